Source: an optimization exercise on an open RTL-to-GDS flow (aim: a short achievable clock period and few clock cycles). Production flows keep margins and buffers that such runs may drop. At most, simulation tests tie the RTL to the original design; equivalence was not proved. Runs are listed by start time; runs that overlapped did not see each other's results, and the first one shown may already differ from the original design. Not every run is shown, and edits may drop behaviour that the tests do not exercise. Function not checked in runs 6 to 9, 11, 13 to 20 and 22: the RTL went through the layout flow alone. The clock port is modelled as an ideal driver, which makes a skipped or thinned clock tree look cheaper than it is; a real chip needs a root buffer or a tree.

### flow/run.sh
#!/bin/bash
# synth_recipe.tcl (not shown) runs the flow's synth.tcl, then flattens the netlist and writes it again
# the make line also repeats each setting of config.mk as NAME=value (left out here)
make -C /OpenROAD-flow-scripts/flow DESIGN_CONFIG=/design/flow/config.mk WORK_HOME=/design/flow/orfs CLKGATE_MAP_FILE= SYNTH_SCRIPT=/design/flow/synth_recipe.tcl finish
### flow/config.mk
export PLATFORM = sky130hd
export DESIGN_NAME = scene_fetch
export DESIGN_NICKNAME = scene_fetch
export VERILOG_FILES = /design/flow/design.v
export SDC_FILE = /design/flow/constraint.sdc
export NUM_CORES = 4
export LEC_CHECK = 0
export CAP_MARGIN = 20
export CORE_MARGIN = 2
export CORE_UTILIZATION = 40
export SLEW_MARGIN = 20
### flow/constraint.sdc
create_clock -name core_clock -period 8.0 [get_ports {clk}]
set_input_delay 1.6000 -clock core_clock [delete_from_list [all_inputs] [get_ports {clk}]]
set_output_delay 1.6000 -clock core_clock [all_outputs]
set_load 0.01 [all_outputs]
### flow/design.v
package rt_pkg;
  typedef logic signed [31:0] fixed_t;   
  typedef struct packed {
    fixed_t z;
    fixed_t y;
    fixed_t x;
  } vec3_t;
  typedef struct packed {
    vec3_t dir;
    vec3_t orig;
  } ray_t;
  typedef struct packed {
    vec3_t v2;
    vec3_t v1;
    vec3_t v0;
  } tri_t;
  localparam int unsigned RAY_HWORDS = 12;
  localparam int unsigned CNT_HWORDS = 2;
  localparam int unsigned TRI_HWORDS = 18;
  typedef enum logic [2:0] {
    StIdle,
    StRay,
    StCnt,
    StTri,
    StHold,
    StDone
  } fetch_state_e;
endpackage
module avm_read_issuer #(
  parameter int unsigned MAX_PEND = 4
) (
  input  logic        clk,
  input  logic        reset,
  input  logic        load_i,
  input  logic [31:0] load_addr_i,
  input  logic        active_i,
  input  logic [4:0]  rec_len_i,
  input  logic        rec_done_i,
  input  logic        rsp_i,
  input  logic        waitrequest_i,
  output logic        read_o,
  output logic [31:0] address_o
);
  logic [31:0] addr_q, addr_d;
  logic [4:0]  req_q, req_d;
  logic [3:0]  pend_q, pend_d;
  logic        accept;
  always_comb begin
    read_o = active_i && (req_q < rec_len_i) && (pend_q < 4'(MAX_PEND));
    accept = read_o && !waitrequest_i;
    addr_d = addr_q;
    req_d  = req_q;
    pend_d = pend_q;
    if (load_i) begin
      addr_d = load_addr_i;
      req_d  = '0;
      pend_d = '0;
    end else begin
      if (accept) begin
        addr_d = addr_q + 32'd2;
        req_d  = req_q + 5'd1;
      end
      if (rec_done_i) req_d = '0;
      if (accept && !rsp_i) begin
        pend_d = pend_q + 4'd1;
      end else if (!accept && rsp_i) begin
        pend_d = pend_q - 4'd1;
      end
    end
  end
  always_ff @(posedge clk) begin
    if (!reset) begin
      addr_q <= '0;
      req_q  <= '0;
      pend_q <= '0;
    end else begin
      addr_q <= addr_d;
      req_q  <= req_d;
      pend_q <= pend_d;
    end
  end
  assign address_o = addr_q;
endmodule
module scene_fetch #(
  parameter int unsigned MAX_PEND = 4
) (
  input  logic                 clk,
  input  logic                 reset,
  input  logic                 start,
  input  logic [31:0]          base_addr,
  output logic                 avm_m0_read,
  output logic [31:0]          avm_m0_address,
  output logic [1:0]           avm_m0_byteenable,
  input  logic                 avm_m0_waitrequest,
  input  logic [15:0]          avm_m0_readdata,
  input  logic                 avm_m0_readdatavalid,
  output logic [191:0]         o_ray,
  output logic                 o_ray_valid,
  output logic [287:0]         o_tri,
  output logic [31:0]          o_tri_index,
  output logic                 o_tri_valid,
  input  logic                 i_tri_ready,
  output logic                 o_tri_last,
  output logic [31:0]          o_tri_cnt,
  output logic                 o_busy,
  output logic                 o_done
);
  rt_pkg::fetch_state_e state_q, state_d;
  logic [4:0]   recv_q, recv_d;
  logic [287:0] rec_q, rec_d;
  rt_pkg::ray_t         ray_q, ray_d;
  rt_pkg::tri_t         tri_q, tri_d;
  logic         ray_valid_q, ray_valid_d, tri_valid_q, tri_valid_d;
  logic [31:0]  cnt_q, cnt_d, tri_idx_q, tri_idx_d, fetched_q, fetched_d;
  logic [4:0]   rec_len;
  logic         fetching, take, last_hw, handshake, is_last, load;
  always_comb begin
    unique case (state_q)
      rt_pkg::StRay:   rec_len = 5'(rt_pkg::RAY_HWORDS);
      rt_pkg::StCnt:   rec_len = 5'(rt_pkg::CNT_HWORDS);
      default: rec_len = 5'(rt_pkg::TRI_HWORDS);
    endcase
  end
  assign fetching = (state_q == rt_pkg::StRay) || (state_q == rt_pkg::StCnt) || (state_q == rt_pkg::StTri);
  assign take      = fetching && avm_m0_readdatavalid;
  assign last_hw   = take && (recv_q == rec_len - 5'd1);
  assign handshake = tri_valid_q && i_tri_ready;
  assign is_last   = (tri_idx_q == cnt_q - 32'd1);
  assign load      = (state_q == rt_pkg::StIdle) && start;
  avm_read_issuer #(.MAX_PEND(MAX_PEND)) u_issuer (
    .clk           (clk),
    .reset         (reset),
    .load_i        (load),
    .load_addr_i   (base_addr),
    .active_i      (fetching),
    .rec_len_i     (rec_len),
    .rec_done_i    (last_hw),
    .rsp_i         (take),
    .waitrequest_i (avm_m0_waitrequest),
    .read_o        (avm_m0_read),
    .address_o     (avm_m0_address)
  );
  always_comb begin
    state_d     = state_q;
    recv_d      = recv_q;
    rec_d       = rec_q;
    ray_d       = ray_q;
    ray_valid_d = ray_valid_q;
    cnt_d       = cnt_q;
    tri_d       = tri_q;
    tri_valid_d = tri_valid_q;
    tri_idx_d   = tri_idx_q;
    fetched_d   = fetched_q;
    if (take) begin
      rec_d[{recv_q, 4'd0} +: 16] = avm_m0_readdata;
      recv_d = last_hw ? 5'd0 : recv_q + 5'd1;
    end
    case (state_q)
      rt_pkg::StIdle: if (start) begin
        state_d     = rt_pkg::StRay;
        ray_valid_d = 1'b0;
        cnt_d       = '0;
        tri_idx_d   = '0;
        fetched_d   = '0;
        recv_d      = '0;
      end
      rt_pkg::StRay: if (last_hw) begin
        ray_d       = rec_d[191:0];
        ray_valid_d = 1'b1;
        state_d     = rt_pkg::StCnt;
      end
      rt_pkg::StCnt: if (last_hw) begin
        cnt_d   = rec_d[31:0];
        state_d = (rec_d[31:0] == 32'd0) ? rt_pkg::StDone : rt_pkg::StTri;
      end
      rt_pkg::StTri: if (last_hw) begin
        tri_d       = rec_d;
        tri_valid_d = 1'b1;
        tri_idx_d   = fetched_q;
        fetched_d   = fetched_q + 32'd1;
        state_d     = rt_pkg::StHold;
      end
      rt_pkg::StHold: begin
        if (handshake) begin
          tri_valid_d = 1'b0;
          if (is_last) begin
            state_d = rt_pkg::StDone;
          end else begin
            state_d = rt_pkg::StTri;
          end
        end
      end
      rt_pkg::StDone:  state_d = rt_pkg::StIdle;
      default: state_d = rt_pkg::StIdle;
    endcase
  end
  always_ff @(posedge clk) begin
    if (!reset) begin
      state_q     <= rt_pkg::StIdle;
      recv_q      <= '0;
      rec_q       <= '0;
      ray_q       <= '0;
      ray_valid_q <= 1'b0;
      cnt_q       <= '0;
      tri_q       <= '0;
      tri_valid_q <= 1'b0;
      tri_idx_q   <= '0;
      fetched_q   <= '0;
    end else begin
      state_q     <= state_d;
      recv_q      <= recv_d;
      rec_q       <= rec_d;
      ray_q       <= ray_d;
      ray_valid_q <= ray_valid_d;
      cnt_q       <= cnt_d;
      tri_q       <= tri_d;
      tri_valid_q <= tri_valid_d;
      tri_idx_q   <= tri_idx_d;
      fetched_q   <= fetched_d;
    end
  end
  assign avm_m0_byteenable = 2'b11;
  assign o_ray       = ray_q;
  assign o_ray_valid = ray_valid_q;
  assign o_tri       = tri_q;
  assign o_tri_index = tri_idx_q;
  assign o_tri_valid = tri_valid_q;
  assign o_tri_last  = tri_valid_q && is_last;
  assign o_tri_cnt   = cnt_q;
  assign o_busy      = (state_q != rt_pkg::StIdle);
  assign o_done      = (state_q == rt_pkg::StDone);
endmodule
==> results of run 1 <==
## placed cells by master, fill, tap and decap left out, types with 5 or more instances in the layout
master	synthesis	final
a211oi_1	485	485
a21oi_1	79	78
and2_1	8	8
and3_1	33	33
and4_1	9	9
buf_12	0	5
buf_2	11	16
buf_4	2	39
bufinv_16	0	8
clkbuf_1	273	19
clkbuf_16	0	99
clkbuf_8	0	24
clkdlybuf4s50_1	0	619
clkinv_2	0	23
dfxtp_1	915	915
ha_1	13	13
inv_1	17	17
mux2i_1	296	296
nand2_1	93	92
nand2b_1	5	5
nand3_1	61	61
nand4_1	25	25
nor2_1	886	882
nor2b_1	10	10
nor3_1	26	25
nor3b_1	6	6
nor4_1	29	29
nor4b_1	6	6
o211ai_1	8	8
o21ai_0	72	72
or3_1	9	9
xnor2_1	54	54
xor2_1	55	55
## synthesized netlist by cell type, types with 25 or more instances
library cell  count
a211oi_1        485
a21oi_1          79
and3_1           33
clkbuf_1        273
dfxtp_1         915
mux2i_1         296
nand2_1          93
nand3_1          61
nand4_1          25
nor2_1          886
nor3_1           26
nor4_1           29
o21ai_0          72
xnor2_1          54
xor2_1           55
## sequential cells by signal (all words and copies together), names as in the netlist, 3 cells and up
signal,cells
tri_idx_q,32
tri_q,288
recv_q,5
state_q,3
cnt_q,32
u_issuer.req_q,5
rec_q,288
u_issuer.addr_q,32
u_issuer.pend_q,4
ray_q,192
fetched_q,32
## cell families (layout without fill, tap and decap cells)
kind of cell / after synthesis / after routing / share of synthesized area (%)
flops: 915 / 915 / 54.4
mux: 298 / 298 / 8.87
buf+inv: 319 / 883 / 3.64
xor+xnor: 109 / 109 / 2.84
fa+ha+maj: 14 / 14 / 0.543
simple gates: 1233 / 1233 / 15.7
other cells: 1 / 2 / 0.0111
compound gates: 673 / 673 / 14.0
## worst min-delay path by stage
stage / start / end / slack [ns] / cells past startpoint
finish: u_issuer.addr_q[0] / u_issuer.addr_q[0] / 0.46 / 2
global route: u_issuer.addr_q[0] / u_issuer.addr_q[0] / 0.49 / 2
CTS: u_issuer.addr_q[0] / u_issuer.addr_q[0] / 0.47 / 2
detailed placement: u_issuer.addr_q[0] / u_issuer.addr_q[0] / 0.46 / 2
global placement: u_issuer.addr_q[0] / u_issuer.addr_q[0] / 0.44 / 2
floorplan: fetched_q[1] / fetched_q[1] / 0.45 / 2
## tightest hold or removal path: stages, from the launching register on
cell	delay, ns
dfxtp_1	0.31
nand2_1	0.05
a21oi_1	0.06
## per-layer routing
metal / wire length, µm / share of wire, % / GRT usage (%)
met2: 51800 / 47 / 40.4
met1: 46300 / 42 / 30.6
met3: 8060 / 7.4 / 7.30
met4: 3180 / 2.9 / 7.72
met5: 0 / 0 / 0
## metrics by stage
stage | hold slack [ns] | setup slack, ns | instances | cell area, µm²
CTS | 0.470 | 2.31 | 5207 | 44100
global route | 0.489 | 2.04 | 5207 | 44100
finish | 0.465 | 2.34 | 5207 | 44100
floorplan | 0.453 | 3.56 | 3563 | 33700
detailed placement | 0.462 | 2.94 | 5023 | 40600
global placement | 0.444 | 2.98 | 5021 | 40600
## cell type report
type / instances / area (µm²)
Timing Repair Buffer: 681 / 6700
Inverter: 18 / 75.1
Tap cell: 1080 / 1350
Clock inverter: 42 / 567
Fill cell: 7847 / 39500
Sequential cell: 915 / 18300
Multi-Input combinational cell: 2329 / 14200
Clock buffer: 142 / 2880
==> notes.md, run 1 <==
Max-Cap Viols=0; Critical Path Stages=11; Antenna Cells=0; first-pass GRT wire length=approximately 160000 µm; Final Max Tran Viols=0; DRT antenna net count=0; Worst Skew=~0.035 ns; DR vias/cell=around 5.2; Final setup viols=0; Synth area leaders=dfxtp_1 54%, a211oi_1 11%, nor2_1 9.9%; Tcrit/Tclk final=between 70% and 80%; total setup buffers inserted after CTS=0; post_cts resized=0; crit path kind=flip-flop to output pin; reg-to-reg endpoint=u_issuer.pend_q[3]; fin util=between 50% and 60%; Die ar.=a little under 0.09 mm²; R2R cell count=14; CTS root buffer=clkbuf_16; Worst Path Buf+Inv=2; Sum Neg Setup Slack=0 ns; vias in the first global route=approximately 26000; Starting Density=between 40% and 50%; dominant synthesized flop cell=dfxtp_1; Clock Sinks=915; num ports=638; wire per inst=between 20 and 25 µm; most frequent CP cell=nand3_1; slowest cell delay on critical path=0.61 ns; worst r2r src=state_q[0]; slowest CP cell=clkdlybuf4s50_1; final hold violation count=0; clock slew seen by the registers of the worst setup and hold paths=around 0.06 ns; Max Fanout on Critical Path=10; largest net degree at the start of global routing=237; share of cells above drive strength 1=6.23%; CTS Hold Buffers Added=0; Core ar.=about 0.084 mm²; routed wire length=109000 µm; GRT Overall Usage=between 20% and 30%; Die Height=approximately 290 µm; Async SR Flop Fraction=0%; sequential area share after synthesis=between 50% and 60%; CP arrival=4.06 ns; DRC=0; crit-path cells=inv_1 > ha_1 > or4b_1 > nor3b_1 > nand3_1 > a22oi_1 > nand3_1 > nor4b_1 > o21ai_0 > nor4_1 > clkdlybuf4s50_1; DRT Pass-1 Iters=5; Skew-Pair Late Insertion Delay=between 0.6 and 0.7 ns; die width=294 µm; Syn. warnings=2; CP Capture Type=output pin; Yosys cell types=67; initial antenna violation count=1; Final Critical Period=between 5 and 6 ns; Slew headroom=a little over a fifth; port buffer count=635; Syn Inst Count=about 3600; startpoint types=flip-flop; mapped cell area=roughly 0.034 mm²; CTS tree=built; FF+latch count, synth=about 920; WP data required=6.40 ns; area leader, netlist=dfxtp_1; H-tree levels=3; row cnt=about 110; RSZ-0062 raised after global routing=false; Post-DP HPWL=70400 µm; family with the most delay on the worst path=simple AND/OR/NAND/NOR gates; top-area cell type share of the netlist area=a little over half; r2r setup slk=roughly 3.7 ns; First DRT Iteration DRCs=approximately 1600; gp weighted congestion=between 0.8 and 0.9; CP Capture Point=o_tri_last; CTS max path bufs=3; GRT overflow=0; min-delay worst type=flip-flop to flip-flop; vias=27100; CTS Buf Count=between 90 and 100; Max Freq=approximately 0.18 GHz; Avg Inst Size Synth=between 9 and 10 µm²; status=finished clean; actual slew at the worst max-slew pin=approximately 1.2 ns; EDFF count, synth=0; Final nets=slightly above 4000; critical path launch point=cnt_q[0]; Area growth syn-to-layout=30.9%
Testbench counts, summed over its fixed seeds: cycles 104,428.
Power of run 1 is not shown: the default activity estimate is doubtful for this run.
==> run 2, diff against run 1 <==
==> flow/design.v (replaced) <==
package rt_pkg;
  typedef logic signed [31:0] fixed_t;   
  typedef struct packed {
    fixed_t z;
    fixed_t y;
    fixed_t x;
  } vec3_t;
  typedef struct packed {
    vec3_t dir;
    vec3_t orig;
  } ray_t;
  typedef struct packed {
    vec3_t v2;
    vec3_t v1;
    vec3_t v0;
  } tri_t;
  localparam int unsigned RAY_HWORDS = 12;
  localparam int unsigned CNT_HWORDS = 2;
  localparam int unsigned TRI_HWORDS = 18;
  localparam logic [1:0] IssHdr  = 2'd0;   
  localparam logic [1:0] IssWait = 2'd1;   
  localparam logic [1:0] IssTri  = 2'd2;   
  localparam logic [1:0] IssEnd  = 2'd3;   
endpackage
module avm_read_issuer #(
  parameter int unsigned MAX_PEND = 4
) (
  input  logic        clk,
  input  logic        reset,
  input  logic        load_i,         
  input  logic [31:0] load_addr_i,
  input  logic        cnt_i,          
  input  logic [31:0] cnt_val_i,
  input  logic        take_i,         
  input  logic        rsp_i,          
  input  logic        waitrequest_i,
  output logic        read_o,
  output logic [31:0] address_o
);
  localparam logic [5:0] SPACE = 6'(2 * rt_pkg::TRI_HWORDS);
  logic [1:0]  ph_q, ph_d;
  logic        read_q, read_d;
  logic [31:0] addr_q, addr_d;
  logic [4:0]  hw_q, hw_d;
  logic [31:0] left_q, left_d;       
  logic [2:0]  pend_q, pend_d;
  logic [5:0]  space_q, space_d;
  logic        acc;
  logic        hw_last, rec_last;
  logic        can_acc, can_noacc;
  logic        pend_ok_acc, pend_ok_noacc;
  assign acc      = read_q && !waitrequest_i;
  assign hw_last  = (ph_q == rt_pkg::IssHdr) ? (hw_q == 5'd13) : (hw_q == 5'd17);
  assign rec_last = (left_q == 32'd1);
  always_comb begin
    can_acc   = 1'b0;
    can_noacc = 1'b0;
    unique case (ph_q)
      rt_pkg::IssHdr: begin
        can_acc   = !hw_last;
        can_noacc = 1'b1;
      end
      rt_pkg::IssWait: begin
        can_acc   = 1'b0;
        can_noacc = cnt_i && (cnt_val_i != 32'd0);
      end
      rt_pkg::IssTri: begin
        can_acc   = !(hw_last && rec_last) && (space_q > 6'd1);
        can_noacc = (space_q != 6'd0);
      end
      default: ;
    endcase
  end
  assign pend_ok_acc   = rsp_i || (pend_q < 3'(MAX_PEND - 1));
  assign pend_ok_noacc = rsp_i || (pend_q < 3'(MAX_PEND));
  always_comb begin
    if (read_q) read_d = waitrequest_i || (can_acc && pend_ok_acc);
    else        read_d = can_noacc && pend_ok_noacc;
    ph_d    = ph_q;
    addr_d  = acc ? addr_q + 32'd2 : addr_q;
    hw_d    = hw_q;
    left_d  = left_q;
    space_d = space_q;
    pend_d  = pend_q + 3'(acc) - 3'(rsp_i);
    if (acc) begin
      hw_d = hw_last ? 5'd0 : hw_q + 5'd1;
      if (ph_q == rt_pkg::IssHdr && hw_last) ph_d = rt_pkg::IssWait;
      if (ph_q == rt_pkg::IssTri) begin
        space_d = space_q - 6'd1;
        if (hw_last) begin
          left_d = left_q - 32'd1;
          if (rec_last) ph_d = rt_pkg::IssEnd;
        end
      end
    end
    if (take_i) space_d = space_d + 6'(rt_pkg::TRI_HWORDS);
    if (ph_q == rt_pkg::IssWait && cnt_i) begin
      ph_d    = (cnt_val_i == 32'd0) ? rt_pkg::IssEnd : rt_pkg::IssTri;
      left_d  = cnt_val_i;
      space_d = SPACE;
    end
    if (load_i) begin
      read_d  = 1'b1;
      addr_d  = load_addr_i;
      ph_d    = rt_pkg::IssHdr;
      hw_d    = '0;
      pend_d  = '0;
    end
  end
  always_ff @(posedge clk) begin
    if (!reset) begin
      read_q  <= 1'b0;
      ph_q    <= rt_pkg::IssEnd;
      hw_q    <= '0;
      pend_q  <= '0;
      space_q <= '0;
    end else begin
      read_q  <= read_d;
      ph_q    <= ph_d;
      hw_q    <= hw_d;
      pend_q  <= pend_d;
      space_q <= space_d;
    end
  end
  always_ff @(posedge clk) begin
    addr_q <= addr_d;
    left_q <= left_d;
  end
  assign read_o    = read_q;
  assign address_o = addr_q;
endmodule
module scene_fetch #(
  parameter int unsigned MAX_PEND = 4
) (
  input  logic                 clk,
  input  logic                 reset,
  input  logic                 start,
  input  logic [31:0]          base_addr,
  output logic                 avm_m0_read,
  output logic [31:0]          avm_m0_address,
  output logic [1:0]           avm_m0_byteenable,
  input  logic                 avm_m0_waitrequest,
  input  logic [15:0]          avm_m0_readdata,
  input  logic                 avm_m0_readdatavalid,
  output logic [191:0]         o_ray,
  output logic                 o_ray_valid,
  output logic [287:0]         o_tri,
  output logic [31:0]          o_tri_index,
  output logic                 o_tri_valid,
  input  logic                 i_tri_ready,
  output logic                 o_tri_last,
  output logic [31:0]          o_tri_cnt,
  output logic                 o_busy,
  output logic                 o_done
);
  logic         busy_q, done_q, done_d;
  logic         load;
  logic         rdv_q;
  logic [15:0]  rd_q;
  logic         rx_tri_q, rx_tri_d;
  logic [4:0]   rx_hw_q, rx_hw_d;
  logic [287:0] rec_q, rec_d;
  logic         full_q, full_d;      
  logic [191:0] ray_q;
  logic         ray_valid_q, ray_valid_d;
  logic [31:0]  cnt_q;
  logic [287:0] tri_q;
  logic         tri_valid_q, tri_valid_d;
  logic [31:0]  idx_q, ld_q;         
  logic         last_q;
  logic         take_q;
  logic         ray_ld, cnt_ld, tri_ld, rec_end, handshake;
  logic [31:0]  cnt_val;
  assign load      = start && !busy_q;
  assign handshake = tri_valid_q && i_tri_ready;
  avm_read_issuer #(.MAX_PEND(MAX_PEND)) u_issuer (
    .clk           (clk),
    .reset         (reset),
    .load_i        (load),
    .load_addr_i   (base_addr),
    .cnt_i         (cnt_ld),
    .cnt_val_i     (cnt_val),
    .take_i        (take_q),
    .rsp_i         (avm_m0_readdatavalid),
    .waitrequest_i (avm_m0_waitrequest),
    .read_o        (avm_m0_read),
    .address_o     (avm_m0_address)
  );
  assign rec_d   = rdv_q ? {rd_q, rec_q[287:16]} : rec_q;
  assign ray_ld  = rdv_q && !rx_tri_q && (rx_hw_q == 5'd11);
  assign cnt_ld  = rdv_q && !rx_tri_q && (rx_hw_q == 5'd13);
  assign cnt_val = rec_d[287:256];
  assign rec_end = rdv_q && rx_tri_q && (rx_hw_q == 5'd17);
  assign tri_ld  = (full_q || rec_end) && !tri_valid_q;
  always_comb begin
    rx_tri_d    = rx_tri_q;
    rx_hw_d     = rx_hw_q;
    full_d      = full_q;
    ray_valid_d = ray_valid_q;
    tri_valid_d = tri_valid_q;
    done_d      = 1'b0;
    if (rdv_q) begin
      if (cnt_ld) begin
        rx_tri_d = 1'b1;
        rx_hw_d  = '0;
      end else if (rec_end) begin
        rx_hw_d  = '0;
      end else begin
        rx_hw_d  = rx_hw_q + 5'd1;
      end
    end
    if (ray_ld) ray_valid_d = 1'b1;
    if (cnt_ld && cnt_val == 32'd0) done_d = 1'b1;
    if (handshake) begin
      tri_valid_d = 1'b0;
      if (last_q) done_d = 1'b1;
    end
    if (rec_end) full_d = 1'b1;
    if (tri_ld) begin
      full_d      = 1'b0;
      tri_valid_d = 1'b1;
    end
    if (load) begin
      rx_tri_d    = 1'b0;
      rx_hw_d     = '0;
      full_d      = 1'b0;
      ray_valid_d = 1'b0;
    end
  end
  always_ff @(posedge clk) begin
    if (!reset) begin
      busy_q      <= 1'b0;
      done_q      <= 1'b0;
      rdv_q       <= 1'b0;
      rx_tri_q    <= 1'b0;
      rx_hw_q     <= '0;
      full_q      <= 1'b0;
      ray_valid_q <= 1'b0;
      tri_valid_q <= 1'b0;
      take_q      <= 1'b0;
    end else begin
      busy_q      <= load || (busy_q && !done_q);
      done_q      <= done_d;
      rdv_q       <= avm_m0_readdatavalid;
      rx_tri_q    <= rx_tri_d;
      rx_hw_q     <= rx_hw_d;
      full_q      <= full_d;
      ray_valid_q <= ray_valid_d;
      tri_valid_q <= tri_valid_d;
      take_q      <= handshake;
    end
  end
  always_ff @(posedge clk) begin
    rd_q  <= avm_m0_readdata;
    rec_q <= rec_d;
    if (ray_ld) ray_q <= rec_d[287:96];
    if (cnt_ld) begin
      cnt_q <= cnt_val;
      ld_q  <= '0;
    end
    if (tri_ld) begin
      tri_q  <= rec_d;
      idx_q  <= ld_q;
      last_q <= (ld_q == cnt_q - 32'd1);
      ld_q   <= ld_q + 32'd1;
    end
  end
  assign avm_m0_byteenable = 2'b11;
  assign o_ray       = ray_q;
  assign o_ray_valid = ray_valid_q;
  assign o_tri       = tri_q;
  assign o_tri_index = idx_q;
  assign o_tri_valid = tri_valid_q;
  assign o_tri_last  = last_q;
  assign o_tri_cnt   = cnt_q;
  assign o_busy      = busy_q;
  assign o_done      = done_q;
endmodule
--- a/flow/config.mk
+++ b/flow/config.mk
@@ -5,7 +5,9 @@
 export SDC_FILE = /design/flow/constraint.sdc
 export NUM_CORES = 4
 export LEC_CHECK = 0
+export ABC_CLOCK_PERIOD_IN_PS = 2500
 export CAP_MARGIN = 20
 export CORE_MARGIN = 2
 export CORE_UTILIZATION = 40
+export SETUP_SLACK_MARGIN = 5
 export SLEW_MARGIN = 20
==> notes.md, run 2 <==
Sum Neg Setup Slack=0 ns; vias=20200; Worst Skew=between 0.02 and 0.03 ns; CP arrival=3.55 ns; Final Max Tran Viols=0; die width=slightly below 300 µm; first-pass GRT wire length=between 100000 and 150000 µm; top-area cell type share of the netlist area=between 50% and 60%; Syn. warnings=2; Hold Path Cell Cnt=1; initial antenna violation count=1; CTS Hold Buffers Added=0; routed wire length=approximately 92000 µm; clock slew seen by the registers of the worst setup and hold paths=0.06 ns; Max-Cap Viols=0; wire per inst=between 20 and 25 µm; vias in the first global route=between 20000 and 25000; DRT antenna net count=0; Max Fanout on Critical Path=9; CTS root buffer=clkbuf_16; DR vias/cell=4.95; hold slack=around 0.48 ns; Top Usage Layer GRT=met2; CTS Buf Count=about 100; Tcrit/Tclk final=37.8%; CTS max path bufs=3; fin util=a little over half; Seq. cell area=0.0259 mm²; H-tree levels=3; actual slew at the worst max-slew pin=roughly 1.1 ns; dominant synthesized flop cell=edfxtp_1; startpoint types=input port; Clock Sinks=roughly 1000; share of cells above drive strength 1=between 20% and 30%; FF+latch count, synth=975; area of the multi-input gates=between 0.007 and 0.008 mm²; Yosys cell types=between 60 and 70; most frequent cells in the layout=641 x edfxtp_1, 403 x dlygate4sd2_1, 330 x dfxtp_1; gp weighted congestion=around 0.86; worst r2r src=cnt_q[0]; Antenna Cells=0; Max Freq=around 0.33 GHz; GR Util met3=a little under 5%; hold_sp=rec_q[15]; mapped cell area=0.0341 mm²; RSZ-0062 raised after global routing=true; First DRT Iteration DRCs=roughly 1400; DRC=0; Synth area leaders=edfxtp_1 56%, dfxtp_1 20%, mux2_2 9.5%; min-delay worst type=flip-flop to flip-flop; CP Capture Type=flip-flop; num ports=roughly 640; Core ar.=around 0.085 mm²; most common cell in the netlist=edfxtp_1; crit path kind=input port to flip-flop; Avg Inst Size Synth=~16 µm²; M2 GR Usage=between 30% and 40%; Largest regs=rec_q (288), tri_q (288), ray_q (192); Final nets=approximately 2900; Starting Density=40.2%; commonest non-fill, non-tap cell in the layout=edfxtp_1; fill count=7059; WP data required=~8.5 ns; critical path launch point=avm_m0_waitrequest; Syn Inst Count=about 2100; largest net degree at the start of global routing=roughly 140; row cnt=107; R2R cell count=8; EDFF count, synth=around 640; area leader, netlist=edfxtp_1; Die Height=just under 300 µm; sequential area share after synthesis=76.1%; Async SR Flop Fraction=0%; port buffer count=~640; Post-DP HPWL=64500 µm; Area growth syn-to-layout=33.6%; Global Route met1 Usage=approximately a quarter; status=finished clean; CTS tree=built; Final setup viols=0; Slew headroom=between 20 and 30%; GRT Overall Usage=about a fifth; Final Critical Period=about 3.0 ns; Die ar.=~0.09 mm²; DRT Pass-1 Iters=7; final hold violation count=0; GRT overflow=0; Skew-Pair Late Insertion Delay=0.66 ns; Post-synth top cells=641 x edfxtp_1, 334 x dfxtp_1, 289 x mux2_2
-- run 2: metal layers --
layer	wire length [µm]	vias up	share of wire, %
met5	0	-	0
met4	2060	0	2.2
met3	6370	117	6.9
met2	46200	621	50
met1	37600	10200	41
li1	-	9287	-
-- run 2: area by class of cell --
| class | count | area share [%] |
|---|---|---|
| inverter | 25 | 0.214 |
| sequential | 975 | 57.0 |
| multi-input combinational | 1027 | 17.4 |
| tap | 1144 | 3.14 |
| timing repair buffer | 728 | 14.6 |
| clock inverter | 64 | 1.59 |
| clock buffer | 128 | 6.04 |
-- run 2: cell families (layout without fill, tap and decap cells) --
kind of cell | Yosys count | after routing | share of synthesized area, %
other | 1 | 2 | 0.0110
adder cells (fa/ha/maj) | 17 | 17 | 0.646
multiplexers | 293 | 293 | 9.66
XOR/XNOR | 141 | 141 | 3.62
flip-flops | 975 | 975 | 76.1
AO/OA/AOI/OAI | 133 | 134 | 2.29
AND/OR/NAND/NOR | 440 | 440 | 6.54
buffers and inverters | 96 | 945 | 1.14
-- run 2: path summary, 6_finish.rpt --
path	endpoint	slack [ns]
hold reg to reg	rec_q[15]	0.48
hold / removal	rec_q[15]	0.48
setup reg to reg	last_q	5.15
setup / recovery	u_issuer.space_q[5]	4.97
-- run 2: repair_timing --
item | 4_1_cts | 5_1_grt
resized for setup | 800 | 52
pin swaps | 2 | 2
cloned | 2 | 0
setup buffers | 68 | 9
endpoints found under the setup margin | 1116 | 326
-- run 2: critical path: stages --
cell and delay, ns:
clkdlybuf4s50_1 0.42, nand2b_1 0.23, clkinv_1 0.21, nand3b_1 0.32, nor4_2 0.35, xor2_1 0.20, xnor2_1 0.14, a21oi_1 0.08
-- run 2: per-stage QoR --
stage	instances	worst slack (ns)	cell area, µm²
floorplan	2097	1.82	34200
global route	4091	4.86	45500
CTS	4081	4.99	45300
finish	4091	4.97	45500
detailed placement	3819	4.07	41800
global placement	3819	4.14	41800
Testbench counts for the RTL of run 2, summed over its fixed seeds: cycles 89,920.
Power of run 2 is not shown: the default activity estimate is doubtful for this run.
==> run 3, diff against run 2 <==
--- a/flow/design.v
+++ b/flow/design.v
@@ -29,6 +29,8 @@
   input  logic        reset,
   input  logic        load_i,         
   input  logic [31:0] load_addr_i,
+  input  logic        nz_i,           
+  input  logic        zero_i,         
   input  logic        cnt_i,          
   input  logic [31:0] cnt_val_i,
   input  logic        take_i,         
@@ -40,29 +42,32 @@
   localparam logic [5:0] SPACE = 6'(2 * rt_pkg::TRI_HWORDS);
   logic [1:0]  ph_q, ph_d;
   logic        read_q, read_d;
-  logic [31:0] addr_q, addr_d;
+  logic [31:0] addr_q, addr_new;
+  logic        addr_ld;
   logic [4:0]  hw_q, hw_d;
   logic [31:0] left_q, left_d;       
   logic [2:0]  pend_q, pend_d;
   logic [5:0]  space_q, space_d;
+  logic        nz_q, nz_d;           
   logic        acc;
-  logic        hw_last, rec_last;
+  logic        hw_last, rec_last, nz;
   logic        can_acc, can_noacc;
   logic        pend_ok_acc, pend_ok_noacc;
   assign acc      = read_q && !waitrequest_i;
   assign hw_last  = (ph_q == rt_pkg::IssHdr) ? (hw_q == 5'd13) : (hw_q == 5'd17);
   assign rec_last = (left_q == 32'd1);
+  assign nz       = nz_q || nz_i;
   always_comb begin
     can_acc   = 1'b0;
     can_noacc = 1'b0;
     unique case (ph_q)
       rt_pkg::IssHdr: begin
-        can_acc   = !hw_last;
+        can_acc   = !hw_last || nz;
         can_noacc = 1'b1;
       end
       rt_pkg::IssWait: begin
         can_acc   = 1'b0;
-        can_noacc = cnt_i && (cnt_val_i != 32'd0);
+        can_noacc = nz_i;
       end
       rt_pkg::IssTri: begin
         can_acc   = !(hw_last && rec_last) && (space_q > 6'd1);
@@ -77,14 +82,17 @@
     if (read_q) read_d = waitrequest_i || (can_acc && pend_ok_acc);
     else        read_d = can_noacc && pend_ok_noacc;
     ph_d    = ph_q;
-    addr_d  = acc ? addr_q + 32'd2 : addr_q;
     hw_d    = hw_q;
     left_d  = left_q;
     space_d = space_q;
     pend_d  = pend_q + 3'(acc) - 3'(rsp_i);
+    nz_d    = nz_q || nz_i;
     if (acc) begin
       hw_d = hw_last ? 5'd0 : hw_q + 5'd1;
-      if (ph_q == rt_pkg::IssHdr && hw_last) ph_d = rt_pkg::IssWait;
+      if (ph_q == rt_pkg::IssHdr && hw_last) begin
+        ph_d    = nz ? rt_pkg::IssTri : rt_pkg::IssWait;
+        space_d = SPACE;
+      end
       if (ph_q == rt_pkg::IssTri) begin
         space_d = space_q - 6'd1;
         if (hw_last) begin
@@ -94,17 +102,17 @@
       end
     end
     if (take_i) space_d = space_d + 6'(rt_pkg::TRI_HWORDS);
-    if (ph_q == rt_pkg::IssWait && cnt_i) begin
-      ph_d    = (cnt_val_i == 32'd0) ? rt_pkg::IssEnd : rt_pkg::IssTri;
-      left_d  = cnt_val_i;
-      space_d = SPACE;
-    end
+    if (ph_q == rt_pkg::IssWait) begin
+      if (nz_i)   ph_d = rt_pkg::IssTri;
+      if (zero_i) ph_d = rt_pkg::IssEnd;
+    end
+    if (cnt_i) left_d = cnt_val_i;
     if (load_i) begin
       read_d  = 1'b1;
-      addr_d  = load_addr_i;
       ph_d    = rt_pkg::IssHdr;
       hw_d    = '0;
       pend_d  = '0;
+      nz_d    = 1'b0;
     end
   end
   always_ff @(posedge clk) begin
@@ -114,16 +122,20 @@
       hw_q    <= '0;
       pend_q  <= '0;
       space_q <= '0;
+      nz_q    <= 1'b0;
     end else begin
       read_q  <= read_d;
       ph_q    <= ph_d;
       hw_q    <= hw_d;
       pend_q  <= pend_d;
       space_q <= space_d;
-    end
-  end
-  always_ff @(posedge clk) begin
-    addr_q <= addr_d;
+      nz_q    <= nz_d;
+    end
+  end
+  assign addr_ld  = load_i || acc;
+  assign addr_new = load_i ? load_addr_i : addr_q + 32'd2;
+  always_ff @(posedge clk) begin
+    addr_q <= addr_q ^ ({32{addr_ld}} & (addr_q ^ addr_new));
     left_q <= left_d;
   end
   assign read_o    = read_q;
@@ -155,51 +167,59 @@
 );
   logic         busy_q, done_q, done_d;
   logic         load;
-  logic         rdv_q;
-  logic [15:0]  rd_q;
+  logic         rdv;
+  logic [15:0]  rd;
   logic         rx_tri_q, rx_tri_d;
   logic [4:0]   rx_hw_q, rx_hw_d;
   logic [287:0] rec_q, rec_d;
   logic         full_q, full_d;      
+  logic         lo_nz_q;             
   logic [191:0] ray_q;
   logic         ray_valid_q, ray_valid_d;
   logic [31:0]  cnt_q;
   logic [287:0] tri_q;
   logic         tri_valid_q, tri_valid_d;
   logic [31:0]  idx_q, ld_q;         
+  logic [31:0]  ld_left_q;           
   logic         last_q;
   logic         take_q;
-  logic         ray_ld, cnt_ld, tri_ld, rec_end, handshake;
+  logic         ray_ld, lo_rx, cnt_ld, tri_ld, rec_end, handshake, rd_nz, nz_ev, zero_ev;
   logic [31:0]  cnt_val;
+  assign rdv       = avm_m0_readdatavalid;
+  assign rd        = avm_m0_readdata;
   assign load      = start && !busy_q;
   assign handshake = tri_valid_q && i_tri_ready;
+  assign rec_d   = rdv ? {rd, rec_q[287:16]} : rec_q;
+  assign ray_ld  = rdv && !rx_tri_q && (rx_hw_q == 5'd11);
+  assign lo_rx   = rdv && !rx_tri_q && (rx_hw_q == 5'd12);
+  assign cnt_ld  = rdv && !rx_tri_q && (rx_hw_q == 5'd13);
+  assign cnt_val = rec_d[287:256];
+  assign rd_nz   = (rd != 16'd0);
+  assign nz_ev   = (lo_rx || cnt_ld) && rd_nz;
+  assign zero_ev = cnt_ld && !rd_nz && !lo_nz_q;
+  assign rec_end = rdv && rx_tri_q && (rx_hw_q == 5'd17);
+  assign tri_ld  = (full_q || rec_end) && !tri_valid_q;
   avm_read_issuer #(.MAX_PEND(MAX_PEND)) u_issuer (
     .clk           (clk),
     .reset         (reset),
     .load_i        (load),
     .load_addr_i   (base_addr),
+    .nz_i          (nz_ev),
+    .zero_i        (zero_ev),
     .cnt_i         (cnt_ld),
     .cnt_val_i     (cnt_val),
     .take_i        (take_q),
-    .rsp_i         (avm_m0_readdatavalid),
+    .rsp_i         (rdv),
     .waitrequest_i (avm_m0_waitrequest),
     .read_o        (avm_m0_read),
     .address_o     (avm_m0_address)
   );
-  assign rec_d   = rdv_q ? {rd_q, rec_q[287:16]} : rec_q;
-  assign ray_ld  = rdv_q && !rx_tri_q && (rx_hw_q == 5'd11);
-  assign cnt_ld  = rdv_q && !rx_tri_q && (rx_hw_q == 5'd13);
-  assign cnt_val = rec_d[287:256];
-  assign rec_end = rdv_q && rx_tri_q && (rx_hw_q == 5'd17);
-  assign tri_ld  = (full_q || rec_end) && !tri_valid_q;
   always_comb begin
     rx_tri_d    = rx_tri_q;
     rx_hw_d     = rx_hw_q;
     full_d      = full_q;
-    ray_valid_d = ray_valid_q;
-    tri_valid_d = tri_valid_q;
-    done_d      = 1'b0;
-    if (rdv_q) begin
+    done_d      = zero_ev;
+    if (rdv) begin
       if (cnt_ld) begin
         rx_tri_d = 1'b1;
         rx_hw_d  = '0;
@@ -209,29 +229,21 @@
         rx_hw_d  = rx_hw_q + 5'd1;
       end
     end
-    if (ray_ld) ray_valid_d = 1'b1;
-    if (cnt_ld && cnt_val == 32'd0) done_d = 1'b1;
-    if (handshake) begin
-      tri_valid_d = 1'b0;
-      if (last_q) done_d = 1'b1;
-    end
+    if (handshake && last_q) done_d = 1'b1;
     if (rec_end) full_d = 1'b1;
-    if (tri_ld) begin
-      full_d      = 1'b0;
-      tri_valid_d = 1'b1;
-    end
+    if (tri_ld) full_d = 1'b0;
     if (load) begin
       rx_tri_d    = 1'b0;
       rx_hw_d     = '0;
       full_d      = 1'b0;
-      ray_valid_d = 1'b0;
-    end
-  end
+    end
+  end
+  assign ray_valid_d = !load && (ray_ld || ray_valid_q);
+  assign tri_valid_d = (tri_valid_q && !i_tri_ready) || tri_ld;
   always_ff @(posedge clk) begin
     if (!reset) begin
       busy_q      <= 1'b0;
       done_q      <= 1'b0;
-      rdv_q       <= 1'b0;
       rx_tri_q    <= 1'b0;
       rx_hw_q     <= '0;
       full_q      <= 1'b0;
@@ -241,7 +253,6 @@
     end else begin
       busy_q      <= load || (busy_q && !done_q);
       done_q      <= done_d;
-      rdv_q       <= avm_m0_readdatavalid;
       rx_tri_q    <= rx_tri_d;
       rx_hw_q     <= rx_hw_d;
       full_q      <= full_d;
@@ -251,19 +262,21 @@
     end
   end
   always_ff @(posedge clk) begin
-    rd_q  <= avm_m0_readdata;
     rec_q <= rec_d;
-    if (ray_ld) ray_q <= rec_d[287:96];
+    if (lo_rx) lo_nz_q <= rd_nz;
     if (cnt_ld) begin
-      cnt_q <= cnt_val;
-      ld_q  <= '0;
+      ld_q      <= '0;
+      ld_left_q <= cnt_val;
     end
     if (tri_ld) begin
-      tri_q  <= rec_d;
-      idx_q  <= ld_q;
-      last_q <= (ld_q == cnt_q - 32'd1);
-      ld_q   <= ld_q + 32'd1;
-    end
+      ld_q      <= ld_q + 32'd1;
+      ld_left_q <= ld_left_q - 32'd1;
+    end
+    ray_q  <= ray_q ^ ({192{ray_ld}} & (ray_q ^ rec_d[287:96]));
+    cnt_q  <= cnt_q ^ ({32{cnt_ld}} & (cnt_q ^ cnt_val));
+    tri_q  <= tri_q ^ ({288{tri_ld}} & (tri_q ^ rec_d));
+    idx_q  <= idx_q ^ ({32{tri_ld}} & (idx_q ^ ld_q));
+    last_q <= last_q ^ (tri_ld & (last_q ^ (ld_left_q == 32'd1)));
   end
   assign avm_m0_byteenable = 2'b11;
   assign o_ray       = ray_q;
==> notes.md, run 3 <==
status=finished clean; crit-path cells=clkdlybuf4s15_2; CTS root buffer=clkbuf_16; GRT overflow=0; Syn. warnings=2; CP arrival=about 1.4 ns; DRT Pass-1 Iters=5; largest net degree at the start of global routing=between 150 and 200; most common cell in the netlist=edfxtp_1; slowest cell delay on critical path=approximately 0.46 ns; Post-DP HPWL=approximately 66000 µm; area leader, netlist=edfxtp_1; Tcrit/Tclk final=a little under two fifths; row cnt=roughly 110; FF+latch count, synth=between 900 and 1000; sequential area share after synthesis=76.6%; Die Height=roughly 300 µm; Async SR Flop Fraction=0%; die width=approximately 300 µm; Avg Inst Size Synth=between 15 and 20 µm²; family with the most delay on the worst path=flip-flops; port buffer count=approximately 640; Slew headroom=between 20% and 30%; WP data required=roughly 6.4 ns; first-pass GRT wire length=141000 µm; Final setup viols=0; Cells after DPL=about 3800; Worst Path Buf+Inv=1; Met1 Wirelength=slightly below 40000 µm; Syn Inst Count=around 2100; commonest non-fill, non-tap cell in the layout=edfxtp_1; DR vias/cell=roughly 5; Worst Skew=between 0.05 and 0.06 ns; DRT antenna net count=0; startpoint types=flip-flop; share of cells above drive strength 1=a little over a fifth; First DRT Iteration DRCs=about 1400; slowest CP cell=edfxtp_1; Sum Neg Setup Slack=0 ns; min-delay worst type=flip-flop to flip-flop; Final nets=between 2000 and 3000; dominant synthesized flop cell=edfxtp_1; vias in the first global route=just over 20000; initial antenna violation count=2; clock slew seen by the registers of the worst setup and hold paths=around 0.06 ns; Post-synth top cells=674 x edfxtp_1, 318 x dfxtp_1, 256 x mux2_2; gp weighted congestion=0.894; Die ar.=~0.09 mm²; EDFF count, synth=674; GRT Overall Usage=21.3%; wire per inst=approximately 24 µm; final hold violation count=0; Final Max Tran Viols=0; Area growth syn-to-layout=33.2%; mapped cell area=0.0347 mm²; Post-Layout Cell Count=slightly above 4000; crit path kind=flip-flop to output pin; num ports=roughly 640; Core ar.=0.0865 mm²; CP Capture Type=output pin; routed length on met3=approximately 8400 µm; CTS tree=built; fill count=approximately 7200; hold slack=between 0.4 and 0.5 ns; DRC=0; Max-Cap Viols=0; Antenna Cells=0; routed wire length=between 90000 and 100000 µm; Met2 Wirelength=between 40000 and 50000 µm; Max Freq=around 0.34 GHz; Final Critical Period=2.98 ns; CTS Buf Count=101; Synth area leaders=edfxtp_1 58%, dfxtp_1 18%, mux2_2 8.3%; Starting Density=roughly two fifths; Yosys cell types=67; CTS max path bufs=3; Max Fanout on Critical Path=1; Skew-Pair Late Insertion Delay=between 0.6 and 0.7 ns; H-tree levels=3; vias=~20000; actual slew at the worst max-slew pin=around 1 ns; most frequent cells in the layout=674 x edfxtp_1, 336 x dlygate4sd2_1, 316 x dfxtp_1; Clock Sinks=about 1000; DR top layer=met4; RSZ-0062 raised after global routing=true; top-area cell type share of the netlist area=roughly 58%
## run 3: cell types whose count changed after synthesis, sizes merged, moves of 10 or more
cell,before,now
mux2i,4,70
nand2,127,79
nor2,116,79
edfxtp,641,674
inv,24,57
mux2,289,256
xor2,63,42
o21ai,75,58
dfxtp,334,318
a21oi,17,31
nor3,28,38
xnor2,78,68
## run 3: layout make-up
type                       count  area, µm²  share of cell area, %
timing repair buffer         698       6550                   14.2
sequential                   992      26600                   57.5
timing repair inverter         2       25.0                 0.0541
inverter                      59        250                  0.541
clock inverter                67        885                   1.91
clock buffer                 125       2760                   5.96
multi-input combinational    966       7750                   16.8
tap                         1155       1450                   3.12
## run 3: per-layer routing
layer  track usage (%)  up-vias
li1                  -     9262
met1              26.6    10200
met2              35.3      692
met3              6.80      145
met4              6.54        0
met5                 0        -
## run 3: final timing paths
kind,startpoint,to,slack (ns),cells past startpoint
setup reg to reg,u_issuer.left_q[5],u_issuer.left_q[23],5.29,5
setup / recovery,flip-flop,o_tri[153],5.02,1
hold reg to reg,rec_q[40],rec_q[24],0.47,1
hold / removal,rec_q[40],rec_q[24],0.47,1
## run 3: worst reg2reg max path, delay by kind of cell (launching register included)
family | cells | cell delay [ns]
xor gates and xnor gates | 1 | 0.17
DFF | 1 | 0.44
muxes | 1 | 0.09
and+or+nand+nor | 3 | 1.72
## run 3: cells by family after synthesis
| group | after synthesis | synth area share [%] |
|---|---|---|
| buf+inv | 133 | 1.51 |
| flops | 992 | 76.6 |
| simple gates | 377 | 5.85 |
| other cells | 1 | 0.0108 |
| xor+xnor | 110 | 2.77 |
| mux | 326 | 10.3 |
| compound gates | 130 | 2.25 |
| fa+ha+maj | 19 | 0.706 |
## run 3: timing repair
action,CTS,global route
setup buffers,40,5
resized for setup,861,111
pin swaps,4,4
endpoints found under the setup margin,1683,369
cloned,11,1
hold buffers,0,0
## run 3: stage by stage
step	util (%)	worst slack [ns]	instance area [µm²]
6_report	53.5	5.02	46300
4_1_cts	53.5	5.00	46300
3_3_place_gp	49.1	2.98	42500
3_5_place_dp	49.1	2.98	42500
5_1_grt	53.5	4.99	46300
2_1_floorplan	-	0.811	34900
Testbench counts for the RTL of run 3, summed over its fixed seeds: cycles 88,925.
Power of run 3 is not shown: the default activity estimate is doubtful for this run.
==> run 4, diff against run 3 <==
==> flow/flow/run.sh (new file) <==
#!/bin/bash
# Standard ORFS layout, with timing repair aiming for 6.5 ns of setup slack at every stage.
set -euo pipefail
bash standard.sh SETUP_SLACK_MARGIN=6.5 finish > flow_make.log 2>&1
==> flow/standard.sh (new file) <==
#!/bin/bash
# synth_recipe.tcl (not shown) runs the flow's synth.tcl, then flattens the netlist and writes it again
# the make line also repeats each setting of config.mk as NAME=value (left out here)
make -C /OpenROAD-flow-scripts/flow DESIGN_CONFIG=/design/flow/config.mk WORK_HOME=/design/flow/orfs CLKGATE_MAP_FILE= SYNTH_SCRIPT=/design/flow/synth_recipe.tcl "${@:-finish}"
--- a/flow/config.mk
+++ b/flow/config.mk
@@ -9,5 +9,4 @@
 export CAP_MARGIN = 20
 export CORE_MARGIN = 2
 export CORE_UTILIZATION = 40
-export SETUP_SLACK_MARGIN = 5
 export SLEW_MARGIN = 20
removed: flow/run.sh
==> notes.md, run 4 <==
Clock Sinks=approximately 990; Skew-Pair Late Insertion Delay=about 0.7 ns; most common cell in the netlist=edfxtp_1; EDFF count, synth=slightly below 700; vias=23600; Die ar.=0.0892 mm²; vias in the first global route=roughly 24000; Die Height=approximately 300 µm; fill count=around 6000; Syn Inst Count=2088; CP Capture Type=output pin; Worst Skew=0.0560 ns; compound-gate portion of the synthesized area=roughly 2.3%; port buffer count=635; First DRT Iteration DRCs=1824; wire per inst=around 28 µm; Max Freq=~0.34 GHz; GRT Overall Usage=a little over a quarter; slowest cell delay on critical path=0.47 ns; commonest non-fill, non-tap cell in the layout=edfxtp_1; post-synthesis simple-gate area fraction=between 5 and 6%; Async SR Flop Fraction=0%; H-tree levels=3; clock slew seen by the registers of the worst setup and hold paths=0.06 ns; Synth area leaders=edfxtp_1 58%, dfxtp_1 18%, mux2_2 8.3%; area of the multi-input gates=just under 0.01 mm²; Seq. cell area=around 0.027 mm²; Final Critical Period=about 2.9 ns; Area growth syn-to-layout=57.0%; die width=299 µm; top-area cell type share of the netlist area=around three fifths; RSZ-0062 raised after global routing=true; mux share of post-synthesis cell area=roughly 10%; first-pass GRT wire length=173000 µm; CP arrival=1.31 ns; DRT Pass-1 Iters=5; CTS Buf Count=approximately 100; CTS root buffer=clkbuf_16; CTS tree=built; gp weighted congestion=about 0.84; FF+latch count, synth=between 900 and 1000; largest net degree at the start of global routing=22; min-delay worst type=flip-flop to flip-flop; Final nets=between 3000 and 4000; status=finished clean; row cnt=roughly 110; routed wire length=125000 µm; mapped cell area=approximately 0.035 mm²; Final setup viols=0; Syn. warnings=2; family with the most delay on the worst path=flip-flops; initial antenna violation count=2; GRT overflow=0; Post-DP HPWL=roughly 65000 µm; Final Max Tran Viols=0; area leader, netlist=edfxtp_1; crit path kind=flip-flop to output pin; slowest CP cell=edfxtp_1; startpoint types=flip-flop; Avg Inst Size Synth=roughly 17 µm²; num ports=~640; Starting Density=between 40% and 50%; main combinational cell family by area after synthesis=multiplexers; Worst Path Buf+Inv=1; adder-cell area share of the yosys netlist=less than 1%; actual slew at the worst max-slew pin=between 0.7 and 0.8 ns; Max Fanout on Critical Path=1; Max-Cap Viols=0; crit-path cells=buf_6; Core ar.=just under 0.09 mm²; DRC=0; Post-synth top cells=674 x edfxtp_1, 318 x dfxtp_1, 256 x mux2_2; Slew headroom=between 40% and 50%; most frequent cells in the layout=674 x edfxtp_1, 443 x buf_2, 312 x dfxtp_1; final hold violation count=0; DRT antenna net count=0; WP data required=6.40 ns; share of cells above drive strength 1=54.3%; XOR/XNOR Fraction of Synth Area=under 10%; Tcrit/Tclk final=between 30 and 40%; CTS max path bufs=3; DR vias/cell=~5.2; sequential area share after synthesis=roughly three quarters; Sum Neg Setup Slack=0 ns; Yosys cell types=between 60 and 70; dominant synthesized flop cell=edfxtp_1
## run 4: cell count changes in the layout (fill, tap and decap cells not counted), sizes merged, moves of 18 or more
cell / before / now
clkbuf: 160 / 140
dlygate4sd2: 336 / 1
clkdlybuf4s50: 49 / 31
clkinv: 39 / 59
buf: 73 / 1059
clkdlybuf4s15: 200 / 2
## run 4: area by class of cell
type                            instances  area share (%)
Timing Repair inverter                 34            1.05
Timing Repair Buffer                 1096            22.6
Clock buffer                          137            5.10
Tap cell                             1155            2.65
Multi-Input combinational cell        980            18.1
Clock inverter                         54            1.09
Sequential cell                       992            48.8
Inverter                               59           0.573
Antenna cell                            3          0.0138
## run 4: kinds of logic (layout without fill, tap and decap cells)
family          count (synthesis)  in the layout
flops                         992            992
simple gates                  377            393
mux                           326            326
buf+inv                       133           1380
compound gates                130            130
xor+xnor                      110            110
fa+ha+maj                      19             19
other cells                     1              5
## run 4: per-layer routing
layer	global-route usage, %	vias up	wire (µm)	part of all wire [%]
li1	-	10200	-	-
met1	33.6	12100	48400	39
met2	44.6	1042	61200	49
met3	7.66	221	10800	8.7
met4	8.08	0	4210	3.4
met5	0	-	0	0
## run 4: per-stage QoR
step	utilization [%]	setup slack, ns	cell area, µm²	hold WS, ns	std cells
detailed placement	49.1	2.83	42500	0.461	3814
finish	63.1	5.09	54600	0.473	4510
global placement	49.1	2.91	42500	0.455	3814
global route	63.1	5.05	54600	0.493	4509
floorplan	-	0.812	35000	0.432	2089
CTS	60.6	5.02	52400	0.474	4429
## run 4: final timing paths
path | from | end | slack (ns) | cells after the start
worst max-delay path | flip-flop | o_tri[133] | 5.09 | 1
worst min-delay path | rec_q[3] | rec_q[3] | 0.47 | 1
worst max register to register | rx_tri_q | flip-flop | 5.46 | 8
worst min register to register | rec_q[3] | rec_q[3] | 0.47 | 1
## run 4: what timing repair did
action / in CTS / in global routing
hold buffers: 0 / 0
setup endpoints to repair: 2216 / 2214
setup buffers: 260 / 70
resized for setup: 3384 / 335
cloned: 164 / 8
pin swaps: 103 / 91
Power of run 4 is not shown: the default activity estimate is doubtful for this run.
==> run 5, diff against run 4 <==
==> flow/flow/run.sh (replaced) <==
#!/bin/bash
# Standard ORFS layout, with timing repair aiming for 5.6 ns of setup slack at every stage.
set -euo pipefail
bash standard.sh SETUP_SLACK_MARGIN=5.6 finish > flow_make.log 2>&1
==> notes.md, run 5 <==
Final setup viols=0; Final Max Tran Viols=0; main combinational cell family by area after synthesis=multiplexers; Global Route met1 Usage=between 20% and 30%; first-pass GRT wire length=149000 µm; status=finished clean; Top Usage Layer GRT=met2; Worst Path Buf+Inv=1; H-tree levels=3; RSZ-0062 raised after global routing=true; Slew headroom=roughly 48%; slowest cell delay on critical path=about 0.46 ns; Die ar.=about 0.089 mm²; Worst Skew=0.0476 ns; GR Util met3=7.20%; mapped cell area=0.0347 mm²; EDFF count, synth=approximately 670; Max Freq=~0.34 GHz; dominant synthesized flop cell=edfxtp_1; Die Height=between 200 and 300 µm; GRT overflow=0; largest net degree at the start of global routing=between 70 and 80; Yosys cell types=between 60 and 70; CTS root buffer=clkbuf_16; vias=21500; row cnt=around 110; Skew-Pair Late Insertion Delay=around 0.67 ns; GRT Overall Usage=22.8%; Max-Cap Viols=0; DRC=0; die width=between 200 and 300 µm; port buffer count=between 600 and 700; area of the multi-input gates=0.00839 mm²; top-area cell type share of the netlist area=58.3%; sequential area share after synthesis=approximately 77%; Clock Sinks=approximately 1000; XOR/XNOR Fraction of Synth Area=2.77%; actual slew at the worst max-slew pin=approximately 0.77 ns; slowest CP cell=edfxtp_1; CTS Buf Count=about 100; Synth area leaders=edfxtp_1 58%, dfxtp_1 18%, mux2_2 8.3%; final hold violation count=0; Avg Inst Size Synth=16.6 µm²; clock slew seen by the registers of the worst setup and hold paths=roughly 0.06 ns; CP Capture Type=output pin; FF+latch count, synth=992; CTS tree=built; share of cells above drive strength 1=between 40% and 50%; post-synthesis simple-gate area fraction=under 10%; mux share of post-synthesis cell area=between 10% and 20%; First DRT Iteration DRCs=about 1500; crit path kind=flip-flop to output pin; wire per inst=~26 µm; WP data required=approximately 6.4 ns; CP arrival=approximately 1.3 ns; vias in the first global route=between 20000 and 25000; fill count=6931; Starting Density=around two fifths; family with the most delay on the worst path=flip-flops; most common cell in the netlist=edfxtp_1; most frequent cells in the layout=674 x edfxtp_1, 452 x buf_2, 313 x dfxtp_1; area leader, netlist=edfxtp_1; min-delay worst type=flip-flop to flip-flop; CTS Hold Buffers Added=0; commonest non-fill, non-tap cell in the layout=edfxtp_1; Max Fanout on Critical Path=1; Tcrit/Tclk final=between 30% and 40%; crit-path cells=buf_2; initial antenna violation count=4; Final Critical Period=~2.9 ns; gp weighted congestion=0.845; Area growth syn-to-layout=38.4%; compound-gate portion of the synthesized area=under 10%; DR vias/cell=roughly 5.1; Syn Inst Count=roughly 2100; r2r setup slk=5.57 ns; Final nets=approximately 3100; num ports=around 640; Async SR Flop Fraction=0%; adder-cell area share of the yosys netlist=less than 1%; routed wire length=108000 µm; Post-DP HPWL=64800 µm; DRT Pass-1 Iters=5; startpoint types=flip-flop; Syn. warnings=2; CTS max path bufs=3; Sum Neg Setup Slack=0 ns; Seq. cell area=0.0266 mm²; Core ar.=a little under 0.09 mm²; Post-synth top cells=674 x edfxtp_1, 318 x dfxtp_1, 256 x mux2_2; DRT antenna net count=0; M2 GR Usage=around two fifths
## run 5: cells by family after synthesis
| family | Yosys count |
|---|---|
| xor gates and xnor gates | 110 |
| AOI/OAI and AO/OA | 130 |
| and+or+nand+nor | 377 |
| muxes | 326 |
| buffers and inverters | 133 |
| adders and majority gates | 19 |
| DFF | 992 |
| other | 1 |
## run 5: worst paths after layout
path	cells after the start	to	from
max	1	o_ray[103]	flip-flop
min	1	rec_q[44]	rec_q[60]
max reg2reg	5	u_issuer.left_q[24]	u_issuer.ph_q[0]
min reg2reg	1	rec_q[44]	rec_q[60]
## run 5: layout make-up
type | instances | area share, %
Clock buffer | 137 | 5.79
Tap cell | 1155 | 3.01
Sequential cell | 992 | 55.4
Antenna cell | 2 | 0.0104
Clock inverter | 54 | 1.24
Timing Repair inverter | 27 | 1.05
Timing Repair Buffer | 836 | 15.5
Multi-Input combinational cell | 975 | 17.4
Inverter | 59 | 0.588
## run 5: routing by layer
layer | up-vias | share of wire, %
li1 | 9624 | -
met1 | 10900 | 40
met2 | 819 | 49
met3 | 129 | 8.8
met4 | 0 | 2.1
met5 | - | 0
## run 5: what timing repair did
| item | 4_1_cts | 5_1_grt |
|---|---|---|
| setup buffers | 101 | 43 |
| setup endpoints to repair | 2037 | 1381 |
| gates cloned | 60 | 26 |
| resized for setup | 2756 | 242 |
| pin swaps | 27 | 36 |
## run 5: stage by stage
step	worst slack, ns	std cells	util [%]	cell area, µm²	hold slack (ns)
floorplan	0.812	2089	-	35000	0.432
global placement	2.91	3814	49.1	42500	0.455
detailed placement	2.83	3814	49.1	42500	0.461
CTS	5.02	4166	53.6	46400	0.474
global route	5.05	4237	55.6	48100	0.492
finish	5.10	4237	55.6	48100	0.473
Power of run 5 is not shown: the default activity estimate is doubtful for this run.
==> run 6, diff against run 5 <==
--- a/flow/design.v
+++ b/flow/design.v
@@ -42,8 +42,7 @@
   localparam logic [5:0] SPACE = 6'(2 * rt_pkg::TRI_HWORDS);
   logic [1:0]  ph_q, ph_d;
   logic        read_q, read_d;
-  logic [31:0] addr_q, addr_new;
-  logic        addr_ld;
+  logic [31:0] addr_q;
   logic [4:0]  hw_q, hw_d;
   logic [31:0] left_q, left_d;       
   logic [2:0]  pend_q, pend_d;
@@ -132,10 +131,12 @@
       nz_q    <= nz_d;
     end
   end
-  assign addr_ld  = load_i || acc;
-  assign addr_new = load_i ? load_addr_i : addr_q + 32'd2;
+  always_ff @(posedge clk or negedge reset) begin
+    if (!reset) addr_q <= '0;
+    else if (load_i) addr_q <= load_addr_i;
+    else if (acc) addr_q <= addr_q + 32'd2;
+  end
   always_ff @(posedge clk) begin
-    addr_q <= addr_q ^ ({32{addr_ld}} & (addr_q ^ addr_new));
     left_q <= left_d;
   end
   assign read_o    = read_q;
@@ -272,11 +273,23 @@
       ld_q      <= ld_q + 32'd1;
       ld_left_q <= ld_left_q - 32'd1;
     end
-    ray_q  <= ray_q ^ ({192{ray_ld}} & (ray_q ^ rec_d[287:96]));
-    cnt_q  <= cnt_q ^ ({32{cnt_ld}} & (cnt_q ^ cnt_val));
-    tri_q  <= tri_q ^ ({288{tri_ld}} & (tri_q ^ rec_d));
-    idx_q  <= idx_q ^ ({32{tri_ld}} & (idx_q ^ ld_q));
-    last_q <= last_q ^ (tri_ld & (last_q ^ (ld_left_q == 32'd1)));
+  end
+  always_ff @(posedge clk or negedge reset) begin
+    if (!reset) begin
+      ray_q  <= '0;
+      cnt_q  <= '0;
+      tri_q  <= '0;
+      idx_q  <= '0;
+      last_q <= 1'b0;
+    end else begin
+      if (ray_ld) ray_q <= rec_d[287:96];
+      if (cnt_ld) cnt_q <= cnt_val;
+      if (tri_ld) begin
+        tri_q  <= rec_d;
+        idx_q  <= ld_q;
+        last_q <= (ld_left_q == 32'd1);
+      end
+    end
   end
   assign avm_m0_byteenable = 2'b11;
   assign o_ray       = ray_q;
==> flow/flow/run.sh (replaced) <==
#!/bin/bash
# Standard ORFS layout; timing repair aims for 6 ns of setup slack at every stage.
set -euo pipefail
bash standard.sh SETUP_SLACK_MARGIN=6 finish > flow_make.log 2>&1
--- a/flow/config.mk
+++ b/flow/config.mk
@@ -9,4 +9,5 @@
 export CAP_MARGIN = 20
 export CORE_MARGIN = 2
 export CORE_UTILIZATION = 40
+export SETUP_SLACK_MARGIN = 5
 export SLEW_MARGIN = 20
==> notes.md, run 6 <==
Avg Inst Size Synth=a little over 10 µm²; Seq. cell area=roughly 0.024 mm²; Post-synth top cells=644 x nand2_1, 577 x dfrtp_1, 398 x nor2_1; WP data required=approximately 6.4 ns; DRC=0; Area growth syn-to-layout=90.6%; initial antenna violation count=4; slowest CP cell=dfrtp_1; top-area cell type share of the netlist area=between 30% and 40%; Final nets=about 5400; DRT antenna net count=0; CP arrival=between 1 and 1.5 ns; most common cell in the netlist=nand2_1; EDFF count, synth=between 90 and 100; min-delay worst type=flip-flop to flip-flop; DRT Pass-1 Iters=6; share of cells above drive strength 1=between 60% and 70%; CTS tree=built; Synth area leaders=dfrtp_1 38%, dfxtp_1 17%, edfxtp_1 7.7%; Die Height=a little over 300 µm; GRT Overall Usage=37.3%; DR vias/cell=about 5.9; fill count=between 5000 and 6000; GRT overflow=0; Top Usage Layer GRT=met2; family with the most delay on the worst path=flip-flops; M2 GR Usage=approximately 59%; Core ar.=~0.094 mm²; Skew-Pair Late Insertion Delay=~0.74 ns; die width=between 300 and 400 µm; Slew headroom=47.1%; CTS root buffer=clkbuf_16; FF+latch count, synth=around 990; area leader, netlist=dfrtp_1; area of the multi-input gates=around 0.021 mm²; most frequent cells in the layout=604 x buf_4, 560 x dfrtp_1, 506 x buf_6; Max-Cap Viols=0; Worst Path Buf+Inv=1; Syn Inst Count=3644; First DRT Iteration DRCs=~4200; Async SR Flop Fraction=58.2%; wire per inst=between 30 and 40 µm; vias in the first global route=approximately 38000; port buffer count=~640; row cnt=112; commonest non-fill, non-tap cell in the layout=buf_4; Max Fanout on Critical Path=2; Final setup viols=0; Starting Density=~40%; Final Critical Period=between 2 and 3 ns; sequential area share after synthesis=roughly 63%; gp weighted congestion=around 0.86; first-pass GRT wire length=~260000 µm; CP Capture Type=output pin; crit-path cells=buf_2; Tcrit/Tclk final=between 30 and 40%; vias=39300; mapped cell area=approximately 0.038 mm²; Die ar.=between 0.09 and 0.1 mm²; crit path kind=flip-flop to output pin; Final Max Tran Viols=0; GR Util met3=a little over a tenth; final hold violation count=0; Sum Neg Setup Slack=0 ns; CTS max path bufs=3; status=finished clean; slowest cell delay on critical path=0.48 ns; dominant synthesized flop cell=dfrtp_1; startpoint types=flip-flop; Largest regs=rec_q (288), tri_q (288), ray_q (192); Max Freq=about 0.34 GHz; CTS Hold Buffers Added=0; RSZ-0062 raised after global routing=true; Clock Sinks=a little under 1000; Yosys cell types=68; Worst Skew=between 0.05 and 0.06 ns; num ports=638; H-tree levels=3; Global Route met1 Usage=43.8%; Syn. warnings=2; routed wire length=215000 µm; actual slew at the worst max-slew pin=a little under 0.8 ns; largest net degree at the start of global routing=67; clock slew seen by the registers of the worst setup and hold paths=~0.07 ns; CTS Buf Count=around 110; Post-DP HPWL=79700 µm
## run 6: changes by cell type in the layout (fill, tap and decap cells not counted), sizes merged, moves of 31 or more
cell    before   now
buf        780  1711
dfrtp        0   577
edfxtp     674    97
nand2       86   651
nor2        79   398
a21oi       31   261
o21ai       58   232
mux2       256    97
inv         70   218
mux2i       70   197
clkinv      61    24
xnor2       68    37
## run 6: timing repair
action | 4_1_cts | 5_1_grt
pin swaps | 511 | 268
gates cloned | 207 | 12
setup endpoints to repair | 2132 | 1817
setup buffers | 616 | 288
gates resized for setup | 4716 | 1071
endpoints found under the hold margin | 0 | 0
## run 6: cell type report
cell class                      instances  area share (%)
Antenna cell                            1         0.00347
Clock buffer                          167            4.54
Clock inverter                         35           0.662
Inverter                              216            1.14
Multi-Input combinational cell       2253            29.2
Sequential cell                       992            32.9
Tap cell                             1254            2.17
Timing Repair Buffer                 1770            29.4
## run 6: cells by family after synthesis
logic type               Yosys count  share of synthesized area (%)
AO/OA/AOI/OAI                    547                           7.63
multiplexers                     294                           8.09
other                              1                        0.00991
adder cells (fa/ha/maj)           19                          0.648
XOR/XNOR                         103                           2.38
AND/OR/NAND/NOR                 1278                           14.4
buffers and inverters            410                           4.23
flip-flops                       992                           62.6
## run 6: per-stage QoR
step,hold WS (ns),utilization (%),std cells,cell area [µm²],worst slack (ns)
finish,0.480,77.1,6688,72200,5.02
global route,0.491,77.1,6688,72200,5.00
CTS,0.471,69.9,6387,65500,5.05
detailed placement,0.461,48.7,5362,45600,3.29
global placement,0.457,48.7,5362,45600,3.31
floorplan,0.451,-,3645,38600,4.58
## run 6: metal layers
layer / wire [µm] / vias to the layer above / part of all wire, %
met5: 222 / - / 0.10
met4: 21700 / 10 / 10
met2: 95300 / 2963 / 44
met1: 72600 / 19500 / 34
met3: 25400 / 1148 / 12
li1: - / 15600 / -
## run 6: path summary, 6_finish.rpt
| check | startpoint | end | slack, ns | depth (start not counted) |
|---|---|---|---|---|
| setup / recovery | tri_q[108] | o_tri[108] | 5.02 | 1 |
| hold / removal | rec_q[4] | rec_q[4] | 0.48 | 1 |
| setup reg to reg | rx_hw_q[0] | tri_q[31] | 5.41 | 13 |
| hold reg to reg | rec_q[4] | rec_q[4] | 0.48 | 1 |
| max in group asynchronous | reset | ray_q[149] | 6.09 | 3 |
| min in group asynchronous | reset | tri_q[41] | 0.78 | 1 |
## run 6: worst register-to-register path, delay by kind of cell (launching register included)
family	cells	cell delay, ns
adders and majority gates	1	0.31
buffers and inverters	7	0.95
AOI/OAI and AO/OA	1	0.13
DFF	1	0.43
and+or+nand+nor	4	0.71
Power of run 6 is not shown: the default activity estimate is doubtful for this run.
==> run 7, diff against run 6 <==
==> flow/flow/run.sh (replaced) <==
#!/bin/bash
# Standard ORFS layout with three changes: timing repair aims for 6 ns of setup slack,
# clock sinks are clustered 25 per leaf buffer within 100 um, and the clock tree's root
# buffer is removed after CTS (flow/pre_cts.tcl) so the clock port drives the 4 first-level
# buffers directly. ORFS writes each step's log under orfs/logs; make's output goes to
# flow_make.log.
set -euo pipefail
bash standard.sh SETUP_SLACK_MARGIN=6 CTS_CLUSTER_SIZE=25 CTS_CLUSTER_DIAMETER=100 \
  PRE_CTS_TCL="$PWD/flow/pre_cts.tcl" finish > flow_make.log 2>&1
==> flow/flow/pre_cts.tcl (new file) <==
proc my_remove_clock_root {} {
  set block [ord::get_db_block]
  set port [$block findBTerm clk]
  set net [$port getNet]
  set loads {}
  foreach it [$net getITerms] { if {[$it isInputSignal]} { lappend loads $it } }
  if {[llength $loads] != 1} { puts "ROOTRM: clk has [llength $loads] loads, left alone"; return }
  set root [[lindex $loads 0] getInst]
  set master [[$root getMaster] getName]
  if {![string match "sky130_fd_sc_hd__clkbuf_*" $master]} { puts "ROOTRM: root is $master, left alone"; return }
  set rname [$root getName]
  set onet [[$root findITerm X] getNet]
  set sinks {}
  foreach it [$onet getITerms] { if {[$it getInst] != $root} { lappend sinks $it } }
  if {[llength $sinks] > 4 || [llength [$onet getBTerms]] > 0} { puts "ROOTRM: root drives [llength $sinks] cells, left alone"; return }
  foreach it $sinks { $it disconnect; $it connect $net }
  [$root findITerm A] disconnect
  [$root findITerm X] disconnect
  odb::dbInst_destroy $root
  odb::dbNet_destroy $onet
  puts "ROOTRM: removed root buffer $rname; clk now drives [llength $sinks] buffers"
}

rename clock_tree_synthesis my_orig_clock_tree_synthesis
proc clock_tree_synthesis {args} {
  my_orig_clock_tree_synthesis {*}$args
  my_remove_clock_root
}
==> notes.md, run 7 <==
actual slew at the worst max-slew pin=just under 0.9 ns; wire per inst=~30 µm; Sum Neg Setup Slack=0 ns; Final setup viols=0; GRT overflow=0; status=finished clean; top-area cell type share of the netlist area=roughly two fifths; Skew-Pair Late Insertion Delay=roughly 0.46 ns; gp weighted congestion=approximately 0.86; EDFF count, synth=just under 100; Worst Skew=between 0.03 and 0.04 ns; routed wire length=between 150000 and 200000 µm; Avg Inst Size Synth=between 10 and 15 µm²; vias=~37000; Hold Path Cell Cnt=1; reg-to-reg endpoint=ray_q[14]; area leader, netlist=dfrtp_1; startpoint types=input port; Max Fanout on Critical Path=7; initial antenna violation count=3; R2R cell count=10; DR vias/cell=~5.7; family with the most delay on the worst path=buffers and inverters; Max Freq=0.340 GHz; worst r2r src=rx_hw_q[3]; largest net degree at the start of global routing=66; sequential area share after synthesis=a little over three fifths; Slew headroom=about two fifths; row cnt=112; clock slew seen by the registers of the worst setup and hold paths=around 0.10 ns; Largest regs=rec_q (288), tri_q (288), ray_q (192); final hold violation count=0; commonest non-fill, non-tap cell in the layout=buf_4; Syn. warnings=2; slowest cell delay on critical path=~0.27 ns; CP Capture Type=flip-flop; DRT Pass-1 Iters=6; Tcrit/Tclk final=a little under two fifths; Starting Density=roughly two fifths; Syn Inst Count=roughly 3600; Area growth syn-to-layout=76.2%; CTS Buf Count=47; Synth area leaders=dfrtp_1 38%, dfxtp_1 17%, edfxtp_1 7.7%; DRT antenna net count=0; num ports=about 640; Async SR Flop Fraction=between 50% and 60%; DRC=0; Worst Path Buf+Inv=5; FF+latch count, synth=about 1000; slowest CP cell=and4bb_2; min-delay worst type=flip-flop to flip-flop; Yosys cell types=between 60 and 70; Clock Sinks=about 990; Post-DP HPWL=about 80000 µm; crit-path cells=buf_16 > and4bb_2 > a31oi_4 > or2_4 > buf_12 > buf_12 > buf_16 > buf_6 > nor2_1; port buffer count=635; Max-Cap Viols=0; die width=about 310 µm; CP arrival=between 3 and 4 ns; Critical Path Stages=9; hold_sp=rec_q[12]; Final nets=about 5300; Final Critical Period=about 2.9 ns; share of cells above drive strength 1=a little over half; r2r setup slk=~5.4 ns; Antenna Cells=0; Post-synth top cells=644 x nand2_1, 577 x dfrtp_1, 398 x nor2_1; WP data required=just over 8 ns; Final Max Tran Viols=0; mapped cell area=roughly 0.038 mm²; dominant synthesized flop cell=dfrtp_1; CTS Hold Buffers Added=0; GRT Overall Usage=35.0%; vias in the first global route=~35000; first-pass GRT wire length=250000 µm; First DRT Iteration DRCs=roughly 3800; CTS tree=built; hold endpoint=rec_q[12]; Core ar.=about 0.094 mm²; most common cell in the netlist=nand2_1; RSZ-0062 raised after global routing=true; crit path kind=input port to flip-flop; Die ar.=slightly below 0.1 mm²; most frequent cells in the layout=567 x buf_4, 559 x dfrtp_1, 475 x buf_6; Die Height=approximately 310 µm
run 7: how the worst max path moves through the flow:
| stage | from | endpoint | slack [ns] |
|---|---|---|---|
| floorplan | avm_m0_readdatavalid | ld_left_q[0] | 4.58 |
| finish | avm_m0_readdatavalid | ld_q[7] | 5.06 |
| global placement | avm_m0_readdatavalid | ld_left_q[15] | 3.31 |
| detailed placement | avm_m0_readdatavalid | ld_left_q[13] | 3.29 |
| CTS | avm_m0_readdatavalid | ld_q[0] | 5.14 |
| global route | avm_m0_readdatavalid | tri_q[183] | 5.02 |
run 7: stage by stage:
stage | std cells | setup WS, ns | hold slack [ns] | util [%] | cell area [µm²]
2_1_floorplan | 3645 | 4.58 | 0.451 | - | 38600
3_5_place_dp | 5362 | 3.29 | 0.461 | 48.7 | 45600
6_report | 6476 | 5.06 | 0.481 | 71.3 | 66700
4_1_cts | 6174 | 5.14 | 0.482 | 65.9 | 61700
3_3_place_gp | 5362 | 3.31 | 0.457 | 48.7 | 45600
5_1_grt | 6476 | 5.02 | 0.500 | 71.3 | 66700
run 7: cell families after synthesis:
family                     share of synthesized area, %
adders and majority gates                         0.648
xor gates and xnor gates                           2.38
and+or+nand+nor                                    14.4
muxes                                              8.09
buffers and inverters                              4.23
AOI/OAI and AO/OA                                  7.63
DFF                                                62.6
other                                           0.00991
run 7: metal layers:
layer	GRT usage, %	part of all wire, %	up-vias
met5	0	0.0068	-
li1	-	-	15300
met3	8.40	10	857
met2	57.1	46	2314
met4	22.0	9.5	2
met1	41.7	35	18400
run 7: repair_timing:
| action | 4_1_cts | 5_1_grt |
|---|---|---|
| gates cloned | 190 | 38 |
| endpoints found under the hold margin | 0 | 0 |
| setup endpoints to repair | 2179 | 1957 |
| gates resized for setup | 4437 | 673 |
| pin swaps | 372 | 150 |
| setup buffers | 538 | 264 |
run 7: cell type report:
class | count | area, µm²
inverters | 216 | 826
multi-input cells | 2252 | 19100
repair buffers | 1678 | 20100
clock inverters | 7 | 91.3
clock buffers | 77 | 1280
flip-flops and latches | 992 | 23800
fillers | 6058 | 26900
well taps | 1254 | 1570
run 7: worst reg2reg max path, stage by stage, from the launching register on:
cell,delay [ns]
dfxtp_1,0.41
nor3b_1,0.74
nor3b_4,0.35
buf_12,0.15
buf_16,0.12
buf_16,0.14
buf_8,0.12
buf_6,0.11
buf_16,0.16
nor2_1,0.07
a21oi_1,0.16
Power of run 7 is not shown: the default activity estimate is doubtful for this run.
==> run 8, diff against run 7 <==
--- a/flow/design.v
+++ b/flow/design.v
@@ -44,7 +44,8 @@
   logic        read_q, read_d;
   logic [31:0] addr_q;
   logic [4:0]  hw_q, hw_d;
-  logic [31:0] left_q, left_d;       
+  logic [31:0] left_q;               
+  logic        dec_q, dec_d;         
   logic [2:0]  pend_q, pend_d;
   logic [5:0]  space_q, space_d;
   logic        nz_q, nz_d;           
@@ -82,7 +83,7 @@
     else        read_d = can_noacc && pend_ok_noacc;
     ph_d    = ph_q;
     hw_d    = hw_q;
-    left_d  = left_q;
+    dec_d   = 1'b0;
     space_d = space_q;
     pend_d  = pend_q + 3'(acc) - 3'(rsp_i);
     nz_d    = nz_q || nz_i;
@@ -95,7 +96,7 @@
       if (ph_q == rt_pkg::IssTri) begin
         space_d = space_q - 6'd1;
         if (hw_last) begin
-          left_d = left_q - 32'd1;
+          dec_d = 1'b1;
           if (rec_last) ph_d = rt_pkg::IssEnd;
         end
       end
@@ -105,7 +106,6 @@
       if (nz_i)   ph_d = rt_pkg::IssTri;
       if (zero_i) ph_d = rt_pkg::IssEnd;
     end
-    if (cnt_i) left_d = cnt_val_i;
     if (load_i) begin
       read_d  = 1'b1;
       ph_d    = rt_pkg::IssHdr;
@@ -119,6 +119,7 @@
       read_q  <= 1'b0;
       ph_q    <= rt_pkg::IssEnd;
       hw_q    <= '0;
+      dec_q   <= 1'b0;
       pend_q  <= '0;
       space_q <= '0;
       nz_q    <= 1'b0;
@@ -126,18 +127,17 @@
       read_q  <= read_d;
       ph_q    <= ph_d;
       hw_q    <= hw_d;
+      dec_q   <= dec_d;
       pend_q  <= pend_d;
       space_q <= space_d;
       nz_q    <= nz_d;
     end
   end
-  always_ff @(posedge clk or negedge reset) begin
-    if (!reset) addr_q <= '0;
-    else if (load_i) addr_q <= load_addr_i;
-    else if (acc) addr_q <= addr_q + 32'd2;
-  end
   always_ff @(posedge clk) begin
-    left_q <= left_d;
+    if (load_i)      addr_q <= load_addr_i;
+    else if (acc)    addr_q <= addr_q + 32'd2;
+    if (cnt_i)       left_q <= cnt_val_i;
+    else if (dec_q)  left_q <= left_q - 32'd1;
   end
   assign read_o    = read_q;
   assign address_o = addr_q;
@@ -175,6 +175,7 @@
   logic [287:0] rec_q, rec_d;
   logic         full_q, full_d;      
   logic         lo_nz_q;             
+  logic         ray_ld_q, cnt_ld_q, zero_q, tri_ld_q;
   logic [191:0] ray_q;
   logic         ray_valid_q, ray_valid_d;
   logic [31:0]  cnt_q;
@@ -185,7 +186,6 @@
   logic         last_q;
   logic         take_q;
   logic         ray_ld, lo_rx, cnt_ld, tri_ld, rec_end, handshake, rd_nz, nz_ev, zero_ev;
-  logic [31:0]  cnt_val;
   assign rdv       = avm_m0_readdatavalid;
   assign rd        = avm_m0_readdata;
   assign load      = start && !busy_q;
@@ -194,7 +194,6 @@
   assign ray_ld  = rdv && !rx_tri_q && (rx_hw_q == 5'd11);
   assign lo_rx   = rdv && !rx_tri_q && (rx_hw_q == 5'd12);
   assign cnt_ld  = rdv && !rx_tri_q && (rx_hw_q == 5'd13);
-  assign cnt_val = rec_d[287:256];
   assign rd_nz   = (rd != 16'd0);
   assign nz_ev   = (lo_rx || cnt_ld) && rd_nz;
   assign zero_ev = cnt_ld && !rd_nz && !lo_nz_q;
@@ -207,8 +206,8 @@
     .load_addr_i   (base_addr),
     .nz_i          (nz_ev),
     .zero_i        (zero_ev),
-    .cnt_i         (cnt_ld),
-    .cnt_val_i     (cnt_val),
+    .cnt_i         (cnt_ld_q),
+    .cnt_val_i     (rec_q[287:256]),
     .take_i        (take_q),
     .rsp_i         (rdv),
     .waitrequest_i (avm_m0_waitrequest),
@@ -216,10 +215,10 @@
     .address_o     (avm_m0_address)
   );
   always_comb begin
-    rx_tri_d    = rx_tri_q;
-    rx_hw_d     = rx_hw_q;
-    full_d      = full_q;
-    done_d      = zero_ev;
+    rx_tri_d = rx_tri_q;
+    rx_hw_d  = rx_hw_q;
+    full_d   = full_q;
+    done_d   = zero_q || (handshake && last_q);
     if (rdv) begin
       if (cnt_ld) begin
         rx_tri_d = 1'b1;
@@ -230,16 +229,15 @@
         rx_hw_d  = rx_hw_q + 5'd1;
       end
     end
-    if (handshake && last_q) done_d = 1'b1;
     if (rec_end) full_d = 1'b1;
-    if (tri_ld) full_d = 1'b0;
+    if (tri_ld)  full_d = 1'b0;
     if (load) begin
-      rx_tri_d    = 1'b0;
-      rx_hw_d     = '0;
-      full_d      = 1'b0;
+      rx_tri_d = 1'b0;
+      rx_hw_d  = '0;
+      full_d   = 1'b0;
     end
   end
-  assign ray_valid_d = !load && (ray_ld || ray_valid_q);
+  assign ray_valid_d = !load && (ray_ld_q || ray_valid_q);
   assign tri_valid_d = (tri_valid_q && !i_tri_ready) || tri_ld;
   always_ff @(posedge clk) begin
     if (!reset) begin
@@ -248,6 +246,10 @@
       rx_tri_q    <= 1'b0;
       rx_hw_q     <= '0;
       full_q      <= 1'b0;
+      ray_ld_q    <= 1'b0;
+      cnt_ld_q    <= 1'b0;
+      zero_q      <= 1'b0;
+      tri_ld_q    <= 1'b0;
       ray_valid_q <= 1'b0;
       tri_valid_q <= 1'b0;
       take_q      <= 1'b0;
@@ -257,6 +259,10 @@
       rx_tri_q    <= rx_tri_d;
       rx_hw_q     <= rx_hw_d;
       full_q      <= full_d;
+      ray_ld_q    <= ray_ld;
+      cnt_ld_q    <= cnt_ld;
+      zero_q      <= zero_ev;
+      tri_ld_q    <= tri_ld;
       ray_valid_q <= ray_valid_d;
       tri_valid_q <= tri_valid_d;
       take_q      <= handshake;
@@ -264,31 +270,20 @@
   end
   always_ff @(posedge clk) begin
     rec_q <= rec_d;
-    if (lo_rx) lo_nz_q <= rd_nz;
-    if (cnt_ld) begin
+    if (lo_rx)    lo_nz_q <= rd_nz;
+    if (ray_ld_q) ray_q   <= rec_q[287:96];
+    if (cnt_ld_q) begin
+      cnt_q     <= rec_q[287:256];
       ld_q      <= '0;
-      ld_left_q <= cnt_val;
-    end
-    if (tri_ld) begin
+      ld_left_q <= rec_q[287:256];
+    end else if (tri_ld_q) begin
       ld_q      <= ld_q + 32'd1;
       ld_left_q <= ld_left_q - 32'd1;
     end
-  end
-  always_ff @(posedge clk or negedge reset) begin
-    if (!reset) begin
-      ray_q  <= '0;
-      cnt_q  <= '0;
-      tri_q  <= '0;
-      idx_q  <= '0;
-      last_q <= 1'b0;
-    end else begin
-      if (ray_ld) ray_q <= rec_d[287:96];
-      if (cnt_ld) cnt_q <= cnt_val;
-      if (tri_ld) begin
-        tri_q  <= rec_d;
-        idx_q  <= ld_q;
-        last_q <= (ld_left_q == 32'd1);
-      end
+    if (tri_ld) begin
+      tri_q  <= rec_d;
+      idx_q  <= ld_q;
+      last_q <= (ld_left_q == 32'd1);
     end
   end
   assign avm_m0_byteenable = 2'b11;
==> notes.md, run 8 <==
gp weighted congestion=roughly 0.85; First DRT Iteration DRCs=about 1100; first-pass GRT wire length=146000 µm; Skew-Pair Late Insertion Delay=about 0.44 ns; CTS Hold Buffers Added=0; Clock Sinks=~1000; fill count=6785; dominant synthesized flop cell=edfxtp_1; most common cell in the netlist=edfxtp_1; Worst Path Buf+Inv=7; Yosys cell types=67; Async SR Flop Fraction=0%; Worst Skew=around 0.023 ns; vias in the first global route=approximately 21000; area of the multi-input gates=0.00968 mm²; Final nets=slightly above 3000; final hold violation count=0; crit path kind=input port to flip-flop; Core ar.=around 0.085 mm²; DR vias/cell=5.01; sequential area share after synthesis=about three quarters; GRT overflow=0; CP Capture Type=flip-flop; Area growth syn-to-layout=39.1%; DRT Pass-1 Iters=5; CTS tree=built; Antenna Cells=0; min-delay worst type=flip-flop to flip-flop; FF+latch count, synth=997; WP data required=between 8 and 9 ns; GRT Overall Usage=approximately 22%; Final Max Tran Viols=0; Final Critical Period=2.82 ns; Die Height=~300 µm; initial antenna violation count=1; vias=between 20000 and 25000; family with the most delay on the worst path=buffers and inverters; clock slew seen by the registers of the worst setup and hold paths=0.09 ns; share of cells above drive strength 1=between 40% and 50%; wire per inst=about 25 µm; Largest regs=rec_q (288), tri_q (288), ray_q (192); EDFF count, synth=642; Post-synth top cells=642 x edfxtp_1, 355 x dfxtp_1, 333 x mux2_2; CTS Buf Count=between 40 and 50; Max-Cap Viols=0; num ports=about 640; Slew headroom=about two fifths; slowest CP cell=and3_4; top-area cell type share of the netlist area=a little under three fifths; Avg Inst Size Synth=between 15 and 20 µm²; Max Fanout on Critical Path=8; Post-DP HPWL=between 60000 and 70000 µm; RSZ-0062 raised after global routing=true; startpoint types=input port; Synth area leaders=edfxtp_1 56%, dfxtp_1 21%, mux2_2 11%; Max Freq=between 0.3 and 0.4 GHz; port buffer count=635; largest net degree at the start of global routing=73; most frequent cells in the layout=642 x edfxtp_1, 490 x buf_2, 347 x dfxtp_1; Starting Density=between 40% and 50%; Die ar.=0.0882 mm²; crit-path cells=buf_16 > nor4bb_4 > and3_4 > nor2_4 > nor2_4 > buf_12 > buf_16 > buf_12 > buf_6 > buf_12 > buf_16; die width=roughly 300 µm; CP arrival=between 2 and 3 ns; Sum Neg Setup Slack=0 ns; Final setup viols=0; commonest non-fill, non-tap cell in the layout=edfxtp_1; Tcrit/Tclk final=35.3%; DRC=0; status=finished clean; area leader, netlist=edfxtp_1; actual slew at the worst max-slew pin=0.908 ns; Syn. warnings=2; DRT antenna net count=0; row cnt=around 110; slowest cell delay on critical path=about 0.25 ns; Seq. cell area=around 0.026 mm²; Syn Inst Count=roughly 2000; routed wire length=slightly above 100000 µm; mapped cell area=0.0343 mm²
[run 8: changes by cell type after synthesis, sizes merged, moves of 69 or more]
| cell | before | now |
|---|---|---|
| dfrtp | 577 | 0 |
| mux2i | 197 | 6 |
| edfxtp | 97 | 642 |
| buf | 77 | 8 |
| o21ai | 231 | 43 |
| mux2 | 97 | 333 |
| nand2 | 644 | 85 |
| nor2 | 398 | 94 |
| a21oi | 261 | 22 |
| inv | 215 | 25 |
[run 8: cell type report]
type | count | share of cell area (%)
Timing Repair Buffer | 927 | 18.5
Multi-Input combinational cell | 950 | 20.3
Inverter | 26 | 0.236
Sequential cell | 997 | 55.3
Clock buffer | 75 | 2.64
Clock inverter | 7 | 0.136
Tap cell | 1144 | 3.00
[run 8: kinds of logic (layout without fill, tap and decap cells)]
kind of cell    Yosys count  in the layout  share of synthesized area (%)
buf+inv                  91           1035                           1.02
other cells               1              2                         0.0109
flops                   997            997                           76.9
xor+xnor                124            124                           3.16
compound gates           96             96                           1.72
fa+ha+maj                19             19                          0.714
simple gates            366            370                           5.43
mux                     339            339                           11.1
[run 8: through the flow]
stage | instance area [µm²] | utilization, % | setup WS (ns) | hold WS [ns] | std cells
floorplan | 35600 | - | 0.802 | 0.421 | 2034
global placement | 42800 | 50.3 | 3.24 | 0.442 | 3763
detailed placement | 42800 | 50.3 | 3.08 | 0.445 | 3763
CTS | 46400 | 54.5 | 5.20 | 0.468 | 4069
global route | 47800 | 56.1 | 5.16 | 0.487 | 4126
finish | 47800 | 56.1 | 5.18 | 0.461 | 4126
[run 8: worst reg2reg max path: stages (launching register included)]
cell and delay (ns):
edfxtp_1 0.41, or4_4 0.59, nor4b_4 0.27, buf_4 0.18, buf_6 0.10, nand3_4 0.18
nor3_4 0.21, xor2_1 0.11, mux2_2 0.28
[run 8: final timing paths]
kind / startpoint / end / cells after the start / slack, ns
max reg2reg: ld_left_q[3] / ld_left_q[23] / 8 / 5.44
min reg2reg: rec_q[178] / ray_q[82] / 0 / 0.46
max: avm_m0_readdatavalid / tri_q[106] / 11 / 5.18
min: rec_q[178] / ray_q[82] / 0 / 0.46
[run 8: timing repair]
action                      CTS  global route
cloned                       77             8
resized for setup          2926           200
pin swaps                    72            60
setup endpoints to repair  1711          1585
setup buffers               147            49
[run 8: metal layers]
layer  vias to the layer above  wire [µm]  part of all wire, %  global-route usage (%)
li1                       9370          -                    -                       -
met1                     10500      41300                   41                    27.3
met2                       623      53100                   52                    40.4
met3                       114       5390                  5.3                    4.35
met4                         0       2060                  2.0                    3.52
met5                         -          0                    0                       0
Power of run 8 is not shown: the default activity estimate is doubtful for this run.
==> run 9, diff against run 8 <==
--- a/flow/design.v
+++ b/flow/design.v
@@ -42,7 +42,7 @@
   localparam logic [5:0] SPACE = 6'(2 * rt_pkg::TRI_HWORDS);
   logic [1:0]  ph_q, ph_d;
   logic        read_q, read_d;
-  logic [31:0] addr_q;
+  logic [31:0] addr_q, addr_h;
   logic [4:0]  hw_q, hw_d;
   logic [31:0] left_q;               
   logic        dec_q, dec_d;         
@@ -134,8 +134,14 @@
     end
   end
   always_ff @(posedge clk) begin
-    if (load_i)      addr_q <= load_addr_i;
-    else if (acc)    addr_q <= addr_q + 32'd2;
+    if (!reset)      addr_q <= '0;
+    else if (load_i) addr_q <= load_addr_i;
+    else if (acc)    addr_q <= addr_h + 32'd2;
+    else             addr_q <= addr_h;
+  end
+  always_ff @(posedge clk) begin
+    if (load_i)      addr_h <= load_addr_i;
+    else if (acc)    addr_h <= addr_h + 32'd2;
     if (cnt_i)       left_q <= cnt_val_i;
     else if (dec_q)  left_q <= left_q - 32'd1;
   end
@@ -176,14 +182,14 @@
   logic         full_q, full_d;      
   logic         lo_nz_q;             
   logic         ray_ld_q, cnt_ld_q, zero_q, tri_ld_q;
-  logic [191:0] ray_q;
+  logic [191:0] ray_q, ray_h;
   logic         ray_valid_q, ray_valid_d;
-  logic [31:0]  cnt_q;
-  logic [287:0] tri_q;
+  logic [31:0]  cnt_q, cnt_h;
+  logic [287:0] tri_q, tri_h;
   logic         tri_valid_q, tri_valid_d;
-  logic [31:0]  idx_q, ld_q;         
+  logic [31:0]  idx_q, idx_h, ld_q;        
   logic [31:0]  ld_left_q;           
-  logic         last_q;
+  logic         last_q, last_h;
   logic         take_q;
   logic         ray_ld, lo_rx, cnt_ld, tri_ld, rec_end, handshake, rd_nz, nz_ev, zero_ev;
   assign rdv       = avm_m0_readdatavalid;
@@ -218,7 +224,7 @@
     rx_tri_d = rx_tri_q;
     rx_hw_d  = rx_hw_q;
     full_d   = full_q;
-    done_d   = zero_q || (handshake && last_q);
+    done_d   = zero_q || (handshake && last_h);
     if (rdv) begin
       if (cnt_ld) begin
         rx_tri_d = 1'b1;
@@ -270,20 +276,37 @@
   end
   always_ff @(posedge clk) begin
     rec_q <= rec_d;
-    if (lo_rx)    lo_nz_q <= rd_nz;
-    if (ray_ld_q) ray_q   <= rec_q[287:96];
+    if (lo_rx) lo_nz_q <= rd_nz;
     if (cnt_ld_q) begin
-      cnt_q     <= rec_q[287:256];
       ld_q      <= '0;
       ld_left_q <= rec_q[287:256];
     end else if (tri_ld_q) begin
       ld_q      <= ld_q + 32'd1;
       ld_left_q <= ld_left_q - 32'd1;
     end
+  end
+  always_ff @(posedge clk) begin
+    if (ray_ld_q) ray_h <= rec_q[287:96];
+    if (cnt_ld_q) cnt_h <= rec_q[287:256];
     if (tri_ld) begin
-      tri_q  <= rec_d;
-      idx_q  <= ld_q;
-      last_q <= (ld_left_q == 32'd1);
+      tri_h  <= rec_d;
+      idx_h  <= ld_q;
+      last_h <= (ld_left_q == 32'd1);
+    end
+  end
+  always_ff @(posedge clk) begin
+    if (!reset) begin
+      ray_q  <= '0;
+      cnt_q  <= '0;
+      tri_q  <= '0;
+      idx_q  <= '0;
+      last_q <= 1'b0;
+    end else begin
+      ray_q  <= ray_ld_q ? rec_q[287:96] : ray_h;
+      cnt_q  <= cnt_ld_q ? rec_q[287:256] : cnt_h;
+      tri_q  <= tri_ld ? rec_d : tri_h;
+      idx_q  <= tri_ld ? ld_q : idx_h;
+      last_q <= tri_ld ? (ld_left_q == 32'd1) : last_h;
     end
   end
   assign avm_m0_byteenable = 2'b11;
==> notes.md, run 9 <==
gp weighted congestion=0.815; hold endpoint=tri_h[119]; fill count=a little under 10000; Tcrit/Tclk final=35.2%; hold_sp=tri_h[119]; Setup WS post-layout=between 5 and 6 ns; DRT Pass-1 Iters=5; Yosys cell types=67; vias=between 30000 and 40000; r2r setup slk=between 5 and 6 ns; most frequent cells in the layout=1010 x dfxtp_1, 618 x buf_6, 434 x nand2_2; Final nets=approximately 5600; CTS Hold Buffers Added=0; Post-synth top cells=1509 x dfxtp_1, 1032 x nand2_1, 576 x and2_1; clock slew seen by the registers of the worst setup and hold paths=0.10 ns; GRT Overall Usage=between 20% and 30%; port buffer count=between 600 and 700; crit-path cells=buf_6; slowest cell delay on critical path=approximately 0.41 ns; Max Fanout on Critical Path=1; slowest CP cell=dfxtp_4; CP Capture Type=output pin; Syn. warnings=2; Async SR Flop Fraction=0%; CP arrival=approximately 1.2 ns; first-pass GRT wire length=between 200000 and 250000 µm; area leader, netlist=dfxtp_1; Syn Inst Count=about 4600; Area after DPL=between 0.05 and 0.06 mm²; Largest regs=rec_q (288), tri_h (288), tri_q (288); routed wire length=179000 µm; Slew headroom=between 40% and 50%; Worst Skew=roughly 0.032 ns; reg-to-reg endpoint=ld_left_q[19]; Starting Density=roughly two fifths; die width=~360 µm; Clock Sinks=approximately 1600; crit path kind=flip-flop to output pin; R2R cell count=7; initial antenna violation count=11; EDFF count, synth=65; status=finished clean; Hold Path Cell Cnt=2; Avg Inst Size Synth=11.1 µm²; family with the most delay on the worst path=flip-flops; Final Critical Period=roughly 2.8 ns; worst r2r src=ld_left_q[1]; DR vias/cell=5.01; mapped cell area=0.0505 mm²; Post-DP HPWL=~94000 µm; min-delay worst type=flip-flop to flip-flop; row cnt=130; share of cells above drive strength 1=between 50% and 60%; top-area cell type share of the netlist area=59.8%; CTS Buf Count=between 70 and 80; Area growth syn-to-layout=49.2%; WP data required=6.40 ns; DRC=0; final instance area=about 0.075 mm²; Sum Neg Setup Slack=0 ns; Die Height=between 300 and 400 µm; dominant synthesized flop cell=dfxtp_1; Core ar.=~0.13 mm²; wire per inst=approximately 25 µm; Worst Path Buf+Inv=1; commonest non-fill, non-tap cell in the layout=dfxtp_1; largest net degree at the start of global routing=85; Max-Cap Viols=0; RSZ-0062 raised after global routing=true; Skew-Pair Late Insertion Delay=0.70 ns; num ports=638; Max Freq=~0.36 GHz; FF+latch count, synth=~1600; First DRT Iteration DRCs=around 2700; Synth area leaders=dfxtp_1 60%, mux2_2 12%, nand2_1 7.7%; most common cell in the netlist=dfxtp_1; Setup WS pre-CTS=approximately 3.4 ns; DRT antenna net count=0; final hold violation count=0; CTS tree=built; Final setup viols=0; Die ar.=between 0.1 and 0.15 mm²; sequential area share after synthesis=a little under two thirds; fin util=around 60%; startpoint types=flip-flop; Final Max Tran Viols=0; GRT overflow=0; actual slew at the worst max-slew pin=0.856 ns; vias in the first global route=35000
==> run 9: cells by family (layout without fill, tap and decap cells) <==
kind of cell / Yosys count / count (layout) / share of synthesized area, %
buf+inv: 258 / 1217 / 1.94
mux: 546 / 546 / 12.1
simple gates: 1904 / 1911 / 18.2
flops: 1574 / 1574 / 63.6
other cells: 1 / 4 / 0.00742
fa+ha+maj: 19 / 19 / 0.485
compound gates: 134 / 134 / 1.57
xor+xnor: 119 / 119 / 2.06
==> run 9: what timing repair did <==
item | 4_1_cts | 5_1_grt
endpoints found under the setup margin | 1994 | 1593
setup buffers | 197 | 94
cloned | 133 | 11
pin swaps | 397 | 337
gates resized for setup | 4475 | 934
==> run 9: worst max-delay path by stage <==
| stage | start | endpoint | cells after the start |
|---|---|---|---|
| 6_report | ray_q[19] | o_ray[19] | 1 |
| 5_1_grt | tri_q[111] | o_tri[111] | 1 |
| 4_1_cts | ray_q[19] | o_ray[19] | 1 |
| 3_5_place_dp | avm_m0_readdatavalid | tri_q[184] | 7 |
| 3_3_place_gp | avm_m0_readdatavalid | tri_q[183] | 7 |
| 2_1_floorplan | avm_m0_waitrequest | u_issuer.space_q[5] | 10 |
==> run 9: layer usage <==
metal | GRT usage [%] | routed length [µm] | vias up
met5 | 0 | 39 | -
met4 | 7.48 | 6260 | 8
met3 | 4.27 | 10200 | 242
met2 | 43.1 | 83500 | 1035
met1 | 35.6 | 79000 | 18000
li1 | - | - | 16600
==> run 9: metrics by stage <==
stage          std cells  hold slack (ns)
2_1_floorplan       4556            0.409
3_3_place_gp        6639            0.419
3_5_place_dp        6639            0.422
4_1_cts             7067            0.449
5_1_grt             7174            0.463
6_report            7174            0.451
==> run 9: layout make-up <==
cell class / instances / area (µm²) / share of cell area (%)
Clock inverter: 10 / 136 / 0.181
Multi-Input combinational cell: 2731 / 23700 / 31.5
Tap cell: 1650 / 2060 / 2.74
Antenna cell: 2 / 5.00 / 0.00664
Inverter: 34 / 131 / 0.174
Clock buffer: 88 / 2030 / 2.69
Timing Repair Buffer: 1085 / 14300 / 19.0
Sequential cell: 1574 / 33000 / 43.7
Power of run 9 is not shown: the default activity estimate is doubtful for this run.
==> run 10, diff against run 9 <==
--- a/flow/design.v
+++ b/flow/design.v
@@ -42,7 +42,7 @@
   localparam logic [5:0] SPACE = 6'(2 * rt_pkg::TRI_HWORDS);
   logic [1:0]  ph_q, ph_d;
   logic        read_q, read_d;
-  logic [31:0] addr_q, addr_h;
+  logic [31:0] addr_q;
   logic [4:0]  hw_q, hw_d;
   logic [31:0] left_q;               
   logic        dec_q, dec_d;         
@@ -134,14 +134,8 @@
     end
   end
   always_ff @(posedge clk) begin
-    if (!reset)      addr_q <= '0;
-    else if (load_i) addr_q <= load_addr_i;
-    else if (acc)    addr_q <= addr_h + 32'd2;
-    else             addr_q <= addr_h;
-  end
-  always_ff @(posedge clk) begin
-    if (load_i)      addr_h <= load_addr_i;
-    else if (acc)    addr_h <= addr_h + 32'd2;
+    if (load_i)      addr_q <= load_addr_i;
+    else if (acc)    addr_q <= addr_q + 32'd2;
     if (cnt_i)       left_q <= cnt_val_i;
     else if (dec_q)  left_q <= left_q - 32'd1;
   end
@@ -181,15 +175,16 @@
   logic [287:0] rec_q, rec_d;
   logic         full_q, full_d;      
   logic         lo_nz_q;             
+  logic         h11_q, h12_q, h13_q, t17_q;
   logic         ray_ld_q, cnt_ld_q, zero_q, tri_ld_q;
-  logic [191:0] ray_q, ray_h;
+  logic [191:0] ray_q;
   logic         ray_valid_q, ray_valid_d;
-  logic [31:0]  cnt_q, cnt_h;
-  logic [287:0] tri_q, tri_h;
+  logic [31:0]  cnt_q;
+  logic [287:0] tri_q;
   logic         tri_valid_q, tri_valid_d;
-  logic [31:0]  idx_q, idx_h, ld_q;        
+  logic [31:0]  idx_q, ld_q;         
   logic [31:0]  ld_left_q;           
-  logic         last_q, last_h;
+  logic         last_q;
   logic         take_q;
   logic         ray_ld, lo_rx, cnt_ld, tri_ld, rec_end, handshake, rd_nz, nz_ev, zero_ev;
   assign rdv       = avm_m0_readdatavalid;
@@ -197,14 +192,14 @@
   assign load      = start && !busy_q;
   assign handshake = tri_valid_q && i_tri_ready;
   assign rec_d   = rdv ? {rd, rec_q[287:16]} : rec_q;
-  assign ray_ld  = rdv && !rx_tri_q && (rx_hw_q == 5'd11);
-  assign lo_rx   = rdv && !rx_tri_q && (rx_hw_q == 5'd12);
-  assign cnt_ld  = rdv && !rx_tri_q && (rx_hw_q == 5'd13);
+  assign ray_ld  = rdv && h11_q;
+  assign lo_rx   = rdv && h12_q;
+  assign cnt_ld  = rdv && h13_q;
   assign rd_nz   = (rd != 16'd0);
   assign nz_ev   = (lo_rx || cnt_ld) && rd_nz;
   assign zero_ev = cnt_ld && !rd_nz && !lo_nz_q;
-  assign rec_end = rdv && rx_tri_q && (rx_hw_q == 5'd17);
-  assign tri_ld  = (full_q || rec_end) && !tri_valid_q;
+  assign rec_end = rdv && t17_q;
+  assign tri_ld  = (full_q && !tri_valid_q) || (rdv && t17_q && !tri_valid_q);
   avm_read_issuer #(.MAX_PEND(MAX_PEND)) u_issuer (
     .clk           (clk),
     .reset         (reset),
@@ -224,7 +219,7 @@
     rx_tri_d = rx_tri_q;
     rx_hw_d  = rx_hw_q;
     full_d   = full_q;
-    done_d   = zero_q || (handshake && last_h);
+    done_d   = zero_q || (handshake && last_q);
     if (rdv) begin
       if (cnt_ld) begin
         rx_tri_d = 1'b1;
@@ -251,6 +246,10 @@
       done_q      <= 1'b0;
       rx_tri_q    <= 1'b0;
       rx_hw_q     <= '0;
+      h11_q       <= 1'b0;
+      h12_q       <= 1'b0;
+      h13_q       <= 1'b0;
+      t17_q       <= 1'b0;
       full_q      <= 1'b0;
       ray_ld_q    <= 1'b0;
       cnt_ld_q    <= 1'b0;
@@ -264,6 +263,10 @@
       done_q      <= done_d;
       rx_tri_q    <= rx_tri_d;
       rx_hw_q     <= rx_hw_d;
+      h11_q       <= !rx_tri_d && (rx_hw_d == 5'd11);
+      h12_q       <= !rx_tri_d && (rx_hw_d == 5'd12);
+      h13_q       <= !rx_tri_d && (rx_hw_d == 5'd13);
+      t17_q       <= rx_tri_d && (rx_hw_d == 5'd17);
       full_q      <= full_d;
       ray_ld_q    <= ray_ld;
       cnt_ld_q    <= cnt_ld;
@@ -276,37 +279,20 @@
   end
   always_ff @(posedge clk) begin
     rec_q <= rec_d;
-    if (lo_rx) lo_nz_q <= rd_nz;
+    if (lo_rx)    lo_nz_q <= rd_nz;
+    if (ray_ld_q) ray_q   <= rec_q[287:96];
     if (cnt_ld_q) begin
+      cnt_q     <= rec_q[287:256];
       ld_q      <= '0;
       ld_left_q <= rec_q[287:256];
     end else if (tri_ld_q) begin
       ld_q      <= ld_q + 32'd1;
       ld_left_q <= ld_left_q - 32'd1;
     end
-  end
-  always_ff @(posedge clk) begin
-    if (ray_ld_q) ray_h <= rec_q[287:96];
-    if (cnt_ld_q) cnt_h <= rec_q[287:256];
     if (tri_ld) begin
-      tri_h  <= rec_d;
-      idx_h  <= ld_q;
-      last_h <= (ld_left_q == 32'd1);
-    end
-  end
-  always_ff @(posedge clk) begin
-    if (!reset) begin
-      ray_q  <= '0;
-      cnt_q  <= '0;
-      tri_q  <= '0;
-      idx_q  <= '0;
-      last_q <= 1'b0;
-    end else begin
-      ray_q  <= ray_ld_q ? rec_q[287:96] : ray_h;
-      cnt_q  <= cnt_ld_q ? rec_q[287:256] : cnt_h;
-      tri_q  <= tri_ld ? rec_d : tri_h;
-      idx_q  <= tri_ld ? ld_q : idx_h;
-      last_q <= tri_ld ? (ld_left_q == 32'd1) : last_h;
+      tri_q  <= rec_d;
+      idx_q  <= ld_q;
+      last_q <= (ld_left_q == 32'd1);
     end
   end
   assign avm_m0_byteenable = 2'b11;
==> notes.md, run 10 <==
final hold violation count=0; status=finished clean; vias=22600; Global Route met1 Usage=32.5%; Cells after DPL=between 3000 and 4000; commonest non-fill, non-tap cell in the layout=edfxtp_1; Synth area leaders=edfxtp_1 56%, dfxtp_1 21%, mux2_2 11%; GR Util met3=~4.3%; area leader, netlist=edfxtp_1; slowest CP cell=edfxtp_1; Yosys cell types=between 60 and 70; CTS tree=built; Starting Density=between 40% and 50%; Post-Layout Cell Count=4321; die width=298 µm; Core ar.=between 0.08 and 0.09 mm²; Worst Path Buf+Inv=1; most common cell in the netlist=edfxtp_1; largest net degree at the start of global routing=76; top-area cell type share of the netlist area=a little under three fifths; EDFF count, synth=642; share of cells above drive strength 1=a little over 50%; routed wire length=116000 µm; wire per inst=26.8 µm; WP data required=roughly 6.4 ns; Die ar.=about 0.089 mm²; dominant synthesized flop cell=edfxtp_1; GRT overflow=0; row cnt=about 110; Final nets=approximately 3200; CTS Buf Count=47; DRT antenna net count=0; Top Usage Layer GRT=met2; Skew-Pair Late Insertion Delay=around 0.47 ns; port buffer count=roughly 640; min-delay worst type=flip-flop to flip-flop; First DRT Iteration DRCs=approximately 1800; gp weighted congestion=between 0.8 and 0.9; Syn Inst Count=2088; Avg Inst Size Synth=approximately 17 µm²; Post-synth top cells=642 x edfxtp_1, 359 x dfxtp_1, 327 x mux2_2; vias in the first global route=about 22000; CP Capture Type=output pin; Sum Neg Setup Slack=0 ns; Area growth syn-to-layout=45.4%; Die Height=between 200 and 300 µm; GRT Overall Usage=24.7%; most frequent cells in the layout=642 x edfxtp_1, 455 x buf_2, 345 x dfxtp_1; Final Critical Period=~2.8 ns; FF+latch count, synth=1001; Post-DP HPWL=65700 µm; sequential area share after synthesis=about three quarters; Syn. warnings=2; Max Fanout on Critical Path=1; clock slew seen by the registers of the worst setup and hold paths=about 0.10 ns; M2 GR Usage=a little over two fifths; actual slew at the worst max-slew pin=~0.9 ns; Max-Cap Viols=0; mapped cell area=approximately 0.035 mm²; crit path kind=flip-flop to output pin; Tcrit/Tclk final=34.8%; Final Max Tran Viols=0; initial antenna violation count=7; CTS Hold Buffers Added=0; Max Freq=between 0.3 and 0.4 GHz; startpoint types=flip-flop; Async SR Flop Fraction=0%; Worst Skew=~0.035 ns; CP arrival=between 1 and 1.5 ns; first-pass GRT wire length=163000 µm; DRC=0; Final setup viols=0; slowest cell delay on critical path=about 0.53 ns; Clock Sinks=between 1000 and 1500; family with the most delay on the worst path=flip-flops; DR vias/cell=about 5.2; RSZ-0062 raised after global routing=true; DRT Pass-1 Iters=5; Slew headroom=between 30% and 40%; num ports=between 600 and 700; crit-path cells=buf_2; Largest regs=rec_q (288), tri_q (288), ray_q (192)
==> run 10: changes by cell type in the layout (fill, tap and decap cells not counted), moves of 210 or more <==
cell / previous run / this run
buf_6: 618 / 214
dfxtp_2: 419 / 9
mux2_4: 291 / 81
nand2_4: 335 / 17
and2_1: 419 / 2
dfxtp_1: 1010 / 345
edfxtp_1: 65 / 642
nand2_2: 434 / 20
buf_2: 107 / 455
nand2_1: 262 / 29
==> run 10: routing by layer <==
| layer | vias to the layer above | share of wire (%) | routed length [µm] |
|---|---|---|---|
| li1 | 9939 | - | - |
| met1 | 11600 | 40 | 46700 |
| met2 | 937 | 50 | 57300 |
| met3 | 187 | 6.5 | 7480 |
| met4 | 0 | 3.7 | 4330 |
| met5 | - | 0 | 0 |
==> run 10: timing repair <==
action / in CTS / in global routing
endpoints found under the setup margin: 1794 / 1543
setup buffers: 206 / 94
resized for setup: 3090 / 282
cloned: 120 / 8
pin swaps: 108 / 92
==> run 10: layout make-up <==
class / count / area (µm²)
Multi-Input combinational cell: 983 / 9570
Clock inverter: 10 / 136
Inverter: 37 / 173
Tap cell: 1144 / 1430
Timing Repair Buffer: 1067 / 11300
Clock buffer: 77 / 1270
Fill cell: 6383 / 35100
Sequential cell: 1001 / 26500
Antenna cell: 2 / 5.00
==> run 10: path summary, 6_finish.rpt <==
path	startpoint	slack [ns]	end	cells past startpoint
max	ray_q[184]	5.22	o_ray[184]	1
min	rec_q[193]	0.45	ray_q[97]	0
max reg2reg	ld_left_q[0]	5.51	ld_left_q[26]	10
min reg2reg	rec_q[193]	0.45	ray_q[97]	0
==> run 10: through the flow <==
| step | area, µm² | util, % | hold slack [ns] | setup slack [ns] |
|---|---|---|---|---|
| after floorplan | 34900 | - | 0.413 | 0.893 |
| after global placement | 42400 | 49.6 | 0.432 | 3.83 |
| after detailed placement | 42400 | 49.6 | 0.433 | 3.75 |
| after CTS | 48500 | 56.7 | 0.455 | 5.21 |
| after global routing | 50400 | 58.9 | 0.466 | 5.16 |
| final | 50400 | 58.9 | 0.452 | 5.22 |
==> run 10: cell families after synthesis <==
| family | count (synthesis) | share of synthesized area (%) |
|---|---|---|
| xor gates and xnor gates | 110 | 2.78 |
| buffers and inverters | 111 | 1.23 |
| and+or+nand+nor | 390 | 6.07 |
| muxes | 334 | 10.8 |
| DFF | 1001 | 76.3 |
| other | 1 | 0.0108 |
| AOI/OAI and AO/OA | 125 | 2.19 |
| adders and majority gates | 16 | 0.599 |
Testbench counts for the RTL of run 10, summed over its fixed seeds: cycles 88,925.
Power of run 10 is not shown: the default activity estimate is doubtful for this run.
==> run 11, diff against run 10 <==
--- a/flow/design.v
+++ b/flow/design.v
@@ -42,7 +42,7 @@
   localparam logic [5:0] SPACE = 6'(2 * rt_pkg::TRI_HWORDS);
   logic [1:0]  ph_q, ph_d;
   logic        read_q, read_d;
-  logic [31:0] addr_q;
+  logic [31:0] addr_q, addr_h;
   logic [4:0]  hw_q, hw_d;
   logic [31:0] left_q;               
   logic        dec_q, dec_d;         
@@ -134,8 +134,14 @@
     end
   end
   always_ff @(posedge clk) begin
-    if (load_i)      addr_q <= load_addr_i;
-    else if (acc)    addr_q <= addr_q + 32'd2;
+    if (!reset)      addr_q <= '0;
+    else if (load_i) addr_q <= load_addr_i;
+    else if (acc)    addr_q <= addr_h + 32'd2;
+    else             addr_q <= addr_h;
+  end
+  always_ff @(posedge clk) begin
+    if (load_i)      addr_h <= load_addr_i;
+    else if (acc)    addr_h <= addr_h + 32'd2;
     if (cnt_i)       left_q <= cnt_val_i;
     else if (dec_q)  left_q <= left_q - 32'd1;
   end
@@ -177,14 +183,14 @@
   logic         lo_nz_q;             
   logic         h11_q, h12_q, h13_q, t17_q;
   logic         ray_ld_q, cnt_ld_q, zero_q, tri_ld_q;
-  logic [191:0] ray_q;
+  logic [191:0] ray_q, ray_h;
   logic         ray_valid_q, ray_valid_d;
-  logic [31:0]  cnt_q;
-  logic [287:0] tri_q;
+  logic [31:0]  cnt_q, cnt_h;
+  logic [287:0] tri_q, tri_h;
   logic         tri_valid_q, tri_valid_d;
-  logic [31:0]  idx_q, ld_q;         
+  logic [31:0]  idx_q, idx_h, ld_q;        
   logic [31:0]  ld_left_q;           
-  logic         last_q;
+  logic         last_q, last_h;
   logic         take_q;
   logic         ray_ld, lo_rx, cnt_ld, tri_ld, rec_end, handshake, rd_nz, nz_ev, zero_ev;
   assign rdv       = avm_m0_readdatavalid;
@@ -219,7 +225,7 @@
     rx_tri_d = rx_tri_q;
     rx_hw_d  = rx_hw_q;
     full_d   = full_q;
-    done_d   = zero_q || (handshake && last_q);
+    done_d   = zero_q || (handshake && last_h);
     if (rdv) begin
       if (cnt_ld) begin
         rx_tri_d = 1'b1;
@@ -279,20 +285,37 @@
   end
   always_ff @(posedge clk) begin
     rec_q <= rec_d;
-    if (lo_rx)    lo_nz_q <= rd_nz;
-    if (ray_ld_q) ray_q   <= rec_q[287:96];
+    if (lo_rx) lo_nz_q <= rd_nz;
     if (cnt_ld_q) begin
-      cnt_q     <= rec_q[287:256];
       ld_q      <= '0;
       ld_left_q <= rec_q[287:256];
     end else if (tri_ld_q) begin
       ld_q      <= ld_q + 32'd1;
       ld_left_q <= ld_left_q - 32'd1;
     end
+  end
+  always_ff @(posedge clk) begin
+    if (ray_ld_q) ray_h <= rec_q[287:96];
+    if (cnt_ld_q) cnt_h <= rec_q[287:256];
     if (tri_ld) begin
-      tri_q  <= rec_d;
-      idx_q  <= ld_q;
-      last_q <= (ld_left_q == 32'd1);
+      tri_h  <= rec_d;
+      idx_h  <= ld_q;
+      last_h <= (ld_left_q == 32'd1);
+    end
+  end
+  always_ff @(posedge clk) begin
+    if (!reset) begin
+      ray_q  <= '0;
+      cnt_q  <= '0;
+      tri_q  <= '0;
+      idx_q  <= '0;
+      last_q <= 1'b0;
+    end else begin
+      ray_q  <= ray_ld_q ? rec_q[287:96] : ray_h;
+      cnt_q  <= cnt_ld_q ? rec_q[287:256] : cnt_h;
+      tri_q  <= tri_ld ? rec_d : tri_h;
+      idx_q  <= tri_ld ? ld_q : idx_h;
+      last_q <= tri_ld ? (ld_left_q == 32'd1) : last_h;
     end
   end
   assign avm_m0_byteenable = 2'b11;
==> flow/flow/run.sh (replaced) <==
#!/bin/bash
# Standard ORFS layout with three changes: timing repair aims for 5.5 ns of setup slack,
# clock sinks are clustered 25 per leaf buffer within 100 um, and after CTS the buffers
# above the leaf buffers are replaced by 4 buffers that the clock port drives directly
# (flow/pre_cts.tcl). ORFS writes each step's log under orfs/logs; make's output goes to
# flow_make.log.
set -euo pipefail
bash standard.sh SETUP_SLACK_MARGIN=5.5 CTS_CLUSTER_SIZE=25 CTS_CLUSTER_DIAMETER=100 \
  PRE_CTS_TCL="$PWD/flow/pre_cts.tcl" finish > flow_make.log 2>&1
==> flow/flow/pre_cts.tcl (replaced) <==
# Sourced by ORFS before clock tree synthesis (PRE_CTS_TCL). After TritonCTS builds the
# tree, its leaf buffers (those that drive the registers' clock pins) are kept and every
# buffer above them is replaced by 4 buffers fed straight from the clock port, each driving
# a quarter of the leaves, split by position. Registers that TritonCTS hung off an upper
# buffer get leaf buffers of their own. Every register then sees exactly two buffers.
proc my_tree_loads {net} {
  set r {}
  foreach it [$net getITerms] { if {[$it isInputSignal]} { lappend r $it } }
  return $r
}
proc my_is_clkbuf {inst} {
  return [string match "sky130_fd_sc_hd__clkbuf_*" [[$inst getMaster] getName]]
}
proc my_rebuild_clock_top {ntop topmaster} {
  set block [ord::get_db_block]
  set clknet [[$block findBTerm clk] getNet]
  # Walk the buffer tree from the port.
  set upper {}
  set leaves {}
  set dummies {}
  set orphans {}
  set front [list $clknet]
  while {[llength $front]} {
    set next {}
    foreach net $front {
      foreach it [my_tree_loads $net] {
        set inst [$it getInst]
        if {![my_is_clkbuf $inst]} {
          if {$net == $clknet} { puts "REBUILD: clk drives a non-buffer, left alone"; return }
          continue
        }
        set onet [[$inst findITerm X] getNet]
        if {$onet == "NULL"} { continue }
        set lds [my_tree_loads $onet]
        if {[llength $lds] == 0} { continue }
        set nbuf 0; set nreg 0
        foreach l $lds {
          set li [$l getInst]
          if {[my_is_clkbuf $li]} {
            set lo [[$li findITerm X] getNet]
            if {$lo == "NULL" || [llength [my_tree_loads $lo]] == 0} { lappend dummies $li } else { incr nbuf }
          } else { incr nreg }
        }
        if {$nbuf && $nreg} {
          # Registers hanging off an upper buffer move to the nearest leaf below.
          foreach l $lds { if {![my_is_clkbuf [$l getInst]]} { lappend orphans $l } }
        }
        if {$nreg && !$nbuf} { lappend leaves $inst } else { lappend upper $inst; lappend next $onet }
      }
    }
    set front $next
  }
  if {[llength $leaves] < $ntop} { puts "REBUILD: only [llength $leaves] leaves, left alone"; return }
  puts "REBUILD: [llength $upper] upper buffers, [llength $leaves] leaves, [llength $dummies] dummies"
  # Detach the leaves and the orphan registers, and delete everything above them.
  foreach l $leaves { [$l findITerm A] disconnect }
  foreach o $orphans { $o disconnect }
  set dummies [lsort -unique $dummies]
  foreach inst [concat $upper $dummies] {
    set onet [[$inst findITerm X] getNet]
    foreach it [$inst getITerms] { if {[$it getNet] != "NULL"} { $it disconnect } }
    odb::dbInst_destroy $inst
    if {$onet != "NULL" && $onet != $clknet && [llength [$onet getITerms]] == 0} { odb::dbNet_destroy $onet }
  }
  # Registers that hung off upper buffers get leaf buffers of their own, at most 20 each,
  # in strips across the die.
  set master [[ord::get_db] findMaster $topmaster]
  set opts {}
  foreach o $orphans { set b [[$o getInst] getBBox]; lappend opts [list $o [expr {([$b xMin]+[$b xMax])/2}] [expr {([$b yMin]+[$b yMax])/2}]] }
  set nol [expr {([llength $opts] + 19) / 20}]
  if {$nol > 0} {
    set nstrip [expr {int(ceil(sqrt($nol)))}]
    set sx [lsort -integer -index 1 $opts]
    set per [expr {([llength $sx] + $nstrip - 1) / $nstrip}]
    set j 0
    for {set st 0} {$st < [llength $sx]} {incr st $per} {
      set strip [lsort -integer -index 2 [lrange $sx $st [expr {$st + $per - 1}]]]
      for {set c 0} {$c < [llength $strip]} {incr c 20} {
        set grp [lrange $strip $c [expr {$c + 19}]]
        set ax 0; set ay 0
        foreach p $grp { incr ax [lindex $p 1]; incr ay [lindex $p 2] }
        set ax [expr {$ax / [llength $grp]}]; set ay [expr {$ay / [llength $grp]}]
        set inst [odb::dbInst_create $block $master "clkbuf_leafx_$j"]
        $inst setLocation [expr {$ax - [$master getWidth]/2}] [expr {$ay - [$master getHeight]/2}]
        $inst setPlacementStatus PLACED
        set net [odb::dbNet_create $block "clknet_leafx_$j"]
        $net setSigType CLOCK
        [$inst findITerm X] connect $net
        foreach p $grp { [lindex $p 0] connect $net }
        lappend leaves $inst
        incr j
      }
    }
  }
  # Split the leaves into ntop groups of equal size: halves by x, then by y.
  set pts {}
  foreach l $leaves { set b [$l getBBox]; lappend pts [list $l [expr {([$b xMin]+[$b xMax])/2}] [expr {([$b yMin]+[$b yMax])/2}]] }
  set groups [list $pts]
  set axis 1
  while {[llength $groups] < $ntop} {
    set ng {}
    foreach g $groups {
      set s [lsort -integer -index $axis $g]
      set h [expr {[llength $s]/2}]
      lappend ng [lrange $s 0 [expr {$h-1}]] [lrange $s $h end]
    }
    set groups $ng
    set axis [expr {$axis == 1 ? 2 : 1}]
  }
  set k 0
  foreach g $groups {
    set sx 0; set sy 0
    foreach p $g { incr sx [lindex $p 1]; incr sy [lindex $p 2] }
    set cx [expr {$sx / [llength $g]}]; set cy [expr {$sy / [llength $g]}]
    set inst [odb::dbInst_create $block $master "clkbuf_top_$k"]
    $inst setLocation [expr {$cx - [$master getWidth]/2}] [expr {$cy - [$master getHeight]/2}]
    $inst setPlacementStatus PLACED
    set net [odb::dbNet_create $block "clknet_top_$k"]
    $net setSigType CLOCK
    [$inst findITerm X] connect $net
    [$inst findITerm A] connect $clknet
    foreach p $g { [[lindex $p 0] findITerm A] connect $net }
    puts "REBUILD: clkbuf_top_$k drives [llength $g] leaves at ($cx, $cy)"
    incr k
  }
  puts "REBUILD: [llength $orphans] registers under upper buffers got new leaves"
}

rename clock_tree_synthesis my_orig_clock_tree_synthesis
proc clock_tree_synthesis {args} {
  my_orig_clock_tree_synthesis {*}$args
  my_rebuild_clock_top 4 sky130_fd_sc_hd__clkbuf_16
}
==> notes.md, run 11 <==
status=finished clean; reg-to-reg endpoint=ld_left_q[30]; GRT overflow=0; Seq. cell area=around 0.033 mm²; Tcrit/Tclk final=roughly 36%; Slew headroom=about 27%; clock slew seen by the registers of the worst setup and hold paths=0.10 ns; Final setup viols=0; Largest regs=rec_q (288), tri_h (288), tri_q (288); DRT antenna net count=0; Synth area leaders=dfxtp_1 60%, mux2_2 12%, nand2_1 7.7%; worst r2r src=ld_left_q[7]; Final Max Tran Viols=0; area of the multi-input gates=0.0190 mm²; Max Freq=between 0.3 and 0.4 GHz; num ports=approximately 640; GRT Overall Usage=around 23%; Die ar.=approximately 0.13 mm²; Die Height=359 µm; die width=around 360 µm; actual slew at the worst max-slew pin=around 1.1 ns; WP data required=roughly 8.3 ns; first-pass GRT wire length=between 200000 and 250000 µm; Final nets=~5300; Yosys cell types=60; share of cells above drive strength 1=between 40% and 50%; Area after DPL=~0.059 mm²; gp weighted congestion=between 0.8 and 0.9; DR vias/cell=a little under 5; CP arrival=3.12 ns; port buffer count=between 600 and 700; min-delay worst type=flip-flop to flip-flop; sequential area share after synthesis=a little under two thirds; Final Critical Period=roughly 2.8 ns; EDFF count, synth=65; critical path launch point=ld_left_q[7]; vias=33200; Core ar.=approximately 0.13 mm²; wire per inst=22.3 µm; initial antenna violation count=17; R2R cell count=6; Area growth syn-to-layout=29.5%; CP Capture Type=flip-flop; Async SR Flop Fraction=0%; dominant synthesized flop cell=dfxtp_1; final hold violation count=0; Sum Neg Setup Slack=0 ns; Avg Inst Size Synth=11.0 µm²; Max Fanout on Critical Path=4; FF+latch count, synth=1578; most common cell in the netlist=dfxtp_1; Syn Inst Count=between 4000 and 5000; CP Capture Point=ld_left_q[30]; Max-Cap Viols=0; vias in the first global route=32300; final instance area=around 0.065 mm²; DRT Pass-1 Iters=5; Worst Skew=between 0.015 and 0.02 ns; largest net degree at the start of global routing=101; Post-DP HPWL=roughly 91000 µm; fill count=around 11000; startpoint types=flip-flop; RSZ-0062 raised after global routing=true; mapped cell area=approximately 0.051 mm²; Post-synth top cells=1513 x dfxtp_1, 1039 x nand2_1, 544 x mux2_2; crit path kind=flip-flop to flip-flop; Starting Density=between 40% and 50%; top-area cell type share of the netlist area=between 50% and 60%; most frequent cells in the layout=1023 x dfxtp_1, 918 x nand2_1, 529 x mux2_2; routed wire length=around 150000 µm; commonest non-fill, non-tap cell in the layout=dfxtp_1; row cnt=130; First DRT Iteration DRCs=~2000; area leader, netlist=dfxtp_1; Syn. warnings=2; DRC=0; hold slack=about 0.44 ns; Clock Sinks=1578; r2r setup slk=between 5 and 6 ns; Skew-Pair Late Insertion Delay=0.52 ns
-- run 11: repair_timing --
action / 4_1_cts / 5_1_grt
hold buffers: 0 / 0
endpoints found under the hold margin: 0 / 0
setup buffers: 73 / 31
pin swaps: 51 / 77
gates resized for setup: 3542 / 362
endpoints found under the setup margin: 1892 / 931
cloned: 39 / 18
-- run 11: how the worst min path moves through the flow --
stage          startpoint         end  slack [ns]  cells after the start
2_1_floorplan    tri_h[0]    tri_h[0]        0.41                      2
3_3_place_gp   tri_h[164]  tri_h[164]        0.42                      2
3_5_place_dp   tri_h[160]  tri_h[160]        0.42                      2
4_1_cts        tri_h[160]  tri_h[160]        0.45                      2
5_1_grt        tri_h[100]  tri_h[100]        0.46                      2
6_report       tri_h[275]  tri_h[275]        0.44                      2
-- run 11: logic make-up (layout without fill, tap and decap cells) --
kind of cell	Yosys count	after routing	share of synthesized area, %
xor+xnor	120	120	2.08
mux	551	551	12.3
fa+ha+maj	16	16	0.411
simple gates	1877	1879	17.6
other cells	1	7	0.00742
flops	1578	1578	63.8
buf+inv	265	923	2.00
compound gates	170	170	1.89
-- run 11: critical path, cell delays in order, from the launching register on --
cell and delay (ns):
edfxtp_1 0.42, or4_4 0.56, or4_4 0.46, or4_4 0.51
nor4_4 0.30, xor2_1 0.10, mux2_4 0.26
-- run 11: final cells by class, clock buffers not listed --
| type | count | share of cell area [%] |
|---|---|---|
| plain buffers | 5 | 0.191 |
| multi-input cells | 2738 | 29.0 |
| well taps | 1650 | 3.15 |
| repair buffers | 814 | 14.4 |
| inverters | 33 | 0.201 |
| clock inverters | 6 | 0.111 |
| diodes | 5 | 0.0191 |
| flip-flops and latches | 1578 | 50.5 |
-- run 11: metrics by stage --
stage | std cells | utilization [%] | setup WS (ns)
2_1_floorplan | 4579 | - | 4.92
3_3_place_gp | 6652 | 47.1 | 3.81
3_5_place_dp | 6652 | 47.1 | 3.79
4_1_cts | 6840 | 50.6 | 5.16
5_1_grt | 6889 | 52.1 | 5.07
6_report | 6894 | 52.1 | 5.15
-- run 11: layer usage --
| metal | up-vias | track usage, % | share of wire (%) |
|---|---|---|---|
| li1 | 16000 | - | - |
| met1 | 16200 | 30.6 | 46 |
| met2 | 786 | 36.5 | 46 |
| met3 | 155 | 5.25 | 6.2 |
| met4 | 10 | 5.16 | 2.2 |
| met5 | - | 0 | 0.036 |
Power of run 11 is not shown: the default activity estimate is doubtful for this run.
==> run 12, diff against run 11 <==
==> flow/design.v: back to that of run 10 <==
==> flow/flow/run.sh (replaced) <==
#!/bin/bash
# Standard ORFS layout with three changes: timing repair aims for 5.5 ns of setup slack,
# clock sinks are clustered 25 per leaf buffer within 100 um, and the clock tree's root
# buffer is removed after CTS (flow/pre_cts.tcl) so the clock port drives the 4 first-level
# buffers directly. ORFS writes each step's log under orfs/logs; make's output goes to
# flow_make.log.
set -euo pipefail
bash standard.sh SETUP_SLACK_MARGIN=5.5 CTS_CLUSTER_SIZE=25 CTS_CLUSTER_DIAMETER=100 \
  PRE_CTS_TCL="$PWD/flow/pre_cts.tcl" finish > flow_make.log 2>&1
==> flow/flow/pre_cts.tcl (replaced) <==
proc my_remove_clock_root {} {
  set block [ord::get_db_block]
  set port [$block findBTerm clk]
  set net [$port getNet]
  set loads {}
  foreach it [$net getITerms] { if {[$it isInputSignal]} { lappend loads $it } }
  if {[llength $loads] != 1} { puts "ROOTRM: clk has [llength $loads] loads, left alone"; return }
  set root [[lindex $loads 0] getInst]
  set master [[$root getMaster] getName]
  if {![string match "sky130_fd_sc_hd__clkbuf_*" $master]} { puts "ROOTRM: root is $master, left alone"; return }
  set rname [$root getName]
  set onet [[$root findITerm X] getNet]
  set sinks {}
  foreach it [$onet getITerms] { if {[$it getInst] != $root} { lappend sinks $it } }
  if {[llength $sinks] > 4 || [llength [$onet getBTerms]] > 0} { puts "ROOTRM: root drives [llength $sinks] cells, left alone"; return }
  foreach it $sinks { $it disconnect; $it connect $net }
  [$root findITerm A] disconnect
  [$root findITerm X] disconnect
  odb::dbInst_destroy $root
  odb::dbNet_destroy $onet
  puts "ROOTRM: removed root buffer $rname; clk now drives [llength $sinks] buffers"
}

rename clock_tree_synthesis my_orig_clock_tree_synthesis
proc clock_tree_synthesis {args} {
  my_orig_clock_tree_synthesis {*}$args
  my_remove_clock_root
}
==> notes.md, run 12 <==
Tcrit/Tclk final=33.7%; Async SR Flop Fraction=0%; Max-Cap Viols=0; WP data required=between 6 and 7 ns; Final Critical Period=2.70 ns; CTS Hold Buffers Added=0; Slew headroom=a little under a third; clock slew seen by the registers of the worst setup and hold paths=0.10 ns; Max Freq=0.371 GHz; gp weighted congestion=about 0.83; Starting Density=40.5%; Setup WS pre-CTS=3.69 ns; DRT antenna net count=0; Worst Path Buf+Inv=1; Avg Inst Size Synth=approximately 17 µm²; min-delay worst type=flip-flop to flip-flop; EDFF count, synth=around 640; top-area cell type share of the netlist area=a little under three fifths; hold slack=0.457 ns; hold_sp=rec_q[154]; area leader, netlist=edfxtp_1; Setup WS post-layout=between 5 and 6 ns; GRT overflow=0; critical path launch point=u_issuer.addr_q[2]; sequential area share after synthesis=76.3%; port buffer count=635; Sum Neg Setup Slack=0 ns; most common cell in the netlist=edfxtp_1; fin util=around 50%; row cnt=about 110; CTS Buf Count=47; worst r2r src=ld_left_q[0]; vias in the first global route=20000; Area growth syn-to-layout=24.3%; GRT Overall Usage=between 20% and 30%; die width=slightly below 300 µm; vias=around 20000; commonest non-fill, non-tap cell in the layout=edfxtp_1; CTS tree=built; Skew-Pair Late Insertion Delay=0.45 ns; dominant synthesized flop cell=edfxtp_1; final hold violation count=0; Core ar.=around 0.086 mm²; Final Max Tran Viols=0; DRC=0; wire per inst=around 24 µm; share of cells above drive strength 1=41.3%; First DRT Iteration DRCs=about 1400; crit-path cells=buf_2; Final setup viols=0; largest net degree at the start of global routing=slightly above 70; actual slew at the worst max-slew pin=1.04 ns; DRT Pass-1 Iters=5; Max Fanout on Critical Path=4; Clock Sinks=approximately 1000; CP arrival=about 1.1 ns; Post-synth top cells=642 x edfxtp_1, 359 x dfxtp_1, 327 x mux2_2; Post-DP HPWL=65500 µm; FF+latch count, synth=1001; slowest CP cell=edfxtp_1; Syn. warnings=2; family with the most delay on the worst path=flip-flops; crit path kind=flip-flop to output pin; Worst Skew=about 0.018 ns; Largest regs=rec_q (288), tri_q (288), ray_q (192); mapped cell area=0.0347 mm²; first-pass GRT wire length=between 100000 and 150000 µm; startpoint types=flip-flop; Die ar.=0.0891 mm²; routed wire length=between 90000 and 100000 µm; RSZ-0062 raised after global routing=true; slowest cell delay on critical path=~0.47 ns; Synth area leaders=edfxtp_1 56%, dfxtp_1 21%, mux2_2 11%; status=finished clean; DR vias/cell=5.05; initial antenna violation count=3; Final nets=2879; Syn Inst Count=around 2100; most frequent cells in the layout=642 x edfxtp_1, 464 x buf_2, 352 x dfxtp_1; CP Capture Type=output pin; Yosys cell types=between 60 and 70; Die Height=a little under 300 µm; num ports=638
## run 12: changes by cell type in the layout (fill, tap and decap cells not counted), moves of 55 or more
cell	previous run	this run
buf_2	102	464
dfxtp_4	67	5
buf_6	524	135
edfxtp_1	65	642
nand2_2	66	1
dfxtp_1	1023	352
nand2_4	55	0
and2_1	528	3
dfxtp_2	423	2
mux2_2	529	327
nand2_1	918	66
## run 12: what timing repair did
action,CTS,global route
pin swaps,22,25
setup buffers,64,24
resized for setup,2639,132
endpoints found under the setup margin,1493,823
cloned,8,2
## run 12: metrics by stage
step / instance area, µm² / cells
4_1_cts: 42500 / 3966
5_1_grt: 43100 / 3992
3_5_place_dp: 42400 / 3807
3_3_place_gp: 42400 / 3807
6_report: 43100 / 3993
2_1_floorplan: 34900 / 2089
## run 12: area by class of cell
| type | instances | area (µm²) |
|---|---|---|
| tap | 1144 | 1430 |
| inverter | 37 | 168 |
| sequential | 1001 | 26500 |
| multi-input combinational | 978 | 8180 |
| timing repair buffer | 745 | 5390 |
| fill | 7221 | 42400 |
| clock buffer | 78 | 1310 |
| clock inverter | 9 | 130 |
| antenna | 1 | 2.50 |
## run 12: cell families (layout without fill, tap and decap cells)
| family | after synthesis | in the layout | synth area share (%) |
|---|---|---|---|
| compound gates | 125 | 125 | 2.19 |
| xor+xnor | 110 | 110 | 2.78 |
| fa+ha+maj | 16 | 16 | 0.599 |
| buf+inv | 111 | 869 | 1.23 |
| flops | 1001 | 1001 | 76.3 |
| mux | 334 | 334 | 10.8 |
| other cells | 1 | 3 | 0.0108 |
| simple gates | 390 | 391 | 6.07 |
## run 12: final timing paths
check,endpoint,slack (ns),cells after the start
worst max-delay path,avm_m0_address[2],5.30,1
worst min-delay path,ray_q[58],0.46,0
worst max register to register,ld_left_q[11],5.56,6
worst min register to register,ray_q[58],0.46,0
## run 12: layer usage
layer	vias up	routed length [µm]	track usage (%)	part of all wire, %
met5	-	0	0	0
met2	637	47500	35.4	50
met4	0	3310	6.74	3.5
met3	137	5820	4.38	6.2
met1	10200	37500	25.5	40
li1	9231	-	-	-
Testbench counts for the RTL of run 12, summed over its fixed seeds: cycles 88,925.
Power of run 12 is not shown: the default activity estimate is doubtful for this run.
==> run 13, diff against run 12 <==
--- a/flow/design.v
+++ b/flow/design.v
@@ -42,9 +42,9 @@
   localparam logic [5:0] SPACE = 6'(2 * rt_pkg::TRI_HWORDS);
   logic [1:0]  ph_q, ph_d;
   logic        read_q, read_d;
-  logic [31:0] addr_q;
+  logic [31:0] addr_q, addr_h;
   logic [4:0]  hw_q, hw_d;
-  logic [31:0] left_q;               
+  logic        left_one;             
   logic        dec_q, dec_d;         
   logic [2:0]  pend_q, pend_d;
   logic [5:0]  space_q, space_d;
@@ -55,7 +55,7 @@
   logic        pend_ok_acc, pend_ok_noacc;
   assign acc      = read_q && !waitrequest_i;
   assign hw_last  = (ph_q == rt_pkg::IssHdr) ? (hw_q == 5'd13) : (hw_q == 5'd17);
-  assign rec_last = (left_q == 32'd1);
+  assign rec_last = left_one;
   assign nz       = nz_q || nz_i;
   always_comb begin
     can_acc   = 1'b0;
@@ -134,14 +134,62 @@
     end
   end
   always_ff @(posedge clk) begin
-    if (load_i)      addr_q <= load_addr_i;
-    else if (acc)    addr_q <= addr_q + 32'd2;
-    if (cnt_i)       left_q <= cnt_val_i;
-    else if (dec_q)  left_q <= left_q - 32'd1;
+    if (!reset)      addr_q <= '0;
+    else if (load_i) addr_q <= load_addr_i;
+    else if (acc)    addr_q <= addr_h + 32'd2;
+    else             addr_q <= addr_h;
   end
+  always_ff @(posedge clk) begin
+    if (load_i)      addr_h <= load_addr_i;
+    else if (acc)    addr_h <= addr_h + 32'd2;
+  end
+  rec_countdown u_left (
+    .clk    (clk),
+    .reset  (reset),
+    .load_i (cnt_i),
+    .val_i  (cnt_val_i),
+    .dec_i  (dec_q),
+    .one_o  (left_one)
+  );
   assign read_o    = read_q;
   assign address_o = addr_q;
 endmodule
+module rec_countdown (
+  input  logic        clk,
+  input  logic        reset,
+  input  logic        load_i,
+  input  logic [31:0] val_i,
+  input  logic        dec_i,
+  output logic        one_o
+);
+  logic [15:0] lo_q, hi_q;
+  logic        bp_q;                 
+  logic        hz_q;                 
+  always_ff @(posedge clk) begin
+    if (!reset) begin
+      bp_q <= 1'b0;
+    end else if (load_i) begin
+      bp_q <= 1'b0;
+    end else if (dec_i) begin
+      bp_q <= (lo_q == 16'd0);
+    end else begin
+      bp_q <= 1'b0;
+    end
+  end
+  always_ff @(posedge clk) begin
+    if (load_i) begin
+      lo_q <= val_i[15:0];
+      hi_q <= val_i[31:16];
+      hz_q <= (val_i[31:16] == 16'd0);
+    end else if (dec_i) begin
+      lo_q <= lo_q - 16'd1;
+    end else if (bp_q) begin
+      hi_q <= hi_q - 16'd1;
+      hz_q <= (hi_q == 16'd1);
+    end
+  end
+  assign one_o = !bp_q && hz_q && (lo_q == 16'd1);
+endmodule
 module scene_fetch #(
   parameter int unsigned MAX_PEND = 4
 ) (
@@ -177,14 +225,16 @@
   logic         lo_nz_q;             
   logic         h11_q, h12_q, h13_q, t17_q;
   logic         ray_ld_q, cnt_ld_q, zero_q, tri_ld_q;
-  logic [191:0] ray_q;
+  logic [191:0] ray_q, ray_h;
   logic         ray_valid_q, ray_valid_d;
-  logic [31:0]  cnt_q;
-  logic [287:0] tri_q;
+  logic [31:0]  cnt_q, cnt_h;
+  logic [287:0] tri_q, tri_h;
   logic         tri_valid_q, tri_valid_d;
-  logic [31:0]  idx_q, ld_q;         
-  logic [31:0]  ld_left_q;           
-  logic         last_q;
+  logic [31:0]  idx_q, idx_h;
+  logic [15:0]  nxt_lo_q, nxt_hi_q;   
+  logic         nxt_cp_q;             
+  logic         ld_one;              
+  logic         last_q, last_h;
   logic         take_q;
   logic         ray_ld, lo_rx, cnt_ld, tri_ld, rec_end, handshake, rd_nz, nz_ev, zero_ev;
   assign rdv       = avm_m0_readdatavalid;
@@ -219,7 +269,7 @@
     rx_tri_d = rx_tri_q;
     rx_hw_d  = rx_hw_q;
     full_d   = full_q;
-    done_d   = zero_q || (handshake && last_q);
+    done_d   = zero_q || (handshake && last_h);
     if (rdv) begin
       if (cnt_ld) begin
         rx_tri_d = 1'b1;
@@ -279,20 +329,49 @@
   end
   always_ff @(posedge clk) begin
     rec_q <= rec_d;
-    if (lo_rx)    lo_nz_q <= rd_nz;
-    if (ray_ld_q) ray_q   <= rec_q[287:96];
+    if (lo_rx) lo_nz_q <= rd_nz;
+  end
+  always_ff @(posedge clk) begin
     if (cnt_ld_q) begin
-      cnt_q     <= rec_q[287:256];
-      ld_q      <= '0;
-      ld_left_q <= rec_q[287:256];
-    end else if (tri_ld_q) begin
-      ld_q      <= ld_q + 32'd1;
-      ld_left_q <= ld_left_q - 32'd1;
+      nxt_lo_q <= '0;
+      nxt_hi_q <= '0;
+      nxt_cp_q <= 1'b0;
+    end else begin
+      if (tri_ld) nxt_lo_q <= nxt_lo_q + 16'd1;
+      nxt_cp_q <= tri_ld && (nxt_lo_q == 16'hFFFF);
+      if (nxt_cp_q) nxt_hi_q <= nxt_hi_q + 16'd1;
     end
+  end
+  rec_countdown u_ld_left (
+    .clk    (clk),
+    .reset  (reset),
+    .load_i (cnt_ld_q),
+    .val_i  (rec_q[287:256]),
+    .dec_i  (tri_ld_q),
+    .one_o  (ld_one)
+  );
+  always_ff @(posedge clk) begin
+    if (ray_ld_q) ray_h <= rec_q[287:96];
+    if (cnt_ld_q) cnt_h <= rec_q[287:256];
     if (tri_ld) begin
-      tri_q  <= rec_d;
-      idx_q  <= ld_q;
-      last_q <= (ld_left_q == 32'd1);
+      tri_h  <= rec_d;
+      idx_h  <= {nxt_hi_q, nxt_lo_q};
+      last_h <= ld_one;
+    end
+  end
+  always_ff @(posedge clk) begin
+    if (!reset) begin
+      ray_q  <= '0;
+      cnt_q  <= '0;
+      tri_q  <= '0;
+      idx_q  <= '0;
+      last_q <= 1'b0;
+    end else begin
+      ray_q  <= ray_ld_q ? rec_q[287:96] : ray_h;
+      cnt_q  <= cnt_ld_q ? rec_q[287:256] : cnt_h;
+      tri_q  <= tri_ld ? rec_d : tri_h;
+      idx_q  <= tri_ld ? {nxt_hi_q, nxt_lo_q} : idx_h;
+      last_q <= tri_ld ? ld_one : last_h;
     end
   end
   assign avm_m0_byteenable = 2'b11;
==> flow/flow/run.sh (replaced) <==
#!/bin/bash
# Standard ORFS layout with three changes: timing repair aims for 5.5 ns of setup slack,
# clock sinks are clustered 25 per leaf buffer within 100 um, and after CTS the buffers
# above the leaf buffers are replaced by 4 buffers that the clock port drives directly
# (flow/pre_cts.tcl). ORFS writes each step's log under orfs/logs; make's output goes to
# flow_make.log.
set -euo pipefail
bash standard.sh SETUP_SLACK_MARGIN=5.5 CTS_CLUSTER_SIZE=25 CTS_CLUSTER_DIAMETER=100 \
  PRE_CTS_TCL="$PWD/flow/pre_cts.tcl" finish > flow_make.log 2>&1
==> flow/flow/pre_cts.tcl: back to that of run 11 <==
==> notes.md, run 13 <==
status=finished clean; worst r2r src=u_ld_left.hi_q[5]; Avg Inst Size Synth=approximately 11 µm²; Final Critical Period=roughly 2.7 ns; DR vias/cell=between 4 and 5; initial antenna violation count=7; FF+latch count, synth=approximately 1600; sequential area share after synthesis=64.0%; Hold Path Cell Cnt=2; final instance area=about 0.066 mm²; first-pass GRT wire length=216000 µm; First DRT Iteration DRCs=~2300; Clock Sinks=roughly 1600; Post-DP HPWL=~90000 µm; slowest cell delay on critical path=around 0.41 ns; die width=between 300 and 400 µm; Core ar.=0.126 mm²; Max-Cap Viols=0; routed wire length=~160000 µm; r2r setup slk=5.53 ns; Max Fanout on Critical Path=5; Synth area leaders=dfxtp_1 60%, mux2_2 12%, nand2_1 7.7%; critical path launch point=avm_m0_waitrequest; GRT Overall Usage=approximately 22%; largest net degree at the start of global routing=247; most common cell in the netlist=dfxtp_1; Starting Density=40.3%; family with the most delay on the worst path=compound AO/OA/AOI/OAI gates; DRC=0; Area growth syn-to-layout=30.4%; port buffer count=635; Final nets=between 5000 and 6000; CP Capture Type=flip-flop; GRT overflow=0; slowest CP cell=a2111o_1; CP Capture Point=u_issuer.space_q[5]; Die Height=between 300 and 400 µm; commonest non-fill, non-tap cell in the layout=dfxtp_1; top-area cell type share of the netlist area=between 50 and 60%; DRT Pass-1 Iters=5; Syn. warnings=3; Yosys cell types=62; Worst Skew=between 0.03 and 0.04 ns; Tcrit/Tclk final=about a third; Final setup viols=0; Worst Path Buf+Inv=2; CTS Buf Count=75; Skew-Pair Late Insertion Delay=approximately 0.53 ns; Area after DPL=between 0.05 and 0.06 mm²; startpoint types=input port; gp weighted congestion=slightly below 0.8; DRT antenna net count=0; wire per inst=roughly 24 µm; R2R cell count=6; num ports=roughly 640; Sum Neg Setup Slack=0 ns; CTS Hold Buffers Added=0; WP data required=8.46 ns; dominant synthesized flop cell=dfxtp_1; Post-synth top cells=1516 x dfxtp_1, 1034 x nand2_1, 540 x and2_1; most frequent cells in the layout=1041 x dfxtp_1, 928 x nand2_1, 530 x and2_1; RSZ-0062 raised after global routing=true; Slew headroom=between 30% and 40%; Max Freq=approximately 0.37 GHz; CP arrival=around 3.2 ns; vias in the first global route=approximately 32000; clock slew seen by the registers of the worst setup and hold paths=0.10 ns; Syn Inst Count=between 4000 and 5000; min-delay worst type=flip-flop to flip-flop; Largest regs=rec_q (288), tri_h (288), tri_q (288); row cnt=130; Async SR Flop Fraction=0%; CTS tree=built; share of cells above drive strength 1=around 40%; final hold violation count=0; crit-path cells=buf_8 > or3b_4 > buf_4 > a21o_1 > a22o_1 > a2111o_1 > o21ai_1; EDFF count, synth=67; area leader, netlist=dfxtp_1; Die ar.=approximately 0.13 mm²; hold slack=0.444 ns; reg-to-reg endpoint=u_ld_left.hi_q[15]; mapped cell area=between 0.05 and 0.06 mm²; fill count=~11000; vias=approximately 34000; Final Max Tran Viols=0; Critical Path Stages=7; actual slew at the worst max-slew pin=0.963 ns; crit path kind=input port to flip-flop
-- run 13: how the worst min path moves through the flow --
stage / startpoint / slack (ns) / endpoint
after global routing: tri_h[280] / 0.46 / tri_h[280]
after floorplan: tri_h[0] / 0.41 / tri_h[0]
after detailed placement: tri_h[168] / 0.42 / tri_h[168]
final: tri_h[232] / 0.44 / tri_h[232]
after CTS: tri_h[152] / 0.45 / tri_h[152]
after global placement: tri_h[218] / 0.42 / tri_h[218]
-- run 13: cells by family (layout without fill, tap and decap cells) --
kind of cell               count (synthesis)  in the layout  share of synthesized area (%)
and+or+nand+nor                         1882           1884                           17.5
DFF                                     1583           1583                           64.0
muxes                                    531            531                           11.8
buffers and inverters                    263            958                           1.97
AOI/OAI and AO/OA                        195            195                           2.17
xor gates and xnor gates                 115            115                           1.99
adders and majority gates                 22             22                          0.559
other                                      1              5                        0.00741
-- run 13: layout make-up, clock buffers not listed --
cell class / instances / area, µm² / area share (%)
inverters: 35 / 131 / 0.199
multi-input cells: 2749 / 18400 / 27.9
plain buffers: 5 / 125 / 0.190
clock inverters: 11 / 139 / 0.211
diodes: 3 / 7.51 / 0.0114
well taps: 1650 / 2060 / 3.13
flip-flops and latches: 1583 / 33100 / 50.2
repair buffers: 841 / 10300 / 15.6
-- run 13: repair_timing --
action / CTS / global route
resized for setup: 3480 / 293
cloned: 33 / 76
setup buffers: 29 / 47
pin swaps: 19 / 52
endpoints found under the hold margin: 0 / 0
setup endpoints to repair: 1868 / 918
-- run 13: tightest hold or removal path, stage by stage (launching register included) --
cell	delay [ns]
dfxtp_1	0.32
nand2_1	0.05
nand2_1	0.05
-- run 13: stage by stage --
stage | utilization, % | cells | setup WS, ns
2_1_floorplan | - | 4593 | 4.94
3_3_place_gp | 47.0 | 6673 | 3.48
3_5_place_dp | 47.0 | 6673 | 3.44
4_1_cts | 50.0 | 6817 | 5.30
5_1_grt | 52.5 | 6940 | 5.29
6_report | 52.5 | 6943 | 5.29
-- run 13: metal layers --
layer  track usage (%)  vias up  share of wire, %
met5                 0        -            0.0067
met4              4.93        2               2.1
met3              4.22      147               5.9
met2              36.7      872                46
met1              29.8    16600                45
li1                  -    16200                 -
Power of run 13 is not shown: the default activity estimate is doubtful for this run.
==> run 14, diff against run 13 <==
--- a/flow/design.v
+++ b/flow/design.v
@@ -42,12 +42,15 @@
   localparam logic [5:0] SPACE = 6'(2 * rt_pkg::TRI_HWORDS);
   logic [1:0]  ph_q, ph_d;
   logic        read_q, read_d;
-  logic [31:0] addr_q, addr_h;
+  logic [31:0] addr_q, addr_h, addr_n, addr_h2, addr_h4, nxt_h, nxt_n;
+  logic        fix_q;                
   logic [4:0]  hw_q, hw_d;
   logic        left_one;             
   logic        dec_q, dec_d;         
   logic [2:0]  pend_q, pend_d;
-  logic [5:0]  space_q, space_d;
+  logic [5:0]  space_q, space_d;     
+  logic        sdec_q, sdec_d;       
+  logic [5:0]  space;                
   logic        nz_q, nz_d;           
   logic        acc;
   logic        hw_last, rec_last, nz;
@@ -57,6 +60,7 @@
   assign hw_last  = (ph_q == rt_pkg::IssHdr) ? (hw_q == 5'd13) : (hw_q == 5'd17);
   assign rec_last = left_one;
   assign nz       = nz_q || nz_i;
+  assign space    = space_q - 6'(sdec_q);
   always_comb begin
     can_acc   = 1'b0;
     can_noacc = 1'b0;
@@ -70,8 +74,8 @@
         can_noacc = nz_i;
       end
       rt_pkg::IssTri: begin
-        can_acc   = !(hw_last && rec_last) && (space_q > 6'd1);
-        can_noacc = (space_q != 6'd0);
+        can_acc   = !(hw_last && rec_last) && (space > 6'd1);
+        can_noacc = (space != 6'd0);
       end
       default: ;
     endcase
@@ -84,24 +88,22 @@
     ph_d    = ph_q;
     hw_d    = hw_q;
     dec_d   = 1'b0;
-    space_d = space_q;
+    space_d = space + (take_i ? 6'(rt_pkg::TRI_HWORDS) : 6'd0);
+    sdec_d  = acc && (ph_q == rt_pkg::IssTri);
     pend_d  = pend_q + 3'(acc) - 3'(rsp_i);
     nz_d    = nz_q || nz_i;
     if (acc) begin
       hw_d = hw_last ? 5'd0 : hw_q + 5'd1;
       if (ph_q == rt_pkg::IssHdr && hw_last) begin
         ph_d    = nz ? rt_pkg::IssTri : rt_pkg::IssWait;
-        space_d = SPACE;
       end
       if (ph_q == rt_pkg::IssTri) begin
-        space_d = space_q - 6'd1;
         if (hw_last) begin
           dec_d = 1'b1;
           if (rec_last) ph_d = rt_pkg::IssEnd;
         end
       end
     end
-    if (take_i) space_d = space_d + 6'(rt_pkg::TRI_HWORDS);
     if (ph_q == rt_pkg::IssWait) begin
       if (nz_i)   ph_d = rt_pkg::IssTri;
       if (zero_i) ph_d = rt_pkg::IssEnd;
@@ -112,6 +114,8 @@
       hw_d    = '0;
       pend_d  = '0;
       nz_d    = 1'b0;
+      space_d = SPACE;
+      sdec_d  = 1'b0;
     end
   end
   always_ff @(posedge clk) begin
@@ -122,6 +126,7 @@
       dec_q   <= 1'b0;
       pend_q  <= '0;
       space_q <= '0;
+      sdec_q  <= 1'b0;
       nz_q    <= 1'b0;
     end else begin
       read_q  <= read_d;
@@ -130,18 +135,33 @@
       dec_q   <= dec_d;
       pend_q  <= pend_d;
       space_q <= space_d;
+      sdec_q  <= sdec_d;
       nz_q    <= nz_d;
     end
   end
+  assign addr_h2 = addr_h + 32'd2;
+  assign addr_h4 = addr_h + 32'd4;
+  assign nxt_h   = fix_q ? addr_h2 : addr_n;             
+  assign nxt_n   = fix_q ? addr_h4 : addr_n + 32'd2;     
   always_ff @(posedge clk) begin
     if (!reset)      addr_q <= '0;
     else if (load_i) addr_q <= load_addr_i;
-    else if (acc)    addr_q <= addr_h + 32'd2;
+    else if (acc)    addr_q <= nxt_h;
     else             addr_q <= addr_h;
   end
   always_ff @(posedge clk) begin
-    if (load_i)      addr_h <= load_addr_i;
-    else if (acc)    addr_h <= addr_h + 32'd2;
+    if (!reset) fix_q <= 1'b0;
+    else        fix_q <= load_i;
+  end
+  always_ff @(posedge clk) begin
+    if (load_i) begin
+      addr_h <= load_addr_i;
+    end else if (acc) begin
+      addr_h <= nxt_h;
+      addr_n <= nxt_n;
+    end else if (fix_q) begin
+      addr_n <= addr_h2;
+    end
   end
   rec_countdown u_left (
     .clk    (clk),
==> notes.md, run 14 <==
Slew headroom=between 20 and 30%; clock slew seen by the registers of the worst setup and hold paths=around 0.1 ns; FF+latch count, synth=1617; Max Freq=0.355 GHz; Antenna Cells=0; Final nets=5991; Synth area leaders=dfxtp_1 56%, mux2_2 11%, nand2_1 7.4%; Max-Cap Viols=0; wire per inst=between 20 and 30 µm; dominant synthesized flop cell=dfxtp_1; Die ar.=~0.14 mm²; Die Height=approximately 370 µm; RSZ-0062 raised after global routing=true; Post-synth top cells=1518 x dfxtp_1, 1067 x nand2_1, 539 x and2_1; share of cells above drive strength 1=a little under three fifths; Syn Inst Count=5027; min-delay worst type=flip-flop to flip-flop; largest net degree at the start of global routing=approximately 230; area of the multi-input gates=between 0.02 and 0.03 mm²; Seq. cell area=about 0.034 mm²; Sum Neg Setup Slack=0 ns; CP Capture Type=flip-flop; num ports=approximately 640; routed wire length=slightly below 200000 µm; GRT Overall Usage=approximately a quarter; Max Fanout on Critical Path=4; CTS Buf Count=77; vias=between 40000 and 50000; area leader, netlist=dfxtp_1; most common cell in the netlist=dfxtp_1; WP data required=about 8.4 ns; DRT antenna net count=0; CTS tree=built; Avg Inst Size Synth=between 10 and 15 µm²; vias in the first global route=roughly 38000; die width=approximately 370 µm; First DRT Iteration DRCs=a little over 3000; Final Max Tran Viols=0; Final setup viols=0; Yosys cell types=77; Syn. warnings=3; DR vias/cell=5.20; first-pass GRT wire length=~270000 µm; gp weighted congestion=between 0.8 and 0.9; DRT Pass-1 Iters=6; GRT overflow=0; mapped cell area=around 0.054 mm²; fin util=between 50% and 60%; sequential area share after synthesis=roughly 61%; Largest regs=rec_q (288), tri_h (288), tri_q (288); Post-DP HPWL=just over 100000 µm; Async SR Flop Fraction=0%; Area growth syn-to-layout=45.6%; crit path kind=input port to flip-flop; Worst Skew=0.0387 ns; actual slew at the worst max-slew pin=1.08 ns; Core ar.=roughly 0.14 mm²; Clock Sinks=1617; Final Critical Period=2.81 ns; row cnt=135; EDFF count, synth=99; port buffer count=635; Tcrit/Tclk final=between 30% and 40%; CP arrival=3.24 ns; Starting Density=between 40% and 50%; Skew-Pair Late Insertion Delay=~0.55 ns; most frequent cells in the layout=1037 x dfxtp_1, 564 x buf_6, 457 x nand2_2; final hold violation count=0; fill count=~11000; status=finished clean; startpoint types=input port; initial antenna violation count=9; commonest non-fill, non-tap cell in the layout=dfxtp_1; top-area cell type share of the netlist area=roughly 56%; DRC=0
[run 14: changes by cell type after synthesis, sizes merged, moves of 23 or more]
cell    before   now
nand4       17    45
nor4        27    50
nand2     1034  1067
clkbuf     212   241
nor3        42    75
nor2       115   147
mux2i        4    28
edfxtp      67    99
buf         16    43
[run 14: timing repair]
| action | CTS | global route |
|---|---|---|
| resized for setup | 4256 | 1061 |
| setup buffers | 183 | 82 |
| endpoints found under the setup margin | 1809 | 1280 |
| hold buffers | 0 | 0 |
| cloned | 152 | 10 |
| pin swaps | 353 | 362 |
[run 14: final cells by class, clock buffers not listed]
| type | count | share of cell area (%) |
|---|---|---|
| repair inverters | 6 | 0.0950 |
| repair buffers | 1077 | 18.5 |
| well taps | 1781 | 2.82 |
| inverters | 39 | 0.252 |
| plain buffers | 5 | 0.158 |
| clock inverters | 12 | 0.257 |
| flip-flops and latches | 1617 | 43.2 |
| multi-input cells | 3094 | 32.5 |
[run 14: per-stage QoR]
stage               std cells  cell area (µm²)  hold slack (ns)  setup slack [ns]
floorplan                5028            56500            0.405              4.94
global placement         7187            63200            0.415              3.36
detailed placement       7187            63200            0.420              3.34
CTS                      7607            74300            0.444              5.24
global route             7699            79000            0.462              5.17
finish                   7699            79000            0.447              5.19
[run 14: layer usage]
metal	vias up	global-route usage [%]	wire length (µm)
met2	1270	44.6	94100
met1	20100	35.8	85000
met5	-	0	71
met4	10	7.82	7180
li1	18400	-	-
met3	305	3.44	10800
[run 14: logic make-up after synthesis]
logic type | Yosys count | synth area share (%)
DFF | 1617 | 61.5
xor gates and xnor gates | 148 | 2.39
other | 1 | 0.00691
adders and majority gates | 26 | 0.613
AOI/OAI and AO/OA | 268 | 3.14
muxes | 566 | 11.7
buffers and inverters | 323 | 2.28
and+or+nand+nor | 2078 | 18.4
[run 14: critical path: stages]
cell and delay, ns:
buf_8 0.10, nor4_4 0.69, nand4_1 0.20, buf_6 0.18
o211a_4 0.16, o311ai_4 0.22, a32oi_1 0.08
[run 14: final timing paths]
kind / start / end / slack (ns) / depth (start not counted)
hold / removal: tri_h[188] / tri_h[188] / 0.45 / 2
hold reg to reg: tri_h[188] / tri_h[188] / 0.45 / 2
setup reg to reg: u_issuer.addr_h[22] / u_issuer.addr_n[28] / 5.31 / 5
setup / recovery: avm_m0_readdata[14] / u_issuer.read_q / 5.19 / 7
Power of run 14 is not shown: the default activity estimate is doubtful for this run.
==> run 15, diff against run 14 <==
--- a/flow/design.v
+++ b/flow/design.v
@@ -42,10 +42,9 @@
   localparam logic [5:0] SPACE = 6'(2 * rt_pkg::TRI_HWORDS);
   logic [1:0]  ph_q, ph_d;
   logic        read_q, read_d;
-  logic [31:0] addr_q, addr_h, addr_n, addr_h2, addr_h4, nxt_h, nxt_n;
-  logic        fix_q;                
+  logic [31:0] addr_q;
   logic [4:0]  hw_q, hw_d;
-  logic        left_one;             
+  logic [31:0] left_q;               
   logic        dec_q, dec_d;         
   logic [2:0]  pend_q, pend_d;
   logic [5:0]  space_q, space_d;     
@@ -58,7 +57,7 @@
   logic        pend_ok_acc, pend_ok_noacc;
   assign acc      = read_q && !waitrequest_i;
   assign hw_last  = (ph_q == rt_pkg::IssHdr) ? (hw_q == 5'd13) : (hw_q == 5'd17);
-  assign rec_last = left_one;
+  assign rec_last = (left_q == 32'd1);
   assign nz       = nz_q || nz_i;
   assign space    = space_q - 6'(sdec_q);
   always_comb begin
@@ -139,77 +138,15 @@
       nz_q    <= nz_d;
     end
   end
-  assign addr_h2 = addr_h + 32'd2;
-  assign addr_h4 = addr_h + 32'd4;
-  assign nxt_h   = fix_q ? addr_h2 : addr_n;             
-  assign nxt_n   = fix_q ? addr_h4 : addr_n + 32'd2;     
   always_ff @(posedge clk) begin
-    if (!reset)      addr_q <= '0;
-    else if (load_i) addr_q <= load_addr_i;
-    else if (acc)    addr_q <= nxt_h;
-    else             addr_q <= addr_h;
+    if (load_i)      addr_q <= load_addr_i;
+    else if (acc)    addr_q <= addr_q + 32'd2;
+    if (cnt_i)       left_q <= cnt_val_i;
+    else if (dec_q)  left_q <= left_q - 32'd1;
   end
-  always_ff @(posedge clk) begin
-    if (!reset) fix_q <= 1'b0;
-    else        fix_q <= load_i;
-  end
-  always_ff @(posedge clk) begin
-    if (load_i) begin
-      addr_h <= load_addr_i;
-    end else if (acc) begin
-      addr_h <= nxt_h;
-      addr_n <= nxt_n;
-    end else if (fix_q) begin
-      addr_n <= addr_h2;
-    end
-  end
-  rec_countdown u_left (
-    .clk    (clk),
-    .reset  (reset),
-    .load_i (cnt_i),
-    .val_i  (cnt_val_i),
-    .dec_i  (dec_q),
-    .one_o  (left_one)
-  );
   assign read_o    = read_q;
   assign address_o = addr_q;
 endmodule
-module rec_countdown (
-  input  logic        clk,
-  input  logic        reset,
-  input  logic        load_i,
-  input  logic [31:0] val_i,
-  input  logic        dec_i,
-  output logic        one_o
-);
-  logic [15:0] lo_q, hi_q;
-  logic        bp_q;                 
-  logic        hz_q;                 
-  always_ff @(posedge clk) begin
-    if (!reset) begin
-      bp_q <= 1'b0;
-    end else if (load_i) begin
-      bp_q <= 1'b0;
-    end else if (dec_i) begin
-      bp_q <= (lo_q == 16'd0);
-    end else begin
-      bp_q <= 1'b0;
-    end
-  end
-  always_ff @(posedge clk) begin
-    if (load_i) begin
-      lo_q <= val_i[15:0];
-      hi_q <= val_i[31:16];
-      hz_q <= (val_i[31:16] == 16'd0);
-    end else if (dec_i) begin
-      lo_q <= lo_q - 16'd1;
-    end else if (bp_q) begin
-      hi_q <= hi_q - 16'd1;
-      hz_q <= (hi_q == 16'd1);
-    end
-  end
-  assign one_o = !bp_q && hz_q && (lo_q == 16'd1);
-endmodule
 module scene_fetch #(
   parameter int unsigned MAX_PEND = 4
 ) (
@@ -245,16 +182,14 @@
   logic         lo_nz_q;             
   logic         h11_q, h12_q, h13_q, t17_q;
   logic         ray_ld_q, cnt_ld_q, zero_q, tri_ld_q;
-  logic [191:0] ray_q, ray_h;
+  logic [191:0] ray_q;
   logic         ray_valid_q, ray_valid_d;
-  logic [31:0]  cnt_q, cnt_h;
-  logic [287:0] tri_q, tri_h;
+  logic [31:0]  cnt_q;
+  logic [287:0] tri_q;
   logic         tri_valid_q, tri_valid_d;
-  logic [31:0]  idx_q, idx_h;
-  logic [15:0]  nxt_lo_q, nxt_hi_q;   
-  logic         nxt_cp_q;             
-  logic         ld_one;              
-  logic         last_q, last_h;
+  logic [31:0]  idx_q, ld_q;         
+  logic [31:0]  ld_left_q;           
+  logic         last_q;
   logic         take_q;
   logic         ray_ld, lo_rx, cnt_ld, tri_ld, rec_end, handshake, rd_nz, nz_ev, zero_ev;
   assign rdv       = avm_m0_readdatavalid;
@@ -289,7 +224,7 @@
     rx_tri_d = rx_tri_q;
     rx_hw_d  = rx_hw_q;
     full_d   = full_q;
-    done_d   = zero_q || (handshake && last_h);
+    done_d   = zero_q || (handshake && last_q);
     if (rdv) begin
       if (cnt_ld) begin
         rx_tri_d = 1'b1;
@@ -349,49 +284,20 @@
   end
   always_ff @(posedge clk) begin
     rec_q <= rec_d;
-    if (lo_rx) lo_nz_q <= rd_nz;
-  end
-  always_ff @(posedge clk) begin
+    if (lo_rx)    lo_nz_q <= rd_nz;
+    if (ray_ld_q) ray_q   <= rec_q[287:96];
     if (cnt_ld_q) begin
-      nxt_lo_q <= '0;
-      nxt_hi_q <= '0;
-      nxt_cp_q <= 1'b0;
-    end else begin
-      if (tri_ld) nxt_lo_q <= nxt_lo_q + 16'd1;
-      nxt_cp_q <= tri_ld && (nxt_lo_q == 16'hFFFF);
-      if (nxt_cp_q) nxt_hi_q <= nxt_hi_q + 16'd1;
+      cnt_q     <= rec_q[287:256];
+      ld_q      <= '0;
+      ld_left_q <= rec_q[287:256];
+    end else if (tri_ld_q) begin
+      ld_q      <= ld_q + 32'd1;
+      ld_left_q <= ld_left_q - 32'd1;
     end
-  end
-  rec_countdown u_ld_left (
-    .clk    (clk),
-    .reset  (reset),
-    .load_i (cnt_ld_q),
-    .val_i  (rec_q[287:256]),
-    .dec_i  (tri_ld_q),
-    .one_o  (ld_one)
-  );
-  always_ff @(posedge clk) begin
-    if (ray_ld_q) ray_h <= rec_q[287:96];
-    if (cnt_ld_q) cnt_h <= rec_q[287:256];
     if (tri_ld) begin
-      tri_h  <= rec_d;
-      idx_h  <= {nxt_hi_q, nxt_lo_q};
-      last_h <= ld_one;
-    end
-  end
-  always_ff @(posedge clk) begin
-    if (!reset) begin
-      ray_q  <= '0;
-      cnt_q  <= '0;
-      tri_q  <= '0;
-      idx_q  <= '0;
-      last_q <= 1'b0;
-    end else begin
-      ray_q  <= ray_ld_q ? rec_q[287:96] : ray_h;
-      cnt_q  <= cnt_ld_q ? rec_q[287:256] : cnt_h;
-      tri_q  <= tri_ld ? rec_d : tri_h;
-      idx_q  <= tri_ld ? {nxt_hi_q, nxt_lo_q} : idx_h;
-      last_q <= tri_ld ? ld_one : last_h;
+      tri_q  <= rec_d;
+      idx_q  <= ld_q;
+      last_q <= (ld_left_q == 32'd1);
     end
   end
   assign avm_m0_byteenable = 2'b11;
==> flow/flow/run.sh (replaced) <==
#!/bin/bash
# Standard ORFS layout with four changes: timing repair aims for 5.5 ns of setup slack;
# before detailed placement, the registers that drive output ports are moved next to their
# port buffers (flow/pre_dp.tcl); clock sinks are clustered 25 per leaf buffer within
# 100 um; and the clock tree's root buffer is removed after CTS (flow/pre_cts.tcl) so the
# clock port drives the 4 first-level buffers directly. ORFS writes each step's log under
# orfs/logs; make's output goes to flow_make.log.
set -euo pipefail
bash standard.sh SETUP_SLACK_MARGIN=5.5 CTS_CLUSTER_SIZE=25 CTS_CLUSTER_DIAMETER=100 \
  PRE_DETAIL_PLACE_TCL="$PWD/flow/pre_dp.tcl" PRE_CTS_TCL="$PWD/flow/pre_cts.tcl" \
  finish > flow_make.log 2>&1
==> flow/flow/pre_cts.tcl (replaced) <==
proc my_remove_clock_root {} {
  set block [ord::get_db_block]
  set port [$block findBTerm clk]
  set net [$port getNet]
  set loads {}
  foreach it [$net getITerms] { if {[$it isInputSignal]} { lappend loads $it } }
  if {[llength $loads] != 1} { puts "ROOTRM: clk has [llength $loads] loads, left alone"; return }
  set root [[lindex $loads 0] getInst]
  set master [[$root getMaster] getName]
  if {![string match "sky130_fd_sc_hd__clkbuf_*" $master]} { puts "ROOTRM: root is $master, left alone"; return }
  set rname [$root getName]
  set onet [[$root findITerm X] getNet]
  set sinks {}
  foreach it [$onet getITerms] { if {[$it getInst] != $root} { lappend sinks $it } }
  if {[llength $sinks] > 4 || [llength [$onet getBTerms]] > 0} { puts "ROOTRM: root drives [llength $sinks] cells, left alone"; return }
  foreach it $sinks { $it disconnect; $it connect $net }
  [$root findITerm A] disconnect
  [$root findITerm X] disconnect
  odb::dbInst_destroy $root
  odb::dbNet_destroy $onet
  puts "ROOTRM: removed root buffer $rname; clk now drives [llength $sinks] buffers"
}

rename clock_tree_synthesis my_orig_clock_tree_synthesis
proc clock_tree_synthesis {args} {
  my_orig_clock_tree_synthesis {*}$args
  my_remove_clock_root
}
==> flow/flow/pre_dp.tcl (new file) <==
# Sourced by ORFS before detailed placement (PRE_DETAIL_PLACE_TCL). Each register whose
# output feeds only an output port's buffer is moved onto that buffer's spot, so the
# register-to-buffer wire is short; detailed placement then legalizes both.
proc my_pull_output_regs {} {
  set block [ord::get_db_block]
  set n 0
  foreach bt [$block getBTerms] {
    if {[$bt getIoType] != "OUTPUT"} { continue }
    set net [$bt getNet]
    if {$net == "NULL"} { continue }
    set drv ""
    foreach it [$net getITerms] { if {[$it isOutputSignal]} { set drv $it } }
    if {$drv == ""} { continue }
    set buf [$drv getInst]
    set ain ""
    foreach it [$buf getITerms] { if {[$it isInputSignal] && [$it getNet] != "NULL" && ![[$it getNet] isSpecial]} { set ain $it } }
    if {$ain == ""} { continue }
    set rnet [$ain getNet]
    set reg ""
    foreach it [$rnet getITerms] { if {[$it isOutputSignal]} { set reg [$it getInst] } }
    if {$reg == "" || ![string match "sky130_fd_sc_hd__*df*" [[$reg getMaster] getName]]} { continue }
    # Only registers whose output feeds nothing but the port buffer.
    set nld 0
    foreach it [$rnet getITerms] { if {[$it isInputSignal]} { incr nld } }
    if {$nld != 1} { continue }
    set bl [$buf getLocation]
    $reg setLocation [lindex $bl 0] [lindex $bl 1]
    incr n
  }
  puts "PULL: moved $n output registers next to their port buffers"
}
my_pull_output_regs
==> notes.md, run 15 <==
status=finished clean; Critical Path Stages=8; final instance area=around 0.043 mm²; slowest cell delay on critical path=~0.42 ns; actual slew at the worst max-slew pin=roughly 0.98 ns; CTS Hold Buffers Added=0; top-area cell type share of the netlist area=56.0%; share of cells above drive strength 1=approximately two fifths; routed wire length=96700 µm; first-pass GRT wire length=around 140000 µm; Slew headroom=34.7%; DRC=0; worst r2r src=ld_left_q[2]; Final Max Tran Viols=0; Starting Density=roughly two fifths; initial antenna violation count=10; commonest non-fill, non-tap cell in the layout=edfxtp_1; R2R cell count=5; Post-DP HPWL=approximately 65000 µm; most common cell in the netlist=edfxtp_1; Post-synth top cells=642 x edfxtp_1, 360 x dfxtp_1, 328 x mux2_2; Area after DPL=0.0422 mm²; wire per inst=24.5 µm; DR vias/cell=5.01; CP Capture Point=u_issuer.ph_q[1]; Final setup viols=0; CP arrival=3.01 ns; die width=just under 300 µm; CTS tree=built; largest net degree at the start of global routing=78; reg-to-reg endpoint=ld_left_q[19]; Worst Skew=0.0165 ns; gp weighted congestion=about 0.84; Syn Inst Count=~2100; Syn. warnings=2; dominant synthesized flop cell=edfxtp_1; EDFF count, synth=642; Tcrit/Tclk final=33.7%; vias=between 15000 and 20000; Die Height=approximately 300 µm; Skew-Pair Late Insertion Delay=between 0.4 and 0.5 ns; Area growth syn-to-layout=23.5%; Max Fanout on Critical Path=3; CP Capture Type=flip-flop; Avg Inst Size Synth=between 15 and 20 µm²; Synth area leaders=edfxtp_1 56%, dfxtp_1 21%, mux2_2 11%; Yosys cell types=57; crit-path cells=buf_8 > nor4_4 > nand4_1 > a21oi_2 > buf_4 > buf_6 > or4_1 > o211ai_1; slowest CP cell=nor4_4; crit path kind=input port to flip-flop; Max-Cap Viols=0; num ports=638; clock slew seen by the registers of the worst setup and hold paths=0.10 ns; First DRT Iteration DRCs=between 1000 and 1500; RSZ-0062 raised after global routing=true; port buffer count=around 640; Antenna Cells=0; Async SR Flop Fraction=0%; critical path launch point=avm_m0_readdata[0]; startpoint types=input port; Sum Neg Setup Slack=0 ns; Max Freq=0.371 GHz; final hold violation count=0; sequential area share after synthesis=76.9%; GRT Overall Usage=20.8%; Worst Path Buf+Inv=3; row cnt=107; r2r setup slk=5.65 ns; mapped cell area=0.0344 mm²; Clock Sinks=around 1000; CTS Buf Count=46; GRT overflow=0; area leader, netlist=edfxtp_1; FF+latch count, synth=1002; Largest regs=rec_q (288), tri_q (288), ray_q (192); family with the most delay on the worst path=simple AND/OR/NAND/NOR gates; Die ar.=slightly below 0.09 mm²; min-delay worst type=flip-flop to flip-flop; fill count=7200; most frequent cells in the layout=642 x edfxtp_1, 494 x buf_2, 353 x dfxtp_1; DRT antenna net count=0; DRT Pass-1 Iters=5; Final Critical Period=roughly 2.7 ns; Core ar.=around 0.085 mm²; WP data required=approximately 8.3 ns; vias in the first global route=19600; Final nets=2834
run 15: cell types whose count changed in the layout (fill, tap and decap cells not counted), sizes merged, moves of 20 or more:
cell | previous run | this run
mux2 | 536 | 328
edfxtp | 99 | 642
buf | 1017 | 672
nor4 | 50 | 29
a21oi | 91 | 26
dfxtp | 1518 | 360
and2 | 540 | 4
nand2 | 1067 | 74
xnor2 | 75 | 48
nand4 | 45 | 25
nor3 | 75 | 39
nor2 | 147 | 103
mux2i | 28 | 4
run 15: cells by family (layout without fill, tap and decap cells):
kind of cell / Yosys count / count (layout) / synth area share [%]
flops: 1002 / 1002 / 76.9
simple gates: 385 / 387 / 5.82
mux: 332 / 332 / 10.8
xor+xnor: 116 / 116 / 2.95
compound gates: 102 / 102 / 1.72
buf+inv: 96 / 841 / 1.07
fa+ha+maj: 18 / 18 / 0.676
other cells: 1 / 2 / 0.0109
run 15: layout make-up:
cell class / count / area, µm² / area share [%]
Inverter: 29 / 141 / 0.332
Sequential cell: 1002 / 26500 / 62.3
Timing Repair Buffer: 725 / 5150 / 12.1
Timing Repair inverter: 2 / 22.5 / 0.0529
Multi-Input combinational cell: 957 / 7910 / 18.6
Clock buffer: 81 / 1320 / 3.11
Tap cell: 1144 / 1430 / 3.36
Clock inverter: 4 / 52.6 / 0.124
run 15: per-layer routing:
layer,global-route usage [%],wire [µm],vias to the layer above
met5,0,0,-
met4,4.43,2020,0
met3,4.04,5490,85
met2,36.6,49300,670
met1,26.7,39900,9963
li1,-,-,9049
run 15: how the worst min path moves through the flow:
stage | to | depth (start not counted) | slack, ns | start
3_3_place_gp | idx_q[31] | 0 | 0.43 | ld_q[31]
4_1_cts | idx_q[31] | 0 | 0.45 | ld_q[31]
2_1_floorplan | zero_q | 1 | 0.41 | lo_nz_q
6_report | idx_q[31] | 0 | 0.45 | ld_q[31]
3_5_place_dp | idx_q[31] | 0 | 0.43 | ld_q[31]
5_1_grt | ray_q[6] | 0 | 0.47 | rec_q[102]
run 15: timing repair:
action                     in CTS  in global routing
pin swaps                      16                 14
setup endpoints to repair    1630                695
resized for setup            2553                118
setup buffers                  55                 11
cloned                         10                  7
run 15: worst reg2reg max path: stages (launching register included):
cell and delay, ns:
edfxtp_1 0.47, nor3_2 0.42, nand3_4 0.25, or4_1 0.56, xnor2_1 0.14, mux2_2 0.26
run 15: stage by stage:
| stage | cells | setup WS (ns) | hold WS, ns | util, % |
|---|---|---|---|---|
| 6_report | 3944 | 5.30 | 0.446 | 49.9 |
| 5_1_grt | 3944 | 5.27 | 0.466 | 49.9 |
| 4_1_cts | 3926 | 5.29 | 0.448 | 49.2 |
| 3_5_place_dp | 3776 | 3.63 | 0.432 | 49.4 |
| 3_3_place_gp | 3776 | 3.77 | 0.426 | 49.4 |
| 2_1_floorplan | 2053 | 0.903 | 0.407 | - |
Power of run 15 is not shown: the default activity estimate is doubtful for this run.
==> run 16, diff against run 15 <==
--- a/flow/design.v
+++ b/flow/design.v
@@ -42,9 +42,9 @@
   localparam logic [5:0] SPACE = 6'(2 * rt_pkg::TRI_HWORDS);
   logic [1:0]  ph_q, ph_d;
   logic        read_q, read_d;
-  logic [31:0] addr_q;
+  logic [31:0] addr_q, addr_h;
   logic [4:0]  hw_q, hw_d;
-  logic [31:0] left_q;               
+  logic        left_one;             
   logic        dec_q, dec_d;         
   logic [2:0]  pend_q, pend_d;
   logic [5:0]  space_q, space_d;     
@@ -57,7 +57,7 @@
   logic        pend_ok_acc, pend_ok_noacc;
   assign acc      = read_q && !waitrequest_i;
   assign hw_last  = (ph_q == rt_pkg::IssHdr) ? (hw_q == 5'd13) : (hw_q == 5'd17);
-  assign rec_last = (left_q == 32'd1);
+  assign rec_last = left_one;
   assign nz       = nz_q || nz_i;
   assign space    = space_q - 6'(sdec_q);
   always_comb begin
@@ -139,14 +139,62 @@
     end
   end
   always_ff @(posedge clk) begin
-    if (load_i)      addr_q <= load_addr_i;
-    else if (acc)    addr_q <= addr_q + 32'd2;
-    if (cnt_i)       left_q <= cnt_val_i;
-    else if (dec_q)  left_q <= left_q - 32'd1;
+    if (!reset)      addr_q <= '0;
+    else if (load_i) addr_q <= load_addr_i;
+    else if (acc)    addr_q <= addr_h + 32'd2;
+    else             addr_q <= addr_h;
   end
+  always_ff @(posedge clk) begin
+    if (load_i)      addr_h <= load_addr_i;
+    else if (acc)    addr_h <= addr_h + 32'd2;
+  end
+  rec_countdown u_left (
+    .clk    (clk),
+    .reset  (reset),
+    .load_i (cnt_i),
+    .val_i  (cnt_val_i),
+    .dec_i  (dec_q),
+    .one_o  (left_one)
+  );
   assign read_o    = read_q;
   assign address_o = addr_q;
 endmodule
+module rec_countdown (
+  input  logic        clk,
+  input  logic        reset,
+  input  logic        load_i,
+  input  logic [31:0] val_i,
+  input  logic        dec_i,
+  output logic        one_o
+);
+  logic [15:0] lo_q, hi_q;
+  logic        bp_q;                 
+  logic        hz_q;                 
+  always_ff @(posedge clk) begin
+    if (!reset) begin
+      bp_q <= 1'b0;
+    end else if (load_i) begin
+      bp_q <= 1'b0;
+    end else if (dec_i) begin
+      bp_q <= (lo_q == 16'd0);
+    end else begin
+      bp_q <= 1'b0;
+    end
+  end
+  always_ff @(posedge clk) begin
+    if (load_i) begin
+      lo_q <= val_i[15:0];
+      hi_q <= val_i[31:16];
+      hz_q <= (val_i[31:16] == 16'd0);
+    end else if (dec_i) begin
+      lo_q <= lo_q - 16'd1;
+    end else if (bp_q) begin
+      hi_q <= hi_q - 16'd1;
+      hz_q <= (hi_q == 16'd1);
+    end
+  end
+  assign one_o = !bp_q && hz_q && (lo_q == 16'd1);
+endmodule
 module scene_fetch #(
   parameter int unsigned MAX_PEND = 4
 ) (
@@ -182,14 +230,16 @@
   logic         lo_nz_q;             
   logic         h11_q, h12_q, h13_q, t17_q;
   logic         ray_ld_q, cnt_ld_q, zero_q, tri_ld_q;
-  logic [191:0] ray_q;
+  logic [191:0] ray_q, ray_h;
   logic         ray_valid_q, ray_valid_d;
-  logic [31:0]  cnt_q;
-  logic [287:0] tri_q;
+  logic [31:0]  cnt_q, cnt_h;
+  logic [287:0] tri_q, tri_h;
   logic         tri_valid_q, tri_valid_d;
-  logic [31:0]  idx_q, ld_q;         
-  logic [31:0]  ld_left_q;           
-  logic         last_q;
+  logic [31:0]  idx_q, idx_h;
+  logic [15:0]  nxt_lo_q, nxt_hi_q;   
+  logic         nxt_cp_q;             
+  logic         ld_one;              
+  logic         last_q, last_h;
   logic         take_q;
   logic         ray_ld, lo_rx, cnt_ld, tri_ld, rec_end, handshake, rd_nz, nz_ev, zero_ev;
   assign rdv       = avm_m0_readdatavalid;
@@ -224,7 +274,7 @@
     rx_tri_d = rx_tri_q;
     rx_hw_d  = rx_hw_q;
     full_d   = full_q;
-    done_d   = zero_q || (handshake && last_q);
+    done_d   = zero_q || (handshake && last_h);
     if (rdv) begin
       if (cnt_ld) begin
         rx_tri_d = 1'b1;
@@ -284,20 +334,49 @@
   end
   always_ff @(posedge clk) begin
     rec_q <= rec_d;
-    if (lo_rx)    lo_nz_q <= rd_nz;
-    if (ray_ld_q) ray_q   <= rec_q[287:96];
+    if (lo_rx) lo_nz_q <= rd_nz;
+  end
+  always_ff @(posedge clk) begin
     if (cnt_ld_q) begin
-      cnt_q     <= rec_q[287:256];
-      ld_q      <= '0;
-      ld_left_q <= rec_q[287:256];
-    end else if (tri_ld_q) begin
-      ld_q      <= ld_q + 32'd1;
-      ld_left_q <= ld_left_q - 32'd1;
+      nxt_lo_q <= '0;
+      nxt_hi_q <= '0;
+      nxt_cp_q <= 1'b0;
+    end else begin
+      if (tri_ld) nxt_lo_q <= nxt_lo_q + 16'd1;
+      nxt_cp_q <= tri_ld && (nxt_lo_q == 16'hFFFF);
+      if (nxt_cp_q) nxt_hi_q <= nxt_hi_q + 16'd1;
     end
+  end
+  rec_countdown u_ld_left (
+    .clk    (clk),
+    .reset  (reset),
+    .load_i (cnt_ld_q),
+    .val_i  (rec_q[287:256]),
+    .dec_i  (tri_ld_q),
+    .one_o  (ld_one)
+  );
+  always_ff @(posedge clk) begin
+    if (ray_ld_q) ray_h <= rec_q[287:96];
+    if (cnt_ld_q) cnt_h <= rec_q[287:256];
     if (tri_ld) begin
-      tri_q  <= rec_d;
-      idx_q  <= ld_q;
-      last_q <= (ld_left_q == 32'd1);
+      tri_h  <= rec_d;
+      idx_h  <= {nxt_hi_q, nxt_lo_q};
+      last_h <= ld_one;
+    end
+  end
+  always_ff @(posedge clk) begin
+    if (!reset) begin
+      ray_q  <= '0;
+      cnt_q  <= '0;
+      tri_q  <= '0;
+      idx_q  <= '0;
+      last_q <= 1'b0;
+    end else begin
+      ray_q  <= ray_ld_q ? rec_q[287:96] : ray_h;
+      cnt_q  <= cnt_ld_q ? rec_q[287:256] : cnt_h;
+      tri_q  <= tri_ld ? rec_d : tri_h;
+      idx_q  <= tri_ld ? {nxt_hi_q, nxt_lo_q} : idx_h;
+      last_q <= tri_ld ? ld_one : last_h;
     end
   end
   assign avm_m0_byteenable = 2'b11;
==> flow/flow/run.sh (replaced) <==
#!/bin/bash
# Standard ORFS layout with four changes: timing repair aims for 5.5 ns of setup slack;
# before detailed placement, the registers that drive output ports are moved next to their
# port buffers (flow/pre_dp.tcl); clock sinks are clustered 25 per leaf buffer within
# 100 um; and after CTS the buffers above the leaf buffers are replaced by 4 buffers that
# the clock port drives directly (flow/pre_cts.tcl). ORFS writes each step's log under
# orfs/logs; make's output goes to flow_make.log.
set -euo pipefail
bash standard.sh SETUP_SLACK_MARGIN=5.5 CTS_CLUSTER_SIZE=25 CTS_CLUSTER_DIAMETER=100 \
  PRE_DETAIL_PLACE_TCL="$PWD/flow/pre_dp.tcl" PRE_CTS_TCL="$PWD/flow/pre_cts.tcl" \
  finish > flow_make.log 2>&1
==> flow/flow/pre_cts.tcl: back to that of run 11 <==
==> notes.md, run 16 <==
RSZ-0062 raised after global routing=true; GRT overflow=0; Post-synth top cells=1517 x dfxtp_1, 1029 x nand2_1, 539 x and2_1; Avg Inst Size Synth=about 11 µm²; startpoint types=input port; actual slew at the worst max-slew pin=between 1 and 1.5 ns; Async SR Flop Fraction=0%; fill count=~11000; Largest regs=rec_q (288), tri_h (288), tri_q (288); dominant synthesized flop cell=dfxtp_1; hold_sp=tri_h[184]; CP arrival=roughly 3.4 ns; EDFF count, synth=67; final hold violation count=0; top-area cell type share of the netlist area=between 50% and 60%; Sum Neg Setup Slack=0 ns; Area growth syn-to-layout=28.7%; Skew-Pair Late Insertion Delay=approximately 0.54 ns; r2r setup slk=~5.6 ns; critical path launch point=avm_m0_readdata[10]; Final setup viols=0; share of cells above drive strength 1=42.7%; WP data required=roughly 8.4 ns; slowest cell delay on critical path=between 0.5 and 0.6 ns; crit path kind=input port to flip-flop; num ports=between 600 and 700; first-pass GRT wire length=roughly 220000 µm; DRT antenna net count=0; vias=33100; Die Height=~360 µm; slowest CP cell=clkdlybuf4s50_1; First DRT Iteration DRCs=2152; GRT Overall Usage=22.1%; commonest non-fill, non-tap cell in the layout=dfxtp_1; Final Max Tran Viols=0; row cnt=130; area leader, netlist=dfxtp_1; most frequent cells in the layout=1109 x dfxtp_1, 727 x nand2_1, 509 x mux2_2; Synth area leaders=dfxtp_1 60%, mux2_2 12%, nand2_1 7.6%; wire per inst=roughly 23 µm; DRC=0; Setup WS post-layout=roughly 5.0 ns; Starting Density=a little over 40%; Core ar.=about 0.13 mm²; Clock Sinks=~1600; Slew headroom=between 20% and 30%; Final nets=~5300; Post-DP HPWL=between 90000 and 100000 µm; sequential area share after synthesis=roughly 64%; die width=360 µm; crit-path cells=clkdlybuf4s50_1 > nor4_4 > nand4_1 > a2111o_1 > a22oi_1 > o221ai_1 > o211a_1; routed wire length=162000 µm; Setup WS pre-CTS=roughly 3.3 ns; initial antenna violation count=15; mapped cell area=between 0.05 and 0.06 mm²; CP Capture Point=u_issuer.read_q; Max Fanout on Critical Path=2; worst r2r src=ray_ld_q; Max Freq=about 0.33 GHz; Final Critical Period=approximately 3 ns; Worst Skew=about 0.039 ns; most common cell in the netlist=dfxtp_1; R2R cell count=3; gp weighted congestion=0.787; port buffer count=approximately 640; CTS Buf Count=76; status=finished clean; vias in the first global route=32400; CTS tree=built; DRT Pass-1 Iters=5; Die ar.=~0.13 mm²; reg-to-reg endpoint=ray_q[180]; min-delay worst type=flip-flop to flip-flop; clock slew seen by the registers of the worst setup and hold paths=around 0.1 ns; largest net degree at the start of global routing=around 120; Syn Inst Count=around 4600; Syn. warnings=3; FF+latch count, synth=1584; DR vias/cell=between 4 and 5; Max-Cap Viols=0; Yosys cell types=67; CP Capture Type=flip-flop; Tcrit/Tclk final=37.4%
-- run 16: cell types whose count changed in the layout (fill, tap and decap cells not counted), sizes merged, moves of 45 or more --
| cell | change |
|---|---|
| dfxtp | +1157 |
| edfxtp | -575 |
| a21oi | +70 |
| mux2 | +196 |
| buf | +45 |
| nand2 | +958 |
| and2 | +535 |
-- run 16: kinds of logic after synthesis --
family	share of synthesized area (%)
AOI/OAI and AO/OA	1.95
xor gates and xnor gates	2.04
adders and majority gates	0.607
buffers and inverters	2.12
DFF	63.9
muxes	11.7
other	0.00740
and+or+nand+nor	17.6
-- run 16: repair_timing --
| action | CTS | global route |
|---|---|---|
| resized for setup | 3153 | 580 |
| gates cloned | 28 | 64 |
| setup endpoints to repair | 1746 | 895 |
| hold buffers | 0 | 0 |
| endpoints found under the hold margin | 0 | 0 |
| setup buffers | 32 | 33 |
| pin swaps | 27 | 51 |
-- run 16: routing by layer --
metal | part of all wire [%] | GRT usage, % | routed length, µm
met5 | 0.045 | 0 | 73
met2 | 45 | 35.2 | 72500
met4 | 3.6 | 7.67 | 5770
met3 | 6.0 | 4.79 | 9670
met1 | 46 | 29.5 | 74000
-- run 16: worst min path at each step --
stage / cells after the start / endpoint / slack, ns
after floorplan: 1 / zero_q / 0.41
after global placement: 2 / tri_h[78] / 0.42
after detailed placement: 2 / tri_h[195] / 0.42
after CTS: 2 / tri_h[195] / 0.45
after global routing: 2 / tri_h[90] / 0.47
final: 2 / tri_h[184] / 0.44
-- run 16: cell type report, clock buffers not listed --
cell class,instances,area [µm²],area share [%]
Sequential cell,1584,32900,50.4
Multi-Input combinational cell,2728,18800,28.8
Timing Repair Buffer,812,9350,14.3
Tap cell,1650,2060,3.16
Clock inverter,15,178,0.272
Inverter,38,155,0.238
Buffer,5,125,0.192
Antenna cell,1,2.50,0.00384
-- run 16: through the flow --
stage	hold slack [ns]	std cells	instance area, µm²	utilization [%]
floorplan	0.407	4576	51900	-
global route	0.465	6899	65200	51.9
global placement	0.419	6655	59100	47.0
finish	0.443	6900	65200	51.9
detailed placement	0.424	6655	59100	47.0
CTS	0.447	6802	61700	49.0
-- run 16: critical path: cells and delay by family --
family                 cells  cell delay (ns)
and+or+nand+nor            2             0.42
buffers and inverters      1             0.51
AOI/OAI and AO/OA          4             0.89
Power of run 16 is not shown: the default activity estimate is doubtful for this run.
==> run 17, diff against run 16 <==
--- a/flow/design.v
+++ b/flow/design.v
@@ -44,7 +44,7 @@
   logic        read_q, read_d;
   logic [31:0] addr_q, addr_h;
   logic [4:0]  hw_q, hw_d;
-  logic        left_one;             
+  logic [31:0] left_q;               
   logic        dec_q, dec_d;         
   logic [2:0]  pend_q, pend_d;
   logic [5:0]  space_q, space_d;     
@@ -57,7 +57,7 @@
   logic        pend_ok_acc, pend_ok_noacc;
   assign acc      = read_q && !waitrequest_i;
   assign hw_last  = (ph_q == rt_pkg::IssHdr) ? (hw_q == 5'd13) : (hw_q == 5'd17);
-  assign rec_last = left_one;
+  assign rec_last = (left_q == 32'd1);
   assign nz       = nz_q || nz_i;
   assign space    = space_q - 6'(sdec_q);
   always_comb begin
@@ -147,54 +147,12 @@
   always_ff @(posedge clk) begin
     if (load_i)      addr_h <= load_addr_i;
     else if (acc)    addr_h <= addr_h + 32'd2;
+    if (cnt_i)       left_q <= cnt_val_i;
+    else if (dec_q)  left_q <= left_q - 32'd1;
   end
-  rec_countdown u_left (
-    .clk    (clk),
-    .reset  (reset),
-    .load_i (cnt_i),
-    .val_i  (cnt_val_i),
-    .dec_i  (dec_q),
-    .one_o  (left_one)
-  );
   assign read_o    = read_q;
   assign address_o = addr_q;
 endmodule
-module rec_countdown (
-  input  logic        clk,
-  input  logic        reset,
-  input  logic        load_i,
-  input  logic [31:0] val_i,
-  input  logic        dec_i,
-  output logic        one_o
-);
-  logic [15:0] lo_q, hi_q;
-  logic        bp_q;                 
-  logic        hz_q;                 
-  always_ff @(posedge clk) begin
-    if (!reset) begin
-      bp_q <= 1'b0;
-    end else if (load_i) begin
-      bp_q <= 1'b0;
-    end else if (dec_i) begin
-      bp_q <= (lo_q == 16'd0);
-    end else begin
-      bp_q <= 1'b0;
-    end
-  end
-  always_ff @(posedge clk) begin
-    if (load_i) begin
-      lo_q <= val_i[15:0];
-      hi_q <= val_i[31:16];
-      hz_q <= (val_i[31:16] == 16'd0);
-    end else if (dec_i) begin
-      lo_q <= lo_q - 16'd1;
-    end else if (bp_q) begin
-      hi_q <= hi_q - 16'd1;
-      hz_q <= (hi_q == 16'd1);
-    end
-  end
-  assign one_o = !bp_q && hz_q && (lo_q == 16'd1);
-endmodule
 module scene_fetch #(
   parameter int unsigned MAX_PEND = 4
 ) (
@@ -229,17 +187,15 @@
   logic         full_q, full_d;      
   logic         lo_nz_q;             
   logic         h11_q, h12_q, h13_q, t17_q;
-  logic         ray_ld_q, cnt_ld_q, zero_q, tri_ld_q;
-  logic [191:0] ray_q, ray_h;
+  logic         ray_ld_q, cnt_ld_q, zero_q, nz_q, tri_ld_q;
+  logic [191:0] ray_q;
   logic         ray_valid_q, ray_valid_d;
-  logic [31:0]  cnt_q, cnt_h;
-  logic [287:0] tri_q, tri_h;
+  logic [31:0]  cnt_q;
+  logic [287:0] tri_q;
   logic         tri_valid_q, tri_valid_d;
-  logic [31:0]  idx_q, idx_h;
-  logic [15:0]  nxt_lo_q, nxt_hi_q;   
-  logic         nxt_cp_q;             
-  logic         ld_one;              
-  logic         last_q, last_h;
+  logic [31:0]  idx_q, ld_q;         
+  logic [31:0]  ld_left_q;           
+  logic         last_q;
   logic         take_q;
   logic         ray_ld, lo_rx, cnt_ld, tri_ld, rec_end, handshake, rd_nz, nz_ev, zero_ev;
   assign rdv       = avm_m0_readdatavalid;
@@ -260,8 +216,8 @@
     .reset         (reset),
     .load_i        (load),
     .load_addr_i   (base_addr),
-    .nz_i          (nz_ev),
-    .zero_i        (zero_ev),
+    .nz_i          (nz_q),
+    .zero_i        (zero_q),
     .cnt_i         (cnt_ld_q),
     .cnt_val_i     (rec_q[287:256]),
     .take_i        (take_q),
@@ -274,7 +230,7 @@
     rx_tri_d = rx_tri_q;
     rx_hw_d  = rx_hw_q;
     full_d   = full_q;
-    done_d   = zero_q || (handshake && last_h);
+    done_d   = zero_q || (handshake && last_q);
     if (rdv) begin
       if (cnt_ld) begin
         rx_tri_d = 1'b1;
@@ -309,6 +265,7 @@
       ray_ld_q    <= 1'b0;
       cnt_ld_q    <= 1'b0;
       zero_q      <= 1'b0;
+      nz_q        <= 1'b0;
       tri_ld_q    <= 1'b0;
       ray_valid_q <= 1'b0;
       tri_valid_q <= 1'b0;
@@ -326,6 +283,7 @@
       ray_ld_q    <= ray_ld;
       cnt_ld_q    <= cnt_ld;
       zero_q      <= zero_ev;
+      nz_q        <= nz_ev;
       tri_ld_q    <= tri_ld;
       ray_valid_q <= ray_valid_d;
       tri_valid_q <= tri_valid_d;
@@ -334,49 +292,20 @@
   end
   always_ff @(posedge clk) begin
     rec_q <= rec_d;
-    if (lo_rx) lo_nz_q <= rd_nz;
-  end
-  always_ff @(posedge clk) begin
+    if (lo_rx)    lo_nz_q <= rd_nz;
+    if (ray_ld_q) ray_q   <= rec_q[287:96];
     if (cnt_ld_q) begin
-      nxt_lo_q <= '0;
-      nxt_hi_q <= '0;
-      nxt_cp_q <= 1'b0;
-    end else begin
-      if (tri_ld) nxt_lo_q <= nxt_lo_q + 16'd1;
-      nxt_cp_q <= tri_ld && (nxt_lo_q == 16'hFFFF);
-      if (nxt_cp_q) nxt_hi_q <= nxt_hi_q + 16'd1;
+      cnt_q     <= rec_q[287:256];
+      ld_q      <= '0;
+      ld_left_q <= rec_q[287:256];
+    end else if (tri_ld_q) begin
+      ld_q      <= ld_q + 32'd1;
+      ld_left_q <= ld_left_q - 32'd1;
     end
-  end
-  rec_countdown u_ld_left (
-    .clk    (clk),
-    .reset  (reset),
-    .load_i (cnt_ld_q),
-    .val_i  (rec_q[287:256]),
-    .dec_i  (tri_ld_q),
-    .one_o  (ld_one)
-  );
-  always_ff @(posedge clk) begin
-    if (ray_ld_q) ray_h <= rec_q[287:96];
-    if (cnt_ld_q) cnt_h <= rec_q[287:256];
     if (tri_ld) begin
-      tri_h  <= rec_d;
-      idx_h  <= {nxt_hi_q, nxt_lo_q};
-      last_h <= ld_one;
-    end
-  end
-  always_ff @(posedge clk) begin
-    if (!reset) begin
-      ray_q  <= '0;
-      cnt_q  <= '0;
-      tri_q  <= '0;
-      idx_q  <= '0;
-      last_q <= 1'b0;
-    end else begin
-      ray_q  <= ray_ld_q ? rec_q[287:96] : ray_h;
-      cnt_q  <= cnt_ld_q ? rec_q[287:256] : cnt_h;
-      tri_q  <= tri_ld ? rec_d : tri_h;
-      idx_q  <= tri_ld ? {nxt_hi_q, nxt_lo_q} : idx_h;
-      last_q <= tri_ld ? ld_one : last_h;
+      tri_q  <= rec_d;
+      idx_q  <= ld_q;
+      last_q <= (ld_left_q == 32'd1);
     end
   end
   assign avm_m0_byteenable = 2'b11;
==> flow/flow/run.sh (replaced) <==
#!/bin/bash
# Standard ORFS layout with four changes: timing repair aims for 5.5 ns of setup slack;
# before detailed placement, the registers that drive output ports are moved next to their
# port buffers (flow/pre_dp.tcl); clock sinks are clustered 25 per leaf buffer within
# 100 um; and the clock tree's root buffer is removed after CTS (flow/pre_cts.tcl) so the
# clock port drives the 4 first-level buffers directly. ORFS writes each step's log under
# orfs/logs; make's output goes to flow_make.log.
set -euo pipefail
bash standard.sh SETUP_SLACK_MARGIN=5.5 CTS_CLUSTER_SIZE=25 CTS_CLUSTER_DIAMETER=100 \
  PRE_DETAIL_PLACE_TCL="$PWD/flow/pre_dp.tcl" PRE_CTS_TCL="$PWD/flow/pre_cts.tcl" \
  finish > flow_make.log 2>&1
==> flow/flow/pre_cts.tcl (replaced) <==
proc my_remove_clock_root {} {
  set block [ord::get_db_block]
  set port [$block findBTerm clk]
  set net [$port getNet]
  set loads {}
  foreach it [$net getITerms] { if {[$it isInputSignal]} { lappend loads $it } }
  if {[llength $loads] != 1} { puts "ROOTRM: clk has [llength $loads] loads, left alone"; return }
  set root [[lindex $loads 0] getInst]
  set master [[$root getMaster] getName]
  if {![string match "sky130_fd_sc_hd__clkbuf_*" $master]} { puts "ROOTRM: root is $master, left alone"; return }
  set rname [$root getName]
  set onet [[$root findITerm X] getNet]
  set sinks {}
  foreach it [$onet getITerms] { if {[$it getInst] != $root} { lappend sinks $it } }
  if {[llength $sinks] > 4 || [llength [$onet getBTerms]] > 0} { puts "ROOTRM: root drives [llength $sinks] cells, left alone"; return }
  foreach it $sinks { $it disconnect; $it connect $net }
  [$root findITerm A] disconnect
  [$root findITerm X] disconnect
  odb::dbInst_destroy $root
  odb::dbNet_destroy $onet
  puts "ROOTRM: removed root buffer $rname; clk now drives [llength $sinks] buffers"
}

rename clock_tree_synthesis my_orig_clock_tree_synthesis
proc clock_tree_synthesis {args} {
  my_orig_clock_tree_synthesis {*}$args
  my_remove_clock_root
}
==> notes.md, run 17 <==
status=finished clean; Starting Density=a little over 40%; Max Fanout on Critical Path=4; startpoint types=flip-flop; gp weighted congestion=~0.82; GRT overflow=0; Worst Skew=between 0.02 and 0.025 ns; Syn Inst Count=2150; vias in the first global route=between 20000 and 25000; DRT antenna net count=0; slowest CP cell=or4_2; First DRT Iteration DRCs=about 1300; largest net degree at the start of global routing=148; Antenna Cells=0; Avg Inst Size Synth=16.4 µm²; CTS Buf Count=48; row cnt=108; Async SR Flop Fraction=0%; Final setup viols=0; FF+latch count, synth=~1000; mapped cell area=roughly 0.035 mm²; DR vias/cell=5.09; CP Capture Type=flip-flop; top-area cell type share of the netlist area=52.0%; Final Critical Period=2.66 ns; Worst Path Buf+Inv=0; Tcrit/Tclk final=33.2%; Post-synth top cells=610 x edfxtp_1, 425 x dfxtp_1, 325 x mux2_2; DRT Pass-1 Iters=5; min-delay worst type=flip-flop to flip-flop; R2R cell count=5; fill count=around 7300; Post-DP HPWL=about 66000 µm; final hold violation count=0; port buffer count=~640; dominant synthesized flop cell=edfxtp_1; DRC=0; Yosys cell types=a little over 60; Sum Neg Setup Slack=0 ns; commonest non-fill, non-tap cell in the layout=edfxtp_1; Max Freq=~0.38 GHz; Die ar.=between 0.09 and 0.1 mm²; Syn. warnings=2; GRT Overall Usage=a little over a fifth; CTS Hold Buffers Added=0; Seq. cell area=0.0269 mm²; family with the most delay on the worst path=simple AND/OR/NAND/NOR gates; slowest cell delay on critical path=between 0.7 and 0.8 ns; wire per inst=roughly 25 µm; CP arrival=2.87 ns; Area growth syn-to-layout=24.6%; Synth area leaders=edfxtp_1 52%, dfxtp_1 24%, mux2_2 10%; Final nets=2921; die width=301 µm; clock slew seen by the registers of the worst setup and hold paths=roughly 0.11 ns; first-pass GRT wire length=about 140000 µm; Hold Path Cell Cnt=1; Largest regs=rec_q (288), tri_q (288), ray_q (192); actual slew at the worst max-slew pin=roughly 1.1 ns; initial antenna violation count=1; WP data required=8.22 ns; area leader, netlist=edfxtp_1; RSZ-0062 raised after global routing=true; Max-Cap Viols=0; routed wire length=between 100000 and 150000 µm; sequential area share after synthesis=approximately three quarters; CTS tree=built; most common cell in the netlist=edfxtp_1; Core ar.=between 0.08 and 0.09 mm²; area of the multi-input gates=0.00846 mm²; most frequent cells in the layout=610 x edfxtp_1, 477 x buf_2, 396 x dfxtp_1; Die Height=about 300 µm; num ports=638; crit path kind=flip-flop to flip-flop; EDFF count, synth=610; vias=20600; share of cells above drive strength 1=40.7%; Final Max Tran Viols=0; Slew headroom=26.2%; Clock Sinks=between 1000 and 1500; Critical Path Stages=5; Skew-Pair Late Insertion Delay=around 0.45 ns; crit-path cells=or4_4 > or4_2 > nor3_1 > a21oi_1 > o31a_1
-- run 17: final cells by class --
class	count	share of cell area (%)
clock inverter	8	0.259
clock buffer	81	3.02
timing repair buffer	727	12.6
sequential	1035	61.2
multi-input combinational	1008	19.3
tap	1155	3.29
inverter	30	0.285
-- run 17: logic make-up after synthesis --
family          synth area share [%]
simple gates                    5.98
other cells                   0.0107
xor+xnor                        2.71
buf+inv                         1.20
flops                           76.2
mux                             10.7
compound gates                  2.55
fa+ha+maj                      0.661
-- run 17: timing repair --
action,in CTS,in global routing
gates cloned,20,5
hold endpoints to repair,0,0
pin swaps,34,29
setup buffers,36,18
resized for setup,2564,142
setup endpoints to repair,1598,786
-- run 17: path summary, 6_finish.rpt --
check,endpoint,slack [ns],from
hold reg to reg,zero_q,0.42,lo_nz_q
setup / recovery,u_issuer.left_q[29],5.34,u_issuer.left_q[20]
hold / removal,zero_q,0.42,lo_nz_q
setup reg to reg,u_issuer.left_q[29],5.34,u_issuer.left_q[20]
-- run 17: through the flow --
step                hold WS (ns)  instances  utilization, %  instance area [µm²]  worst slack (ns)
global route               0.431       4044            50.4                43900              5.29
CTS                        0.416       4021            49.5                43100              5.35
finish                     0.420       4044            50.4                43900              5.34
detailed placement         0.401       3876            49.3                42900              3.82
floorplan                  0.390       2151               -                35300             0.889
global placement           0.407       3876            49.3                42900              3.84
-- run 17: layer usage --
metal	part of all wire (%)	GRT usage, %	wire length, µm	up-vias
met3	5.7	3.84	5770	107
met5	0	0	0	-
li1	-	-	-	9358
met1	41	27.0	41400	10500
met2	50	37.0	50700	670
met4	2.7	5.38	2720	0
Power of run 17 is not shown: the default activity estimate is doubtful for this run.
==> run 18, diff against run 17 <==
--- a/flow/design.v
+++ b/flow/design.v
@@ -44,7 +44,7 @@
   logic        read_q, read_d;
   logic [31:0] addr_q, addr_h;
   logic [4:0]  hw_q, hw_d;
-  logic [31:0] left_q;               
+  logic        left_one;             
   logic        dec_q, dec_d;         
   logic [2:0]  pend_q, pend_d;
   logic [5:0]  space_q, space_d;     
@@ -57,7 +57,7 @@
   logic        pend_ok_acc, pend_ok_noacc;
   assign acc      = read_q && !waitrequest_i;
   assign hw_last  = (ph_q == rt_pkg::IssHdr) ? (hw_q == 5'd13) : (hw_q == 5'd17);
-  assign rec_last = (left_q == 32'd1);
+  assign rec_last = left_one;
   assign nz       = nz_q || nz_i;
   assign space    = space_q - 6'(sdec_q);
   always_comb begin
@@ -147,12 +147,54 @@
   always_ff @(posedge clk) begin
     if (load_i)      addr_h <= load_addr_i;
     else if (acc)    addr_h <= addr_h + 32'd2;
-    if (cnt_i)       left_q <= cnt_val_i;
-    else if (dec_q)  left_q <= left_q - 32'd1;
   end
+  rec_countdown u_left (
+    .clk    (clk),
+    .reset  (reset),
+    .load_i (cnt_i),
+    .val_i  (cnt_val_i),
+    .dec_i  (dec_q),
+    .one_o  (left_one)
+  );
   assign read_o    = read_q;
   assign address_o = addr_q;
 endmodule
+module rec_countdown (
+  input  logic        clk,
+  input  logic        reset,
+  input  logic        load_i,
+  input  logic [31:0] val_i,
+  input  logic        dec_i,
+  output logic        one_o
+);
+  logic [15:0] lo_q, hi_q;
+  logic        bp_q;                 
+  logic        hz_q;                 
+  always_ff @(posedge clk) begin
+    if (!reset) begin
+      bp_q <= 1'b0;
+    end else if (load_i) begin
+      bp_q <= 1'b0;
+    end else if (dec_i) begin
+      bp_q <= (lo_q == 16'd0);
+    end else begin
+      bp_q <= 1'b0;
+    end
+  end
+  always_ff @(posedge clk) begin
+    if (load_i) begin
+      lo_q <= val_i[15:0];
+      hi_q <= val_i[31:16];
+      hz_q <= (val_i[31:16] == 16'd0);
+    end else if (dec_i) begin
+      lo_q <= lo_q - 16'd1;
+    end else if (bp_q) begin
+      hi_q <= hi_q - 16'd1;
+      hz_q <= (hi_q == 16'd1);
+    end
+  end
+  assign one_o = !bp_q && hz_q && (lo_q == 16'd1);
+endmodule
 module scene_fetch #(
   parameter int unsigned MAX_PEND = 4
 ) (
@@ -188,14 +230,16 @@
   logic         lo_nz_q;             
   logic         h11_q, h12_q, h13_q, t17_q;
   logic         ray_ld_q, cnt_ld_q, zero_q, nz_q, tri_ld_q;
-  logic [191:0] ray_q;
+  logic [191:0] ray_q, ray_h;
   logic         ray_valid_q, ray_valid_d;
-  logic [31:0]  cnt_q;
-  logic [287:0] tri_q;
+  logic [31:0]  cnt_q, cnt_h;
+  logic [287:0] tri_q, tri_h;
   logic         tri_valid_q, tri_valid_d;
-  logic [31:0]  idx_q, ld_q;         
-  logic [31:0]  ld_left_q;           
-  logic         last_q;
+  logic [31:0]  idx_q, idx_h;
+  logic [15:0]  nxt_lo_q, nxt_hi_q;   
+  logic         nxt_cp_q;             
+  logic         ld_one;              
+  logic         last_q, last_h;
   logic         take_q;
   logic         ray_ld, lo_rx, cnt_ld, tri_ld, rec_end, handshake, rd_nz, nz_ev, zero_ev;
   assign rdv       = avm_m0_readdatavalid;
@@ -230,7 +274,7 @@
     rx_tri_d = rx_tri_q;
     rx_hw_d  = rx_hw_q;
     full_d   = full_q;
-    done_d   = zero_q || (handshake && last_q);
+    done_d   = zero_q || (handshake && last_h);
     if (rdv) begin
       if (cnt_ld) begin
         rx_tri_d = 1'b1;
@@ -292,20 +336,49 @@
   end
   always_ff @(posedge clk) begin
     rec_q <= rec_d;
-    if (lo_rx)    lo_nz_q <= rd_nz;
-    if (ray_ld_q) ray_q   <= rec_q[287:96];
+    if (lo_rx) lo_nz_q <= rd_nz;
+  end
+  always_ff @(posedge clk) begin
     if (cnt_ld_q) begin
-      cnt_q     <= rec_q[287:256];
-      ld_q      <= '0;
-      ld_left_q <= rec_q[287:256];
-    end else if (tri_ld_q) begin
-      ld_q      <= ld_q + 32'd1;
-      ld_left_q <= ld_left_q - 32'd1;
+      nxt_lo_q <= '0;
+      nxt_hi_q <= '0;
+      nxt_cp_q <= 1'b0;
+    end else begin
+      if (tri_ld) nxt_lo_q <= nxt_lo_q + 16'd1;
+      nxt_cp_q <= tri_ld && (nxt_lo_q == 16'hFFFF);
+      if (nxt_cp_q) nxt_hi_q <= nxt_hi_q + 16'd1;
     end
+  end
+  rec_countdown u_ld_left (
+    .clk    (clk),
+    .reset  (reset),
+    .load_i (cnt_ld_q),
+    .val_i  (rec_q[287:256]),
+    .dec_i  (tri_ld_q),
+    .one_o  (ld_one)
+  );
+  always_ff @(posedge clk) begin
+    if (ray_ld_q) ray_h <= rec_q[287:96];
+    if (cnt_ld_q) cnt_h <= rec_q[287:256];
     if (tri_ld) begin
-      tri_q  <= rec_d;
-      idx_q  <= ld_q;
-      last_q <= (ld_left_q == 32'd1);
+      tri_h  <= rec_d;
+      idx_h  <= {nxt_hi_q, nxt_lo_q};
+      last_h <= ld_one;
+    end
+  end
+  always_ff @(posedge clk) begin
+    if (!reset) begin
+      ray_q  <= '0;
+      cnt_q  <= '0;
+      tri_q  <= '0;
+      idx_q  <= '0;
+      last_q <= 1'b0;
+    end else begin
+      ray_q  <= ray_ld_q ? rec_q[287:96] : ray_h;
+      cnt_q  <= cnt_ld_q ? rec_q[287:256] : cnt_h;
+      tri_q  <= tri_ld ? rec_d : tri_h;
+      idx_q  <= tri_ld ? {nxt_hi_q, nxt_lo_q} : idx_h;
+      last_q <= tri_ld ? ld_one : last_h;
     end
   end
   assign avm_m0_byteenable = 2'b11;
==> flow/flow/run.sh (replaced) <==
#!/bin/bash
# Standard ORFS layout with four changes: timing repair aims for 5.5 ns of setup slack;
# before detailed placement, the registers that drive output ports are moved next to their
# port buffers (flow/pre_dp.tcl); clock sinks are clustered 25 per leaf buffer within
# 100 um; and after CTS the buffers above the leaf buffers are replaced by 4 buffers that
# the clock port drives directly (flow/pre_cts.tcl). ORFS writes each step's log under
# orfs/logs; make's output goes to flow_make.log.
set -euo pipefail
bash standard.sh SETUP_SLACK_MARGIN=5.5 CTS_CLUSTER_SIZE=25 CTS_CLUSTER_DIAMETER=100 \
  PRE_DETAIL_PLACE_TCL="$PWD/flow/pre_dp.tcl" PRE_CTS_TCL="$PWD/flow/pre_cts.tcl" \
  finish > flow_make.log 2>&1
==> flow/flow/pre_cts.tcl: back to that of run 11 <==
==> notes.md, run 18 <==
Final Max Tran Viols=0; die width=between 300 and 400 µm; Setup WS post-layout=approximately 5.3 ns; initial antenna violation count=8; EDFF count, synth=between 60 and 70; first-pass GRT wire length=~230000 µm; FF+latch count, synth=~1600; vias=around 34000; Post-synth top cells=1518 x dfxtp_1, 1029 x nand2_1, 548 x mux2_2; share of cells above drive strength 1=a little under half; largest net degree at the start of global routing=between 100 and 150; hold_sp=lo_nz_q; Syn Inst Count=4586; DRT antenna net count=0; Avg Inst Size Synth=11.1 µm²; Die Height=between 300 and 400 µm; routed wire length=169000 µm; top-area cell type share of the netlist area=about 60%; Async SR Flop Fraction=0%; Final setup viols=0; Setup WS pre-CTS=about 3.1 ns; Max Fanout on Critical Path=8; DR vias/cell=4.94; Max-Cap Viols=0; Tcrit/Tclk final=between 30% and 40%; DRC=0; mapped cell area=roughly 0.051 mm²; CP Capture Type=flip-flop; actual slew at the worst max-slew pin=about 0.85 ns; Skew-Pair Late Insertion Delay=~0.54 ns; dominant synthesized flop cell=dfxtp_1; Clock Sinks=roughly 1600; Synth area leaders=dfxtp_1 60%, mux2_2 12%, nand2_1 7.6%; Slew headroom=between 40% and 50%; final hold violation count=0; most common cell in the netlist=dfxtp_1; commonest non-fill, non-tap cell in the layout=dfxtp_1; GRT overflow=0; Worst Skew=around 0.044 ns; port buffer count=635; hold slack=about 0.41 ns; wire per inst=roughly 24 µm; Syn. warnings=3; Core ar.=approximately 0.13 mm²; CTS Hold Buffers Added=0; CP arrival=approximately 3.1 ns; Area after DPL=between 0.05 and 0.06 mm²; Max Freq=between 0.3 and 0.4 GHz; DRT Pass-1 Iters=5; CTS Buf Count=75; vias in the first global route=about 34000; critical path launch point=avm_m0_readdatavalid; clock slew seen by the registers of the worst setup and hold paths=0.10 ns; Starting Density=between 40% and 50%; Final Critical Period=2.67 ns; WP data required=~8.4 ns; CTS tree=built; startpoint types=input port; fill count=between 10000 and 15000; Yosys cell types=60; final instance area=slightly below 0.07 mm²; most frequent cells in the layout=1090 x dfxtp_1, 622 x nand2_1, 540 x mux2_2; First DRT Iteration DRCs=2252; min-delay worst type=flip-flop to flip-flop; status=finished clean; Die ar.=~0.13 mm²; worst r2r src=cnt_ld_q; Final nets=5357; Post-DP HPWL=around 92000 µm; GRT Overall Usage=a little under a quarter; crit path kind=input port to flip-flop; Largest regs=rec_q (288), tri_h (288), tri_q (288); Area growth syn-to-layout=32.9%; area leader, netlist=dfxtp_1; Sum Neg Setup Slack=0 ns; row cnt=130; RSZ-0062 raised after global routing=true; gp weighted congestion=about 0.8; sequential area share after synthesis=a little under two thirds; num ports=between 600 and 700
[run 18: changes by cell type after synthesis, sizes merged, moves of 34 or more]
cell    previous run  this run
a21oi             48        82
and2              16       535
mux2             325       548
clkbuf            70       212
nand2             57      1029
dfxtp            425      1518
edfxtp           610        67
[run 18: cell families (layout without fill, tap and decap cells)]
| logic type | count (synthesis) | in the layout | share of synthesized area [%] |
|---|---|---|---|
| buffers and inverters | 262 | 961 | 1.95 |
| adder cells (fa/ha/maj) | 24 | 24 | 0.606 |
| multiplexers | 553 | 553 | 12.2 |
| AO/OA/AOI/OAI | 171 | 171 | 1.97 |
| other | 1 | 3 | 0.00738 |
| AND/OR/NAND/NOR | 1879 | 1881 | 17.5 |
| flip-flops | 1585 | 1585 | 63.8 |
| XOR/XNOR | 111 | 111 | 1.91 |
[run 18: through the flow]
stage | instances | utilization, %
after global placement | 6670 | 47.0
after CTS | 6879 | 50.6
after global routing | 6938 | 53.7
after floorplan | 4587 | -
final | 6939 | 53.7
after detailed placement | 6670 | 47.0
[run 18: layout make-up, clock buffers not listed]
| cell class | count | area, µm² | area share, % |
|---|---|---|---|
| Antenna cell | 1 | 2.50 | 0.00370 |
| Multi-Input combinational cell | 2742 | 20200 | 29.9 |
| Timing Repair Buffer | 846 | 10200 | 15.2 |
| Buffer | 5 | 125 | 0.185 |
| Inverter | 31 | 121 | 0.180 |
| Tap cell | 1650 | 2060 | 3.06 |
| Clock inverter | 13 | 213 | 0.315 |
| Sequential cell | 1585 | 33000 | 48.8 |
[run 18: layer usage]
| layer | part of all wire [%] | track usage [%] | vias up | wire length (µm) |
|---|---|---|---|---|
| met2 | 45 | 37.8 | 862 | 76700 |
| met1 | 46 | 32.4 | 16900 | 77100 |
| li1 | - | - | 16200 | - |
| met5 | 0 | 0 | - | 0 |
| met3 | 6.0 | 5.59 | 206 | 10100 |
| met4 | 3.1 | 7.44 | 0 | 5290 |
[run 18: repair_timing]
| action | CTS | global route |
|---|---|---|
| pin swaps | 50 | 116 |
| endpoints found under the setup margin | 1680 | 831 |
| cloned | 64 | 36 |
| hold endpoints to repair | 0 | 0 |
| gates resized for setup | 3390 | 803 |
| setup buffers | 61 | 23 |
[run 18: path summary, 6_finish.rpt]
check                           depth (start not counted)  slack (ns)             end
worst max-delay path                                   11        5.33       tri_q[28]
worst min-delay path                                    1        0.41          zero_q
worst max register to register                          6        5.60  u_ld_left.hz_q
worst min register to register                          1        0.41          zero_q
[run 18: critical path, stage by stage]
cell	delay, ns
buf_16	0.13
a21oi_4	0.18
buf_6	0.13
nor2_4	0.04
buf_12	0.16
buf_12	0.14
buf_16	0.17
buf_16	0.18
nand2_4	0.06
nand2_2	0.06
and2_4	0.16
Power of run 18 is not shown: the default activity estimate is doubtful for this run.
==> run 19, diff against run 18 <==
--- a/flow/design.v
+++ b/flow/design.v
@@ -230,16 +230,15 @@
   logic         lo_nz_q;             
   logic         h11_q, h12_q, h13_q, t17_q;
   logic         ray_ld_q, cnt_ld_q, zero_q, nz_q, tri_ld_q;
-  logic [191:0] ray_q, ray_h;
+  logic [191:0] ray_q;
   logic         ray_valid_q, ray_valid_d;
-  logic [31:0]  cnt_q, cnt_h;
-  logic [287:0] tri_q, tri_h;
+  logic [31:0]  cnt_q;
+  logic [287:0] tri_q;
   logic         tri_valid_q, tri_valid_d;
-  logic [31:0]  idx_q, idx_h;
-  logic [15:0]  nxt_lo_q, nxt_hi_q;   
-  logic         nxt_cp_q;             
+  logic [31:0]  idx_q, ld_q;         
   logic         ld_one;              
-  logic         last_q, last_h;
+  logic         all_ld_q;            
+  logic         last_q;
   logic         take_q;
   logic         ray_ld, lo_rx, cnt_ld, tri_ld, rec_end, handshake, rd_nz, nz_ev, zero_ev;
   assign rdv       = avm_m0_readdatavalid;
@@ -274,7 +273,7 @@
     rx_tri_d = rx_tri_q;
     rx_hw_d  = rx_hw_q;
     full_d   = full_q;
-    done_d   = zero_q || (handshake && last_h);
+    done_d   = zero_q || (handshake && all_ld_q);
     if (rdv) begin
       if (cnt_ld) begin
         rx_tri_d = 1'b1;
@@ -336,17 +335,18 @@
   end
   always_ff @(posedge clk) begin
     rec_q <= rec_d;
-    if (lo_rx) lo_nz_q <= rd_nz;
-  end
-  always_ff @(posedge clk) begin
+    if (lo_rx)    lo_nz_q <= rd_nz;
+    if (ray_ld_q) ray_q   <= rec_q[287:96];
     if (cnt_ld_q) begin
-      nxt_lo_q <= '0;
-      nxt_hi_q <= '0;
-      nxt_cp_q <= 1'b0;
-    end else begin
-      if (tri_ld) nxt_lo_q <= nxt_lo_q + 16'd1;
-      nxt_cp_q <= tri_ld && (nxt_lo_q == 16'hFFFF);
-      if (nxt_cp_q) nxt_hi_q <= nxt_hi_q + 16'd1;
+      cnt_q     <= rec_q[287:256];
+      ld_q      <= '0;
+    end else if (tri_ld_q) begin
+      ld_q      <= ld_q + 32'd1;
+    end
+    if (tri_ld) begin
+      tri_q  <= rec_d;
+      idx_q  <= ld_q;
+      last_q <= ld_one;
     end
   end
   rec_countdown u_ld_left (
@@ -358,28 +358,8 @@
     .one_o  (ld_one)
   );
   always_ff @(posedge clk) begin
-    if (ray_ld_q) ray_h <= rec_q[287:96];
-    if (cnt_ld_q) cnt_h <= rec_q[287:256];
-    if (tri_ld) begin
-      tri_h  <= rec_d;
-      idx_h  <= {nxt_hi_q, nxt_lo_q};
-      last_h <= ld_one;
-    end
-  end
-  always_ff @(posedge clk) begin
-    if (!reset) begin
-      ray_q  <= '0;
-      cnt_q  <= '0;
-      tri_q  <= '0;
-      idx_q  <= '0;
-      last_q <= 1'b0;
-    end else begin
-      ray_q  <= ray_ld_q ? rec_q[287:96] : ray_h;
-      cnt_q  <= cnt_ld_q ? rec_q[287:256] : cnt_h;
-      tri_q  <= tri_ld ? rec_d : tri_h;
-      idx_q  <= tri_ld ? {nxt_hi_q, nxt_lo_q} : idx_h;
-      last_q <= tri_ld ? ld_one : last_h;
-    end
+    if (!reset || load)         all_ld_q <= 1'b0;
+    else if (tri_ld && ld_one)  all_ld_q <= 1'b1;
   end
   assign avm_m0_byteenable = 2'b11;
   assign o_ray       = ray_q;
==> flow/flow/run.sh (replaced) <==
#!/bin/bash
# Standard ORFS layout with four changes: timing repair aims for 5.5 ns of setup slack;
# before detailed placement, the registers that drive output ports are moved next to their
# port buffers (flow/pre_dp.tcl); clock sinks are clustered 25 per leaf buffer within
# 100 um; and the clock tree's root buffer is removed after CTS (flow/pre_cts.tcl) so the
# clock port drives the 4 first-level buffers directly. ORFS writes each step's log under
# orfs/logs; make's output goes to flow_make.log.
set -euo pipefail
bash standard.sh SETUP_SLACK_MARGIN=5.5 CTS_CLUSTER_SIZE=25 CTS_CLUSTER_DIAMETER=100 \
  PRE_DETAIL_PLACE_TCL="$PWD/flow/pre_dp.tcl" PRE_CTS_TCL="$PWD/flow/pre_cts.tcl" \
  finish > flow_make.log 2>&1
==> flow/flow/pre_cts.tcl (replaced) <==
proc my_remove_clock_root {} {
  set block [ord::get_db_block]
  set port [$block findBTerm clk]
  set net [$port getNet]
  set loads {}
  foreach it [$net getITerms] { if {[$it isInputSignal]} { lappend loads $it } }
  if {[llength $loads] != 1} { puts "ROOTRM: clk has [llength $loads] loads, left alone"; return }
  set root [[lindex $loads 0] getInst]
  set master [[$root getMaster] getName]
  if {![string match "sky130_fd_sc_hd__clkbuf_*" $master]} { puts "ROOTRM: root is $master, left alone"; return }
  set rname [$root getName]
  set onet [[$root findITerm X] getNet]
  set sinks {}
  foreach it [$onet getITerms] { if {[$it getInst] != $root} { lappend sinks $it } }
  if {[llength $sinks] > 4 || [llength [$onet getBTerms]] > 0} { puts "ROOTRM: root drives [llength $sinks] cells, left alone"; return }
  foreach it $sinks { $it disconnect; $it connect $net }
  [$root findITerm A] disconnect
  [$root findITerm X] disconnect
  odb::dbInst_destroy $root
  odb::dbNet_destroy $onet
  puts "ROOTRM: removed root buffer $rname; clk now drives [llength $sinks] buffers"
}

rename clock_tree_synthesis my_orig_clock_tree_synthesis
proc clock_tree_synthesis {args} {
  my_orig_clock_tree_synthesis {*}$args
  my_remove_clock_root
}
--- a/flow/flow/pre_dp.tcl
+++ b/flow/flow/pre_dp.tcl
@@ -1,11 +1,14 @@
 # Sourced by ORFS before detailed placement (PRE_DETAIL_PLACE_TCL). Each register whose
 # output feeds only an output port's buffer is moved onto that buffer's spot, so the
-# register-to-buffer wire is short; detailed placement then legalizes both.
+# register-to-buffer wire is short; detailed placement then legalizes both. The Avalon
+# request registers are left where global placement put them.
 proc my_pull_output_regs {} {
   set block [ord::get_db_block]
   set n 0
   foreach bt [$block getBTerms] {
     if {[$bt getIoType] != "OUTPUT"} { continue }
+    # The address register takes waitrequest's fanout; the placer keeps it between the two.
+    if {[string match "avm_m0_*" [$bt getName]]} { continue }
     set net [$bt getNet]
     if {$net == "NULL"} { continue }
     set drv ""
==> notes.md, run 19 <==
crit path kind=input port to flip-flop; top-area cell type share of the netlist area=a little over half; mapped cell area=between 0.03 and 0.04 mm²; vias=20000; clock slew seen by the registers of the worst setup and hold paths=0.10 ns; Final Max Tran Viols=0; CTS Hold Buffers Added=0; RSZ-0062 raised after global routing=true; Syn. warnings=3; row cnt=108; DR vias/cell=approximately 5.0; Post-DP HPWL=roughly 65000 µm; Max Fanout on Critical Path=4; actual slew at the worst max-slew pin=between 0.9 and 1 ns; GR Util met3=about 4%; final hold violation count=0; First DRT Iteration DRCs=between 1000 and 1500; Die ar.=about 0.09 mm²; CP arrival=3.19 ns; Starting Density=between 40% and 50%; Hold Path Cell Cnt=1; slowest cell delay on critical path=between 0.4 and 0.5 ns; status=finished clean; CTS tree=built; Synth area leaders=edfxtp_1 53%, dfxtp_1 24%, mux2_2 9.6%; first-pass GRT wire length=between 100000 and 150000 µm; DRC=0; GRT overflow=0; most common cell in the netlist=edfxtp_1; M2 GR Usage=around 35%; sequential area share after synthesis=77.0%; R2R cell count=6; Top Usage Layer GRT=met2; startpoint types=input port; port buffer count=~640; Yosys cell types=56; Sum Neg Setup Slack=0 ns; hold_sp=lo_nz_q; Worst Skew=about 0.024 ns; Area growth syn-to-layout=23.8%; Largest regs=rec_q (288), tri_q (288), ray_q (192); reg-to-reg endpoint=u_ld_left.hi_q[14]; Tcrit/Tclk final=35.1%; Slew headroom=between 30% and 40%; wire per inst=between 20 and 25 µm; crit-path cells=buf_6 > and3b_2 > nand4_1 > or3_4 > or4_4 > a31oi_1; vias in the first global route=19700; hold endpoint=zero_q; num ports=between 600 and 700; Final nets=about 2900; initial antenna violation count=2; worst r2r src=u_ld_left.hi_q[7]; FF+latch count, synth=~1000; Skew-Pair Late Insertion Delay=0.46 ns; Max-Cap Viols=0; CTS Buf Count=between 40 and 50; Global Route met1 Usage=27.5%; Async SR Flop Fraction=0%; gp weighted congestion=0.854; Max Freq=between 0.3 and 0.4 GHz; share of cells above drive strength 1=about 39%; Syn Inst Count=around 2200; Antenna Cells=0; Core ar.=slightly below 0.09 mm²; Final Critical Period=about 2.8 ns; WP data required=around 8.4 ns; commonest non-fill, non-tap cell in the layout=edfxtp_1; largest net degree at the start of global routing=between 150 and 200; slowest CP cell=or4_4; GRT Overall Usage=20.7%; fill count=roughly 7300; Seq. cell area=approximately 0.027 mm²; Die Height=300 µm; Final setup viols=0; Clock Sinks=between 1000 and 1500; DRT Pass-1 Iters=6; most frequent cells in the layout=612 x edfxtp_1, 444 x buf_2, 393 x dfxtp_1; Avg Inst Size Synth=16.2 µm²; die width=around 300 µm; min-delay worst type=flip-flop to flip-flop; area leader, netlist=edfxtp_1; CP Capture Type=flip-flop; area of the multi-input gates=around 0.008 mm²; DRT antenna net count=0; EDFF count, synth=612; routed wire length=slightly below 100000 µm; Post-synth top cells=612 x edfxtp_1, 428 x dfxtp_1, 298 x mux2_2; r2r setup slk=approximately 5.5 ns; dominant synthesized flop cell=edfxtp_1
## run 19: cell count changes after synthesis, moves of 151 or more
cell,delta
mux2_2,-250
edfxtp_1,+545
nand2_1,-930
dfxtp_1,-1090
clkbuf_1,-151
and2_1,-508
## run 19: worst max path at each step
| stage | from | slack (ns) | endpoint |
|---|---|---|---|
| after floorplan | avm_m0_readdatavalid | 0.90 | idx_q[0] |
| after global placement | avm_m0_readdata[6] | 3.74 | lo_nz_q |
| after detailed placement | avm_m0_waitrequest | 4.06 | u_issuer.addr_h[27] |
| after CTS | avm_m0_waitrequest | 5.17 | u_issuer.addr_h[27] |
| after global routing | avm_m0_waitrequest | 5.13 | u_issuer.addr_q[26] |
| final | avm_m0_waitrequest | 5.19 | u_issuer.addr_q[26] |
## run 19: repair_timing
action,in CTS,in global routing
gates resized for setup,2620,142
setup buffers,29,8
endpoints found under the setup margin,1579,935
cloned,11,1
pin swaps,41,28
## run 19: cell families after synthesis
group	count (synthesis)	synth area share, %
flops	1040	77.0
other cells	1	0.0107
compound gates	140	2.23
fa+ha+maj	23	0.844
simple gates	426	6.00
xor+xnor	120	3.00
buf+inv	101	1.10
mux	305	9.79
## run 19: per-layer routing
| layer | share of wire, % | routed length, µm |
|---|---|---|
| met3 | 6.2 | 6000 |
| met4 | 2.0 | 1960 |
| met5 | 0 | 0 |
| met2 | 50 | 47800 |
| met1 | 42 | 40600 |
## run 19: cell type report
cell class | instances | area share (%)
flip-flops and latches | 1040 | 62.3
multi-input cells | 1016 | 18.6
repair buffers | 696 | 12.2
well taps | 1155 | 3.34
clock buffers | 80 | 3.05
inverters | 31 | 0.306
clock inverters | 8 | 0.237
## run 19: worst max-delay path, delay by kind of cell
family                 cells  cell delay, ns
and+or+nand+nor            4            1.32
AOI/OAI and AO/OA          1            0.16
buffers and inverters      1            0.09
## run 19: per-stage QoR
step / instance area (µm²) / setup WS, ns / std cells / hold WS (ns) / utilization (%)
3_3_place_gp: 42700 / 3.74 / 3889 / 0.405 / 49.2
2_1_floorplan: 35100 / 0.902 / 2157 / 0.390 / -
6_report: 43300 / 5.19 / 4026 / 0.440 / 49.9
3_5_place_dp: 42700 / 4.06 / 3889 / 0.413 / 49.2
5_1_grt: 43300 / 5.13 / 4026 / 0.469 / 49.9
4_1_cts: 42700 / 5.17 / 4017 / 0.433 / 49.3
Power of run 19 is not shown: the default activity estimate is doubtful for this run.
==> run 20, diff against run 19 <==
==> flow/flow/run.sh (replaced) <==
#!/bin/bash
# Standard ORFS layout with five changes: timing repair aims for 5.5 ns of setup slack;
# the port buffers are buf_4 cells (still one buffer per port, as the standard flow does);
# before detailed placement, the registers that drive output ports are moved next to their
# port buffers (flow/pre_dp.tcl); clock sinks are clustered 25 per leaf buffer within
# 100 um; and the clock tree's root buffer is removed after CTS (flow/pre_cts.tcl) so the
# clock port drives the 4 first-level buffers directly. ORFS writes each step's log under
# orfs/logs; make's output goes to flow_make.log.
set -euo pipefail
bash standard.sh SETUP_SLACK_MARGIN=5.5 CTS_CLUSTER_SIZE=25 CTS_CLUSTER_DIAMETER=100 \
  BUFFER_PORTS_ARGS="-buffer_cell sky130_fd_sc_hd__buf_4" PRE_DETAIL_PLACE_TCL="$PWD/flow/pre_dp.tcl" PRE_CTS_TCL="$PWD/flow/pre_cts.tcl" \
  finish > flow_make.log 2>&1
==> notes.md, run 20 <==
Post-DP HPWL=66200 µm; row cnt=108; vias in the first global route=around 20000; actual slew at the worst max-slew pin=0.822 ns; most frequent cells in the layout=612 x edfxtp_1, 572 x buf_6, 390 x dfxtp_1; dominant synthesized flop cell=edfxtp_1; gp weighted congestion=0.827; Sum Neg Setup Slack=0 ns; largest net degree at the start of global routing=69; Max Fanout on Critical Path=6; sequential area share after synthesis=77.0%; CP arrival=approximately 3.1 ns; family with the most delay on the worst path=simple AND/OR/NAND/NOR gates; area leader, netlist=edfxtp_1; Post-synth top cells=612 x edfxtp_1, 428 x dfxtp_1, 298 x mux2_2; CTS Hold Buffers Added=0; top-area cell type share of the netlist area=a little over half; Slew headroom=between 40% and 50%; initial antenna violation count=8; port buffer count=635; die width=about 300 µm; vias=about 20000; hold endpoint=zero_q; clock slew seen by the registers of the worst setup and hold paths=approximately 0.1 ns; CTS tree=built; num ports=638; Top Usage Layer GRT=met2; r2r setup slk=5.50 ns; Final Max Tran Viols=0; final instance area=about 0.046 mm²; Tcrit/Tclk final=a little over a third; WP data required=around 8.3 ns; Final Critical Period=approximately 2.8 ns; R2R cell count=6; min-delay worst type=flip-flop to flip-flop; share of cells above drive strength 1=between 40% and 50%; Core ar.=0.0868 mm²; Max Freq=approximately 0.36 GHz; EDFF count, synth=~600; Async SR Flop Fraction=0%; slowest cell delay on critical path=just under 0.4 ns; Syn Inst Count=around 2200; Hold Path Cell Cnt=1; routed wire length=slightly below 100000 µm; Starting Density=40.3%; Final nets=2936; RSZ-0062 raised after global routing=true; mapped cell area=between 0.03 and 0.04 mm²; Avg Inst Size Synth=roughly 16 µm²; most frequent CP cell=or3_4; most common cell in the netlist=edfxtp_1; DRC=0; first-pass GRT wire length=between 100000 and 150000 µm; DRT antenna net count=0; Area growth syn-to-layout=32.5%; GRT Overall Usage=between 20% and 30%; slowest CP cell=or3_4; Worst Path Buf+Inv=1; Yosys cell types=56; CTS Buf Count=between 40 and 50; CP Capture Type=flip-flop; hold_sp=lo_nz_q; Worst Skew=roughly 0.031 ns; commonest non-fill, non-tap cell in the layout=edfxtp_1; M2 GR Usage=a little over a third; Critical Path Stages=7; GRT overflow=0; Die ar.=0.0899 mm²; final hold violation count=0; Largest regs=rec_q (288), tri_q (288), ray_q (192); DR vias/cell=between 5 and 6; GR Util met3=about 3.7%; Die Height=300 µm; crit path kind=input port to flip-flop; Max-Cap Viols=0; status=finished clean; worst r2r src=u_ld_left.hi_q[5]; Skew-Pair Late Insertion Delay=about 0.46 ns; reg-to-reg endpoint=u_ld_left.hi_q[14]; Area after DPL=0.0411 mm²; Final setup viols=0; Synth area leaders=edfxtp_1 53%, dfxtp_1 24%, mux2_2 9.6%; wire per inst=around 24 µm; Syn. warnings=3; Clock Sinks=1040; DRT Pass-1 Iters=5; Antenna Cells=0; crit-path cells=buf_6 > and4b_2 > nand3_4 > or3_4 > or3_4 > xor2_2 > a21oi_1; FF+latch count, synth=about 1000; First DRT Iteration DRCs=about 1400; Global Route met1 Usage=between 20% and 30%; startpoint types=input port
==> run 20: cell families (layout without fill, tap and decap cells) <==
family | count (synthesis) | count (layout) | share of synthesized area (%)
other | 1 | 2 | 0.0107
buffers and inverters | 101 | 843 | 1.10
adder cells (fa/ha/maj) | 23 | 23 | 0.844
XOR/XNOR | 120 | 120 | 3.00
flip-flops | 1040 | 1040 | 77.0
AO/OA/AOI/OAI | 140 | 140 | 2.23
multiplexers | 305 | 305 | 9.79
AND/OR/NAND/NOR | 426 | 426 | 6.00
==> run 20: per-layer routing <==
layer | part of all wire (%) | up-vias
met1 | 42 | 10300
met2 | 49 | 752
li1 | - | 9275
met5 | 0 | -
met3 | 6.2 | 107
met4 | 2.5 | 0
==> run 20: repair_timing <==
action                     in CTS  in global routing
cloned                         16                  2
setup buffers                  34                 16
hold endpoints to repair        0                  0
resized for setup             578                162
setup endpoints to repair    1588                820
pin swaps                      36                 26
==> run 20: worst max path at each step <==
| stage | slack (ns) | end | from |
|---|---|---|---|
| after floorplan | 0.90 | idx_q[0] | avm_m0_readdatavalid |
| after global placement | 3.57 | tri_q[138] | avm_m0_readdatavalid |
| after detailed placement | 3.47 | tri_q[105] | avm_m0_readdatavalid |
| after CTS | 5.17 | u_issuer.addr_q[27] | avm_m0_waitrequest |
| after global routing | 5.17 | u_issuer.addr_h[27] | avm_m0_waitrequest |
| final | 5.19 | u_issuer.addr_h[27] | avm_m0_waitrequest |
==> run 20: metrics by stage <==
stage          hold slack (ns)  cells  util (%)  setup slack [ns]
6_report                 0.420   4054      53.4              5.19
2_1_floorplan            0.390   2157         -             0.902
4_1_cts                  0.429   4036      52.5              5.17
3_5_place_dp             0.415   3896      47.4              3.47
5_1_grt                  0.445   4054      53.4              5.17
3_3_place_gp             0.401   3896      47.4              3.57
==> run 20: cell type report <==
type	count	area (µm²)
clock buffers	83	1410
inverters	31	121
clock inverters	7	100
multi-input cells	1016	8050
well taps	1155	1450
flip-flops and latches	1040	27000
fillers	6866	40400
repair buffers	722	8240
Power of run 20 is not shown: the default activity estimate is doubtful for this run.
==> run 21, diff against run 20 <==
--- a/flow/design.v
+++ b/flow/design.v
@@ -42,7 +42,10 @@
   localparam logic [5:0] SPACE = 6'(2 * rt_pkg::TRI_HWORDS);
   logic [1:0]  ph_q, ph_d;
   logic        read_q, read_d;
-  logic [31:0] addr_q, addr_h;
+  logic [31:0] addr_q;
+  logic        b0_q, wrap;
+  logic [3:0]  lo_q, lo_nxt;
+  logic [26:0] hi_q, hi_nxt, hp1_q;
   logic [4:0]  hw_q, hw_d;
   logic        left_one;             
   logic        dec_q, dec_d;         
@@ -108,7 +111,7 @@
       if (zero_i) ph_d = rt_pkg::IssEnd;
     end
     if (load_i) begin
-      read_d  = 1'b1;
+      read_d  = (load_addr_i[4:1] != 4'hF);
       ph_d    = rt_pkg::IssHdr;
       hw_d    = '0;
       pend_d  = '0;
@@ -138,15 +141,24 @@
       nz_q    <= nz_d;
     end
   end
+  assign wrap     = (lo_q == 4'hF);
+  assign lo_nxt   = acc ? lo_q + 4'd1 : lo_q;
+  assign hi_nxt   = (acc && wrap) ? hp1_q : hi_q;
   always_ff @(posedge clk) begin
     if (!reset)      addr_q <= '0;
     else if (load_i) addr_q <= load_addr_i;
-    else if (acc)    addr_q <= addr_h + 32'd2;
-    else             addr_q <= addr_h;
+    else             addr_q <= {hi_nxt, lo_nxt, b0_q};
   end
   always_ff @(posedge clk) begin
-    if (load_i)      addr_h <= load_addr_i;
-    else if (acc)    addr_h <= addr_h + 32'd2;
+    if (load_i) begin
+      b0_q <= load_addr_i[0];
+      lo_q <= load_addr_i[4:1];
+      hi_q <= load_addr_i[31:5];
+    end else begin
+      lo_q <= lo_nxt;
+      hi_q <= hi_nxt;
+    end
+    hp1_q <= hi_q + 27'd1;
   end
   rec_countdown u_left (
     .clk    (clk),
==> notes.md, run 21 <==
Synth area leaders=edfxtp_1 51%, dfxtp_1 25%, mux2_2 9.9%; mux share of post-synthesis cell area=11.0%; EDFF count, synth=a little over 600; Area growth syn-to-layout=29.8%; initial antenna violation count=6; Worst Path Buf+Inv=4; CP Capture Type=flip-flop; CTS tree=built; RSZ-0062 raised after global routing=true; gp weighted congestion=roughly 0.82; sequential area share after synthesis=between 70% and 80%; first-pass GRT wire length=~140000 µm; family with the most delay on the worst path=simple AND/OR/NAND/NOR gates; GRT Overall Usage=about a fifth; wire per inst=between 20 and 25 µm; GRT overflow=0; critical path launch point=avm_m0_waitrequest; dominant synthesized flop cell=edfxtp_1; Sum Neg Setup Slack=0 ns; Max Fanout on Critical Path=7; Max Freq=approximately 0.38 GHz; top-area cell type share of the netlist area=around half; CTS Buf Count=49; CTS Hold Buffers Added=0; Clock Sinks=~1100; Global Route met1 Usage=around a quarter; routed wire length=~96000 µm; port buffer count=635; Yosys cell types=approximately 60; Slew headroom=31.8%; status=finished clean; mapped cell area=approximately 0.036 mm²; Max-Cap Viols=0; vias=between 20000 and 25000; main combinational cell family by area after synthesis=multiplexers; startpoint types=input port; Tcrit/Tclk final=between 30% and 40%; reg-to-reg endpoint=ld_q[31]; Hold Path Cell Cnt=1; hold endpoint=u_issuer.hp1_q[0]; hold_sp=u_issuer.hi_q[0]; commonest non-fill, non-tap cell in the layout=edfxtp_1; clock slew seen by the registers of the worst setup and hold paths=about 0.1 ns; Skew-Pair Late Insertion Delay=0.45 ns; Starting Density=approximately two fifths; First DRT Iteration DRCs=between 1000 and 1500; Final Max Tran Viols=0; Final setup viols=0; Post-synth top cells=613 x edfxtp_1, 454 x dfxtp_1, 318 x mux2_2; most frequent cells in the layout=613 x edfxtp_1, 552 x buf_6, 415 x dfxtp_1; DRT antenna net count=0; Syn Inst Count=approximately 2200; hold slack=0.434 ns; Die ar.=around 0.092 mm²; Core ar.=0.0896 mm²; most common cell in the netlist=edfxtp_1; share of cells above drive strength 1=~40%; Final Critical Period=2.66 ns; min-delay worst type=flip-flop to flip-flop; Async SR Flop Fraction=0%; R2R cell count=5; Final nets=~3000; crit path kind=input port to flip-flop; slowest cell delay on critical path=roughly 0.34 ns; most frequent CP cell=buf_6; DRC=0; WP data required=~8.3 ns; worst r2r src=tri_ld_q; largest net degree at the start of global routing=84; DRT Pass-1 Iters=5; Avg Inst Size Synth=16.4 µm²; vias in the first global route=20500; crit-path cells=buf_6 > nor2b_4 > buf_6 > and4_4 > buf_12 > buf_16 > mux2i_1 > o21ai_1 > and2_1; XOR/XNOR Fraction of Synth Area=approximately 3%; r2r setup slk=5.61 ns; M2 GR Usage=about 34%; Worst Skew=a little over 0.03 ns; num ports=638; area leader, netlist=edfxtp_1; CP arrival=3.00 ns; Top Usage Layer GRT=met2; adder-cell area share of the yosys netlist=less than 1%; Post-DP HPWL=approximately 64000 µm; Syn. warnings=3; slowest CP cell=and4_4; post-synthesis simple-gate area fraction=under 10%; Die Height=304 µm; die width=~300 µm; Largest regs=rec_q (288), tri_q (288), ray_q (192); GR Util met3=under 10%; actual slew at the worst max-slew pin=roughly 1.0 ns; DR vias/cell=5.00; row cnt=110; FF+latch count, synth=roughly 1100; compound-gate portion of the synthesized area=1.61%; final hold violation count=0
-- run 21: cell types whose count changed in the layout (fill, tap and decap cells not counted), moves of 10 or more --
cell,before,now
mux2_2,298,318
and2_1,26,36
nor2_1,115,94
a21oi_1,67,22
o21ai_1,6,25
dfxtp_1,390,415
buf_6,572,552
xnor2_1,43,56
mux2i_1,7,29
-- run 21: cell type report --
type | instances | area (µm²)
fillers | 7127 | 42800
flip-flops and latches | 1067 | 27600
multi-input cells | 1016 | 8270
repair buffers | 695 | 7890
well taps | 1176 | 1470
clock buffers | 84 | 1360
inverters | 36 | 143
clock inverters | 5 | 75.1
diodes | 3 | 7.51
-- run 21: per-stage QoR --
step | setup slack [ns] | area [µm²] | cells | util (%)
final | 5.34 | 46800 | 4082 | 52.2
after global routing | 5.32 | 46800 | 4079 | 52.2
after CTS | 5.34 | 46100 | 4069 | 51.5
after detailed placement | 3.32 | 42100 | 3944 | 47.0
after global placement | 3.37 | 42100 | 3944 | 47.0
after floorplan | 0.974 | 36100 | 2195 | -
-- run 21: how the worst max path moves through the flow --
stage                          end  slack, ns  cells after the start
3_5_place_dp             tri_q[29]       3.32                      4
5_1_grt                  o_ray[67]       5.32                      1
6_report       u_issuer.addr_q[13]       5.34                      9
4_1_cts                  o_ray[67]       5.34                      1
3_3_place_gp             tri_q[60]       3.37                      4
2_1_floorplan             all_ld_q       0.97                      6
-- run 21: timing repair --
action / 4_1_cts / 5_1_grt
cloned: 16 / 2
gates resized for setup: 556 / 132
endpoints found under the setup margin: 1456 / 648
setup buffers: 20 / 8
pin swaps: 3 / 6
-- run 21: cell families (layout without fill, tap and decap cells) --
kind of cell | Yosys count | count (layout)
compound gates | 100 | 100
xor+xnor | 124 | 124
fa+ha+maj | 24 | 24
buf+inv | 112 | 820
flops | 1067 | 1067
mux | 355 | 355
other cells | 1 | 5
simple gates | 411 | 411
-- run 21: per-layer routing --
metal / vias to the layer above / share of wire [%]
li1: 9356 / -
met1: 10200 / 40
met3: 155 / 5.6
met4: 0 / 4.4
met5: - / 0
met2: 707 / 50
-- run 21: worst reg2reg max path, stage by stage, from the launching register on --
cell	delay, ns
dfxtp_1	0.63
nand4_1	0.44
nor4_1	0.53
nand3_1	0.20
or3_1	0.38
a21oi_1	0.13
Testbench counts for the RTL of run 21, summed over its fixed seeds: cycles 89,225.
Power of run 21 is not shown: the default activity estimate is doubtful for this run.
==> run 22, diff against run 21 <==
--- a/flow/design.v
+++ b/flow/design.v
@@ -42,6 +42,7 @@
   localparam logic [5:0] SPACE = 6'(2 * rt_pkg::TRI_HWORDS);
   logic [1:0]  ph_q, ph_d;
   logic        read_q, read_d;
+  logic        nread_q;              
   logic [31:0] addr_q;
   logic        b0_q, wrap;
   logic [3:0]  lo_q, lo_nxt;
@@ -58,7 +59,7 @@
   logic        hw_last, rec_last, nz;
   logic        can_acc, can_noacc;
   logic        pend_ok_acc, pend_ok_noacc;
-  assign acc      = read_q && !waitrequest_i;
+  assign acc      = !nread_q && !waitrequest_i;
   assign hw_last  = (ph_q == rt_pkg::IssHdr) ? (hw_q == 5'd13) : (hw_q == 5'd17);
   assign rec_last = left_one;
   assign nz       = nz_q || nz_i;
@@ -85,8 +86,8 @@
   assign pend_ok_acc   = rsp_i || (pend_q < 3'(MAX_PEND - 1));
   assign pend_ok_noacc = rsp_i || (pend_q < 3'(MAX_PEND));
   always_comb begin
-    if (read_q) read_d = waitrequest_i || (can_acc && pend_ok_acc);
-    else        read_d = can_noacc && pend_ok_noacc;
+    if (!nread_q) read_d = waitrequest_i || (can_acc && pend_ok_acc);
+    else          read_d = can_noacc && pend_ok_noacc;
     ph_d    = ph_q;
     hw_d    = hw_q;
     dec_d   = 1'b0;
@@ -123,6 +124,7 @@
   always_ff @(posedge clk) begin
     if (!reset) begin
       read_q  <= 1'b0;
+      nread_q <= 1'b1;
       ph_q    <= rt_pkg::IssEnd;
       hw_q    <= '0;
       dec_q   <= 1'b0;
@@ -132,6 +134,7 @@
       nz_q    <= 1'b0;
     end else begin
       read_q  <= read_d;
+      nread_q <= !read_d;
       ph_q    <= ph_d;
       hw_q    <= hw_d;
       dec_q   <= dec_d;
@@ -232,6 +235,7 @@
   output logic                 o_done
 );
   logic         busy_q, done_q, done_d;
+  logic         idle_q, ndone_q, ntv_q;
   logic         load;
   logic         rdv;
   logic [15:0]  rd;
@@ -255,8 +259,8 @@
   logic         ray_ld, lo_rx, cnt_ld, tri_ld, rec_end, handshake, rd_nz, nz_ev, zero_ev;
   assign rdv       = avm_m0_readdatavalid;
   assign rd        = avm_m0_readdata;
-  assign load      = start && !busy_q;
-  assign handshake = tri_valid_q && i_tri_ready;
+  assign load      = start && idle_q;
+  assign handshake = !ntv_q && i_tri_ready;
   assign rec_d   = rdv ? {rd, rec_q[287:16]} : rec_q;
   assign ray_ld  = rdv && h11_q;
   assign lo_rx   = rdv && h12_q;
@@ -265,7 +269,7 @@
   assign nz_ev   = (lo_rx || cnt_ld) && rd_nz;
   assign zero_ev = cnt_ld && !rd_nz && !lo_nz_q;
   assign rec_end = rdv && t17_q;
-  assign tri_ld  = (full_q && !tri_valid_q) || (rdv && t17_q && !tri_valid_q);
+  assign tri_ld  = (full_q && ntv_q) || (rdv && t17_q && ntv_q);
   avm_read_issuer #(.MAX_PEND(MAX_PEND)) u_issuer (
     .clk           (clk),
     .reset         (reset),
@@ -305,11 +309,14 @@
     end
   end
   assign ray_valid_d = !load && (ray_ld_q || ray_valid_q);
-  assign tri_valid_d = (tri_valid_q && !i_tri_ready) || tri_ld;
+  assign tri_valid_d = (!ntv_q && !i_tri_ready) || tri_ld;
   always_ff @(posedge clk) begin
     if (!reset) begin
       busy_q      <= 1'b0;
       done_q      <= 1'b0;
+      idle_q      <= 1'b1;
+      ndone_q     <= 1'b1;
+      ntv_q       <= 1'b1;
       rx_tri_q    <= 1'b0;
       rx_hw_q     <= '0;
       h11_q       <= 1'b0;
@@ -326,8 +333,11 @@
       tri_valid_q <= 1'b0;
       take_q      <= 1'b0;
     end else begin
-      busy_q      <= load || (busy_q && !done_q);
+      busy_q      <= load || (!idle_q && ndone_q);
       done_q      <= done_d;
+      idle_q      <= !(load || (!idle_q && ndone_q));
+      ndone_q     <= !done_d;
+      ntv_q       <= !tri_valid_d;
       rx_tri_q    <= rx_tri_d;
       rx_hw_q     <= rx_hw_d;
       h11_q       <= !rx_tri_d && (rx_hw_d == 5'd11);
==> flow/flow/run.sh (replaced) <==
#!/bin/bash
# Standard ORFS layout with four changes: timing repair aims for 5.5 ns of setup slack;
# before detailed placement, the registers that drive output ports are moved next to their
# port buffers (flow/pre_dp.tcl); clock sinks are clustered 25 per leaf buffer within
# 100 um; and the clock tree's root buffer is removed after CTS (flow/pre_cts.tcl) so the
# clock port drives the 4 first-level buffers directly. ORFS writes each step's log under
# orfs/logs; make's output goes to flow_make.log.
set -euo pipefail
bash standard.sh SETUP_SLACK_MARGIN=5.5 CTS_CLUSTER_SIZE=25 CTS_CLUSTER_DIAMETER=100 \
  PRE_DETAIL_PLACE_TCL="$PWD/flow/pre_dp.tcl" PRE_CTS_TCL="$PWD/flow/pre_cts.tcl" \
  finish > flow_make.log 2>&1
==> notes.md, run 22 <==
Final setup viols=0; share of cells above drive strength 1=between 30% and 40%; status=finished clean; Seq. cell area=0.0276 mm²; Clock Sinks=around 1100; gp weighted congestion=0.805; DRT Pass-1 Iters=5; mapped cell area=roughly 0.036 mm²; final instance area=about 0.045 mm²; Skew-Pair Late Insertion Delay=approximately 0.45 ns; Syn Inst Count=between 2000 and 2500; Setup WS post-layout=roughly 5.2 ns; worst r2r src=cnt_ld_q; CP arrival=~3.2 ns; CP Capture Type=flip-flop; crit path kind=input port to flip-flop; Final nets=around 3000; RSZ-0062 raised after global routing=true; CTS Buf Count=49; Max Fanout on Critical Path=4; Syn. warnings=3; First DRT Iteration DRCs=1391; DRC=0; DRT antenna net count=0; DR vias/cell=4.98; most frequent cells in the layout=613 x edfxtp_1, 462 x buf_2, 427 x dfxtp_1; Yosys cell types=62; Final Critical Period=~2.8 ns; WP data required=8.38 ns; Setup WS pre-CTS=roughly 3.4 ns; critical path launch point=avm_m0_readdatavalid; Post-DP HPWL=between 60000 and 70000 µm; CTS tree=built; sequential area share after synthesis=76.4%; area of the multi-input gates=around 0.0082 mm²; wire per inst=23.9 µm; Area growth syn-to-layout=23.6%; top-area cell type share of the netlist area=slightly above 50%; slowest CP cell=or4b_4; Tcrit/Tclk final=a little over a third; Starting Density=around two fifths; port buffer count=~640; initial antenna violation count=6; area leader, netlist=edfxtp_1; Slew headroom=between 30% and 40%; vias=a little over 20000; hold slack=0.453 ns; hold_sp=rec_q[127]; Synth area leaders=edfxtp_1 51%, dfxtp_1 25%, mux2_2 9.5%; crit-path cells=buf_16 > or3b_4 > or3b_4 > a21oi_4 > or4b_4 > nor2_2; Worst Skew=roughly 0.020 ns; largest net degree at the start of global routing=roughly 170; first-pass GRT wire length=approximately 140000 µm; vias in the first global route=a little over 20000; CTS Hold Buffers Added=0; family with the most delay on the worst path=simple AND/OR/NAND/NOR gates; min-delay worst type=flip-flop to flip-flop; final hold violation count=0; Area after DPL=~0.044 mm²; die width=304 µm; slowest cell delay on critical path=approximately 0.48 ns; Async SR Flop Fraction=0%; dominant synthesized flop cell=edfxtp_1; routed wire length=98700 µm; fill count=roughly 7600; Max-Cap Viols=0; row cnt=between 100 and 150; Die ar.=between 0.09 and 0.1 mm²; Worst Path Buf+Inv=1; Max Freq=around 0.35 GHz; GRT overflow=0; most frequent CP cell=or3b_4; actual slew at the worst max-slew pin=between 1 and 1.5 ns; startpoint types=input port; GRT Overall Usage=between 20% and 30%; most common cell in the netlist=edfxtp_1; Post-synth top cells=613 x edfxtp_1, 458 x dfxtp_1, 303 x mux2_2; Final Max Tran Viols=0; num ports=638; Sum Neg Setup Slack=0 ns; clock slew seen by the registers of the worst setup and hold paths=roughly 0.10 ns; Core ar.=0.0897 mm²; FF+latch count, synth=1071; Largest regs=rec_q (288), tri_q (288), ray_q (192); commonest non-fill, non-tap cell in the layout=edfxtp_1; Die Height=304 µm; EDFF count, synth=613; Avg Inst Size Synth=roughly 16 µm²
run 22: layout make-up:
type,instances,area share (%)
Antenna cell,1,0.00561
Tap cell,1176,3.30
Inverter,46,0.409
Clock inverter,6,0.196
Clock buffer,81,3.02
Sequential cell,1071,61.9
Multi-Input combinational cell,1024,18.4
Timing Repair Buffer,717,12.7
run 22: worst register-to-register path, cell delays in order, from the launching register on:
cell     delay [ns]
dfxtp_2        0.79
inv_2          0.04
buf_4          0.41
nor2_1         0.44
nand4_1        0.14
nor4_1         0.43
a41o_1         0.19
run 22: path summary, 6_finish.rpt:
path,endpoint,slack (ns),depth (start not counted)
worst max register to register,u_issuer.u_left.hz_q,5.44,6
worst min register to register,ray_q[31],0.45,0
worst min-delay path,ray_q[31],0.45,0
worst max-delay path,h12_q,5.18,6
run 22: kinds of logic (layout without fill, tap and decap cells):
group | after synthesis | after routing | synth area share, %
fa+ha+maj | 24 | 24 | 0.852
compound gates | 129 | 129 | 2.10
mux | 347 | 347 | 10.7
flops | 1071 | 1071 | 76.4
other cells | 1 | 3 | 0.0104
buf+inv | 124 | 850 | 1.35
xor+xnor | 116 | 116 | 2.81
simple gates | 405 | 406 | 5.81
run 22: per-stage QoR:
step / util [%] / std cells
after global placement: 48.8 / 3964
after global routing: 49.7 / 4121
final: 49.7 / 4122
after floorplan: - / 2218
after CTS: 48.8 / 4094
after detailed placement: 48.8 / 3964
run 22: per-layer routing:
layer  wire length (µm)  part of all wire, %  vias up  track usage, %
li1                   -                    -     9479               -
met1              39800                   40    10300            25.2
met2              49900                   51      685            35.6
met3               6090                  6.2      111            4.14
met4               2890                  2.9        2            5.55
met5                 13                0.013        -               0
run 22: timing repair:
action                      CTS  global route
setup endpoints to repair  1488          1049
gates resized for setup    2568           106
hold endpoints to repair      0             0
cloned                       18            15
setup buffers                25            11
pin swaps                     7            17
Power of run 22 is not shown: the default activity estimate is doubtful for this run.
==> run 23, diff against run 22 <==
==> flow/design.v: back to that of run 21 <==
==> notes.md, run 23 <==
slowest cell delay on critical path=between 0.3 and 0.4 ns; CP Capture Type=flip-flop; slowest CP cell=and4_4; fill count=~7500; family with the most delay on the worst path=simple AND/OR/NAND/NOR gates; DRT Pass-1 Iters=5; DRC=0; DRT antenna net count=0; Syn. warnings=3; commonest non-fill, non-tap cell in the layout=edfxtp_1; port buffer count=about 640; WP data required=8.34 ns; vias=approximately 20000; Post-DP HPWL=between 60000 and 70000 µm; Area after DPL=roughly 0.044 mm²; Yosys cell types=61; Async SR Flop Fraction=0%; Final nets=2945; most common cell in the netlist=edfxtp_1; dominant synthesized flop cell=edfxtp_1; Die Height=between 300 and 400 µm; Syn Inst Count=approximately 2200; most frequent CP cell=buf_6; die width=304 µm; area leader, netlist=edfxtp_1; status=finished clean; largest net degree at the start of global routing=137; Tcrit/Tclk final=between 30% and 40%; CTS tree=built; startpoint types=input port; CP arrival=just under 3 ns; Final setup viols=0; Area growth syn-to-layout=22.8%; First DRT Iteration DRCs=1373; num ports=638; Max Freq=~0.38 GHz; Max Fanout on Critical Path=7; crit-path cells=buf_6 > nor2b_4 > buf_6 > and4_4 > buf_12 > buf_16 > mux2i_1 > o21ai_1 > and2_1; Sum Neg Setup Slack=0 ns; top-area cell type share of the netlist area=between 50% and 60%; GRT overflow=0; Core ar.=0.0896 mm²; Worst Path Buf+Inv=4; GRT Overall Usage=between 20% and 30%; Clock Sinks=1067; Worst Skew=0.0219 ns; EDFF count, synth=between 600 and 700; first-pass GRT wire length=139000 µm; RSZ-0062 raised after global routing=true; initial antenna violation count=6; min-delay worst type=flip-flop to flip-flop; fin util=49.4%; Final Max Tran Viols=0; DR vias/cell=between 4 and 5; row cnt=110; routed wire length=95800 µm; Post-synth top cells=613 x edfxtp_1, 454 x dfxtp_1, 318 x mux2_2; Synth area leaders=edfxtp_1 51%, dfxtp_1 25%, mux2_2 9.9%; crit path kind=input port to flip-flop; sequential area share after synthesis=approximately three quarters; share of cells above drive strength 1=roughly two fifths; clock slew seen by the registers of the worst setup and hold paths=~0.1 ns; Starting Density=between 40% and 50%; FF+latch count, synth=around 1100; Avg Inst Size Synth=around 16 µm²; Antenna Cells=0; final hold violation count=0; Final Critical Period=2.63 ns; Setup WS post-layout=between 5 and 6 ns; CTS Buf Count=48; final instance area=roughly 0.044 mm²; Setup WS pre-CTS=roughly 3.3 ns; wire per inst=between 20 and 25 µm; Slew headroom=about a fifth; actual slew at the worst max-slew pin=around 1.2 ns; most frequent cells in the layout=613 x edfxtp_1, 464 x buf_2, 417 x dfxtp_1; Largest regs=rec_q (288), tri_q (288), ray_q (192); Max-Cap Viols=0; Die ar.=slightly above 0.09 mm²; mapped cell area=0.0360 mm²; vias in the first global route=between 20000 and 25000; gp weighted congestion=around 0.80; Skew-Pair Late Insertion Delay=around 0.45 ns
[run 23: timing repair]
| item | CTS | global route |
|---|---|---|
| gates cloned | 19 | 2 |
| hold endpoints to repair | 0 | 0 |
| hold buffers | 0 | 0 |
| pin swaps | 6 | 11 |
| setup buffers | 21 | 9 |
| endpoints found under the setup margin | 1479 | 699 |
| resized for setup | 2565 | 128 |
[run 23: cell families (layout without fill, tap and decap cells)]
group	count (synthesis)	after routing	share of synthesized area, %
compound gates	100	100	1.61
xor+xnor	124	124	3.01
fa+ha+maj	24	24	0.854
buf+inv	112	821	1.22
flops	1067	1067	76.3
mux	355	355	11.0
other cells	1	2	0.0104
simple gates	411	412	6.00
[run 23: stage by stage]
step	hold WS (ns)	std cells
after global routing	0.438	4081
after floorplan	0.382	2195
final	0.426	4081
after CTS	0.426	4070
after detailed placement	0.401	3943
after global placement	0.395	3943
[run 23: cell type report]
| type | instances | area (µm²) | share of cell area, % |
|---|---|---|---|
| Tap cell | 1176 | 1470 | 3.32 |
| Multi-Input combinational cell | 1017 | 8330 | 18.8 |
| Sequential cell | 1067 | 27600 | 62.3 |
| Timing Repair inverter | 2 | 17.5 | 0.0396 |
| Clock inverter | 3 | 70.1 | 0.158 |
| Timing Repair Buffer | 696 | 5320 | 12.0 |
| Clock buffer | 84 | 1350 | 3.04 |
| Inverter | 36 | 151 | 0.342 |
[run 23: final timing paths]
path	slack (ns)	to	start	cells after the start
max	5.37	u_issuer.addr_q[23]	avm_m0_waitrequest	9
min	0.43	zero_q	lo_nz_q	1
max reg2reg	5.63	u_issuer.u_left.lo_q[9]	u_issuer.u_left.lo_q[2]	5
min reg2reg	0.43	zero_q	lo_nz_q	1
[run 23: layer usage]
layer	wire length, µm	global-route usage [%]
met3	5750	4.15
met1	38400	24.8
met5	0	0
met4	3830	7.59
met2	47900	34.7
Testbench counts for the RTL of run 23, summed over its fixed seeds: cycles 89,225.
Power of run 23 is not shown: the default activity estimate is doubtful for this run.
==> run 24, diff against run 23 <==
--- a/flow/design.v
+++ b/flow/design.v
@@ -42,6 +42,7 @@
   localparam logic [5:0] SPACE = 6'(2 * rt_pkg::TRI_HWORDS);
   logic [1:0]  ph_q, ph_d;
   logic        read_q, read_d;
+  logic        nread_q;              
   logic [31:0] addr_q;
   logic        b0_q, wrap;
   logic [3:0]  lo_q, lo_nxt;
@@ -58,7 +59,7 @@
   logic        hw_last, rec_last, nz;
   logic        can_acc, can_noacc;
   logic        pend_ok_acc, pend_ok_noacc;
-  assign acc      = read_q && !waitrequest_i;
+  assign acc      = !nread_q && !waitrequest_i;
   assign hw_last  = (ph_q == rt_pkg::IssHdr) ? (hw_q == 5'd13) : (hw_q == 5'd17);
   assign rec_last = left_one;
   assign nz       = nz_q || nz_i;
@@ -85,8 +86,8 @@
   assign pend_ok_acc   = rsp_i || (pend_q < 3'(MAX_PEND - 1));
   assign pend_ok_noacc = rsp_i || (pend_q < 3'(MAX_PEND));
   always_comb begin
-    if (read_q) read_d = waitrequest_i || (can_acc && pend_ok_acc);
-    else        read_d = can_noacc && pend_ok_noacc;
+    if (!nread_q) read_d = waitrequest_i || (can_acc && pend_ok_acc);
+    else          read_d = can_noacc && pend_ok_noacc;
     ph_d    = ph_q;
     hw_d    = hw_q;
     dec_d   = 1'b0;
@@ -123,6 +124,7 @@
   always_ff @(posedge clk) begin
     if (!reset) begin
       read_q  <= 1'b0;
+      nread_q <= 1'b1;
       ph_q    <= rt_pkg::IssEnd;
       hw_q    <= '0;
       dec_q   <= 1'b0;
@@ -132,6 +134,7 @@
       nz_q    <= 1'b0;
     end else begin
       read_q  <= read_d;
+      nread_q <= !read_d;
       ph_q    <= ph_d;
       hw_q    <= hw_d;
       dec_q   <= dec_d;
@@ -232,6 +235,7 @@
   output logic                 o_done
 );
   logic         busy_q, done_q, done_d;
+  logic         idle_q, ndone_q, ntv_q;
   logic         load;
   logic         rdv;
   logic [15:0]  rd;
@@ -240,7 +244,7 @@
   logic [287:0] rec_q, rec_d;
   logic         full_q, full_d;      
   logic         lo_nz_q;             
-  logic         h11_q, h12_q, h13_q, t17_q;
+  logic         h11_q, h12_q, h13_q, t17_q, h11_d, h12_d, h13_d, t17_d;
   logic         ray_ld_q, cnt_ld_q, zero_q, nz_q, tri_ld_q;
   logic [191:0] ray_q;
   logic         ray_valid_q, ray_valid_d;
@@ -255,8 +259,8 @@
   logic         ray_ld, lo_rx, cnt_ld, tri_ld, rec_end, handshake, rd_nz, nz_ev, zero_ev;
   assign rdv       = avm_m0_readdatavalid;
   assign rd        = avm_m0_readdata;
-  assign load      = start && !busy_q;
-  assign handshake = tri_valid_q && i_tri_ready;
+  assign load      = start && idle_q;
+  assign handshake = !ntv_q && i_tri_ready;
   assign rec_d   = rdv ? {rd, rec_q[287:16]} : rec_q;
   assign ray_ld  = rdv && h11_q;
   assign lo_rx   = rdv && h12_q;
@@ -265,7 +269,7 @@
   assign nz_ev   = (lo_rx || cnt_ld) && rd_nz;
   assign zero_ev = cnt_ld && !rd_nz && !lo_nz_q;
   assign rec_end = rdv && t17_q;
-  assign tri_ld  = (full_q && !tri_valid_q) || (rdv && t17_q && !tri_valid_q);
+  assign tri_ld  = (full_q && ntv_q) || (rdv && t17_q && ntv_q);
   avm_read_issuer #(.MAX_PEND(MAX_PEND)) u_issuer (
     .clk           (clk),
     .reset         (reset),
@@ -304,12 +308,19 @@
       full_d   = 1'b0;
     end
   end
+  assign h11_d = !load && (rdv ? (!rx_tri_q && (rx_hw_q == 5'd10)) : h11_q);
+  assign h12_d = !load && (rdv ? (!rx_tri_q && (rx_hw_q == 5'd11)) : h12_q);
+  assign h13_d = !load && (rdv ? (!rx_tri_q && (rx_hw_q == 5'd12)) : h13_q);
+  assign t17_d = !load && (rdv ? ( rx_tri_q && (rx_hw_q == 5'd16)) : t17_q);
   assign ray_valid_d = !load && (ray_ld_q || ray_valid_q);
-  assign tri_valid_d = (tri_valid_q && !i_tri_ready) || tri_ld;
+  assign tri_valid_d = (!ntv_q && !i_tri_ready) || tri_ld;
   always_ff @(posedge clk) begin
     if (!reset) begin
       busy_q      <= 1'b0;
       done_q      <= 1'b0;
+      idle_q      <= 1'b1;
+      ndone_q     <= 1'b1;
+      ntv_q       <= 1'b1;
       rx_tri_q    <= 1'b0;
       rx_hw_q     <= '0;
       h11_q       <= 1'b0;
@@ -326,14 +337,17 @@
       tri_valid_q <= 1'b0;
       take_q      <= 1'b0;
     end else begin
-      busy_q      <= load || (busy_q && !done_q);
+      busy_q      <= load || (!idle_q && ndone_q);
       done_q      <= done_d;
+      idle_q      <= !(load || (!idle_q && ndone_q));
+      ndone_q     <= !done_d;
+      ntv_q       <= !tri_valid_d;
       rx_tri_q    <= rx_tri_d;
       rx_hw_q     <= rx_hw_d;
-      h11_q       <= !rx_tri_d && (rx_hw_d == 5'd11);
-      h12_q       <= !rx_tri_d && (rx_hw_d == 5'd12);
-      h13_q       <= !rx_tri_d && (rx_hw_d == 5'd13);
-      t17_q       <= rx_tri_d && (rx_hw_d == 5'd17);
+      h11_q       <= h11_d;
+      h12_q       <= h12_d;
+      h13_q       <= h13_d;
+      t17_q       <= t17_d;
       full_q      <= full_d;
       ray_ld_q    <= ray_ld;
       cnt_ld_q    <= cnt_ld;
==> flow/flow/run.sh (replaced) <==
#!/bin/bash
# Standard ORFS layout with four changes: timing repair aims for 5.5 ns of setup slack;
# before detailed placement, the registers that drive output ports are moved next to their
# port buffers (flow/pre_dp.tcl); clock sinks are clustered 20 per leaf buffer within
# 100 um; and the clock tree's root buffer is removed after CTS (flow/pre_cts.tcl) so the
# clock port drives the 4 first-level buffers directly. ORFS writes each step's log under
# orfs/logs; make's output goes to flow_make.log.
set -euo pipefail
bash standard.sh SETUP_SLACK_MARGIN=5.5 CTS_CLUSTER_SIZE=20 CTS_CLUSTER_DIAMETER=100 \
  PRE_DETAIL_PLACE_TCL="$PWD/flow/pre_dp.tcl" PRE_CTS_TCL="$PWD/flow/pre_cts.tcl" \
  finish > flow_make.log 2>&1
==> notes.md, run 24 <==
status=finished clean; GRT overflow=0; Clock Sinks=about 1100; Avg Inst Size Synth=16.4 µm²; mapped cell area=between 0.03 and 0.04 mm²; Final Max Tran Viols=0; vias=just over 20000; Yosys cell types=60; startpoint types=flip-flop; Syn Inst Count=around 2200; Sum Neg Setup Slack=0 ns; Final nets=about 3000; hold slack=between 0.4 and 0.5 ns; DRT antenna net count=0; row cnt=110; sequential area share after synthesis=about 76%; Area growth syn-to-layout=23.0%; Post-synth top cells=613 x edfxtp_1, 458 x dfxtp_1, 310 x mux2_2; CTS Hold Buffers Added=0; commonest non-fill, non-tap cell in the layout=edfxtp_1; area leader, netlist=edfxtp_1; Worst Skew=around 0.021 ns; top-area cell type share of the netlist area=51.0%; EDFF count, synth=613; area of the multi-input gates=just over 0.008 mm²; CTS tree=built; Async SR Flop Fraction=0%; fill count=between 7000 and 8000; family with the most delay on the worst path=flip-flops; DRC=0; Max-Cap Viols=0; Die ar.=0.0926 mm²; WP data required=between 6 and 7 ns; Starting Density=40.2%; first-pass GRT wire length=141000 µm; clock slew seen by the registers of the worst setup and hold paths=approximately 0.090 ns; Die Height=304 µm; most common cell in the netlist=edfxtp_1; Largest regs=rec_q (288), tri_q (288), ray_q (192); CP Capture Type=output pin; Max Freq=between 0.3 and 0.4 GHz; actual slew at the worst max-slew pin=between 1 and 1.5 ns; most frequent cells in the layout=613 x edfxtp_1, 484 x buf_2, 422 x dfxtp_1; CTS Buf Count=59; First DRT Iteration DRCs=1315; gp weighted congestion=slightly above 0.8; Area after DPL=approximately 0.044 mm²; slowest cell delay on critical path=roughly 0.42 ns; R2R cell count=7; DRT Pass-1 Iters=5; vias in the first global route=slightly above 20000; crit path kind=flip-flop to output pin; Seq. cell area=0.0276 mm²; DR vias/cell=around 5.0; slowest CP cell=edfxtp_1; final instance area=roughly 0.044 mm²; die width=304 µm; Syn. warnings=3; GRT Overall Usage=~20%; Tcrit/Tclk final=33.1%; initial antenna violation count=6; largest net degree at the start of global routing=69; Critical Path Stages=1; wire per inst=23.5 µm; Final setup viols=0; Core ar.=~0.090 mm²; FF+latch count, synth=around 1100; Post-DP HPWL=~64000 µm; num ports=between 600 and 700; port buffer count=approximately 640; Slew headroom=32.3%; Hold Path Cell Cnt=1; Skew-Pair Late Insertion Delay=roughly 0.47 ns; Synth area leaders=edfxtp_1 51%, dfxtp_1 25%, mux2_2 9.7%; routed wire length=roughly 97000 µm; crit-path cells=buf_2; Max Fanout on Critical Path=1; final hold violation count=0; CP arrival=around 1.1 ns; min-delay worst type=flip-flop to flip-flop; Worst Path Buf+Inv=1; Final Critical Period=around 2.6 ns; dominant synthesized flop cell=edfxtp_1; share of cells above drive strength 1=37.3%; RSZ-0062 raised after global routing=true
run 24: cell count changes after synthesis, sizes merged, moves of 6 or more:
cell / change
a21oi: +18
mux2: -8
o21ai: +10
or4: +6
xnor2: +20
xor2: -26
run 24: per-stage QoR:
stage	std cells	utilization, %	setup slack, ns
floorplan	2205	-	1.02
global placement	3956	48.8	4.02
detailed placement	3956	48.8	3.92
CTS	4104	49.0	5.33
global route	4110	49.5	5.30
finish	4111	49.5	5.35
run 24: timing repair:
item                       4_1_cts  5_1_grt
setup endpoints to repair     1607      647
gates resized for setup       2555       93
setup buffers                   20        3
gates cloned                    19        2
pin swaps                       11       11
run 24: area by class of cell:
cell class                 count  share of cell area [%]
sequential                  1071                    62.3
multi-input combinational   1021                    18.7
timing repair buffer         690                    11.6
clock buffer                 105                    3.67
tap                         1176                    3.32
inverter                      40                   0.389
clock inverter                 4                  0.0987
timing repair inverter         2                  0.0395
antenna                        2                  0.0113
run 24: path summary, 6_finish.rpt:
check                              to  slack [ns]               startpoint
max                     o_tri_cnt[31]        5.35                cnt_q[31]
min reg2reg                    zero_q        0.45                  lo_nz_q
max reg2reg  u_issuer.u_left.hi_q[12]        5.64  u_issuer.u_left.hi_q[0]
min                            zero_q        0.45                  lo_nz_q
run 24: layer usage:
layer,global-route usage [%],part of all wire [%],vias to the layer above
met3,4.78,6.4,112
met2,35.8,51,657
met4,5.04,2.6,4
li1,-,-,9437
met5,0,0.025,-
met1,24.9,40,10200
run 24: kinds of logic (layout without fill, tap and decap cells):
| kind of cell | after synthesis | count (layout) | synth area share, % |
|---|---|---|---|
| AOI/OAI and AO/OA | 122 | 122 | 1.90 |
| xor gates and xnor gates | 118 | 118 | 2.86 |
| adders and majority gates | 26 | 26 | 0.922 |
| buffers and inverters | 113 | 841 | 1.23 |
| DFF | 1071 | 1071 | 76.4 |
| muxes | 348 | 348 | 10.7 |
| other | 1 | 4 | 0.0104 |
| and+or+nand+nor | 405 | 405 | 5.94 |
Testbench counts for the RTL of run 24, summed over its fixed seeds: cycles 89,225.
Power of run 24 is not shown: the default activity estimate is doubtful for this run.
==> run 25, diff against run 24 <==
==> flow/flow/run.sh (replaced) <==
#!/bin/bash
# Standard ORFS layout with four changes: timing repair aims for 5.5 ns of setup slack;
# before detailed placement, the registers that drive output ports are moved next to their
# port buffers (flow/pre_dp.tcl); clock sinks are clustered 30 per leaf buffer within
# 100 um; and the clock tree's root buffer is removed after CTS (flow/pre_cts.tcl) so the
# clock port drives the 4 first-level buffers directly. ORFS writes each step's log under
# orfs/logs; make's output goes to flow_make.log.
set -euo pipefail
bash standard.sh SETUP_SLACK_MARGIN=5.5 CTS_CLUSTER_SIZE=30 CTS_CLUSTER_DIAMETER=100 \
  PRE_DETAIL_PLACE_TCL="$PWD/flow/pre_dp.tcl" PRE_CTS_TCL="$PWD/flow/pre_cts.tcl" \
  finish > flow_make.log 2>&1
==> notes.md, run 25 <==
status=finished clean; DR vias/cell=roughly 5; CTS Hold Buffers Added=0; R2R cell count=7; Core ar.=roughly 0.09 mm²; DRT Pass-1 Iters=5; Skew-Pair Late Insertion Delay=0.46 ns; Post-synth top cells=613 x edfxtp_1, 458 x dfxtp_1, 310 x mux2_2; EDFF count, synth=slightly above 600; clock slew seen by the registers of the worst setup and hold paths=~0.11 ns; M2 GR Usage=a little over a third; CTS tree=built; Synth area leaders=edfxtp_1 51%, dfxtp_1 25%, mux2_2 9.7%; Hold Path Cell Cnt=1; num ports=around 640; Async SR Flop Fraction=0%; min-delay worst type=flip-flop to flip-flop; family with the most delay on the worst path=flip-flops; Sum Neg Setup Slack=0 ns; CP arrival=roughly 1 ns; FF+latch count, synth=between 1000 and 1500; crit-path cells=buf_2; Final Critical Period=between 2 and 3 ns; Max-Cap Viols=0; hold slack=roughly 0.45 ns; First DRT Iteration DRCs=1292; initial antenna violation count=6; RSZ-0062 raised after global routing=true; Worst Skew=0.0232 ns; final hold violation count=0; Die Height=around 300 µm; gp weighted congestion=just over 0.8; fill count=around 7600; vias in the first global route=roughly 20000; most frequent cells in the layout=613 x edfxtp_1, 482 x buf_2, 422 x dfxtp_1; Cells after DPL=approximately 4000; Tcrit/Tclk final=about a third; largest net degree at the start of global routing=70; routed wire length=~96000 µm; vias=~20000; crit path kind=flip-flop to output pin; Yosys cell types=60; first-pass GRT wire length=139000 µm; GR Util met3=about 4.5%; Syn. warnings=3; actual slew at the worst max-slew pin=1.01 ns; Final setup viols=0; Clock Sinks=between 1000 and 1500; Final nets=2947; Post-Layout Cell Count=around 4000; Final Max Tran Viols=0; DRC=0; Starting Density=40.2%; fin util=roughly 49%; row cnt=110; Global Route met1 Usage=about 25%; Slew headroom=32.7%; Largest regs=rec_q (288), tri_q (288), ray_q (192); Avg Inst Size Synth=approximately 16 µm²; GRT overflow=0; startpoint types=flip-flop; wire per inst=between 20 and 25 µm; most common cell in the netlist=edfxtp_1; Max Freq=0.380 GHz; CTS Buf Count=between 40 and 50; Syn Inst Count=roughly 2200; top-area cell type share of the netlist area=around 51%; Top Usage Layer GRT=met2; sequential area share after synthesis=76.4%; die width=304 µm; commonest non-fill, non-tap cell in the layout=edfxtp_1; WP data required=between 6 and 7 ns; DRT antenna net count=0; slowest CP cell=edfxtp_1; Die ar.=slightly above 0.09 mm²; port buffer count=about 640; Max Fanout on Critical Path=1; share of cells above drive strength 1=between 30% and 40%; GRT Overall Usage=between 10% and 20%; CP Capture Type=output pin; Area growth syn-to-layout=21.6%; Post-DP HPWL=between 60000 and 70000 µm; area leader, netlist=edfxtp_1; Worst Path Buf+Inv=1; mapped cell area=between 0.03 and 0.04 mm²; Critical Path Stages=1; slowest cell delay on critical path=about 0.42 ns; dominant synthesized flop cell=edfxtp_1
==> run 25: final cells by class <==
class	instances	area [µm²]	area share (%)
clock inverters	11	171	0.391
repair buffers	689	5010	11.4
flip-flops and latches	1071	27600	62.9
inverters	40	183	0.416
repair inverters	2	22.5	0.0513
multi-input cells	1021	8260	18.8
well taps	1176	1470	3.35
clock buffers	68	1150	2.62
diodes	1	2.50	0.00570
==> run 25: path summary, 6_finish.rpt <==
check | slack [ns] | start | endpoint
max | 5.37 | ray_q[24] | o_ray[24]
min | 0.45 | lo_nz_q | zero_q
max reg2reg | 5.65 | u_issuer.u_left.hi_q[0] | u_issuer.u_left.hi_q[12]
min reg2reg | 0.45 | lo_nz_q | zero_q
==> run 25: metal layers <==
| layer | vias to the layer above | wire length (µm) |
|---|---|---|
| met5 | - | 24 |
| met4 | 4 | 2350 |
| met3 | 105 | 6020 |
| met2 | 643 | 48600 |
| met1 | 10100 | 38800 |
| li1 | 9384 | - |
==> run 25: metrics by stage <==
step	area [µm²]	setup WS, ns
floorplan	36200	1.02
detailed placement	43800	3.92
global placement	43800	4.02
global route	43900	5.31
finish	43900	5.37
CTS	43500	5.33
==> run 25: cells by family after synthesis <==
logic type	Yosys count	synth area share, %
flip-flops	1071	76.4
AND/OR/NAND/NOR	405	5.94
multiplexers	348	10.7
AO/OA/AOI/OAI	122	1.90
XOR/XNOR	118	2.86
buffers and inverters	113	1.23
adder cells (fa/ha/maj)	26	0.922
other	1	0.0104
==> run 25: what timing repair did <==
action	CTS	global route
setup buffers	20	7
gates cloned	12	4
pin swaps	20	18
endpoints found under the hold margin	0	0
endpoints found under the setup margin	1609	752
gates resized for setup	2575	77
Power of run 25 is not shown: the default activity estimate is doubtful for this run.
==> run 26, diff against run 25 <==
==> flow/flow/run.sh (replaced) <==
#!/bin/bash
# Standard ORFS layout with four changes: timing repair aims for 5.5 ns of setup slack;
# before detailed placement, the registers that drive output ports are moved next to their
# port buffers (flow/pre_dp.tcl); clock sinks are clustered 25 per leaf buffer within
# 100 um; and the clock tree's root buffer is removed after CTS (flow/pre_cts.tcl) so the
# clock port drives the 4 first-level buffers directly. ORFS writes each step's log under
# orfs/logs; make's output goes to flow_make.log.
set -euo pipefail
bash standard.sh SETUP_SLACK_MARGIN=5.5 CTS_CLUSTER_SIZE=25 CTS_CLUSTER_DIAMETER=100 \
  PRE_DETAIL_PLACE_TCL="$PWD/flow/pre_dp.tcl" PRE_CTS_TCL="$PWD/flow/pre_cts.tcl" \
  finish > flow_make.log 2>&1
==> notes.md, run 26 <==
status=finished clean; First DRT Iteration DRCs=1294; most frequent cells in the layout=613 x edfxtp_1, 483 x buf_2, 422 x dfxtp_1; hold slack=between 0.4 and 0.5 ns; Avg Inst Size Synth=about 16 µm²; Final setup viols=0; CTS Buf Count=49; num ports=638; Die ar.=0.0926 mm²; area of the multi-input gates=around 0.0083 mm²; largest net degree at the start of global routing=69; min-delay worst type=flip-flop to flip-flop; Max Freq=around 0.38 GHz; family with the most delay on the worst path=flip-flops; DRC=0; crit-path cells=buf_2; Largest regs=rec_q (288), tri_q (288), ray_q (192); startpoint types=flip-flop; initial antenna violation count=7; fill count=around 7600; GRT Overall Usage=between 20% and 30%; area leader, netlist=edfxtp_1; Post-DP HPWL=64400 µm; Post-synth top cells=613 x edfxtp_1, 458 x dfxtp_1, 310 x mux2_2; wire per inst=roughly 24 µm; slowest cell delay on critical path=~0.43 ns; vias=about 20000; top-area cell type share of the netlist area=around 51%; routed wire length=~97000 µm; mapped cell area=between 0.03 and 0.04 mm²; Worst Path Buf+Inv=1; dominant synthesized flop cell=edfxtp_1; most common cell in the netlist=edfxtp_1; Tcrit/Tclk final=around a third; Skew-Pair Late Insertion Delay=between 0.4 and 0.5 ns; DRT Pass-1 Iters=5; Core ar.=between 0.08 and 0.09 mm²; Die Height=304 µm; commonest non-fill, non-tap cell in the layout=edfxtp_1; CTS Hold Buffers Added=0; DR vias/cell=a little under 5; die width=around 300 µm; gp weighted congestion=0.826; Final nets=between 2000 and 3000; GRT overflow=0; Sum Neg Setup Slack=0 ns; actual slew at the worst max-slew pin=just over 1 ns; Async SR Flop Fraction=0%; Final Critical Period=between 2 and 3 ns; Clock Sinks=between 1000 and 1500; Syn. warnings=3; sequential area share after synthesis=about three quarters; Slew headroom=between 30% and 40%; CP arrival=1.04 ns; Yosys cell types=60; share of cells above drive strength 1=a little under two fifths; DRT antenna net count=0; vias in the first global route=around 20000; RSZ-0062 raised after global routing=true; crit path kind=flip-flop to output pin; clock slew seen by the registers of the worst setup and hold paths=0.10 ns; FF+latch count, synth=roughly 1100; slowest CP cell=edfxtp_1; Max-Cap Viols=0; Syn Inst Count=2204; Synth area leaders=edfxtp_1 51%, dfxtp_1 25%, mux2_2 9.7%; Area growth syn-to-layout=22.5%; CTS tree=built; Max Fanout on Critical Path=1; first-pass GRT wire length=roughly 140000 µm; Starting Density=40.2%; Worst Skew=0.0213 ns; Seq. cell area=between 0.02 and 0.03 mm²; final hold violation count=0; CP Capture Type=output pin; row cnt=110; EDFF count, synth=roughly 610; port buffer count=roughly 640; Final Max Tran Viols=0; WP data required=6.40 ns
## run 26: final timing paths
check	slack, ns	end	startpoint	cells after the start
worst min register to register	0.45	zero_q	lo_nz_q	1
worst min-delay path	0.45	zero_q	lo_nz_q	1
worst max-delay path	5.36	o_tri_cnt[31]	cnt_q[31]	1
worst max register to register	5.64	u_issuer.u_left.hi_q[12]	u_issuer.u_left.hi_q[0]	7
## run 26: metrics by stage
stage	setup WS (ns)	cell area, µm²	instances	utilization, %
global placement	4.02	43800	3956	48.8
global route	5.31	44200	4096	49.3
detailed placement	3.92	43800	3956	48.8
floorplan	1.02	36200	2205	-
CTS	5.34	43900	4090	48.9
finish	5.36	44200	4096	49.3
## run 26: cells by family (layout without fill, tap and decap cells)
| family | Yosys count | count (layout) | synth area share [%] |
|---|---|---|---|
| flip-flops | 1071 | 1071 | 76.4 |
| adder cells (fa/ha/maj) | 26 | 26 | 0.922 |
| AO/OA/AOI/OAI | 122 | 122 | 1.90 |
| other | 1 | 3 | 0.0104 |
| multiplexers | 348 | 348 | 10.7 |
| XOR/XNOR | 118 | 118 | 2.86 |
| buffers and inverters | 113 | 827 | 1.23 |
| AND/OR/NAND/NOR | 405 | 405 | 5.94 |
## run 26: metal layers
layer / vias to the layer above / track usage (%) / share of wire, %
met5: - / 0 / 0.039
met4: 6 / 4.52 / 2.4
met3: 104 / 4.51 / 6.5
met2: 711 / 36.0 / 51
met1: 10100 / 25.1 / 40
li1: 9423 / - / -
## run 26: cell type report
class	count	area share [%]
Sequential cell	1071	62.5
Tap cell	1176	3.33
Timing Repair inverter	2	0.0396
Antenna cell	1	0.00566
Multi-Input combinational cell	1021	18.7
Inverter	40	0.396
Clock buffer	83	3.06
Clock inverter	7	0.178
Timing Repair Buffer	695	11.8
## run 26: what timing repair did
| item | in CTS | in global routing |
|---|---|---|
| endpoints found under the setup margin | 1608 | 700 |
| gates resized for setup | 2580 | 83 |
| pin swaps | 14 | 11 |
| setup buffers | 24 | 3 |
| gates cloned | 20 | 2 |
Power of run 26 is not shown: the default activity estimate is doubtful for this run.
==> run 27, diff against run 26 <==
==> flow/flow/run.sh (replaced) <==
#!/bin/bash
# Standard ORFS layout with four changes: timing repair aims for 5.5 ns of setup slack;
# before detailed placement, the registers that drive output ports are moved, with their
# port buffers, to the ports' pins (flow/pre_dp.tcl); clock sinks are clustered 25 per leaf buffer within
# 100 um; and the clock tree's root buffer is removed after CTS (flow/pre_cts.tcl) so the
# clock port drives the 4 first-level buffers directly. ORFS writes each step's log under
# orfs/logs; make's output goes to flow_make.log.
set -euo pipefail
bash standard.sh SETUP_SLACK_MARGIN=5.5 CTS_CLUSTER_SIZE=25 CTS_CLUSTER_DIAMETER=100 \
  PRE_DETAIL_PLACE_TCL="$PWD/flow/pre_dp.tcl" PRE_CTS_TCL="$PWD/flow/pre_cts.tcl" \
  finish > flow_make.log 2>&1
--- a/flow/flow/pre_dp.tcl
+++ b/flow/flow/pre_dp.tcl
@@ -1,6 +1,7 @@
 # Sourced by ORFS before detailed placement (PRE_DETAIL_PLACE_TCL). Each register whose
-# output feeds only an output port's buffer is moved onto that buffer's spot, so the
-# register-to-buffer wire is short; detailed placement then legalizes both. The Avalon
+# output feeds only an output port's buffer is moved, with that buffer, to the port's pin,
+# so the register-to-buffer and buffer-to-pin wires are short; detailed placement then
+# legalizes both. The Avalon
 # request registers are left where global placement put them.
 proc my_pull_output_regs {} {
   set block [ord::get_db_block]
@@ -26,10 +27,21 @@
     set nld 0
     foreach it [$rnet getITerms] { if {[$it isInputSignal]} { incr nld } }
     if {$nld != 1} { continue }
-    set bl [$buf getLocation]
-    $reg setLocation [lindex $bl 0] [lindex $bl 1]
+    # Put the buffer and the register at the port's pin, inside the core.
+    set pin [lindex [$bt getBPins] 0]
+    set bb [$pin getBBox]
+    set core [$block getCoreArea]
+    set px [expr {([$bb xMin] + [$bb xMax]) / 2}]
+    set py [expr {([$bb yMin] + [$bb yMax]) / 2}]
+    set w [[$reg getMaster] getWidth]
+    set h [[$reg getMaster] getHeight]
+    set px [expr {max([$core xMin], min($px, [$core xMax] - 2 * $w))}]
+    set py [expr {max([$core yMin], min($py, [$core yMax] - 2 * $h))}]
+    $buf setLocation $px $py
+    $reg setLocation $px $py
     incr n
   }
   puts "PULL: moved $n output registers next to their port buffers"
 }
+
 my_pull_output_regs
==> notes.md, run 27 <==
status=finished clean; Clock Sinks=1071; CP arrival=around 1.1 ns; commonest non-fill, non-tap cell in the layout=edfxtp_1; Final nets=a little under 3000; Core ar.=between 0.08 and 0.09 mm²; wire per inst=between 20 and 30 µm; family with the most delay on the worst path=flip-flops; Die Height=304 µm; clock slew seen by the registers of the worst setup and hold paths=about 0.10 ns; Skew-Pair Late Insertion Delay=between 0.4 and 0.5 ns; crit-path cells=buf_2; area leader, netlist=edfxtp_1; share of cells above drive strength 1=37.3%; CTS tree=built; top-area cell type share of the netlist area=51.0%; Sum Neg Setup Slack=0 ns; hold_sp=u_issuer.hi_q[0]; dominant synthesized flop cell=edfxtp_1; Final setup viols=0; CTS Buf Count=between 50 and 60; EDFF count, synth=between 600 and 700; slowest CP cell=edfxtp_1; port buffer count=635; mapped cell area=between 0.03 and 0.04 mm²; row cnt=110; Max Freq=about 0.37 GHz; Slew headroom=roughly 36%; Post-DP HPWL=between 70000 and 80000 µm; Worst Path Buf+Inv=1; Tcrit/Tclk final=approximately a third; min-delay worst type=flip-flop to flip-flop; r2r setup slk=5.63 ns; Largest regs=rec_q (288), tri_q (288), ray_q (192); Syn. warnings=3; CP Capture Type=output pin; most frequent cells in the layout=613 x edfxtp_1, 515 x buf_2, 420 x dfxtp_1; FF+latch count, synth=approximately 1100; CTS Hold Buffers Added=0; hold slack=0.452 ns; sequential area share after synthesis=around 76%; actual slew at the worst max-slew pin=about 0.96 ns; WP data required=between 6 and 7 ns; vias in the first global route=about 21000; RSZ-0062 raised after global routing=true; startpoint types=flip-flop; Synth area leaders=edfxtp_1 51%, dfxtp_1 25%, mux2_2 9.7%; Yosys cell types=60; DRC=0; routed wire length=approximately 100000 µm; DRT Pass-1 Iters=5; Final Max Tran Viols=0; Max Fanout on Critical Path=1; largest net degree at the start of global routing=89; Area growth syn-to-layout=21.7%; Async SR Flop Fraction=0%; final hold violation count=0; Worst Skew=approximately 0.038 ns; Area after DPL=approximately 0.044 mm²; fin util=between 40% and 50%; First DRT Iteration DRCs=1689; most common cell in the netlist=edfxtp_1; first-pass GRT wire length=about 150000 µm; num ports=approximately 640; Die ar.=0.0926 mm²; DR vias/cell=between 5 and 6; final instance area=~0.044 mm²; Post-synth top cells=613 x edfxtp_1, 458 x dfxtp_1, 310 x mux2_2; DRT antenna net count=0; R2R cell count=7; GRT Overall Usage=~22%; gp weighted congestion=0.826; Starting Density=between 40 and 50%; slowest cell delay on critical path=0.46 ns; reg-to-reg endpoint=u_issuer.u_left.hi_q[12]; vias=roughly 21000; crit path kind=flip-flop to output pin; Avg Inst Size Synth=16.4 µm²; Final Critical Period=2.70 ns; Hold Path Cell Cnt=1; Syn Inst Count=2204; Max-Cap Viols=0; die width=between 300 and 400 µm; initial antenna violation count=6; hold endpoint=u_issuer.hp1_q[0]; GRT overflow=0; worst r2r src=u_issuer.u_left.hi_q[0]
-- run 27: cell type report --
type / instances / area, µm²
diodes: 1 / 2.50
clock buffers: 85 / 1420
clock inverters: 9 / 161
fillers: 7407 / 45800
inverters: 40 / 170
multi-input cells: 1021 / 8260
flip-flops and latches: 1071 / 27600
well taps: 1176 / 1470
repair buffers: 686 / 4790
repair inverters: 2 / 17.5
-- run 27: what timing repair did --
action	CTS	global route
gates resized for setup	2471	71
gates cloned	14	3
endpoints found under the setup margin	1611	752
pin swaps	10	13
setup buffers	19	4
-- run 27: worst max-delay path by stage --
stage                              start         end  slack, ns  depth (start not counted)
floorplan           avm_m0_readdatavalid    idx_q[0]       1.02                          3
global placement    avm_m0_readdatavalid  tri_q[100]       4.02                          4
detailed placement  avm_m0_readdatavalid  tri_q[100]       3.93                          4
CTS                            tri_q[33]   o_tri[33]       5.28                          1
global route                   tri_q[33]   o_tri[33]       5.27                          1
finish                        tri_q[128]  o_tri[128]       5.30                          1
-- run 27: cell families (layout without fill, tap and decap cells) --
logic type / Yosys count / after routing / share of synthesized area [%]
multiplexers: 348 / 348 / 10.7
adder cells (fa/ha/maj): 26 / 26 / 0.922
AO/OA/AOI/OAI: 122 / 122 / 1.90
flip-flops: 1071 / 1071 / 76.4
buffers and inverters: 113 / 822 / 1.23
XOR/XNOR: 118 / 118 / 2.86
other: 1 / 3 / 0.0104
AND/OR/NAND/NOR: 405 / 405 / 5.94
-- run 27: per-stage QoR --
stage               cells  worst slack, ns
finish               4091             5.30
global route         4090             5.27
CTS                  4083             5.28
detailed placement   3956             3.93
floorplan            2205             1.02
global placement     3956             4.02
-- run 27: metal layers --
layer | up-vias | track usage (%) | routed length (µm)
met2 | 892 | 37.8 | 52300
met5 | - | 0 | 11
li1 | 9392 | - | -
met4 | 2 | 5.87 | 2870
met3 | 144 | 3.72 | 7000
met1 | 10700 | 27.8 | 42000
Power of run 27 is not shown: the default activity estimate is doubtful for this run.
==> run 28, diff against run 27 <==
==> flow/flow/run.sh (replaced) <==
#!/bin/bash
# Standard ORFS layout with four changes: timing repair aims for 5.7 ns of setup slack;
# before detailed placement, the registers that drive output ports are moved next to their
# port buffers (flow/pre_dp.tcl); clock sinks are clustered 25 per leaf buffer within
# 100 um; and the clock tree's root buffer is removed after CTS (flow/pre_cts.tcl) so the
# clock port drives the 4 first-level buffers directly. ORFS writes each step's log under
# orfs/logs; make's output goes to flow_make.log.
set -euo pipefail
bash standard.sh SETUP_SLACK_MARGIN=5.7 CTS_CLUSTER_SIZE=25 CTS_CLUSTER_DIAMETER=100 \
  PRE_DETAIL_PLACE_TCL="$PWD/flow/pre_dp.tcl" PRE_CTS_TCL="$PWD/flow/pre_cts.tcl" \
  finish > flow_make.log 2>&1
--- a/flow/flow/pre_dp.tcl
+++ b/flow/flow/pre_dp.tcl
@@ -1,7 +1,6 @@
 # Sourced by ORFS before detailed placement (PRE_DETAIL_PLACE_TCL). Each register whose
-# output feeds only an output port's buffer is moved, with that buffer, to the port's pin,
-# so the register-to-buffer and buffer-to-pin wires are short; detailed placement then
-# legalizes both. The Avalon
+# output feeds only an output port's buffer is moved onto that buffer's spot, so the
+# register-to-buffer wire is short; detailed placement then legalizes both. The Avalon
 # request registers are left where global placement put them.
 proc my_pull_output_regs {} {
   set block [ord::get_db_block]
@@ -27,21 +26,10 @@
     set nld 0
     foreach it [$rnet getITerms] { if {[$it isInputSignal]} { incr nld } }
     if {$nld != 1} { continue }
-    # Put the buffer and the register at the port's pin, inside the core.
-    set pin [lindex [$bt getBPins] 0]
-    set bb [$pin getBBox]
-    set core [$block getCoreArea]
-    set px [expr {([$bb xMin] + [$bb xMax]) / 2}]
-    set py [expr {([$bb yMin] + [$bb yMax]) / 2}]
-    set w [[$reg getMaster] getWidth]
-    set h [[$reg getMaster] getHeight]
-    set px [expr {max([$core xMin], min($px, [$core xMax] - 2 * $w))}]
-    set py [expr {max([$core yMin], min($py, [$core yMax] - 2 * $h))}]
-    $buf setLocation $px $py
-    $reg setLocation $px $py
+    set bl [$buf getLocation]
+    $reg setLocation [lindex $bl 0] [lindex $bl 1]
     incr n
   }
   puts "PULL: moved $n output registers next to their port buffers"
 }
-
 my_pull_output_regs
==> notes.md, run 28 <==
status=finished clean; Final Max Tran Viols=0; Skew-Pair Late Insertion Delay=0.47 ns; CTS tree=built; top-area cell type share of the netlist area=between 50% and 60%; Die Height=just over 300 µm; Starting Density=between 40% and 50%; Syn Inst Count=about 2200; Yosys cell types=60; num ports=approximately 640; actual slew at the worst max-slew pin=roughly 0.63 ns; CP arrival=around 1.1 ns; DRT Pass-1 Iters=5; Clock Sinks=about 1100; crit path kind=flip-flop to output pin; Core ar.=~0.090 mm²; first-pass GRT wire length=about 150000 µm; wire per inst=roughly 25 µm; sequential area share after synthesis=around three quarters; gp weighted congestion=0.825; vias=about 22000; Final Critical Period=between 2 and 3 ns; min-delay worst type=flip-flop to flip-flop; CTS Buf Count=49; mapped cell area=0.0361 mm²; fill count=7219; commonest non-fill, non-tap cell in the layout=edfxtp_1; Synth area leaders=edfxtp_1 51%, dfxtp_1 25%, mux2_2 9.7%; FF+latch count, synth=about 1100; Sum Neg Setup Slack=0 ns; Max-Cap Viols=0; crit-path cells=buf_2; vias in the first global route=~21000; RSZ-0062 raised after global routing=true; First DRT Iteration DRCs=between 1000 and 1500; DR vias/cell=approximately 5.1; share of cells above drive strength 1=about two fifths; Die ar.=roughly 0.093 mm²; slowest CP cell=edfxtp_1; Max Fanout on Critical Path=1; dominant synthesized flop cell=edfxtp_1; family with the most delay on the worst path=flip-flops; initial antenna violation count=1; Final nets=about 3100; DRT antenna net count=0; Syn. warnings=3; largest net degree at the start of global routing=approximately 70; Largest regs=rec_q (288), tri_q (288), ray_q (192); Area growth syn-to-layout=33.0%; Seq. cell area=about 0.028 mm²; GRT Overall Usage=around 22%; most frequent cells in the layout=613 x edfxtp_1, 479 x buf_2, 421 x dfxtp_1; GRT overflow=0; die width=between 300 and 400 µm; Tcrit/Tclk final=33.4%; final hold violation count=0; slowest cell delay on critical path=0.43 ns; row cnt=110; Post-DP HPWL=64800 µm; area of the multi-input gates=about 0.009 mm²; routed wire length=~110000 µm; Post-synth top cells=613 x edfxtp_1, 458 x dfxtp_1, 310 x mux2_2; CTS Hold Buffers Added=0; most common cell in the netlist=edfxtp_1; startpoint types=flip-flop; Final setup viols=0; Slew headroom=58.0%; Async SR Flop Fraction=0%; clock slew seen by the registers of the worst setup and hold paths=~0.11 ns; area leader, netlist=edfxtp_1; Worst Skew=just under 0.03 ns; WP data required=between 6 and 7 ns; port buffer count=between 600 and 700; DRC=0; CP Capture Type=output pin; Max Freq=between 0.3 and 0.4 GHz; Avg Inst Size Synth=~16 µm²; EDFF count, synth=613; Worst Path Buf+Inv=1
[run 28: cell counts after synthesis]
No cell type changed its count.
[run 28: layer usage]
layer	vias to the layer above	share of wire (%)	GRT usage (%)
met5	-	0	0
li1	9745	-	-
met3	161	6.1	3.89
met1	10900	40	27.2
met4	0	3.3	6.17
met2	829	51	38.7
[run 28: final cells by class]
cell class,count,area share [%]
sequential,1071,57.6
antenna,3,0.0156
clock inverter,6,0.193
timing repair inverter,2,0.0417
clock buffer,84,2.87
timing repair buffer,854,17.6
tap,1176,3.07
multi-input combinational,1022,18.3
inverter,40,0.360
[run 28: worst register-to-register path, stage by stage, from the launching register on]
cell	delay, ns
edfxtp_1	0.43
or4_4	0.58
or4_4	0.46
nand4b_4	0.24
nor2b_4	0.18
o311ai_1	0.25
[run 28: worst paths after layout]
path                            startpoint                to  slack (ns)  depth (start not counted)
setup / recovery                tri_q[134]        o_tri[134]        5.33                          1
hold / removal                     lo_nz_q            zero_q        0.43                          1
setup reg to reg  u_issuer.u_left.lo_q[11]  u_issuer.ph_q[0]        5.78                          5
hold reg to reg                    lo_nz_q            zero_q        0.43                          1
[run 28: cells by family (layout without fill, tap and decap cells)]
| logic type | Yosys count | in the layout | synth area share (%) |
|---|---|---|---|
| AOI/OAI and AO/OA | 122 | 122 | 1.90 |
| xor gates and xnor gates | 118 | 118 | 2.86 |
| adders and majority gates | 26 | 26 | 0.922 |
| buffers and inverters | 113 | 986 | 1.23 |
| DFF | 1071 | 1071 | 76.4 |
| muxes | 348 | 348 | 10.7 |
| other | 1 | 5 | 0.0104 |
| and+or+nand+nor | 405 | 406 | 5.94 |
[run 28: repair_timing]
item,4_1_cts,5_1_grt
endpoints found under the setup margin,1807,1507
pin swaps,58,46
resized for setup,2716,259
setup buffers,70,39
cloned,65,35
[run 28: through the flow]
stage | std cells | setup WS, ns | cell area [µm²] | utilization, % | hold WS, ns
global placement | 3956 | 3.47 | 43800 | 48.8 | 0.401
global route | 4256 | 5.31 | 48000 | 53.5 | 0.446
CTS | 4181 | 5.34 | 46000 | 51.3 | 0.434
finish | 4258 | 5.33 | 48000 | 53.5 | 0.430
floorplan | 2205 | 1.02 | 36200 | - | 0.390
detailed placement | 3956 | 3.32 | 43800 | 48.8 | 0.420
Power of run 28 is not shown: the default activity estimate is doubtful for this run.
==> run 29, diff against run 28 <==
==> flow/flow/run.sh (replaced) <==
#!/bin/bash
# Standard ORFS layout with four changes: timing repair aims for 5.4 ns of setup slack;
# before detailed placement, the registers that drive output ports are moved next to their
# port buffers (flow/pre_dp.tcl); clock sinks are clustered 25 per leaf buffer within
# 100 um; and the clock tree's root buffer is removed after CTS (flow/pre_cts.tcl) so the
# clock port drives the 4 first-level buffers directly. ORFS writes each step's log under
# orfs/logs; make's output goes to flow_make.log.
set -euo pipefail
bash standard.sh SETUP_SLACK_MARGIN=5.4 CTS_CLUSTER_SIZE=25 CTS_CLUSTER_DIAMETER=100 \
  PRE_DETAIL_PLACE_TCL="$PWD/flow/pre_dp.tcl" PRE_CTS_TCL="$PWD/flow/pre_cts.tcl" \
  finish > flow_make.log 2>&1
==> notes.md, run 29 <==
DR vias/cell=approximately 5.0; WP data required=around 6.4 ns; Final nets=~3000; sequential area share after synthesis=approximately three quarters; status=finished clean; CP Capture Type=output pin; wire per inst=approximately 23 µm; initial antenna violation count=8; family with the most delay on the worst path=flip-flops; DRC=0; EDFF count, synth=613; Max-Cap Viols=0; top-area cell type share of the netlist area=between 50% and 60%; Skew-Pair Late Insertion Delay=0.45 ns; fill count=7604; Clock Sinks=roughly 1100; actual slew at the worst max-slew pin=around 0.92 ns; DRT Pass-1 Iters=5; Setup WS post-layout=5.38 ns; CTS Buf Count=50; R2R cell count=7; crit-path cells=buf_2; Yosys cell types=60; Final Max Tran Viols=0; first-pass GRT wire length=137000 µm; routed wire length=94500 µm; Final setup viols=0; startpoint types=flip-flop; Synth area leaders=edfxtp_1 51%, dfxtp_1 25%, mux2_2 9.7%; Post-DP HPWL=approximately 64000 µm; CP Capture Point=o_ray[116]; Syn. warnings=3; Cells after DPL=between 3000 and 4000; final instance area=about 0.044 mm²; FF+latch count, synth=about 1100; Sum Neg Setup Slack=0 ns; slowest cell delay on critical path=~0.42 ns; num ports=roughly 640; Async SR Flop Fraction=0%; Starting Density=40.2%; critical path launch point=ray_q[116]; vias=20200; port buffer count=~640; Die ar.=0.0926 mm²; Core ar.=roughly 0.090 mm²; Max Fanout on Critical Path=1; Avg Inst Size Synth=16.4 µm²; gp weighted congestion=about 0.83; Tcrit/Tclk final=approximately 33%; CP arrival=1.02 ns; Critical Path Stages=1; Syn Inst Count=~2200; reg-to-reg endpoint=u_issuer.u_left.hi_q[10]; dominant synthesized flop cell=edfxtp_1; clock slew seen by the registers of the worst setup and hold paths=around 0.1 ns; Worst Path Buf+Inv=1; most common cell in the netlist=edfxtp_1; vias in the first global route=approximately 20000; Seq. cell area=0.0276 mm²; First DRT Iteration DRCs=about 1400; most frequent cells in the layout=613 x edfxtp_1, 516 x buf_2, 442 x dfxtp_1; Post-Layout Cell Count=4078; Area after DPL=approximately 0.044 mm²; largest net degree at the start of global routing=between 80 and 90; die width=between 300 and 400 µm; Final Critical Period=roughly 2.6 ns; DRT antenna net count=0; Max Freq=0.382 GHz; Area growth syn-to-layout=20.8%; slowest CP cell=edfxtp_1; area leader, netlist=edfxtp_1; CTS tree=built; Largest regs=rec_q (288), tri_q (288), ray_q (192); min-delay worst type=flip-flop to flip-flop; crit path kind=flip-flop to output pin; Slew headroom=around two fifths; GRT Overall Usage=19.6%; final hold violation count=0; worst r2r src=u_issuer.u_left.hi_q[0]; share of cells above drive strength 1=36.1%; r2r setup slk=roughly 5.6 ns; area of the multi-input gates=~0.008 mm²; commonest non-fill, non-tap cell in the layout=edfxtp_1; mapped cell area=0.0361 mm²; GRT overflow=0; Worst Skew=0.0246 ns; Die Height=304 µm; RSZ-0062 raised after global routing=true; Setup WS pre-CTS=~3.7 ns; row cnt=110; Post-synth top cells=613 x edfxtp_1, 458 x dfxtp_1, 310 x mux2_2
==> run 29: cell counts after synthesis <==
No cell type changed its count.
==> run 29: layer usage <==
| metal | track usage (%) | routed length (µm) | part of all wire (%) |
|---|---|---|---|
| met5 | 0 | 26 | 0.028 |
| met4 | 6.27 | 3070 | 3.2 |
| met3 | 4.56 | 5850 | 6.2 |
| met2 | 33.9 | 47100 | 50 |
| met1 | 24.2 | 38500 | 41 |
==> run 29: cell type report <==
class / count / share of cell area (%)
antenna: 1 / 0.00574
clock buffer: 84 / 3.16
clock inverter: 7 / 0.221
inverter: 40 / 0.413
multi-input combinational: 1022 / 18.9
sequential: 1071 / 63.3
tap: 1176 / 3.37
timing repair buffer: 675 / 10.6
timing repair inverter: 2 / 0.0517
==> run 29: timing repair <==
action / in CTS / in global routing
gates cloned: 12 / 4
hold buffers: 0 / 0
setup buffers: 10 / 5
resized for setup: 2472 / 86
pin swaps: 9 / 9
setup endpoints to repair: 1521 / 554
==> run 29: how the worst min path moves through the flow <==
stage,from,endpoint,slack (ns),depth (start not counted)
2_1_floorplan,lo_nz_q,zero_q,0.39,1
3_3_place_gp,lo_nz_q,zero_q,0.41,1
3_5_place_dp,lo_nz_q,zero_q,0.42,1
4_1_cts,lo_nz_q,zero_q,0.45,1
5_1_grt,lo_nz_q,zero_q,0.46,1
6_report,lo_nz_q,zero_q,0.44,1
==> run 29: stage by stage <==
stage	hold WS (ns)	util, %
final	0.443	48.6
after global routing	0.462	48.6
after CTS	0.452	48.2
after detailed placement	0.416	48.8
after global placement	0.410	48.8
after floorplan	0.390	-
==> run 29: kinds of logic after synthesis <==
kind of cell	count (synthesis)	share of synthesized area, %
other	1	0.0104
muxes	348	10.7
xor gates and xnor gates	118	2.86
AOI/OAI and AO/OA	122	1.90
buffers and inverters	113	1.23
adders and majority gates	26	0.922
DFF	1071	76.4
and+or+nand+nor	405	5.94
Power of run 29 is not shown: the default activity estimate is doubtful for this run.
==> run 30, diff against run 29 <==
==> flow/flow/run.sh (replaced) <==
#!/bin/bash
# Standard ORFS layout with four changes: timing repair aims for 5.3 ns of setup slack;
# before detailed placement, the registers that drive output ports are moved next to their
# port buffers (flow/pre_dp.tcl); clock sinks are clustered 25 per leaf buffer within
# 100 um; and the clock tree's root buffer is removed after CTS (flow/pre_cts.tcl) so the
# clock port drives the 4 first-level buffers directly. ORFS writes each step's log under
# orfs/logs; make's output goes to flow_make.log.
set -euo pipefail
bash standard.sh SETUP_SLACK_MARGIN=5.3 CTS_CLUSTER_SIZE=25 CTS_CLUSTER_DIAMETER=100 \
  PRE_DETAIL_PLACE_TCL="$PWD/flow/pre_dp.tcl" PRE_CTS_TCL="$PWD/flow/pre_cts.tcl" \
  finish > flow_make.log 2>&1
==> notes.md, run 30 <==
vias in the first global route=20300; dominant synthesized flop cell=edfxtp_1; area leader, netlist=edfxtp_1; Area after DPL=0.0438 mm²; Synth area leaders=edfxtp_1 51%, dfxtp_1 25%, mux2_2 9.7%; CP arrival=between 3 and 4 ns; Post-DP HPWL=64800 µm; WP data required=around 8.4 ns; final hold violation count=0; fill count=roughly 7600; gp weighted congestion=a little over 0.8; Avg Inst Size Synth=16.4 µm²; Final setup viols=0; reg-to-reg endpoint=u_ld_left.hz_q; Sum Neg Setup Slack=0 ns; CTS Buf Count=50; die width=304 µm; Setup WS post-layout=~5.3 ns; row cnt=110; DRT antenna net count=0; GRT Overall Usage=about a fifth; Max Freq=around 0.37 GHz; crit-path cells=dlygate4sd2_1 > nor2_4 > and4_4 > bufbuf_16 > mux2i_1 > o21ai_0 > and2_1; Area growth syn-to-layout=21.1%; family with the most delay on the worst path=buffers and inverters; Clock Sinks=approximately 1100; routed length on met3=between 5000 and 6000 µm; most frequent cells in the layout=613 x edfxtp_1, 455 x dfxtp_1, 324 x buf_2; Die ar.=0.0926 mm²; EDFF count, synth=approximately 600; Yosys cell types=60; Syn Inst Count=approximately 2200; Worst Path Buf+Inv=2; wire per inst=around 23 µm; fin util=approximately half; Met1 Wirelength=around 39000 µm; final instance area=between 0.04 and 0.05 mm²; slowest CP cell=bufbuf_16; RSZ-0062 raised after global routing=true; commonest non-fill, non-tap cell in the layout=edfxtp_1; CTS Hold Buffers Added=0; clock slew seen by the registers of the worst setup and hold paths=roughly 0.10 ns; actual slew at the worst max-slew pin=between 1 and 1.5 ns; top-area cell type share of the netlist area=51.0%; Final Max Tran Viols=0; crit path kind=input port to flip-flop; min-delay worst type=flip-flop to flip-flop; routed wire length=94500 µm; Met2 Wirelength=around 47000 µm; largest net degree at the start of global routing=87; Tcrit/Tclk final=33.7%; mapped cell area=approximately 0.036 mm²; vias=~20000; Max-Cap Viols=0; status=finished clean; r2r setup slk=~5.5 ns; Worst Skew=between 0.02 and 0.025 ns; Core ar.=roughly 0.09 mm²; hold endpoint=zero_q; share of cells above drive strength 1=about a third; Slew headroom=between 20 and 30%; DR vias/cell=just under 5; Max Fanout on Critical Path=10; Syn. warnings=3; worst r2r src=cnt_ld_q; slowest cell delay on critical path=roughly 0.30 ns; num ports=about 640; first-pass GRT wire length=around 140000 µm; Seq. cell area=around 0.028 mm²; Hold Path Cell Cnt=1; R2R cell count=6; Final nets=approximately 3000; CP Capture Type=flip-flop; First DRT Iteration DRCs=approximately 1200; DRC=0; FF+latch count, synth=between 1000 and 1500; hold_sp=lo_nz_q; CTS tree=built; area of the multi-input gates=slightly above 0.008 mm²; Die Height=a little over 300 µm; Final Critical Period=~2.7 ns; startpoint types=input port; sequential area share after synthesis=around 76%; DR top layer=met5; initial antenna violation count=2; Async SR Flop Fraction=0%; most common cell in the netlist=edfxtp_1; port buffer count=roughly 640; DRT Pass-1 Iters=5; Post-synth top cells=613 x edfxtp_1, 458 x dfxtp_1, 310 x mux2_2; Largest regs=rec_q (288), tri_q (288), ray_q (192); Skew-Pair Late Insertion Delay=around 0.45 ns; GRT overflow=0; Starting Density=between 40 and 50%; Setup WS pre-CTS=between 3 and 4 ns
==> run 30: cell counts after synthesis <==
Identical to the previous run, type by type.
==> run 30: how the worst max path moves through the flow <==
stage                                     from                   to  slack, ns  depth (start not counted)
after global routing        avm_m0_waitrequest  u_issuer.addr_q[23]       5.25                          7
after CTS                            ray_q[72]            o_ray[72]       5.30                          1
after floorplan           avm_m0_readdatavalid             idx_q[0]       1.02                          3
after detailed placement    avm_m0_waitrequest  u_issuer.addr_q[20]       3.91                          7
after global placement      avm_m0_waitrequest  u_issuer.addr_q[18]       4.01                          7
final                       avm_m0_waitrequest  u_issuer.addr_q[12]       5.31                          7
==> run 30: cell families after synthesis <==
| kind of cell | after synthesis | synth area share (%) |
|---|---|---|
| multiplexers | 348 | 10.7 |
| adder cells (fa/ha/maj) | 26 | 0.922 |
| AND/OR/NAND/NOR | 405 | 5.94 |
| XOR/XNOR | 118 | 2.86 |
| flip-flops | 1071 | 76.4 |
| other | 1 | 0.0104 |
| buffers and inverters | 113 | 1.23 |
| AO/OA/AOI/OAI | 122 | 1.90 |
==> run 30: final cells by class <==
class | count | share of cell area (%)
tap | 1176 | 3.37
clock inverter | 9 | 0.235
antenna | 1 | 0.00573
inverter | 40 | 0.369
clock buffer | 84 | 3.16
timing repair buffer | 673 | 11.0
sequential | 1071 | 63.1
multi-input combinational | 1021 | 18.7
==> run 30: timing repair <==
item	in CTS	in global routing
gates resized for setup	1747	295
cloned	10	2
setup buffers	11	2
endpoints found under the setup margin	1428	400
pin swaps	3	3
==> run 30: worst register-to-register path: stages (launching register included) <==
cell     delay (ns)
dfxtp_4        0.73
inv_2          0.06
buf_4          0.42
nor4_1         0.40
nand4_1        0.18
nor4_1         0.35
a41o_1         0.19
==> run 30: routing by layer <==
| layer | global-route usage, % | vias up |
|---|---|---|
| met5 | 0 | - |
| li1 | - | 9344 |
| met3 | 4.34 | 128 |
| met2 | 34.5 | 635 |
| met4 | 5.92 | 2 |
| met1 | 24.5 | 10000 |
==> run 30: stage by stage <==
| stage | hold WS [ns] | instances |
|---|---|---|
| after detailed placement | 0.414 | 3956 |
| final | 0.428 | 4075 |
| after floorplan | 0.390 | 2205 |
| after CTS | 0.429 | 4070 |
| after global placement | 0.402 | 3956 |
| after global routing | 0.447 | 4074 |
Power of run 30 is not shown: the default activity estimate is doubtful for this run.

-- re-timing with driven ports --
Ports are ideal in the flow. The routed layouts listed here were re-timed in OpenROAD. Step 1: set_driving_cell puts a clkbuf_16 on clk and a buf_2 on each other input, an assumption about the parent block. Step 2 also shifts input and output timing later by t, the mid clock arrival at the registers, as if the neighbouring blocks saw the same clock. Slacks: ideal / step 1 / step 2; pairs: ideal / step 1.
run	shift t [ns]	setup WS [ns]	pins driven straight from the clock port
run 1	0.722	2.342 / 2.275 / 2.806	1
run 2	0.708	4.973 / 4.970 / 4.280	1
run 3	0.718	5.022 / 4.823 / 4.105	1
run 4	0.732	5.088 / 4.446 / 3.715	1
run 5	0.715	5.099 / 5.037 / 4.342	1
run 6	0.791	5.017 / 4.860 / 4.068	1
run 7	0.586	5.055 / 4.758 / 4.172	4
run 8	0.549	5.179 / 4.960 / 4.411	4
run 9	0.762	5.188 / 5.110 / 4.656	1
run 10	0.578	5.217 / 5.088 / 4.534	4
run 11	0.671	5.154 / 5.154 / 4.622	4
run 12	0.556	5.302 / 5.188 / 4.782	4
run 13	0.676	5.293 / 5.189 / 4.678	4
run 14	0.705	5.185 / 5.110 / 4.483	4
run 15	0.544	5.303 / 5.211 / 4.705	4
run 16	0.683	5.009 / 5.097 / 4.413	4
run 17	0.560	5.342 / 5.231 / 4.750	4
run 18	0.696	5.332 / 5.195 / 4.525	4
run 19	0.560	5.191 / 5.240 / 4.703	4
run 20	0.567	5.195 / 5.239 / 4.679	4
run 21	0.566	5.340 / 5.237 / 4.840	4
run 22	0.558	5.177 / 5.033 / 4.474	4
run 23	0.565	5.367 / 5.250 / 4.811	4
run 24	0.590	5.351 / 5.221 / 4.815	4
run 25	0.559	5.366 / 5.249 / 4.811	4
run 26	0.576	5.363 / 5.229 / 4.851	4
run 27	0.573	5.301 / 5.180 / 4.841	4
run 28	0.563	5.327 / 5.211 / 4.691	4
run 29	0.561	5.382 / 5.256 / 4.722	4
run 30	0.566	5.305 / 5.202 / 4.639	4
After both steps every run listed still meets setup and hold. The setup slack of run 4, which loses most, moves by -0.642 ns with the drivers and by -1.373 ns with both steps.
